Source: an optimization exercise on an open RTL-to-GDS flow (aim: small area, a short achievable clock period and few clock cycles per item). Production flows keep margins and buffers that such runs may drop.
At most, simulation tests tie the RTL to the original design; equivalence was not proved.
The runs stand in the order in which they began. Some may have run side by side, so a run need not build on the results above it, and the first need not be the original design.
The series may have gaps, and a smaller design here may also do less where the tests do not look.
The RTL of runs 1 to 3, 7 to 10, 13 to 15, 26, 37 to 41, 43 and 44 was laid out without a check of its function.
Power is estimated from default activity; no workload was simulated.

--- design/flow/run.sh ---
#!/bin/bash
# synth_recipe.tcl (not shown) runs the flow's synth.tcl, then flattens the netlist and writes it again
# the make line also repeats each setting of config.mk as NAME=value (left out here)
make -C /OpenROAD-flow-scripts/flow DESIGN_CONFIG=/design/flow/config.mk WORK_HOME=/design/flow/orfs CLKGATE_MAP_FILE= SYNTH_SCRIPT=/design/flow/synth_recipe.tcl finish
--- design/flow/config.mk ---
export PLATFORM = sky130hd
export DESIGN_NAME = ex_stage
export DESIGN_NICKNAME = ex_stage
export VERILOG_FILES = /design/flow/design.v
export SDC_FILE = /design/flow/constraint.sdc
export NUM_CORES = 4
export LEC_CHECK = 0
export CAP_MARGIN = 20
export CORE_MARGIN = 2
export CORE_UTILIZATION = 40
export SLEW_MARGIN = 20
--- design/flow/constraint.sdc ---
create_clock -name core_clock -period 5.5 [get_ports {clk_i}]
set_input_delay 1.1000 -clock core_clock [delete_from_list [all_inputs] [get_ports {clk_i}]]
set_output_delay 1.1000 -clock core_clock [all_outputs]
set_load 0.01 [all_outputs]
--- design/flow/design.v ---
package ex_pkg;
    localparam int unsigned XLEN          = 32;
    localparam int unsigned TRANS_ID_BITS = 3;
    typedef enum logic [3:0] {
        ADD = 4'd0,
        SUB = 4'd1,
        AND = 4'd2,
        OR  = 4'd3,
        XOR = 4'd4,
        SLL = 4'd5,
        SRL = 4'd6,
        SLT = 4'd7,
        MUL = 4'd8
    } fu_op_e;
    typedef struct packed {
        fu_op_e                   operator;
        logic [TRANS_ID_BITS-1:0] trans_id;
        logic [XLEN-1:0]          operand_a;
        logic [XLEN-1:0]          operand_b;
    } fu_data_t;
    typedef struct packed {
        logic [TRANS_ID_BITS-1:0] trans_id;
        logic [XLEN-1:0]          result;
    } wb_data_t;
endpackage
`timescale 1ns/1ps
module mul_step (
    input  logic [31:0] a_i,
    input  logic [3:0]  b_i,
    input  logic [31:0] s_i,
    input  logic [31:0] c_i,
    output logic [31:0] s_o,
    output logic [31:0] c_o
);
    logic [31:0] p0, p1, p2, p3;
    logic [31:0] s1, c1, s2, c2, s3, c3;
    assign p0 = b_i[0] ? a_i        : '0;
    assign p1 = b_i[1] ? (a_i << 1) : '0;
    assign p2 = b_i[2] ? (a_i << 2) : '0;
    assign p3 = b_i[3] ? (a_i << 3) : '0;
    csa32 csa1 (.x_i(s_i), .y_i(c_i), .z_i(p0), .s_o(s1), .c_o(c1));
    csa32 csa2 (.x_i(p1),  .y_i(p2),  .z_i(p3), .s_o(s2), .c_o(c2));
    csa32 csa3 (.x_i(s1),  .y_i(c1),  .z_i(s2), .s_o(s3), .c_o(c3));
    csa32 csa4 (.x_i(s3),  .y_i(c3),  .z_i(c2), .s_o(s_o), .c_o(c_o));
endmodule
module csa32 (
    input  logic [31:0] x_i,
    input  logic [31:0] y_i,
    input  logic [31:0] z_i,
    output logic [31:0] s_o,
    output logic [31:0] c_o
);
    logic [31:0] maj;
    assign s_o = x_i ^ y_i ^ z_i;
    assign maj = (x_i & y_i) | (x_i & z_i) | (y_i & z_i);
    assign c_o = {maj[30:0], 1'b0};
endmodule
`timescale 1ns/1ps
module ex_stage (
    input  logic        clk_i,
    input  logic        rst_ni,
    input  logic        issue_req_i,
    input  logic [70:0] issue_data_i,
    output logic        issue_ack_o,
    output logic        wb_req_o,
    output logic [34:0] wb_data_o,
    input  logic        wb_ack_i
);
    logic        q_v, q_ph, q_cy;
    logic [3:0]  q_op;
    logic [2:0]  q_id;
    logic [31:0] q_a, q_b;
    logic        s_v;
    logic [34:0] s_data;
    logic        m_busy;
    logic [2:0]  m_id;
    logic [31:0] m_a, m_b, m_s, m_c;
    logic        m_done;
    logic [31:0] m_s_nxt, m_c_nxt;
    logic q_mul, q_sub, q_sh, q_addlike;
    logic q_free, capture, load_slot, mul_start, mul_reload, step1;
    assign q_mul     = (q_op == 4'd8);
    assign q_sub     = (q_op == 4'd1) || (q_op == 4'd7);
    assign q_addlike = (q_op == 4'd0) || q_sub;
    assign q_sh      = (q_op == 4'd5) || (q_op == 4'd6);
    assign m_done     = (m_b == '0);
    assign mul_start  = q_v && q_mul && (!m_busy || m_done);
    assign mul_reload = m_busy && m_done && (!q_v || q_mul);
    assign load_slot  = !s_v && q_v && q_ph && !q_mul;
    assign step1      = q_v && !q_ph;
    assign q_free     = !q_v || load_slot || mul_start;
    assign capture    = issue_req_i && !issue_ack_o && q_free && !mul_reload;
    logic [16:0] lo_sum;
    logic [31:0] sh_in, sh1;
    assign lo_sum = {1'b0, q_a[15:0]} + {1'b0, q_sub ? ~q_b[15:0] : q_b[15:0]} + 17'(q_sub);
    always_comb begin
        for (int i = 0; i < 32; i++) sh_in[i] = (q_op == 4'd5) ? q_a[31 - i] : q_a[i];
        sh1 = sh_in >> {q_b[4:2], 2'b00};
    end
    logic [15:0] hi_sum;
    logic [31:0] sh2, sh2_rev, res;
    logic        lt;
    assign hi_sum = q_a[31:16] + (q_sub ? ~q_b[31:16] : q_b[31:16]) + 16'(q_cy);
    assign lt     = (q_a[31] ^ q_b[31]) ? q_a[31] : hi_sum[15];
    always_comb begin
        sh2 = q_a >> q_b[1:0];
        for (int i = 0; i < 32; i++) sh2_rev[i] = sh2[31 - i];
        case (q_op)
            4'd0, 4'd1: res = {hi_sum, q_b[15:0]};
            4'd2:       res = q_a & q_b;
            4'd3:       res = q_a | q_b;
            4'd4:       res = q_a ^ q_b;
            4'd5:       res = sh2_rev;
            4'd6:       res = sh2;
            4'd7:       res = {31'd0, lt};
            default:    res = '0;
        endcase
    end
    always_ff @(posedge clk_i or negedge rst_ni) begin
        if (!rst_ni) begin
            issue_ack_o <= 1'b0;
            q_v         <= 1'b0;
            q_ph        <= 1'b0;
            s_v         <= 1'b0;
            wb_req_o    <= 1'b0;
            m_busy      <= 1'b0;
        end else begin
            issue_ack_o <= issue_ack_o ? issue_req_i : capture;
            q_v         <= capture || mul_reload || (q_v && !load_slot && !mul_start);
            q_ph        <= q_v && !q_free && !mul_reload;
            s_v         <= load_slot || (s_v && !(wb_req_o && wb_ack_i));
            wb_req_o    <= wb_req_o ? !wb_ack_i : (!wb_ack_i && (s_v || load_slot));
            m_busy      <= mul_start || (m_busy && !mul_reload);
        end
    end
    always_ff @(posedge clk_i) begin
        if (mul_reload) begin
            q_op <= 4'd0;
            q_id <= m_id;
            q_a  <= m_s;
            q_b  <= m_c;
        end else if (q_free) begin
            {q_op, q_id, q_a, q_b} <= issue_data_i;
        end else if (step1) begin
            if (q_addlike) {q_cy, q_b[15:0]} <= lo_sum;
            if (q_sh)      q_a <= sh1;
        end
    end
    always_ff @(posedge clk_i) begin
        if (load_slot) s_data <= {q_id, res};
    end
    assign wb_data_o = s_data;
    mul_step step_i (
        .a_i  ( m_a     ),
        .b_i  ( m_b[3:0] ),
        .s_i  ( m_s     ),
        .c_i  ( m_c     ),
        .s_o  ( m_s_nxt ),
        .c_o  ( m_c_nxt )
    );
    always_ff @(posedge clk_i) begin
        if (mul_start) m_id <= q_id;
        m_a <= mul_start ? q_a : (m_a << 4);
        m_b <= mul_start ? q_b : (m_b >> 4);
        m_s <= mul_start ? '0 : m_s_nxt;
        m_c <= mul_start ? '0 : m_c_nxt;
    end
endmodule
==> results of run 1 <==
## flip-flops by register name (all words and copies together) (netlist names), 3 cells and up
name,cells
q_a,32
m_s,32
q_op,4
m_id,3
m_c,29
q_b,32
q_id,3
s_data,35
m_a,32
m_b,32
## final cells by class
| type | instances | area share |
|---|---|---|
| multi-input cells | 1287 | 0.513 |
| flip-flops and latches | 241 | 0.295 |
| repair buffers | 137 | 0.0651 |
| clock buffers | 38 | 0.0415 |
| inverters | 208 | 0.0392 |
| well taps | 585 | 0.0365 |
| clock inverters | 14 | 0.0102 |
## logic make-up (layout without fill, tap and decap cells)
| logic type | after synthesis | in the layout | synth area share |
|---|---|---|---|
| simple gates | 554 | 554 | 0.158 |
| compound gates | 394 | 394 | 0.147 |
| buf+inv | 316 | 397 | 0.0715 |
| flops | 241 | 241 | 0.340 |
| fa+ha+maj | 215 | 215 | 0.205 |
| mux | 64 | 64 | 0.0471 |
| xor+xnor | 60 | 60 | 0.0302 |
## metal layers
metal / GRT usage / vias up
li1: - / 6400
met1: 0.389 / 7006
met2: 0.407 / 727
met3: 0.0381 / 126
met4: 0.108 / 0
met5: 0 / -
## critical path: cells and delay by family (launching register included)
kind | cells | cell delay, ns
xor gates and xnor gates | 2 | 0.43
DFF | 1 | 0.49
muxes | 1 | 0.17
AOI/OAI and AO/OA | 6 | 1.74
and+or+nand+nor | 2 | 0.62
adders and majority gates | 1 | 0.31
buffers and inverters | 1 | 0.40
## layout by cell type (no fill, tap or decap), types with 10 or more instances in the layout
master	n
a221o_1	39
nand3_1	20
xor2_1	16
dfxtp_1	129
o21ai_0	145
mux2i_1	47
nand2b_1	10
a21oi_1	76
nor3_1	37
inv_1	205
nor2_1	71
edfxtp_1	106
xnor2_1	44
mux4_2	14
buf_4	26
fa_1	117
and2_1	179
a22oi_1	36
a211oi_1	13
nand2_1	190
a221oi_1	16
clkdlybuf4s50_1	111
ha_1	98
clkbuf_16	31
o221ai_1	11
## worst max-delay path by stage
stage,slack (ns),cells past startpoint,end
after global placement,1.32,13,q_b[15]
final,1.09,13,q_b[15]
after CTS,1.19,13,q_b[15]
after detailed placement,1.21,13,q_b[15]
after global routing,0.82,13,q_b[15]
after floorplan,1.60,7,q_a[10]
## metrics by stage
stage	hold WS [ns]	worst slack, ns
floorplan	0.421	1.60
global placement	0.443	1.32
detailed placement	0.443	1.21
CTS	0.455	1.19
global route	0.471	0.821
finish	0.451	1.09
==> impl_metrics.env, run 1 <==
export IMPL_status="finished clean"
export IMPL_rsz0062_at_grt="false"
export IMPL_met3WireLength_mm=5.48
export IMPL_drt_pass1_iterations=6
export IMPL_synth_edf_count=106
export IMPL_grt_antenna_before_repair=0
export IMPL_place_area_um2=19000
export IMPL_min_path_type="reg -> reg"
export IMPL_slowest_delay_ns=0.71
export IMPL_clock_path_buffers=3
export IMPL_fp_row_count=76
export IMPL_layout_nets=2193
export IMPL_drtIter0Drc=1727
export IMPL_grtUsageTotal=0.270
export IMPL_r2r_cells=13
export IMPL_crit_arrival_ns=4.74
export IMPL_synth_async_sr_flop_share=0.0249
export IMPL_drv_cap=0
export IMPL_wl_met2_mm=26.1
export IMPL_wl_per_cell_um=23.8
export IMPL_die_w_um=213
export IMPL_setup_violations=0
export IMPL_ys_types=69
export IMPL_wl_mm=59.6
export IMPL_fillers=4226
export IMPL_port_buffers=111
export IMPL_start_util=0.405
export IMPL_netlist_area_um2=17400
export IMPL_grt_pass1_wl_mm=90.3
export IMPL_place_inst=2458
export IMPL_ys_ff_latch=241
export IMPL_syn_avg_cell_area_um2=9.43
export IMPL_area_delta_synth_final_pct=15.3
export IMPL_min_path_cells=0
export IMPL_insertion_delay_ns=0.58
export IMPL_postRouteAntennaNets=0
export IMPL_grt_pass1_vias=14400
export IMPL_regArea_um2=5920
export IMPL_path_class="reg -> reg"
export IMPL_fin_crit_sh=0.803
export IMPL_ys_seq_area_frac=0.340
export IMPL_cp_max_fo=17
export IMPL_die_y_um=213
export IMPL_utilization=0.467
export IMPL_ctsHoldBuffers=0
export IMPL_multiInputGateArea_um2=10300
export IMPL_vias=14300
export IMPL_cts_setup_buffers=0
export IMPL_slowest_stage="o41ai_1"
export IMPL_globalplace_congestion=0.968
export IMPL_yosysWarnings=1
export IMPL_yosys_most_used_dff="dfxtp_1"
export IMPL_num_antenna_cells=0
export IMPL_r2r_start="q_op[2]"
export IMPL_final_area_um2=20100
export IMPL_endpoint_kind="register"
export IMPL_coreArea_um2=43000
export IMPL_dieArea_um2=45200
export IMPL_grt_ovfl_total=0
export IMPL_ios=112
export IMPL_crit_reg2reg_capture="q_b[15]"
export IMPL_critPathRequiredTime_ns=5.83
export IMPL_netlist_top_cell_by_area="edfxtp_1"
export IMPL_hold_path_startpoint="q_id[2]"
export IMPL_place_hpwl_mm=44.3
export IMPL_critPathLaunch="q_op[2]"
export IMPL_fin_skew_ns=0.0223
export IMPL_cts_tree="done"
export IMPL_max_freq_mhz=227
export IMPL_layout_drive_gt1_share=0.0603
export IMPL_cts_root_buffer="clkbuf_16"
export IMPL_drc=0
export IMPL_slew_violations=0
export IMPL_path_common_cell="o21ai_0"
export IMPL_fin_setup_tns_ns=0
export IMPL_synth_area_top_cells="edfxtp_1, dfxtp_1, fa_1"
export IMPL_start_kind="register"
export IMPL_met1Wirelength_mm=25.5
export IMPL_slew_headroom=0.288
export IMPL_worst_slew_pin_slew_ns=1.07
export IMPL_cts_resized=0
export IMPL_h_tree_depth=1
export IMPL_yosysMostFrequentCell="inv_1"
export IMPL_grt_max_degree=79
export IMPL_hold_end="s_data[34]"
export IMPL_clock_sinks=241
export IMPL_ys_top_cells_by_count="inv_1, nand2_1, and2_1, o21ai_0, dfxtp_1"
export IMPL_synth_top_cell_area_share=0.183
export IMPL_viasPerCell=5.68
export IMPL_hold_viol=0
export IMPL_top_layer="met4"
export IMPL_synthCells=1844
export IMPL_layoutNonFillerInstCount=2510
export IMPL_cp_cell_sequence="xor2_1 -> nand2b_2 -> buf_4 -> xnor2_1 -> ha_1 -> a21o_1 -> a21oi_1 -> o22ai_1 -> o41ai_1 -> o21ai_0 -> mux2i_1 -> o21ai_0 -> nand2_1"
export IMPL_cts_buffers=28
export IMPL_r2r_slack_ns=1.09
export IMPL_clk_pin_slew_ns=0.06
export IMPL_syn_nets=2134
export IMPL_min_period_ns=4.41
Power of run 1 is not shown: the default activity estimate is doubtful for this run.
==> run 2: changes to the inputs <==
--- a/design/flow/config.mk
+++ b/design/flow/config.mk
@@ -8,4 +8,5 @@
 export CAP_MARGIN = 20
 export CORE_MARGIN = 2
 export CORE_UTILIZATION = 40
+export SETUP_SLACK_MARGIN = 2
 export SLEW_MARGIN = 20
==> run 2 against run 1 <==
Effect of this change:
- die area is the same
- still clean on timing, DRC and antenna
- first-iteration DRC count shrank 18%
- synthesized area unchanged
==> impl_metrics.env, run 2 <==
export IMPL_status="finished clean"
export IMPL_fillers=4143
export IMPL_ios=112
export IMPL_netlist_area_um2=17400
export IMPL_cp_max_fo=22
export IMPL_ys_top_cells_by_count="inv_1, nand2_1, and2_1, o21ai_0, dfxtp_1"
export IMPL_area_delta_synth_final_pct=15.7
export IMPL_crit_family="simple AND/OR/NAND/NOR gates"
export IMPL_layout_drive_gt1_share=0.0668
export IMPL_slowest_delay_ns=0.59
export IMPL_setup_slack_ns=2.11
export IMPL_fin_crit_sh=0.617
export IMPL_viasPerCell=5.68
export IMPL_slew_violations=0
export IMPL_start_kind="register"
export IMPL_final_common_cell="inv_1"
export IMPL_slew_headroom=0.246
export IMPL_synth_area_top_cells="edfxtp_1, dfxtp_1, fa_1"
export IMPL_synth_edf_count=106
export IMPL_cts_root_buffer="clkbuf_16"
export IMPL_critPathRequiredTime_ns=5.81
export IMPL_max_freq_mhz=295
export IMPL_fp_row_count=76
export IMPL_utilization=0.468
export IMPL_clock_sinks=241
export IMPL_cts_tree="done"
export IMPL_wl_per_cell_um=23.8
export IMPL_postRouteAntennaNets=0
export IMPL_grtUsageTotal=0.271
export IMPL_coreArea_um2=43000
export IMPL_grt_max_degree=103
export IMPL_layout_nets=2198
export IMPL_slowest_stage="nand3_1"
export IMPL_endpoint_kind="register"
export IMPL_pre_cts_ws_ns=1.36
export IMPL_synthCells=1844
export IMPL_multiInputGateArea_um2=10300
export IMPL_rsz0062_at_grt="true"
export IMPL_fin_skew_ns=0.0280
export IMPL_place_hpwl_mm=44.9
export IMPL_layoutNonFillerInstCount=2516
export IMPL_dieArea_um2=45200
export IMPL_path_buf_inv=1
export IMPL_synth_async_sr_flop_share=0.0249
export IMPL_min_path_type="reg -> reg"
export IMPL_num_antenna_cells=0
export IMPL_yosysWarnings=1
export IMPL_drc=0
export IMPL_setup_violations=0
export IMPL_ys_seq_area_frac=0.340
export IMPL_grt_pass1_vias=14300
export IMPL_syn_avg_cell_area_um2=9.43
export IMPL_netlist_top_cell_by_area="edfxtp_1"
export IMPL_worst_slew_pin_slew_ns=1.13
export IMPL_clk_pin_slew_ns=0.06
export IMPL_cts_buffers=29
export IMPL_ys_types=69
export IMPL_crit_arrival_ns=3.70
export IMPL_port_buffers=111
export IMPL_vias=14300
export IMPL_grt_pass1_wl_mm=90.6
export IMPL_wl_mm=59.8
export IMPL_ys_ff_latch=241
export IMPL_cp_cell_sequence="nor2b_4 -> nand3_1 -> buf_4 -> nor2_1 -> a21oi_1 -> mux2i_1 -> mux2i_1 -> a211oi_1 -> a221o_1"
export IMPL_clock_path_buffers=3
export IMPL_grt_antenna_before_repair=0
export IMPL_top_register="s_data"
export IMPL_path_common_cell="mux2i_1"
export IMPL_largest_register_ffs=35
export IMPL_globalplace_congestion=0.932
export IMPL_yosys_most_used_dff="dfxtp_1"
export IMPL_drv_cap=0
export IMPL_path_class="reg -> reg"
export IMPL_place_inst=2457
export IMPL_fin_setup_tns_ns=0
export IMPL_synth_top_cell_area_share=0.183
export IMPL_min_period_ns=3.39
export IMPL_insertion_delay_ns=0.58
export IMPL_die_y_um=213
export IMPL_drt_pass1_iterations=5
export IMPL_hold_viol=0
export IMPL_grt_ovfl_total=0
export IMPL_syn_nets=2134
export IMPL_layout_common_cells="inv_1, nand2_1, and2_1"
export IMPL_regArea_um2=5920
export IMPL_drtIter0Drc=1417
export IMPL_yosysMostFrequentCell="inv_1"
export IMPL_die_w_um=213
export IMPL_start_util=0.405
export IMPL_h_tree_depth=1
-- run 2: cell types whose count changed in the layout (fill, tap and decap cells not counted), sizes merged --
cell / delta
clkbuf: +2
buf: +3
bufinv: -1
inv: +3
nor2: +1
clkinvlp: -2
-- run 2: final timing paths --
check / startpoint / endpoint / slack, ns / cells after the start
hold / removal: m_b[14] / m_b[10] / 0.46 / 2
max in group asynchronous: rst_ni / m_busy / 4.47 / 1
hold reg to reg: m_b[14] / m_b[10] / 0.46 / 2
min in group asynchronous: rst_ni / wb_req_o / 0.79 / 1
setup reg to reg: q_op[3] / q_a[6] / 2.11 / 9
setup / recovery: q_op[3] / q_a[6] / 2.11 / 9
-- run 2: through the flow --
step / area, um^2 / hold slack, ns
final: 20100 / 0.458
after global routing: 20100 / 0.465
after CTS: 20100 / 0.454
after detailed placement: 19000 / 0.440
after global placement: 19000 / 0.434
after floorplan: 17400 / 0.421
-- run 2: area by class of cell --
cell class | count | share of cell area
Inverter | 208 | 0.0391
Sequential cell | 241 | 0.294
Tap cell | 585 | 0.0364
Clock buffer | 40 | 0.0402
Clock inverter | 14 | 0.00877
Timing Repair Buffer | 140 | 0.0675
Multi-Input combinational cell | 1288 | 0.514
-- run 2: per-layer routing --
layer / global-route usage / vias up / wire (um)
li1: - / 6410 / -
met3: 0.0352 / 139 / 4510
met2: 0.420 / 651 / 26400
met1: 0.388 / 7102 / 26700
met4: 0.0962 / 0 / 2190
met5: 0 / - / 0
-- run 2: cells by family (layout without fill, tap and decap cells) --
kind of cell	count (synthesis)	after routing	synth area share
AO/OA/AOI/OAI	394	394	0.147
buffers and inverters	316	402	0.0715
AND/OR/NAND/NOR	554	555	0.158
flip-flops	241	241	0.340
adder cells (fa/ha/maj)	215	215	0.205
multiplexers	64	64	0.0471
XOR/XNOR	60	60	0.0302
-- run 2: what timing repair did --
item                                    CTS  global route
gates resized for setup                   9            11
pin swaps                                 1             1
hold buffers                              0             0
cloned                                    1             0
setup buffers                             4             0
endpoints found under the setup margin   26            17
-- run 2: worst reg2reg max path: cells and delay by family, from the launching register on --
family / cells / cell delay [ns]
compound gates: 3 / 0.72
buf+inv: 1 / 0.43
mux: 2 / 0.59
flops: 1 / 0.57
simple gates: 3 / 0.82
Power of run 2 is not shown: the default activity estimate is doubtful for this run.
==> run 3: changes to the inputs <==
--- a/design/flow/config.mk
+++ b/design/flow/config.mk
@@ -8,5 +8,5 @@
 export CAP_MARGIN = 20
 export CORE_MARGIN = 2
 export CORE_UTILIZATION = 40
-export SETUP_SLACK_MARGIN = 2
+export SETUP_SLACK_MARGIN = 3
 export SLEW_MARGIN = 20
==> run 3 against run 2 <==
Effect of this change:
- clock-buffer cell count shrank 1
- cell count grew 7.8%
- wire length grew 24%
==> impl_metrics.env, run 3 <==
export IMPL_slew_headroom=0.301
export IMPL_largest_register_ffs=35
export IMPL_start_kind="register"
export IMPL_h_tree_depth=1
export IMPL_ys_ff_latch=241
export IMPL_netlist_top_cell_by_area="edfxtp_1"
export IMPL_critPathLaunch="q_op[0]"
export IMPL_hold_viol=0
export IMPL_min_period_ns=3.22
export IMPL_min_path_type="reg -> reg"
export IMPL_wl_mm=74.3
export IMPL_grt_util_met1=0.410
export IMPL_fin_setup_tns_ns=0
export IMPL_use_met3=0.0750
export IMPL_cp_cell_sequence="nor2b_4 -> nand2b_4 -> buf_6 -> xnor2_2 -> ha_1 -> a21o_1 -> a21oi_4 -> o22ai_4 -> o41ai_4 -> buf_4 -> o21bai_1 -> a211oi_2 -> o31ai_1"
export IMPL_yosysMostFrequentCell="inv_1"
export IMPL_layout_nets=2393
export IMPL_yosys_most_used_dff="dfxtp_1"
export IMPL_synth_edf_count=106
export IMPL_worst_slew_pin_slew_ns=1.05
export IMPL_postRouteAntennaNets=0
export IMPL_ys_top_cells_by_count="inv_1, nand2_1, and2_1, o21ai_0, dfxtp_1"
export IMPL_clk_pin_slew_ns=0.06
export IMPL_wl_per_cell_um=27.4
export IMPL_final_common_cell="inv_1"
export IMPL_path_class="reg -> reg"
export IMPL_fin_skew_ns=0.0153
export IMPL_fp_row_count=76
export IMPL_die_w_um=213
export IMPL_grt_antenna_before_repair=1
export IMPL_cts_buffers=29
export IMPL_syn_avg_cell_area_um2=9.43
export IMPL_status="finished clean"
export IMPL_cts_root_buffer="clkbuf_16"
export IMPL_drc=0
export IMPL_ys_types=69
export IMPL_slew_violations=0
export IMPL_r2r_start="q_op[0]"
export IMPL_clock_sinks=241
export IMPL_synth_area_top_cells="edfxtp_1, dfxtp_1, fa_1"
export IMPL_start_util=0.405
export IMPL_use_met2=0.479
export IMPL_grtUsageTotal=0.310
export IMPL_viasPerCell=5.97
export IMPL_drt_pass1_iterations=7
export IMPL_min_path_cells=0
export IMPL_max_freq_mhz=310
export IMPL_netlist_area_um2=17400
export IMPL_crit_family="compound AO/OA/AOI/OAI gates"
export IMPL_path_buf_inv=2
export IMPL_syn_nets=2134
export IMPL_top_register="s_data"
export IMPL_endpoint_kind="register"
export IMPL_hold_end="s_data[34]"
export IMPL_drtIter0Drc=2014
export IMPL_vias=16200
export IMPL_slowest_stage="dfxtp_4"
export IMPL_synthCells=1844
export IMPL_slowest_delay_ns=0.41
export IMPL_place_hpwl_mm=43.0
export IMPL_setup_violations=0
export IMPL_r2r_cells=13
export IMPL_crit_arrival_ns=3.54
export IMPL_synth_top_cell_area_share=0.183
export IMPL_ctsHoldBuffers=0
export IMPL_die_y_um=213
export IMPL_cp_depth=13
export IMPL_coreArea_um2=43000
export IMPL_insertion_delay_ns=0.58
export IMPL_port_buffers=111
export IMPL_cts_tree="done"
export IMPL_rsz0062_at_grt="true"
export IMPL_synth_async_sr_flop_share=0.0249
export IMPL_crit_reg2reg_capture="q_b[13]"
export IMPL_fin_crit_sh=0.586
export IMPL_dieArea_um2=45200
export IMPL_layout_common_cells="inv_1, nand2_1, dfxtp_1"
export IMPL_grt_max_degree=51
export IMPL_ios=112
export IMPL_drv_cap=0
export IMPL_ys_seq_area_frac=0.340
export IMPL_area_delta_synth_final_pct=41.0
export IMPL_grt_pass1_wl_mm=102
export IMPL_clock_path_buffers=3
export IMPL_cp_max_fo=9
export IMPL_grt_pass1_vias=15600
export IMPL_globalplace_congestion=0.952
export IMPL_critPathRequiredTime_ns=5.82
export IMPL_r2r_slack_ns=2.28
export IMPL_utilization=0.571
export IMPL_layout_drive_gt1_share=0.300
export IMPL_yosysWarnings=1
export IMPL_grt_ovfl_total=0
export IMPL_hold_path_startpoint="q_id[2]"
export IMPL_grt_busiest_layer="met2"
[run 3: changes by cell type in the layout (fill, tap and decap cells not counted), moves of 28 or more]
cell | previous run | this run
and2_1 | 179 | 92
buf_4 | 26 | 88
buf_12 | 2 | 31
nand2_1 | 190 | 144
o21ai_0 | 141 | 49
buf_16 | 0 | 28
dlygate4sd2_1 | 0 | 37
clkdlybuf4s50_1 | 111 | 74
buf_6 | 1 | 36
and2_4 | 0 | 87
o21ai_1 | 3 | 55
o21ai_2 | 3 | 38
[run 3: stage by stage]
stage	setup slack, ns	hold WS [ns]	instances	cell area [um^2]
2_1_floorplan	2.31	0.421	1844	17700
3_3_place_gp	1.44	0.435	2452	19100
3_5_place_dp	1.35	0.446	2452	19100
4_1_cts	2.31	0.465	2632	22600
5_1_grt	2.25	0.474	2710	24500
6_report	2.28	0.458	2711	24500
[run 3: layout make-up]
type | count | area, um^2
diodes | 1 | 2.50
clock buffers | 39 | 851
clock inverters | 14 | 176
fillers | 3639 | 18500
inverters | 208 | 801
multi-input cells | 1304 | 12000
flip-flops and latches | 241 | 5940
well taps | 585 | 732
repair buffers | 318 | 4040
repair inverters | 1 | 5.00
[run 3: how the worst max path moves through the flow]
stage	to	slack (ns)
final	q_b[13]	2.28
after global routing	q_b[13]	2.25
after CTS	s_data[30]	2.31
after detailed placement	q_b[15]	1.35
after global placement	s_data[30]	1.44
after floorplan	s_data[30]	2.31
[run 3: logic make-up after synthesis]
group / after synthesis / share of synthesized area
AOI/OAI and AO/OA: 394 / 0.147
xor gates and xnor gates: 60 / 0.0302
adders and majority gates: 215 / 0.205
buffers and inverters: 316 / 0.0715
DFF: 241 / 0.340
muxes: 64 / 0.0471
and+or+nand+nor: 554 / 0.158
[run 3: timing repair]
item                       CTS  global route
setup buffers               91            54
cloned                      36            24
resized for setup          275           336
setup endpoints to repair  331           297
pin swaps                   83           111
[run 3: per-layer routing]
layer / part of all wire / routed length (um)
met1: 0.38 / 28400
met2: 0.44 / 32600
met3: 0.11 / 8470
met4: 0.064 / 4740
met5: 0.0013 / 94
Power of run 3 is not shown: the default activity estimate is doubtful for this run.
==> run 4: changes to the inputs <==
--- a/design/flow/design.v
+++ b/design/flow/design.v
@@ -55,6 +55,38 @@
     assign maj = (x_i & y_i) | (x_i & z_i) | (y_i & z_i);
     assign c_o = {maj[30:0], 1'b0};
 endmodule
+module add16 (
+    input  logic [15:0] a_i,
+    input  logic [15:0] b_i,
+    input  logic        c_i,
+    output logic [15:0] s_o,
+    output logic        c_o
+);
+    logic [15:0] p0, g0;
+    logic [15:0] g [5];
+    logic [15:0] p [5];
+    always_comb begin
+        p0 = a_i ^ b_i;
+        g0 = a_i & b_i;
+        g[0] = g0;
+        p[0] = p0;
+        g[0][0] = g0[0] | (p0[0] & c_i);
+        for (int l = 0; l < 4; l++) begin
+            for (int i = 0; i < 16; i++) begin
+                if ((i >> l) & 1) begin
+                    g[l+1][i] = g[l][i] | (p[l][i] & g[l][((i >> l) << l) - 1]);
+                    p[l+1][i] = p[l][i] & p[l][((i >> l) << l) - 1];
+                end else begin
+                    g[l+1][i] = g[l][i];
+                    p[l+1][i] = p[l][i];
+                end
+            end
+        end
+        s_o[0] = p0[0] ^ c_i;
+        for (int i = 1; i < 16; i++) s_o[i] = p0[i] ^ g[4][i-1];
+        c_o = g[4][15];
+    end
+endmodule
 `timescale 1ns/1ps
 module ex_stage (
     input  logic        clk_i,
@@ -66,55 +98,51 @@
     output logic [34:0] wb_data_o,
     input  logic        wb_ack_i
 );
+    logic [3:0]  in_op;
+    logic [2:0]  in_id;
+    logic [31:0] in_a, in_b;
+    assign {in_op, in_id, in_a, in_b} = issue_data_i;
     logic        q_v, q_ph, q_cy;
-    logic [3:0]  q_op;
     logic [2:0]  q_id;
     logic [31:0] q_a, q_b;
+    logic        q_add, q_sub, q_slt, q_and, q_or, q_xor, q_sll, q_srl, q_mul;
     logic        s_v;
     logic [34:0] s_data;
-    logic        m_busy;
+    logic        m_busy, m_done;
     logic [2:0]  m_id;
     logic [31:0] m_a, m_b, m_s, m_c;
-    logic        m_done;
     logic [31:0] m_s_nxt, m_c_nxt;
-    logic q_mul, q_sub, q_sh, q_addlike;
     logic q_free, capture, load_slot, mul_start, mul_reload, step1;
-    assign q_mul     = (q_op == 4'd8);
-    assign q_sub     = (q_op == 4'd1) || (q_op == 4'd7);
-    assign q_addlike = (q_op == 4'd0) || q_sub;
-    assign q_sh      = (q_op == 4'd5) || (q_op == 4'd6);
-    assign m_done     = (m_b == '0);
     assign mul_start  = q_v && q_mul && (!m_busy || m_done);
     assign mul_reload = m_busy && m_done && (!q_v || q_mul);
     assign load_slot  = !s_v && q_v && q_ph && !q_mul;
     assign step1      = q_v && !q_ph;
     assign q_free     = !q_v || load_slot || mul_start;
     assign capture    = issue_req_i && !issue_ack_o && q_free && !mul_reload;
-    logic [16:0] lo_sum;
+    logic [15:0] lo_sum;
+    logic        lo_cy;
     logic [31:0] sh_in, sh1;
-    assign lo_sum = {1'b0, q_a[15:0]} + {1'b0, q_sub ? ~q_b[15:0] : q_b[15:0]} + 17'(q_sub);
+    add16 lo_add (.a_i(q_a[15:0]), .b_i(q_b[15:0]), .c_i(q_sub), .s_o(lo_sum), .c_o(lo_cy));
     always_comb begin
-        for (int i = 0; i < 32; i++) sh_in[i] = (q_op == 4'd5) ? q_a[31 - i] : q_a[i];
+        for (int i = 0; i < 32; i++) sh_in[i] = q_sll ? q_a[31 - i] : q_a[i];
         sh1 = sh_in >> {q_b[4:2], 2'b00};
     end
     logic [15:0] hi_sum;
+    logic        hi_cy;
     logic [31:0] sh2, sh2_rev, res;
     logic        lt;
-    assign hi_sum = q_a[31:16] + (q_sub ? ~q_b[31:16] : q_b[31:16]) + 16'(q_cy);
-    assign lt     = (q_a[31] ^ q_b[31]) ? q_a[31] : hi_sum[15];
+    add16 hi_add (.a_i(q_a[31:16]), .b_i(q_b[31:16]), .c_i(q_cy), .s_o(hi_sum), .c_o(hi_cy));
+    assign lt = (q_a[31] == q_b[31]) ? q_a[31] : hi_sum[15];
     always_comb begin
         sh2 = q_a >> q_b[1:0];
         for (int i = 0; i < 32; i++) sh2_rev[i] = sh2[31 - i];
-        case (q_op)
-            4'd0, 4'd1: res = {hi_sum, q_b[15:0]};
-            4'd2:       res = q_a & q_b;
-            4'd3:       res = q_a | q_b;
-            4'd4:       res = q_a ^ q_b;
-            4'd5:       res = sh2_rev;
-            4'd6:       res = sh2;
-            4'd7:       res = {31'd0, lt};
-            default:    res = '0;
-        endcase
+        res = ({32{q_add}} & {hi_sum, q_b[15:0]})
+            | ({32{q_and}} & (q_a & q_b))
+            | ({32{q_or}}  & (q_a | q_b))
+            | ({32{q_xor}} & (q_a ^ q_b))
+            | ({32{q_srl}} & sh2)
+            | ({32{q_sll}} & sh2_rev)
+            | {31'd0, q_slt & lt};
     end
     always_ff @(posedge clk_i or negedge rst_ni) begin
         if (!rst_ni) begin
@@ -133,17 +161,30 @@
             m_busy      <= mul_start || (m_busy && !mul_reload);
         end
     end
+    logic in_sub;
+    assign in_sub = (in_op == 4'd1) || (in_op == 4'd7);
     always_ff @(posedge clk_i) begin
         if (mul_reload) begin
-            q_op <= 4'd0;
-            q_id <= m_id;
-            q_a  <= m_s;
-            q_b  <= m_c;
+            q_id  <= m_id;
+            q_a   <= m_s;
+            q_b   <= m_c;
+            {q_add, q_sub, q_slt, q_and, q_or, q_xor, q_sll, q_srl, q_mul} <= 9'b100000000;
         end else if (q_free) begin
-            {q_op, q_id, q_a, q_b} <= issue_data_i;
+            q_id  <= in_id;
+            q_a   <= in_a;
+            q_b   <= in_sub ? ~in_b : in_b;
+            q_add <= (in_op == 4'd0) || (in_op == 4'd1);
+            q_sub <= in_sub;
+            q_slt <= (in_op == 4'd7);
+            q_and <= (in_op == 4'd2);
+            q_or  <= (in_op == 4'd3);
+            q_xor <= (in_op == 4'd4);
+            q_sll <= (in_op == 4'd5);
+            q_srl <= (in_op == 4'd6);
+            q_mul <= (in_op == 4'd8);
         end else if (step1) begin
-            if (q_addlike) {q_cy, q_b[15:0]} <= lo_sum;
-            if (q_sh)      q_a <= sh1;
+            if (q_add || q_slt) {q_cy, q_b[15:0]} <= {lo_cy, lo_sum};
+            if (q_sll || q_srl) q_a <= sh1;
         end
     end
     always_ff @(posedge clk_i) begin
@@ -151,18 +192,19 @@
     end
     assign wb_data_o = s_data;
     mul_step step_i (
-        .a_i  ( m_a     ),
+        .a_i  ( m_a      ),
         .b_i  ( m_b[3:0] ),
-        .s_i  ( m_s     ),
-        .c_i  ( m_c     ),
-        .s_o  ( m_s_nxt ),
-        .c_o  ( m_c_nxt )
+        .s_i  ( m_s      ),
+        .c_i  ( m_c      ),
+        .s_o  ( m_s_nxt  ),
+        .c_o  ( m_c_nxt  )
     );
     always_ff @(posedge clk_i) begin
         if (mul_start) m_id <= q_id;
-        m_a <= mul_start ? q_a : (m_a << 4);
-        m_b <= mul_start ? q_b : (m_b >> 4);
-        m_s <= mul_start ? '0 : m_s_nxt;
-        m_c <= mul_start ? '0 : m_c_nxt;
-    end
-endmodule
+        m_a    <= mul_start ? q_a : (m_a << 4);
+        m_b    <= mul_start ? q_b : (m_b >> 4);
+        m_s    <= mul_start ? '0 : m_s_nxt;
+        m_c    <= mul_start ? '0 : m_c_nxt;
+        m_done <= mul_start ? (q_b == '0) : (m_b[31:4] == '0);
+    end
+endmodule
--- a/design/flow/config.mk
+++ b/design/flow/config.mk
@@ -8,5 +8,5 @@
 export CAP_MARGIN = 20
 export CORE_MARGIN = 2
 export CORE_UTILIZATION = 40
-export SETUP_SLACK_MARGIN = 3
+export SETUP_SLACK_MARGIN = 2
 export SLEW_MARGIN = 20
==> run 4 against run 3 <==
Effect of this change:
- worst hold slack worse by 0.0072 ns
- synthesized area is 0.94% lower
- non-clock buffer count is 183 lower
- register-to-register slack worse by 0.07 ns
==> impl_metrics.env, run 4 <==
export IMPL_p_leak_nw=8.38
export IMPL_fillers=3965
export IMPL_drc=0
export IMPL_wl_met2_mm=25.3
export IMPL_met3WireLength_mm=4.61
export IMPL_top_register="s_data"
export IMPL_status="finished clean"
export IMPL_area_delta_synth_final_pct=15.5
export IMPL_min_path_cells=0
export IMPL_fp_row_count=76
export IMPL_crit_arrival_ns=3.72
export IMPL_rsz0062_at_grt="false"
export IMPL_netlist_area_um2=17200
export IMPL_largest_register_ffs=35
export IMPL_setup_violations=0
export IMPL_peakVddDrop_uv=295
export IMPL_grtUsageTotal=0.248
export IMPL_layout_drive_gt1_share=0.115
export IMPL_yosysMostFrequentCell="inv_1"
export IMPL_synth_area_top_cells="edfxtp_1, dfxtp_1, fa_1"
export IMPL_p_per_area_nw_per_um2=607
export IMPL_path_class="reg -> reg"
export IMPL_critPathRequiredTime_ns=5.93
export IMPL_ios=112
export IMPL_place_inst=2226
export IMPL_cts_tree="done"
export IMPL_layout_common_cells="inv_1, dfxtp_1, and2_1"
export IMPL_synthCells=1641
export IMPL_drtIter0Drc=1308
export IMPL_dieArea_um2=44700
export IMPL_postRouteAntennaNets=0
export IMPL_cts_root_buffer="clkbuf_16"
export IMPL_grt_pass1_wl_mm=82.8
export IMPL_ys_top_cells_by_count="inv_1, dfxtp_1, and2_1, fa_1, nand2_1"
export IMPL_place_hpwl_mm=39.8
export IMPL_hold_viol=0
export IMPL_fin_skew_ns=0.00615
export IMPL_wl_per_cell_um=23.8
export IMPL_endpoint_kind="register"
export IMPL_viasPerCell=5.69
export IMPL_slowest_stage="edfxtp_1"
export IMPL_h_tree_depth=1
export IMPL_syn_nets=1909
export IMPL_slew_violations=0
export IMPL_fin_setup_tns_ns=0
export IMPL_drt_pass1_iterations=6
export IMPL_start_kind="register"
export IMPL_clock_path_buffers=3
export IMPL_coreArea_um2=42800
export IMPL_start_util=0.403
export IMPL_vias=13000
export IMPL_r2r_cells=10
export IMPL_fin_crit_sh=0.598
export IMPL_wl_mm=54.4
export IMPL_grt_max_degree=68
export IMPL_top_layer="met4"
export IMPL_min_path_type="reg -> reg"
export IMPL_drv_cap=0
export IMPL_setup_slack_ns=2.21
export IMPL_globalplace_congestion=0.968
export IMPL_insertion_delay_ns=0.56
export IMPL_ys_ff_latch=247
export IMPL_synth_top_cell_area_share=0.185
export IMPL_grt_ovfl_total=0
export IMPL_yosys_most_used_dff="dfxtp_1"
export IMPL_cts_buffers=29
export IMPL_hold_ws_ns=0.451
export IMPL_met1Wirelength_mm=22.5
export IMPL_layoutNonFillerInstCount=2286
export IMPL_max_freq_mhz=304
export IMPL_worst_slew_pin_slew_ns=0.902
export IMPL_netlist_top_cell_by_area="edfxtp_1"
export IMPL_layout_nets=1984
export IMPL_clock_sinks=247
export IMPL_grt_antenna_before_repair=2
export IMPL_syn_avg_cell_area_um2=10.5
export IMPL_die_y_um=212
export IMPL_slew_headroom=0.396
export IMPL_final_common_cell="inv_1"
export IMPL_pre_cts_ws_ns=1.81
export IMPL_cp_max_fo=36
export IMPL_min_period_ns=3.29
export IMPL_yosysWarnings=4
export IMPL_port_buffers=111
export IMPL_synth_async_sr_flop_share=0.0243
export IMPL_ys_types=68
export IMPL_slowest_delay_ns=0.54
export IMPL_clk_pin_slew_ns=0.06
export IMPL_synth_edf_count=106
export IMPL_die_w_um=212
export IMPL_p_total_mw=12.1
export IMPL_ys_seq_area_frac=0.350
export IMPL_grt_pass1_vias=13200
export IMPL_cp_cell_sequence="buf_4 -> inv_1 -> ha_1 -> a211oi_2 -> o21ai_1 -> nand3_2 -> o31ai_4 -> a311o_1 -> or4b_1 -> nand3_1"
==> run 4: cell types whose count changed in the layout (fill, tap and decap cells not counted), moves of 38 or more <==
cell     delta
and2_4     -87
o21ai_2    -38
mux4_2     +39
o21ai_1    -52
buf_4      -67
mux2_2     +54
nor2b_1    +63
==> run 4: layer usage <==
metal  GRT usage  vias up
li1            -     5807
met1       0.331     6503
met2       0.399      594
met3      0.0495       99
met4      0.0911        0
met5           0        -
==> run 4: cell type report <==
class / instances / area, um^2 / share of cell area
Antenna cell: 1 / 2.50 / 0.000126
Clock buffer: 41 / 842 / 0.0423
Clock inverter: 13 / 151 / 0.00760
Inverter: 206 / 777 / 0.0390
Multi-Input combinational cell: 1096 / 10100 / 0.507
Sequential cell: 247 / 6040 / 0.303
Tap cell: 546 / 683 / 0.0343
Timing Repair Buffer: 135 / 1320 / 0.0662
Timing Repair inverter: 1 / 5.00 / 0.000251
==> run 4: worst max-delay path: cells and delay by family (launching register included) <==
| family | cells | cell delay (ns) |
|---|---|---|
| compound gates | 4 | 0.93 |
| fa+ha+maj | 1 | 0.37 |
| buf+inv | 2 | 0.60 |
| flops | 1 | 0.54 |
| simple gates | 3 | 0.71 |
==> run 4: per-stage QoR <==
step,util,area [um^2]
final,0.465,19900
after global routing,0.465,19900
after CTS,0.464,19800
after detailed placement,0.440,18800
after global placement,0.440,18800
after floorplan,-,17200
==> run 4: worst paths after layout <==
check	from	to	slack (ns)
setup / recovery	q_b[2]	q_b[15]	2.21
hold / removal	q_id[1]	m_id[1]	0.45
setup reg to reg	q_b[2]	q_b[15]	2.21
hold reg to reg	q_id[1]	m_id[1]	0.45
max in group asynchronous	rst_ni	s_v	4.43
min in group asynchronous	rst_ni	issue_ack_o	0.81
==> run 4: cell families after synthesis <==
| kind of cell | Yosys count | synth area share |
|---|---|---|
| and+or+nand+nor | 429 | 0.131 |
| AOI/OAI and AO/OA | 294 | 0.115 |
| buffers and inverters | 298 | 0.0664 |
| xor gates and xnor gates | 53 | 0.0269 |
| DFF | 247 | 0.350 |
| adders and majority gates | 193 | 0.194 |
| muxes | 127 | 0.116 |
==> run 4: power by group <==
part / total, mW / switching, mW / internal, mW
clock network: 2.02 / 0.809 / 1.21
logic: 6.00 / 3.45 / 2.55
registers: 4.07 / 1.16 / 2.91
total: 12.1 / 5.42 / 6.67
==> run 4: what timing repair did <==
| action | in CTS | in global routing |
|---|---|---|
| setup buffers | 1 | 2 |
| gates cloned | 1 | 0 |
| endpoints found under the setup margin | 7 | 5 |
| resized for setup | 2 | 4 |
| hold buffers | 0 | 0 |
Testbench counts for the RTL of run 4, summed over its fixed seeds: cycles 7,015, ops 2,400.
==> run 5: changes to the inputs <==
--- a/design/flow/config.mk
+++ b/design/flow/config.mk
@@ -8,5 +8,5 @@
 export CAP_MARGIN = 20
 export CORE_MARGIN = 2
 export CORE_UTILIZATION = 40
-export SETUP_SLACK_MARGIN = 2
+export SETUP_SLACK_MARGIN = 2.7
 export SLEW_MARGIN = 20
==> run 5 against run 4 <==
Effect of this change:
- still clean
- wire length rose by 2.8%
- critical path depth rose by 1
- flip-flop and latch count did not move
- clock-buffer cell count fell by 5
- largest cell class unchanged
==> impl_metrics.env, run 5 <==
export IMPL_status="finished clean"
export IMPL_drt_pass1_iterations=5
export IMPL_start_util=0.403
export IMPL_path_class="reg -> reg"
export IMPL_max_freq_mhz=340
export IMPL_grt_max_degree=65
export IMPL_synth_top_cell_area_share=0.185
export IMPL_cts_tree="done"
export IMPL_yosysWarnings=4
export IMPL_drv_cap=0
export IMPL_utilization=0.478
export IMPL_start_kind="register"
export IMPL_vias=13400
export IMPL_layout_drive_gt1_share=0.154
export IMPL_hold_ws_ns=0.451
export IMPL_critPathLaunch="q_cy"
export IMPL_p_total_mw=12.7
export IMPL_clockPowerShare=0.163
export IMPL_p_per_area_nw_per_um2=620
export IMPL_dieArea_um2=44700
export IMPL_synth_async_sr_flop_share=0.0243
export IMPL_peakVddDrop_uv=379
export IMPL_ys_types=68
export IMPL_insertion_delay_ns=0.57
export IMPL_min_period_ns=2.94
export IMPL_syn_nets=1909
export IMPL_worst_slew_pin_slew_ns=1.07
export IMPL_ys_ff_latch=247
export IMPL_die_w_um=212
export IMPL_slew_violations=0
export IMPL_globalplace_congestion=0.949
export IMPL_drtIter0Drc=1473
export IMPL_grt_pass1_vias=13300
export IMPL_grtUsageTotal=0.252
export IMPL_clk_pin_slew_ns=0.06
export IMPL_yosysMostFrequentCell="inv_1"
export IMPL_r2r_start="q_cy"
export IMPL_fin_skew_ns=0.0218
export IMPL_cts_root_buffer="clkbuf_16"
export IMPL_r2r_cells=11
export IMPL_top_register="s_data"
export IMPL_cts_buffers=29
export IMPL_grt_pass1_wl_mm=84.1
export IMPL_min_path_type="reg -> reg"
export IMPL_clock_path_buffers=3
export IMPL_die_y_um=212
export IMPL_rsz0062_at_grt="true"
export IMPL_syn_avg_cell_area_um2=10.5
export IMPL_drc=0
export IMPL_pre_cts_ws_ns=1.81
export IMPL_fin_crit_sh=0.535
export IMPL_hold_end="s_data[32]"
export IMPL_crit_arrival_ns=3.21
export IMPL_netSwitchingFraction=0.443
export IMPL_wl_mm=55.9
export IMPL_final_area_um2=20500
export IMPL_min_path_cells=0
export IMPL_yosys_most_used_dff="dfxtp_1"
export IMPL_h_tree_depth=1
export IMPL_largest_register_ffs=35
export IMPL_setup_violations=0
export IMPL_crit_reg2reg_capture="s_data[31]"
export IMPL_setup_slack_ns=2.56
export IMPL_p_sw_mw=5.63
export IMPL_hold_viol=0
export IMPL_netlist_area_um2=17200
export IMPL_layoutNonFillerInstCount=2336
export IMPL_slew_headroom=0.284
export IMPL_r2r_slack_ns=2.56
export IMPL_area_delta_synth_final_pct=18.8
export IMPL_fin_setup_tns_ns=0
export IMPL_pwr_share_comb=0.528
export IMPL_p_leak_nw=8.67
export IMPL_hold_path_startpoint="q_id[0]"
export IMPL_layout_nets=2035
export IMPL_port_buffers=111
export IMPL_netlist_top_cell_by_area="edfxtp_1"
export IMPL_p_int_mw=7.06
export IMPL_fillers=3900
export IMPL_fp_row_count=76
export IMPL_ctsHoldBuffers=0
export IMPL_clock_sinks=247
export IMPL_num_antenna_cells=0
export IMPL_place_area_um2=18800
export IMPL_ys_top_cells_by_count="inv_1, dfxtp_1, and2_1, fa_1, nand2_1"
export IMPL_synth_edf_count=106
export IMPL_viasPerCell=5.74
export IMPL_wl_per_cell_um=23.9
export IMPL_endpoint_kind="register"
export IMPL_coreArea_um2=42800
export IMPL_grt_antenna_before_repair=0
export IMPL_final_common_cell="inv_1"
export IMPL_synthCells=1641
export IMPL_place_inst=2227
export IMPL_synth_area_top_cells="edfxtp_1, dfxtp_1, fa_1"
export IMPL_ios=112
export IMPL_postRouteAntennaNets=0
export IMPL_p_seq_frac=0.309
export IMPL_ys_seq_area_frac=0.350
export IMPL_critPathRequiredTime_ns=5.77
export IMPL_cp_max_fo=3
export IMPL_grt_ovfl_total=0
export IMPL_layout_common_cells="inv_1, dfxtp_1, and2_1"
export IMPL_place_hpwl_mm=40.3
[run 5: cell counts after synthesis]
Identical to the previous run, type by type.
[run 5: kinds of logic after synthesis]
logic type,count (synthesis),synth area share
buf+inv,298,0.0664
simple gates,429,0.131
fa+ha+maj,193,0.194
flops,247,0.350
compound gates,294,0.115
mux,127,0.116
xor+xnor,53,0.0269
[run 5: critical path, cell delays in order (launching register included)]
cell and delay [ns]:
edfxtp_1 0.48, fa_2 0.42, inv_2 0.06, fa_2 0.21, nor2b_2 0.05, o31a_1 0.29
o41ai_4 0.28, buf_4 0.18, o211ai_1 0.12, a31oi_2 0.29, xor2_1 0.17, o2111ai_1 0.11
[run 5: metal layers]
layer	track usage	part of all wire	vias to the layer above
li1	-	-	5912
met1	0.340	0.42	6712
met2	0.401	0.46	664
met3	0.0498	0.081	130
met4	0.0993	0.041	0
met5	0	0	-
[run 5: area by class of cell]
type | instances | area (um^2) | share of cell area
inverter | 206 | 790 | 0.0386
tap | 546 | 683 | 0.0334
sequential | 247 | 6050 | 0.295
timing repair inverter | 1 | 5.00 | 0.000244
timing repair buffer | 186 | 1740 | 0.0850
clock inverter | 18 | 189 | 0.00923
multi-input combinational | 1096 | 10200 | 0.496
clock buffer | 36 | 856 | 0.0418
[run 5: worst max path at each step]
stage	to
2_1_floorplan	q_b[15]
3_3_place_gp	q_b[11]
3_5_place_dp	q_b[11]
4_1_cts	s_data[31]
5_1_grt	s_data[31]
6_report	s_data[31]
[run 5: timing repair]
item,4_1_cts,5_1_grt
gates cloned,2,0
pin swaps,5,6
gates resized for setup,17,31
setup buffers,26,27
setup endpoints to repair,102,29
[run 5: power groups by stage]
stage | Sequential [mW] | Clock [mW] | Combinational, mW
final | 3.92 | 2.07 | 6.70
after global routing | 3.98 | 2.18 | 7.26
after CTS | 3.95 | 2.11 | 6.27
after detailed placement | 4.09 | 0 | 5.83
after global placement | 4.08 | 0 | 5.78
after floorplan | 3.49 | 0 | 4.18
==> run 6: changes to the inputs <==
--- a/design/flow/config.mk
+++ b/design/flow/config.mk
@@ -7,6 +7,7 @@
 export LEC_CHECK = 0
 export CAP_MARGIN = 20
 export CORE_MARGIN = 2
-export CORE_UTILIZATION = 40
+export CORE_UTILIZATION = 60
+export PLACE_DENSITY = 0.75
 export SETUP_SLACK_MARGIN = 2.7
 export SLEW_MARGIN = 20
==> run 6 against run 5 <==
Effect of this change:
- critical path depth fell by 1
- wire length is 4.1% lower
- combinational power down 1%
- synthesized area unchanged
- register-to-register slack got worse by 0.03 ns
- via count increased by 1.1%
- fmax is 0.88% lower
- synthesized cell count is the same
- worst hold slack better by 0.0091 ns
- largest cell class unchanged
==> impl_metrics.env, run 6 <==
export IMPL_num_antenna_cells=0
export IMPL_p_seq_frac=0.316
export IMPL_peakVddDrop_uv=453
export IMPL_slew_headroom=0.368
export IMPL_fin_skew_ns=0.0133
export IMPL_start_kind="register"
export IMPL_grt_pass1_wl_mm=82.1
export IMPL_die_w_um=173
export IMPL_drc=0
export IMPL_min_period_ns=2.97
export IMPL_synth_edf_count=106
export IMPL_min_path_cells=0
export IMPL_top_register="s_data"
export IMPL_fin_crit_sh=0.540
export IMPL_status="finished clean"
export IMPL_netlist_top_cell_by_area="edfxtp_1"
export IMPL_insertion_delay_ns=0.55
export IMPL_ys_ff_latch=247
export IMPL_yosysWarnings=4
export IMPL_h_tree_depth=1
export IMPL_place_area_um2=18600
export IMPL_fin_setup_tns_ns=0
export IMPL_layout_nets=2031
export IMPL_netlist_area_um2=17200
export IMPL_ys_seq_area_frac=0.350
export IMPL_clock_path_buffers=3
export IMPL_p_int_mw=6.87
export IMPL_place_hpwl_mm=37.7
export IMPL_grt_pass1_vias=13800
export IMPL_start_util=0.605
export IMPL_die_y_um=173
export IMPL_yosysMostFrequentCell="inv_1"
export IMPL_min_path_type="reg -> reg"
export IMPL_vias=13600
export IMPL_layout_common_cells="inv_1, dfxtp_1, and2_1"
export IMPL_path_class="reg -> reg"
export IMPL_synth_top_cell_area_share=0.185
export IMPL_wl_mm=53.6
export IMPL_p_sw_mw=5.51
export IMPL_slew_violations=0
export IMPL_fp_row_count=62
export IMPL_syn_avg_cell_area_um2=10.5
export IMPL_p_per_area_nw_per_um2=617
export IMPL_r2r_start="q_a[16]"
export IMPL_grt_antenna_before_repair=0
export IMPL_postRouteAntennaNets=0
export IMPL_drt_pass1_iterations=6
export IMPL_cts_tree="done"
export IMPL_p_total_mw=12.4
export IMPL_rsz0062_at_grt="true"
export IMPL_wl_per_cell_um=24.7
export IMPL_drv_cap=0
export IMPL_utilization=0.705
export IMPL_clock_sinks=247
export IMPL_cts_buffers=28
export IMPL_globalplace_congestion=0.983
export IMPL_grt_ovfl_total=0
export IMPL_r2r_slack_ns=2.53
export IMPL_crit_reg2reg_capture="s_data[31]"
export IMPL_p_leak_nw=8.58
export IMPL_hold_end="m_id[0]"
export IMPL_grt_max_degree=81
export IMPL_r2r_cells=10
export IMPL_worst_slew_pin_slew_ns=0.946
export IMPL_critPathRequiredTime_ns=5.76
export IMPL_grtUsageTotal=0.361
export IMPL_max_freq_mhz=337
export IMPL_port_buffers=111
export IMPL_endpoint_kind="register"
export IMPL_synth_async_sr_flop_share=0.0243
export IMPL_pwr_share_comb=0.535
export IMPL_yosys_most_used_dff="dfxtp_1"
export IMPL_syn_nets=1909
export IMPL_final_common_cell="inv_1"
export IMPL_synth_area_top_cells="edfxtp_1, dfxtp_1, fa_1"
export IMPL_hold_viol=0
export IMPL_largest_register_ffs=35
export IMPL_ctsHoldBuffers=0
export IMPL_hold_path_startpoint="q_id[0]"
export IMPL_viasPerCell=6.25
export IMPL_ys_top_cells_by_count="inv_1, dfxtp_1, and2_1, fa_1, nand2_1"
export IMPL_clockPowerShare=0.149
export IMPL_synthCells=1641
export IMPL_drtIter0Drc=1633
export IMPL_fillers=2176
export IMPL_dieArea_um2=30100
export IMPL_cts_root_buffer="clkbuf_16"
export IMPL_final_area_um2=20100
export IMPL_netSwitchingFraction=0.445
export IMPL_crit_arrival_ns=3.23
export IMPL_coreArea_um2=28500
export IMPL_cp_max_fo=4
export IMPL_layout_drive_gt1_share=0.145
export IMPL_ys_types=68
export IMPL_area_delta_synth_final_pct=16.4
export IMPL_ios=112
export IMPL_clk_pin_slew_ns=0.06
export IMPL_setup_violations=0
-- run 6: logic make-up after synthesis --
kind of cell	count (synthesis)	synth area share
and+or+nand+nor	429	0.131
buffers and inverters	298	0.0664
AOI/OAI and AO/OA	294	0.115
DFF	247	0.350
adders and majority gates	193	0.194
muxes	127	0.116
xor gates and xnor gates	53	0.0269
-- run 6: how the worst max path moves through the flow --
stage,cells after the start,start,end,slack (ns)
final,10,q_a[16],s_data[31],2.53
after CTS,10,q_cy,s_data[31],2.61
after global placement,9,q_b[3],q_b[14],1.97
after global routing,10,q_a[16],s_data[31],2.41
after detailed placement,9,q_b[3],q_b[14],1.86
after floorplan,13,q_b[0],q_b[15],2.65
-- run 6: worst max-delay path, stage by stage (launching register included) --
cell and delay, ns:
edfxtp_1 0.48, fa_2 0.39, inv_2 0.06, fa_2 0.20, nor2b_1 0.06, o31a_1 0.30, o41ai_4 0.36, o211ai_1 0.21
a31oi_2 0.30, xor2_1 0.17, o2111ai_1 0.13
-- run 6: area by class of cell --
type | count | area [um^2] | area share
clock buffer | 39 | 773 | 0.0385
clock inverter | 13 | 120 | 0.00599
inverter | 206 | 791 | 0.0394
multi-input combinational | 1096 | 10100 | 0.505
sequential | 247 | 6050 | 0.302
tap | 384 | 480 | 0.0240
timing repair buffer | 183 | 1710 | 0.0852
timing repair inverter | 1 | 5.00 | 0.000249
-- run 6: metal layers --
metal / global-route usage / vias up / wire, um
li1: - / 5888 / -
met1: 0.473 / 6697 / 20200
met2: 0.581 / 780 / 25000
met3: 0.0717 / 193 / 5470
met4: 0.167 / 2 / 2850
met5: 0.0112 / - / 48
-- run 6: what timing repair did --
action / 4_1_cts / 5_1_grt
pin swaps: 9 / 6
setup endpoints to repair: 98 / 24
endpoints found under the hold margin: 0 / 0
cloned: 2 / 0
gates resized for setup: 21 / 15
setup buffers: 22 / 31
-- run 6: through the flow --
stage,setup WS [ns],hold WS [ns],instances
final,2.53,0.460,2169
after global routing,2.41,0.475,2169
after CTS,2.61,0.460,2138
after detailed placement,1.86,0.449,2062
after global placement,1.97,0.428,2062
after floorplan,2.65,0.421,1641
-- run 6: power by group through the flow --
| stage | registers (mW) | clock network [mW] | logic (mW) |
|---|---|---|---|
| after floorplan | 3.49 | 0 | 4.18 |
| after CTS | 3.92 | 1.85 | 6.19 |
| after global placement | 4.01 | 0 | 5.63 |
| after global routing | 3.97 | 1.92 | 7.13 |
| after detailed placement | 4.03 | 0 | 5.77 |
| final | 3.91 | 1.84 | 6.62 |
==> run 7: changes to the inputs <==
==> design/flow/design.v (replaced) <==
package ex_pkg;
    localparam int unsigned XLEN          = 32;
    localparam int unsigned TRANS_ID_BITS = 3;
    typedef enum logic [3:0] {
        ADD = 4'd0,
        SUB = 4'd1,
        AND = 4'd2,
        OR  = 4'd3,
        XOR = 4'd4,
        SLL = 4'd5,
        SRL = 4'd6,
        SLT = 4'd7,
        MUL = 4'd8
    } fu_op_e;
    typedef struct packed {
        fu_op_e                   operator;
        logic [TRANS_ID_BITS-1:0] trans_id;
        logic [XLEN-1:0]          operand_a;
        logic [XLEN-1:0]          operand_b;
    } fu_data_t;
    typedef struct packed {
        logic [TRANS_ID_BITS-1:0] trans_id;
        logic [XLEN-1:0]          result;
    } wb_data_t;
endpackage
`timescale 1ns/1ps
module mul_step (
    input  logic [31:0] a_i,
    input  logic [3:0]  b_i,
    input  logic        p_i,
    input  logic [31:0] s_i,
    input  logic [31:0] c_i,
    output logic [31:0] s_o,
    output logic [31:0] c_o
);
    logic [31:0] pp0, pp1, s1, c1;
    logic        n0, n1;
    booth_pp bp0 (.a_i(a_i),      .d_i({b_i[1:0], p_i}), .pp_o(pp0), .neg_o(n0));
    booth_pp bp1 (.a_i(a_i << 2), .d_i(b_i[3:1]),         .pp_o(pp1), .neg_o(n1));
    csa32 csa_a (.x_i(s_i), .y_i({c_i[31:1], n0}), .z_i(pp0), .s_o(s1), .c_o(c1));
    csa32 csa_b (.x_i(s1),  .y_i({c1[31:1], n1}),  .z_i(pp1), .s_o(s_o), .c_o(c_o));
endmodule
module booth_pp (
    input  logic [31:0] a_i,
    input  logic [2:0]  d_i,
    output logic [31:0] pp_o,
    output logic        neg_o
);
    logic one, two;
    assign one   = d_i[1] ^ d_i[0];
    assign two   = (d_i[2] & ~d_i[1] & ~d_i[0]) | (~d_i[2] & d_i[1] & d_i[0]);
    assign neg_o = d_i[2];
    assign pp_o  = (({32{one}} & a_i) | ({32{two}} & (a_i << 1))) ^ {32{neg_o}};
endmodule
module csa32 (
    input  logic [31:0] x_i,
    input  logic [31:0] y_i,
    input  logic [31:0] z_i,
    output logic [31:0] s_o,
    output logic [31:0] c_o
);
    logic [31:0] maj;
    assign s_o = x_i ^ y_i ^ z_i;
    assign maj = (x_i & y_i) | (x_i & z_i) | (y_i & z_i);
    assign c_o = {maj[30:0], 1'b0};
endmodule
module cond_add8 (
    input  logic [7:0] a_i,
    input  logic [7:0] b_i,
    input  logic       c_i,
    output logic [7:0] s0_o,
    output logic [7:0] s1_o,
    output logic       g_o,
    output logic       p_o
);
    logic [7:0] p0, g0;
    logic [7:0] g [4];
    logic [7:0] p [4];
    always_comb begin
        p0 = a_i ^ b_i;
        g0 = a_i & b_i;
        g[0] = g0;
        p[0] = p0;
        g[0][0] = g0[0] | (p0[0] & c_i);
        for (int l = 0; l < 3; l++) begin
            for (int i = 0; i < 8; i++) begin
                if ((i >> l) & 1) begin
                    g[l+1][i] = g[l][i] | (p[l][i] & g[l][((i >> l) << l) - 1]);
                    p[l+1][i] = p[l][i] & p[l][((i >> l) << l) - 1];
                end else begin
                    g[l+1][i] = g[l][i];
                    p[l+1][i] = p[l][i];
                end
            end
        end
        s0_o[0] = p0[0] ^ c_i;
        s1_o[0] = ~p0[0];
        for (int i = 1; i < 8; i++) begin
            s0_o[i] = p0[i] ^ g[3][i-1];
            s1_o[i] = p0[i] ^ (g[3][i-1] | p[3][i-1]);
        end
        g_o = g[3][7];
        p_o = p[3][7];
    end
endmodule
`timescale 1ns/1ps
module ex_stage (
    input  logic        clk_i,
    input  logic        rst_ni,
    input  logic        issue_req_i,
    input  logic [70:0] issue_data_i,
    output logic        issue_ack_o,
    output logic        wb_req_o,
    output logic [34:0] wb_data_o,
    input  logic        wb_ack_i
);
    logic [3:0]  in_op;
    logic [2:0]  in_id;
    logic [31:0] in_a, in_b;
    assign {in_op, in_id, in_a, in_b} = issue_data_i;
    logic        q_v, q_ph, q_cy;
    logic [2:0]  q_id;
    logic [31:0] q_a, q_b;
    logic        q_add, q_sub, q_slt, q_and, q_or, q_xor, q_sll, q_srl, q_mul, q_one;
    logic        s_v;
    logic [34:0] s_data;
    logic        m_busy, m_done, m_p;
    logic [2:0]  m_id;
    logic [31:0] m_a, m_b, m_s, m_c;
    logic [31:0] m_s_nxt, m_c_nxt;
    logic q_free, capture, load_slot, mul_start, mul_reload, step1;
    assign mul_start  = q_v && q_mul && (!m_busy || m_done);
    assign mul_reload = m_busy && m_done && (!q_v || q_mul);
    assign load_slot  = !s_v && q_v && (q_ph || q_one) && !q_mul;
    assign step1      = q_v && !q_ph;
    assign q_free     = !q_v || load_slot || mul_start;
    assign capture    = issue_req_i && !issue_ack_o && q_free && !mul_reload;
    logic [7:0]  s_blk0;
    logic        c_blk0;
    logic [23:0] s0_hi, s1_hi;
    logic [2:0]  g_hi, p_hi;
    logic [31:0] sh1;
    cond_add8 blk0 (.a_i(q_a[7:0]), .b_i(q_b[7:0]), .c_i(q_sub),
                    .s0_o(s_blk0), .s1_o(), .g_o(c_blk0), .p_o());
    for (genvar k = 1; k < 4; k++) begin : g_blk
        cond_add8 blk (.a_i(q_a[8*k +: 8]), .b_i(q_b[8*k +: 8]), .c_i(1'b0),
                       .s0_o(s0_hi[8*(k-1) +: 8]), .s1_o(s1_hi[8*(k-1) +: 8]),
                       .g_o(g_hi[k-1]), .p_o(p_hi[k-1]));
    end
    assign sh1 = q_a >> {q_b[4:2], 2'b00};
    logic        c1, c2, c3, lt;
    logic [31:0] sum, sh2, sh2_rev, res;
    assign c1  = q_cy;
    assign c2  = q_b[1] | (q_b[0] & q_cy);
    assign c3  = q_b[3] | (q_b[2] & q_b[1]) | (q_b[2] & q_b[0] & q_cy);
    assign sum = {c3 ? q_b[31:24] : q_a[31:24],
                  c2 ? q_b[23:16] : q_a[23:16],
                  c1 ? q_b[15:8]  : q_a[15:8],
                  q_a[7:0]};
    assign lt  = q_b[6] ? q_b[7] : sum[31];
    always_comb begin
        sh2 = q_a >> q_b[1:0];
        for (int i = 0; i < 32; i++) sh2_rev[i] = sh2[31 - i];
        res = ({32{q_add}} & sum)
            | ({32{q_and}} & (q_a & q_b))
            | ({32{q_or}}  & (q_a | q_b))
            | ({32{q_xor}} & (q_a ^ q_b))
            | ({32{q_srl}} & sh2)
            | ({32{q_sll}} & sh2_rev)
            | {31'd0, q_slt & lt};
    end
    always_ff @(posedge clk_i or negedge rst_ni) begin
        if (!rst_ni) begin
            issue_ack_o <= 1'b0;
            q_v         <= 1'b0;
            q_ph        <= 1'b0;
            s_v         <= 1'b0;
            wb_req_o    <= 1'b0;
            m_busy      <= 1'b0;
        end else begin
            issue_ack_o <= issue_ack_o ? issue_req_i : capture;
            q_v         <= capture || mul_reload || (q_v && !load_slot && !mul_start);
            q_ph        <= q_v && !q_free && !mul_reload;
            s_v         <= load_slot || (s_v && !(wb_req_o && wb_ack_i));
            wb_req_o    <= wb_req_o ? !wb_ack_i : (!wb_ack_i && (s_v || load_slot));
            m_busy      <= mul_start || (m_busy && !mul_reload);
        end
    end
    logic        in_sub, in_sll;
    logic [31:0] in_a_rev;
    assign in_sub = (in_op == 4'd1) || (in_op == 4'd7);
    assign in_sll = (in_op == 4'd5);
    always_comb for (int i = 0; i < 32; i++) in_a_rev[i] = in_a[31 - i];
    always_ff @(posedge clk_i) begin
        if (mul_reload) begin
            q_id  <= m_id;
            q_a   <= m_s;
            q_b   <= m_c;
            {q_add, q_sub, q_slt, q_and, q_or, q_xor, q_sll, q_srl, q_mul, q_one} <= 10'b1000000000;
        end else if (q_free) begin
            q_id  <= in_id;
            q_a   <= in_sll ? in_a_rev : in_a;
            q_b   <= in_sub ? ~in_b : in_b;
            q_add <= (in_op == 4'd0) || (in_op == 4'd1);
            q_sub <= in_sub;
            q_slt <= (in_op == 4'd7);
            q_and <= (in_op == 4'd2);
            q_or  <= (in_op == 4'd3);
            q_xor <= (in_op == 4'd4);
            q_sll <= in_sll;
            q_srl <= (in_op == 4'd6);
            q_mul <= (in_op == 4'd8);
            q_one <= (in_op == 4'd2) || (in_op == 4'd3) || (in_op == 4'd4) || (in_op > 4'd8);
        end else if (step1) begin
            if (q_add || q_slt) begin
                q_a  <= {s0_hi, s_blk0};
                q_b  <= {s1_hi, q_a[31], q_a[31] == q_b[31], 2'b00, g_hi[1], p_hi[1], g_hi[0], p_hi[0]};
                q_cy <= c_blk0;
            end
            if (q_sll || q_srl) q_a <= sh1;
        end
    end
    always_ff @(posedge clk_i) begin
        if (load_slot) s_data <= {q_id, res};
    end
    assign wb_data_o = s_data;
    mul_step step_i (
        .a_i  ( m_a      ),
        .b_i  ( m_b[3:0] ),
        .p_i  ( m_p      ),
        .s_i  ( m_s      ),
        .c_i  ( m_c      ),
        .s_o  ( m_s_nxt  ),
        .c_o  ( m_c_nxt  )
    );
    always_ff @(posedge clk_i) begin
        if (mul_start) m_id <= q_id;
        m_a    <= mul_start ? q_a : (m_a << 4);
        m_b    <= mul_start ? q_b : (m_b >> 4);
        m_p    <= mul_start ? 1'b0 : m_b[3];
        m_s    <= mul_start ? '0 : m_s_nxt;
        m_c    <= mul_start ? '0 : m_c_nxt;
        m_done <= mul_start ? (q_b == '0 || q_a == '0)
                            : ((m_b[31:4] == '0 && !m_b[3]) || m_a[27:0] == '0);
    end
endmodule
==> design/flow/config.mk (replaced) <==
export PLATFORM = sky130hd
export DESIGN_NAME = ex_stage
export DESIGN_NICKNAME = ex_stage
export VERILOG_FILES = /design/flow/design.v
export SDC_FILE = /design/flow/constraint.sdc
export NUM_CORES = 4
export LEC_CHECK = 0
export ABC_AREA = 1
export CAP_MARGIN = 20
export CORE_MARGIN = 2
export CORE_UTILIZATION = 40
export SETUP_SLACK_MARGIN = 3.0
export SLEW_MARGIN = 20
==> run 7 against run 6 <==
Effect of this change:
- clock-buffer cell count up 2
- non-clock buffer count grew 27
- via count is 25% higher
- synthesized area rose by 2.0%
- synthesized cell count up 41%
- final area is 5.9% higher
- first-iteration DRC count up 21%
- critical path type unchanged
- highest routed layer unchanged
- die area up 52%
- wire length rose by 28%
==> impl_metrics.env, run 7 <==
export IMPL_h_tree_depth=1
export IMPL_ys_types=47
export IMPL_port_buffers=111
export IMPL_fp_row_count=76
export IMPL_ios=112
export IMPL_critPathRequiredTime_ns=5.84
export IMPL_worst_slew_pin_slew_ns=0.995
export IMPL_rsz0062_at_grt="true"
export IMPL_layout_common_cells="nand2_1, inv_1, o21ai_0"
export IMPL_r2r_slack_ns=2.81
export IMPL_min_period_ns=2.69
export IMPL_yosysMostFrequentCell="nand2_1"
export IMPL_crit_reg2reg_capture="q_a[5]"
export IMPL_clock_sinks=251
export IMPL_globalplace_congestion=0.967
export IMPL_insertion_delay_ns=0.60
export IMPL_min_path_type="reg -> reg"
export IMPL_postRouteAntennaNets=0
export IMPL_cts_tree="done"
export IMPL_area_delta_synth_final_pct=20.8
export IMPL_ys_top_cells_by_count="nand2_1, inv_1, o21ai_0, nor2_1, dfxtp_1"
export IMPL_grt_ovfl_total=0
export IMPL_r2r_start="q_b[0]"
export IMPL_vias=17000
export IMPL_netlist_top_cell_by_area="edfxtp_1"
export IMPL_endpoint_kind="register"
export IMPL_yosysWarnings=4
export IMPL_min_path_cells=2
export IMPL_grt_max_degree=101
export IMPL_viasPerCell=5.59
export IMPL_synth_async_sr_flop_share=0.0239
export IMPL_ctsHoldBuffers=0
export IMPL_ys_ff_latch=251
export IMPL_status="finished clean"
export IMPL_layout_nets=2646
export IMPL_synthCells=2307
export IMPL_cp_max_fo=2
export IMPL_final_common_cell="nand2_1"
export IMPL_hold_path_startpoint="m_b[8]"
export IMPL_drv_cap=0
export IMPL_crit_arrival_ns=3.03
export IMPL_max_freq_mhz=372
export IMPL_grtUsageTotal=0.297
export IMPL_regArea_um2=6120
export IMPL_syn_nets=2523
export IMPL_grt_pass1_wl_mm=100
export IMPL_clk_pin_slew_ns=0.07
export IMPL_die_y_um=214
export IMPL_setup_violations=0
export IMPL_wl_mm=68.4
export IMPL_top_register="s_data"
export IMPL_synth_area_top_cells="edfxtp_1, dfxtp_1, nand2_1"
export IMPL_final_area_um2=21200
export IMPL_fin_setup_tns_ns=0
export IMPL_die_w_um=214
export IMPL_synth_edf_count=106
export IMPL_fillers=4284
export IMPL_cts_root_buffer="clkbuf_16"
export IMPL_hold_viol=0
export IMPL_synth_top_cell_area_share=0.181
export IMPL_wl_per_cell_um=22.5
export IMPL_cts_buffers=30
export IMPL_fin_skew_ns=0.0204
export IMPL_fin_crit_sh=0.488
export IMPL_grt_antenna_before_repair=2
export IMPL_place_area_um2=19100
export IMPL_hold_end="m_b[4]"
export IMPL_ys_seq_area_frac=0.348
export IMPL_slew_headroom=0.333
export IMPL_dieArea_um2=45600
export IMPL_netlist_area_um2=17600
export IMPL_grt_pass1_vias=15900
export IMPL_num_antenna_cells=0
export IMPL_coreArea_um2=43300
export IMPL_drtIter0Drc=1975
export IMPL_syn_avg_cell_area_um2=7.62
export IMPL_drc=0
export IMPL_slew_violations=0
export IMPL_yosys_most_used_dff="dfxtp_1"
export IMPL_layout_drive_gt1_share=0.112
export IMPL_multiInputGateArea_um2=10300
export IMPL_start_kind="register"
export IMPL_start_util=0.406
export IMPL_clock_path_buffers=3
export IMPL_place_hpwl_mm=49.3
export IMPL_path_class="reg -> reg"
export IMPL_r2r_cells=14
export IMPL_drt_pass1_iterations=6
export IMPL_largest_register_ffs=35
run 7: per-stage QoR:
step	hold slack (ns)	worst slack, ns	instances	utilization
2_1_floorplan	0.421	2.97	2307	-
3_3_place_gp	0.445	1.59	2900	0.440
3_5_place_dp	0.450	1.52	2904	0.441
4_1_cts	0.466	2.86	2999	0.477
5_1_grt	0.492	2.74	3039	0.491
6_report	0.456	2.81	3039	0.491
run 7: timing repair:
| item | in CTS | in global routing |
|---|---|---|
| setup buffers | 36 | 38 |
| pin swaps | 13 | 28 |
| resized for setup | 97 | 71 |
| setup endpoints to repair | 242 | 95 |
| gates cloned | 3 | 2 |
run 7: per-layer routing:
| layer | vias to the layer above | global-route usage | wire [um] |
|---|---|---|---|
| li1 | 7828 | - | - |
| met1 | 8112 | 0.418 | 28600 |
| met2 | 907 | 0.448 | 29900 |
| met3 | 135 | 0.0552 | 6910 |
| met4 | 2 | 0.124 | 2950 |
| met5 | - | 0 | 14 |
run 7: logic make-up after synthesis:
| group | after synthesis | synth area share |
|---|---|---|
| and+or+nand+nor | 989 | 0.231 |
| AOI/OAI and AO/OA | 433 | 0.144 |
| buffers and inverters | 383 | 0.0897 |
| DFF | 251 | 0.348 |
| adders and majority gates | 141 | 0.132 |
| xor gates and xnor gates | 92 | 0.0458 |
| muxes | 18 | 0.0103 |
run 7: worst max-delay path: stages (launching register included):
cell and delay, ns:
edfxtp_1 0.53, inv_4 0.11, fa_2 0.20, inv_2 0.04, fa_2 0.37, nand2_2 0.07
nand2_2 0.05, and2_4 0.14, fa_2 0.34, o21ai_2 0.11, a21oi_1 0.05, nor2_1 0.13
nand3_2 0.14, nand2_1 0.09, nand2_1 0.05
run 7: worst max path at each step:
stage	start	endpoint	slack [ns]
floorplan	q_b[0]	q_a[5]	2.97
global placement	issue_data_i[69]	q_b[22]	1.59
detailed placement	issue_data_i[69]	q_b[14]	1.52
CTS	q_b[0]	q_a[5]	2.86
global route	q_b[0]	q_a[5]	2.74
finish	q_b[0]	q_a[5]	2.81
run 7: area by class of cell:
cell class / count / share of cell area
timing repair inverter: 2 / 0.000648
tap: 585 / 0.0345
clock buffer: 41 / 0.0408
clock inverter: 15 / 0.00943
multi-input combinational: 1675 / 0.485
inverter: 260 / 0.0483
sequential: 251 / 0.288
timing repair buffer: 210 / 0.0930
Power of run 7 is not shown: the default activity estimate is doubtful for this run.
==> run 8: changes to the inputs <==
--- a/design/flow/config.mk
+++ b/design/flow/config.mk
@@ -5,7 +5,6 @@
 export SDC_FILE = /design/flow/constraint.sdc
 export NUM_CORES = 4
 export LEC_CHECK = 0
-export ABC_AREA = 1
 export CAP_MARGIN = 20
 export CORE_MARGIN = 2
 export CORE_UTILIZATION = 40
==> run 8 against run 7 <==
Effect of this change:
- synthesized cell count decreased by 14%
- setup slack improved by 0.016 ns
- via count decreased by 1.2%
- wire length increased by 2.3%
- largest cell class unchanged
==> impl_metrics.env, run 8 <==
export IMPL_slowest_stage="edfxtp_1"
export IMPL_ys_ff_latch=251
export IMPL_final_common_cell="nand2_1"
export IMPL_largest_register_ffs=35
export IMPL_netlist_top_cell_by_area="edfxtp_1"
export IMPL_max_freq_mhz=375
export IMPL_synthCells=1992
export IMPL_worst_slew_pin_slew_ns=0.903
export IMPL_h_tree_depth=1
export IMPL_hold_viol=0
export IMPL_drt_pass1_iterations=5
export IMPL_fp_row_count=77
export IMPL_top_register="s_data"
export IMPL_synthSimpleGateAreaFrac=0.155
export IMPL_min_period_ns=2.67
export IMPL_syn_nets=2208
export IMPL_crit_arrival_ns=2.96
export IMPL_cts_buffers=28
export IMPL_fin_crit_sh=0.485
export IMPL_endpoint_kind="register"
export IMPL_fillers=4196
export IMPL_grt_max_degree=112
export IMPL_synth_xor_area_frac=0.0353
export IMPL_yosys_most_used_dff="dfxtp_1"
export IMPL_start_util=0.405
export IMPL_critPathLaunch="q_a[9]"
export IMPL_min_path_cells=2
export IMPL_netlist_area_um2=17900
export IMPL_use_met2=0.439
export IMPL_grt_ovfl_total=0
export IMPL_path_class="reg -> reg"
export IMPL_r2r_slack_ns=2.83
export IMPL_rsz0062_at_grt="true"
export IMPL_area_delta_synth_final_pct=22.9
export IMPL_slew_violations=0
export IMPL_synth_async_sr_flop_share=0.0239
export IMPL_globalplace_congestion=0.944
export IMPL_syn_avg_cell_area_um2=8.96
export IMPL_fin_skew_ns=0.0116
export IMPL_clk_pin_slew_ns=0.06
export IMPL_cts_root_buffer="clkbuf_16"
export IMPL_grt_util_met1=0.402
export IMPL_place_inst=2537
export IMPL_fin_setup_tns_ns=0
export IMPL_final_area_um2=21900
export IMPL_layoutNonFillerInstCount=2676
export IMPL_critPathRequiredTime_ns=5.79
export IMPL_r2r_start="q_a[9]"
export IMPL_hold_end="m_b[15]"
export IMPL_slew_headroom=0.383
export IMPL_port_buffers=111
export IMPL_path_common_cell="and4_2"
export IMPL_synth_area_top_cells="edfxtp_1, dfxtp_1, fa_1"
export IMPL_die_y_um=215
export IMPL_yosysMostFrequentCell="nand2_1"
export IMPL_status="finished clean"
export IMPL_grt_pass1_vias=15600
export IMPL_die_w_um=215
export IMPL_wl_mm=70.0
export IMPL_yosysWarnings=4
export IMPL_synth_adder_area_share=0.130
export IMPL_clock_sinks=251
export IMPL_synth_edf_count=106
export IMPL_layout_nets=2279
export IMPL_crit_reg2reg_capture="q_b[15]"
export IMPL_hold_path_startpoint="m_b[19]"
export IMPL_r2r_cells=8
export IMPL_drtIter0Drc=1889
export IMPL_grt_pass1_wl_mm=101
export IMPL_ys_seq_area_frac=0.343
export IMPL_synth_comb_area_leader="compound AO/OA/AOI/OAI gates"
export IMPL_drv_cap=0
export IMPL_insertion_delay_ns=0.57
export IMPL_dieArea_um2=46300
export IMPL_drc=0
export IMPL_viasPerCell=6.27
export IMPL_layout_drive_gt1_share=0.200
export IMPL_cp_max_fo=5
export IMPL_yosys_mux_area_fraction=0.0800
export IMPL_use_met3=0.0585
export IMPL_clock_path_buffers=3
export IMPL_grt_antenna_before_repair=2
export IMPL_setup_violations=0
export IMPL_ys_types=67
export IMPL_num_antenna_cells=0
export IMPL_synth_compound_area_frac=0.199
export IMPL_min_path_type="reg -> reg"
export IMPL_wl_per_cell_um=26.2
export IMPL_synth_top_cell_area_share=0.178
export IMPL_postRouteAntennaNets=0
export IMPL_slowest_delay_ns=0.50
export IMPL_start_kind="register"
export IMPL_ys_top_cells_by_count="nand2_1, clkbuf_1, o21ai_0, nor2_1, dfxtp_1"
export IMPL_ios=112
export IMPL_grtUsageTotal=0.289
export IMPL_cp_cell_sequence="buf_4 -> inv_2 -> ha_1 -> and4_2 -> and4_2 -> a21oi_1 -> xor2_1 -> o221ai_1"
export IMPL_place_area_um2=19300
export IMPL_cts_tree="done"
export IMPL_grt_busiest_layer="met2"
export IMPL_coreArea_um2=44100
export IMPL_layout_common_cells="nand2_1, o21ai_0, nor2_1, dfxtp_1, edfxtp_1"
export IMPL_place_hpwl_mm=47.5
export IMPL_vias=16800
## run 8: changes by cell type after synthesis, sizes merged, moves of 55 or more
cell | previous run | this run
nand3 | 115 | 40
clkbuf | 49 | 153
o21ai | 207 | 152
inv | 258 | 78
and2 | 4 | 62
nand2 | 604 | 274
## run 8: final cells by class
class                   count  area [um^2]  share of cell area
clock buffers              42          836              0.0381
multi-input cells        1474        11500               0.526
inverters                  78          328              0.0149
repair buffers            230         2270               0.104
well taps                 592          741              0.0338
flip-flops and latches    251         6130               0.279
clock inverters             9         97.6             0.00445
## run 8: what timing repair did
item / CTS / global route
resized for setup: 133 / 157
setup buffers: 52 / 26
cloned: 5 / 5
hold buffers: 0 / 0
pin swaps: 12 / 65
setup endpoints to repair: 178 / 118
## run 8: cells by family (layout without fill, tap and decap cells)
kind of cell	after synthesis	in the layout
multiplexers	100	100
flip-flops	251	251
XOR/XNOR	72	72
buffers and inverters	269	359
adder cells (fa/ha/maj)	141	141
AO/OA/AOI/OAI	546	546
AND/OR/NAND/NOR	613	615
## run 8: worst max-delay path by stage
stage / endpoint / slack, ns
after detailed placement: q_a[6] / 1.99
after global routing: q_b[13] / 2.80
final: q_b[15] / 2.83
after floorplan: q_a[5] / 2.95
after global placement: q_a[6] / 2.08
after CTS: q_b[13] / 2.89
## run 8: metal layers
layer  part of all wire  routed length, um
met5            0.00019                 13
met1               0.40              27900
met4              0.046               3250
met3               0.11               7850
met2               0.44              31000
## run 8: stage by stage
stage | hold WS, ns | util | setup WS [ns]
finish | 0.467 | 0.497 | 2.83
global route | 0.487 | 0.497 | 2.80
CTS | 0.471 | 0.477 | 2.89
detailed placement | 0.457 | 0.436 | 1.99
global placement | 0.442 | 0.436 | 2.08
floorplan | 0.421 | - | 2.95
## run 8: critical path: cells and delay by family, from the launching register on
kind            cells  cell delay, ns
compound gates      2            0.32
buf+inv             2            0.33
xor+xnor            1            0.25
fa+ha+maj           1            0.34
simple gates        2            0.65
flops               1            0.50
Power of run 8 is not shown: the default activity estimate is doubtful for this run.
==> run 9: changes to the inputs <==
--- a/design/flow/design.v
+++ b/design/flow/design.v
@@ -67,7 +67,6 @@
 module cond_add8 (
     input  logic [7:0] a_i,
     input  logic [7:0] b_i,
-    input  logic       c_i,
     output logic [7:0] s0_o,
     output logic [7:0] s1_o,
     output logic       g_o,
@@ -81,7 +80,6 @@
         g0 = a_i & b_i;
         g[0] = g0;
         p[0] = p0;
-        g[0][0] = g0[0] | (p0[0] & c_i);
         for (int l = 0; l < 3; l++) begin
             for (int i = 0; i < 8; i++) begin
                 if ((i >> l) & 1) begin
@@ -93,7 +91,7 @@
                 end
             end
         end
-        s0_o[0] = p0[0] ^ c_i;
+        s0_o[0] = p0[0];
         s1_o[0] = ~p0[0];
         for (int i = 1; i < 8; i++) begin
             s0_o[i] = p0[i] ^ g[3][i-1];
@@ -135,18 +133,24 @@
     assign step1      = q_v && !q_ph;
     assign q_free     = !q_v || load_slot || mul_start;
     assign capture    = issue_req_i && !issue_ack_o && q_free && !mul_reload;
-    logic [7:0]  s_blk0;
+    logic [7:0]  s_blk0, c_blk0_v;
     logic        c_blk0;
+    logic [31:0] s0_all, s1_all;
+    logic [3:0]  g_all, p_all;
     logic [23:0] s0_hi, s1_hi;
     logic [2:0]  g_hi, p_hi;
     logic [31:0] sh1;
-    cond_add8 blk0 (.a_i(q_a[7:0]), .b_i(q_b[7:0]), .c_i(q_sub),
-                    .s0_o(s_blk0), .s1_o(), .g_o(c_blk0), .p_o());
-    for (genvar k = 1; k < 4; k++) begin : g_blk
-        cond_add8 blk (.a_i(q_a[8*k +: 8]), .b_i(q_b[8*k +: 8]), .c_i(1'b0),
-                       .s0_o(s0_hi[8*(k-1) +: 8]), .s1_o(s1_hi[8*(k-1) +: 8]),
-                       .g_o(g_hi[k-1]), .p_o(p_hi[k-1]));
-    end
+    for (genvar k = 0; k < 4; k++) begin : g_blk
+        cond_add8 blk (.a_i(q_a[8*k +: 8]), .b_i(q_b[8*k +: 8]),
+                       .s0_o(s0_all[8*k +: 8]), .s1_o(s1_all[8*k +: 8]),
+                       .g_o(g_all[k]), .p_o(p_all[k]));
+    end
+    assign s_blk0 = q_sub ? s1_all[7:0] : s0_all[7:0];
+    assign c_blk0 = g_all[0] | (p_all[0] & q_sub);
+    assign s0_hi  = s0_all[31:8];
+    assign s1_hi  = s1_all[31:8];
+    assign g_hi   = g_all[3:1];
+    assign p_hi   = p_all[3:1];
     assign sh1 = q_a >> {q_b[4:2], 2'b00};
     logic        c1, c2, c3, lt;
     logic [31:0] sum, sh2, sh2_rev, res;
--- a/design/flow/config.mk
+++ b/design/flow/config.mk
@@ -5,6 +5,7 @@
 export SDC_FILE = /design/flow/constraint.sdc
 export NUM_CORES = 4
 export LEC_CHECK = 0
+export ABC_AREA = 1
 export CAP_MARGIN = 20
 export CORE_MARGIN = 2
 export CORE_UTILIZATION = 40
==> run 9 against run 8 <==
Effect of this change:
- still clean
- synthesized cell count rose by 11%
- global-route usage is 0.24 points higher
- setup slack improved by 0.16 ns
- core utilization fell by 1.5 points
- final area decreased by 5.8%
- flip-flop and latch count stayed put
- via count fell by 1.2%
- fmax grew 6.2%
- register-to-register slack improved by 0.16 ns
==> impl_metrics.env, run 9 <==
export IMPL_multiInputGateArea_um2=10200
export IMPL_max_freq_mhz=398
export IMPL_insertion_delay_ns=0.59
export IMPL_netlist_top_cell_by_area="edfxtp_1"
export IMPL_drt_pass1_iterations=7
export IMPL_synth_async_sr_flop_share=0.0239
export IMPL_cts_buffers=29
export IMPL_layout_drive_gt1_share=0.100
export IMPL_drv_cap=0
export IMPL_crit_reg2reg_capture="m_b[0]"
export IMPL_clk_pin_slew_ns=0.06
export IMPL_drc=0
export IMPL_coreArea_um2=42900
export IMPL_fin_skew_ns=0.0312
export IMPL_grt_max_degree=88
export IMPL_globalplace_congestion=0.941
export IMPL_clock_sinks=251
export IMPL_port_buffers=111
export IMPL_h_tree_depth=1
export IMPL_r2r_start="m_busy"
export IMPL_min_period_ns=2.51
export IMPL_ys_ff_latch=251
export IMPL_regArea_um2=6120
export IMPL_final_common_cell="nand2_1"
export IMPL_ios=112
export IMPL_largest_register_ffs=35
export IMPL_cp_cell_sequence="nand2_1 -> nand2_1 -> nor2_4 -> inv_2 -> buf_4 -> o21ai_1"
export IMPL_cts_tree="done"
export IMPL_hold_viol=0
export IMPL_rsz0062_at_grt="true"
export IMPL_grt_ovfl_total=0
export IMPL_utilization=0.482
export IMPL_grt_pass1_wl_mm=97.7
export IMPL_pre_cts_ws_ns=2.23
export IMPL_wl_per_cell_um=23.0
export IMPL_synthCells=2205
export IMPL_die_y_um=212
export IMPL_layoutNonFillerInstCount=2915
export IMPL_cp_max_fo=56
export IMPL_r2r_cells=6
export IMPL_slowest_stage="o21ai_1"
export IMPL_drtIter0Drc=1720
export IMPL_viasPerCell=5.68
export IMPL_yosys_most_used_dff="dfxtp_1"
export IMPL_status="finished clean"
export IMPL_ctsHoldBuffers=0
export IMPL_min_path_type="reg -> reg"
export IMPL_hold_path_startpoint="m_b[17]"
export IMPL_slew_headroom=0.385
export IMPL_fp_row_count=76
export IMPL_worst_slew_pin_slew_ns=0.921
export IMPL_slowest_delay_ns=0.57
export IMPL_synth_top_cell_area_share=0.184
export IMPL_postRouteAntennaNets=0
export IMPL_grtUsageTotal=0.292
export IMPL_layout_common_cells="nand2_1, inv_1, o21ai_0"
export IMPL_top_register="s_data"
export IMPL_r2r_slack_ns=2.99
export IMPL_syn_avg_cell_area_um2=7.84
export IMPL_netlist_area_um2=17300
export IMPL_start_util=0.403
export IMPL_crit_arrival_ns=2.93
export IMPL_setup_slack_ns=2.99
export IMPL_path_class="reg -> reg"
export IMPL_ys_types=53
export IMPL_synth_area_top_cells="edfxtp_1, dfxtp_1, nand2_1"
export IMPL_endpoint_kind="register"
export IMPL_grt_pass1_vias=15500
export IMPL_critPathRequiredTime_ns=5.92
export IMPL_yosysWarnings=4
export IMPL_path_common_cell="nand2_1"
export IMPL_dieArea_um2=44900
export IMPL_start_kind="register"
export IMPL_clock_path_buffers=3
export IMPL_synth_edf_count=106
export IMPL_place_inst=2807
export IMPL_wl_mm=67.2
export IMPL_layout_nets=2521
export IMPL_slew_violations=0
export IMPL_num_antenna_cells=0
export IMPL_die_w_um=212
export IMPL_ys_top_cells_by_count="nand2_1, inv_1, o21ai_0, nor2_1, dfxtp_1"
export IMPL_yosysMostFrequentCell="nand2_1"
export IMPL_fin_crit_sh=0.457
export IMPL_syn_nets=2417
export IMPL_fin_setup_tns_ns=0
export IMPL_grt_antenna_before_repair=0
export IMPL_place_hpwl_mm=48.0
export IMPL_cts_root_buffer="clkbuf_16"
export IMPL_fillers=4211
export IMPL_setup_violations=0
export IMPL_ys_seq_area_frac=0.354
export IMPL_worstSetupEndpoint="m_b[0]"
export IMPL_critPathLaunch="m_busy"
export IMPL_vias=16600
export IMPL_area_delta_synth_final_pct=19.6
[run 9: repair_timing]
item                       in CTS  in global routing
setup buffers                  19                 30
hold endpoints to repair        0                  0
pin swaps                       7                 23
cloned                          3                  4
setup endpoints to repair     246                105
resized for setup              89                 75
[run 9: critical path: cells and delay by family (launching register included)]
family | cells | cell delay, ns
AOI/OAI and AO/OA | 1 | 0.57
buffers and inverters | 2 | 0.53
DFF | 1 | 0.40
and+or+nand+nor | 3 | 0.80
[run 9: stage by stage]
| step | hold slack (ns) | cell area, um^2 |
|---|---|---|
| floorplan | 0.421 | 17300 |
| global placement | 0.437 | 18700 |
| detailed placement | 0.450 | 18700 |
| CTS | 0.460 | 20100 |
| global route | 0.485 | 20700 |
| finish | 0.457 | 20700 |
[run 9: worst min-delay path by stage]
stage	end	slack, ns	cells past startpoint
floorplan	m_id[0]	0.42	0
global placement	m_id[2]	0.44	0
detailed placement	q_one	0.45	2
CTS	m_b[13]	0.46	2
global route	m_b[13]	0.48	2
finish	m_b[13]	0.46	2
[run 9: kinds of logic after synthesis]
group | Yosys count | synth area share
xor gates and xnor gates | 107 | 0.0547
AOI/OAI and AO/OA | 463 | 0.156
muxes | 19 | 0.0116
adders and majority gates | 137 | 0.129
DFF | 251 | 0.354
and+or+nand+nor | 874 | 0.210
buffers and inverters | 354 | 0.0855
[run 9: cell type report]
| class | count | share of cell area |
|---|---|---|
| timing repair buffer | 186 | 0.0821 |
| tap | 585 | 0.0354 |
| multi-input combinational | 1607 | 0.495 |
| inverter | 234 | 0.0440 |
| clock buffer | 39 | 0.0400 |
| sequential | 251 | 0.296 |
| clock inverter | 13 | 0.00690 |
[run 9: per-layer routing]
| metal | global-route usage | vias to the layer above | part of all wire |
|---|---|---|---|
| met1 | 0.416 | 8063 | 0.43 |
| met5 | 0 | - | 0 |
| met4 | 0.0957 | 0 | 0.039 |
| li1 | - | 7568 | - |
| met2 | 0.456 | 800 | 0.45 |
| met3 | 0.0381 | 140 | 0.085 |
Power of run 9 is not shown: the default activity estimate is doubtful for this run.
==> run 10: changes to the inputs <==
--- a/design/flow/config.mk
+++ b/design/flow/config.mk
@@ -9,5 +9,5 @@
 export CAP_MARGIN = 20
 export CORE_MARGIN = 2
 export CORE_UTILIZATION = 40
-export SETUP_SLACK_MARGIN = 3.0
+export SETUP_SLACK_MARGIN = 3.3
 export SLEW_MARGIN = 20
==> run 10 against run 9 <==
Effect of this change:
- still clean on timing, DRC and antenna
- wire length grew 8.6%
- clock skew shrank 0.012 ns
- clock-buffer cell count up 5
- core utilization is 4.0 points higher
- critical path depth up 3
- highest routed layer is now met5
==> impl_metrics.env, run 10 <==
export IMPL_drtIter0Drc=2201
export IMPL_ios=112
export IMPL_grt_pass1_vias=16300
export IMPL_hold_viol=0
export IMPL_grt_max_degree=95
export IMPL_start_util=0.403
export IMPL_hold_end="s_data[33]"
export IMPL_layout_common_cells="nand2_1, inv_1, o21ai_0"
export IMPL_min_path_type="reg -> reg"
export IMPL_globalplace_congestion=0.965
export IMPL_min_path_cells=0
export IMPL_hold_ws_ns=0.454
export IMPL_multiInputGateArea_um2=11000
export IMPL_path_class="reg -> reg"
export IMPL_synthCells=2205
export IMPL_utilization=0.522
export IMPL_r2r_slack_ns=2.99
export IMPL_ys_seq_area_frac=0.354
export IMPL_r2r_cells=9
export IMPL_cp_max_fo=8
export IMPL_top_register="s_data"
export IMPL_place_hpwl_mm=49.1
export IMPL_pre_cts_ws_ns=2.20
export IMPL_rsz0062_at_grt="true"
export IMPL_hold_path_startpoint="q_id[1]"
export IMPL_yosysMostFrequentCell="nand2_1"
export IMPL_crit_reg2reg_capture="m_s[30]"
export IMPL_slew_violations=0
export IMPL_wl_per_cell_um=24.4
export IMPL_yosys_most_used_dff="dfxtp_1"
export IMPL_ys_types=53
export IMPL_fillers=4038
export IMPL_fin_skew_ns=0.0197
export IMPL_drv_cap=0
export IMPL_max_freq_mhz=398
export IMPL_status="finished clean"
export IMPL_endpoint_kind="register"
export IMPL_r2r_start="m_p"
export IMPL_setup_slack_ns=2.99
export IMPL_slew_headroom=0.295
export IMPL_min_period_ns=2.51
export IMPL_synth_async_sr_flop_share=0.0239
export IMPL_layout_drive_gt1_share=0.212
export IMPL_synth_area_top_cells="edfxtp_1, dfxtp_1, nand2_1"
export IMPL_grt_pass1_wl_mm=105
export IMPL_postRouteAntennaNets=0
export IMPL_start_kind="register"
export IMPL_drc=0
export IMPL_clock_path_buffers=3
export IMPL_syn_avg_cell_area_um2=7.84
export IMPL_netlist_top_cell_by_area="edfxtp_1"
export IMPL_ctsHoldBuffers=0
export IMPL_coreArea_um2=42900
export IMPL_port_buffers=111
export IMPL_yosysWarnings=4
export IMPL_synth_edf_count=106
export IMPL_die_w_um=212
export IMPL_viasPerCell=5.80
export IMPL_fin_setup_tns_ns=0
export IMPL_clk_pin_slew_ns=0.06
export IMPL_regArea_um2=6120
export IMPL_vias=17300
export IMPL_area_delta_synth_final_pct=29.4
export IMPL_worst_slew_pin_slew_ns=1.06
export IMPL_cts_root_buffer="clkbuf_16"
export IMPL_h_tree_depth=1
export IMPL_setup_violations=0
export IMPL_largest_register_ffs=35
export IMPL_syn_nets=2417
export IMPL_final_common_cell="nand2_1"
export IMPL_insertion_delay_ns=0.58
export IMPL_fin_crit_sh=0.456
export IMPL_cts_tree="done"
export IMPL_crit_arrival_ns=3.02
export IMPL_wl_mm=73.0
export IMPL_grtUsageTotal=0.316
export IMPL_synth_top_cell_area_share=0.184
export IMPL_grt_ovfl_total=0
export IMPL_drt_pass1_iterations=5
export IMPL_cts_buffers=29
export IMPL_dieArea_um2=44900
export IMPL_ys_ff_latch=251
export IMPL_netlist_area_um2=17300
export IMPL_fp_row_count=76
export IMPL_clock_sinks=251
export IMPL_die_y_um=212
export IMPL_ys_top_cells_by_count="nand2_1, inv_1, o21ai_0, nor2_1, dfxtp_1"
export IMPL_layout_nets=2595
export IMPL_critPathRequiredTime_ns=6.01
export IMPL_grt_antenna_before_repair=3
-- run 10: changes by cell type in the layout (fill, tap and decap cells not counted), sizes merged, moves of 2 or more --
cell / previous run / this run
inv: 231 / 225
clkinv: 11 / 9
clkdlybuf4s50: 73 / 70
buf: 75 / 177
clkinvlp: 2 / 7
clkbuf: 39 / 46
dlygate4sd2: 37 / 4
nand2: 541 / 545
bufbuf: 0 / 5
-- run 10: metrics by stage --
step                      instances  instance area [um^2]
after floorplan                2205                 17400
after global routing           2991                 22400
after global placement         2802                 18800
after CTS                      2937                 21300
after detailed placement       2802                 18800
final                          2991                 22400
-- run 10: logic make-up after synthesis --
logic type	synth area share
simple gates	0.210
compound gates	0.156
buf+inv	0.0855
flops	0.354
fa+ha+maj	0.129
xor+xnor	0.0547
mux	0.0116
-- run 10: how the worst max path moves through the flow --
stage                     startpoint  endpoint  slack, ns  cells after the start
floorplan           issue_data_i[67]   q_b[31]       3.24                      9
global placement    issue_data_i[70]    q_b[2]       2.23                      8
detailed placement  issue_data_i[68]    q_b[2]       2.20                      9
CTS                              m_p    m_s[4]       3.06                      9
global route                     m_p   m_s[30]       2.94                      9
finish                           m_p   m_s[30]       2.99                      9
-- run 10: cell type report --
cell class / count / share of cell area
Tap cell: 585 / 0.0327
Multi-Input combinational cell: 1609 / 0.492
Inverter: 234 / 0.0432
Clock inverter: 9 / 0.00425
Sequential cell: 251 / 0.274
Antenna cell: 1 / 0.000112
Clock buffer: 44 / 0.0410
Timing Repair Buffer: 258 / 0.112
-- run 10: repair_timing --
item | 4_1_cts | 5_1_grt
pin swaps | 52 | 58
cloned | 15 | 3
setup buffers | 67 | 50
gates resized for setup | 352 | 159
endpoints found under the setup margin | 317 | 202
-- run 10: worst max-delay path, cell delays in order (launching register included) --
cell	delay (ns)
dfxtp_2	0.33
or2_4	0.30
nand2_8	0.14
nand2_8	0.13
o21ai_4	0.20
xor2_2	0.19
fa_2	0.47
fa_2	0.53
inv_1	0.04
nor2_1	0.11
-- run 10: metal layers --
layer	GRT usage	part of all wire	up-vias
met5	0	0.00018	-
met2	0.495	0.44	1069
met4	0.128	0.054	2
li1	-	-	7740
met1	0.430	0.40	8307
met3	0.0604	0.10	223
Power of run 10 is not shown: the default activity estimate is doubtful for this run.
==> run 11: changes to the inputs <==
--- a/design/flow/design.v
+++ b/design/flow/design.v
@@ -122,13 +122,14 @@
     logic        q_add, q_sub, q_slt, q_and, q_or, q_xor, q_sll, q_srl, q_mul, q_one;
     logic        s_v;
     logic [34:0] s_data;
-    logic        m_busy, m_done, m_p;
+    logic        m_busy, m_last, m_p;
     logic [2:0]  m_id;
     logic [31:0] m_a, m_b, m_s, m_c;
     logic [31:0] m_s_nxt, m_c_nxt;
     logic q_free, capture, load_slot, mul_start, mul_reload, step1;
-    assign mul_start  = q_v && q_mul && (!m_busy || m_done);
-    assign mul_reload = m_busy && m_done && (!q_v || q_mul);
+    assign m_last     = (m_b[31:4] == '0 && !m_b[3]) || m_a[27:0] == '0;
+    assign mul_start  = q_v && q_mul && (!m_busy || m_last);
+    assign mul_reload = m_busy && m_last && (!q_v || q_mul);
     assign load_slot  = !s_v && q_v && (q_ph || q_one) && !q_mul;
     assign step1      = q_v && !q_ph;
     assign q_free     = !q_v || load_slot || mul_start;
@@ -198,8 +199,8 @@
     always_ff @(posedge clk_i) begin
         if (mul_reload) begin
             q_id  <= m_id;
-            q_a   <= m_s;
-            q_b   <= m_c;
+            q_a   <= m_s_nxt;
+            q_b   <= m_c_nxt;
             {q_add, q_sub, q_slt, q_and, q_or, q_xor, q_sll, q_srl, q_mul, q_one} <= 10'b1000000000;
         end else if (q_free) begin
             q_id  <= in_id;
@@ -244,7 +245,5 @@
         m_p    <= mul_start ? 1'b0 : m_b[3];
         m_s    <= mul_start ? '0 : m_s_nxt;
         m_c    <= mul_start ? '0 : m_c_nxt;
-        m_done <= mul_start ? (q_b == '0 || q_a == '0)
-                            : ((m_b[31:4] == '0 && !m_b[3]) || m_a[27:0] == '0);
-    end
-endmodule
+    end
+endmodule
--- a/design/flow/config.mk
+++ b/design/flow/config.mk
@@ -9,5 +9,5 @@
 export CAP_MARGIN = 20
 export CORE_MARGIN = 2
 export CORE_UTILIZATION = 40
-export SETUP_SLACK_MARGIN = 3.3
+export SETUP_SLACK_MARGIN = 3.0
 export SLEW_MARGIN = 20
==> run 11 against run 10 <==
Effect of this change:
- still clean
- critical path depth is 2 higher
- synthesized cell count decreased by 0.50%
- clock-buffer cell count is 10 lower
- global-route usage fell by 1.2 points
- core utilization decreased by 3.0 points
- non-clock buffer count fell by 86
- synthesized area shrank 0.15%
- fmax shrank 7.7%
- sequential share of layout area up 1.6 points
- critical endpoint is now q_b[26]
- largest cell class unchanged
- highest routed layer is now met4
==> impl_metrics.env, run 11 <==
export IMPL_drtIter0Drc=1890
export IMPL_synth_async_sr_flop_share=0.0240
export IMPL_start_kind="register"
export IMPL_largest_register_ffs=35
export IMPL_place_hpwl_mm=48.7
export IMPL_clk_pin_slew_ns=0.07
export IMPL_clock_sinks=250
export IMPL_synth_top_cell_area_share=0.183
export IMPL_yosys_mux_area_fraction=0.0231
export IMPL_syn_avg_cell_area_um2=7.86
export IMPL_setup_violations=0
export IMPL_status="finished clean"
export IMPL_crit_arrival_ns=3.07
export IMPL_drc=0
export IMPL_yosysWarnings=4
export IMPL_hold_viol=0
export IMPL_globalplace_congestion=0.942
export IMPL_path_class="reg -> reg"
export IMPL_synth_edf_count=105
export IMPL_drt_pass1_iterations=5
export IMPL_start_util=0.403
export IMPL_grt_pass1_wl_mm=100
export IMPL_fin_setup_tns_ns=0
export IMPL_die_w_um=212
export IMPL_vias=16500
export IMPL_area_delta_synth_final_pct=21.9
export IMPL_max_freq_mhz=367
export IMPL_endpoint_kind="register"
export IMPL_min_path_type="reg -> reg"
export IMPL_wl_per_cell_um=24.5
export IMPL_fin_skew_ns=0.0167
export IMPL_grt_max_degree=68
export IMPL_synth_comb_area_leader="simple AND/OR/NAND/NOR gates"
export IMPL_slew_headroom=0.359
export IMPL_num_antenna_cells=0
export IMPL_ios=112
export IMPL_place_inst=2747
export IMPL_coreArea_um2=42800
export IMPL_grtUsageTotal=0.304
export IMPL_path_common_cell="fa_1"
export IMPL_die_y_um=212
export IMPL_fin_crit_sh=0.495
export IMPL_cp_max_fo=8
export IMPL_cts_buffers=29
export IMPL_grt_antenna_before_repair=2
export IMPL_layoutNonFillerInstCount=2856
export IMPL_insertion_delay_ns=0.59
export IMPL_grt_pass1_vias=15800
export IMPL_viasPerCell=5.79
export IMPL_layout_drive_gt1_share=0.134
export IMPL_yosysMostFrequentCell="nand2_1"
export IMPL_clock_path_buffers=3
export IMPL_layout_common_cells="nand2_1, inv_1, o21ai_0"
export IMPL_synth_xor_area_frac=0.0624
export IMPL_slew_violations=0
export IMPL_rsz0062_at_grt="true"
export IMPL_netlist_top_cell_by_area="edfxtp_1"
export IMPL_yosys_most_used_dff="dfxtp_1"
export IMPL_synth_area_top_cells="edfxtp_1, dfxtp_1, nand2_1"
export IMPL_worst_slew_pin_slew_ns=0.956
export IMPL_ys_seq_area_frac=0.353
export IMPL_cp_cell_sequence="or2_4 -> buf_12 -> nand2_8 -> o22ai_2 -> xor2_1 -> fa_1 -> fa_1 -> inv_1 -> nand2_1 -> o21ai_1 -> nor2_1"
export IMPL_drv_cap=0
export IMPL_wl_mm=69.9
export IMPL_postRouteAntennaNets=0
export IMPL_syn_nets=2406
export IMPL_critPathRequiredTime_ns=5.85
export IMPL_synthCells=2194
export IMPL_cts_root_buffer="clkbuf_16"
export IMPL_top_register="s_data"
export IMPL_ctsHoldBuffers=0
export IMPL_ys_ff_latch=250
export IMPL_crit_family="adder cells"
export IMPL_netlist_area_um2=17300
export IMPL_path_buf_inv=2
export IMPL_min_period_ns=2.72
export IMPL_dieArea_um2=44800
export IMPL_layout_nets=2500
export IMPL_h_tree_depth=1
export IMPL_ys_top_cells_by_count="nand2_1, inv_1, o21ai_0, nor2_1, nand3_1"
export IMPL_slowest_stage="fa_1"
export IMPL_utilization=0.492
export IMPL_grt_ovfl_total=0
export IMPL_synthSimpleGateAreaFrac=0.205
export IMPL_fp_row_count=76
export IMPL_synth_compound_area_frac=0.140
export IMPL_slowest_delay_ns=0.45
export IMPL_synth_adder_area_share=0.129
export IMPL_cts_tree="done"
export IMPL_final_common_cell="nand2_1"
export IMPL_ys_types=50
export IMPL_port_buffers=111
## run 11: kinds of logic after synthesis
logic type,count (synthesis)
compound gates,424
xor+xnor,123
fa+ha+maj,137
buf+inv,370
flops,250
mux,36
simple gates,854
## run 11: per-layer routing
layer / up-vias / global-route usage / wire, um
met2: 894 / 0.465 / 30500
met3: 174 / 0.0651 / 6770
met1: 8011 / 0.415 / 29300
met4: 0 / 0.130 / 3280
met5: - / 0 / 0
li1: 7459 / - / -
## run 11: repair_timing
action	CTS	global route
pin swaps	11	17
cloned	10	7
gates resized for setup	154	86
setup buffers	26	13
setup endpoints to repair	282	189
## run 11: stage by stage
step                      setup WS (ns)  cell area (um^2)  hold WS [ns]
after floorplan                    3.00             17300         0.421
after detailed placement           1.84             18600         0.454
after global routing               2.73             21000         0.487
after CTS                          2.83             20400         0.469
after global placement             1.73             18600         0.446
final                              2.78             21000         0.467
## run 11: final timing paths
check                         from        to  slack [ns]  cells after the start
min                        m_b[19]   m_b[15]        0.47                      2
max                         m_b[0]   q_b[26]        2.78                     11
min reg2reg                m_b[19]   m_b[15]        0.47                      2
max reg2reg                 m_b[0]   q_b[26]        2.78                     11
max in group asynchronous   rst_ni      q_ph        4.51                      1
min in group asynchronous   rst_ni  wb_req_o        0.76                      1
## run 11: cell type report
cell class | count | area (um^2)
tap | 546 | 683
sequential | 250 | 6100
clock inverter | 19 | 246
inverter | 247 | 1010
multi-input combinational | 1585 | 10500
timing repair inverter | 3 | 18.8
clock buffer | 34 | 764
timing repair buffer | 172 | 1770
fill | 4213 | 21800
## run 11: worst register-to-register path: cells and delay by family, from the launching register on
kind | cells | cell delay (ns)
compound gates | 2 | 0.22
fa+ha+maj | 2 | 0.85
flops | 1 | 0.34
xor+xnor | 1 | 0.19
simple gates | 4 | 0.61
buf+inv | 2 | 0.27
Testbench counts for the RTL of run 11, summed over its fixed seeds: cycles 6,963, ops 2,400.
Power of run 11 is not shown: the default activity estimate is doubtful for this run.
==> run 12: changes to the inputs <==
==> design/flow/flow/run.sh (new file) <==
#!/bin/bash
# Standard layout, with the port buffers made from the smallest plain buffer
# (the resizer still upsizes any that need it).
set -euo pipefail
export BUFFER_PORTS_ARGS="-buffer_cell sky130_fd_sc_hd__buf_1"
bash standard.sh > standard.log 2>&1
==> design/flow/standard.sh (new file) <==
#!/bin/bash
# synth_recipe.tcl (not shown) runs the flow's synth.tcl, then flattens the netlist and writes it again
# the make line also repeats each setting of config.mk as NAME=value (left out here)
make -C /OpenROAD-flow-scripts/flow DESIGN_CONFIG=/design/flow/config.mk WORK_HOME=/design/flow/orfs CLKGATE_MAP_FILE= SYNTH_SCRIPT=/design/flow/synth_recipe.tcl "${@:-finish}"
removed: design/flow/run.sh
==> run 12 against run 11 <==
Effect of this change:
- still clean
- first-iteration DRC count rose by 24%
- core utilization decreased by 0.66 points
- cell count increased by 0.88%
- register-to-register slack about the same
- flip-flop and latch count unchanged
- critical path depth decreased by 1
- critical path type unchanged
==> impl_metrics.env, run 12 <==
export IMPL_grtUsageTotal=0.293
export IMPL_dieArea_um2=44800
export IMPL_ys_ff_latch=250
export IMPL_max_freq_mhz=368
export IMPL_cts_buffers=29
export IMPL_netlist_top_cell_by_area="edfxtp_1"
export IMPL_fin_setup_tns_ns=0
export IMPL_worst_slew_pin_slew_ns=0.803
export IMPL_final_common_cell="nand2_1"
export IMPL_crit_family="adder cells"
export IMPL_min_period_ns=2.72
export IMPL_die_y_um=212
export IMPL_drc=0
export IMPL_viasPerCell=5.84
export IMPL_slowest_stage="fa_2"
export IMPL_drt_pass1_iterations=6
export IMPL_synth_top_cell_area_share=0.183
export IMPL_synth_area_top_cells="edfxtp_1, dfxtp_1, nand2_1"
export IMPL_setup_violations=0
export IMPL_wl_mm=69.2
export IMPL_endpoint_kind="register"
export IMPL_drtIter0Drc=2336
export IMPL_layout_drive_gt1_share=0.153
export IMPL_grt_ovfl_total=0
export IMPL_slowest_delay_ns=0.53
export IMPL_synth_comb_area_leader="simple AND/OR/NAND/NOR gates"
export IMPL_fillers=4169
export IMPL_slew_headroom=0.459
export IMPL_cts_tree="done"
export IMPL_clock_path_buffers=3
export IMPL_port_buffers=111
export IMPL_yosys_mux_area_fraction=0.0231
export IMPL_yosysMostFrequentCell="nand2_1"
export IMPL_synth_async_sr_flop_share=0.0240
export IMPL_cts_root_buffer="clkbuf_16"
export IMPL_critPathRequiredTime_ns=5.84
export IMPL_layout_common_cells="nand2_1, inv_1, o21ai_0"
export IMPL_synthCells=2194
export IMPL_regArea_um2=6100
export IMPL_grt_pass1_wl_mm=97.8
export IMPL_fin_skew_ns=0.0209
export IMPL_fin_crit_sh=0.494
export IMPL_wl_per_cell_um=24.0
export IMPL_grt_antenna_before_repair=1
export IMPL_path_buf_inv=2
export IMPL_crit_arrival_ns=3.05
export IMPL_hold_viol=0
export IMPL_syn_avg_cell_area_um2=7.86
export IMPL_insertion_delay_ns=0.59
export IMPL_place_inst=2748
export IMPL_ios=112
export IMPL_place_hpwl_mm=47.9
export IMPL_layout_nets=2524
export IMPL_yosys_most_used_dff="dfxtp_1"
export IMPL_die_w_um=212
export IMPL_synth_xor_area_frac=0.0624
export IMPL_area_delta_synth_final_pct=20.3
export IMPL_h_tree_depth=1
export IMPL_ys_top_cells_by_count="nand2_1, inv_1, o21ai_0, nor2_1, nand3_1"
export IMPL_layoutNonFillerInstCount=2881
export IMPL_status="finished clean"
export IMPL_syn_nets=2406
export IMPL_grt_max_degree=71
export IMPL_coreArea_um2=42800
export IMPL_utilization=0.485
export IMPL_ys_seq_area_frac=0.353
export IMPL_largest_register_ffs=35
export IMPL_rsz0062_at_grt="true"
export IMPL_top_register="s_data"
export IMPL_start_util=0.403
export IMPL_fp_row_count=76
export IMPL_ys_types=50
export IMPL_cp_max_fo=8
export IMPL_clock_sinks=250
export IMPL_grt_pass1_vias=15600
export IMPL_cp_cell_sequence="or2_4 -> buf_12 -> nand2_8 -> o22ai_2 -> xor2_1 -> fa_1 -> inv_1 -> fa_2 -> or2_0 -> nand3_1"
export IMPL_drv_cap=0
export IMPL_slew_violations=0
export IMPL_path_class="reg -> reg"
export IMPL_multiInputGateArea_um2=10600
export IMPL_yosysWarnings=4
export IMPL_synth_compound_area_frac=0.140
export IMPL_vias=16800
export IMPL_synthSimpleGateAreaFrac=0.205
export IMPL_synth_adder_area_share=0.129
export IMPL_start_kind="register"
export IMPL_synth_edf_count=105
export IMPL_num_antenna_cells=0
export IMPL_globalplace_congestion=0.977
export IMPL_min_path_type="in -> async"
export IMPL_clk_pin_slew_ns=0.06
export IMPL_postRouteAntennaNets=0
export IMPL_netlist_area_um2=17300
## run 12: per-stage QoR
stage                     worst slack [ns]  hold WS [ns]  instance area, um^2
after floorplan                       3.00         0.421                17300
after global placement                1.91         0.453                17900
after detailed placement              1.91         0.459                18000
after CTS                             2.84         0.367                19800
after global routing                  2.72         0.391                20800
final                                 2.78         0.366                20800
## run 12: kinds of logic (layout without fill, tap and decap cells)
logic type | Yosys count | in the layout
and+or+nand+nor | 854 | 864
DFF | 250 | 250
muxes | 36 | 36
xor gates and xnor gates | 123 | 123
adders and majority gates | 137 | 137
buffers and inverters | 370 | 500
AOI/OAI and AO/OA | 424 | 425
## run 12: path summary, 6_finish.rpt
kind                            startpoint          end  slack, ns  cells past startpoint
worst min-delay path                rst_ni       m_busy       0.37                      1
worst max-delay path                m_b[0]       q_a[1]       2.78                     10
worst max register to register      m_b[0]       q_a[1]       2.78                     10
worst min register to register     m_b[21]      m_b[17]       0.47                      2
min in group core_clock            m_b[21]      m_b[17]       0.47                      2
max in group asynchronous           rst_ni  issue_ack_o       4.89                      1
## run 12: layout make-up
| cell class | instances | area share |
|---|---|---|
| multi-input combinational | 1585 | 0.511 |
| clock buffer | 32 | 0.0360 |
| sequential | 250 | 0.294 |
| timing repair buffer | 196 | 0.0629 |
| timing repair inverter | 3 | 0.000904 |
| inverter | 247 | 0.0481 |
| clock inverter | 22 | 0.0140 |
| tap | 546 | 0.0329 |
## run 12: layer usage
metal,GRT usage,up-vias,part of all wire
met4,0.102,0,0.045
li1,-,7494,-
met2,0.447,1060,0.44
met1,0.421,8108,0.41
met5,0,-,0
met3,0.0441,160,0.11
## run 12: repair_timing
item | in CTS | in global routing
setup endpoints to repair | 244 | 174
gates cloned | 8 | 9
hold buffers | 0 | 0
gates resized for setup | 122 | 106
pin swaps | 30 | 69
setup buffers | 26 | 36
Power of run 12 is not shown: the default activity estimate is doubtful for this run.
==> run 13: changes to the inputs <==
--- a/design/flow/design.v
+++ b/design/flow/design.v
@@ -122,14 +122,13 @@
     logic        q_add, q_sub, q_slt, q_and, q_or, q_xor, q_sll, q_srl, q_mul, q_one;
     logic        s_v;
     logic [34:0] s_data;
-    logic        m_busy, m_last, m_p;
+    logic        m_busy, m_done, m_p, m_cz;
     logic [2:0]  m_id;
     logic [31:0] m_a, m_b, m_s, m_c;
     logic [31:0] m_s_nxt, m_c_nxt;
     logic q_free, capture, load_slot, mul_start, mul_reload, step1;
-    assign m_last     = (m_b[31:4] == '0 && !m_b[3]) || m_a[27:0] == '0;
-    assign mul_start  = q_v && q_mul && (!m_busy || m_last);
-    assign mul_reload = m_busy && m_last && (!q_v || q_mul);
+    assign mul_start  = q_v && q_mul && (!m_busy || m_done);
+    assign mul_reload = m_busy && m_done && (!q_v || q_mul);
     assign load_slot  = !s_v && q_v && (q_ph || q_one) && !q_mul;
     assign step1      = q_v && !q_ph;
     assign q_free     = !q_v || load_slot || mul_start;
@@ -199,9 +198,10 @@
     always_ff @(posedge clk_i) begin
         if (mul_reload) begin
             q_id  <= m_id;
-            q_a   <= m_s_nxt;
-            q_b   <= m_c_nxt;
-            {q_add, q_sub, q_slt, q_and, q_or, q_xor, q_sll, q_srl, q_mul, q_one} <= 10'b1000000000;
+            q_a   <= m_s;
+            q_b   <= m_c;
+            {q_add, q_sub, q_slt, q_and, q_or, q_xor, q_sll, q_srl, q_mul, q_one} <=
+                m_cz ? 10'b0000100001 : 10'b1000000000;
         end else if (q_free) begin
             q_id  <= in_id;
             q_a   <= in_sll ? in_a_rev : in_a;
@@ -245,5 +245,8 @@
         m_p    <= mul_start ? 1'b0 : m_b[3];
         m_s    <= mul_start ? '0 : m_s_nxt;
         m_c    <= mul_start ? '0 : m_c_nxt;
-    end
-endmodule
+        m_cz   <= !mul_start && m_done && (m_c == '0);
+        m_done <= mul_start ? (q_b == '0 || q_a == '0)
+                            : ((m_b[31:4] == '0 && !m_b[3]) || m_a[27:0] == '0);
+    end
+endmodule
==> design/flow/run.sh (new file) <==
#!/bin/bash
# synth_recipe.tcl (not shown) runs the flow's synth.tcl, then flattens the netlist and writes it again
# the make line also repeats each setting of config.mk as NAME=value (left out here)
make -C /OpenROAD-flow-scripts/flow DESIGN_CONFIG=/design/flow/config.mk WORK_HOME=/design/flow/orfs CLKGATE_MAP_FILE= SYNTH_SCRIPT=/design/flow/synth_recipe.tcl finish
removed: design/flow/flow/run.sh
removed: design/flow/standard.sh
==> run 13 against run 12 <==
Effect of this change:
- wire length rose by 6.4%
- still clean
- global-route usage increased by 1.4 points
- register-to-register slack improved by 0.16 ns
- cell count grew 3.0%
- clock-buffer cell count up 11
- via count grew 2.8%
- core utilization is 1.4 points higher
- sequential share of layout area is 0.46 points lower
- die area increased by 2.1%
- fmax rose by 6.2%
- largest cell class unchanged
- non-clock buffer count increased by 28
- clock skew is 0.0030 ns higher
==> impl_metrics.env, run 13 <==
export IMPL_drt_pass1_iterations=7
export IMPL_wl_per_cell_um=24.8
export IMPL_hold_viol=0
export IMPL_synth_area_top_cells="edfxtp_1, dfxtp_1, nand2_1"
export IMPL_fp_row_count=76
export IMPL_netlist_top_cell_by_area="edfxtp_1"
export IMPL_postRouteAntennaNets=0
export IMPL_yosysWarnings=4
export IMPL_r2r_cells=8
export IMPL_critPathRequiredTime_ns=5.84
export IMPL_top_layer="met5"
export IMPL_max_freq_mhz=391
export IMPL_syn_avg_cell_area_um2=7.99
export IMPL_synth_async_sr_flop_share=0.0238
export IMPL_h_tree_depth=1
export IMPL_grt_pass1_vias=16300
export IMPL_drc=0
export IMPL_largest_register_ffs=35
export IMPL_ys_seq_area_frac=0.354
export IMPL_wl_mm=73.7
export IMPL_synth_edf_count=116
export IMPL_layout_common_cells="nand2_1, inv_1, o21ai_0"
export IMPL_grtUsageTotal=0.307
export IMPL_slew_violations=0
export IMPL_wl_met2_mm=32.1
export IMPL_path_class="reg -> reg"
export IMPL_synth_top_cell_area_share=0.198
export IMPL_start_util=0.407
export IMPL_met1Wirelength_mm=30.0
export IMPL_grt_ovfl_total=0
export IMPL_grt_antenna_before_repair=2
export IMPL_viasPerCell=5.83
export IMPL_ios=112
export IMPL_worst_slew_pin_slew_ns=0.941
export IMPL_insertion_delay_ns=0.60
export IMPL_met3WireLength_mm=7.97
export IMPL_layout_nets=2568
export IMPL_grt_pass1_wl_mm=106
export IMPL_die_y_um=214
export IMPL_clock_sinks=252
export IMPL_regArea_um2=6250
export IMPL_cts_root_buffer="clkbuf_16"
export IMPL_fin_skew_ns=0.0238
export IMPL_crit_arrival_ns=2.90
export IMPL_fin_setup_tns_ns=0
export IMPL_start_kind="register"
export IMPL_cts_tree="done"
export IMPL_slew_headroom=0.372
export IMPL_top_register="s_data"
export IMPL_status="finished clean"
export IMPL_cp_max_fo=3
export IMPL_place_hpwl_mm=51.1
export IMPL_vias=17300
export IMPL_layout_drive_gt1_share=0.138
export IMPL_globalplace_congestion=0.956
export IMPL_min_path_cells=2
export IMPL_synthCells=2207
export IMPL_syn_nets=2419
export IMPL_clock_path_buffers=3
export IMPL_coreArea_um2=43300
export IMPL_drtIter0Drc=2185
export IMPL_clk_pin_slew_ns=0.07
export IMPL_rsz0062_at_grt="true"
export IMPL_cts_buffers=30
export IMPL_grt_max_degree=67
export IMPL_yosys_most_used_dff="dfxtp_1"
export IMPL_fillers=4122
export IMPL_multiInputGateArea_um2=10500
export IMPL_setup_violations=0
export IMPL_ys_top_cells_by_count="nand2_1, inv_1, o21ai_0, nor2_1, dfxtp_1"
export IMPL_drv_cap=0
export IMPL_port_buffers=111
export IMPL_endpoint_kind="register"
export IMPL_final_common_cell="nand2_1"
export IMPL_area_delta_synth_final_pct=22.5
export IMPL_netlist_area_um2=17600
export IMPL_die_w_um=214
export IMPL_ys_ff_latch=252
export IMPL_dieArea_um2=45800
export IMPL_min_period_ns=2.56
export IMPL_yosysMostFrequentCell="nand2_1"
export IMPL_fin_crit_sh=0.466
export IMPL_ys_types=57
export IMPL_min_path_type="reg -> reg"
-- run 13: cell count changes after synthesis, sizes merged, moves of 8 or more --
cell,before,now
a22oi,0,9
clkbuf,52,31
edfxtp,105,116
mux2i,6,14
nand4,17,33
nand3,151,88
nor2,178,201
buf,71,88
mux2,30,3
o211ai,12,30
xor2,100,85
nor4,0,9
nand2,493,507
dfxtp,139,130
-- run 13: path summary, 6_finish.rpt --
path | startpoint | endpoint | slack (ns)
max | q_a[8] | q_b[11] | 2.94
min | m_b[31] | m_b[27] | 0.46
max reg2reg | q_a[8] | q_b[11] | 2.94
min reg2reg | m_b[31] | m_b[27] | 0.46
max in group asynchronous | rst_ni | q_v | 4.44
min in group asynchronous | rst_ni | q_ph | 0.78
-- run 13: timing repair --
action	CTS	global route
pin swaps	8	49
gates resized for setup	103	97
setup buffers	25	64
endpoints found under the setup margin	243	107
gates cloned	9	6
hold buffers	0	0
-- run 13: cells by family (layout without fill, tap and decap cells) --
family,Yosys count,count (layout),share of synthesized area
other,0,1,0
adder cells (fa/ha/maj),137,137,0.127
AND/OR/NAND/NOR,859,870,0.205
flip-flops,252,252,0.354
AO/OA/AOI/OAI,466,466,0.157
buffers and inverters,362,524,0.0894
multiplexers,17,17,0.0101
XOR/XNOR,114,114,0.0588
-- run 13: cell type report --
type                       instances  area share
tap                              585      0.0339
sequential                       252       0.289
inverter                         243      0.0455
antenna                            1    0.000116
timing repair inverter             1    0.000232
multi-input combinational       1604       0.486
timing repair buffer             224      0.0972
clock inverter                    13     0.00440
clock buffer                      43      0.0433
-- run 13: per-stage QoR --
| stage | cell area [um^2] | setup slack [ns] | std cells | utilization | hold slack, ns |
|---|---|---|---|---|---|
| after CTS | 20600 | 2.95 | 2894 | 0.475 | 0.461 |
| after detailed placement | 19000 | 2.02 | 2804 | 0.439 | 0.447 |
| after global routing | 21600 | 2.89 | 2966 | 0.499 | 0.476 |
| after global placement | 19000 | 2.07 | 2804 | 0.439 | 0.445 |
| after floorplan | 17700 | 3.12 | 2207 | - | 0.421 |
| final | 21600 | 2.94 | 2966 | 0.499 | 0.461 |
-- run 13: worst max-delay path, cell delays in order, from the launching register on --
cell	delay (ns)
edfxtp_1	0.45
ha_2	0.24
fa_2	0.42
buf_4	0.15
fa_1	0.41
o21bai_1	0.19
xor2_1	0.15
a22oi_1	0.17
o21ai_1	0.11
-- run 13: metal layers --
metal | vias to the layer above | global-route usage
met4 | 2 | 0.123
met5 | - | 0
li1 | 7675 | -
met1 | 8327 | 0.421
met3 | 226 | 0.0679
met2 | 1055 | 0.469
Power of run 13 is not shown: the default activity estimate is doubtful for this run.
==> run 14: changes to the inputs <==
==> design/flow/flow/run.sh (new file) <==
#!/bin/bash
# Standard layout, with the port buffers made from the smallest plain buffer
# (the resizer still upsizes any that need it).
set -euo pipefail
export BUFFER_PORTS_ARGS="-buffer_cell sky130_fd_sc_hd__buf_1"
bash standard.sh > standard.log 2>&1
==> design/flow/standard.sh (new file) <==
#!/bin/bash
# synth_recipe.tcl (not shown) runs the flow's synth.tcl, then flattens the netlist and writes it again
# the make line also repeats each setting of config.mk as NAME=value (left out here)
make -C /OpenROAD-flow-scripts/flow DESIGN_CONFIG=/design/flow/config.mk WORK_HOME=/design/flow/orfs CLKGATE_MAP_FILE= SYNTH_SCRIPT=/design/flow/synth_recipe.tcl "${@:-finish}"
removed: design/flow/run.sh
==> run 14 against run 13 <==
Effect of this change:
- fmax up 1.7%
- synthesized area unchanged
- register-to-register slack better by 0.04 ns
- critical path type unchanged
- critical endpoint is now q_a[31]
- largest cell class unchanged
- highest routed layer unchanged
==> impl_metrics.env, run 14 <==
export IMPL_yosys_most_used_dff="dfxtp_1"
export IMPL_die_y_um=214
export IMPL_multiInputGateArea_um2=10300
export IMPL_syn_nets=2419
export IMPL_layout_nets=2531
export IMPL_ys_top_cells_by_count="nand2_1, inv_1, o21ai_0, nor2_1, dfxtp_1"
export IMPL_ys_ff_latch=252
export IMPL_clock_sinks=252
export IMPL_grt_ovfl_total=0
export IMPL_yosysMostFrequentCell="nand2_1"
export IMPL_utilization=0.469
export IMPL_fin_crit_sh=0.458
export IMPL_start_util=0.407
export IMPL_grt_pass1_wl_mm=101
export IMPL_globalplace_congestion=0.973
export IMPL_hold_viol=0
export IMPL_area_delta_synth_final_pct=15.1
export IMPL_synth_area_top_cells="edfxtp_1, dfxtp_1, nand2_1"
export IMPL_min_period_ns=2.52
export IMPL_ys_seq_area_frac=0.354
export IMPL_fin_skew_ns=0.0118
export IMPL_cts_tree="done"
export IMPL_ys_types=57
export IMPL_drc=0
export IMPL_netlist_area_um2=17600
export IMPL_slew_headroom=0.323
export IMPL_synth_top_cell_area_share=0.198
export IMPL_slew_violations=0
export IMPL_pre_cts_ws_ns=2.20
export IMPL_dieArea_um2=45800
export IMPL_start_kind="register"
export IMPL_clk_pin_slew_ns=0.07
export IMPL_endpoint_kind="register"
export IMPL_largest_register_ffs=35
export IMPL_num_antenna_cells=0
export IMPL_postRouteAntennaNets=0
export IMPL_wl_per_cell_um=23.8
export IMPL_syn_avg_cell_area_um2=7.99
export IMPL_h_tree_depth=1
export IMPL_slowest_delay_ns=0.61
export IMPL_worst_slew_pin_slew_ns=1.01
export IMPL_path_class="reg -> reg"
export IMPL_clock_path_buffers=3
export IMPL_viasPerCell=5.78
export IMPL_cts_buffers=29
export IMPL_port_buffers=111
export IMPL_wl_mm=69.8
export IMPL_yosysWarnings=4
export IMPL_synth_async_sr_flop_share=0.0238
export IMPL_insertion_delay_ns=0.57
export IMPL_max_freq_mhz=397
export IMPL_drtIter0Drc=2180
export IMPL_synth_edf_count=116
export IMPL_cp_cell_sequence="clkinv_1 -> ha_1 -> inv_1 -> nand3_1 -> nand3_1 -> nand2_1 -> nand2_1 -> nand2_1"
export IMPL_vias=16900
export IMPL_path_common_cell="nand2_1"
export IMPL_fp_row_count=76
export IMPL_grtUsageTotal=0.292
export IMPL_slowest_stage="ha_1"
export IMPL_top_register="s_data"
export IMPL_netlist_top_cell_by_area="edfxtp_1"
export IMPL_grt_pass1_vias=16000
export IMPL_grt_antenna_before_repair=2
export IMPL_setup_slack_ns=2.98
export IMPL_coreArea_um2=43300
export IMPL_synthCells=2207
export IMPL_rsz0062_at_grt="true"
export IMPL_die_w_um=214
export IMPL_critPathRequiredTime_ns=5.83
export IMPL_crit_arrival_ns=2.85
export IMPL_fin_setup_tns_ns=0
export IMPL_setup_violations=0
export IMPL_regArea_um2=6240
export IMPL_place_hpwl_mm=49.2
export IMPL_grt_max_degree=68
export IMPL_status="finished clean"
export IMPL_ios=112
export IMPL_layout_common_cells="nand2_1, inv_1, o21ai_0"
export IMPL_cp_max_fo=9
export IMPL_drv_cap=0
export IMPL_fillers=4297
export IMPL_min_path_type="in -> async"
export IMPL_layout_drive_gt1_share=0.111
export IMPL_final_common_cell="nand2_1"
export IMPL_cts_root_buffer="clkbuf_16"
export IMPL_drt_pass1_iterations=6
## run 14: logic make-up (layout without fill, tap and decap cells)
family	count (synthesis)	after routing	share of synthesized area
buffers and inverters	362	487	0.0894
and+or+nand+nor	859	868	0.205
muxes	17	17	0.0101
adders and majority gates	137	137	0.127
AOI/OAI and AO/OA	466	466	0.157
xor gates and xnor gates	114	114	0.0588
DFF	252	252	0.354
## run 14: layout make-up
cell class	instances	area share
clock inverter	12	0.00419
inverter	243	0.0483
sequential	252	0.308
timing repair inverter	2	0.000493
tap	585	0.0361
clock buffer	41	0.0421
timing repair buffer	189	0.0543
multi-input combinational	1602	0.507
## run 14: final timing paths
kind	from	endpoint	slack, ns	depth (start not counted)
max	q_a[31]	q_a[31]	2.98	8
min	rst_ni	s_v	0.41	1
max reg2reg	q_a[31]	q_a[31]	2.98	8
min reg2reg	m_b[31]	m_b[27]	0.46	2
max in group asynchronous	rst_ni	q_v	4.80	1
min in group core_clock	m_b[31]	m_b[27]	0.46	2
## run 14: critical path: cells and delay by family (launching register included)
| kind | cells | cell delay [ns] |
|---|---|---|
| AND/OR/NAND/NOR | 5 | 0.39 |
| flip-flops | 1 | 0.55 |
| adder cells (fa/ha/maj) | 1 | 0.61 |
| buffers and inverters | 2 | 0.72 |
## run 14: through the flow
stage	instances	hold WS, ns	cell area, um^2
6_report	2926	0.408	20300
5_1_grt	2926	0.421	20300
4_1_cts	2895	0.401	19700
3_5_place_dp	2801	0.450	18300
3_3_place_gp	2801	0.446	18300
2_1_floorplan	2207	0.421	17700
## run 14: per-layer routing
metal	up-vias	routed length [um]	part of all wire	track usage
met5	-	24	0.00034	0
met4	4	3960	0.057	0.141
met3	226	7560	0.11	0.0518
met2	1064	29700	0.43	0.433
met1	8041	28600	0.41	0.410
li1	7589	-	-	-
## run 14: what timing repair did
action / CTS / global route
pin swaps: 5 / 17
hold buffers: 0 / 0
resized for setup: 56 / 59
setup buffers: 33 / 26
endpoints found under the setup margin: 207 / 86
gates cloned: 8 / 5
Power of run 14 is not shown: the default activity estimate is doubtful for this run.
==> run 15: changes to the inputs <==
--- a/design/flow/config.mk
+++ b/design/flow/config.mk
@@ -9,5 +9,5 @@
 export CAP_MARGIN = 20
 export CORE_MARGIN = 2
 export CORE_UTILIZATION = 40
-export SETUP_SLACK_MARGIN = 3.0
+export SETUP_SLACK_MARGIN = 3.3
 export SLEW_MARGIN = 20
==> run 15 against run 14 <==
Effect of this change:
- still clean
- sequential share of layout area is 2.6 points lower
- core utilization is 4.3 points higher
- synthesized area stayed put
- clock skew is 0.024 ns higher
==> impl_metrics.env, run 15 <==
export IMPL_critPathRequiredTime_ns=6.05
export IMPL_dieArea_um2=45800
export IMPL_pre_cts_ws_ns=2.25
export IMPL_yosysWarnings=4
export IMPL_rsz0062_at_grt="true"
export IMPL_fin_skew_ns=0.0356
export IMPL_synth_edf_count=116
export IMPL_h_tree_depth=1
export IMPL_die_w_um=214
export IMPL_globalplace_congestion=0.940
export IMPL_min_period_ns=2.49
export IMPL_syn_nets=2419
export IMPL_min_path_type="in -> async"
export IMPL_insertion_delay_ns=0.61
export IMPL_ys_seq_area_frac=0.354
export IMPL_fin_crit_sh=0.452
export IMPL_slew_headroom=0.366
export IMPL_place_hpwl_mm=50.0
export IMPL_layout_drive_gt1_share=0.220
export IMPL_layout_nets=2618
export IMPL_final_common_cell="nand2_1"
export IMPL_drtIter0Drc=2155
export IMPL_r2r_slack_ns=3.01
export IMPL_setup_slack_ns=3.01
export IMPL_synth_async_sr_flop_share=0.0238
export IMPL_ys_ff_latch=252
export IMPL_cts_buffers=30
export IMPL_viasPerCell=5.84
export IMPL_port_buffers=111
export IMPL_netlist_top_cell_by_area="edfxtp_1"
export IMPL_syn_avg_cell_area_um2=7.99
export IMPL_top_register="s_data"
export IMPL_drt_pass1_iterations=7
export IMPL_postRouteAntennaNets=0
export IMPL_crit_arrival_ns=3.04
export IMPL_cts_tree="done"
export IMPL_clock_path_buffers=3
export IMPL_largest_register_ffs=35
export IMPL_hold_viol=0
export IMPL_ctsHoldBuffers=0
export IMPL_synth_top_cell_area_share=0.198
export IMPL_grtUsageTotal=0.312
export IMPL_status="finished clean"
export IMPL_vias=17600
export IMPL_slew_violations=0
export IMPL_wl_per_cell_um=25.2
export IMPL_wl_mm=75.9
export IMPL_drc=0
export IMPL_yosys_most_used_dff="dfxtp_1"
export IMPL_yosysMostFrequentCell="nand2_1"
export IMPL_synth_area_top_cells="edfxtp_1, dfxtp_1, nand2_1"
export IMPL_setup_violations=0
export IMPL_fp_row_count=76
export IMPL_start_kind="register"
export IMPL_ys_types=57
export IMPL_coreArea_um2=43300
export IMPL_ios=112
export IMPL_grt_antenna_before_repair=3
export IMPL_layout_common_cells="nand2_1, o21ai_0, inv_1"
export IMPL_clock_sinks=252
export IMPL_synthCells=2207
export IMPL_max_freq_mhz=402
export IMPL_grt_max_degree=67
export IMPL_ys_top_cells_by_count="nand2_1, inv_1, o21ai_0, nor2_1, dfxtp_1"
export IMPL_path_class="reg -> reg"
export IMPL_cp_max_fo=8
export IMPL_start_util=0.407
export IMPL_drv_cap=0
export IMPL_area_delta_synth_final_pct=25.6
export IMPL_fin_setup_tns_ns=0
export IMPL_clk_pin_slew_ns=0.06
export IMPL_netlist_area_um2=17600
export IMPL_num_antenna_cells=0
export IMPL_hold_ws_ns=0.358
export IMPL_grt_ovfl_total=0
export IMPL_grt_pass1_vias=16700
export IMPL_endpoint_kind="register"
export IMPL_die_y_um=214
export IMPL_worst_slew_pin_slew_ns=0.940
export IMPL_cts_root_buffer="clkbuf_16"
export IMPL_grt_pass1_wl_mm=108
## run 15: changes by cell type in the layout (fill, tap and decap cells not counted), sizes merged
cell      before  now
nand3         94   92
clkinvlp      12   15
clkbuf        43   81
nand2        510  514
buf          187  239
inv          233  230
bufinv         1    0
clkinv        11    6
bufbuf         0    2
## run 15: path summary, 6_finish.rpt
check	startpoint	to	cells past startpoint
max	m_b[0]	m_s[26]	9
max in group asynchronous	rst_ni	q_v	1
min in group core_clock	m_b[17]	m_b[13]	2
max reg2reg	m_b[0]	m_s[26]	9
min reg2reg	m_b[17]	m_b[13]	2
min	rst_ni	wb_req_o	1
## run 15: critical path: stages, from the launching register on
cell	delay (ns)
dfxtp_2	0.34
or2_4	0.31
nand2_8	0.14
buf_16	0.17
o22ai_4	0.09
xor2_2	0.19
fa_1	0.52
fa_2	0.54
inv_1	0.04
nor2_1	0.08
## run 15: cell families (layout without fill, tap and decap cells)
family	count (synthesis)	count (layout)	synth area share
flops	252	252	0.354
simple gates	859	870	0.205
compound gates	466	466	0.157
buf+inv	362	573	0.0894
mux	17	17	0.0101
fa+ha+maj	137	137	0.127
xor+xnor	114	114	0.0588
## run 15: repair_timing
item,4_1_cts,5_1_grt
resized for setup,159,207
setup buffers,77,58
pin swaps,50,62
cloned,13,6
endpoints found under the setup margin,265,237
## run 15: per-layer routing
layer	track usage	wire, um
met4	0.143	4270
met2	0.479	33300
met3	0.0665	8340
met1	0.422	29900
met5	0	13
## run 15: stage by stage
| stage | cell area (um^2) | cells | util |
|---|---|---|---|
| 2_1_floorplan | 17800 | 2207 | - |
| 3_3_place_gp | 18400 | 2805 | 0.426 |
| 3_5_place_dp | 18400 | 2805 | 0.426 |
| 4_1_cts | 20800 | 2950 | 0.480 |
| 5_1_grt | 22100 | 3014 | 0.512 |
| 6_report | 22100 | 3014 | 0.512 |
## run 15: cell type report
class	instances	area, um^2
fillers	4139	21100
repair buffers	274	2020
flip-flops and latches	252	6250
repair inverters	1	7.51
well taps	585	732
clock buffers	48	901
multi-input cells	1604	11200
inverters	243	1010
clock inverters	7	60.1
Power of run 15 is not shown: the default activity estimate is doubtful for this run.
==> run 16: changes to the inputs <==
--- a/design/flow/design.v
+++ b/design/flow/design.v
@@ -26,31 +26,18 @@
 `timescale 1ns/1ps
 module mul_step (
     input  logic [31:0] a_i,
-    input  logic [3:0]  b_i,
-    input  logic        p_i,
+    input  logic [2:0]  d0_i,
+    input  logic [2:0]  d1_i,
     input  logic [31:0] s_i,
     input  logic [31:0] c_i,
     output logic [31:0] s_o,
     output logic [31:0] c_o
 );
     logic [31:0] pp0, pp1, s1, c1;
-    logic        n0, n1;
-    booth_pp bp0 (.a_i(a_i),      .d_i({b_i[1:0], p_i}), .pp_o(pp0), .neg_o(n0));
-    booth_pp bp1 (.a_i(a_i << 2), .d_i(b_i[3:1]),         .pp_o(pp1), .neg_o(n1));
-    csa32 csa_a (.x_i(s_i), .y_i({c_i[31:1], n0}), .z_i(pp0), .s_o(s1), .c_o(c1));
-    csa32 csa_b (.x_i(s1),  .y_i({c1[31:1], n1}),  .z_i(pp1), .s_o(s_o), .c_o(c_o));
-endmodule
-module booth_pp (
-    input  logic [31:0] a_i,
-    input  logic [2:0]  d_i,
-    output logic [31:0] pp_o,
-    output logic        neg_o
-);
-    logic one, two;
-    assign one   = d_i[1] ^ d_i[0];
-    assign two   = (d_i[2] & ~d_i[1] & ~d_i[0]) | (~d_i[2] & d_i[1] & d_i[0]);
-    assign neg_o = d_i[2];
-    assign pp_o  = (({32{one}} & a_i) | ({32{two}} & (a_i << 1))) ^ {32{neg_o}};
+    assign pp0 = (({32{d0_i[0]}} & a_i) | ({32{d0_i[1]}} & (a_i << 1))) ^ {32{d0_i[2]}};
+    assign pp1 = (({32{d1_i[0]}} & (a_i << 2)) | ({32{d1_i[1]}} & (a_i << 3))) ^ {32{d1_i[2]}};
+    csa32 csa_a (.x_i(s_i), .y_i({c_i[31:1], d0_i[2]}), .z_i(pp0), .s_o(s1), .c_o(c1));
+    csa32 csa_b (.x_i(s1),  .y_i({c1[31:1], d1_i[2]}),  .z_i(pp1), .s_o(s_o), .c_o(c_o));
 endmodule
 module csa32 (
     input  logic [31:0] x_i,
@@ -119,26 +106,26 @@
     logic        q_v, q_ph, q_cy;
     logic [2:0]  q_id;
     logic [31:0] q_a, q_b;
-    logic        q_add, q_sub, q_slt, q_and, q_or, q_xor, q_sll, q_srl, q_mul, q_one;
+    logic        q_add, q_sub, q_slt, q_and, q_or, q_xor, q_sll, q_srl, q_mul;
+    logic        q_mv, q_ar;
     logic        s_v;
     logic [34:0] s_data;
-    logic        m_busy, m_done, m_p, m_cz;
+    logic        m_busy, m_done, m_av, m_rdy, m_p, m_cz;
     logic [2:0]  m_id;
     logic [31:0] m_a, m_b, m_s, m_c;
     logic [31:0] m_s_nxt, m_c_nxt;
+    logic [2:0]  m_d0, m_d1;
     logic q_free, capture, load_slot, mul_start, mul_reload, step1;
-    assign mul_start  = q_v && q_mul && (!m_busy || m_done);
-    assign mul_reload = m_busy && m_done && (!q_v || q_mul);
-    assign load_slot  = !s_v && q_v && (q_ph || q_one) && !q_mul;
+    assign mul_start  = q_mv && m_av;
+    assign mul_reload = m_rdy && (!q_v || q_mv);
+    assign load_slot  = !s_v && q_ar;
     assign step1      = q_v && !q_ph;
     assign q_free     = !q_v || load_slot || mul_start;
     assign capture    = issue_req_i && !issue_ack_o && q_free && !mul_reload;
-    logic [7:0]  s_blk0, c_blk0_v;
+    logic [7:0]  s_blk0;
     logic        c_blk0;
     logic [31:0] s0_all, s1_all;
     logic [3:0]  g_all, p_all;
-    logic [23:0] s0_hi, s1_hi;
-    logic [2:0]  g_hi, p_hi;
     logic [31:0] sh1;
     for (genvar k = 0; k < 4; k++) begin : g_blk
         cond_add8 blk (.a_i(q_a[8*k +: 8]), .b_i(q_b[8*k +: 8]),
@@ -147,11 +134,7 @@
     end
     assign s_blk0 = q_sub ? s1_all[7:0] : s0_all[7:0];
     assign c_blk0 = g_all[0] | (p_all[0] & q_sub);
-    assign s0_hi  = s0_all[31:8];
-    assign s1_hi  = s1_all[31:8];
-    assign g_hi   = g_all[3:1];
-    assign p_hi   = p_all[3:1];
-    assign sh1 = q_a >> {q_b[4:2], 2'b00};
+    assign sh1    = q_a >> {q_b[4:2], 2'b00};
     logic        c1, c2, c3, lt;
     logic [31:0] sum, sh2, sh2_rev, res;
     assign c1  = q_cy;
@@ -173,35 +156,49 @@
             | ({32{q_sll}} & sh2_rev)
             | {31'd0, q_slt & lt};
     end
+    logic        in_sub, in_sll, in_mul, in_one;
+    logic [31:0] in_a_rev;
+    assign in_sub = (in_op == 4'd1) || (in_op == 4'd7);
+    assign in_sll = (in_op == 4'd5);
+    assign in_mul = (in_op == 4'd8);
+    assign in_one = (in_op == 4'd2) || (in_op == 4'd3) || (in_op == 4'd4) || (in_op > 4'd8);
+    always_comb for (int i = 0; i < 32; i++) in_a_rev[i] = in_a[31 - i];
+    logic m_busy_n, m_done_n;
+    assign m_busy_n = mul_start || (m_busy && !mul_reload);
+    assign m_done_n = mul_start ? (q_b == '0 || q_a == '0)
+                                : ((m_b[31:4] == '0 && !m_b[3]) || m_a[27:0] == '0);
     always_ff @(posedge clk_i or negedge rst_ni) begin
         if (!rst_ni) begin
             issue_ack_o <= 1'b0;
             q_v         <= 1'b0;
             q_ph        <= 1'b0;
+            q_mv        <= 1'b0;
+            q_ar        <= 1'b0;
             s_v         <= 1'b0;
             wb_req_o    <= 1'b0;
             m_busy      <= 1'b0;
+            m_av        <= 1'b1;
+            m_rdy       <= 1'b0;
         end else begin
             issue_ack_o <= issue_ack_o ? issue_req_i : capture;
-            q_v         <= capture || mul_reload || (q_v && !load_slot && !mul_start);
+            q_v         <= capture || mul_reload || (q_v && !q_free);
             q_ph        <= q_v && !q_free && !mul_reload;
+            q_mv        <= mul_reload ? 1'b0 : (q_free ? (capture && in_mul) : q_mv);
+            q_ar        <= mul_reload ? m_cz : (q_free ? (capture && in_one) : (q_v && !q_mul));
             s_v         <= load_slot || (s_v && !(wb_req_o && wb_ack_i));
             wb_req_o    <= wb_req_o ? !wb_ack_i : (!wb_ack_i && (s_v || load_slot));
-            m_busy      <= mul_start || (m_busy && !mul_reload);
-        end
-    end
-    logic        in_sub, in_sll;
-    logic [31:0] in_a_rev;
-    assign in_sub = (in_op == 4'd1) || (in_op == 4'd7);
-    assign in_sll = (in_op == 4'd5);
-    always_comb for (int i = 0; i < 32; i++) in_a_rev[i] = in_a[31 - i];
+            m_busy      <= m_busy_n;
+            m_av        <= !m_busy_n || m_done_n;
+            m_rdy       <= m_busy_n && m_done_n;
+        end
+    end
     always_ff @(posedge clk_i) begin
         if (mul_reload) begin
             q_id  <= m_id;
             q_a   <= m_s;
             q_b   <= m_c;
-            {q_add, q_sub, q_slt, q_and, q_or, q_xor, q_sll, q_srl, q_mul, q_one} <=
-                m_cz ? 10'b0000100001 : 10'b1000000000;
+            {q_add, q_sub, q_slt, q_and, q_or, q_xor, q_sll, q_srl, q_mul} <=
+                m_cz ? 9'b000010000 : 9'b100000000;
         end else if (q_free) begin
             q_id  <= in_id;
             q_a   <= in_sll ? in_a_rev : in_a;
@@ -214,12 +211,12 @@
             q_xor <= (in_op == 4'd4);
             q_sll <= in_sll;
             q_srl <= (in_op == 4'd6);
-            q_mul <= (in_op == 4'd8);
-            q_one <= (in_op == 4'd2) || (in_op == 4'd3) || (in_op == 4'd4) || (in_op > 4'd8);
+            q_mul <= in_mul;
         end else if (step1) begin
             if (q_add || q_slt) begin
-                q_a  <= {s0_hi, s_blk0};
-                q_b  <= {s1_hi, q_a[31], q_a[31] == q_b[31], 2'b00, g_hi[1], p_hi[1], g_hi[0], p_hi[0]};
+                q_a  <= {s0_all[31:8], s_blk0};
+                q_b  <= {s1_all[31:8], q_a[31], q_a[31] == q_b[31], 2'b00,
+                         g_all[2], p_all[2], g_all[1], p_all[1]};
                 q_cy <= c_blk0;
             end
             if (q_sll || q_srl) q_a <= sh1;
@@ -231,22 +228,28 @@
     assign wb_data_o = s_data;
     mul_step step_i (
         .a_i  ( m_a      ),
-        .b_i  ( m_b[3:0] ),
-        .p_i  ( m_p      ),
+        .d0_i ( m_d0     ),
+        .d1_i ( m_d1     ),
         .s_i  ( m_s      ),
         .c_i  ( m_c      ),
         .s_o  ( m_s_nxt  ),
         .c_o  ( m_c_nxt  )
     );
+    function automatic logic [2:0] booth_ctl(input logic [2:0] d);
+        booth_ctl = {d[2],
+                     (d[2] & ~d[1] & ~d[0]) | (~d[2] & d[1] & d[0]),
+                     d[1] ^ d[0]};
+    endfunction
     always_ff @(posedge clk_i) begin
         if (mul_start) m_id <= q_id;
         m_a    <= mul_start ? q_a : (m_a << 4);
         m_b    <= mul_start ? q_b : (m_b >> 4);
         m_p    <= mul_start ? 1'b0 : m_b[3];
+        m_d0   <= m_done_n ? 3'b000 : mul_start ? booth_ctl({q_b[1:0], 1'b0}) : booth_ctl(m_b[5:3]);
+        m_d1   <= m_done_n ? 3'b000 : mul_start ? booth_ctl(q_b[3:1])         : booth_ctl(m_b[7:5]);
         m_s    <= mul_start ? '0 : m_s_nxt;
         m_c    <= mul_start ? '0 : m_c_nxt;
+        m_done <= m_done_n;
         m_cz   <= !mul_start && m_done && (m_c == '0);
-        m_done <= mul_start ? (q_b == '0 || q_a == '0)
-                            : ((m_b[31:4] == '0 && !m_b[3]) || m_a[27:0] == '0);
-    end
-endmodule
+    end
+endmodule
==> run 16 against run 15 <==
Effect of this change:
- core utilization decreased by 0.052 points
- first-iteration DRC count increased by 22%
- register-to-register slack about the same
- synthesized cell count increased by 2.9%
- clock-buffer cell count decreased by 9
- sequential share of layout area increased by 0.11 points
- setup slack improved by 0.0090 ns
- synthesized area increased by 0.24%
- final area increased by 1.4%
- die area increased by 0.23%
- global-route usage increased by 1.6 points
- largest cell class unchanged
==> impl_metrics.env, run 16 <==
export IMPL_fin_crit_sh=0.450
export IMPL_crit_arrival_ns=2.83
export IMPL_min_period_ns=2.48
export IMPL_cts_buffers=30
export IMPL_netlist_area_um2=17700
export IMPL_wl_per_cell_um=25.8
export IMPL_layout_common_cells="nand2_1, o21ai_0, nor2_1, inv_1, dfxtp_1"
export IMPL_vias=18100
export IMPL_drt_pass1_iterations=6
export IMPL_drtIter0Drc=2623
export IMPL_cp_max_fo=2
export IMPL_dieArea_um2=45900
export IMPL_grt_pass1_wl_mm=112
export IMPL_setup_violations=0
export IMPL_rsz0062_at_grt="true"
export IMPL_netlist_top_cell_by_area="edfxtp_1"
export IMPL_h_tree_depth=1
export IMPL_drc=0
export IMPL_ys_types=50
export IMPL_grt_max_degree=68
export IMPL_port_buffers=111
export IMPL_clock_path_buffers=3
export IMPL_synth_top_cell_area_share=0.195
export IMPL_wl_mm=78.9
export IMPL_yosysMostFrequentCell="nand2_1"
export IMPL_critPathRequiredTime_ns=5.85
export IMPL_cts_tree="done"
export IMPL_grt_ovfl_total=0
export IMPL_final_common_cell="nand2_1"
export IMPL_clock_sinks=257
export IMPL_postRouteAntennaNets=0
export IMPL_insertion_delay_ns=0.62
export IMPL_synth_async_sr_flop_share=0.0389
export IMPL_fin_setup_tns_ns=0
export IMPL_top_register="s_data"
export IMPL_grt_pass1_vias=16700
export IMPL_ys_top_cells_by_count="nand2_1, inv_1, o21ai_0, nor2_1, dfxtp_1"
export IMPL_endpoint_kind="register"
export IMPL_fin_skew_ns=0.0342
export IMPL_ctsHoldBuffers=0
export IMPL_cp_cell_sequence="ha_4 -> fa_2 -> nand3_2 -> nand2_2 -> fa_2 -> a22oi_2 -> o221ai_2"
export IMPL_slowest_stage="edfxtp_1"
export IMPL_cts_root_buffer="clkbuf_16"
export IMPL_slowest_delay_ns=0.48
export IMPL_slew_violations=0
export IMPL_synthCells=2271
export IMPL_worst_slew_pin_slew_ns=0.979
export IMPL_ys_seq_area_frac=0.359
export IMPL_max_freq_mhz=404
export IMPL_start_kind="register"
export IMPL_fillers=4216
export IMPL_area_delta_synth_final_pct=27.1
export IMPL_start_util=0.402
export IMPL_place_hpwl_mm=55.0
export IMPL_hold_viol=0
export IMPL_synth_edf_count=115
export IMPL_ys_ff_latch=257
export IMPL_die_y_um=214
export IMPL_ios=112
export IMPL_syn_avg_cell_area_um2=7.78
export IMPL_globalplace_congestion=0.982
export IMPL_fp_row_count=77
export IMPL_grt_antenna_before_repair=2
export IMPL_path_common_cell="fa_2"
export IMPL_slew_headroom=0.339
export IMPL_layout_nets=2658
export IMPL_die_w_um=214
export IMPL_status="finished clean"
export IMPL_synth_area_top_cells="edfxtp_1, dfxtp_1, nand2_1"
export IMPL_clk_pin_slew_ns=0.06
export IMPL_viasPerCell=5.91
export IMPL_syn_nets=2484
export IMPL_min_path_type="reg -> reg"
export IMPL_coreArea_um2=43900
export IMPL_path_class="reg -> reg"
export IMPL_yosysWarnings=4
export IMPL_yosys_most_used_dff="dfxtp_1"
export IMPL_layout_drive_gt1_share=0.225
export IMPL_grtUsageTotal=0.329
export IMPL_drv_cap=0
export IMPL_largest_register_ffs=35
==> run 16: cell count changes after synthesis, moves of 12 or more <==
| cell | delta |
|---|---|
| a22oi_1 | +21 |
| inv_1 | +26 |
| clkbuf_1 | +12 |
| nor2_1 | +18 |
| xnor2_1 | -14 |
| a21oi_1 | +33 |
| o21ai_0 | +18 |
==> run 16: worst paths after layout <==
kind,from,endpoint,slack (ns),depth (start not counted)
min reg2reg,m_b[28],m_b[24],0.46,2
max,q_a[24],q_a[28],3.02,7
max in group asynchronous,rst_ni,q_ar,4.63,1
max reg2reg,q_a[24],q_a[28],3.02,7
min,m_b[28],m_b[24],0.46,2
min in group asynchronous,rst_ni,q_mv,0.47,1
==> run 16: repair_timing <==
action | CTS | global route
gates cloned | 8 | 4
setup buffers | 80 | 46
pin swaps | 110 | 135
endpoints found under the setup margin | 262 | 178
resized for setup | 240 | 204
==> run 16: final cells by class <==
class / instances / area (um^2) / area share
tap: 592 / 741 / 0.0330
timing repair buffer: 260 / 1960 / 0.0871
clock inverter: 17 / 214 / 0.00953
inverter: 269 / 1090 / 0.0484
timing repair inverter: 4 / 26.3 / 0.00117
sequential: 257 / 6360 / 0.283
antenna: 2 / 5.00 / 0.000223
clock buffer: 39 / 868 / 0.0387
multi-input combinational: 1623 / 11200 / 0.499
==> run 16: logic make-up (layout without fill, tap and decap cells) <==
group | Yosys count | after routing | share of synthesized area
other | 0 | 2 | 0
and+or+nand+nor | 871 | 876 | 0.204
AOI/OAI and AO/OA | 515 | 515 | 0.169
DFF | 257 | 257 | 0.359
xor gates and xnor gates | 88 | 88 | 0.0436
buffers and inverters | 396 | 589 | 0.0940
muxes | 6 | 6 | 0.00340
adders and majority gates | 138 | 138 | 0.127
==> run 16: layer usage <==
layer / GRT usage / up-vias / wire length, um
li1: - / 7928 / -
met1: 0.476 / 8651 / 32300
met2: 0.481 / 1296 / 33100
met3: 0.0634 / 211 / 9480
met4: 0.133 / 4 / 4010
met5: 0 / - / 33
==> run 16: stage by stage <==
stage / utilization / hold WS, ns / setup slack, ns / cell area (um^2) / instances
after floorplan: - / 0.421 / 3.28 / 17700 / 2271
after global placement: 0.419 / 0.432 / 2.13 / 18400 / 2867
after detailed placement: 0.419 / 0.439 / 2.13 / 18400 / 2867
after CTS: 0.487 / 0.460 / 3.05 / 21400 / 3011
after global routing: 0.511 / 0.469 / 2.97 / 22500 / 3061
final: 0.511 / 0.456 / 3.02 / 22500 / 3063
==> run 16: critical path, delay by kind of cell, from the launching register on <==
| family | cells | cell delay [ns] |
|---|---|---|
| simple gates | 2 | 0.19 |
| fa+ha+maj | 3 | 1.10 |
| compound gates | 2 | 0.45 |
| flops | 1 | 0.48 |
Testbench counts for the RTL of run 16, summed over its fixed seeds: cycles 6,948, ops 2,400.
Power of run 16 is not shown: the default activity estimate is doubtful for this run.
==> run 17: changes to the inputs <==
--- a/design/flow/config.mk
+++ b/design/flow/config.mk
@@ -9,5 +9,5 @@
 export CAP_MARGIN = 20
 export CORE_MARGIN = 2
 export CORE_UTILIZATION = 40
-export SETUP_SLACK_MARGIN = 3.3
+export SETUP_SLACK_MARGIN = 3.0
 export SLEW_MARGIN = 20
==> run 17 against run 16 <==
Effect of this change:
- largest cell class unchanged
- core utilization shrank 5.1 points
- synthesized area did not move
- wire length fell by 4.5%
- synthesized cell count unchanged
- still clean on timing, DRC and antenna
- sequential share of layout area increased by 3.1 points
- non-clock buffer count down 60
- clock skew is 0.014 ns higher
- critical endpoint is now s_data[24]
- register-to-register slack got worse by 0.07 ns
- critical path depth down 1
- die area is the same
==> impl_metrics.env, run 17 <==
export IMPL_grtUsageTotal=0.318
export IMPL_r2r_start="q_a[24]"
export IMPL_globalplace_congestion=0.994
export IMPL_met3WireLength_mm=8.50
export IMPL_endpoint_kind="register"
export IMPL_grt_pass1_wl_mm=108
export IMPL_grt_max_degree=69
export IMPL_largest_register_ffs=35
export IMPL_fin_skew_ns=0.0486
export IMPL_ys_ff_latch=257
export IMPL_grt_ovfl_total=0
export IMPL_ios=112
export IMPL_clock_path_buffers=3
export IMPL_ys_types=50
export IMPL_synth_edf_count=115
export IMPL_num_antenna_cells=0
export IMPL_drc=0
export IMPL_area_delta_synth_final_pct=14.5
export IMPL_status="finished clean"
export IMPL_cts_tree="done"
export IMPL_wl_per_cell_um=25.2
export IMPL_h_tree_depth=1
export IMPL_crit_arrival_ns=2.82
export IMPL_ctsHoldBuffers=0
export IMPL_path_common_cell="buf_4"
export IMPL_min_path_type="in -> async"
export IMPL_crit_family="buffers and inverters"
export IMPL_r2r_cells=6
export IMPL_dieArea_um2=45900
export IMPL_min_period_ns=2.55
export IMPL_viasPerCell=5.83
export IMPL_path_buf_inv=3
export IMPL_final_common_cell="nand2_1"
export IMPL_netlist_area_um2=17700
export IMPL_layout_nets=2593
export IMPL_fin_crit_sh=0.463
export IMPL_slew_headroom=0.430
export IMPL_start_kind="register"
export IMPL_drt_pass1_iterations=6
export IMPL_place_hpwl_mm=55.1
export IMPL_slowest_delay_ns=0.55
export IMPL_worst_slew_pin_slew_ns=0.855
export IMPL_coreArea_um2=43900
export IMPL_cp_cell_sequence="buf_4 -> buf_4 -> inv_1 -> ha_2 -> a221oi_1 -> nand4_1"
export IMPL_wl_mm=75.4
export IMPL_drtIter0Drc=2604
export IMPL_layout_drive_gt1_share=0.0999
export IMPL_port_buffers=111
export IMPL_r2r_slack_ns=2.95
export IMPL_die_w_um=214
export IMPL_insertion_delay_ns=0.63
export IMPL_hold_viol=0
export IMPL_rsz0062_at_grt="true"
export IMPL_met1Wirelength_mm=32.0
export IMPL_cp_max_fo=6
export IMPL_fin_setup_tns_ns=0
export IMPL_grt_antenna_before_repair=2
export IMPL_place_area_um2=18400
export IMPL_top_register="s_data"
export IMPL_final_area_um2=20200
export IMPL_syn_nets=2484
export IMPL_start_util=0.402
export IMPL_cts_root_buffer="clkbuf_16"
export IMPL_postRouteAntennaNets=0
export IMPL_max_freq_mhz=393
export IMPL_critPathRequiredTime_ns=5.77
export IMPL_synth_area_top_cells="edfxtp_1, dfxtp_1, nand2_1"
export IMPL_ys_top_cells_by_count="nand2_1, inv_1, o21ai_0, nor2_1, dfxtp_1"
export IMPL_yosysWarnings=4
export IMPL_synth_top_cell_area_share=0.195
export IMPL_die_y_um=214
export IMPL_setup_violations=0
export IMPL_vias=17500
export IMPL_cts_buffers=30
export IMPL_top_layer="met5"
export IMPL_clock_sinks=257
export IMPL_crit_reg2reg_capture="s_data[24]"
export IMPL_slew_violations=0
export IMPL_netlist_top_cell_by_area="edfxtp_1"
export IMPL_drv_cap=0
export IMPL_layout_common_cells="nand2_1, inv_1, o21ai_0"
export IMPL_clk_pin_slew_ns=0.06
export IMPL_grt_pass1_vias=15900
export IMPL_synth_async_sr_flop_share=0.0389
export IMPL_wl_met2_mm=31.8
export IMPL_fp_row_count=77
export IMPL_slowest_stage="a221oi_1"
export IMPL_ys_seq_area_frac=0.359
export IMPL_synthCells=2271
export IMPL_yosys_most_used_dff="dfxtp_1"
export IMPL_syn_avg_cell_area_um2=7.78
export IMPL_path_class="reg -> reg"
export IMPL_yosysMostFrequentCell="nand2_1"
## run 17: final cells by class
type | count | area (um^2)
fill | 4553 | 23700
multi-input combinational | 1620 | 9890
sequential | 257 | 6360
timing repair buffer | 200 | 1180
inverter | 269 | 1070
clock buffer | 40 | 850
tap | 592 | 741
clock inverter | 15 | 133
timing repair inverter | 2 | 15.0
## run 17: kinds of logic (layout without fill, tap and decap cells)
| kind of cell | count (synthesis) | after routing | share of synthesized area |
|---|---|---|---|
| xor gates and xnor gates | 88 | 88 | 0.0436 |
| adders and majority gates | 138 | 138 | 0.127 |
| DFF | 257 | 257 | 0.359 |
| AOI/OAI and AO/OA | 515 | 515 | 0.169 |
| muxes | 6 | 6 | 0.00340 |
| and+or+nand+nor | 871 | 873 | 0.204 |
| buffers and inverters | 396 | 526 | 0.0940 |
## run 17: per-layer routing
| metal | vias to the layer above | GRT usage |
|---|---|---|
| met4 | 2 | 0.110 |
| met3 | 150 | 0.0570 |
| met5 | - | 0 |
| li1 | 7793 | - |
| met1 | 8373 | 0.465 |
| met2 | 1147 | 0.471 |
## run 17: how the worst max path moves through the flow
stage / from / end / slack, ns / depth (start not counted)
after floorplan: s_v / q_a[10] / 3.09 / 6
after global placement: issue_data_i[68] / q_b[14] / 2.23 / 10
after detailed placement: issue_data_i[68] / q_b[14] / 2.26 / 9
after CTS: q_a[16] / q_b[23] / 3.00 / 10
after global routing: q_a[24] / q_b[31] / 2.96 / 11
final: q_a[24] / s_data[24] / 2.95 / 6
## run 17: per-stage QoR
stage / setup WS [ns] / hold slack, ns / cells / utilization
6_report: 2.95 / 0.458 / 2995 / 0.461
4_1_cts: 3.00 / 0.448 / 2953 / 0.449
3_5_place_dp: 2.26 / 0.438 / 2868 / 0.418
3_3_place_gp: 2.23 / 0.442 / 2868 / 0.418
2_1_floorplan: 3.09 / 0.421 / 2271 / -
5_1_grt: 2.96 / 0.459 / 2995 / 0.461
## run 17: timing repair
item / CTS / global route
setup buffers: 27 / 41
setup endpoints to repair: 214 / 96
gates resized for setup: 41 / 55
cloned: 3 / 1
pin swaps: 4 / 8
Power of run 17 is not shown: the default activity estimate is doubtful for this run.
==> run 18: changes to the inputs <==
--- a/design/flow/design.v
+++ b/design/flow/design.v
@@ -118,7 +118,7 @@
     logic q_free, capture, load_slot, mul_start, mul_reload, step1;
     assign mul_start  = q_mv && m_av;
     assign mul_reload = m_rdy && (!q_v || q_mv);
-    assign load_slot  = !s_v && q_ar;
+    assign load_slot  = (!s_v || (wb_req_o && wb_ack_i)) && q_ar;
     assign step1      = q_v && !q_ph;
     assign q_free     = !q_v || load_slot || mul_start;
     assign capture    = issue_req_i && !issue_ack_o && q_free && !mul_reload;
==> run 18 against run 17 <==
Effect of this change:
- setup slack better by 0.086 ns
- final area shrank 0.30%
- still clean on timing, DRC and antenna
- clock-buffer cell count decreased by 4
- synthesized area down 0.50%
- wire length decreased by 5.5%
- critical path type unchanged
- largest cell class unchanged
- fmax up 3.5%
- critical path depth grew 3
==> impl_metrics.env, run 18 <==
export IMPL_hold_ws_ns=0.455
export IMPL_globalplace_congestion=0.978
export IMPL_grt_antenna_before_repair=3
export IMPL_fin_skew_ns=0.0425
export IMPL_syn_avg_cell_area_um2=7.83
export IMPL_cp_cell_sequence="inv_1 -> ha_1 -> nand3_1 -> nor2_1 -> nand2_1 -> nor2_1 -> o21ai_0 -> nand2_1 -> o21ai_0"
export IMPL_clock_path_buffers=3
export IMPL_grt_pass1_wl_mm=103
export IMPL_port_buffers=111
export IMPL_drt_pass1_iterations=6
export IMPL_wl_met2_mm=29.4
export IMPL_clk_pin_slew_ns=0.07
export IMPL_wl_mm=71.2
export IMPL_ctsHoldBuffers=0
export IMPL_vias=17100
export IMPL_synth_async_sr_flop_share=0.0389
export IMPL_final_area_um2=20200
export IMPL_grtUsageTotal=0.309
export IMPL_slowest_stage="edfxtp_1"
export IMPL_min_period_ns=2.46
export IMPL_critPathRequiredTime_ns=5.85
export IMPL_syn_nets=2459
export IMPL_ys_seq_area_frac=0.361
export IMPL_pre_cts_ws_ns=1.95
export IMPL_grt_ovfl_total=0
export IMPL_ios=112
export IMPL_area_delta_synth_final_pct=14.8
export IMPL_fillers=4359
export IMPL_insertion_delay_ns=0.62
export IMPL_cts_tree="done"
export IMPL_final_common_cell="nand2_1"
export IMPL_netlist_top_cell_by_area="edfxtp_1"
export IMPL_top_layer="met5"
export IMPL_layout_nets=2561
export IMPL_layout_drive_gt1_share=0.0877
export IMPL_h_tree_depth=1
export IMPL_worst_slew_pin_slew_ns=1.13
export IMPL_fin_setup_tns_ns=0
export IMPL_die_y_um=214
export IMPL_cp_max_fo=5
export IMPL_met3WireLength_mm=8.54
export IMPL_r2r_start="q_a[9]"
export IMPL_coreArea_um2=43300
export IMPL_dieArea_um2=45600
export IMPL_fp_row_count=76
export IMPL_crit_arrival_ns=2.81
export IMPL_start_kind="register"
export IMPL_yosys_most_used_dff="dfxtp_1"
export IMPL_synth_area_top_cells="edfxtp_1, dfxtp_1, nand2_1"
export IMPL_largest_register_ffs=35
export IMPL_endpoint_kind="register"
export IMPL_setup_violations=0
export IMPL_slew_headroom=0.247
export IMPL_ys_types=53
export IMPL_met1Wirelength_mm=30.7
export IMPL_status="finished clean"
export IMPL_hold_viol=0
export IMPL_slew_violations=0
export IMPL_cts_buffers=30
export IMPL_clock_sinks=257
export IMPL_top_register="s_data"
export IMPL_drv_cap=0
export IMPL_start_util=0.406
export IMPL_path_buf_inv=1
export IMPL_yosysWarnings=4
export IMPL_viasPerCell=5.78
export IMPL_setup_slack_ns=3.04
export IMPL_crit_family="simple AND/OR/NAND/NOR gates"
export IMPL_max_freq_mhz=406
export IMPL_yosysMostFrequentCell="nand2_1"
export IMPL_path_class="reg -> reg"
export IMPL_ys_ff_latch=257
export IMPL_grt_pass1_vias=15700
export IMPL_place_hpwl_mm=53.3
export IMPL_postRouteAntennaNets=0
export IMPL_wl_per_cell_um=24.1
export IMPL_netlist_area_um2=17600
export IMPL_synthCells=2246
export IMPL_critPathLaunch="q_a[9]"
export IMPL_fin_crit_sh=0.447
export IMPL_drtIter0Drc=2492
export IMPL_die_w_um=214
export IMPL_synth_edf_count=115
export IMPL_ys_top_cells_by_count="nand2_1, inv_1, nor2_1, o21ai_0, dfxtp_1"
export IMPL_layout_common_cells="nand2_1, inv_1, nor2_1"
export IMPL_slowest_delay_ns=0.57
export IMPL_grt_max_degree=70
export IMPL_synth_top_cell_area_share=0.196
export IMPL_cts_root_buffer="clkbuf_16"
export IMPL_drc=0
export IMPL_place_area_um2=18300
export IMPL_rsz0062_at_grt="true"
export IMPL_min_path_type="in -> async"
[run 18: cell count changes after synthesis, sizes merged, moves of 4 or more]
cell	delta
a31oi	-7
o211ai	-7
a22oi	-12
inv	-18
xor2	+7
nand4	-8
or2	-5
xnor2	+17
buf	-5
mux2i	+4
[run 18: cell families after synthesis]
kind of cell,after synthesis,share of synthesized area
xor gates and xnor gates,112,0.0558
adders and majority gates,138,0.128
DFF,257,0.361
and+or+nand+nor,863,0.200
buffers and inverters,371,0.0879
muxes,10,0.00569
AOI/OAI and AO/OA,495,0.162
[run 18: area by class of cell]
type	count	area [um^2]	share of cell area
Tap cell	585	732	0.0363
Clock inverter	20	268	0.0133
Multi-Input combinational cell	1619	9860	0.488
Inverter	250	993	0.0492
Clock buffer	36	857	0.0425
Antenna cell	1	2.50	0.000124
Timing Repair Buffer	188	1100	0.0544
Sequential cell	257	6350	0.315
Timing Repair inverter	2	15.0	0.000744
[run 18: final timing paths]
check,end,slack (ns),cells past startpoint
setup / recovery,q_b[15],3.04,9
hold / removal,s_v,0.46,1
setup reg to reg,q_b[15],3.04,9
hold reg to reg,m_b[11],0.46,2
max in group asynchronous,wb_req_o,4.62,1
min in group core_clock,m_b[11],0.46,2
[run 18: metal layers]
| layer | vias up | track usage |
|---|---|---|
| met5 | - | 0 |
| li1 | 7669 | - |
| met2 | 1126 | 0.449 |
| met1 | 8156 | 0.462 |
| met4 | 4 | 0.0915 |
| met3 | 146 | 0.0603 |
[run 18: worst reg2reg max path: cells and delay by family, from the launching register on]
kind	cells	cell delay [ns]
buf+inv	1	0.17
flops	1	0.57
fa+ha+maj	1	0.43
simple gates	5	0.82
compound gates	2	0.21
[run 18: timing repair]
item	in CTS	in global routing
pin swaps	1	4
setup buffers	22	38
gates resized for setup	36	44
setup endpoints to repair	204	73
gates cloned	3	1
[run 18: metrics by stage]
stage                     utilization  std cells
after floorplan                     -       2246
after global placement          0.423       2837
after detailed placement        0.423       2837
after CTS                       0.456       2918
after global routing            0.466       2957
final                           0.466       2958
Testbench counts for the RTL of run 18, summed over its fixed seeds: cycles 6,883, ops 2,400.
Power of run 18 is not shown: the default activity estimate is doubtful for this run.
==> run 19: changes to the inputs <==
--- a/design/flow/config.mk
+++ b/design/flow/config.mk
@@ -9,5 +9,6 @@
 export CAP_MARGIN = 20
 export CORE_MARGIN = 2
 export CORE_UTILIZATION = 40
+export CTS_BUF_LIST = sky130_fd_sc_hd__clkbuf_4 sky130_fd_sc_hd__clkbuf_8
 export SETUP_SLACK_MARGIN = 3.0
 export SLEW_MARGIN = 20
==> run 19 against run 18 <==
Effect of this change:
- wire length is 0.29% lower
- final area is 0.41% lower
- sequential share of layout area is 0.13 points higher
- worst hold slack hardly changed
- cell count is 1.0% higher
- clock skew is 0.0098 ns lower
- synthesized area stayed put
- flip-flop and latch count stayed put
- fmax is 3.0% lower
- global-route usage is 0.24 points higher
- critical path type unchanged
- highest routed layer unchanged
==> impl_metrics.env, run 19 <==
export IMPL_layoutNonFillerInstCount=2989
export IMPL_drc=0
export IMPL_viasPerCell=5.74
export IMPL_cp_max_fo=29
export IMPL_ys_types=53
export IMPL_clock_path_buffers=3
export IMPL_synth_async_sr_flop_share=0.0389
export IMPL_yosysWarnings=4
export IMPL_max_freq_mhz=394
export IMPL_layout_common_cells="nand2_1, inv_1, nor2_1"
export IMPL_port_buffers=111
export IMPL_coreArea_um2=43300
export IMPL_cts_root_buffer="clkbuf_8"
export IMPL_fin_skew_ns=0.0327
export IMPL_min_period_ns=2.54
export IMPL_layout_drive_gt1_share=0.0995
export IMPL_area_delta_synth_final_pct=14.3
export IMPL_worst_slew_pin_slew_ns=1.10
export IMPL_hold_ws_ns=0.455
export IMPL_insertion_delay_ns=0.64
export IMPL_grtUsageTotal=0.311
export IMPL_drtIter0Drc=2387
export IMPL_synth_edf_count=115
export IMPL_dieArea_um2=45600
export IMPL_globalplace_congestion=0.978
export IMPL_ios=112
export IMPL_synth_area_top_cells="edfxtp_1, dfxtp_1, nand2_1"
export IMPL_critPathRequiredTime_ns=5.86
export IMPL_drv_cap=0
export IMPL_grt_pass1_wl_mm=103
export IMPL_wl_mm=71.0
export IMPL_largest_register_ffs=35
export IMPL_netlist_area_um2=17600
export IMPL_syn_nets=2459
export IMPL_crit_arrival_ns=2.90
export IMPL_layout_nets=2578
export IMPL_yosys_most_used_dff="dfxtp_1"
export IMPL_top_register="s_data"
export IMPL_cts_buffers=47
export IMPL_synth_top_cell_area_share=0.196
export IMPL_grt_pass1_vias=15800
export IMPL_regArea_um2=6350
export IMPL_clock_sinks=257
export IMPL_place_inst=2837
export IMPL_postRouteAntennaNets=0
export IMPL_place_hpwl_mm=53.3
export IMPL_fillers=4382
export IMPL_ys_seq_area_frac=0.361
export IMPL_final_common_cell="nand2_1"
export IMPL_fin_setup_tns_ns=0
export IMPL_die_w_um=214
export IMPL_multiInputGateArea_um2=9870
export IMPL_die_y_um=214
export IMPL_start_util=0.406
export IMPL_ys_ff_latch=257
export IMPL_start_kind="register"
export IMPL_drt_pass1_iterations=8
export IMPL_path_class="reg -> reg"
export IMPL_grt_antenna_before_repair=1
export IMPL_yosysMostFrequentCell="nand2_1"
export IMPL_endpoint_kind="register"
export IMPL_min_path_type="in -> async"
export IMPL_grt_ovfl_total=0
export IMPL_slew_headroom=0.268
export IMPL_setup_violations=0
export IMPL_slew_violations=0
export IMPL_netlist_top_cell_by_area="edfxtp_1"
export IMPL_syn_avg_cell_area_um2=7.83
export IMPL_rsz0062_at_grt="true"
export IMPL_hold_viol=0
export IMPL_clk_pin_slew_ns=0.06
export IMPL_grt_max_degree=70
export IMPL_ctsHoldBuffers=0
export IMPL_status="finished clean"
export IMPL_fin_crit_sh=0.461
export IMPL_synthCells=2246
export IMPL_h_tree_depth=2
export IMPL_vias=17200
export IMPL_wl_per_cell_um=23.8
export IMPL_cts_tree="done"
export IMPL_ys_top_cells_by_count="nand2_1, inv_1, nor2_1, o21ai_0, dfxtp_1"
export IMPL_fp_row_count=76
## run 19: cell counts after synthesis
No cell type changed its count.
## run 19: timing repair
item | 4_1_cts | 5_1_grt
gates cloned | 3 | 1
setup buffers | 23 | 37
setup endpoints to repair | 204 | 102
pin swaps | 1 | 3
resized for setup | 34 | 44
## run 19: worst max-delay path, cell delays in order (launching register included)
cell and delay [ns]:
edfxtp_1 0.45, buf_12 0.22, clkinv_8 0.15, ha_2 0.40, nand3_1 0.11, nand3_1 0.16
nand2_1 0.09, nand2_1 0.12, nand2_1 0.08, nand2_1 0.06, nor2_1 0.06, o21ai_0 0.28
nand2_1 0.08
## run 19: cell families after synthesis
kind of cell               Yosys count  share of synthesized area
buffers and inverters              371                     0.0879
adders and majority gates          138                      0.128
xor gates and xnor gates           112                     0.0558
muxes                               10                    0.00569
and+or+nand+nor                    863                      0.200
AOI/OAI and AO/OA                  495                      0.162
DFF                                257                      0.361
## run 19: layout make-up
class	instances	share of cell area
Inverter	250	0.0493
Multi-Input combinational cell	1619	0.491
Clock inverter	13	0.00641
Antenna cell	1	0.000125
Sequential cell	257	0.316
Tap cell	585	0.0364
Clock buffer	74	0.0451
Timing Repair inverter	2	0.000747
Timing Repair Buffer	188	0.0542
## run 19: per-layer routing
metal  track usage  up-vias  routed length, um
met1         0.466     8215              31000
met2         0.447     1087              29300
met4        0.0994        2               2320
met5             0        -                  8
li1              -     7717                  -
met3        0.0620      135               8410
## run 19: final timing paths
check                      startpoint       end  cells past startpoint  slack [ns]
min reg2reg                     q_mul      q_ar                      1        0.46
min                            rst_ni      q_ar                      1        0.46
max                            q_b[1]    q_a[4]                     12        2.96
max reg2reg                    q_b[1]    q_a[4]                     12        2.96
min in group core_clock         q_mul      q_ar                      1        0.46
max in group asynchronous      rst_ni  wb_req_o                      1        4.63
## run 19: stage by stage
stage / worst slack [ns] / area [um^2] / util
final: 2.96 / 20100 / 0.464
after global routing: 2.86 / 20100 / 0.464
after CTS: 2.99 / 19600 / 0.454
after detailed placement: 1.95 / 18300 / 0.423
after global placement: 1.98 / 18300 / 0.423
after floorplan: 3.01 / 17600 / -
Power of run 19 is not shown: the default activity estimate is doubtful for this run.
==> run 20: changes to the inputs <==
--- a/design/flow/config.mk
+++ b/design/flow/config.mk
@@ -9,6 +9,6 @@
 export CAP_MARGIN = 20
 export CORE_MARGIN = 2
 export CORE_UTILIZATION = 40
-export CTS_BUF_LIST = sky130_fd_sc_hd__clkbuf_4 sky130_fd_sc_hd__clkbuf_8
+export CTS_BUF_LIST = sky130_fd_sc_hd__clkbuf_2 sky130_fd_sc_hd__clkbuf_4
 export SETUP_SLACK_MARGIN = 3.0
 export SLEW_MARGIN = 20
==> run 20 against run 19 <==
Effect of this change:
- setup slack improved by 0.063 ns
- die area unchanged
- via count increased by 1.3%
- register-to-register slack improved by 0.06 ns
==> impl_metrics.env, run 20 <==
export IMPL_yosys_most_used_dff="dfxtp_1"
export IMPL_wl_per_cell_um=23.5
export IMPL_place_area_um2=18300
export IMPL_synth_edf_count=115
export IMPL_place_hpwl_mm=53.3
export IMPL_cts_tree="done"
export IMPL_rsz0062_at_grt="true"
export IMPL_netlist_top_cell_by_area="edfxtp_1"
export IMPL_largest_register_ffs=35
export IMPL_place_inst=2837
export IMPL_grt_max_degree=70
export IMPL_setup_violations=0
export IMPL_start_util=0.406
export IMPL_viasPerCell=5.72
export IMPL_max_freq_mhz=404
export IMPL_clock_path_buffers=3
export IMPL_slowest_delay_ns=0.49
export IMPL_area_delta_synth_final_pct=14.1
export IMPL_layout_drive_gt1_share=0.114
export IMPL_ys_types=53
export IMPL_slew_violations=0
export IMPL_synthCells=2246
export IMPL_top_register="s_data"
export IMPL_grt_ovfl_total=0
export IMPL_clk_pin_slew_ns=0.06
export IMPL_yosysMostFrequentCell="nand2_1"
export IMPL_fin_setup_tns_ns=0
export IMPL_port_buffers=111
export IMPL_wl_mm=71.4
export IMPL_met3WireLength_mm=8.37
export IMPL_endpoint_kind="register"
export IMPL_final_area_um2=20100
export IMPL_synth_async_sr_flop_share=0.0389
export IMPL_fin_crit_sh=0.450
export IMPL_postRouteAntennaNets=0
export IMPL_layout_common_cells="nand2_1, inv_1, nor2_1"
export IMPL_vias=17400
export IMPL_globalplace_congestion=0.978
export IMPL_met1Wirelength_mm=30.8
export IMPL_insertion_delay_ns=0.85
export IMPL_wl_met2_mm=29.8
export IMPL_path_buf_inv=2
export IMPL_top_layer="met5"
export IMPL_status="finished clean"
export IMPL_final_common_cell="nand2_1"
export IMPL_clock_sinks=257
export IMPL_layoutNonFillerInstCount=3037
export IMPL_die_w_um=214
export IMPL_grt_antenna_before_repair=4
export IMPL_synth_top_cell_area_share=0.196
export IMPL_fillers=4377
export IMPL_syn_nets=2459
export IMPL_yosysWarnings=4
export IMPL_ctsHoldBuffers=0
export IMPL_start_kind="register"
export IMPL_cts_root_buffer="clkbuf_4"
export IMPL_path_class="reg -> reg"
export IMPL_h_tree_depth=3
export IMPL_drtIter0Drc=2387
export IMPL_path_common_cell="buf_4"
export IMPL_coreArea_um2=43300
export IMPL_hold_viol=0
export IMPL_drt_pass1_iterations=8
export IMPL_cts_buffers=73
export IMPL_netlist_area_um2=17600
export IMPL_ys_top_cells_by_count="nand2_1, inv_1, nor2_1, o21ai_0, dfxtp_1"
export IMPL_ios=112
export IMPL_die_y_um=214
export IMPL_cp_max_fo=4
export IMPL_syn_avg_cell_area_um2=7.83
export IMPL_crit_arrival_ns=3.03
export IMPL_cp_cell_sequence="buf_4 -> buf_4 -> ha_1 -> a21oi_2 -> nand2_1 -> fa_1 -> o21bai_1 -> o21ai_1 -> a21o_1 -> nand3_1"
export IMPL_ys_seq_area_frac=0.361
export IMPL_crit_family="adder cells"
export IMPL_drc=0
export IMPL_synth_area_top_cells="edfxtp_1, dfxtp_1, nand2_1"
export IMPL_slowest_stage="edfxtp_1"
export IMPL_grt_pass1_vias=16000
export IMPL_dieArea_um2=45600
export IMPL_critPathRequiredTime_ns=6.06
export IMPL_grtUsageTotal=0.313
export IMPL_ys_ff_latch=257
export IMPL_fin_skew_ns=0.0587
export IMPL_min_period_ns=2.47
export IMPL_fp_row_count=76
export IMPL_drv_cap=0
export IMPL_layout_nets=2607
export IMPL_grt_pass1_wl_mm=103
export IMPL_min_path_type="in -> async"
export IMPL_slew_headroom=0.250
export IMPL_utilization=0.464
export IMPL_worst_slew_pin_slew_ns=1.13
-- run 20: area by class of cell --
type,instances,area (um^2),area share
clock buffers,105,788,0.0393
inverters,250,990,0.0493
diodes,5,12.5,0.000623
multi-input cells,1619,9850,0.491
flip-flops and latches,257,6350,0.317
repair buffers,191,1140,0.0570
clock inverters,23,181,0.00904
well taps,585,732,0.0365
repair inverters,2,15.0,0.000748
-- run 20: routing by layer --
| layer | vias to the layer above | global-route usage |
|---|---|---|
| met5 | - | 0 |
| met4 | 2 | 0.105 |
| met3 | 148 | 0.0756 |
| met2 | 1087 | 0.448 |
| met1 | 8328 | 0.460 |
| li1 | 7821 | - |
-- run 20: cells by family (layout without fill, tap and decap cells) --
group,count (synthesis),in the layout,share of synthesized area
AOI/OAI and AO/OA,495,495,0.162
xor gates and xnor gates,112,112,0.0558
adders and majority gates,138,138,0.128
buffers and inverters,371,571,0.0879
DFF,257,257,0.361
muxes,10,10,0.00569
other,0,5,0
and+or+nand+nor,863,864,0.200
-- run 20: path summary, 6_finish.rpt --
path	start	slack, ns	depth (start not counted)	to
setup reg to reg	q_a[19]	3.03	10	q_b[21]
hold reg to reg	m_b[23]	0.44	2	m_b[19]
max in group asynchronous	rst_ni	4.85	1	q_mv
setup / recovery	q_a[19]	3.03	10	q_b[21]
hold / removal	rst_ni	0.24	1	wb_req_o
min in group core_clock	m_b[23]	0.44	2	m_b[19]
-- run 20: repair_timing --
action,4_1_cts,5_1_grt
pin swaps,1,2
cloned,3,1
setup buffers,21,42
setup endpoints to repair,204,99
gates resized for setup,37,50
-- run 20: stage by stage --
| stage | setup slack [ns] | hold WS [ns] |
|---|---|---|
| global route | 2.88 | 0.235 |
| global placement | 1.98 | 0.439 |
| floorplan | 3.01 | 0.421 |
| detailed placement | 1.95 | 0.443 |
| CTS | 2.96 | 0.231 |
| finish | 3.03 | 0.243 |
Power of run 20 is not shown: the default activity estimate is doubtful for this run.
==> run 21: changes to the inputs <==
--- a/design/flow/design.v
+++ b/design/flow/design.v
@@ -52,21 +52,18 @@
     assign c_o = {maj[30:0], 1'b0};
 endmodule
 module cond_add8 (
-    input  logic [7:0] a_i,
-    input  logic [7:0] b_i,
+    input  logic [7:0] p_i,
+    input  logic [7:0] g_i,
     output logic [7:0] s0_o,
     output logic [7:0] s1_o,
     output logic       g_o,
     output logic       p_o
 );
-    logic [7:0] p0, g0;
     logic [7:0] g [4];
     logic [7:0] p [4];
     always_comb begin
-        p0 = a_i ^ b_i;
-        g0 = a_i & b_i;
-        g[0] = g0;
-        p[0] = p0;
+        g[0] = g_i;
+        p[0] = p_i;
         for (int l = 0; l < 3; l++) begin
             for (int i = 0; i < 8; i++) begin
                 if ((i >> l) & 1) begin
@@ -78,11 +75,11 @@
                 end
             end
         end
-        s0_o[0] = p0[0];
-        s1_o[0] = ~p0[0];
+        s0_o[0] = p_i[0];
+        s1_o[0] = ~p_i[0];
         for (int i = 1; i < 8; i++) begin
-            s0_o[i] = p0[i] ^ g[3][i-1];
-            s1_o[i] = p0[i] ^ (g[3][i-1] | p[3][i-1]);
+            s0_o[i] = p_i[i] ^ g[3][i-1];
+            s1_o[i] = p_i[i] ^ (g[3][i-1] | p[3][i-1]);
         end
         g_o = g[3][7];
         p_o = p[3][7];
@@ -128,7 +125,7 @@
     logic [3:0]  g_all, p_all;
     logic [31:0] sh1;
     for (genvar k = 0; k < 4; k++) begin : g_blk
-        cond_add8 blk (.a_i(q_a[8*k +: 8]), .b_i(q_b[8*k +: 8]),
+        cond_add8 blk (.p_i(q_a[8*k +: 8]), .g_i(q_b[8*k +: 8]),
                        .s0_o(s0_all[8*k +: 8]), .s1_o(s1_all[8*k +: 8]),
                        .g_o(g_all[k]), .p_o(p_all[k]));
     end
@@ -149,24 +146,26 @@
         sh2 = q_a >> q_b[1:0];
         for (int i = 0; i < 32; i++) sh2_rev[i] = sh2[31 - i];
         res = ({32{q_add}} & sum)
-            | ({32{q_and}} & (q_a & q_b))
+            | ({32{q_and}} & q_b)
             | ({32{q_or}}  & (q_a | q_b))
-            | ({32{q_xor}} & (q_a ^ q_b))
+            | ({32{q_xor}} & q_a)
             | ({32{q_srl}} & sh2)
             | ({32{q_sll}} & sh2_rev)
             | {31'd0, q_slt & lt};
     end
     logic        in_sub, in_sll, in_mul, in_one;
-    logic [31:0] in_a_rev;
+    logic [31:0] in_a_rev, in_bx;
+    logic        in_pg;
     assign in_sub = (in_op == 4'd1) || (in_op == 4'd7);
     assign in_sll = (in_op == 4'd5);
     assign in_mul = (in_op == 4'd8);
     assign in_one = (in_op == 4'd2) || (in_op == 4'd3) || (in_op == 4'd4) || (in_op > 4'd8);
+    assign in_pg  = (in_op <= 4'd4) || (in_op == 4'd7);
+    assign in_bx  = in_sub ? ~in_b : in_b;
     always_comb for (int i = 0; i < 32; i++) in_a_rev[i] = in_a[31 - i];
     logic m_busy_n, m_done_n;
     assign m_busy_n = mul_start || (m_busy && !mul_reload);
-    assign m_done_n = mul_start ? (q_b == '0 || q_a == '0)
-                                : ((m_b[31:4] == '0 && !m_b[3]) || m_a[27:0] == '0);
+    assign m_done_n = !mul_start && ((m_b[31:4] == '0 && !m_b[3]) || m_a[27:0] == '0);
     always_ff @(posedge clk_i or negedge rst_ni) begin
         if (!rst_ni) begin
             issue_ack_o <= 1'b0;
@@ -195,14 +194,14 @@
     always_ff @(posedge clk_i) begin
         if (mul_reload) begin
             q_id  <= m_id;
-            q_a   <= m_s;
-            q_b   <= m_c;
+            q_a   <= m_s ^ m_c;
+            q_b   <= m_s & m_c;
             {q_add, q_sub, q_slt, q_and, q_or, q_xor, q_sll, q_srl, q_mul} <=
                 m_cz ? 9'b000010000 : 9'b100000000;
         end else if (q_free) begin
             q_id  <= in_id;
-            q_a   <= in_sll ? in_a_rev : in_a;
-            q_b   <= in_sub ? ~in_b : in_b;
+            q_a   <= in_pg ? (in_a ^ in_bx) : in_sll ? in_a_rev : in_a;
+            q_b   <= in_pg ? (in_a & in_bx) : in_b;
             q_add <= (in_op == 4'd0) || (in_op == 4'd1);
             q_sub <= in_sub;
             q_slt <= (in_op == 4'd7);
@@ -215,7 +214,7 @@
         end else if (step1) begin
             if (q_add || q_slt) begin
                 q_a  <= {s0_all[31:8], s_blk0};
-                q_b  <= {s1_all[31:8], q_a[31], q_a[31] == q_b[31], 2'b00,
+                q_b  <= {s1_all[31:8], q_b[31], !q_a[31], 2'b00,
                          g_all[2], p_all[2], g_all[1], p_all[1]};
                 q_cy <= c_blk0;
             end
==> run 21 against run 20 <==
Effect of this change:
- core utilization fell by 0.84 points
- synthesized area fell by 0.31%
- critical path depth unchanged
- wire length increased by 4.7%
- via count is 0.60% lower
- setup slack got worse by 0.057 ns
==> impl_metrics.env, run 21 <==
export IMPL_status="finished clean"
export IMPL_globalplace_congestion=0.990
export IMPL_wl_mm=74.7
export IMPL_dieArea_um2=45500
export IMPL_area_delta_synth_final_pct=12.2
export IMPL_viasPerCell=5.68
export IMPL_cp_max_fo=3
export IMPL_hold_viol=0
export IMPL_grt_max_degree=101
export IMPL_slew_violations=0
export IMPL_layout_drive_gt1_share=0.0927
export IMPL_min_path_type="in -> async"
export IMPL_clk_pin_slew_ns=0.07
export IMPL_drtIter0Drc=2082
export IMPL_yosys_most_used_dff="dfxtp_1"
export IMPL_crit_arrival_ns=3.12
export IMPL_syn_avg_cell_area_um2=7.70
export IMPL_cts_buffers=76
export IMPL_netlist_area_um2=17500
export IMPL_clock_sinks=257
export IMPL_drt_pass1_iterations=6
export IMPL_h_tree_depth=3
export IMPL_ys_seq_area_frac=0.362
export IMPL_postRouteAntennaNets=0
export IMPL_port_buffers=111
export IMPL_setup_violations=0
export IMPL_fp_row_count=76
export IMPL_synth_async_sr_flop_share=0.0389
export IMPL_synth_top_cell_area_share=0.197
export IMPL_top_register="s_data"
export IMPL_path_class="reg -> reg"
export IMPL_final_common_cell="nand2_1"
export IMPL_synth_edf_count=115
export IMPL_coreArea_um2=43200
export IMPL_endpoint_kind="register"
export IMPL_grt_antenna_before_repair=2
export IMPL_ys_top_cells_by_count="nand2_1, nor2_1, inv_1, o21ai_0, dfxtp_1"
export IMPL_grt_pass1_vias=16000
export IMPL_largest_register_ffs=35
export IMPL_grt_ovfl_total=0
export IMPL_die_w_um=213
export IMPL_start_kind="register"
export IMPL_fin_skew_ns=0.0907
export IMPL_ys_ff_latch=257
export IMPL_fin_crit_sh=0.460
export IMPL_critPathRequiredTime_ns=6.09
export IMPL_clock_path_buffers=3
export IMPL_layout_common_cells="nand2_1, nor2_1, inv_1"
export IMPL_r2r_slack_ns=2.97
export IMPL_start_util=0.406
export IMPL_vias=17300
export IMPL_min_period_ns=2.53
export IMPL_drc=0
export IMPL_place_hpwl_mm=55.8
export IMPL_worst_slew_pin_slew_ns=1.07
export IMPL_wl_per_cell_um=24.6
export IMPL_synthCells=2275
export IMPL_fin_setup_tns_ns=0
export IMPL_grt_pass1_wl_mm=108
export IMPL_yosysWarnings=4
export IMPL_drv_cap=0
export IMPL_layout_nets=2596
export IMPL_grtUsageTotal=0.330
export IMPL_slew_headroom=0.285
export IMPL_max_freq_mhz=395
export IMPL_die_y_um=213
export IMPL_rsz0062_at_grt="false"
export IMPL_cts_tree="done"
export IMPL_ys_types=50
export IMPL_syn_nets=2484
export IMPL_insertion_delay_ns=0.85
export IMPL_yosysMostFrequentCell="nand2_1"
export IMPL_cts_root_buffer="clkbuf_4"
export IMPL_netlist_top_cell_by_area="edfxtp_1"
export IMPL_synth_area_top_cells="edfxtp_1, dfxtp_1, nand2_1"
export IMPL_ios=112
==> run 21: changes by cell type in the layout (fill, tap and decap cells not counted), moves of 10 or more <==
cell	delta
nor2_1	+11
nand2_1	+31
o21ai_0	-10
inv_2	-11
o21ai_1	+20
o211ai_1	+24
xor2_1	+30
nand3_1	+32
ha_1	+16
ha_2	-10
xnor2_1	-29
a21oi_1	-40
a221oi_1	-22
buf_4	-30
==> run 21: what timing repair did <==
item / CTS / global route
setup buffers: 16 / 12
gates cloned: 4 / 1
endpoints found under the setup margin: 195 / 105
hold buffers: 0 / 0
pin swaps: 3 / 4
resized for setup: 18 / 20
==> run 21: logic make-up (layout without fill, tap and decap cells) <==
kind of cell	count (synthesis)	count (layout)	synth area share
xor+xnor	113	113	0.0565
other cells	0	5	0
simple gates	937	939	0.220
fa+ha+maj	134	134	0.121
flops	257	257	0.362
mux	10	10	0.00571
compound gates	467	467	0.152
buf+inv	357	530	0.0829
==> run 21: worst paths after layout <==
| check | start | endpoint | depth (start not counted) |
|---|---|---|---|
| setup / recovery | q_b[8] | q_b[11] | 10 |
| hold / removal | rst_ni | q_ph | 1 |
| setup reg to reg | q_b[8] | q_b[11] | 10 |
| hold reg to reg | m_b[26] | m_b[22] | 2 |
| max in group asynchronous | rst_ni | m_busy | 1 |
| min in group core_clock | m_b[26] | m_b[22] | 2 |
==> run 21: routing by layer <==
layer | routed length [um] | global-route usage
met3 | 8400 | 0.0734
met5 | 0 | 0
met1 | 31500 | 0.472
met4 | 3390 | 0.140
met2 | 31400 | 0.478
==> run 21: worst max-delay path, stage by stage, from the launching register on <==
cell	delay [ns]
edfxtp_1	0.51
ha_1	0.23
nor2_1	0.23
inv_1	0.07
ha_1	0.19
nor2_1	0.24
o21ai_0	0.17
xor2_1	0.29
nor2_1	0.12
a21oi_1	0.14
o21ai_1	0.08
==> run 21: per-stage QoR <==
step                worst slack, ns  hold slack (ns)  instance area (um^2)  utilization  instances
CTS                            3.00            0.218                 19500        0.451       3022
detailed placement             2.02            0.440                 18300        0.423       2861
global route                   2.99            0.246                 19700        0.455       3040
finish                         2.97            0.255                 19700        0.455       3040
global placement               2.06            0.439                 18300        0.423       2861
floorplan                      2.94            0.418                 17600            -       2275
==> run 21: final cells by class <==
| type | instances | area (um^2) |
|---|---|---|
| flip-flops and latches | 257 | 6350 |
| clock buffers | 107 | 803 |
| inverters | 231 | 902 |
| clock inverters | 34 | 195 |
| multi-input cells | 1663 | 9840 |
| repair buffers | 155 | 796 |
| well taps | 585 | 732 |
| repair inverters | 3 | 20.0 |
| fillers | 4546 | 23500 |
| diodes | 5 | 12.5 |
Testbench counts for the RTL of run 21, summed over its fixed seeds: cycles 6,879, ops 2,400.
Power of run 21 is not shown: the default activity estimate is doubtful for this run.
==> run 22: changes to the inputs <==
--- a/design/flow/config.mk
+++ b/design/flow/config.mk
@@ -9,6 +9,5 @@
 export CAP_MARGIN = 20
 export CORE_MARGIN = 2
 export CORE_UTILIZATION = 40
-export CTS_BUF_LIST = sky130_fd_sc_hd__clkbuf_2 sky130_fd_sc_hd__clkbuf_4
-export SETUP_SLACK_MARGIN = 3.0
+export SETUP_SLACK_MARGIN = 3.2
 export SLEW_MARGIN = 20
==> run 22 against run 21 <==
Effect of this change:
- final area grew 5.6%
- critical path depth unchanged
- first-iteration DRC count increased by 7.5%
- flip-flop and latch count stayed put
- cell count fell by 1.6%
- synthesized cell count stayed put
- setup slack improved by 0.10 ns
- wire length fell by 0.70%
- via count up 0.98%
- die area unchanged
- register-to-register slack improved by 0.14 ns
- global-route usage shrank 0.96 points
- critical path type is now in -> reg
- highest routed layer is now met5
==> impl_metrics.env, run 22 <==
export IMPL_syn_avg_cell_area_um2=7.70
export IMPL_fp_row_count=76
export IMPL_synth_edf_count=115
export IMPL_synth_top_cell_area_share=0.197
export IMPL_die_y_um=213
export IMPL_clock_path_buffers=3
export IMPL_top_register="s_data"
export IMPL_largest_register_ffs=35
export IMPL_grt_pass1_vias=15900
export IMPL_r2r_cells=9
export IMPL_wl_mm=74.2
export IMPL_slew_headroom=0.243
export IMPL_yosysMostFrequentCell="nand2_1"
export IMPL_r2r_slack_ns=3.11
export IMPL_h_tree_depth=1
export IMPL_use_met2=0.457
export IMPL_synth_area_top_cells="edfxtp_1, dfxtp_1, nand2_1"
export IMPL_drv_cap=0
export IMPL_worstSetupEndpoint="q_a[1]"
export IMPL_cts_root_buffer="clkbuf_16"
export IMPL_ys_types=50
export IMPL_netlist_area_um2=17500
export IMPL_clock_sinks=257
export IMPL_synthSimpleGateAreaFrac=0.220
export IMPL_wl_per_cell_um=24.8
export IMPL_r2r_start="m_d0[1]"
export IMPL_start_util=0.406
export IMPL_start_kind="input port"
export IMPL_grt_max_degree=101
export IMPL_postRouteAntennaNets=0
export IMPL_final_common_cell="nand2_1"
export IMPL_synth_adder_area_share=0.121
export IMPL_ctsHoldBuffers=0
export IMPL_viasPerCell=5.83
export IMPL_critPathLaunch="issue_data_i[68]"
export IMPL_path_class="in -> reg"
export IMPL_grt_util_met1=0.464
export IMPL_ys_seq_area_frac=0.362
export IMPL_grtUsageTotal=0.320
export IMPL_yosys_most_used_dff="dfxtp_1"
export IMPL_use_met3=0.0628
export IMPL_netlist_top_cell_by_area="edfxtp_1"
export IMPL_synth_async_sr_flop_share=0.0389
export IMPL_critPathRequiredTime_ns=5.81
export IMPL_rsz0062_at_grt="true"
export IMPL_coreArea_um2=43200
export IMPL_fin_crit_sh=0.441
export IMPL_insertion_delay_ns=0.60
export IMPL_port_buffers=111
export IMPL_crit_arrival_ns=2.74
export IMPL_clk_pin_slew_ns=0.06
export IMPL_min_period_ns=2.43
export IMPL_dieArea_um2=45500
export IMPL_ys_ff_latch=257
export IMPL_vias=17500
export IMPL_yosysWarnings=4
export IMPL_min_path_type="reg -> reg"
export IMPL_place_hpwl_mm=54.6
export IMPL_cts_buffers=29
export IMPL_grt_ovfl_total=0
export IMPL_area_delta_synth_final_pct=18.5
export IMPL_layout_common_cells="nand2_1, nor2_1, inv_1"
export IMPL_hold_viol=0
export IMPL_yosys_mux_area_fraction=0.00571
export IMPL_grt_pass1_wl_mm=106
export IMPL_layout_nets=2593
export IMPL_grt_busiest_layer="met1"
export IMPL_max_freq_mhz=412
export IMPL_num_antenna_cells=0
export IMPL_drt_pass1_iterations=6
export IMPL_fin_skew_ns=0.0148
export IMPL_worst_slew_pin_slew_ns=1.14
export IMPL_endpoint_kind="register"
export IMPL_globalplace_congestion=1.03
export IMPL_cts_tree="done"
export IMPL_setup_violations=0
export IMPL_grt_antenna_before_repair=2
export IMPL_synth_comb_area_leader="simple AND/OR/NAND/NOR gates"
export IMPL_die_w_um=213
export IMPL_synth_compound_area_frac=0.152
export IMPL_syn_nets=2484
export IMPL_ys_top_cells_by_count="nand2_1, nor2_1, inv_1, o21ai_0, dfxtp_1"
export IMPL_ios=112
export IMPL_cp_max_fo=49
export IMPL_slew_violations=0
export IMPL_synthCells=2275
export IMPL_fin_setup_tns_ns=0
export IMPL_status="finished clean"
export IMPL_drtIter0Drc=2239
export IMPL_crit_reg2reg_capture="m_s[18]"
export IMPL_drc=0
export IMPL_synth_xor_area_frac=0.0565
export IMPL_layout_drive_gt1_share=0.119
-- run 22: cell counts after synthesis --
No cell type changed its count.
-- run 22: layer usage --
layer  wire length (um)  up-vias
met4               3920        4
met5                 21        -
met3               8440      201
li1                   -     7779
met1              31100     8354
met2              30700     1114
-- run 22: how the worst min path moves through the flow --
stage | depth (start not counted) | end | startpoint | slack [ns]
2_1_floorplan | 2 | m_b[14] | m_b[18] | 0.42
3_3_place_gp | 0 | m_id[0] | q_id[0] | 0.43
3_5_place_dp | 2 | m_b[16] | m_b[20] | 0.44
4_1_cts | 0 | m_id[0] | q_id[0] | 0.44
5_1_grt | 0 | m_id[0] | q_id[0] | 0.44
6_report | 0 | m_id[0] | q_id[0] | 0.44
-- run 22: area by class of cell --
cell class | instances | area (um^2)
Inverter | 231 | 946
Clock inverter | 21 | 218
Clock buffer | 33 | 762
Timing Repair inverter | 4 | 30.0
Sequential cell | 257 | 6360
Timing Repair Buffer | 197 | 1270
Multi-Input combinational cell | 1664 | 10400
Fill cell | 4303 | 22400
Tap cell | 585 | 732
-- run 22: cell families (layout without fill, tap and decap cells) --
family | count (synthesis) | in the layout
flip-flops | 257 | 257
buffers and inverters | 357 | 486
XOR/XNOR | 113 | 113
multiplexers | 10 | 10
AO/OA/AOI/OAI | 467 | 467
adder cells (fa/ha/maj) | 134 | 134
AND/OR/NAND/NOR | 937 | 940
-- run 22: repair_timing --
item / in CTS / in global routing
cloned: 5 / 2
setup buffers: 41 / 32
resized for setup: 59 / 120
pin swaps: 17 / 73
endpoints found under the setup margin: 179 / 132
-- run 22: worst max-delay path, cell delays in order --
cell      delay [ns]
buf_4           0.14
inv_2           0.09
nand2_1         0.11
nor2_4          0.14
nor2_4          0.05
nand2_2         0.12
inv_6           0.11
buf_16          0.21
o211ai_1        0.48
nand3_1         0.17
-- run 22: per-stage QoR --
step                      cells  utilization  area (um^2)  worst slack, ns  hold slack, ns
after floorplan            2275            -        17700             2.94           0.418
after CTS                  2958        0.461        19900             3.16           0.441
after detailed placement   2858        0.425        18300             1.98           0.441
after global routing       2992        0.481        20800             3.00           0.441
final                      2992        0.481        20800             3.07           0.439
after global placement     2858        0.425        18300             1.97           0.432
Power of run 22 is not shown: the default activity estimate is doubtful for this run.
==> run 23: changes to the inputs <==
--- a/design/flow/config.mk
+++ b/design/flow/config.mk
@@ -9,5 +9,5 @@
 export CAP_MARGIN = 20
 export CORE_MARGIN = 2
 export CORE_UTILIZATION = 40
-export SETUP_SLACK_MARGIN = 3.2
+export SETUP_SLACK_MARGIN = 3.4
 export SLEW_MARGIN = 20
==> run 23 against run 22 <==
Effect of this change:
- first-iteration DRC count rose by 4.3%
- synthesized cell count did not move
- die area did not move
- clock skew rose by 0.0070 ns
- non-clock buffer count rose by 57
- synthesized area did not move
- core utilization rose by 5.2 points
- worst hold slack improved by 0.015 ns
- flip-flop and latch count did not move
- via count rose by 3.0%
- wire length rose by 8.8%
- cell count rose by 2.5%
- critical endpoint is now q_a[3]
- highest routed layer is now met4
==> impl_metrics.env, run 23 <==
export IMPL_status="finished clean"
export IMPL_ys_seq_area_frac=0.362
export IMPL_syn_nets=2484
export IMPL_r2r_slack_ns=3.15
export IMPL_syn_avg_cell_area_um2=7.70
export IMPL_grt_pass1_wl_mm=111
export IMPL_ys_ff_latch=257
export IMPL_slew_headroom=0.265
export IMPL_final_common_cell="nand2_1"
export IMPL_max_freq_mhz=425
export IMPL_place_hpwl_mm=54.5
export IMPL_yosysMostFrequentCell="nand2_1"
export IMPL_cp_max_fo=8
export IMPL_min_path_type="reg -> reg"
export IMPL_grt_antenna_before_repair=1
export IMPL_h_tree_depth=2
export IMPL_r2r_cells=9
export IMPL_r2r_start="m_d0[1]"
export IMPL_fp_row_count=76
export IMPL_clock_sinks=257
export IMPL_grtUsageTotal=0.338
export IMPL_fin_setup_tns_ns=0
export IMPL_wl_per_cell_um=26.3
export IMPL_viasPerCell=5.86
export IMPL_num_antenna_cells=0
export IMPL_hold_viol=0
export IMPL_rsz0062_at_grt="true"
export IMPL_insertion_delay_ns=0.56
export IMPL_layout_drive_gt1_share=0.218
export IMPL_clk_pin_slew_ns=0.06
export IMPL_die_w_um=213
export IMPL_coreArea_um2=43200
export IMPL_drv_cap=0
export IMPL_grt_pass1_vias=16500
export IMPL_fillers=4103
export IMPL_hold_end="m_b[22]"
export IMPL_drt_pass1_iterations=6
export IMPL_ys_types=50
export IMPL_synth_edf_count=115
export IMPL_min_period_ns=2.35
export IMPL_path_class="in -> reg"
export IMPL_drc=0
export IMPL_grt_max_degree=101
export IMPL_fin_skew_ns=0.0218
export IMPL_start_util=0.406
export IMPL_slew_violations=0
export IMPL_hold_path_startpoint="m_b[26]"
export IMPL_vias=18000
export IMPL_synth_area_top_cells="edfxtp_1, dfxtp_1, nand2_1"
export IMPL_endpoint_kind="register"
export IMPL_netlist_top_cell_by_area="edfxtp_1"
export IMPL_top_register="s_data"
export IMPL_synth_top_cell_area_share=0.197
export IMPL_cts_root_buffer="clkbuf_16"
export IMPL_crit_reg2reg_capture="m_s[4]"
export IMPL_die_y_um=213
export IMPL_layout_nets=2665
export IMPL_netlist_area_um2=17500
export IMPL_start_kind="input port"
export IMPL_port_buffers=111
export IMPL_critPathRequiredTime_ns=5.78
export IMPL_ys_top_cells_by_count="nand2_1, nor2_1, inv_1, o21ai_0, dfxtp_1"
export IMPL_yosys_most_used_dff="dfxtp_1"
export IMPL_worst_slew_pin_slew_ns=1.10
export IMPL_drtIter0Drc=2335
export IMPL_postRouteAntennaNets=0
export IMPL_setup_violations=0
export IMPL_grt_ovfl_total=0
export IMPL_fin_crit_sh=0.428
export IMPL_synth_async_sr_flop_share=0.0389
export IMPL_globalplace_congestion=0.994
export IMPL_area_delta_synth_final_pct=31.2
export IMPL_wl_mm=80.7
export IMPL_synthCells=2275
export IMPL_min_path_cells=2
export IMPL_ctsHoldBuffers=0
export IMPL_cts_tree="done"
export IMPL_crit_arrival_ns=2.64
export IMPL_ios=112
export IMPL_cts_buffers=34
export IMPL_clock_path_buffers=3
export IMPL_layout_common_cells="nand2_1, nor2_1, inv_1"
export IMPL_largest_register_ffs=35
export IMPL_dieArea_um2=45500
export IMPL_yosysWarnings=4
==> run 23: cell counts after synthesis <==
Identical to the previous run, type by type.
==> run 23: area by class of cell <==
type	instances	area (um^2)	area share
timing repair buffer	254	2190	0.0951
inverter	231	1030	0.0450
timing repair inverter	11	115	0.00501
clock buffer	48	996	0.0433
tap	585	732	0.0318
clock inverter	14	130	0.00566
multi-input combinational	1667	11400	0.497
sequential	257	6360	0.277
==> run 23: cell families after synthesis <==
family | synth area share
muxes | 0.00571
DFF | 0.362
adders and majority gates | 0.121
AOI/OAI and AO/OA | 0.152
and+or+nand+nor | 0.220
buffers and inverters | 0.0829
xor gates and xnor gates | 0.0565
==> run 23: stage by stage <==
stage	setup slack, ns	cells	hold slack [ns]	util	cell area (um^2)
after floorplan	2.94	2275	0.418	-	17800
after CTS	3.19	3003	0.453	0.492	21300
final	3.15	3067	0.453	0.533	23000
after detailed placement	2.01	2860	0.444	0.427	18400
after global routing	3.09	3067	0.476	0.533	23000
after global placement	2.07	2860	0.426	0.427	18400
==> run 23: what timing repair did <==
action,in CTS,in global routing
setup endpoints to repair,266,235
gates resized for setup,211,251
pin swaps,137,172
gates cloned,14,11
setup buffers,67,53
==> run 23: worst max-delay path by stage <==
stage,startpoint,to,slack [ns]
CTS,m_d0[1],m_s[17],3.19
detailed placement,issue_data_i[70],q_a[4],2.01
global route,m_d0[1],m_s[4],3.09
global placement,issue_data_i[70],q_a[4],2.07
finish,issue_data_i[69],q_a[3],3.15
floorplan,issue_data_i[69],q_a[30],2.94
==> run 23: critical path: stages <==
cell and delay [ns]:
buf_12 0.11, nor2_4 0.18, nand2_8 0.13, nand2_8 0.17, buf_6 0.13, xor2_2 0.18
ha_4 0.22, o211ai_1 0.26, nand4_1 0.14
==> run 23: metal layers <==
layer,vias to the layer above,GRT usage,part of all wire
met1,8535,0.465,0.39
li1,7922,-,-
met4,0,0.180,0.062
met5,-,0,0
met2,1261,0.491,0.42
met3,263,0.0833,0.13
Power of run 23 is not shown: the default activity estimate is doubtful for this run.
==> run 24: changes to the inputs <==
--- a/design/flow/config.mk
+++ b/design/flow/config.mk
@@ -9,5 +9,5 @@
 export CAP_MARGIN = 20
 export CORE_MARGIN = 2
 export CORE_UTILIZATION = 40
-export SETUP_SLACK_MARGIN = 3.4
+export SETUP_SLACK_MARGIN = 3.0
 export SLEW_MARGIN = 20
==> run 24 against run 23 <==
Effect of this change:
- clock-buffer cell count is 12 lower
- critical path depth down 3
- first-iteration DRC count decreased by 0.81%
- fmax shrank 3.8%
- cell count shrank 3.7%
- sequential share of layout area is 4.5 points higher
- register-to-register slack worse by 0.09 ns
- die area unchanged
- wire length fell by 8.1%
- synthesized area unchanged
- flip-flop and latch count unchanged
- critical path type is now reg -> reg
- highest routed layer unchanged
==> impl_metrics.env, run 24 <==
export IMPL_ctsHoldBuffers=0
export IMPL_r2r_start="q_a[27]"
export IMPL_hold_path_startpoint="m_b[20]"
export IMPL_syn_avg_cell_area_um2=7.70
export IMPL_netlist_top_cell_by_area="edfxtp_1"
export IMPL_crit_family="compound AO/OA/AOI/OAI gates"
export IMPL_coreArea_um2=43200
export IMPL_start_util=0.406
export IMPL_fin_setup_tns_ns=0
export IMPL_min_period_ns=2.45
export IMPL_layoutNonFillerInstCount=2952
export IMPL_grt_ovfl_total=0
export IMPL_synth_edf_count=115
export IMPL_ys_top_cells_by_count="nand2_1, nor2_1, inv_1, o21ai_0, dfxtp_1"
export IMPL_vias=17000
export IMPL_path_buf_inv=1
export IMPL_h_tree_depth=1
export IMPL_slew_violations=0
export IMPL_final_common_cell="nand2_1"
export IMPL_yosys_most_used_dff="dfxtp_1"
export IMPL_layout_nets=2551
export IMPL_num_antenna_cells=0
export IMPL_hold_viol=0
export IMPL_min_path_cells=2
export IMPL_synth_async_sr_flop_share=0.0389
export IMPL_slowest_stage="edfxtp_1"
export IMPL_worst_slew_pin_slew_ns=1.08
export IMPL_crit_arrival_ns=2.90
export IMPL_place_inst=2861
export IMPL_r2r_slack_ns=3.05
export IMPL_fp_row_count=76
export IMPL_path_class="reg -> reg"
export IMPL_synth_top_cell_area_share=0.197
export IMPL_layout_common_cells="nand2_1, nor2_1, inv_1"
export IMPL_die_y_um=213
export IMPL_wl_mm=74.2
export IMPL_netlist_area_um2=17500
export IMPL_grt_pass1_vias=15700
export IMPL_clock_path_buffers=3
export IMPL_ys_seq_area_frac=0.362
export IMPL_grt_antenna_before_repair=0
export IMPL_synthCells=2275
export IMPL_clk_pin_slew_ns=0.06
export IMPL_status="finished clean"
export IMPL_rsz0062_at_grt="false"
export IMPL_fillers=4474
export IMPL_slowest_delay_ns=0.61
export IMPL_globalplace_congestion=0.990
export IMPL_insertion_delay_ns=0.61
export IMPL_regArea_um2=6350
export IMPL_clock_sinks=257
export IMPL_syn_nets=2484
export IMPL_cts_root_buffer="clkbuf_16"
export IMPL_hold_end="m_b[16]"
export IMPL_yosysWarnings=4
export IMPL_yosysMostFrequentCell="nand2_1"
export IMPL_path_common_cell="o21ai_0"
export IMPL_synth_area_top_cells="edfxtp_1, dfxtp_1, nand2_1"
export IMPL_die_w_um=213
export IMPL_wl_per_cell_um=25.1
export IMPL_hold_ws_ns=0.456
export IMPL_dieArea_um2=45500
export IMPL_layout_drive_gt1_share=0.0684
export IMPL_drc=0
export IMPL_endpoint_kind="register"
export IMPL_fin_skew_ns=0.0330
export IMPL_slew_headroom=0.280
export IMPL_setup_violations=0
export IMPL_cts_buffers=31
export IMPL_critPathRequiredTime_ns=5.95
export IMPL_cts_tree="done"
export IMPL_postRouteAntennaNets=0
export IMPL_r2r_cells=6
export IMPL_ys_ff_latch=257
export IMPL_multiInputGateArea_um2=9880
export IMPL_grt_max_degree=101
export IMPL_drtIter0Drc=2316
export IMPL_area_delta_synth_final_pct=12.8
export IMPL_fin_crit_sh=0.445
export IMPL_ys_types=50
export IMPL_min_path_type="reg -> reg"
export IMPL_place_hpwl_mm=55.8
export IMPL_top_register="s_data"
export IMPL_crit_reg2reg_capture="q_a[27]"
export IMPL_start_kind="register"
export IMPL_max_freq_mhz=409
export IMPL_drv_cap=0
export IMPL_ios=112
export IMPL_viasPerCell=5.77
export IMPL_drt_pass1_iterations=6
export IMPL_grtUsageTotal=0.326
export IMPL_largest_register_ffs=35
export IMPL_cp_cell_sequence="inv_1 -> o21ai_0 -> nand2_1 -> o21ai_0 -> a22oi_1 -> o21ai_0"
export IMPL_grt_pass1_wl_mm=107
export IMPL_cp_max_fo=6
export IMPL_port_buffers=111
## run 24: cell counts after synthesis
No cell type changed its count.
## run 24: through the flow
step	area [um^2]	setup slack (ns)	util
after CTS	19700	2.99	0.455
after global routing	19800	3.00	0.458
final	19800	3.05	0.458
after global placement	18300	2.06	0.423
after floorplan	17600	2.94	-
after detailed placement	18300	2.02	0.423
## run 24: layer usage
layer | part of all wire | vias up | global-route usage | wire [um]
met2 | 0.42 | 1019 | 0.472 | 30800
li1 | - | 7706 | - | -
met1 | 0.43 | 8148 | 0.478 | 31900
met5 | 0 | - | 0 | 0
met4 | 0.051 | 0 | 0.139 | 3780
met3 | 0.10 | 152 | 0.0533 | 7740
## run 24: how the worst max path moves through the flow
stage	startpoint	to	slack [ns]	cells after the start
after floorplan	issue_data_i[69]	q_a[30]	2.94	11
after global placement	issue_data_i[70]	q_a[17]	2.06	12
after detailed placement	issue_data_i[70]	q_a[17]	2.02	12
after CTS	q_b[24]	q_a[29]	2.99	10
after global routing	q_mv	q_a[27]	3.00	9
final	q_a[27]	q_a[27]	3.05	6
## run 24: cells by family (layout without fill, tap and decap cells)
| family | Yosys count | after routing | share of synthesized area |
|---|---|---|---|
| flip-flops | 257 | 257 | 0.362 |
| buffers and inverters | 357 | 446 | 0.0829 |
| multiplexers | 10 | 10 | 0.00571 |
| adder cells (fa/ha/maj) | 134 | 134 | 0.121 |
| AO/OA/AOI/OAI | 467 | 467 | 0.152 |
| XOR/XNOR | 113 | 113 | 0.0565 |
| AND/OR/NAND/NOR | 937 | 940 | 0.220 |
## run 24: worst register-to-register path, cell delays in order, from the launching register on
cell and delay (ns):
edfxtp_1 0.61, inv_1 0.35, o21ai_0 0.37, nand2_1 0.17
o21ai_0 0.52, a22oi_1 0.15, o21ai_0 0.12
## run 24: layout make-up
type | count | area share
multi-input combinational | 1664 | 0.499
sequential | 257 | 0.321
inverter | 231 | 0.0459
clock buffer | 36 | 0.0418
timing repair buffer | 154 | 0.0405
tap | 585 | 0.0370
clock inverter | 22 | 0.0131
timing repair inverter | 3 | 0.00101
## run 24: timing repair
action / in CTS / in global routing
resized for setup: 28 / 16
setup endpoints to repair: 196 / 89
gates cloned: 6 / 0
endpoints found under the hold margin: 0 / 0
setup buffers: 17 / 10
pin swaps: 5 / 2
Power of run 24 is not shown: the default activity estimate is doubtful for this run.
==> run 25: changes to the inputs <==
--- a/design/flow/config.mk
+++ b/design/flow/config.mk
@@ -9,5 +9,5 @@
 export CAP_MARGIN = 20
 export CORE_MARGIN = 2
 export CORE_UTILIZATION = 40
-export SETUP_SLACK_MARGIN = 3.0
+export SETUP_SLACK_MARGIN = 2.8
 export SLEW_MARGIN = 20
==> run 25 against run 24 <==
Effect of this change:
- still clean
- fmax shrank 8.2%
- synthesized area is the same
- first-iteration DRC count shrank 7.2%
- die area is the same
- cell count grew 0.47%
- final area grew 0.54%
==> impl_metrics.env, run 25 <==
export IMPL_critPathRequiredTime_ns=5.76
export IMPL_grt_ovfl_total=0
export IMPL_hold_viol=0
export IMPL_top_register="s_data"
export IMPL_synth_area_top_cells="edfxtp_1, dfxtp_1, nand2_1"
export IMPL_cts_root_buffer="clkbuf_16"
export IMPL_hold_end="m_b[17]"
export IMPL_wl_per_cell_um=24.4
export IMPL_area_delta_synth_final_pct=13.4
export IMPL_drv_cap=0
export IMPL_crit_arrival_ns=2.92
export IMPL_fin_skew_ns=0.0319
export IMPL_final_area_um2=19900
export IMPL_layout_common_cells="nand2_1, nor2_1, inv_1"
export IMPL_slowest_delay_ns=0.32
export IMPL_min_period_ns=2.67
export IMPL_postRouteAntennaNets=0
export IMPL_h_tree_depth=2
export IMPL_fp_row_count=76
export IMPL_r2r_slack_ns=2.87
export IMPL_cts_buffers=34
export IMPL_vias=17100
export IMPL_ys_types=50
export IMPL_netlist_area_um2=17500
export IMPL_wl_mm=72.3
export IMPL_fin_setup_tns_ns=0
export IMPL_start_kind="input port"
export IMPL_globalplace_congestion=1.03
export IMPL_grtUsageTotal=0.320
export IMPL_drt_pass1_iterations=6
export IMPL_yosysMostFrequentCell="nand2_1"
export IMPL_max_freq_mhz=375
export IMPL_yosysWarnings=4
export IMPL_syn_avg_cell_area_um2=7.70
export IMPL_port_buffers=111
export IMPL_fin_crit_sh=0.485
export IMPL_synth_async_sr_flop_share=0.0389
export IMPL_yosys_mux_area_fraction=0.00571
export IMPL_largest_register_ffs=35
export IMPL_clock_path_buffers=3
export IMPL_slew_headroom=0.358
export IMPL_die_w_um=213
export IMPL_endpoint_kind="register"
export IMPL_ys_seq_area_frac=0.362
export IMPL_grt_max_degree=75
export IMPL_viasPerCell=5.76
export IMPL_place_area_um2=18300
export IMPL_coreArea_um2=43200
export IMPL_ys_top_cells_by_count="nand2_1, nor2_1, inv_1, o21ai_0, dfxtp_1"
export IMPL_worst_slew_pin_slew_ns=0.953
export IMPL_layout_nets=2565
export IMPL_setup_violations=0
export IMPL_cp_cell_sequence="buf_1 -> inv_1 -> nand2_2 -> inv_4 -> nand2_4 -> nand2_8 -> buf_4 -> xor2_1 -> ha_1 -> o211ai_1 -> nand4_1"
export IMPL_grt_pass1_vias=16000
export IMPL_ctsHoldBuffers=0
export IMPL_status="finished clean"
export IMPL_rsz0062_at_grt="false"
export IMPL_slew_violations=0
export IMPL_drc=0
export IMPL_dieArea_um2=45500
export IMPL_synthCells=2275
export IMPL_synth_adder_area_share=0.121
export IMPL_place_hpwl_mm=53.6
export IMPL_netlist_top_cell_by_area="edfxtp_1"
export IMPL_min_path_type="reg -> reg"
export IMPL_hold_path_startpoint="m_b[21]"
export IMPL_path_class="in -> reg"
export IMPL_syn_nets=2484
export IMPL_r2r_cells=7
export IMPL_ys_ff_latch=257
export IMPL_slowest_stage="o211ai_1"
export IMPL_synth_comb_area_leader="simple AND/OR/NAND/NOR gates"
export IMPL_synth_top_cell_area_share=0.197
export IMPL_clk_pin_slew_ns=0.06
export IMPL_final_common_cell="nand2_1"
export IMPL_synth_edf_count=115
export IMPL_synth_compound_area_frac=0.152
export IMPL_start_util=0.406
export IMPL_min_path_cells=2
export IMPL_crit_reg2reg_capture="m_cz"
export IMPL_grt_antenna_before_repair=0
export IMPL_yosys_most_used_dff="dfxtp_1"
export IMPL_clock_sinks=257
export IMPL_synthSimpleGateAreaFrac=0.220
export IMPL_synth_xor_area_frac=0.0565
export IMPL_cts_tree="done"
export IMPL_layout_drive_gt1_share=0.0672
export IMPL_insertion_delay_ns=0.56
export IMPL_grt_pass1_wl_mm=106
export IMPL_die_y_um=213
export IMPL_cp_max_fo=12
export IMPL_ios=112
export IMPL_r2r_start="q_mv"
export IMPL_drtIter0Drc=2150
-- run 25: cell counts after synthesis --
No cell type changed its count.
-- run 25: how the worst max path moves through the flow --
| stage | startpoint | to | cells past startpoint |
|---|---|---|---|
| 2_1_floorplan | issue_data_i[70] | q_a[22] | 12 |
| 3_3_place_gp | issue_data_i[70] | q_a[9] | 15 |
| 3_5_place_dp | issue_data_i[69] | q_a[23] | 12 |
| 4_1_cts | m_d0[1] | m_s[30] | 7 |
| 5_1_grt | issue_data_i[70] | q_a[6] | 13 |
| 6_report | issue_data_i[70] | q_a[3] | 11 |
-- run 25: timing repair --
item,4_1_cts,5_1_grt
pin swaps,5,3
setup buffers,17,16
gates cloned,4,1
resized for setup,29,16
setup endpoints to repair,212,143
-- run 25: layer usage --
layer	vias up	GRT usage	wire [um]
met4	0	0.161	3800
met1	8192	0.453	30200
met3	180	0.0694	8210
li1	7736	-	-
met5	-	0	0
met2	978	0.459	30100
-- run 25: worst max-delay path, delay by kind of cell --
| family | cells | cell delay, ns |
|---|---|---|
| XOR/XNOR | 1 | 0.13 |
| AND/OR/NAND/NOR | 4 | 0.53 |
| AO/OA/AOI/OAI | 1 | 0.32 |
| adder cells (fa/ha/maj) | 1 | 0.28 |
| buffers and inverters | 4 | 0.55 |
-- run 25: logic make-up after synthesis --
logic type | count (synthesis)
flops | 257
mux | 10
xor+xnor | 113
compound gates | 467
fa+ha+maj | 134
buf+inv | 357
simple gates | 937
-- run 25: layout make-up --
class | count | area, um^2
fill | 4432 | 23300
multi-input combinational | 1662 | 9820
sequential | 257 | 6350
clock buffer | 48 | 935
inverter | 231 | 912
timing repair buffer | 166 | 877
tap | 585 | 732
clock inverter | 12 | 224
timing repair inverter | 4 | 27.5
antenna | 1 | 2.50
-- run 25: per-stage QoR --
| step | utilization | setup slack, ns | cells | hold WS [ns] |
|---|---|---|---|---|
| after floorplan | - | 2.81 | 2275 | 0.418 |
| after global placement | 0.423 | 1.63 | 2867 | 0.435 |
| after detailed placement | 0.423 | 1.57 | 2867 | 0.443 |
| after CTS | 0.456 | 2.79 | 2948 | 0.442 |
| after global routing | 0.461 | 2.79 | 2965 | 0.467 |
| final | 0.461 | 2.83 | 2966 | 0.442 |
Power of run 25 is not shown: the default activity estimate is doubtful for this run.
==> run 26: changes to the inputs <==
--- a/design/flow/design.v
+++ b/design/flow/design.v
@@ -211,14 +211,16 @@
             q_sll <= in_sll;
             q_srl <= (in_op == 4'd6);
             q_mul <= in_mul;
-        end else if (step1) begin
+        end else begin
             if (q_add || q_slt) begin
                 q_a  <= {s0_all[31:8], s_blk0};
                 q_b  <= {s1_all[31:8], q_b[31], !q_a[31], 2'b00,
                          g_all[2], p_all[2], g_all[1], p_all[1]};
                 q_cy <= c_blk0;
+            end else begin
+                q_a <= sh1;
+                q_b <= q_b >> 1;
             end
-            if (q_sll || q_srl) q_a <= sh1;
         end
     end
     always_ff @(posedge clk_i) begin
--- a/design/flow/config.mk
+++ b/design/flow/config.mk
@@ -9,5 +9,5 @@
 export CAP_MARGIN = 20
 export CORE_MARGIN = 2
 export CORE_UTILIZATION = 40
-export SETUP_SLACK_MARGIN = 2.8
+export SETUP_SLACK_MARGIN = 3.0
 export SLEW_MARGIN = 20
==> run 26 against run 25 <==
Effect of this change:
- setup slack better by 0.13 ns
- critical path type unchanged
- non-clock buffer count is 17 lower
- first-iteration DRC count is 1.7% lower
- highest routed layer is now met5
- sequential share of layout area is 2.8 points lower
- die area is 0.34% higher
==> impl_metrics.env, run 26 <==
export IMPL_status="finished clean"
export IMPL_dieArea_um2=45700
export IMPL_fp_row_count=76
export IMPL_synth_async_sr_flop_share=0.0352
export IMPL_synthCells=2420
export IMPL_crit_arrival_ns=2.86
export IMPL_layout_nets=2691
export IMPL_wl_per_cell_um=23.9
export IMPL_max_freq_mhz=394
export IMPL_r2r_slack_ns=3.00
export IMPL_globalplace_congestion=1.01
export IMPL_viasPerCell=5.64
export IMPL_clock_sinks=256
export IMPL_min_period_ns=2.54
export IMPL_synth_area_top_cells="dfxtp_1, nand2_1, edfxtp_1"
export IMPL_yosys_most_used_dff="dfxtp_1"
export IMPL_yosysMostFrequentCell="nand2_1"
export IMPL_insertion_delay_ns=0.61
export IMPL_synth_edf_count=62
export IMPL_grt_antenna_before_repair=1
export IMPL_slew_violations=0
export IMPL_final_common_cell="nand2_1"
export IMPL_crit_reg2reg_capture="q_a[11]"
export IMPL_top_register="s_data"
export IMPL_place_hpwl_mm=55.7
export IMPL_setup_violations=0
export IMPL_cts_buffers=31
export IMPL_ys_seq_area_frac=0.329
export IMPL_endpoint_kind="register"
export IMPL_fin_crit_sh=0.461
export IMPL_start_kind="input port"
export IMPL_cp_max_fo=5
export IMPL_clock_path_buffers=3
export IMPL_cts_root_buffer="clkbuf_16"
export IMPL_ys_ff_latch=256
export IMPL_hold_viol=0
export IMPL_cp_cell_sequence="buf_6 -> inv_16 -> nor2_4 -> nand2_4 -> o21ai_4 -> buf_12 -> xor2_2 -> ha_1 -> o211ai_1 -> nand4_1"
export IMPL_coreArea_um2=43300
export IMPL_drv_cap=0
export IMPL_min_path_type="in -> async"
export IMPL_port_buffers=111
export IMPL_ys_types=53
export IMPL_grtUsageTotal=0.323
export IMPL_grt_pass1_vias=16300
export IMPL_netlist_area_um2=17600
export IMPL_grt_pass1_wl_mm=108
export IMPL_grt_max_degree=80
export IMPL_area_delta_synth_final_pct=13.1
export IMPL_cts_tree="done"
export IMPL_drtIter0Drc=2114
export IMPL_vias=17400
export IMPL_wl_mm=73.9
export IMPL_drc=0
export IMPL_syn_avg_cell_area_um2=7.27
export IMPL_layout_drive_gt1_share=0.0682
export IMPL_netlist_top_cell_by_area="dfxtp_1"
export IMPL_num_antenna_cells=0
export IMPL_met1Wirelength_mm=31.8
export IMPL_r2r_start="q_b[4]"
export IMPL_grt_ovfl_total=0
export IMPL_r2r_cells=7
export IMPL_fin_setup_tns_ns=0
export IMPL_start_util=0.407
export IMPL_slowest_stage="o211ai_1"
export IMPL_die_y_um=214
export IMPL_top_layer="met5"
export IMPL_drt_pass1_iterations=6
export IMPL_largest_register_ffs=35
export IMPL_layout_common_cells="nand2_1, inv_1, nor2_1, o21ai_0, dfxtp_1"
export IMPL_critPathLaunch="issue_data_i[69]"
export IMPL_critPathRequiredTime_ns=5.82
export IMPL_syn_nets=2629
export IMPL_wl_met2_mm=30.8
export IMPL_slew_headroom=0.285
export IMPL_synth_top_cell_area_share=0.211
export IMPL_worst_slew_pin_slew_ns=1.07
export IMPL_met3WireLength_mm=7.70
export IMPL_h_tree_depth=1
export IMPL_postRouteAntennaNets=0
export IMPL_fin_skew_ns=0.0225
export IMPL_slowest_delay_ns=0.49
export IMPL_path_class="in -> reg"
export IMPL_ios=112
export IMPL_yosysWarnings=4
export IMPL_clk_pin_slew_ns=0.07
export IMPL_die_w_um=214
export IMPL_ctsHoldBuffers=0
export IMPL_rsz0062_at_grt="true"
export IMPL_ys_top_cells_by_count="nand2_1, inv_1, o21ai_0, nor2_1, dfxtp_1"
-- run 26: repair_timing --
| item | 4_1_cts | 5_1_grt |
|---|---|---|
| setup buffers | 13 | 6 |
| gates resized for setup | 18 | 19 |
| endpoints found under the setup margin | 131 | 89 |
| gates cloned | 5 | 3 |
| pin swaps | 5 | 9 |
-- run 26: worst max path at each step --
stage               endpoint  slack, ns  cells after the start
finish                q_a[2]       2.96                     10
global route          q_a[2]       2.95                     10
CTS                   q_a[2]       2.99                     10
detailed placement   q_a[10]       1.82                     11
global placement     q_a[10]       1.86                     11
floorplan             q_a[5]       2.93                     12
-- run 26: layout make-up --
cell class / count / area, um^2
Sequential cell: 256 / 5800
Multi-Input combinational cell: 1752 / 10200
Tap cell: 585 / 732
Timing Repair inverter: 2 / 15.0
Inverter: 290 / 1130
Clock inverter: 23 / 387
Fill cell: 4473 / 23400
Clock buffer: 35 / 801
Timing Repair Buffer: 149 / 774
-- run 26: cell families after synthesis --
kind of cell / after synthesis / synth area share
buffers and inverters: 417 / 0.0970
multiplexers: 9 / 0.00512
adder cells (fa/ha/maj): 134 / 0.121
flip-flops: 256 / 0.329
AO/OA/AOI/OAI: 479 / 0.155
AND/OR/NAND/NOR: 1019 / 0.240
XOR/XNOR: 106 / 0.0528
-- run 26: per-stage QoR --
| stage | std cells | utilization | cell area (um^2) | worst slack, ns | hold slack [ns] |
|---|---|---|---|---|---|
| 3_5_place_dp | 3007 | 0.423 | 18300 | 1.82 | 0.443 |
| 2_1_floorplan | 2420 | - | 17700 | 2.93 | 0.421 |
| 4_1_cts | 3083 | 0.456 | 19700 | 2.99 | 0.436 |
| 3_3_place_gp | 3007 | 0.423 | 18300 | 1.86 | 0.425 |
| 5_1_grt | 3092 | 0.460 | 19900 | 2.95 | 0.459 |
| 6_report | 3092 | 0.460 | 19900 | 2.96 | 0.434 |
-- run 26: critical path: cells and delay by family --
kind	cells	cell delay, ns
AO/OA/AOI/OAI	2	0.61
XOR/XNOR	1	0.14
adder cells (fa/ha/maj)	1	0.24
buffers and inverters	3	0.32
AND/OR/NAND/NOR	3	0.43
-- run 26: routing by layer --
metal,vias up,track usage
li1,8053,-
met1,8288,0.458
met2,961,0.480
met3,137,0.0614
met4,2,0.136
met5,-,0
Power of run 26 is not shown: the default activity estimate is doubtful for this run.
==> run 27: changes to the inputs <==
--- a/design/flow/design.v
+++ b/design/flow/design.v
@@ -211,16 +211,14 @@
             q_sll <= in_sll;
             q_srl <= (in_op == 4'd6);
             q_mul <= in_mul;
-        end else begin
+        end else if (step1) begin
             if (q_add || q_slt) begin
                 q_a  <= {s0_all[31:8], s_blk0};
                 q_b  <= {s1_all[31:8], q_b[31], !q_a[31], 2'b00,
                          g_all[2], p_all[2], g_all[1], p_all[1]};
                 q_cy <= c_blk0;
-            end else begin
-                q_a <= sh1;
-                q_b <= q_b >> 1;
             end
+            if (q_sll || q_srl) q_a <= sh1;
         end
     end
     always_ff @(posedge clk_i) begin
--- a/design/flow/config.mk
+++ b/design/flow/config.mk
@@ -5,7 +5,6 @@
 export SDC_FILE = /design/flow/constraint.sdc
 export NUM_CORES = 4
 export LEC_CHECK = 0
-export ABC_AREA = 1
 export CAP_MARGIN = 20
 export CORE_MARGIN = 2
 export CORE_UTILIZATION = 40
==> run 27 against run 26 <==
Effect of this change:
- still clean on timing, DRC and antenna
- global-route usage fell by 3.9 points
- core utilization barely moved
- first-iteration DRC count rose by 3.9%
- die area fell by 1.8%
- highest routed layer is now met4
==> impl_metrics.env, run 27 <==
export IMPL_layoutNonFillerInstCount=2492
export IMPL_fp_row_count=76
export IMPL_worstSetupEndpoint="q_a[1]"
export IMPL_port_buffers=111
export IMPL_path_class="reg -> reg"
export IMPL_critPathRequiredTime_ns=5.85
export IMPL_netlist_top_cell_by_area="edfxtp_1"
export IMPL_fillers=4136
export IMPL_area_delta_synth_final_pct=14.1
export IMPL_vias=15100
export IMPL_wl_mm=64.0
export IMPL_crit_reg2reg_capture="q_a[1]"
export IMPL_rsz0062_at_grt="true"
export IMPL_num_antenna_cells=0
export IMPL_die_y_um=212
export IMPL_cts_buffers=30
export IMPL_yosys_mux_area_fraction=0.0780
export IMPL_synth_compound_area_frac=0.157
export IMPL_synth_comb_area_leader="simple AND/OR/NAND/NOR gates"
export IMPL_ys_ff_latch=257
export IMPL_postRouteAntennaNets=0
export IMPL_synthCells=1826
export IMPL_utilization=0.460
export IMPL_r2r_slack_ns=2.96
export IMPL_synthSimpleGateAreaFrac=0.166
export IMPL_ys_types=74
export IMPL_coreArea_um2=42900
export IMPL_clk_pin_slew_ns=0.06
export IMPL_grt_busiest_layer="met2"
export IMPL_clock_sinks=257
export IMPL_cts_tree="done"
export IMPL_insertion_delay_ns=0.60
export IMPL_endpoint_kind="register"
export IMPL_place_inst=2398
export IMPL_max_freq_mhz=393
export IMPL_r2r_cells=6
export IMPL_cp_cell_sequence="buf_4 -> mux2i_1 -> a21oi_1 -> nor2_1 -> o31ai_1 -> a221o_1"
export IMPL_h_tree_depth=1
export IMPL_grt_pass1_wl_mm=93.9
export IMPL_hold_viol=0
export IMPL_dieArea_um2=44800
export IMPL_yosysMostFrequentCell="nand2_1"
export IMPL_largest_register_ffs=35
export IMPL_syn_avg_cell_area_um2=9.46
export IMPL_synth_area_top_cells="edfxtp_1, dfxtp_1, nand2_1"
export IMPL_clock_path_buffers=3
export IMPL_grt_max_degree=114
export IMPL_drt_pass1_iterations=13
export IMPL_viasPerCell=6.07
export IMPL_grt_ovfl_total=0
export IMPL_critPathLaunch="q_b[2]"
export IMPL_r2r_start="q_b[2]"
export IMPL_status="finished clean"
export IMPL_drc=0
export IMPL_fin_setup_tns_ns=0
export IMPL_grt_antenna_before_repair=0
export IMPL_globalplace_congestion=0.973
export IMPL_cp_max_fo=15
export IMPL_slowest_delay_ns=0.60
export IMPL_synth_edf_count=115
export IMPL_ios=112
export IMPL_hold_ws_ns=0.449
export IMPL_synth_xor_area_frac=0.0659
export IMPL_setup_violations=0
export IMPL_place_hpwl_mm=45.0
export IMPL_slew_headroom=0.248
export IMPL_path_buf_inv=1
export IMPL_ys_seq_area_frac=0.368
export IMPL_ys_top_cells_by_count="nand2_1, dfxtp_1, edfxtp_1, xnor2_1, clkbuf_1"
export IMPL_synth_async_sr_flop_share=0.0389
export IMPL_synth_adder_area_share=0.123
export IMPL_die_w_um=212
export IMPL_crit_family="compound AO/OA/AOI/OAI gates"
export IMPL_fin_crit_sh=0.463
export IMPL_wl_per_cell_um=25.7
export IMPL_drtIter0Drc=2196
export IMPL_fin_skew_ns=0.0274
export IMPL_grt_util_met1=0.396
export IMPL_yosysWarnings=4
export IMPL_slowest_stage="mux2i_1"
export IMPL_grt_pass1_vias=14300
export IMPL_layout_nets=2093
export IMPL_cts_root_buffer="clkbuf_16"
export IMPL_worst_slew_pin_slew_ns=1.13
export IMPL_final_common_cell="nand2_1"
export IMPL_start_util=0.403
export IMPL_layout_common_cells="nand2_1, dfxtp_1, edfxtp_1"
export IMPL_start_kind="register"
export IMPL_min_path_type="reg -> reg"
export IMPL_yosys_most_used_dff="dfxtp_1"
export IMPL_grtUsageTotal=0.284
export IMPL_cp_depth=6
export IMPL_drv_cap=0
export IMPL_synth_top_cell_area_share=0.200
export IMPL_use_met2=0.418
export IMPL_use_met3=0.0579
export IMPL_netlist_area_um2=17300
export IMPL_slew_violations=0
export IMPL_top_register="s_data"
export IMPL_layout_drive_gt1_share=0.111
export IMPL_crit_arrival_ns=2.89
export IMPL_syn_nets=2035
export IMPL_min_period_ns=2.54
run 27: changes by cell type after synthesis, moves of 55 or more:
cell / delta
xor2_1: -91
xnor2_1: +113
nor2_1: -133
o22ai_1: -65
nand2_1: -244
a22oi_1: +57
clkbuf_1: +55
nand3_1: -93
and2_1: +64
o21ai_0: -183
inv_1: -254
run 27: stage by stage:
stage | worst slack [ns] | area [um^2]
2_1_floorplan | 2.59 | 17500
4_1_cts | 2.83 | 19500
5_1_grt | 2.97 | 19700
6_report | 2.96 | 19700
3_3_place_gp | 1.75 | 18200
3_5_place_dp | 1.63 | 18200
run 27: tightest hold or removal path: cells and delay by family, from the launching register on:
family           cells  cell delay [ns]
flip-flops           1             0.31
AND/OR/NAND/NOR      2             0.09
run 27: timing repair:
item / 4_1_cts / 5_1_grt
pin swaps: 5 / 8
setup buffers: 13 / 22
gates cloned: 4 / 0
resized for setup: 28 / 22
setup endpoints to repair: 137 / 105
hold buffers: 0 / 0
run 27: cell type report:
type,count,area [um^2],share of cell area
multi-input cells,1398,10500,0.531
clock inverters,11,123,0.00622
inverters,21,78.8,0.00400
clock buffers,44,865,0.0439
flip-flops and latches,257,6350,0.322
repair buffers,176,1100,0.0556
well taps,585,732,0.0371
run 27: cell families (layout without fill, tap and decap cells):
kind of cell	Yosys count	count (layout)
xor gates and xnor gates	129	129
adders and majority gates	134	134
and+or+nand+nor	640	641
AOI/OAI and AO/OA	399	399
muxes	95	95
DFF	257	257
buffers and inverters	172	252
run 27: layer usage:
| layer | share of wire | vias up |
|---|---|---|
| met5 | 0 | - |
| met4 | 0.054 | 0 |
| met1 | 0.40 | 7271 |
| li1 | - | 6675 |
| met2 | 0.42 | 1021 |
| met3 | 0.12 | 161 |
run 27: worst min-delay path by stage:
stage	from	end	slack, ns	cells past startpoint
floorplan	q_id[0]	m_id[0]	0.42	0
global placement	q_id[0]	s_data[32]	0.43	0
detailed placement	m_b[24]	m_b[20]	0.44	2
CTS	m_b[14]	m_b[10]	0.45	2
global route	q_id[0]	s_data[32]	0.46	0
finish	m_b[30]	m_b[26]	0.45	2
Testbench counts for the RTL of run 27, summed over its fixed seeds: cycles 6,879, ops 2,400.
Power of run 27 is not shown: the default activity estimate is doubtful for this run.
==> run 28: changes to the inputs <==
--- a/design/flow/config.mk
+++ b/design/flow/config.mk
@@ -5,8 +5,10 @@
 export SDC_FILE = /design/flow/constraint.sdc
 export NUM_CORES = 4
 export LEC_CHECK = 0
+export ABC_AREA = 1
 export CAP_MARGIN = 20
 export CORE_MARGIN = 2
-export CORE_UTILIZATION = 40
+export CORE_UTILIZATION = 55
+export PLACE_DENSITY = 0.7
 export SETUP_SLACK_MARGIN = 3.0
 export SLEW_MARGIN = 20
==> run 28 against run 27 <==
Effect of this change:
- critical path type is now in -> reg
- clock skew decreased by 0.0018 ns
- via count increased by 14%
- sequential share of layout area increased by 0.30 points
- fmax increased by 1.4%
- setup slack improved by 0.034 ns
- first-iteration DRC count increased by 11%
- clock-buffer cell count decreased by 7
- still clean
- synthesized cell count increased by 25%
- cell count increased by 11%
==> impl_metrics.env, run 28 <==
export IMPL_status="finished clean"
export IMPL_insertion_delay_ns=0.59
export IMPL_cp_max_fo=16
export IMPL_area_delta_synth_final_pct=11.5
export IMPL_crit_arrival_ns=2.79
export IMPL_synth_async_sr_flop_share=0.0389
export IMPL_endpoint_kind="register"
export IMPL_min_period_ns=2.51
export IMPL_worst_slew_pin_slew_ns=1.15
export IMPL_ys_ff_latch=257
export IMPL_clock_path_buffers=3
export IMPL_h_tree_depth=1
export IMPL_grt_pass1_wl_mm=103
export IMPL_vias=17300
export IMPL_path_class="in -> reg"
export IMPL_fin_skew_ns=0.0256
export IMPL_cts_buffers=29
export IMPL_globalplace_congestion=1.04
export IMPL_fin_crit_sh=0.456
export IMPL_ys_seq_area_frac=0.362
export IMPL_ctsHoldBuffers=0
export IMPL_netlist_area_um2=17500
export IMPL_ys_top_cells_by_count="nand2_1, nor2_1, inv_1, o21ai_0, dfxtp_1"
export IMPL_grt_max_degree=85
export IMPL_rsz0062_at_grt="true"
export IMPL_wl_per_cell_um=25.6
export IMPL_pre_cts_ws_ns=1.98
export IMPL_synth_area_top_cells="edfxtp_1, dfxtp_1, nand2_1"
export IMPL_slew_violations=0
export IMPL_place_area_um2=18000
export IMPL_start_util=0.557
export IMPL_min_path_type="reg -> reg"
export IMPL_grtUsageTotal=0.421
export IMPL_largest_register_ffs=35
export IMPL_layout_common_cells="nand2_1, nor2_1, inv_1"
export IMPL_yosysMostFrequentCell="nand2_1"
export IMPL_ios=112
export IMPL_final_common_cell="nand2_1"
export IMPL_syn_avg_cell_area_um2=7.70
export IMPL_synth_edf_count=115
export IMPL_wl_mm=70.8
export IMPL_hold_viol=0
export IMPL_synthCells=2275
export IMPL_dieArea_um2=33300
export IMPL_drt_pass1_iterations=6
export IMPL_fin_setup_tns_ns=0
export IMPL_ys_types=50
export IMPL_grt_antenna_before_repair=0
export IMPL_setup_slack_ns=2.99
export IMPL_start_kind="input port"
export IMPL_final_area_um2=19500
export IMPL_grt_pass1_vias=16000
export IMPL_layout_nets=2551
export IMPL_die_y_um=183
export IMPL_num_antenna_cells=0
export IMPL_clock_sinks=257
export IMPL_layout_drive_gt1_share=0.0685
export IMPL_die_w_um=183
export IMPL_coreArea_um2=31500
export IMPL_syn_nets=2484
export IMPL_viasPerCell=6.24
export IMPL_cts_tree="done"
export IMPL_drtIter0Drc=2445
export IMPL_drv_cap=0
export IMPL_grt_ovfl_total=0
export IMPL_netlist_top_cell_by_area="edfxtp_1"
export IMPL_max_freq_mhz=398
export IMPL_setup_violations=0
export IMPL_yosysWarnings=4
export IMPL_slew_headroom=0.232
export IMPL_place_hpwl_mm=53.3
export IMPL_synth_top_cell_area_share=0.197
export IMPL_top_register="s_data"
export IMPL_fp_row_count=65
export IMPL_clk_pin_slew_ns=0.06
export IMPL_yosys_most_used_dff="dfxtp_1"
export IMPL_postRouteAntennaNets=0
export IMPL_port_buffers=111
export IMPL_cts_root_buffer="clkbuf_16"
export IMPL_drc=0
export IMPL_critPathRequiredTime_ns=5.78
run 28: worst paths after layout:
check	start	to	slack, ns	cells after the start
max reg2reg	q_a[9]	q_a[13]	3.04	11
min	m_a[1]	m_a[5]	0.46	2
min reg2reg	m_a[1]	m_a[5]	0.46	2
min in group asynchronous	rst_ni	s_v	0.47	1
max in group asynchronous	rst_ni	m_av	4.64	1
max	issue_data_i[70]	q_b[13]	2.99	10
run 28: repair_timing:
item,4_1_cts,5_1_grt
setup buffers,21,9
setup endpoints to repair,171,77
gates resized for setup,27,20
pin swaps,4,3
gates cloned,4,0
run 28: routing by layer:
| layer | part of all wire | routed length, um | global-route usage |
|---|---|---|---|
| met3 | 0.13 | 9440 | 0.118 |
| met4 | 0.058 | 4080 | 0.201 |
| met2 | 0.41 | 29100 | 0.607 |
| met5 | 0 | 0 | 0 |
| met1 | 0.40 | 28100 | 0.584 |
run 28: area by class of cell:
class	count	area, um^2
clock buffers	37	840
clock inverters	17	198
fillers	2894	11900
inverters	231	905
multi-input cells	1662	9870
flip-flops and latches	257	6360
well taps	402	503
repair buffers	158	846
repair inverters	3	20.0
run 28: through the flow:
step / hold slack (ns) / util / cells
final: 0.457 / 0.621 / 2767
after global routing: 0.469 / 0.621 / 2767
after CTS: 0.455 / 0.616 / 2758
after detailed placement: 0.443 / 0.573 / 2679
after global placement: 0.434 / 0.573 / 2679
after floorplan: 0.418 / - / 2275
run 28: kinds of logic after synthesis:
group | synth area share
AOI/OAI and AO/OA | 0.152
DFF | 0.362
adders and majority gates | 0.121
buffers and inverters | 0.0829
and+or+nand+nor | 0.220
muxes | 0.00571
xor gates and xnor gates | 0.0565
run 28: worst max-delay path, cell delays in order:
cell      delay (ns)
buf_2           0.16
inv_4           0.04
nand2_4         0.09
inv_4           0.08
nand2_4         0.15
nand2_8         0.16
xor2_1          0.18
ha_1            0.19
o211ai_1        0.46
nand3_1         0.15
Power of run 28 is not shown: the default activity estimate is doubtful for this run.
==> run 29: changes to the inputs <==
--- a/design/flow/design.v
+++ b/design/flow/design.v
@@ -131,9 +131,9 @@
     end
     assign s_blk0 = q_sub ? s1_all[7:0] : s0_all[7:0];
     assign c_blk0 = g_all[0] | (p_all[0] & q_sub);
-    assign sh1    = q_a >> {q_b[4:2], 2'b00};
+    assign sh1    = q_a >> q_b[4:0];
     logic        c1, c2, c3, lt;
-    logic [31:0] sum, sh2, sh2_rev, res;
+    logic [31:0] sum, q_a_rev, res;
     assign c1  = q_cy;
     assign c2  = q_b[1] | (q_b[0] & q_cy);
     assign c3  = q_b[3] | (q_b[2] & q_b[1]) | (q_b[2] & q_b[0] & q_cy);
@@ -143,14 +143,13 @@
                   q_a[7:0]};
     assign lt  = q_b[6] ? q_b[7] : sum[31];
     always_comb begin
-        sh2 = q_a >> q_b[1:0];
-        for (int i = 0; i < 32; i++) sh2_rev[i] = sh2[31 - i];
+        for (int i = 0; i < 32; i++) q_a_rev[i] = q_a[31 - i];
         res = ({32{q_add}} & sum)
             | ({32{q_and}} & q_b)
             | ({32{q_or}}  & (q_a | q_b))
             | ({32{q_xor}} & q_a)
-            | ({32{q_srl}} & sh2)
-            | ({32{q_sll}} & sh2_rev)
+            | ({32{q_srl}} & q_a)
+            | ({32{q_sll}} & q_a_rev)
             | {31'd0, q_slt & lt};
     end
     logic        in_sub, in_sll, in_mul, in_one;
--- a/design/flow/config.mk
+++ b/design/flow/config.mk
@@ -8,7 +8,6 @@
 export ABC_AREA = 1
 export CAP_MARGIN = 20
 export CORE_MARGIN = 2
-export CORE_UTILIZATION = 55
-export PLACE_DENSITY = 0.7
+export CORE_UTILIZATION = 40
 export SETUP_SLACK_MARGIN = 3.0
 export SLEW_MARGIN = 20
==> run 29 against run 28 <==
Effect of this change:
- register-to-register slack is essentially flat
- first-iteration DRC count shrank 4.8%
- via count shrank 0.46%
- setup slack gained 0.044 ns
- fmax grew 1.8%
- synthesized cell count shrank 1.8%
- non-clock buffer count shrank 2
- sequential share of layout area shrank 0.41 points
- wire length grew 6.1%
==> impl_metrics.env, run 29 <==
export IMPL_status="finished clean"
export IMPL_hold_end="m_b[10]"
export IMPL_ys_seq_area_frac=0.364
export IMPL_setup_violations=0
export IMPL_synthCells=2235
export IMPL_ctsHoldBuffers=0
export IMPL_slowest_delay_ns=0.36
export IMPL_viasPerCell=5.91
export IMPL_endpoint_kind="register"
export IMPL_path_class="in -> reg"
export IMPL_num_antenna_cells=0
export IMPL_crit_reg2reg_capture="q_a[19]"
export IMPL_final_common_cell="nand2_1"
export IMPL_grt_pass1_wl_mm=108
export IMPL_cts_tree="done"
export IMPL_fp_row_count=76
export IMPL_ys_top_cells_by_count="nand2_1, nand3_1, inv_1, nor2_1, o21ai_0"
export IMPL_start_util=0.405
export IMPL_synth_area_top_cells="edfxtp_1, dfxtp_1, nand2_1"
export IMPL_netlist_top_cell_by_area="edfxtp_1"
export IMPL_die_w_um=213
export IMPL_drtIter0Drc=2327
export IMPL_largest_register_ffs=35
export IMPL_place_hpwl_mm=54.8
export IMPL_drt_pass1_iterations=6
export IMPL_ys_ff_latch=257
export IMPL_yosysMostFrequentCell="nand2_1"
export IMPL_die_y_um=213
export IMPL_clock_sinks=257
export IMPL_cp_cell_sequence="clkbuf_2 -> inv_4 -> nor2_4 -> buf_12 -> nand2_4 -> nand2_1 -> nand2_1 -> o21ai_0 -> o21ai_1 -> nand2_1 -> nand3_1"
export IMPL_slowest_stage="o21ai_0"
export IMPL_path_buf_inv=3
export IMPL_yosysWarnings=4
export IMPL_synth_top_cell_area_share=0.198
export IMPL_vias=17200
export IMPL_start_kind="input port"
export IMPL_layout_nets=2508
export IMPL_drv_cap=0
export IMPL_top_register="s_data"
export IMPL_slew_violations=0
export IMPL_hold_viol=0
export IMPL_port_buffers=111
export IMPL_ios=112
export IMPL_layout_drive_gt1_share=0.0736
export IMPL_layout_common_cells="nand2_1, nand3_1, inv_1"
export IMPL_clk_pin_slew_ns=0.06
export IMPL_max_freq_mhz=406
export IMPL_slew_headroom=0.420
export IMPL_synth_edf_count=115
export IMPL_synth_async_sr_flop_share=0.0389
export IMPL_grt_ovfl_total=0
export IMPL_fillers=4389
export IMPL_r2r_slack_ns=3.04
export IMPL_wl_mm=75.1
export IMPL_insertion_delay_ns=0.62
export IMPL_critPathRequiredTime_ns=5.86
export IMPL_rsz0062_at_grt="true"
export IMPL_globalplace_congestion=0.997
export IMPL_h_tree_depth=1
export IMPL_fin_crit_sh=0.448
export IMPL_coreArea_um2=43100
export IMPL_drc=0
export IMPL_min_path_type="reg -> reg"
export IMPL_crit_family="simple AND/OR/NAND/NOR gates"
export IMPL_min_period_ns=2.47
export IMPL_hold_path_startpoint="m_b[14]"
export IMPL_yosys_most_used_dff="dfxtp_1"
export IMPL_clock_path_buffers=3
export IMPL_grt_antenna_before_repair=2
export IMPL_r2r_cells=8
export IMPL_dieArea_um2=45300
export IMPL_ys_types=52
export IMPL_r2r_start="q_b[2]"
export IMPL_fin_skew_ns=0.0422
export IMPL_grt_pass1_vias=16000
export IMPL_wl_per_cell_um=25.8
export IMPL_syn_nets=2444
export IMPL_cts_buffers=30
export IMPL_area_delta_synth_final_pct=13.4
export IMPL_netlist_area_um2=17400
export IMPL_crit_arrival_ns=2.82
export IMPL_cp_max_fo=56
export IMPL_min_path_cells=2
export IMPL_syn_avg_cell_area_um2=7.80
export IMPL_cts_root_buffer="clkbuf_16"
export IMPL_grtUsageTotal=0.332
export IMPL_worst_slew_pin_slew_ns=0.862
export IMPL_grt_max_degree=78
export IMPL_fin_setup_tns_ns=0
export IMPL_path_common_cell="nand2_1"
export IMPL_postRouteAntennaNets=0
==> run 29: cell types whose count changed in the layout (fill, tap and decap cells not counted), moves of 9 or more <==
cell | previous run | this run
o211ai_1 | 41 | 20
nor2_1 | 224 | 207
nand4_1 | 26 | 17
nand3_1 | 103 | 225
o221ai_1 | 2 | 26
mux2i_1 | 10 | 0
o22ai_1 | 80 | 60
o21ai_0 | 197 | 147
nand2_1 | 523 | 475
o21ai_1 | 39 | 28
==> run 29: final cells by class <==
cell class,count,area (um^2),share of cell area
multi-input combinational,1628,9850,0.498
tap,585,732,0.0370
sequential,257,6350,0.321
inverter,224,893,0.0452
clock buffer,48,941,0.0476
clock inverter,8,141,0.00715
timing repair buffer,156,845,0.0427
timing repair inverter,2,15.0,0.000759
==> run 29: tightest hold or removal path: stages, from the launching register on <==
cell     delay (ns)
dfxtp_1        0.30
nand2_1        0.06
nand2_1        0.04
==> run 29: kinds of logic (layout without fill, tap and decap cells) <==
kind of cell / count (synthesis) / in the layout / synth area share
adder cells (fa/ha/maj): 134 / 134 / 0.122
XOR/XNOR: 117 / 117 / 0.0588
AO/OA/AOI/OAI: 392 / 392 / 0.135
buffers and inverters: 354 / 438 / 0.0842
AND/OR/NAND/NOR: 981 / 985 / 0.236
flip-flops: 257 / 257 / 0.364
==> run 29: per-layer routing <==
metal  part of all wire  track usage  vias to the layer above
li1                   -            -                     7619
met1               0.42        0.475                     8242
met2               0.41        0.488                     1126
met3               0.12       0.0718                      191
met4              0.046        0.126                        0
met5                  0            0                        -
==> run 29: through the flow <==
stage	hold slack [ns]	setup slack, ns	utilization	std cells	area [um^2]
after global placement	0.431	1.91	0.423	2823	18200
after global routing	0.471	2.95	0.459	2908	19800
after detailed placement	0.433	1.90	0.423	2823	18200
final	0.447	3.03	0.459	2908	19800
after floorplan	0.418	2.84	-	2235	17500
after CTS	0.449	2.97	0.454	2897	19600
==> run 29: worst max path at each step <==
stage,cells after the start,startpoint,slack [ns],endpoint
after global routing,12,issue_data_i[70],2.95,q_a[0]
after floorplan,12,issue_data_i[67],2.84,q_a[3]
final,11,issue_data_i[67],3.03,q_a[30]
after global placement,11,issue_data_i[70],1.91,q_a[30]
after CTS,9,q_mv,2.97,q_a[18]
after detailed placement,12,issue_data_i[70],1.90,q_a[2]
==> run 29: what timing repair did <==
action | CTS | global route
gates resized for setup | 27 | 25
cloned | 5 | 1
endpoints found under the setup margin | 158 | 90
pin swaps | 5 | 3
setup buffers | 13 | 9
Testbench counts for the RTL of run 29, summed over its fixed seeds: cycles 6,879, ops 2,400.
Power of run 29 is not shown: the default activity estimate is doubtful for this run.
==> run 30: changes to the inputs <==
--- a/design/flow/design.v
+++ b/design/flow/design.v
@@ -131,9 +131,9 @@
     end
     assign s_blk0 = q_sub ? s1_all[7:0] : s0_all[7:0];
     assign c_blk0 = g_all[0] | (p_all[0] & q_sub);
-    assign sh1    = q_a >> q_b[4:0];
+    assign sh1    = q_a >> {q_b[4:2], 2'b00};
     logic        c1, c2, c3, lt;
-    logic [31:0] sum, q_a_rev, res;
+    logic [31:0] sum, sh2, sh2_rev, res;
     assign c1  = q_cy;
     assign c2  = q_b[1] | (q_b[0] & q_cy);
     assign c3  = q_b[3] | (q_b[2] & q_b[1]) | (q_b[2] & q_b[0] & q_cy);
@@ -143,13 +143,14 @@
                   q_a[7:0]};
     assign lt  = q_b[6] ? q_b[7] : sum[31];
     always_comb begin
-        for (int i = 0; i < 32; i++) q_a_rev[i] = q_a[31 - i];
+        sh2 = q_a >> q_b[1:0];
+        for (int i = 0; i < 32; i++) sh2_rev[i] = sh2[31 - i];
         res = ({32{q_add}} & sum)
             | ({32{q_and}} & q_b)
             | ({32{q_or}}  & (q_a | q_b))
             | ({32{q_xor}} & q_a)
-            | ({32{q_srl}} & q_a)
-            | ({32{q_sll}} & q_a_rev)
+            | ({32{q_srl}} & sh2)
+            | ({32{q_sll}} & sh2_rev)
             | {31'd0, q_slt & lt};
     end
     logic        in_sub, in_sll, in_mul, in_one;
--- a/design/flow/config.mk
+++ b/design/flow/config.mk
@@ -9,5 +9,5 @@
 export CAP_MARGIN = 20
 export CORE_MARGIN = 2
 export CORE_UTILIZATION = 40
-export SETUP_SLACK_MARGIN = 3.0
+export SETUP_SLACK_MARGIN = 2.9
 export SLEW_MARGIN = 20
==> run 30 against run 29 <==
Effect of this change:
- register-to-register slack got worse by 0.15 ns
- synthesized area increased by 0.55%
- setup slack got worse by 0.15 ns
- wire length decreased by 2.5%
- via count decreased by 0.95%
- worst hold slack got worse by 0.0052 ns
- global-route usage decreased by 1.2 points
- sequential share of layout area increased by 0.096 points
- still clean on timing, DRC and antenna
- cell count increased by 1.5%
==> impl_metrics.env, run 30 <==
export IMPL_h_tree_depth=1
export IMPL_drc=0
export IMPL_layout_nets=2553
export IMPL_insertion_delay_ns=0.59
export IMPL_grt_pass1_vias=15700
export IMPL_netlist_top_cell_by_area="edfxtp_1"
export IMPL_final_common_cell="nand2_1"
export IMPL_globalplace_congestion=1.04
export IMPL_yosysWarnings=4
export IMPL_worst_slew_pin_slew_ns=1.10
export IMPL_area_delta_synth_final_pct=12.5
export IMPL_ys_top_cells_by_count="nand2_1, nor2_1, inv_1, o21ai_0, dfxtp_1"
export IMPL_slowest_stage="dfstp_2"
export IMPL_min_period_ns=2.61
export IMPL_cts_buffers=30
export IMPL_min_path_type="reg -> reg"
export IMPL_place_hpwl_mm=54.8
export IMPL_cts_root_buffer="clkbuf_16"
export IMPL_crit_arrival_ns=2.94
export IMPL_synth_async_sr_flop_share=0.0389
export IMPL_synth_edf_count=115
export IMPL_synth_top_cell_area_share=0.197
export IMPL_grt_pass1_wl_mm=106
export IMPL_wl_per_cell_um=24.8
export IMPL_synthCells=2275
export IMPL_grt_antenna_before_repair=0
export IMPL_drv_cap=0
export IMPL_fp_row_count=76
export IMPL_fin_skew_ns=0.0159
export IMPL_die_y_um=213
export IMPL_fin_setup_tns_ns=0
export IMPL_critPathRequiredTime_ns=5.83
export IMPL_clk_pin_slew_ns=0.07
export IMPL_cp_max_fo=26
export IMPL_crit_family="simple AND/OR/NAND/NOR gates"
export IMPL_drt_pass1_iterations=6
export IMPL_ys_seq_area_frac=0.362
export IMPL_clock_sinks=257
export IMPL_cp_cell_sequence="nand2_2 -> inv_2 -> nor2_2 -> nand2_4 -> inv_2 -> nand2_2 -> buf_6 -> nor2_2 -> a22oi_2 -> nand3_1"
export IMPL_dieArea_um2=45500
export IMPL_ys_ff_latch=257
export IMPL_setup_violations=0
export IMPL_status="finished clean"
export IMPL_layout_common_cells="nand2_1, nor2_1, inv_1"
export IMPL_clock_path_buffers=3
export IMPL_slew_headroom=0.270
export IMPL_ys_types=50
export IMPL_port_buffers=111
export IMPL_layout_drive_gt1_share=0.0650
export IMPL_largest_register_ffs=35
export IMPL_max_freq_mhz=383
export IMPL_yosysMostFrequentCell="nand2_1"
export IMPL_syn_avg_cell_area_um2=7.70
export IMPL_num_antenna_cells=0
export IMPL_cts_tree="done"
export IMPL_grtUsageTotal=0.319
export IMPL_endpoint_kind="register"
export IMPL_path_class="reg -> reg"
export IMPL_yosys_most_used_dff="dfxtp_1"
export IMPL_drtIter0Drc=2273
export IMPL_path_buf_inv=3
export IMPL_postRouteAntennaNets=0
export IMPL_slew_violations=0
export IMPL_grt_max_degree=101
export IMPL_wl_mm=73.2
export IMPL_die_w_um=213
export IMPL_viasPerCell=5.76
export IMPL_netlist_area_um2=17500
export IMPL_syn_nets=2484
export IMPL_synth_area_top_cells="edfxtp_1, dfxtp_1, nand2_1"
export IMPL_ios=112
export IMPL_coreArea_um2=43200
export IMPL_grt_ovfl_total=0
export IMPL_hold_viol=0
export IMPL_vias=17000
export IMPL_start_kind="register"
export IMPL_fin_crit_sh=0.475
export IMPL_slowest_delay_ns=0.54
export IMPL_top_register="s_data"
export IMPL_start_util=0.406
export IMPL_rsz0062_at_grt="true"
run 30: logic make-up after synthesis:
logic type               count (synthesis)  share of synthesized area
AND/OR/NAND/NOR                        937                      0.220
AO/OA/AOI/OAI                          467                      0.152
buffers and inverters                  357                     0.0829
flip-flops                             257                      0.362
adder cells (fa/ha/maj)                134                      0.121
XOR/XNOR                               113                     0.0565
multiplexers                            10                    0.00571
run 30: worst register-to-register path: cells and delay by family (launching register included):
kind,cells,cell delay [ns]
simple gates,6,0.80
buf+inv,3,0.72
compound gates,1,0.30
flops,1,0.54
run 30: final cells by class:
| type | instances | area [um^2] |
|---|---|---|
| repair buffers | 158 | 808 |
| multi-input cells | 1663 | 9840 |
| fillers | 4460 | 23500 |
| flip-flops and latches | 257 | 6350 |
| inverters | 231 | 898 |
| repair inverters | 3 | 20.0 |
| well taps | 585 | 732 |
| clock inverters | 16 | 201 |
| clock buffers | 40 | 862 |
run 30: worst paths after layout:
kind | cells past startpoint | startpoint | to | slack (ns)
setup / recovery | 10 | m_av | q_a[18] | 2.89
hold / removal | 0 | q_id[0] | s_data[32] | 0.44
setup reg to reg | 10 | m_av | q_a[18] | 2.89
hold reg to reg | 0 | q_id[0] | s_data[32] | 0.44
max in group asynchronous | 1 | rst_ni | m_av | 4.67
min in group asynchronous | 1 | rst_ni | issue_ack_o | 0.46
run 30: stage by stage:
step / cell area (um^2) / hold slack [ns] / utilization / worst slack (ns) / std cells
3_5_place_dp: 18200 / 0.437 / 0.423 / 1.84 / 2861
3_3_place_gp: 18200 / 0.429 / 0.423 / 1.94 / 2861
6_report: 19700 / 0.442 / 0.457 / 2.89 / 2953
4_1_cts: 19500 / 0.447 / 0.452 / 2.82 / 2931
2_1_floorplan: 17600 / 0.418 / - / 2.87 / 2275
5_1_grt: 19700 / 0.469 / 0.457 / 2.83 / 2953
run 30: routing by layer:
metal / GRT usage / vias to the layer above / routed length (um)
met2: 0.464 / 1126 / 30100
li1: - / 7693 / -
met3: 0.0677 / 144 / 9040
met4: 0.145 / 0 / 3630
met1: 0.455 / 8051 / 30500
met5: 0 / - / 0
run 30: timing repair:
item / CTS / global route
cloned: 4 / 1
endpoints found under the setup margin: 190 / 116
gates resized for setup: 22 / 17
setup buffers: 10 / 21
pin swaps: 4 / 4
hold buffers: 0 / 0
Testbench counts for the RTL of run 30, summed over its fixed seeds: cycles 6,879, ops 2,400.
Power of run 30 is not shown: the default activity estimate is doubtful for this run.
==> run 31: changes to the inputs <==
--- a/design/flow/design.v
+++ b/design/flow/design.v
@@ -131,9 +131,9 @@
     end
     assign s_blk0 = q_sub ? s1_all[7:0] : s0_all[7:0];
     assign c_blk0 = g_all[0] | (p_all[0] & q_sub);
-    assign sh1    = q_a >> {q_b[4:2], 2'b00};
+    assign sh1    = q_a >> q_b[4:0];
     logic        c1, c2, c3, lt;
-    logic [31:0] sum, sh2, sh2_rev, res;
+    logic [31:0] sum, q_a_rev, res;
     assign c1  = q_cy;
     assign c2  = q_b[1] | (q_b[0] & q_cy);
     assign c3  = q_b[3] | (q_b[2] & q_b[1]) | (q_b[2] & q_b[0] & q_cy);
@@ -143,14 +143,13 @@
                   q_a[7:0]};
     assign lt  = q_b[6] ? q_b[7] : sum[31];
     always_comb begin
-        sh2 = q_a >> q_b[1:0];
-        for (int i = 0; i < 32; i++) sh2_rev[i] = sh2[31 - i];
+        for (int i = 0; i < 32; i++) q_a_rev[i] = q_a[31 - i];
         res = ({32{q_add}} & sum)
             | ({32{q_and}} & q_b)
             | ({32{q_or}}  & (q_a | q_b))
             | ({32{q_xor}} & q_a)
-            | ({32{q_srl}} & sh2)
-            | ({32{q_sll}} & sh2_rev)
+            | ({32{q_srl}} & q_a)
+            | ({32{q_sll}} & q_a_rev)
             | {31'd0, q_slt & lt};
     end
     logic        in_sub, in_sll, in_mul, in_one;
--- a/design/flow/config.mk
+++ b/design/flow/config.mk
@@ -9,5 +9,5 @@
 export CAP_MARGIN = 20
 export CORE_MARGIN = 2
 export CORE_UTILIZATION = 40
-export SETUP_SLACK_MARGIN = 2.9
+export SETUP_SLACK_MARGIN = 3.1
 export SLEW_MARGIN = 20
==> run 31 against run 30 <==
Effect of this change:
- still clean on timing, DRC and antenna
- flip-flop and latch count unchanged
- final area is 1.6% higher
- cell count fell by 0.81%
- critical path type unchanged
==> impl_metrics.env, run 31 <==
export IMPL_status="finished clean"
export IMPL_cts_root_buffer="clkbuf_16"
export IMPL_pre_cts_ws_ns=1.92
export IMPL_grt_max_degree=102
export IMPL_port_buffers=111
export IMPL_drc=0
export IMPL_place_area_um2=18200
export IMPL_coreArea_um2=43100
export IMPL_start_kind="register"
export IMPL_fillers=4389
export IMPL_yosysWarnings=4
export IMPL_cp_max_fo=13
export IMPL_final_common_cell="nand2_1"
export IMPL_fin_setup_tns_ns=0
export IMPL_insertion_delay_ns=0.61
export IMPL_ys_top_cells_by_count="nand2_1, nand3_1, inv_1, nor2_1, o21ai_0"
export IMPL_postRouteAntennaNets=0
export IMPL_synthCells=2235
export IMPL_grtUsageTotal=0.325
export IMPL_drtIter0Drc=2022
export IMPL_setup_violations=0
export IMPL_top_register="s_data"
export IMPL_clk_pin_slew_ns=0.07
export IMPL_die_w_um=213
export IMPL_ys_seq_area_frac=0.364
export IMPL_synth_edf_count=115
export IMPL_dieArea_um2=45300
export IMPL_die_y_um=213
export IMPL_yosysMostFrequentCell="nand2_1"
export IMPL_ys_types=52
export IMPL_rsz0062_at_grt="true"
export IMPL_netlist_area_um2=17400
export IMPL_crit_arrival_ns=2.84
export IMPL_viasPerCell=5.77
export IMPL_min_period_ns=2.38
export IMPL_critPathRequiredTime_ns=5.96
export IMPL_hold_ws_ns=0.448
export IMPL_fin_crit_sh=0.433
export IMPL_layout_nets=2530
export IMPL_netlist_top_cell_by_area="edfxtp_1"
export IMPL_start_util=0.405
export IMPL_synth_area_top_cells="edfxtp_1, dfxtp_1, nand2_1"
export IMPL_syn_avg_cell_area_um2=7.80
export IMPL_ys_ff_latch=257
export IMPL_wl_per_cell_um=25.3
export IMPL_r2r_start="q_b[4]"
export IMPL_ios=112
export IMPL_hold_path_startpoint="m_b[15]"
export IMPL_slew_violations=0
export IMPL_grt_antenna_before_repair=0
export IMPL_syn_nets=2444
export IMPL_vias=16900
export IMPL_setup_slack_ns=3.12
export IMPL_r2r_slack_ns=3.12
export IMPL_cts_buffers=29
export IMPL_min_path_type="reg -> reg"
export IMPL_drt_pass1_iterations=6
export IMPL_fin_skew_ns=0.0183
export IMPL_grt_pass1_wl_mm=107
export IMPL_layout_drive_gt1_share=0.0964
export IMPL_largest_register_ffs=35
export IMPL_endpoint_kind="register"
export IMPL_ctsHoldBuffers=0
export IMPL_wl_mm=74.0
export IMPL_place_hpwl_mm=55.4
export IMPL_grt_ovfl_total=0
export IMPL_path_class="reg -> reg"
export IMPL_synth_async_sr_flop_share=0.0389
export IMPL_cts_tree="done"
export IMPL_grt_pass1_vias=15800
export IMPL_globalplace_congestion=0.995
export IMPL_clock_path_buffers=3
export IMPL_critPathLaunch="q_b[4]"
export IMPL_yosys_most_used_dff="dfxtp_1"
export IMPL_h_tree_depth=1
export IMPL_num_antenna_cells=0
export IMPL_layout_common_cells="nand2_1, nand3_1, nor2_1"
export IMPL_slew_headroom=0.251
export IMPL_synth_top_cell_area_share=0.198
export IMPL_clock_sinks=257
export IMPL_fp_row_count=76
export IMPL_max_freq_mhz=420
export IMPL_area_delta_synth_final_pct=15.0
export IMPL_worst_slew_pin_slew_ns=1.12
export IMPL_final_area_um2=20000
export IMPL_hold_viol=0
export IMPL_drv_cap=0
run 31: layout make-up:
class                           instances  area, um^2  share of cell area
Timing Repair inverter                  6        46.3             0.00231
Tap cell                              585         732              0.0365
Multi-Input combinational cell       1627        9910               0.495
Clock buffer                           41         851              0.0425
Sequential cell                       257        6360               0.317
Inverter                              224         942              0.0470
Timing Repair Buffer                  176        1040              0.0520
Clock inverter                         13         154             0.00768
run 31: worst max-delay path, stage by stage (launching register included):
cell and delay [ns]:
edfxtp_1 0.63, inv_1 0.32, nor2_2 0.57, nand3_1 0.27
nand3_1 0.18, nand2_1 0.16, nand2_1 0.09
run 31: per-layer routing:
metal	vias up	wire length [um]	track usage
met5	-	0	0
met4	0	3330	0.131
met3	134	8380	0.0590
met2	1077	30400	0.471
met1	8046	31800	0.474
li1	7653	-	-
run 31: worst paths after layout:
| kind | to | cells past startpoint |
|---|---|---|
| setup / recovery | q_a[14] | 6 |
| hold / removal | m_b[11] | 2 |
| setup reg to reg | q_a[14] | 6 |
| hold reg to reg | m_b[11] | 2 |
| max in group asynchronous | m_busy | 1 |
| min in group asynchronous | q_mv | 1 |
run 31: timing repair:
item / 4_1_cts / 5_1_grt
pin swaps: 7 / 8
cloned: 7 / 3
endpoints found under the setup margin: 213 / 103
gates resized for setup: 42 / 41
setup buffers: 28 / 20
run 31: stage by stage:
stage / utilization / std cells
floorplan: - / 2235
global placement: 0.423 / 2817
detailed placement: 0.423 / 2817
CTS: 0.456 / 2906
global route: 0.465 / 2929
finish: 0.465 / 2929
run 31: cells by family after synthesis:
group | after synthesis | share of synthesized area
AND/OR/NAND/NOR | 981 | 0.236
buffers and inverters | 354 | 0.0842
AO/OA/AOI/OAI | 392 | 0.135
XOR/XNOR | 117 | 0.0588
flip-flops | 257 | 0.364
adder cells (fa/ha/maj) | 134 | 0.122
Testbench counts for the RTL of run 31, summed over its fixed seeds: cycles 6,879, ops 2,400.
Power of run 31 is not shown: the default activity estimate is doubtful for this run.
==> run 32: changes to the inputs <==
--- a/design/flow/config.mk
+++ b/design/flow/config.mk
@@ -9,5 +9,5 @@
 export CAP_MARGIN = 20
 export CORE_MARGIN = 2
 export CORE_UTILIZATION = 40
-export SETUP_SLACK_MARGIN = 3.1
+export SETUP_SLACK_MARGIN = 3.25
 export SLEW_MARGIN = 20
==> run 32 against run 31 <==
Effect of this change:
- first-iteration DRC count increased by 25%
- sequential share of layout area shrank 1.8 points
- fmax up 4.3%
- still clean on timing, DRC and antenna
- critical endpoint is now m_s[3]
- cell count increased by 0.72%
- largest cell class unchanged
- core utilization is 2.8 points higher
- final area up 6.0%
- wire length up 3.0%
==> impl_metrics.env, run 32 <==
export IMPL_slew_headroom=0.446
export IMPL_drc=0
export IMPL_start_util=0.405
export IMPL_layout_drive_gt1_share=0.146
export IMPL_slowest_delay_ns=0.49
export IMPL_insertion_delay_ns=0.60
export IMPL_path_common_cell="fa_1"
export IMPL_fin_crit_sh=0.415
export IMPL_cts_buffers=30
export IMPL_final_common_cell="nand2_1"
export IMPL_netlist_area_um2=17400
export IMPL_slowest_stage="fa_1"
export IMPL_syn_nets=2444
export IMPL_postRouteAntennaNets=0
export IMPL_grt_max_degree=105
export IMPL_min_path_type="reg -> reg"
export IMPL_die_y_um=213
export IMPL_cp_max_fo=16
export IMPL_grtUsageTotal=0.331
export IMPL_min_period_ns=2.28
export IMPL_yosysMostFrequentCell="nand2_1"
export IMPL_slew_violations=0
export IMPL_grt_ovfl_total=0
export IMPL_worst_slew_pin_slew_ns=0.831
export IMPL_crit_family="adder cells"
export IMPL_crit_reg2reg_capture="m_s[3]"
export IMPL_grt_pass1_wl_mm=109
export IMPL_place_hpwl_mm=55.1
export IMPL_largest_register_ffs=35
export IMPL_hold_viol=0
export IMPL_cp_cell_sequence="clkinvlp_4 -> buf_12 -> o22ai_1 -> xor2_1 -> fa_1 -> fa_1 -> inv_1 -> nor2_1"
export IMPL_start_kind="register"
export IMPL_syn_avg_cell_area_um2=7.80
export IMPL_rsz0062_at_grt="true"
export IMPL_r2r_start="m_d0[1]"
export IMPL_yosys_most_used_dff="dfxtp_1"
export IMPL_clk_pin_slew_ns=0.06
export IMPL_synth_top_cell_area_share=0.198
export IMPL_top_register="s_data"
export IMPL_h_tree_depth=1
export IMPL_ys_ff_latch=257
export IMPL_layout_nets=2549
export IMPL_vias=17200
export IMPL_ys_seq_area_frac=0.364
export IMPL_globalplace_congestion=1.03
export IMPL_synthCells=2235
export IMPL_hold_end="m_b[12]"
export IMPL_clock_sinks=257
export IMPL_max_freq_mhz=438
export IMPL_grt_pass1_vias=16100
export IMPL_coreArea_um2=43100
export IMPL_place_inst=2814
export IMPL_fin_skew_ns=0.0178
export IMPL_grt_antenna_before_repair=1
export IMPL_setup_violations=0
export IMPL_area_delta_synth_final_pct=21.8
export IMPL_dieArea_um2=45300
export IMPL_ys_types=52
export IMPL_min_path_cells=2
export IMPL_path_class="reg -> reg"
export IMPL_wl_per_cell_um=25.8
export IMPL_ios=112
export IMPL_hold_path_startpoint="m_b[16]"
export IMPL_yosysWarnings=4
export IMPL_synth_edf_count=115
export IMPL_crit_arrival_ns=2.80
export IMPL_port_buffers=111
export IMPL_cts_root_buffer="clkbuf_16"
export IMPL_path_buf_inv=3
export IMPL_fin_setup_tns_ns=0
export IMPL_layout_common_cells="nand2_1, nand3_1, inv_1"
export IMPL_hold_ws_ns=0.448
export IMPL_netlist_top_cell_by_area="edfxtp_1"
export IMPL_viasPerCell=5.84
export IMPL_status="finished clean"
export IMPL_endpoint_kind="register"
export IMPL_synth_area_top_cells="edfxtp_1, dfxtp_1, nand2_1"
export IMPL_wl_mm=76.2
export IMPL_drv_cap=0
export IMPL_ys_top_cells_by_count="nand2_1, nand3_1, inv_1, nor2_1, o21ai_0"
export IMPL_drtIter0Drc=2524
export IMPL_critPathRequiredTime_ns=6.01
export IMPL_cts_tree="done"
export IMPL_die_w_um=213
export IMPL_r2r_slack_ns=3.22
export IMPL_r2r_cells=8
export IMPL_drt_pass1_iterations=8
export IMPL_layoutNonFillerInstCount=2950
export IMPL_clock_path_buffers=3
export IMPL_synth_async_sr_flop_share=0.0389
export IMPL_fp_row_count=76
-- run 32: changes by cell type in the layout (fill, tap and decap cells not counted), sizes merged, moves of 3 or more --
| cell | previous run | this run |
|---|---|---|
| clkinvlp | 16 | 19 |
| bufinv | 2 | 10 |
| buf | 173 | 182 |
| clkbuf | 44 | 39 |
-- run 32: how the worst max path moves through the flow --
stage                          start  endpoint  slack [ns]  depth (start not counted)
detailed placement  issue_data_i[67]   q_a[12]        1.91                         11
global placement    issue_data_i[67]   q_a[12]        1.96                         11
global route                 m_d0[1]    m_s[3]        3.14                          8
finish                       m_d0[1]    m_s[3]        3.22                          8
floorplan           issue_data_i[70]   q_a[26]        2.83                         13
CTS                          m_d0[1]    m_s[7]        3.23                          8
-- run 32: logic make-up (layout without fill, tap and decap cells) --
group | after synthesis | in the layout | synth area share
buf+inv | 354 | 477 | 0.0842
xor+xnor | 117 | 117 | 0.0588
flops | 257 | 257 | 0.364
simple gates | 981 | 986 | 0.236
fa+ha+maj | 134 | 134 | 0.122
other cells | 0 | 1 | 0
compound gates | 392 | 393 | 0.135
-- run 32: worst min-delay path, delay by kind of cell, from the launching register on --
family	cells	cell delay, ns
simple gates	2	0.10
flops	1	0.30
-- run 32: per-layer routing --
metal,global-route usage,vias to the layer above,wire (um)
met2,0.470,1218,31000
li1,-,7678,-
met4,0.159,0,4180
met3,0.0752,195,9870
met1,0.473,8151,31100
met5,0,-,0
-- run 32: stage by stage --
step | util | setup slack [ns] | cell area (um^2)
3_5_place_dp | 0.424 | 1.91 | 18300
2_1_floorplan | - | 2.83 | 17600
6_report | 0.493 | 3.22 | 21200
5_1_grt | 0.493 | 3.14 | 21200
3_3_place_gp | 0.424 | 1.96 | 18300
4_1_cts | 0.470 | 3.23 | 20300
-- run 32: area by class of cell --
type | count | area [um^2]
Tap cell | 585 | 732
Multi-Input combinational cell | 1630 | 10600
Sequential cell | 257 | 6360
Antenna cell | 1 | 2.50
Inverter | 224 | 950
Clock inverter | 23 | 394
Fill cell | 4181 | 21800
Clock buffer | 33 | 762
Timing Repair inverter | 7 | 53.8
Timing Repair Buffer | 190 | 1360
-- run 32: repair_timing --
| action | CTS | global route |
|---|---|---|
| setup buffers | 42 | 21 |
| setup endpoints to repair | 189 | 140 |
| gates resized for setup | 88 | 138 |
| hold buffers | 0 | 0 |
| pin swaps | 28 | 62 |
| cloned | 11 | 5 |
Power of run 32 is not shown: the default activity estimate is doubtful for this run.
==> run 33: changes to the inputs <==
--- a/design/flow/config.mk
+++ b/design/flow/config.mk
@@ -6,8 +6,8 @@
 export NUM_CORES = 4
 export LEC_CHECK = 0
 export ABC_AREA = 1
-export CAP_MARGIN = 20
+export CAP_MARGIN = 5
 export CORE_MARGIN = 2
 export CORE_UTILIZATION = 40
-export SETUP_SLACK_MARGIN = 3.25
-export SLEW_MARGIN = 20
+export SETUP_SLACK_MARGIN = 3.1
+export SLEW_MARGIN = 5
==> run 33 against run 32 <==
Effect of this change:
- still clean on timing, DRC and antenna
- synthesized cell count is the same
- fmax shrank 4.1%
- flip-flop and latch count is the same
- sequential share of layout area grew 1.8 points
- first-iteration DRC count shrank 20%
- clock skew grew 0.00058 ns
- via count shrank 1.9%
==> impl_metrics.env, run 33 <==
export IMPL_status="finished clean"
export IMPL_grt_pass1_wl_mm=107
export IMPL_clock_sinks=257
export IMPL_wl_mm=74.0
export IMPL_crit_arrival_ns=2.84
export IMPL_start_kind="register"
export IMPL_num_antenna_cells=0
export IMPL_die_w_um=213
export IMPL_pre_cts_ws_ns=1.92
export IMPL_grt_max_degree=102
export IMPL_final_common_cell="nand2_1"
export IMPL_postRouteAntennaNets=0
export IMPL_setup_slack_ns=3.12
export IMPL_yosysMostFrequentCell="nand2_1"
export IMPL_cts_tree="done"
export IMPL_ys_types=52
export IMPL_cts_root_buffer="clkbuf_16"
export IMPL_hold_viol=0
export IMPL_grt_pass1_vias=15800
export IMPL_vias=16900
export IMPL_slew_headroom=0.251
export IMPL_grtUsageTotal=0.325
export IMPL_drc=0
export IMPL_fp_row_count=76
export IMPL_port_buffers=111
export IMPL_syn_avg_cell_area_um2=7.80
export IMPL_grt_antenna_before_repair=0
export IMPL_layout_common_cells="nand2_1, nand3_1, nor2_1"
export IMPL_fin_crit_sh=0.433
export IMPL_ios=112
export IMPL_synth_async_sr_flop_share=0.0389
export IMPL_area_delta_synth_final_pct=15.0
export IMPL_drv_cap=0
export IMPL_rsz0062_at_grt="true"
export IMPL_synthCells=2235
export IMPL_netlist_area_um2=17400
export IMPL_drt_pass1_iterations=6
export IMPL_grt_ovfl_total=0
export IMPL_syn_nets=2444
export IMPL_min_period_ns=2.38
export IMPL_max_freq_mhz=420
export IMPL_r2r_cells=6
export IMPL_cts_buffers=29
export IMPL_ys_top_cells_by_count="nand2_1, nand3_1, inv_1, nor2_1, o21ai_0"
export IMPL_dieArea_um2=45300
export IMPL_fin_skew_ns=0.0183
export IMPL_wl_per_cell_um=25.3
export IMPL_layout_nets=2530
export IMPL_setup_violations=0
export IMPL_slew_violations=0
export IMPL_clock_path_buffers=3
export IMPL_ys_seq_area_frac=0.364
export IMPL_worst_slew_pin_slew_ns=1.12
export IMPL_clk_pin_slew_ns=0.07
export IMPL_endpoint_kind="register"
export IMPL_yosys_most_used_dff="dfxtp_1"
export IMPL_start_util=0.405
export IMPL_globalplace_congestion=0.995
export IMPL_yosysWarnings=4
export IMPL_insertion_delay_ns=0.61
export IMPL_min_path_type="reg -> reg"
export IMPL_die_y_um=213
export IMPL_top_register="s_data"
export IMPL_min_path_cells=2
export IMPL_path_class="reg -> reg"
export IMPL_synth_top_cell_area_share=0.198
export IMPL_ys_ff_latch=257
export IMPL_fin_setup_tns_ns=0
export IMPL_drtIter0Drc=2022
export IMPL_critPathRequiredTime_ns=5.96
export IMPL_cp_max_fo=13
export IMPL_viasPerCell=5.77
export IMPL_netlist_top_cell_by_area="edfxtp_1"
export IMPL_h_tree_depth=1
export IMPL_synth_area_top_cells="edfxtp_1, dfxtp_1, nand2_1"
export IMPL_largest_register_ffs=35
export IMPL_layout_drive_gt1_share=0.0964
export IMPL_ctsHoldBuffers=0
export IMPL_place_hpwl_mm=55.4
export IMPL_coreArea_um2=43100
export IMPL_synth_edf_count=115
## run 33: worst paths after layout
path / startpoint / end / slack (ns)
min in group asynchronous: rst_ni / q_mv / 0.47
hold / removal: m_b[15] / m_b[11] / 0.45
max in group asynchronous: rst_ni / m_busy / 4.64
hold reg to reg: m_b[15] / m_b[11] / 0.45
setup reg to reg: q_b[4] / q_a[14] / 3.12
setup / recovery: q_b[4] / q_a[14] / 3.12
## run 33: through the flow
stage	cells	utilization	hold slack [ns]	area (um^2)
after floorplan	2235	-	0.418	17600
after global placement	2817	0.423	0.430	18200
after detailed placement	2817	0.423	0.436	18200
after CTS	2906	0.456	0.451	19700
after global routing	2929	0.465	0.473	20000
final	2929	0.465	0.448	20000
## run 33: worst max-delay path, cell delays in order (launching register included)
cell,delay [ns]
edfxtp_1,0.63
inv_1,0.32
nor2_2,0.57
nand3_1,0.27
nand3_1,0.18
nand2_1,0.16
nand2_1,0.09
## run 33: layout make-up
class / instances / area (um^2)
fill: 4389 / 23000
multi-input combinational: 1627 / 9910
sequential: 257 / 6360
timing repair buffer: 176 / 1040
inverter: 224 / 942
clock buffer: 41 / 851
tap: 585 / 732
clock inverter: 13 / 154
timing repair inverter: 6 / 46.3
## run 33: timing repair
item | in CTS | in global routing
pin swaps | 7 | 8
gates cloned | 7 | 3
setup endpoints to repair | 213 | 103
resized for setup | 42 | 41
hold endpoints to repair | 0 | 0
setup buffers | 28 | 20
## run 33: cell families after synthesis
| logic type | count (synthesis) | synth area share |
|---|---|---|
| xor gates and xnor gates | 117 | 0.0588 |
| AOI/OAI and AO/OA | 392 | 0.135 |
| buffers and inverters | 354 | 0.0842 |
| and+or+nand+nor | 981 | 0.236 |
| DFF | 257 | 0.364 |
| adders and majority gates | 134 | 0.122 |
## run 33: per-layer routing
metal,track usage,up-vias,part of all wire
met5,0,-,0
li1,-,7653,-
met4,0.131,0,0.045
met3,0.0590,134,0.11
met1,0.474,8046,0.43
met2,0.471,1077,0.41
Power of run 33 is not shown: the default activity estimate is doubtful for this run.
==> run 34: changes to the inputs <==
--- a/design/flow/config.mk
+++ b/design/flow/config.mk
@@ -6,8 +6,8 @@
 export NUM_CORES = 4
 export LEC_CHECK = 0
 export ABC_AREA = 1
-export CAP_MARGIN = 5
+export CAP_MARGIN = 10
 export CORE_MARGIN = 2
 export CORE_UTILIZATION = 40
 export SETUP_SLACK_MARGIN = 3.1
-export SLEW_MARGIN = 5
+export SLEW_MARGIN = 10
==> run 34 against run 33 <==
Effect of this change:
- first-iteration DRC count is the same
- flip-flop and latch count unchanged
- critical path depth did not move
- clock-buffer cell count did not move
- sequential share of layout area stayed put
- critical endpoint unchanged
- final area unchanged
==> impl_metrics.env, run 34 <==
export IMPL_yosysMostFrequentCell="nand2_1"
export IMPL_die_y_um=213
export IMPL_dieArea_um2=45300
export IMPL_ys_top_cells_by_count="nand2_1, nand3_1, inv_1, nor2_1, o21ai_0"
export IMPL_critPathRequiredTime_ns=5.96
export IMPL_synth_edf_count=115
export IMPL_path_class="reg -> reg"
export IMPL_slew_headroom=0.251
export IMPL_endpoint_kind="register"
export IMPL_layout_common_cells="nand2_1, nand3_1, nor2_1"
export IMPL_slew_violations=0
export IMPL_area_delta_synth_final_pct=15.0
export IMPL_cp_max_fo=13
export IMPL_r2r_cells=6
export IMPL_clock_path_buffers=3
export IMPL_worst_slew_pin_slew_ns=1.12
export IMPL_min_path_type="reg -> reg"
export IMPL_netlist_top_cell_by_area="edfxtp_1"
export IMPL_grt_pass1_wl_mm=107
export IMPL_yosys_most_used_dff="dfxtp_1"
export IMPL_grt_antenna_before_repair=0
export IMPL_fillers=4389
export IMPL_rsz0062_at_grt="true"
export IMPL_coreArea_um2=43100
export IMPL_fin_setup_tns_ns=0
export IMPL_wl_per_cell_um=25.3
export IMPL_cts_tree="done"
export IMPL_top_register="s_data"
export IMPL_ys_types=52
export IMPL_drt_pass1_iterations=6
export IMPL_crit_arrival_ns=2.84
export IMPL_fin_crit_sh=0.433
export IMPL_start_kind="register"
export IMPL_wl_mm=74.0
export IMPL_die_w_um=213
export IMPL_vias=16900
export IMPL_clock_sinks=257
export IMPL_synth_area_top_cells="edfxtp_1, dfxtp_1, nand2_1"
export IMPL_syn_avg_cell_area_um2=7.80
export IMPL_syn_nets=2444
export IMPL_min_path_cells=2
export IMPL_status="finished clean"
export IMPL_globalplace_congestion=0.995
export IMPL_layout_nets=2530
export IMPL_postRouteAntennaNets=0
export IMPL_drtIter0Drc=2022
export IMPL_grt_max_degree=102
export IMPL_synthCells=2235
export IMPL_h_tree_depth=1
export IMPL_synth_async_sr_flop_share=0.0389
export IMPL_fin_skew_ns=0.0183
export IMPL_ys_seq_area_frac=0.364
export IMPL_num_antenna_cells=0
export IMPL_port_buffers=111
export IMPL_largest_register_ffs=35
export IMPL_viasPerCell=5.77
export IMPL_final_common_cell="nand2_1"
export IMPL_insertion_delay_ns=0.61
export IMPL_drv_cap=0
export IMPL_start_util=0.405
export IMPL_min_period_ns=2.38
export IMPL_grtUsageTotal=0.325
export IMPL_grt_pass1_vias=15800
export IMPL_fp_row_count=76
export IMPL_cts_root_buffer="clkbuf_16"
export IMPL_max_freq_mhz=420
export IMPL_cts_buffers=29
export IMPL_setup_violations=0
export IMPL_ios=112
export IMPL_clk_pin_slew_ns=0.07
export IMPL_ys_ff_latch=257
export IMPL_layout_drive_gt1_share=0.0964
export IMPL_drc=0
export IMPL_yosysWarnings=4
export IMPL_grt_ovfl_total=0
export IMPL_synth_top_cell_area_share=0.198
export IMPL_hold_viol=0
export IMPL_netlist_area_um2=17400
export IMPL_place_hpwl_mm=55.4
-- run 34: stage by stage --
stage / instances / worst slack [ns] / util / cell area [um^2] / hold WS (ns)
2_1_floorplan: 2235 / 2.83 / - / 17600 / 0.418
3_3_place_gp: 2817 / 1.94 / 0.423 / 18200 / 0.430
3_5_place_dp: 2817 / 1.92 / 0.423 / 18200 / 0.436
4_1_cts: 2906 / 3.10 / 0.456 / 19700 / 0.451
5_1_grt: 2929 / 3.02 / 0.465 / 20000 / 0.473
6_report: 2929 / 3.12 / 0.465 / 20000 / 0.448
-- run 34: logic make-up after synthesis --
group,share of synthesized area
AOI/OAI and AO/OA,0.135
xor gates and xnor gates,0.0588
adders and majority gates,0.122
buffers and inverters,0.0842
DFF,0.364
and+or+nand+nor,0.236
-- run 34: final timing paths --
kind / to / from / slack [ns]
setup / recovery: q_a[14] / q_b[4] / 3.12
hold / removal: m_b[11] / m_b[15] / 0.45
setup reg to reg: q_a[14] / q_b[4] / 3.12
hold reg to reg: m_b[11] / m_b[15] / 0.45
max in group asynchronous: m_busy / rst_ni / 4.64
min in group asynchronous: q_mv / rst_ni / 0.47
-- run 34: final cells by class --
cell class              count  area, um^2  area share
repair inverters            6        46.3     0.00231
repair buffers            176        1040      0.0520
inverters                 224         942      0.0470
flip-flops and latches    257        6360       0.317
well taps                 585         732      0.0365
clock inverters            13         154     0.00768
multi-input cells        1627        9910       0.495
clock buffers              41         851      0.0425
-- run 34: timing repair --
| item | 4_1_cts | 5_1_grt |
|---|---|---|
| cloned | 7 | 3 |
| gates resized for setup | 42 | 41 |
| pin swaps | 7 | 8 |
| setup endpoints to repair | 213 | 103 |
| hold buffers | 0 | 0 |
| setup buffers | 28 | 20 |
-- run 34: worst max-delay path, cell delays in order, from the launching register on --
cell and delay (ns):
edfxtp_1 0.63, inv_1 0.32, nor2_2 0.57, nand3_1 0.27, nand3_1 0.18, nand2_1 0.16, nand2_1 0.09
-- run 34: metal layers --
metal | GRT usage | share of wire
met5 | 0 | 0
met1 | 0.474 | 0.43
met4 | 0.131 | 0.045
met3 | 0.0590 | 0.11
met2 | 0.471 | 0.41
Power of run 34 is not shown: the default activity estimate is doubtful for this run.
==> run 35: changes to the inputs <==
--- a/design/flow/config.mk
+++ b/design/flow/config.mk
@@ -6,8 +6,8 @@
 export NUM_CORES = 4
 export LEC_CHECK = 0
 export ABC_AREA = 1
-export CAP_MARGIN = 10
+export CAP_MARGIN = 20
 export CORE_MARGIN = 2
 export CORE_UTILIZATION = 40
-export SETUP_SLACK_MARGIN = 3.1
-export SLEW_MARGIN = 10
+export SETUP_SLACK_MARGIN = 3.15
+export SLEW_MARGIN = 20
==> run 35 against run 34 <==
Effect of this change:
- clock-buffer cell count fell by 9
- critical path depth up 4
- largest cell class unchanged
- still clean
- highest routed layer is now met5
- clock skew increased by 0.0094 ns
==> impl_metrics.env, run 35 <==
export IMPL_status="finished clean"
export IMPL_regArea_um2=6360
export IMPL_place_hpwl_mm=56.0
export IMPL_final_common_cell="nand2_1"
export IMPL_min_path_type="reg -> reg"
export IMPL_synth_top_cell_area_share=0.198
export IMPL_crit_arrival_ns=2.77
export IMPL_syn_avg_cell_area_um2=7.80
export IMPL_vias=17000
export IMPL_fillers=4293
export IMPL_ios=112
export IMPL_synth_async_sr_flop_share=0.0389
export IMPL_synth_area_top_cells="edfxtp_1, dfxtp_1, nand2_1"
export IMPL_cp_max_fo=32
export IMPL_grt_antenna_before_repair=3
export IMPL_netlist_area_um2=17400
export IMPL_insertion_delay_ns=0.62
export IMPL_crit_reg2reg_capture="q_a[9]"
export IMPL_hold_viol=0
export IMPL_critPathRequiredTime_ns=5.94
export IMPL_fin_skew_ns=0.0277
export IMPL_synth_edf_count=115
export IMPL_fp_row_count=76
export IMPL_h_tree_depth=1
export IMPL_path_class="reg -> reg"
export IMPL_drtIter0Drc=2411
export IMPL_yosysWarnings=4
export IMPL_r2r_start="q_b[0]"
export IMPL_port_buffers=111
export IMPL_globalplace_congestion=1.03
export IMPL_viasPerCell=5.80
export IMPL_clock_sinks=257
export IMPL_syn_nets=2444
export IMPL_netlist_top_cell_by_area="edfxtp_1"
export IMPL_grtUsageTotal=0.333
export IMPL_area_delta_synth_final_pct=16.4
export IMPL_drv_cap=0
export IMPL_clk_pin_slew_ns=0.06
export IMPL_layout_drive_gt1_share=0.109
export IMPL_ys_seq_area_frac=0.364
export IMPL_clock_path_buffers=3
export IMPL_yosysMostFrequentCell="nand2_1"
export IMPL_hold_path_startpoint="q_id[0]"
export IMPL_r2r_cells=10
export IMPL_fin_crit_sh=0.423
export IMPL_top_register="s_data"
export IMPL_multiInputGateArea_um2=10100
export IMPL_die_y_um=213
export IMPL_drc=0
export IMPL_start_kind="register"
export IMPL_drt_pass1_iterations=6
export IMPL_hold_end="m_id[0]"
export IMPL_worst_slew_pin_slew_ns=0.955
export IMPL_wl_per_cell_um=25.7
export IMPL_ys_top_cells_by_count="nand2_1, nand3_1, inv_1, nor2_1, o21ai_0"
export IMPL_fin_setup_tns_ns=0
export IMPL_r2r_slack_ns=3.18
export IMPL_cts_tree="done"
export IMPL_start_util=0.405
export IMPL_setup_violations=0
export IMPL_cts_buffers=30
export IMPL_min_period_ns=2.32
export IMPL_slew_violations=0
export IMPL_ctsHoldBuffers=0
export IMPL_dieArea_um2=45300
export IMPL_layout_common_cells="nand2_1, nand3_1, inv_1"
export IMPL_grt_ovfl_total=0
export IMPL_largest_register_ffs=35
export IMPL_grt_pass1_wl_mm=109
export IMPL_rsz0062_at_grt="true"
export IMPL_cts_root_buffer="clkbuf_16"
export IMPL_grt_max_degree=105
export IMPL_min_path_cells=0
export IMPL_die_w_um=213
export IMPL_endpoint_kind="register"
export IMPL_ys_ff_latch=257
export IMPL_synthCells=2235
export IMPL_ys_types=52
export IMPL_grt_pass1_vias=15900
export IMPL_yosys_most_used_dff="dfxtp_1"
export IMPL_coreArea_um2=43100
export IMPL_slew_headroom=0.363
export IMPL_wl_mm=75.2
export IMPL_layout_nets=2525
export IMPL_postRouteAntennaNets=0
export IMPL_max_freq_mhz=430
[run 35: cell counts after synthesis]
Identical to the previous run, type by type.
[run 35: worst max-delay path by stage]
stage,startpoint,to,cells after the start
6_report,q_b[0],q_a[9],10
2_1_floorplan,issue_data_i[70],q_a[26],13
3_3_place_gp,wb_ack_i,q_cy,9
4_1_cts,issue_data_i[70],q_a[22],12
5_1_grt,m_d1[0],m_s[5],6
3_5_place_dp,issue_data_i[67],q_a[22],11
[run 35: cell type report]
| type | count | share of cell area |
|---|---|---|
| repair inverters | 4 | 0.00148 |
| inverters | 224 | 0.0460 |
| repair buffers | 172 | 0.0517 |
| multi-input cells | 1627 | 0.497 |
| well taps | 585 | 0.0361 |
| clock buffers | 32 | 0.0379 |
| clock inverters | 24 | 0.0162 |
| flip-flops and latches | 257 | 0.314 |
| diodes | 1 | 0.000123 |
[run 35: routing by layer]
layer / track usage / wire (um)
met1: 0.488 / 31900
met2: 0.462 / 29900
met3: 0.0663 / 9060
met4: 0.164 / 4260
met5: 0 / 29
[run 35: logic make-up (layout without fill, tap and decap cells)]
logic type | after synthesis | in the layout | synth area share
other | 0 | 1 | 0
buffers and inverters | 354 | 456 | 0.0842
XOR/XNOR | 117 | 117 | 0.0588
adder cells (fa/ha/maj) | 134 | 134 | 0.122
flip-flops | 257 | 257 | 0.364
AO/OA/AOI/OAI | 392 | 392 | 0.135
AND/OR/NAND/NOR | 981 | 984 | 0.236
[run 35: what timing repair did]
action / 4_1_cts / 5_1_grt
resized for setup: 49 / 65
cloned: 8 / 0
setup buffers: 29 / 15
pin swaps: 5 / 21
setup endpoints to repair: 219 / 140
[run 35: through the flow]
| stage | util | std cells | worst slack [ns] | cell area, um^2 | hold WS, ns |
|---|---|---|---|---|---|
| 6_report | 0.471 | 2926 | 3.18 | 20300 | 0.446 |
| 5_1_grt | 0.471 | 2925 | 3.06 | 20300 | 0.449 |
| 4_1_cts | 0.461 | 2910 | 3.12 | 19900 | 0.442 |
| 3_5_place_dp | 0.424 | 2817 | 2.01 | 18200 | 0.431 |
| 3_3_place_gp | 0.424 | 2817 | 2.02 | 18200 | 0.425 |
| 2_1_floorplan | - | 2235 | 2.83 | 17600 | 0.418 |
[run 35: critical path: stages, from the launching register on]
cell and delay (ns):
edfxtp_1 0.50, buf_12 0.19, inv_6 0.22, nand2_1 0.12, nand2_1 0.08, nand2_1 0.06, nand3_1 0.09, nand3_1 0.34
a21oi_1 0.24, o21ai_1 0.14, a21oi_1 0.18
Power of run 35 is not shown: the default activity estimate is doubtful for this run.
==> run 36: changes to the inputs <==
--- a/design/flow/config.mk
+++ b/design/flow/config.mk
@@ -9,5 +9,5 @@
 export CAP_MARGIN = 20
 export CORE_MARGIN = 2
 export CORE_UTILIZATION = 40
-export SETUP_SLACK_MARGIN = 3.15
+export SETUP_SLACK_MARGIN = 3.05
 export SLEW_MARGIN = 20
==> run 36 against run 35 <==
Effect of this change:
- core utilization fell by 0.99 points
- setup slack lost 0.066 ns
- die area stayed put
- fmax decreased by 2.7%
- sequential share of layout area rose by 0.66 points
- first-iteration DRC count fell by 5.6%
- clock-buffer cell count grew 5
- flip-flop and latch count did not move
- critical endpoint is now q_a[5]
- non-clock buffer count is 13 lower
==> impl_metrics.env, run 36 <==
export IMPL_status="finished clean"
export IMPL_start_kind="register"
export IMPL_layout_nets=2512
export IMPL_ios=112
export IMPL_wl_per_cell_um=25.1
export IMPL_coreArea_um2=43100
export IMPL_syn_nets=2444
export IMPL_dieArea_um2=45300
export IMPL_hold_path_startpoint="m_a[24]"
export IMPL_grt_pass1_wl_mm=106
export IMPL_slowest_stage="edfxtp_1"
export IMPL_cp_max_fo=38
export IMPL_cp_cell_sequence="clkbuf_8 -> clkinvlp_4 -> buf_6 -> nand3_1 -> nand3_1 -> nand2_1 -> nand2_1 -> nand2_1 -> nand2_1 -> nand3_1 -> nand2_1 -> nand2_1"
export IMPL_grt_ovfl_total=0
export IMPL_max_freq_mhz=418
export IMPL_layout_common_cells="nand2_1, nand3_1, nor2_1"
export IMPL_slowest_delay_ns=0.40
export IMPL_largest_register_ffs=35
export IMPL_syn_avg_cell_area_um2=7.80
export IMPL_wl_mm=73.2
export IMPL_setup_violations=0
export IMPL_synth_top_cell_area_share=0.198
export IMPL_netlist_top_cell_by_area="edfxtp_1"
export IMPL_ys_ff_latch=257
export IMPL_place_hpwl_mm=55.2
export IMPL_netlist_area_um2=17400
export IMPL_slew_headroom=0.236
export IMPL_path_class="reg -> reg"
export IMPL_pre_cts_ws_ns=2.00
export IMPL_viasPerCell=5.77
export IMPL_grtUsageTotal=0.325
export IMPL_drv_cap=0
export IMPL_ys_seq_area_frac=0.364
export IMPL_drt_pass1_iterations=6
export IMPL_start_util=0.405
export IMPL_synth_edf_count=115
export IMPL_area_delta_synth_final_pct=14.0
export IMPL_drc=0
export IMPL_h_tree_depth=1
export IMPL_critPathLaunch="q_b[1]"
export IMPL_ctsHoldBuffers=0
export IMPL_worst_slew_pin_slew_ns=1.15
export IMPL_vias=16800
export IMPL_yosysWarnings=4
export IMPL_clk_pin_slew_ns=0.07
export IMPL_fin_setup_tns_ns=0
export IMPL_endpoint_kind="register"
export IMPL_critPathRequiredTime_ns=5.85
export IMPL_cts_root_buffer="clkbuf_16"
export IMPL_final_common_cell="nand2_1"
export IMPL_cts_buffers=31
export IMPL_cts_tree="done"
export IMPL_min_path_type="reg -> reg"
export IMPL_fin_crit_sh=0.435
export IMPL_synth_area_top_cells="edfxtp_1, dfxtp_1, nand2_1"
export IMPL_crit_arrival_ns=2.74
export IMPL_hold_ws_ns=0.447
export IMPL_synth_async_sr_flop_share=0.0389
export IMPL_r2r_start="q_b[1]"
export IMPL_rsz0062_at_grt="false"
export IMPL_slew_violations=0
export IMPL_globalplace_congestion=1.00
export IMPL_die_y_um=213
export IMPL_clock_sinks=257
export IMPL_port_buffers=111
export IMPL_clock_path_buffers=3
export IMPL_setup_slack_ns=3.11
export IMPL_path_buf_inv=3
export IMPL_fin_skew_ns=0.0194
export IMPL_ys_top_cells_by_count="nand2_1, nand3_1, inv_1, nor2_1, o21ai_0"
export IMPL_yosysMostFrequentCell="nand2_1"
export IMPL_ys_types=52
export IMPL_utilization=0.461
export IMPL_grt_pass1_vias=15600
export IMPL_grt_max_degree=106
export IMPL_num_antenna_cells=0
export IMPL_layout_drive_gt1_share=0.0795
export IMPL_fp_row_count=76
export IMPL_grt_antenna_before_repair=0
export IMPL_path_common_cell="nand2_1"
export IMPL_min_period_ns=2.39
export IMPL_die_w_um=213
export IMPL_top_register="s_data"
export IMPL_synthCells=2235
export IMPL_crit_family="simple AND/OR/NAND/NOR gates"
export IMPL_insertion_delay_ns=0.61
export IMPL_hold_viol=0
export IMPL_postRouteAntennaNets=0
export IMPL_drtIter0Drc=2277
export IMPL_yosys_most_used_dff="dfxtp_1"
## run 36: cell types whose count changed in the layout (fill, tap and decap cells not counted), moves of 4 or more
cell,delta
buf_4,-11
buf_6,-4
ha_1,+21
ha_2,-21
nor2_1,+7
nor2_2,-7
o21ai_0,+13
o21ai_1,-11
o22ai_1,+15
o22ai_2,-15
xor2_1,+6
xor2_2,-6
## run 36: layout make-up
| class | count | area (um^2) |
|---|---|---|
| Fill cell | 4295 | 23200 |
| Multi-Input combinational cell | 1626 | 9830 |
| Sequential cell | 257 | 6360 |
| Inverter | 224 | 940 |
| Timing Repair Buffer | 159 | 900 |
| Clock buffer | 37 | 861 |
| Tap cell | 585 | 732 |
| Clock inverter | 21 | 211 |
| Timing Repair inverter | 4 | 30.0 |
## run 36: per-stage QoR
stage | area (um^2) | instances
after floorplan | 17600 | 2235
after global placement | 18200 | 2816
after detailed placement | 18200 | 2816
after CTS | 19700 | 2900
after global routing | 19900 | 2913
final | 19900 | 2913
## run 36: timing repair
action,CTS,global route
endpoints found under the setup margin,212,98
hold endpoints to repair,0,0
pin swaps,4,2
setup buffers,19,13
resized for setup,42,28
cloned,7,0
## run 36: worst reg2reg max path, stage by stage (launching register included)
cell        delay [ns]
edfxtp_1          0.40
clkbuf_8          0.26
clkinvlp_4        0.17
buf_6             0.23
nand3_1           0.24
nand3_1           0.17
nand2_1           0.07
nand2_1           0.05
nand2_1           0.09
nand2_1           0.11
nand3_1           0.18
nand2_1           0.13
nand2_1           0.05
## run 36: kinds of logic after synthesis
family	Yosys count	synth area share
AND/OR/NAND/NOR	981	0.236
AO/OA/AOI/OAI	392	0.135
buffers and inverters	354	0.0842
flip-flops	257	0.364
adder cells (fa/ha/maj)	134	0.122
XOR/XNOR	117	0.0588
## run 36: layer usage
metal | vias to the layer above | share of wire | track usage
met2 | 1059 | 0.41 | 0.466
met1 | 8003 | 0.43 | 0.472
met3 | 129 | 0.12 | 0.0677
li1 | 7624 | - | -
met5 | - | 0 | 0
met4 | 0 | 0.047 | 0.138
## run 36: worst paths after layout
kind / endpoint / slack, ns / depth (start not counted)
worst max-delay path: q_a[5] / 3.11 / 12
worst min-delay path: m_a[28] / 0.45 / 2
worst max register to register: q_a[5] / 3.11 / 12
worst min register to register: m_a[28] / 0.45 / 2
max in group asynchronous: m_busy / 4.62 / 1
min in group asynchronous: issue_ack_o / 0.48 / 1
Power of run 36 is not shown: the default activity estimate is doubtful for this run.
==> run 37: changes to the inputs <==
--- a/design/flow/design.v
+++ b/design/flow/design.v
@@ -31,9 +31,13 @@
     input  logic [31:0] s_i,
     input  logic [31:0] c_i,
     output logic [31:0] s_o,
-    output logic [31:0] c_o
+    output logic [31:0] c_o,
+    output logic [31:0] s1_o,
+    output logic [31:0] c1_o
 );
     logic [31:0] pp0, pp1, s1, c1;
+    assign s1_o = s1;
+    assign c1_o = c1;
     assign pp0 = (({32{d0_i[0]}} & a_i) | ({32{d0_i[1]}} & (a_i << 1))) ^ {32{d0_i[2]}};
     assign pp1 = (({32{d1_i[0]}} & (a_i << 2)) | ({32{d1_i[1]}} & (a_i << 3))) ^ {32{d1_i[2]}};
     csa32 csa_a (.x_i(s_i), .y_i({c_i[31:1], d0_i[2]}), .z_i(pp0), .s_o(s1), .c_o(c1));
@@ -110,7 +114,7 @@
     logic        m_busy, m_done, m_av, m_rdy, m_p, m_cz;
     logic [2:0]  m_id;
     logic [31:0] m_a, m_b, m_s, m_c;
-    logic [31:0] m_s_nxt, m_c_nxt;
+    logic [31:0] m_s_nxt, m_c_nxt, m_s1, m_c1;
     logic [2:0]  m_d0, m_d1;
     logic q_free, capture, load_slot, mul_start, mul_reload, step1;
     assign mul_start  = q_mv && m_av;
@@ -193,8 +197,8 @@
     always_ff @(posedge clk_i) begin
         if (mul_reload) begin
             q_id  <= m_id;
-            q_a   <= m_s ^ m_c;
-            q_b   <= m_s & m_c;
+            q_a   <= m_s1;
+            q_b   <= {1'b0, m_c1[31:1]};
             {q_add, q_sub, q_slt, q_and, q_or, q_xor, q_sll, q_srl, q_mul} <=
                 m_cz ? 9'b000010000 : 9'b100000000;
         end else if (q_free) begin
@@ -231,7 +235,9 @@
         .s_i  ( m_s      ),
         .c_i  ( m_c      ),
         .s_o  ( m_s_nxt  ),
-        .c_o  ( m_c_nxt  )
+        .c_o  ( m_c_nxt  ),
+        .s1_o ( m_s1     ),
+        .c1_o ( m_c1     )
     );
     function automatic logic [2:0] booth_ctl(input logic [2:0] d);
         booth_ctl = {d[2],
==> run 37 against run 36 <==
Effect of this change:
- still clean on timing, DRC and antenna
- critical path depth decreased by 6
- clock-buffer cell count unchanged
- sequential share of layout area increased by 0.68 points
- flip-flop and latch count unchanged
==> impl_metrics.env, run 37 <==
export IMPL_status="finished clean"
export IMPL_fin_setup_tns_ns=0
export IMPL_clock_path_buffers=3
export IMPL_top_register="s_data"
export IMPL_vias=16900
export IMPL_slowest_stage="nor3_1"
export IMPL_layout_drive_gt1_share=0.0733
export IMPL_ys_top_cells_by_count="nand2_1, nor2_1, inv_1, nand3_1, dfxtp_1"
export IMPL_clk_pin_slew_ns=0.06
export IMPL_grt_pass1_wl_mm=108
export IMPL_critPathRequiredTime_ns=5.88
export IMPL_h_tree_depth=1
export IMPL_fp_row_count=75
export IMPL_postRouteAntennaNets=0
export IMPL_path_common_cell="nand4_1"
export IMPL_fin_crit_sh=0.445
export IMPL_synth_async_sr_flop_share=0.0389
export IMPL_coreArea_um2=42100
export IMPL_crit_arrival_ns=2.83
export IMPL_path_class="reg -> reg"
export IMPL_netlist_area_um2=17100
export IMPL_wl_per_cell_um=26.0
export IMPL_syn_avg_cell_area_um2=7.62
export IMPL_layout_nets=2486
export IMPL_pre_cts_ws_ns=1.82
export IMPL_ys_ff_latch=257
export IMPL_ys_types=51
export IMPL_worst_slew_pin_slew_ns=0.988
export IMPL_ys_seq_area_frac=0.370
export IMPL_port_buffers=111
export IMPL_slowest_delay_ns=0.46
export IMPL_endpoint_kind="register"
export IMPL_setup_violations=0
export IMPL_cts_root_buffer="clkbuf_16"
export IMPL_die_y_um=211
export IMPL_grt_pass1_vias=16000
export IMPL_start_util=0.406
export IMPL_dieArea_um2=44500
export IMPL_yosysWarnings=4
export IMPL_synthCells=2246
export IMPL_cts_tree="done"
export IMPL_drt_pass1_iterations=7
export IMPL_min_path_type="reg -> reg"
export IMPL_place_hpwl_mm=54.7
export IMPL_syn_nets=2424
export IMPL_fin_skew_ns=0.0137
export IMPL_rsz0062_at_grt="true"
export IMPL_synth_edf_count=114
export IMPL_ios=112
export IMPL_grtUsageTotal=0.334
export IMPL_slew_violations=0
export IMPL_r2r_cells=6
export IMPL_cts_buffers=31
export IMPL_netlist_top_cell_by_area="edfxtp_1"
export IMPL_largest_register_ffs=35
export IMPL_drc=0
export IMPL_wl_mm=74.8
export IMPL_area_delta_synth_final_pct=13.4
export IMPL_synth_top_cell_area_share=0.200
export IMPL_globalplace_congestion=0.973
export IMPL_ctsHoldBuffers=0
export IMPL_drv_cap=0
export IMPL_setup_slack_ns=3.05
export IMPL_yosys_most_used_dff="dfxtp_1"
export IMPL_max_freq_mhz=408
export IMPL_slew_headroom=0.341
export IMPL_insertion_delay_ns=0.60
export IMPL_final_common_cell="nand2_1"
export IMPL_grt_max_degree=83
export IMPL_synth_area_top_cells="edfxtp_1, dfxtp_1, nand2_1"
export IMPL_grt_ovfl_total=0
export IMPL_cp_cell_sequence="inv_1 -> nand4_1 -> nor3_1 -> nand4_1 -> nand2_1 -> o21ai_0"
export IMPL_min_path_cells=0
export IMPL_hold_viol=0
export IMPL_min_period_ns=2.45
export IMPL_cp_max_fo=5
export IMPL_yosysMostFrequentCell="nand2_1"
export IMPL_drtIter0Drc=2319
export IMPL_die_w_um=211
export IMPL_layout_common_cells="nand2_1, inv_1, nor2_1"
export IMPL_grt_antenna_before_repair=7
export IMPL_start_kind="register"
export IMPL_viasPerCell=5.88
export IMPL_clock_sinks=257
## run 37: cell types whose count changed in the layout (fill, tap and decap cells not counted), moves of 6 or more
| cell | before | now |
|---|---|---|
| nor2_1 | 207 | 226 |
| o221ai_1 | 26 | 35 |
| nand4_1 | 17 | 11 |
| or2_2 | 8 | 2 |
| o21ai_0 | 136 | 111 |
| a21oi_1 | 64 | 70 |
| inv_1 | 204 | 227 |
| clkinvlp_4 | 12 | 5 |
| nand3_1 | 224 | 205 |
| nand2_1 | 476 | 494 |
| o21ai_1 | 39 | 58 |
| ha_1 | 71 | 43 |
## run 37: cells by family (layout without fill, tap and decap cells)
group / count (synthesis) / in the layout / synth area share
other: 0 / 2 / 0
AO/OA/AOI/OAI: 395 / 395 / 0.137
XOR/XNOR: 116 / 116 / 0.0593
adder cells (fa/ha/maj): 103 / 103 / 0.102
flip-flops: 257 / 257 / 0.370
buffers and inverters: 380 / 463 / 0.0900
AND/OR/NAND/NOR: 995 / 999 / 0.242
## run 37: metal layers
metal / GRT usage / part of all wire / wire, um / vias up
li1: - / - / - / 7595
met1: 0.462 / 0.41 / 30400 / 8007
met2: 0.476 / 0.41 / 30500 / 1116
met3: 0.106 / 0.14 / 10200 / 174
met4: 0.147 / 0.049 / 3670 / 6
met5: 0 / 0.00053 / 40 / -
## run 37: final timing paths
path                              end  startpoint  slack, ns
hold / removal             s_data[34]     q_id[2]       0.46
min in group asynchronous      m_busy      rst_ni       0.47
max in group asynchronous        m_av      rst_ni       4.66
hold reg to reg            s_data[34]     q_id[2]       0.46
setup / recovery              m_d0[0]      m_a[1]       3.05
setup reg to reg              m_d0[0]      m_a[1]       3.05
## run 37: critical path, delay by kind of cell, from the launching register on
family                 cells  cell delay, ns
buffers and inverters      1            0.28
flip-flops                 1            0.31
AND/OR/NAND/NOR            4            1.38
AO/OA/AOI/OAI              1            0.27
## run 37: repair_timing
action,4_1_cts,5_1_grt
setup buffers,10,17
pin swaps,5,26
setup endpoints to repair,177,156
gates cloned,4,1
gates resized for setup,41,54
## run 37: area by class of cell
class / instances / area (um^2)
fill: 4312 / 22700
multi-input combinational: 1613 / 9530
sequential: 257 / 6340
inverter: 244 / 982
timing repair buffer: 160 / 890
clock buffer: 37 / 818
tap: 539 / 674
clock inverter: 21 / 155
timing repair inverter: 1 / 7.51
antenna: 2 / 5.00
## run 37: per-stage QoR
| stage | hold slack [ns] | util | cells | area [um^2] |
|---|---|---|---|---|
| 6_report | 0.455 | 0.461 | 2874 | 19400 |
| 5_1_grt | 0.477 | 0.461 | 2873 | 19400 |
| 4_1_cts | 0.451 | 0.453 | 2854 | 19100 |
| 3_5_place_dp | 0.434 | 0.423 | 2782 | 17800 |
| 3_3_place_gp | 0.438 | 0.423 | 2782 | 17800 |
| 2_1_floorplan | 0.418 | - | 2246 | 17200 |
Power of run 37 is not shown: the default activity estimate is doubtful for this run.
==> run 38: changes to the inputs <==
--- a/design/flow/config.mk
+++ b/design/flow/config.mk
@@ -9,5 +9,5 @@
 export CAP_MARGIN = 20
 export CORE_MARGIN = 2
 export CORE_UTILIZATION = 40
-export SETUP_SLACK_MARGIN = 3.05
+export SETUP_SLACK_MARGIN = 3.2
 export SLEW_MARGIN = 20
==> run 38 against run 37 <==
Effect of this change:
- clock skew is 0.0081 ns higher
- still clean
- global-route usage grew 0.53 points
- die area unchanged
- final area grew 4.4%
==> impl_metrics.env, run 38 <==
export IMPL_syn_nets=2424
export IMPL_dieArea_um2=44500
export IMPL_ctsHoldBuffers=0
export IMPL_grt_busiest_layer="met2"
export IMPL_ios=112
export IMPL_viasPerCell=5.97
export IMPL_crit_arrival_ns=2.77
export IMPL_worst_slew_pin_slew_ns=0.936
export IMPL_slew_violations=0
export IMPL_wl_mm=77.1
export IMPL_clk_pin_slew_ns=0.06
export IMPL_grt_util_met1=0.463
export IMPL_clock_sinks=257
export IMPL_min_path_type="reg -> reg"
export IMPL_drt_pass1_iterations=7
export IMPL_largest_register_ffs=35
export IMPL_fin_setup_tns_ns=0
export IMPL_vias=17400
export IMPL_layout_drive_gt1_share=0.117
export IMPL_cts_tree="done"
export IMPL_top_register="s_data"
export IMPL_synth_async_sr_flop_share=0.0389
export IMPL_clock_path_buffers=3
export IMPL_cts_root_buffer="clkbuf_16"
export IMPL_globalplace_congestion=1.04
export IMPL_start_util=0.406
export IMPL_postRouteAntennaNets=0
export IMPL_fillers=4221
export IMPL_grt_pass1_vias=16100
export IMPL_ys_ff_latch=257
export IMPL_regArea_um2=6350
export IMPL_pre_cts_ws_ns=1.71
export IMPL_rsz0062_at_grt="true"
export IMPL_max_freq_mhz=410
export IMPL_start_kind="input port"
export IMPL_use_met3=0.106
export IMPL_insertion_delay_ns=0.61
export IMPL_grt_ovfl_total=0
export IMPL_yosysWarnings=4
export IMPL_hold_viol=0
export IMPL_drv_cap=0
export IMPL_synth_top_cell_area_share=0.200
export IMPL_ys_seq_area_frac=0.370
export IMPL_min_period_ns=2.44
export IMPL_slowest_delay_ns=0.30
export IMPL_synth_edf_count=114
export IMPL_grtUsageTotal=0.339
export IMPL_die_y_um=211
export IMPL_drtIter0Drc=2532
export IMPL_final_common_cell="nand2_1"
export IMPL_synth_area_top_cells="edfxtp_1, dfxtp_1, nand2_1"
export IMPL_syn_avg_cell_area_um2=7.62
export IMPL_yosysMostFrequentCell="nand2_1"
export IMPL_synthCells=2246
export IMPL_place_inst=2783
export IMPL_path_class="in -> reg"
export IMPL_min_path_cells=2
export IMPL_drc=0
export IMPL_use_met2=0.494
export IMPL_grt_max_degree=82
export IMPL_layout_nets=2524
export IMPL_setup_slack_ns=3.06
export IMPL_cts_buffers=31
export IMPL_r2r_cells=8
export IMPL_ys_top_cells_by_count="nand2_1, nor2_1, inv_1, nand3_1, dfxtp_1"
export IMPL_layout_common_cells="nand2_1, inv_1, nor2_1"
export IMPL_endpoint_kind="register"
export IMPL_netlist_area_um2=17100
export IMPL_slowest_stage="ha_1"
export IMPL_grt_pass1_wl_mm=109
export IMPL_grt_antenna_before_repair=1
export IMPL_wl_per_cell_um=26.5
export IMPL_die_w_um=211
export IMPL_fp_row_count=75
export IMPL_yosys_most_used_dff="dfxtp_1"
export IMPL_path_common_cell="nand2_8"
export IMPL_multiInputGateArea_um2=9860
export IMPL_setup_violations=0
export IMPL_place_hpwl_mm=54.1
export IMPL_cp_cell_sequence="buf_12 -> nand2_8 -> clkinvlp_4 -> nand2_8 -> nand2_8 -> xor2_1 -> ha_1 -> o211ai_1 -> o211ai_1"
export IMPL_ys_types=51
export IMPL_coreArea_um2=42100
export IMPL_status="finished clean"
export IMPL_fin_crit_sh=0.443
export IMPL_critPathRequiredTime_ns=5.83
export IMPL_cp_max_fo=8
export IMPL_area_delta_synth_final_pct=18.3
export IMPL_port_buffers=111
export IMPL_slew_headroom=0.370
export IMPL_h_tree_depth=1
export IMPL_utilization=0.481
export IMPL_netlist_top_cell_by_area="edfxtp_1"
export IMPL_r2r_slack_ns=3.12
export IMPL_layoutNonFillerInstCount=2911
export IMPL_fin_skew_ns=0.0218
[run 38: logic make-up after synthesis]
group	share of synthesized area
compound gates	0.137
fa+ha+maj	0.102
xor+xnor	0.0593
buf+inv	0.0900
simple gates	0.242
flops	0.370
[run 38: cell type report]
class	count	area share
Sequential cell	257	0.313
Antenna cell	1	0.000124
Tap cell	539	0.0333
Clock inverter	15	0.00624
Timing Repair Buffer	196	0.0642
Inverter	244	0.0491
Multi-Input combinational cell	1615	0.487
Clock buffer	43	0.0462
Timing Repair inverter	1	0.000371
[run 38: routing by layer]
layer | vias to the layer above | part of all wire
li1 | 7651 | -
met1 | 8222 | 0.39
met2 | 1291 | 0.41
met3 | 221 | 0.14
met4 | 2 | 0.050
met5 | - | 0.00017
[run 38: what timing repair did]
item,CTS,global route
pin swaps,23,100
gates resized for setup,89,93
gates cloned,8,2
setup endpoints to repair,218,121
setup buffers,34,25
endpoints found under the hold margin,0,0
[run 38: critical path, delay by kind of cell]
family                     cells  cell delay (ns)
buffers and inverters          2             0.29
and+or+nand+nor                3             0.43
AOI/OAI and AO/OA              2             0.44
xor gates and xnor gates       1             0.19
adders and majority gates      1             0.30
[run 38: through the flow]
stage	area (um^2)	hold slack, ns
after global placement	17800	0.436
after global routing	20300	0.473
final	20300	0.447
after detailed placement	17800	0.438
after floorplan	17200	0.418
after CTS	19600	0.449
[run 38: worst paths after layout]
| kind | endpoint | startpoint |
|---|---|---|
| worst min-delay path | m_b[16] | m_b[20] |
| worst min register to register | m_b[16] | m_b[20] |
| worst max register to register | m_s[8] | m_d0[0] |
| worst max-delay path | q_a[25] | issue_data_i[68] |
| max in group asynchronous | q_mv | rst_ni |
| min in group asynchronous | q_mv | rst_ni |
Power of run 38 is not shown: the default activity estimate is doubtful for this run.
==> run 39: changes to the inputs <==
--- a/design/flow/config.mk
+++ b/design/flow/config.mk
@@ -9,5 +9,5 @@
 export CAP_MARGIN = 20
 export CORE_MARGIN = 2
 export CORE_UTILIZATION = 40
-export SETUP_SLACK_MARGIN = 3.2
+export SETUP_SLACK_MARGIN = 3.1
 export SLEW_MARGIN = 20
==> run 39 against run 38 <==
Effect of this change:
- global-route usage decreased by 0.056 points
- critical path depth stayed put
- first-iteration DRC count shrank 6.6%
- synthesized area stayed put
- clock-buffer cell count shrank 11
- synthesized cell count stayed put
- critical endpoint unchanged
- largest cell class unchanged
==> impl_metrics.env, run 39 <==
export IMPL_r2r_cells=6
export IMPL_regArea_um2=6350
export IMPL_multiInputGateArea_um2=9870
export IMPL_min_period_ns=2.42
export IMPL_postRouteAntennaNets=0
export IMPL_grtUsageTotal=0.338
export IMPL_crit_arrival_ns=2.76
export IMPL_drtIter0Drc=2365
export IMPL_die_y_um=211
export IMPL_fp_row_count=75
export IMPL_largest_register_ffs=35
export IMPL_min_path_type="reg -> reg"
export IMPL_cts_root_buffer="clkbuf_16"
export IMPL_slowest_delay_ns=0.29
export IMPL_grt_ovfl_total=0
export IMPL_vias=17200
export IMPL_hold_viol=0
export IMPL_layout_nets=2525
export IMPL_ios=112
export IMPL_crit_family="simple AND/OR/NAND/NOR gates"
export IMPL_syn_nets=2424
export IMPL_coreArea_um2=42100
export IMPL_cp_depth=9
export IMPL_wl_per_cell_um=26.4
export IMPL_slowest_stage="ha_1"
export IMPL_fin_skew_ns=0.0126
export IMPL_yosys_most_used_dff="dfxtp_1"
export IMPL_dieArea_um2=44500
export IMPL_critPathRequiredTime_ns=5.83
export IMPL_yosysWarnings=4
export IMPL_cts_buffers=30
export IMPL_rsz0062_at_grt="true"
export IMPL_fin_setup_tns_ns=0
export IMPL_synth_edf_count=114
export IMPL_fin_crit_sh=0.441
export IMPL_insertion_delay_ns=0.61
export IMPL_synthCells=2246
export IMPL_top_register="s_data"
export IMPL_final_common_cell="nand2_1"
export IMPL_cp_cell_sequence="buf_8 -> nand2_4 -> clkinvlp_4 -> nand2_8 -> nand2_8 -> xor2_1 -> ha_1 -> o211ai_1 -> o211ai_1"
export IMPL_r2r_slack_ns=3.08
export IMPL_fillers=4163
export IMPL_grt_pass1_wl_mm=109
export IMPL_port_buffers=111
export IMPL_setup_violations=0
export IMPL_place_hpwl_mm=55.8
export IMPL_synth_async_sr_flop_share=0.0389
export IMPL_grt_antenna_before_repair=5
export IMPL_clock_sinks=257
export IMPL_r2r_start="m_a[3]"
export IMPL_netlist_area_um2=17100
export IMPL_endpoint_kind="register"
export IMPL_cp_max_fo=8
export IMPL_path_class="in -> reg"
export IMPL_ctsHoldBuffers=0
export IMPL_worstSetupEndpoint="q_a[25]"
export IMPL_grt_pass1_vias=16100
export IMPL_ys_top_cells_by_count="nand2_1, nor2_1, inv_1, nand3_1, dfxtp_1"
export IMPL_wl_mm=77.0
export IMPL_yosysMostFrequentCell="nand2_1"
export IMPL_crit_reg2reg_capture="m_d0[0]"
export IMPL_grt_max_degree=82
export IMPL_netlist_top_cell_by_area="edfxtp_1"
export IMPL_layout_drive_gt1_share=0.109
export IMPL_drt_pass1_iterations=6
export IMPL_start_util=0.406
export IMPL_globalplace_congestion=1.03
export IMPL_clock_path_buffers=3
export IMPL_final_area_um2=20300
export IMPL_place_area_um2=17800
export IMPL_slew_headroom=0.379
export IMPL_synth_top_cell_area_share=0.200
export IMPL_worst_slew_pin_slew_ns=0.922
export IMPL_syn_avg_cell_area_um2=7.62
export IMPL_max_freq_mhz=413
export IMPL_slew_violations=0
export IMPL_die_w_um=211
export IMPL_drv_cap=0
export IMPL_layout_common_cells="nand2_1, nor2_1, inv_1"
export IMPL_ys_ff_latch=257
export IMPL_status="finished clean"
export IMPL_viasPerCell=5.90
export IMPL_ys_seq_area_frac=0.370
export IMPL_ys_types=51
export IMPL_critPathLaunch="issue_data_i[67]"
export IMPL_area_delta_synth_final_pct=18.3
export IMPL_path_buf_inv=2
export IMPL_start_kind="input port"
export IMPL_synth_area_top_cells="edfxtp_1, dfxtp_1, nand2_1"
export IMPL_clk_pin_slew_ns=0.06
export IMPL_h_tree_depth=1
export IMPL_drc=0
export IMPL_cts_tree="done"
-- run 39: worst min path at each step --
stage,from,endpoint,slack (ns),cells after the start
after floorplan,m_b[14],m_b[10],0.42,2
after global placement,m_b[14],m_b[10],0.44,2
after detailed placement,m_b[14],m_b[10],0.44,2
after CTS,m_b[14],m_b[10],0.45,2
after global routing,q_id[1],s_data[33],0.48,0
final,m_b[14],m_b[10],0.44,2
-- run 39: worst reg2reg max path, stage by stage (launching register included) --
cell and delay, ns:
dfxtp_1 0.36, inv_1 0.30, nand4_1 0.14, nor3_1 0.46
nand4_1 0.38, nand2_1 0.29, o21ai_0 0.28
-- run 39: per-layer routing --
metal / global-route usage / share of wire
met1: 0.476 / 0.41
met3: 0.0778 / 0.12
met4: 0.156 / 0.053
met2: 0.493 / 0.41
met5: 0 / 0.00030
-- run 39: final cells by class --
type                    count  area share
multi-input cells        1614       0.487
flip-flops and latches    257       0.313
repair buffers            199      0.0636
inverters                 244      0.0497
clock buffers              32      0.0379
well taps                 539      0.0333
clock inverters            24      0.0141
diodes                      4    0.000494
repair inverters            1    0.000371
-- run 39: metrics by stage --
step           hold slack, ns  utilization  std cells  setup WS, ns
6_report                0.440        0.481       2914          3.08
5_1_grt                 0.478        0.481       2913          3.04
4_1_cts                 0.450        0.461       2864          3.01
3_5_place_dp            0.436        0.423       2784          1.77
3_3_place_gp            0.435        0.423       2784          1.79
2_1_floorplan           0.418            -       2246          2.86
-- run 39: logic make-up after synthesis --
logic type	synth area share
adders and majority gates	0.102
DFF	0.370
AOI/OAI and AO/OA	0.137
and+or+nand+nor	0.242
buffers and inverters	0.0900
xor gates and xnor gates	0.0593
-- run 39: timing repair --
| item | CTS | global route |
|---|---|---|
| hold endpoints to repair | 0 | 0 |
| gates resized for setup | 71 | 90 |
| cloned | 4 | 3 |
| endpoints found under the setup margin | 219 | 125 |
| setup buffers | 20 | 43 |
| pin swaps | 12 | 65 |
Power of run 39 is not shown: the default activity estimate is doubtful for this run.
==> run 40: changes to the inputs <==
--- a/design/flow/design.v
+++ b/design/flow/design.v
@@ -111,7 +111,7 @@
     logic        q_mv, q_ar;
     logic        s_v;
     logic [34:0] s_data;
-    logic        m_busy, m_done, m_av, m_rdy, m_p, m_cz;
+    logic        m_busy, m_done, m_av, m_rdy, m_cz, m_az;
     logic [2:0]  m_id;
     logic [31:0] m_a, m_b, m_s, m_c;
     logic [31:0] m_s_nxt, m_c_nxt, m_s1, m_c1;
@@ -168,7 +168,7 @@
     always_comb for (int i = 0; i < 32; i++) in_a_rev[i] = in_a[31 - i];
     logic m_busy_n, m_done_n;
     assign m_busy_n = mul_start || (m_busy && !mul_reload);
-    assign m_done_n = !mul_start && ((m_b[31:4] == '0 && !m_b[3]) || m_a[27:0] == '0);
+    assign m_done_n = !mul_start && ((m_b[31:4] == '0 && !m_b[3]) || m_az);
     always_ff @(posedge clk_i or negedge rst_ni) begin
         if (!rst_ni) begin
             issue_ack_o <= 1'b0;
@@ -248,9 +248,9 @@
         if (mul_start) m_id <= q_id;
         m_a    <= mul_start ? q_a : (m_a << 4);
         m_b    <= mul_start ? q_b : (m_b >> 4);
-        m_p    <= mul_start ? 1'b0 : m_b[3];
-        m_d0   <= m_done_n ? 3'b000 : mul_start ? booth_ctl({q_b[1:0], 1'b0}) : booth_ctl(m_b[5:3]);
-        m_d1   <= m_done_n ? 3'b000 : mul_start ? booth_ctl(q_b[3:1])         : booth_ctl(m_b[7:5]);
+        m_d0   <= mul_start ? booth_ctl({q_b[1:0], 1'b0}) : m_az ? 3'b000 : booth_ctl(m_b[5:3]);
+        m_d1   <= mul_start ? booth_ctl(q_b[3:1])         : m_az ? 3'b000 : booth_ctl(m_b[7:5]);
+        m_az   <= mul_start ? (q_a[27:0] == '0) : (m_a[23:0] == '0);
         m_s    <= mul_start ? '0 : m_s_nxt;
         m_c    <= mul_start ? '0 : m_c_nxt;
         m_done <= m_done_n;
--- a/design/flow/config.mk
+++ b/design/flow/config.mk
@@ -9,5 +9,5 @@
 export CAP_MARGIN = 20
 export CORE_MARGIN = 2
 export CORE_UTILIZATION = 40
-export SETUP_SLACK_MARGIN = 3.1
+export SETUP_SLACK_MARGIN = 3.15
 export SLEW_MARGIN = 20
==> run 40 against run 39 <==
Effect of this change:
- still clean
- flip-flop and latch count up 1
- synthesized cell count down 0.85%
- die area hardly changed
- setup slack better by 0.032 ns
- synthesized area is essentially flat
- non-clock buffer count down 13
- core utilization is 1.1 points lower
- via count shrank 0.21%
- fmax grew 1.4%
- critical endpoint is now m_s[25]
==> impl_metrics.env, run 40 <==
export IMPL_status="finished clean"
export IMPL_ys_seq_area_frac=0.371
export IMPL_netlist_area_um2=17100
export IMPL_slew_headroom=0.437
export IMPL_grtUsageTotal=0.323
export IMPL_clock_sinks=258
export IMPL_cts_buffers=31
export IMPL_start_util=0.406
export IMPL_netlist_top_cell_by_area="edfxtp_1"
export IMPL_grt_pass1_vias=16100
export IMPL_drt_pass1_iterations=6
export IMPL_crit_arrival_ns=2.95
export IMPL_wl_per_cell_um=25.3
export IMPL_die_y_um=211
export IMPL_layout_nets=2494
export IMPL_ys_ff_latch=258
export IMPL_cts_root_buffer="clkbuf_16"
export IMPL_met1Wirelength_mm=30.1
export IMPL_clock_path_buffers=3
export IMPL_dieArea_um2=44500
export IMPL_die_w_um=211
export IMPL_synth_top_cell_area_share=0.200
export IMPL_layout_common_cells="nand2_1, nand3_1, inv_1"
export IMPL_min_path_type="in -> async"
export IMPL_yosys_most_used_dff="dfxtp_1"
export IMPL_largest_register_ffs=35
export IMPL_place_hpwl_mm=53.3
export IMPL_h_tree_depth=1
export IMPL_syn_avg_cell_area_um2=7.68
export IMPL_fin_skew_ns=0.0328
export IMPL_grt_antenna_before_repair=0
export IMPL_insertion_delay_ns=0.62
export IMPL_start_kind="register"
export IMPL_layout_drive_gt1_share=0.0935
export IMPL_drtIter0Drc=2522
export IMPL_cts_tree="done"
export IMPL_synth_async_sr_flop_share=0.0388
export IMPL_yosysMostFrequentCell="nand2_1"
export IMPL_ys_types=51
export IMPL_synth_area_top_cells="edfxtp_1, dfxtp_1, nand2_1"
export IMPL_area_delta_synth_final_pct=15.7
export IMPL_rsz0062_at_grt="true"
export IMPL_top_register="s_data"
export IMPL_met3WireLength_mm=9.86
export IMPL_ios=112
export IMPL_drv_cap=0
export IMPL_port_buffers=111
export IMPL_vias=17200
export IMPL_path_class="reg -> reg"
export IMPL_coreArea_um2=42100
export IMPL_drc=0
export IMPL_fin_crit_sh=0.435
export IMPL_viasPerCell=5.96
export IMPL_grt_pass1_wl_mm=106
export IMPL_clk_pin_slew_ns=0.06
export IMPL_r2r_slack_ns=3.11
export IMPL_slew_violations=0
export IMPL_grt_max_degree=90
export IMPL_synth_edf_count=114
export IMPL_worst_slew_pin_slew_ns=0.837
export IMPL_cp_max_fo=31
export IMPL_min_period_ns=2.39
export IMPL_synthCells=2227
export IMPL_yosysWarnings=4
export IMPL_max_freq_mhz=418
export IMPL_fin_setup_tns_ns=0
export IMPL_final_common_cell="nand2_1"
export IMPL_setup_violations=0
export IMPL_wl_met2_mm=29.4
export IMPL_critPathRequiredTime_ns=6.06
export IMPL_ys_top_cells_by_count="nand2_1, nor2_1, inv_1, nand3_1, dfxtp_1"
export IMPL_endpoint_kind="register"
export IMPL_fp_row_count=75
export IMPL_grt_ovfl_total=0
export IMPL_ctsHoldBuffers=0
export IMPL_syn_nets=2405
export IMPL_top_layer="met4"
export IMPL_globalplace_congestion=1.03
export IMPL_num_antenna_cells=0
export IMPL_postRouteAntennaNets=0
export IMPL_hold_viol=0
export IMPL_wl_mm=72.9
==> run 40: cells by family after synthesis <==
group	count (synthesis)	synth area share
AOI/OAI and AO/OA	392	0.136
xor gates and xnor gates	114	0.0583
adders and majority gates	103	0.102
buffers and inverters	370	0.0891
DFF	258	0.371
and+or+nand+nor	990	0.243
==> run 40: layout make-up <==
cell class / instances / area, um^2
clock buffers: 37 / 830
clock inverters: 21 / 179
fillers: 4223 / 22300
inverters: 231 / 975
multi-input cells: 1603 / 9560
flip-flops and latches: 258 / 6370
well taps: 539 / 674
repair buffers: 186 / 1180
repair inverters: 5 / 41.3
==> run 40: what timing repair did <==
item	in CTS	in global routing
resized for setup	59	59
cloned	7	2
setup endpoints to repair	180	99
pin swaps	7	17
setup buffers	25	23
==> run 40: routing by layer <==
| metal | track usage | vias to the layer above |
|---|---|---|
| met1 | 0.463 | 8066 |
| met4 | 0.130 | 0 |
| met5 | 0 | - |
| li1 | - | 7632 |
| met2 | 0.461 | 1259 |
| met3 | 0.0852 | 197 |
==> run 40: worst paths after layout <==
| path | start | end | cells past startpoint |
|---|---|---|---|
| worst max-delay path | m_d0[0] | m_s[25] | 8 |
| worst min-delay path | rst_ni | issue_ack_o | 1 |
| worst max register to register | m_d0[0] | m_s[25] | 8 |
| worst min register to register | m_b[14] | m_b[10] | 2 |
| min in group core_clock | m_b[14] | m_b[10] | 2 |
| max in group asynchronous | rst_ni | q_mv | 1 |
==> run 40: worst max-delay path, stage by stage, from the launching register on <==
cell and delay [ns]:
dfxtp_4 0.35, inv_1 0.10, buf_12 0.22, o22ai_1 0.13, xor2_1 0.32, fa_1 0.53
fa_1 0.51, inv_1 0.05, nor2_1 0.11
==> run 40: metrics by stage <==
| step | std cells | instance area [um^2] | hold WS, ns | util | setup slack, ns |
|---|---|---|---|---|---|
| after global routing | 2880 | 19800 | 0.462 | 0.470 | 3.08 |
| after CTS | 2855 | 19400 | 0.452 | 0.461 | 3.16 |
| final | 2880 | 19800 | 0.448 | 0.470 | 3.11 |
| after floorplan | 2227 | 17200 | 0.421 | - | 2.93 |
| after global placement | 2763 | 17800 | 0.440 | 0.424 | 1.85 |
| after detailed placement | 2765 | 17900 | 0.431 | 0.425 | 1.81 |
Power of run 40 is not shown: the default activity estimate is doubtful for this run.
==> run 41: changes to the inputs <==
--- a/design/flow/config.mk
+++ b/design/flow/config.mk
@@ -9,5 +9,5 @@
 export CAP_MARGIN = 20
 export CORE_MARGIN = 2
 export CORE_UTILIZATION = 40
-export SETUP_SLACK_MARGIN = 3.15
+export SETUP_SLACK_MARGIN = 3.05
 export SLEW_MARGIN = 20
==> run 41 against run 40 <==
Effect of this change:
- sequential share of layout area increased by 0.13 points
- via count decreased by 0.58%
- die area unchanged
- still clean
- register-to-register slack got worse by 0.15 ns
- clock skew decreased by 0.011 ns
- setup slack got worse by 0.15 ns
==> impl_metrics.env, run 41 <==
export IMPL_path_buf_inv=1
export IMPL_status="finished clean"
export IMPL_ys_types=51
export IMPL_fillers=4209
export IMPL_grtUsageTotal=0.323
export IMPL_synth_async_sr_flop_share=0.0388
export IMPL_syn_nets=2405
export IMPL_drc=0
export IMPL_coreArea_um2=42100
export IMPL_die_w_um=211
export IMPL_clock_sinks=258
export IMPL_crit_arrival_ns=3.01
export IMPL_netlist_area_um2=17100
export IMPL_start_kind="register"
export IMPL_cts_root_buffer="clkbuf_16"
export IMPL_cts_buffers=30
export IMPL_ys_ff_latch=258
export IMPL_top_register="s_data"
export IMPL_path_class="reg -> reg"
export IMPL_syn_avg_cell_area_um2=7.68
export IMPL_min_path_type="in -> async"
export IMPL_vias=17100
export IMPL_synth_edf_count=114
export IMPL_final_common_cell="nand2_1"
export IMPL_netlist_top_cell_by_area="edfxtp_1"
export IMPL_cp_cell_sequence="clkinv_1 -> nor2_2 -> nand3_1 -> nand3_1 -> nand2_1 -> nand2_1"
export IMPL_regArea_um2=6360
export IMPL_drv_cap=0
export IMPL_yosys_most_used_dff="dfxtp_1"
export IMPL_synthCells=2227
export IMPL_slew_headroom=0.430
export IMPL_start_util=0.406
export IMPL_layout_drive_gt1_share=0.0870
export IMPL_multiInputGateArea_um2=9520
export IMPL_die_y_um=211
export IMPL_layout_common_cells="nand2_1, nor2_1, nand3_1"
export IMPL_slowest_delay_ns=0.68
export IMPL_h_tree_depth=1
export IMPL_fin_setup_tns_ns=0
export IMPL_insertion_delay_ns=0.60
export IMPL_clock_path_buffers=3
export IMPL_endpoint_kind="register"
export IMPL_crit_family="simple AND/OR/NAND/NOR gates"
export IMPL_globalplace_congestion=1.01
export IMPL_wl_mm=72.6
export IMPL_wl_per_cell_um=25.4
export IMPL_rsz0062_at_grt="false"
export IMPL_ys_top_cells_by_count="nand2_1, nor2_1, inv_1, nand3_1, dfxtp_1"
export IMPL_critPathRequiredTime_ns=5.97
export IMPL_postRouteAntennaNets=0
export IMPL_drtIter0Drc=2350
export IMPL_grt_antenna_before_repair=4
export IMPL_min_period_ns=2.54
export IMPL_grt_max_degree=93
export IMPL_hold_ws_ns=0.458
export IMPL_grt_pass1_wl_mm=105
export IMPL_clk_pin_slew_ns=0.06
export IMPL_cts_tree="done"
export IMPL_viasPerCell=5.96
export IMPL_drt_pass1_iterations=5
export IMPL_slew_violations=0
export IMPL_dieArea_um2=44500
export IMPL_fin_crit_sh=0.462
export IMPL_place_hpwl_mm=53.0
export IMPL_largest_register_ffs=35
export IMPL_port_buffers=111
export IMPL_cp_max_fo=13
export IMPL_synth_top_cell_area_share=0.200
export IMPL_area_delta_synth_final_pct=15.2
export IMPL_ys_seq_area_frac=0.371
export IMPL_layout_nets=2477
export IMPL_synth_area_top_cells="edfxtp_1, dfxtp_1, nand2_1"
export IMPL_hold_viol=0
export IMPL_slowest_stage="nor2_2"
export IMPL_yosysMostFrequentCell="nand2_1"
export IMPL_yosysWarnings=4
export IMPL_worst_slew_pin_slew_ns=0.854
export IMPL_grt_pass1_vias=16000
export IMPL_ctsHoldBuffers=0
export IMPL_setup_violations=0
export IMPL_fin_skew_ns=0.0221
export IMPL_fp_row_count=75
export IMPL_ios=112
export IMPL_max_freq_mhz=393
export IMPL_grt_ovfl_total=0
==> run 41: per-stage QoR <==
step	setup WS, ns	std cells	utilization	cell area [um^2]
2_1_floorplan	2.90	2227	-	17200
4_1_cts	3.00	2838	0.457	19300
6_report	2.96	2863	0.468	19700
3_5_place_dp	1.85	2764	0.423	17800
3_3_place_gp	1.89	2764	0.423	17800
5_1_grt	3.00	2862	0.468	19700
==> run 41: repair_timing <==
action                     4_1_cts  5_1_grt
setup buffers                   14       22
setup endpoints to repair      192      108
cloned                           4        1
gates resized for setup         40       57
pin swaps                        4       11
==> run 41: worst reg2reg max path, cell delays in order (launching register included) <==
cell      delay, ns
edfxtp_1       0.54
clkinv_1       0.52
nor2_2         0.68
nand3_1        0.29
nand3_1        0.23
nand2_1        0.09
nand2_1        0.06
==> run 41: cell type report <==
type,instances,area share
antenna,1,0.000127
clock buffer,32,0.0395
clock inverter,24,0.0174
inverter,231,0.0481
multi-input combinational,1601,0.483
sequential,258,0.323
tap,539,0.0342
timing repair buffer,174,0.0540
timing repair inverter,3,0.00102
==> run 41: path summary, 6_finish.rpt <==
check / from / endpoint / slack (ns) / cells after the start
max: q_b[4] / q_a[1] / 2.96 / 6
min: rst_ni / issue_ack_o / 0.46 / 1
max reg2reg: q_b[4] / q_a[1] / 2.96 / 6
min reg2reg: m_b[14] / m_b[10] / 0.46 / 2
max in group asynchronous: rst_ni / m_av / 4.67 / 1
min in group core_clock: m_b[14] / m_b[10] / 0.46 / 2
==> run 41: kinds of logic after synthesis <==
| family | Yosys count | share of synthesized area |
|---|---|---|
| compound gates | 392 | 0.136 |
| simple gates | 990 | 0.243 |
| buf+inv | 370 | 0.0891 |
| fa+ha+maj | 103 | 0.102 |
| flops | 258 | 0.371 |
| xor+xnor | 114 | 0.0583 |
==> run 41: metal layers <==
metal | vias to the layer above | global-route usage | routed length, um
met3 | 213 | 0.0867 | 9810
li1 | 7594 | - | -
met1 | 8011 | 0.460 | 29800
met4 | 6 | 0.138 | 3820
met5 | - | 0 | 35
met2 | 1231 | 0.457 | 29100
Power of run 41 is not shown: the default activity estimate is doubtful for this run.
==> run 42: changes to the inputs <==
==> design/flow/design.v: back to that of run 29 <==
==> design/flow/run.sh (new file) <==
#!/bin/bash
# synth_recipe.tcl (not shown) runs the flow's synth.tcl, then flattens the netlist and writes it again
# the make line also repeats each setting of config.mk as NAME=value (left out here)
make -C /OpenROAD-flow-scripts/flow DESIGN_CONFIG=/design/flow/config.mk WORK_HOME=/design/flow/orfs CLKGATE_MAP_FILE= SYNTH_SCRIPT=/design/flow/synth_recipe.tcl finish
removed: design/flow/flow/run.sh
removed: design/flow/standard.sh
==> run 42 against run 41 <==
Effect of this change:
- still clean on timing, DRC and antenna
- die area grew 1.8%
- flip-flop and latch count shrank 1
- wire length grew 5.3%
- global-route usage grew 1.2 points
- fmax grew 4.5%
- non-clock buffer count grew 1
- synthesized cell count grew 0.36%
- worst hold slack lost 0.011 ns
- setup slack gained 0.11 ns
- synthesized area grew 1.9%
- cell count grew 2.5%
- clock-buffer cell count grew 15
- critical endpoint is now q_a[18]
==> impl_metrics.env, run 42 <==
export IMPL_multiInputGateArea_um2=9930
export IMPL_ys_ff_latch=257
export IMPL_grt_pass1_wl_mm=108
export IMPL_wl_mm=76.4
export IMPL_syn_avg_cell_area_um2=7.80
export IMPL_grt_ovfl_total=0
export IMPL_min_path_type="reg -> reg"
export IMPL_ios=112
export IMPL_grt_pass1_vias=15800
export IMPL_synth_top_cell_area_share=0.198
export IMPL_endpoint_kind="register"
export IMPL_coreArea_um2=43100
export IMPL_ys_types=52
export IMPL_clk_pin_slew_ns=0.06
export IMPL_path_common_cell="nor2_4"
export IMPL_hold_viol=0
export IMPL_viasPerCell=5.83
export IMPL_slowest_delay_ns=0.54
export IMPL_num_antenna_cells=0
export IMPL_slew_headroom=0.292
export IMPL_drtIter0Drc=2165
export IMPL_cp_cell_sequence="nand2_4 -> inv_2 -> buf_6 -> nor2_4 -> nand2_8 -> nor2_4 -> buf_12 -> nand2_2 -> inv_1 -> nand3_1 -> nand4_1"
export IMPL_hold_path_startpoint="m_b[14]"
export IMPL_clock_path_buffers=3
export IMPL_ys_top_cells_by_count="nand2_1, nand3_1, inv_1, nor2_1, o21ai_0"
export IMPL_layout_common_cells="nand2_1, nand3_1, inv_1"
export IMPL_top_register="s_data"
export IMPL_die_y_um=213
export IMPL_port_buffers=111
export IMPL_yosysMostFrequentCell="nand2_1"
export IMPL_synthSimpleGateAreaFrac=0.236
export IMPL_max_freq_mhz=411
export IMPL_fp_row_count=76
export IMPL_drv_cap=0
export IMPL_min_path_cells=2
export IMPL_cp_max_fo=35
export IMPL_grt_max_degree=110
export IMPL_grtUsageTotal=0.334
export IMPL_rsz0062_at_grt="true"
export IMPL_syn_nets=2444
export IMPL_slowest_stage="dfstp_2"
export IMPL_path_buf_inv=4
export IMPL_worst_slew_pin_slew_ns=1.06
export IMPL_r2r_slack_ns=3.07
export IMPL_fin_skew_ns=0.0440
export IMPL_place_hpwl_mm=55.9
export IMPL_ctsHoldBuffers=0
export IMPL_synth_area_top_cells="edfxtp_1, dfxtp_1, nand2_1"
export IMPL_cts_buffers=34
export IMPL_vias=17100
export IMPL_slew_violations=0
export IMPL_cts_tree="done"
export IMPL_crit_family="simple AND/OR/NAND/NOR gates"
export IMPL_synth_async_sr_flop_share=0.0389
export IMPL_postRouteAntennaNets=0
export IMPL_status="finished clean"
export IMPL_start_kind="register"
export IMPL_r2r_start="m_av"
export IMPL_grt_antenna_before_repair=0
export IMPL_crit_arrival_ns=2.70
export IMPL_netlist_area_um2=17400
export IMPL_start_util=0.405
export IMPL_layout_nets=2534
export IMPL_cp_depth=11
export IMPL_r2r_cells=11
export IMPL_cts_root_buffer="clkbuf_16"
export IMPL_clock_sinks=257
export IMPL_hold_ws_ns=0.447
export IMPL_layout_drive_gt1_share=0.0876
export IMPL_wl_per_cell_um=26.0
export IMPL_hold_end="m_b[10]"
export IMPL_yosys_mux_area_fraction=0
export IMPL_synth_adder_area_share=0.122
export IMPL_area_delta_synth_final_pct=19.2
export IMPL_final_common_cell="nand2_1"
export IMPL_regArea_um2=6350
export IMPL_fin_setup_tns_ns=0
export IMPL_yosys_most_used_dff="dfxtp_1"
export IMPL_dieArea_um2=45300
export IMPL_synth_edf_count=115
export IMPL_synth_xor_area_frac=0.0588
export IMPL_die_w_um=213
export IMPL_drt_pass1_iterations=6
export IMPL_netlist_top_cell_by_area="edfxtp_1"
export IMPL_crit_reg2reg_capture="q_a[18]"
export IMPL_synth_comb_area_leader="simple AND/OR/NAND/NOR gates"
export IMPL_globalplace_congestion=1.01
export IMPL_largest_register_ffs=35
export IMPL_path_class="reg -> reg"
export IMPL_ys_seq_area_frac=0.364
export IMPL_min_period_ns=2.43
export IMPL_fillers=4204
export IMPL_critPathRequiredTime_ns=5.77
export IMPL_drc=0
export IMPL_synth_compound_area_frac=0.135
export IMPL_insertion_delay_ns=0.57
export IMPL_h_tree_depth=2
export IMPL_fin_crit_sh=0.442
export IMPL_setup_violations=0
export IMPL_synthCells=2235
export IMPL_yosysWarnings=4
## run 42: per-stage QoR
step                 util  cells  area (um^2)  setup WS, ns
floorplan               -   2235        17600          2.83
global placement    0.440   2824        18900          1.66
detailed placement  0.440   2824        18900          1.59
CTS                 0.472   2903        20300          2.89
global route        0.482   2936        20800          3.03
finish              0.482   2936        20800          3.07
## run 42: cell families (layout without fill, tap and decap cells)
kind of cell             count (synthesis)  in the layout
XOR/XNOR                               117            117
AND/OR/NAND/NOR                        981            986
AO/OA/AOI/OAI                          392            392
buffers and inverters                  354            465
adder cells (fa/ha/maj)                134            134
flip-flops                             257            257
## run 42: worst reg2reg max path, delay by kind of cell, from the launching register on
| kind | cells | cell delay [ns] |
|---|---|---|
| AND/OR/NAND/NOR | 7 | 0.94 |
| buffers and inverters | 4 | 0.66 |
| flip-flops | 1 | 0.54 |
## run 42: final cells by class
cell class / instances / share of cell area
clock inverter: 15 / 0.00536
inverter: 224 / 0.0444
timing repair buffer: 175 / 0.0840
multi-input combinational: 1629 / 0.478
sequential: 257 / 0.306
timing repair inverter: 4 / 0.00175
tap: 585 / 0.0352
clock buffer: 47 / 0.0458
## run 42: worst max path at each step
stage | startpoint | endpoint | slack [ns]
3_3_place_gp | issue_data_i[70] | q_a[12] | 1.66
6_report | m_av | q_a[18] | 3.07
2_1_floorplan | issue_data_i[70] | q_a[26] | 2.83
4_1_cts | q_sll | q_a[10] | 2.89
3_5_place_dp | issue_data_i[67] | q_a[10] | 1.59
5_1_grt | m_d0[0] | m_s[2] | 3.03
## run 42: layer usage
metal | wire [um] | global-route usage | up-vias
li1 | - | - | 7686
met1 | 32100 | 0.485 | 8112
met2 | 31100 | 0.478 | 1121
met3 | 8730 | 0.0569 | 189
met4 | 4480 | 0.167 | 0
met5 | 0 | 0 | -
## run 42: what timing repair did
| action | in CTS | in global routing |
|---|---|---|
| pin swaps | 6 | 9 |
| cloned | 8 | 5 |
| setup endpoints to repair | 163 | 95 |
| gates resized for setup | 99 | 41 |
| setup buffers | 9 | 27 |
Testbench counts for the RTL of run 42, summed over its fixed seeds: cycles 6,879, ops 2,400.
Power of run 42 is not shown: the default activity estimate is doubtful for this run.
==> run 43: changes to the inputs <==
--- a/design/flow/design.v
+++ b/design/flow/design.v
@@ -103,7 +103,7 @@
     logic        q_v, q_ph, q_cy;
     logic [2:0]  q_id;
     logic [31:0] q_a, q_b;
-    logic        q_add, q_sub, q_slt, q_and, q_or, q_xor, q_sll, q_srl, q_mul;
+    logic        q_add, q_sub, q_slt, q_ra, q_rb, q_sll, q_sh, q_mul;
     logic        q_mv, q_ar;
     logic        s_v;
     logic [34:0] s_data;
@@ -145,10 +145,8 @@
     always_comb begin
         for (int i = 0; i < 32; i++) q_a_rev[i] = q_a[31 - i];
         res = ({32{q_add}} & sum)
-            | ({32{q_and}} & q_b)
-            | ({32{q_or}}  & (q_a | q_b))
-            | ({32{q_xor}} & q_a)
-            | ({32{q_srl}} & q_a)
+            | ({32{q_rb}}  & q_b)
+            | ({32{q_ra}}  & q_a)
             | ({32{q_sll}} & q_a_rev)
             | {31'd0, q_slt & lt};
     end
@@ -195,8 +193,8 @@
             q_id  <= m_id;
             q_a   <= m_s ^ m_c;
             q_b   <= m_s & m_c;
-            {q_add, q_sub, q_slt, q_and, q_or, q_xor, q_sll, q_srl, q_mul} <=
-                m_cz ? 9'b000010000 : 9'b100000000;
+            {q_add, q_sub, q_slt, q_ra, q_rb, q_sll, q_sh, q_mul} <=
+                m_cz ? 8'b00011000 : 8'b10000000;
         end else if (q_free) begin
             q_id  <= in_id;
             q_a   <= in_pg ? (in_a ^ in_bx) : in_sll ? in_a_rev : in_a;
@@ -204,11 +202,10 @@
             q_add <= (in_op == 4'd0) || (in_op == 4'd1);
             q_sub <= in_sub;
             q_slt <= (in_op == 4'd7);
-            q_and <= (in_op == 4'd2);
-            q_or  <= (in_op == 4'd3);
-            q_xor <= (in_op == 4'd4);
+            q_ra  <= (in_op == 4'd3) || (in_op == 4'd4) || (in_op == 4'd6);
+            q_rb  <= (in_op == 4'd2) || (in_op == 4'd3);
             q_sll <= in_sll;
-            q_srl <= (in_op == 4'd6);
+            q_sh  <= in_sll || (in_op == 4'd6);
             q_mul <= in_mul;
         end else if (step1) begin
             if (q_add || q_slt) begin
@@ -217,7 +214,7 @@
                          g_all[2], p_all[2], g_all[1], p_all[1]};
                 q_cy <= c_blk0;
             end
-            if (q_sll || q_srl) q_a <= sh1;
+            if (q_sh) q_a <= sh1;
         end
     end
     always_ff @(posedge clk_i) begin
==> design/flow/flow/run.sh (new file) <==
#!/bin/bash
# Standard layout, with the port buffers made from the smallest plain buffer
# (the resizer still upsizes any that need it).
set -euo pipefail
export BUFFER_PORTS_ARGS="-buffer_cell sky130_fd_sc_hd__buf_1"
bash standard.sh > standard.log 2>&1
==> design/flow/standard.sh (new file) <==
#!/bin/bash
# synth_recipe.tcl (not shown) runs the flow's synth.tcl, then flattens the netlist and writes it again
# the make line also repeats each setting of config.mk as NAME=value (left out here)
make -C /OpenROAD-flow-scripts/flow DESIGN_CONFIG=/design/flow/config.mk WORK_HOME=/design/flow/orfs CLKGATE_MAP_FILE= SYNTH_SCRIPT=/design/flow/synth_recipe.tcl "${@:-finish}"
--- a/design/flow/config.mk
+++ b/design/flow/config.mk
@@ -9,5 +9,5 @@
 export CAP_MARGIN = 20
 export CORE_MARGIN = 2
 export CORE_UTILIZATION = 40
-export SETUP_SLACK_MARGIN = 3.05
+export SETUP_SLACK_MARGIN = 3.1
 export SLEW_MARGIN = 20
removed: design/flow/run.sh
==> run 43 against run 42 <==
Effect of this change:
- still clean
- cell count decreased by 2.4%
- die area decreased by 1.0%
- wire length decreased by 3.7%
- critical path type unchanged
- highest routed layer is now met5
==> impl_metrics.env, run 43 <==
export IMPL_wl_per_cell_um=25.7
export IMPL_clock_sinks=256
export IMPL_ys_ff_latch=256
export IMPL_synth_async_sr_flop_share=0.0391
export IMPL_status="finished clean"
export IMPL_min_path_type="reg -> reg"
export IMPL_grt_pass1_vias=15500
export IMPL_port_buffers=111
export IMPL_max_freq_mhz=409
export IMPL_final_common_cell="nand2_1"
export IMPL_grt_max_degree=91
export IMPL_netlist_area_um2=17300
export IMPL_fin_setup_tns_ns=0
export IMPL_path_class="reg -> reg"
export IMPL_fin_crit_sh=0.445
export IMPL_clock_path_buffers=3
export IMPL_ys_seq_area_frac=0.366
export IMPL_grt_pass1_wl_mm=105
export IMPL_yosys_most_used_dff="dfxtp_1"
export IMPL_yosysMostFrequentCell="nand2_1"
export IMPL_top_register="s_data"
export IMPL_layout_nets=2506
export IMPL_slew_headroom=0.266
export IMPL_grt_ovfl_total=0
export IMPL_cts_buffers=31
export IMPL_min_period_ns=2.45
export IMPL_drt_pass1_iterations=8
export IMPL_num_antenna_cells=0
export IMPL_worst_slew_pin_slew_ns=1.10
export IMPL_postRouteAntennaNets=0
export IMPL_setup_violations=0
export IMPL_synthCells=2224
export IMPL_layout_drive_gt1_share=0.0806
export IMPL_drv_cap=0
export IMPL_synth_edf_count=114
export IMPL_rsz0062_at_grt="true"
export IMPL_synth_area_top_cells="edfxtp_1, dfxtp_1, nand2_1"
export IMPL_syn_avg_cell_area_um2=7.76
export IMPL_drc=0
export IMPL_syn_nets=2433
export IMPL_viasPerCell=5.85
export IMPL_ys_types=50
export IMPL_area_delta_synth_final_pct=14.1
export IMPL_cp_depth=10
export IMPL_slew_violations=0
export IMPL_crit_family="simple AND/OR/NAND/NOR gates"
export IMPL_cp_max_fo=19
export IMPL_vias=16800
export IMPL_start_kind="register"
export IMPL_endpoint_kind="register"
export IMPL_ctsHoldBuffers=0
export IMPL_clk_pin_slew_ns=0.06
export IMPL_coreArea_um2=42800
export IMPL_start_util=0.403
export IMPL_cp_cell_sequence="buf_4 -> buf_4 -> nand2_1 -> nand3_1 -> nand3_1 -> nand2_1 -> o211ai_1 -> nand3_1 -> nand2_1 -> nand2_1"
export IMPL_layout_common_cells="nand2_1, nand3_1, inv_1"
export IMPL_path_common_cell="nand2_1"
export IMPL_netlist_top_cell_by_area="edfxtp_1"
export IMPL_h_tree_depth=1
export IMPL_min_path_cells=0
export IMPL_crit_arrival_ns=2.79
export IMPL_synth_top_cell_area_share=0.198
export IMPL_place_hpwl_mm=53.8
export IMPL_wl_mm=73.6
export IMPL_ios=112
export IMPL_cts_tree="done"
export IMPL_drtIter0Drc=2080
export IMPL_grtUsageTotal=0.324
export IMPL_r2r_cells=10
export IMPL_largest_register_ffs=35
export IMPL_critPathRequiredTime_ns=5.84
export IMPL_hold_viol=0
export IMPL_slowest_delay_ns=0.54
export IMPL_globalplace_congestion=0.967
export IMPL_die_y_um=212
export IMPL_insertion_delay_ns=0.59
export IMPL_ys_top_cells_by_count="nand2_1, nand3_1, inv_1, nor2_1, o21ai_0"
export IMPL_slowest_stage="edfxtp_1"
export IMPL_dieArea_um2=44800
export IMPL_yosysWarnings=4
export IMPL_path_buf_inv=2
export IMPL_die_w_um=212
export IMPL_cts_root_buffer="clkbuf_16"
export IMPL_fin_skew_ns=0.00930
export IMPL_fp_row_count=76
export IMPL_grt_antenna_before_repair=1
[run 43: changes by cell type after synthesis, moves of 6 or more]
| cell | delta |
|---|---|
| inv_1 | -7 |
| o221ai_1 | -9 |
| buf_1 | +13 |
| o211ai_1 | +21 |
| nand2_1 | +30 |
| buf_2 | +10 |
| or2_2 | -6 |
| nand4_1 | +7 |
| nor2_1 | -14 |
| a22oi_1 | -11 |
| clkbuf_1 | -12 |
| a21oi_1 | -14 |
[run 43: through the flow]
step                 util  cell area (um^2)  std cells  hold slack (ns)  setup WS (ns)
floorplan               -             17300       2224            0.420           2.85
global placement    0.421             18000       2773            0.424           1.74
detailed placement  0.421             18000       2773            0.436           1.68
CTS                 0.454             19400       2853            0.447           2.99
global route        0.460             19700       2867            0.471           2.97
finish              0.460             19700       2867            0.450           3.05
[run 43: cell families (layout without fill, tap and decap cells)]
| kind of cell | after synthesis | count (layout) | share of synthesized area |
|---|---|---|---|
| muxes | 1 | 1 | 0.000580 |
| xor gates and xnor gates | 114 | 114 | 0.0579 |
| buffers and inverters | 354 | 450 | 0.0846 |
| DFF | 256 | 256 | 0.366 |
| adders and majority gates | 134 | 134 | 0.123 |
| AOI/OAI and AO/OA | 368 | 368 | 0.126 |
| and+or+nand+nor | 997 | 998 | 0.241 |
[run 43: layout make-up]
type / instances / area [um^2]
multi-input combinational: 1615 / 9680
timing repair inverter: 3 / 21.3
sequential: 256 / 6320
clock buffer: 44 / 926
clock inverter: 13 / 124
tap: 546 / 683
timing repair buffer: 171 / 1030
inverter: 219 / 888
fill: 4341 / 23100
[run 43: final timing paths]
path / from / end / slack, ns
worst max-delay path: q_b[0] / q_a[9] / 3.05
worst min-delay path: q_id[0] / s_data[32] / 0.45
min in group asynchronous: rst_ni / s_v / 0.53
worst min register to register: q_id[0] / s_data[32] / 0.45
worst max register to register: q_b[0] / q_a[9] / 3.05
max in group asynchronous: rst_ni / q_ph / 4.52
[run 43: layer usage]
layer,global-route usage,wire length [um]
met1,0.476,31300
met2,0.466,30200
met3,0.0574,8580
met4,0.138,3490
met5,0,18
[run 43: repair_timing]
action / 4_1_cts / 5_1_grt
setup buffers: 20 / 12
pin swaps: 7 / 9
endpoints found under the setup margin: 193 / 100
gates resized for setup: 43 / 45
gates cloned: 3 / 2
Power of run 43 is not shown: the default activity estimate is doubtful for this run.
==> run 44: changes to the inputs <==
--- a/design/flow/config.mk
+++ b/design/flow/config.mk
@@ -9,5 +9,5 @@
 export CAP_MARGIN = 20
 export CORE_MARGIN = 2
 export CORE_UTILIZATION = 40
-export SETUP_SLACK_MARGIN = 3.1
+export SETUP_SLACK_MARGIN = 3.05
 export SLEW_MARGIN = 20
==> run 44 against run 43 <==
Effect of this change:
- flip-flop and latch count unchanged
- critical path depth is 1 higher
- core utilization rose by 0.50 points
- die area is the same
- clock skew up 0.014 ns
- critical path type unchanged
- fmax increased by 0.65%
- critical endpoint is now q_a[10]
- global-route usage increased by 0.65 points
- setup slack improved by 0.016 ns
- final area grew 1.1%
- cell count is 0.28% higher
- clock-buffer cell count down 10
==> impl_metrics.env, run 44 <==
export IMPL_path_buf_inv=2
export IMPL_worst_slew_pin_slew_ns=1.08
export IMPL_r2r_slack_ns=3.07
export IMPL_area_delta_synth_final_pct=15.3
export IMPL_clock_path_buffers=3
export IMPL_largest_register_ffs=35
export IMPL_grt_max_degree=91
export IMPL_start_util=0.403
export IMPL_port_buffers=111
export IMPL_synth_edf_count=114
export IMPL_die_w_um=212
export IMPL_hold_end="m_id[0]"
export IMPL_path_common_cell="nand2_1"
export IMPL_final_common_cell="nand2_1"
export IMPL_grt_util_met1=0.478
export IMPL_fin_setup_tns_ns=0
export IMPL_grtUsageTotal=0.331
export IMPL_dieArea_um2=44800
export IMPL_slowest_delay_ns=0.62
export IMPL_drc=0
export IMPL_synth_area_top_cells="edfxtp_1, dfxtp_1, nand2_1"
export IMPL_start_kind="register"
export IMPL_fillers=4313
export IMPL_insertion_delay_ns=0.61
export IMPL_cts_tree="done"
export IMPL_place_hpwl_mm=54.8
export IMPL_crit_family="simple AND/OR/NAND/NOR gates"
export IMPL_r2r_start="q_b[0]"
export IMPL_viasPerCell=5.92
export IMPL_synthCells=2224
export IMPL_path_class="reg -> reg"
export IMPL_yosysMostFrequentCell="nand2_1"
export IMPL_utilization=0.465
export IMPL_fin_crit_sh=0.442
export IMPL_hold_path_startpoint="q_id[0]"
export IMPL_fp_row_count=76
export IMPL_fin_skew_ns=0.0236
export IMPL_crit_reg2reg_capture="q_a[10]"
export IMPL_hold_viol=0
export IMPL_r2r_cells=11
export IMPL_ys_types=50
export IMPL_drtIter0Drc=2361
export IMPL_layout_drive_gt1_share=0.0816
export IMPL_min_path_cells=0
export IMPL_endpoint_kind="register"
export IMPL_layout_nets=2512
export IMPL_grt_pass1_vias=16000
export IMPL_max_freq_mhz=411
export IMPL_slew_headroom=0.282
export IMPL_netlist_area_um2=17300
export IMPL_grt_antenna_before_repair=1
export IMPL_syn_nets=2433
export IMPL_wl_per_cell_um=26.1
export IMPL_status="finished clean"
export IMPL_ios=112
export IMPL_cp_max_fo=35
export IMPL_min_path_type="reg -> reg"
export IMPL_drv_cap=0
export IMPL_netlist_top_cell_by_area="edfxtp_1"
export IMPL_top_register="s_data"
export IMPL_slowest_stage="edfxtp_1"
export IMPL_vias=17000
export IMPL_critPathRequiredTime_ns=5.96
export IMPL_rsz0062_at_grt="true"
export IMPL_wl_mm=74.9
export IMPL_layout_common_cells="nand2_1, nand3_1, inv_1"
export IMPL_use_met2=0.487
export IMPL_cts_buffers=31
export IMPL_ys_seq_area_frac=0.366
export IMPL_ctsHoldBuffers=0
export IMPL_grt_pass1_wl_mm=108
export IMPL_yosysWarnings=4
export IMPL_ys_top_cells_by_count="nand2_1, nand3_1, inv_1, nor2_1, o21ai_0"
export IMPL_setup_violations=0
export IMPL_drt_pass1_iterations=8
export IMPL_slew_violations=0
export IMPL_syn_avg_cell_area_um2=7.76
export IMPL_synth_async_sr_flop_share=0.0391
export IMPL_synth_top_cell_area_share=0.198
export IMPL_ys_ff_latch=256
export IMPL_cp_cell_sequence="buf_4 -> nand2_1 -> nand2_1 -> nand2_1 -> nand2_1 -> nand4_1 -> nand2_1 -> inv_1 -> nand2_1 -> nand2_1 -> a21oi_1"
export IMPL_clk_pin_slew_ns=0.07
export IMPL_yosys_most_used_dff="dfxtp_1"
export IMPL_coreArea_um2=42800
export IMPL_postRouteAntennaNets=0
export IMPL_min_period_ns=2.43
export IMPL_clock_sinks=256
export IMPL_globalplace_congestion=0.999
export IMPL_die_y_um=212
export IMPL_grt_busiest_layer="met2"
export IMPL_h_tree_depth=1
export IMPL_use_met3=0.0567
export IMPL_grt_ovfl_total=0
export IMPL_crit_arrival_ns=2.89
export IMPL_cts_root_buffer="clkbuf_16"
[run 44: cell counts after synthesis]
Identical to the previous run, type by type.
[run 44: timing repair]
action                     CTS  global route
setup buffers               17            18
resized for setup           47            32
pin swaps                    4            14
setup endpoints to repair  147            97
cloned                       3             3
[run 44: area by class of cell]
cell class,instances,area (um^2),area share
multi-input combinational,1617,9720,0.488
clock inverter,24,427,0.0214
tap,546,683,0.0343
timing repair inverter,2,12.5,0.000629
sequential,256,6320,0.318
inverter,219,885,0.0445
clock buffer,34,797,0.0401
antenna,1,2.50,0.000126
timing repair buffer,176,1050,0.0530
[run 44: how the worst max path moves through the flow]
stage | startpoint | end | depth (start not counted)
floorplan | issue_data_i[69] | q_a[5] | 13
global placement | issue_data_i[67] | q_a[26] | 11
detailed placement | issue_data_i[67] | q_a[3] | 11
CTS | q_mv | q_a[18] | 11
global route | q_b[0] | q_a[22] | 11
finish | q_b[0] | q_a[10] | 11
[run 44: stage by stage]
| stage | cells | area, um^2 | hold slack (ns) | worst slack [ns] |
|---|---|---|---|---|
| floorplan | 2224 | 17300 | 0.420 | 2.85 |
| global placement | 2775 | 18000 | 0.428 | 1.77 |
| detailed placement | 2775 | 18000 | 0.444 | 1.68 |
| CTS | 2853 | 19600 | 0.450 | 3.03 |
| global route | 2874 | 19900 | 0.466 | 3.02 |
| finish | 2875 | 19900 | 0.449 | 3.07 |
[run 44: logic make-up (layout without fill, tap and decap cells)]
family,Yosys count,after routing,share of synthesized area
xor+xnor,114,114,0.0579
mux,1,1,0.000580
flops,256,256,0.366
simple gates,997,1000,0.241
compound gates,368,368,0.126
other cells,0,1,0
fa+ha+maj,134,134,0.123
buf+inv,354,455,0.0846
[run 44: per-layer routing]
metal,vias up,wire length [um]
met5,-,0
met1,8171,31600
met3,147,8750
met2,1106,31200
li1,7595,-
met4,0,3350
[run 44: worst reg2reg max path: cells and delay by family, from the launching register on]
kind / cells / cell delay [ns]
compound gates: 1 / 0.18
buf+inv: 2 / 0.49
flops: 1 / 0.62
simple gates: 8 / 0.98
Power of run 44 is not shown: the default activity estimate is doubtful for this run.
==> run 45: changes to the inputs <==
--- a/design/flow/design.v
+++ b/design/flow/design.v
@@ -103,7 +103,7 @@
     logic        q_v, q_ph, q_cy;
     logic [2:0]  q_id;
     logic [31:0] q_a, q_b;
-    logic        q_add, q_sub, q_slt, q_ra, q_rb, q_sll, q_sh, q_mul;
+    logic        q_add, q_sub, q_slt, q_and, q_or, q_xor, q_sll, q_srl, q_mul;
     logic        q_mv, q_ar;
     logic        s_v;
     logic [34:0] s_data;
@@ -145,8 +145,10 @@
     always_comb begin
         for (int i = 0; i < 32; i++) q_a_rev[i] = q_a[31 - i];
         res = ({32{q_add}} & sum)
-            | ({32{q_rb}}  & q_b)
-            | ({32{q_ra}}  & q_a)
+            | ({32{q_and}} & q_b)
+            | ({32{q_or}}  & (q_a | q_b))
+            | ({32{q_xor}} & q_a)
+            | ({32{q_srl}} & q_a)
             | ({32{q_sll}} & q_a_rev)
             | {31'd0, q_slt & lt};
     end
@@ -193,8 +195,8 @@
             q_id  <= m_id;
             q_a   <= m_s ^ m_c;
             q_b   <= m_s & m_c;
-            {q_add, q_sub, q_slt, q_ra, q_rb, q_sll, q_sh, q_mul} <=
-                m_cz ? 8'b00011000 : 8'b10000000;
+            {q_add, q_sub, q_slt, q_and, q_or, q_xor, q_sll, q_srl, q_mul} <=
+                m_cz ? 9'b000010000 : 9'b100000000;
         end else if (q_free) begin
             q_id  <= in_id;
             q_a   <= in_pg ? (in_a ^ in_bx) : in_sll ? in_a_rev : in_a;
@@ -202,10 +204,11 @@
             q_add <= (in_op == 4'd0) || (in_op == 4'd1);
             q_sub <= in_sub;
             q_slt <= (in_op == 4'd7);
-            q_ra  <= (in_op == 4'd3) || (in_op == 4'd4) || (in_op == 4'd6);
-            q_rb  <= (in_op == 4'd2) || (in_op == 4'd3);
+            q_and <= (in_op == 4'd2);
+            q_or  <= (in_op == 4'd3);
+            q_xor <= (in_op == 4'd4);
             q_sll <= in_sll;
-            q_sh  <= in_sll || (in_op == 4'd6);
+            q_srl <= (in_op == 4'd6);
             q_mul <= in_mul;
         end else if (step1) begin
             if (q_add || q_slt) begin
@@ -214,7 +217,7 @@
                          g_all[2], p_all[2], g_all[1], p_all[1]};
                 q_cy <= c_blk0;
             end
-            if (q_sh) q_a <= sh1;
+            if (q_sll || q_srl) q_a <= sh1;
         end
     end
     always_ff @(posedge clk_i) begin
==> design/flow/flow/run.sh (replaced) <==
#!/bin/bash
# Standard synthesis, unchanged; then the standard layout steps with the port
# buffers made from the smallest plain buffer (the resizer still upsizes any
# that need it) and with the resizer free to use cells of any footprint.
set -euo pipefail
export BUFFER_PORTS_ARGS="-buffer_cell sky130_fd_sc_hd__buf_1"
bash standard.sh synth > synth.log 2>&1
bash standard.sh MATCH_CELL_FOOTPRINT=0 finish > layout.log 2>&1
==> run 45 against run 44 <==
Effect of this change:
- via count hardly changed
- die area rose by 1.0%
- final area decreased by 0.28%
- flip-flop and latch count rose by 1
- core utilization is 0.44 points lower
- critical endpoint is now q_a[19]
- highest routed layer is now met5
==> impl_metrics.env, run 45 <==
export IMPL_grt_ovfl_total=0
export IMPL_yosysMostFrequentCell="nand2_1"
export IMPL_slew_violations=0
export IMPL_grt_pass1_wl_mm=110
export IMPL_crit_reg2reg_capture="q_a[19]"
export IMPL_netlist_top_cell_by_area="edfxtp_1"
export IMPL_min_period_ns=2.44
export IMPL_coreArea_um2=43100
export IMPL_grt_max_degree=83
export IMPL_crit_arrival_ns=2.80
export IMPL_slew_headroom=0.289
export IMPL_clock_path_buffers=3
export IMPL_hold_viol=0
export IMPL_path_class="reg -> reg"
export IMPL_hold_end="m_b[10]"
export IMPL_h_tree_depth=1
export IMPL_fin_crit_sh=0.444
export IMPL_critPathRequiredTime_ns=5.86
export IMPL_ctsHoldBuffers=0
export IMPL_ys_seq_area_frac=0.364
export IMPL_ys_types=52
export IMPL_layout_nets=2517
export IMPL_start_util=0.405
export IMPL_syn_nets=2444
export IMPL_start_kind="register"
export IMPL_synth_async_sr_flop_share=0.0389
export IMPL_ys_ff_latch=257
export IMPL_endpoint_kind="register"
export IMPL_min_path_cells=2
export IMPL_cts_root_buffer="clkbuf_16"
export IMPL_grt_antenna_before_repair=2
export IMPL_area_delta_synth_final_pct=13.8
export IMPL_r2r_start="q_b[2]"
export IMPL_hold_path_startpoint="m_b[14]"
export IMPL_dieArea_um2=45300
export IMPL_cts_buffers=30
export IMPL_synth_top_cell_area_share=0.198
export IMPL_top_register="s_data"
export IMPL_vias=17000
export IMPL_setup_violations=0
export IMPL_insertion_delay_ns=0.62
export IMPL_grtUsageTotal=0.339
export IMPL_grt_pass1_vias=16000
export IMPL_rsz0062_at_grt="true"
export IMPL_clk_pin_slew_ns=0.07
export IMPL_fin_skew_ns=0.0308
export IMPL_cts_tree="done"
export IMPL_max_freq_mhz=409
export IMPL_wl_per_cell_um=26.3
export IMPL_synthCells=2235
export IMPL_worst_slew_pin_slew_ns=1.06
export IMPL_syn_avg_cell_area_um2=7.80
export IMPL_place_hpwl_mm=56.7
export IMPL_min_path_type="reg -> reg"
export IMPL_layout_common_cells="nand2_1, nand3_1, inv_1"
export IMPL_cp_max_fo=27
export IMPL_clock_sinks=257
export IMPL_final_common_cell="nand2_1"
export IMPL_fp_row_count=76
export IMPL_postRouteAntennaNets=0
export IMPL_r2r_slack_ns=3.06
export IMPL_netlist_area_um2=17400
export IMPL_r2r_cells=8
export IMPL_port_buffers=111
export IMPL_synth_area_top_cells="edfxtp_1, dfxtp_1, nand2_1"
export IMPL_drt_pass1_iterations=6
export IMPL_drc=0
export IMPL_layout_drive_gt1_share=0.0815
export IMPL_globalplace_congestion=0.996
export IMPL_fin_setup_tns_ns=0
export IMPL_wl_mm=76.7
export IMPL_largest_register_ffs=35
export IMPL_ys_top_cells_by_count="nand2_1, nand3_1, inv_1, nor2_1, o21ai_0"
export IMPL_yosysWarnings=4
export IMPL_die_y_um=213
export IMPL_viasPerCell=5.83
export IMPL_drv_cap=0
export IMPL_ios=112
export IMPL_yosys_most_used_dff="dfxtp_1"
export IMPL_drtIter0Drc=2086
export IMPL_synth_edf_count=115
export IMPL_status="finished clean"
export IMPL_die_w_um=213
-- run 45: changes by cell type after synthesis, moves of 10 or more --
cell      previous run  this run
buf_2               54        44
a22oi_1             10        21
a21oi_1             50        64
buf_1               16         3
nor2_1             200       214
clkbuf_1            52        64
nand2_1            516       486
o211ai_1            41        20
-- run 45: critical path: stages (launching register included) --
cell and delay, ns:
edfxtp_1 0.32, buf_4 0.36, clkinvlp_4 0.45, nand3_1 0.28, nand3_1 0.16, nand3_1 0.23
nand2_1 0.17, nand2_1 0.12, o211ai_1 0.09
-- run 45: metrics by stage --
| step | util | hold WS (ns) | cell area [um^2] | setup slack (ns) | std cells |
|---|---|---|---|---|---|
| final | 0.461 | 0.443 | 19800 | 3.06 | 2919 |
| after detailed placement | 0.422 | 0.431 | 18200 | 1.92 | 2814 |
| after global placement | 0.422 | 0.433 | 18200 | 1.95 | 2814 |
| after global routing | 0.461 | 0.465 | 19800 | 2.98 | 2917 |
| after CTS | 0.456 | 0.447 | 19700 | 3.05 | 2904 |
| after floorplan | - | 0.418 | 17600 | 2.83 | 2235 |
-- run 45: metal layers --
metal	vias to the layer above	wire, um	global-route usage
li1	7634	-	-
met1	8162	33000	0.496
met2	1086	31000	0.479
met3	147	8660	0.0616
met4	2	4060	0.161
met5	-	11	0
-- run 45: worst max path at each step --
stage	start	to	slack [ns]	cells past startpoint
5_1_grt	q_b[2]	q_a[7]	2.98	11
2_1_floorplan	issue_data_i[70]	q_a[26]	2.83	13
3_5_place_dp	issue_data_i[67]	q_a[26]	1.92	11
4_1_cts	q_mv	q_a[2]	3.05	9
6_report	q_b[2]	q_a[19]	3.06	8
3_3_place_gp	issue_data_i[67]	q_b[7]	1.95	9
-- run 45: area by class of cell --
cell class | count | area, um^2
Antenna cell | 2 | 5.00
Clock buffer | 44 | 905
Clock inverter | 12 | 118
Fill cell | 4415 | 23200
Inverter | 224 | 922
Multi-Input combinational cell | 1629 | 9860
Sequential cell | 257 | 6370
Tap cell | 585 | 732
Timing Repair Buffer | 162 | 908
Timing Repair inverter | 4 | 30.0
-- run 45: what timing repair did --
action | in CTS | in global routing
pin swaps | 4 | 1
resized for setup | 47 | 24
setup buffers | 25 | 12
gates cloned | 9 | 1
setup endpoints to repair | 210 | 100
-- run 45: kinds of logic after synthesis --
group / count (synthesis) / share of synthesized area
flops: 257 / 0.364
xor+xnor: 117 / 0.0588
fa+ha+maj: 134 / 0.122
compound gates: 392 / 0.135
buf+inv: 354 / 0.0842
simple gates: 981 / 0.236
Testbench counts for the RTL of run 45, summed over its fixed seeds: cycles 6,879, ops 2,400.
Power of run 45 is not shown: the default activity estimate is doubtful for this run.

static timing again, ports no longer ideal:
In the flow no input, the clock included, has a driving cell. The finished layouts below were timed again as built, in two steps.
Step 1 sets driving cells, clkbuf_16 on the clock port and buf_2 on the other inputs (assumed; they add their load-dependent delay and slew).
Step 2 times the ports against the registers' clock, not the clock port: input delays grow and output delays shrink by t, the midpoint of the rising clock arrivals with the driver on.
Slacks: ideal / step 1 / step 2; pairs: ideal / step 1.
run | t, ns | setup WS [ns] | slew at the worst register clock pin (ns) | worst data-port slew with drivers (ns)
run 1 | 0.622 | 1.085 / 1.085 / 1.085 | 0.07 / 0.07 | 0.05
run 2 | 0.625 | 2.106 / 2.106 / 2.106 | 0.07 / 0.07 | 0.05
run 3 | 0.631 | 2.275 / 2.275 / 2.275 | 0.07 / 0.07 | 0.04
run 4 | 0.615 | 2.210 / 2.210 / 2.017 | 0.06 / 0.06 | 0.04
run 5 | 0.607 | 2.557 / 2.557 / 2.483 | 0.07 / 0.07 | 0.06
run 6 | 0.601 | 2.531 / 2.531 / 2.481 | 0.06 / 0.06 | 0.06
run 7 | 0.643 | 2.815 / 2.815 / 2.427 | 0.07 / 0.07 | 0.06
run 8 | 0.623 | 2.831 / 2.831 / 2.484 | 0.06 / 0.06 | 0.05
run 9 | 0.637 | 2.986 / 2.986 / 2.412 | 0.07 / 0.07 | 0.05
run 10 | 0.631 | 2.989 / 2.989 / 2.660 | 0.07 / 0.07 | 0.04
run 11 | 0.641 | 2.778 / 2.778 / 2.354 | 0.07 / 0.07 | 0.05
run 12 | 0.639 | 2.782 / 2.782 / 2.521 | 0.08 / 0.08 | 0.05
run 13 | 0.639 | 2.940 / 2.940 / 2.437 | 0.07 / 0.07 | 0.05
run 14 | 0.624 | 2.982 / 2.982 / 2.574 | 0.07 / 0.07 | 0.05
run 15 | 0.654 | 3.014 / 3.014 / 2.655 | 0.07 / 0.07 | 0.06
run 16 | 0.665 | 3.022 / 3.022 / 2.593 | 0.07 / 0.07 | 0.07
run 17 | 0.661 | 2.953 / 2.953 / 2.446 | 0.07 / 0.07 | 0.07
run 18 | 0.651 | 3.039 / 3.039 / 2.460 | 0.07 / 0.07 | 0.06
run 19 | 0.680 | 2.964 / 2.964 / 2.458 | 0.07 / 0.07 | 0.06
run 20 | 0.867 | 3.027 / 2.981 / 2.537 | 0.08 / 0.08 | 0.06
run 21 | 0.852 | 2.970 / 2.970 / 2.246 | 0.07 / 0.07 | 0.06
run 22 | 0.645 | 3.072 / 3.091 / 2.445 | 0.07 / 0.07 | 0.07
run 23 | 0.605 | 3.145 / 3.147 / 2.543 | 0.06 / 0.06 | 0.08
run 24 | 0.649 | 3.052 / 3.052 / 2.449 | 0.07 / 0.07 | 0.05
run 25 | 0.597 | 2.833 / 2.862 / 2.265 | 0.06 / 0.06 | 0.06
run 26 | 0.655 | 2.963 / 2.983 / 2.327 | 0.07 / 0.07 | 0.04
run 27 | 0.637 | 2.956 / 2.956 / 2.366 | 0.07 / 0.07 | 0.05
run 28 | 0.633 | 2.991 / 3.021 / 2.387 | 0.07 / 0.07 | 0.07
run 29 | 0.651 | 3.035 / 3.042 / 2.413 | 0.07 / 0.07 | 0.06
run 30 | 0.643 | 2.887 / 2.887 / 2.366 | 0.07 / 0.07 | 0.06
run 31 | 0.650 | 3.119 / 3.119 / 2.509 | 0.07 / 0.07 | 0.05
run 32 | 0.646 | 3.217 / 3.212 / 2.568 | 0.08 / 0.08 | 0.07
run 33 | 0.650 | 3.119 / 3.119 / 2.509 | 0.07 / 0.07 | 0.05
run 34 | 0.650 | 3.119 / 3.119 / 2.509 | 0.07 / 0.07 | 0.05
run 35 | 0.657 | 3.176 / 3.159 / 2.612 | 0.08 / 0.08 | 0.05
run 36 | 0.654 | 3.110 / 3.110 / 2.505 | 0.07 / 0.07 | 0.06
run 37 | 0.641 | 3.050 / 3.050 / 2.459 | 0.06 / 0.06 | 0.07
run 38 | 0.652 | 3.062 / 3.065 / 2.413 | 0.08 / 0.08 | 0.07
run 39 | 0.655 | 3.076 / 3.080 / 2.430 | 0.07 / 0.07 | 0.08
run 40 | 0.661 | 3.108 / 3.108 / 2.529 | 0.07 / 0.07 | 0.05
run 41 | 0.642 | 2.959 / 2.959 / 2.531 | 0.07 / 0.07 | 0.06
run 42 | 0.605 | 3.068 / 3.064 / 2.521 | 0.07 / 0.07 | 0.05
run 43 | 0.640 | 3.053 / 3.053 / 2.463 | 0.06 / 0.06 | 0.07
run 44 | 0.653 | 3.069 / 3.069 / 2.461 | 0.07 / 0.07 | 0.05
run 45 | 0.661 | 3.057 / 3.057 / 2.457 | 0.07 / 0.07 | 0.05
After both steps setup and hold are still met in every run listed. The setup slack of run 21, which loses most, moves by 0.000 ns with the drivers and by -0.724 ns with both steps.
